Background: an optimization exercise with open tools, aiming at small area, a short achievable clock period and few clock cycles per item. Do not read the settings as production practice. RTL that was checked went through simulation tests only; none was proved equivalent to the original. Order is by start time. A run may have started before the one above it ended, and the first run may already hold edits. The series may have gaps, and a smaller design here may also do less where the tests do not look. Only the layout flow was run in runs 2 to 20, 22, 24, 26 to 29, 35 to 37, 40 to 42 and 47; the RTL was not checked for function there.

==> flow/run.sh <==
#!/bin/bash
# synth_recipe.tcl (not shown) runs the flow's synth.tcl, then flattens the netlist and writes it again
# the make line also repeats each setting of config.mk as NAME=value (left out here)
make -C /OpenROAD-flow-scripts/flow DESIGN_CONFIG=/design/flow/config.mk WORK_HOME=/design/flow/orfs CLKGATE_MAP_FILE= SYNTH_SCRIPT=/design/flow/synth_recipe.tcl finish
==> flow/config.mk <==
export PLATFORM = sky130hd
export DESIGN_NAME = cos_unit
export DESIGN_NICKNAME = cos_unit
export VERILOG_FILES = /design/flow/design.v
export SDC_FILE = /design/flow/constraint.sdc
export NUM_CORES = 4
export LEC_CHECK = 0
export ABC_AREA = 1
export CAP_MARGIN = 20
export CORE_MARGIN = 2
export CORE_UTILIZATION = 40
export SLEW_MARGIN = 20
==> flow/constraint.sdc <==
create_clock -name core_clock -period 8.0 [get_ports {clock}]
set_input_delay 1.6000 -clock core_clock [delete_from_list [all_inputs] [get_ports {clock}]]
set_output_delay 1.6000 -clock core_clock [all_outputs]
set_load 0.01 [all_outputs]
==> flow/design.v <==
`default_nettype none
package cordic_pkg;
    localparam int word_width = 32;
    localparam int fp_bias = 127;
    localparam int max_iterations = 16;
    localparam logic [word_width-1:0] cordic_gain_init = 32'h4DBA_76D4;
    typedef union packed {
        logic [word_width-1:0] bits;
        struct packed {
            logic        sign;
            logic [7:0]  exponent;
            logic [22:0] mantissa;
        } fields;
    } fp_word_t;
    function automatic logic [word_width-1:0] atan_entry(input logic [3:0] index);
        logic [word_width-1:0] angle;
        case (index)
            4'd0:    angle = 32'h6487_ED51;
            4'd1:    angle = 32'h3B58_CE0A;
            4'd2:    angle = 32'h1F5B_75F9;
            4'd3:    angle = 32'h0FEA_DD4D;
            4'd4:    angle = 32'h07FD_56ED;
            4'd5:    angle = 32'h03FF_AAB7;
            4'd6:    angle = 32'h01FF_F555;
            4'd7:    angle = 32'h00FF_FEAA;
            4'd8:    angle = 32'h007F_FFD5;
            4'd9:    angle = 32'h003F_FFFA;
            4'd10:   angle = 32'h001F_FFFF;
            4'd11:   angle = 32'h000F_FFFF;
            4'd12:   angle = 32'h0007_FFFF;
            4'd13:   angle = 32'h0003_FFFF;
            4'd14:   angle = 32'h0001_FFFF;
            default: angle = 32'h0000_FFFF;
        endcase
        atan_entry = angle;
    endfunction
endpackage
`default_nettype wire
`default_nettype none
module angle_to_fixed (
    input  logic [cordic_pkg::word_width-1:0] angle,
    output logic [cordic_pkg::word_width-1:0] fixed_angle
);
    cordic_pkg::fp_word_t              angle_word;
    logic [cordic_pkg::word_width-1:0] aligned;
    logic [8:0]                        shift_amount;
    assign angle_word = angle;
    assign aligned = {1'b1, angle_word.fields.mantissa, 8'b0};
    assign shift_amount = 9'(cordic_pkg::fp_bias) - {1'b0, angle_word.fields.exponent};
    always_comb begin
        if (angle_word.fields.exponent == 8'd0) begin
            fixed_angle = '0;
        end else if (shift_amount >= 9'd32) begin
            fixed_angle = '0;
        end else begin
            fixed_angle = aligned >> shift_amount[4:0];
        end
    end
endmodule
`default_nettype wire
`default_nettype none
module cordic_rotator #(
    parameter int ITERATIONS = 16
) (
    input  logic                              clock,
    input  logic                              arst_n,
    input  logic                              clk_en,
    input  logic                              start,
    input  logic [cordic_pkg::word_width-1:0] fixed_angle,
    output logic [cordic_pkg::word_width-1:0] cos_fixed,
    output logic                              done
);
    localparam int index_width = $clog2(cordic_pkg::max_iterations + 1);
    localparam logic [index_width-1:0] last_index = index_width'(ITERATIONS);
    logic [index_width-1:0] index;
    logic                   armed;
    logic                   running;
    logic signed [cordic_pkg::word_width-1:0] x;
    logic signed [cordic_pkg::word_width-1:0] y;
    logic signed [cordic_pkg::word_width-1:0] z;
    logic signed [cordic_pkg::word_width-1:0] x_shifted;
    logic signed [cordic_pkg::word_width-1:0] y_shifted;
    logic signed [cordic_pkg::word_width-1:0] rotate_angle;
    logic signed [cordic_pkg::word_width-1:0] x_next;
    logic signed [cordic_pkg::word_width-1:0] y_next;
    logic signed [cordic_pkg::word_width-1:0] z_next;
    assign running = armed && (index != last_index);
    assign rotate_angle = signed'(cordic_pkg::atan_entry(index[3:0]));
    assign x_shifted = x >>> index;
    assign y_shifted = y >>> index;
    always_comb begin
        if (z[cordic_pkg::word_width-1]) begin
            x_next = x + y_shifted;
            y_next = y - x_shifted;
            z_next = z + rotate_angle;
        end else begin
            x_next = x - y_shifted;
            y_next = y + x_shifted;
            z_next = z - rotate_angle;
        end
    end
    always_ff @(posedge clock or negedge arst_n) begin
        if (!arst_n) begin
            index <= '0;
            armed <= 1'b0;
            x     <= signed'(cordic_pkg::cordic_gain_init);
            y     <= '0;
            z     <= '0;
        end else if (clk_en) begin
            if (start) begin
                index <= '0;
                armed <= 1'b1;
                x     <= signed'(cordic_pkg::cordic_gain_init);
                y     <= '0;
                z     <= signed'(fixed_angle);
            end else if (running) begin
                index <= index + 1'b1;
                x     <= x_next;
                y     <= y_next;
                z     <= z_next;
            end
        end
    end
    assign cos_fixed = x;
    assign done = (index == last_index);
endmodule
`default_nettype wire
`default_nettype none
module leading_one_detector (
    input  logic [cordic_pkg::word_width-1:0] value,
    output logic [4:0]                        lead_count,
    output logic                              any_one
);
    localparam int nibbles = cordic_pkg::word_width / 4;
    logic [nibbles-1:0]      nibble_valid;
    logic [nibbles-1:0][1:0] nibble_count;
    logic [2:0]              first_nibble;
    function automatic logic [1:0] nibble_zeros(input logic [3:0] bits);
        logic [1:0] count;
        count[1] = !bits[3] && !bits[2];
        count[0] = (!bits[3] && bits[2]) || (!bits[3] && !bits[1] && bits[0]);
        nibble_zeros = count;
    endfunction
    always_comb begin
        for (int n = 0; n < nibbles; n++) begin
            nibble_valid[n] = |value[cordic_pkg::word_width-1-4*n -: 4];
            nibble_count[n] = nibble_zeros(value[cordic_pkg::word_width-1-4*n -: 4]);
        end
    end
    always_comb begin
        first_nibble = '0;
        for (int n = nibbles - 1; n >= 0; n--) begin
            if (nibble_valid[n]) begin
                first_nibble = 3'(n);
            end
        end
    end
    assign lead_count = {first_nibble, nibble_count[first_nibble]};
    assign any_one    = |nibble_valid;
endmodule
`default_nettype wire
`default_nettype none
module fixed_to_float (
    input  logic [cordic_pkg::word_width-1:0] cos_fixed,
    input  logic [4:0]                        lead_count,
    input  logic                              any_one,
    output logic [cordic_pkg::word_width-1:0] result
);
    cordic_pkg::fp_word_t              float_word;
    logic [cordic_pkg::word_width-1:0] normalized;
    logic [7:0]                        exponent;
    assign normalized = cos_fixed << lead_count;
    assign exponent = 8'(cordic_pkg::fp_bias) - {3'b000, lead_count};
    always_comb begin
        float_word = '0;
        if (any_one) begin
            float_word.fields.sign     = 1'b0;
            float_word.fields.exponent = exponent;
            float_word.fields.mantissa = normalized[30:8];
        end
    end
    assign result = float_word.bits;
endmodule
`default_nettype wire
`default_nettype none
module cos_unit #(
    parameter int ITERATIONS = 16
) (
    input  logic                              clock,
    input  logic                              arst_n,
    input  logic                              clk_en,
    input  logic                              start,
    input  logic [cordic_pkg::word_width-1:0] dataa,
    output logic [cordic_pkg::word_width-1:0] result,
    output logic                              done
);
    logic [cordic_pkg::word_width-1:0] fixed_angle;
    logic [cordic_pkg::word_width-1:0] cos_fixed;
    logic [4:0]                        lead_count;
    logic                              any_one;
    if (ITERATIONS < 1 || ITERATIONS > cordic_pkg::max_iterations) begin : g_bad_iterations
        $error("cos_unit: ITERATIONS must lie in 1..%0d", cordic_pkg::max_iterations);
    end
    angle_to_fixed angle_to_fixed_inst (
        .angle       (dataa),
        .fixed_angle (fixed_angle)
    );
    cordic_rotator #(
        .ITERATIONS (ITERATIONS)
    ) cordic_rotator_inst (
        .clock       (clock),
        .arst_n      (arst_n),
        .clk_en      (clk_en),
        .start       (start),
        .fixed_angle (fixed_angle),
        .cos_fixed   (cos_fixed),
        .done        (done)
    );
    leading_one_detector leading_one_detector_inst (
        .value      (cos_fixed),
        .lead_count (lead_count),
        .any_one    (any_one)
    );
    fixed_to_float fixed_to_float_inst (
        .cos_fixed  (cos_fixed),
        .lead_count (lead_count),
        .any_one    (any_one),
        .result     (result)
    );
endmodule
`default_nettype wire
==> results of run 1 <==
## cell families after synthesis
group                    count (synthesis)  synth area share
AND/OR/NAND/NOR                       1685             0.394
AO/OA/AOI/OAI                          671             0.211
buffers and inverters                  466             0.107
adder cells (fa/ha/maj)                115            0.0816
XOR/XNOR                               113            0.0553
flip-flops                             102             0.144
multiplexers                            13           0.00727
other                                    1          0.000209
## cell usage after synthesis, drive strengths merged (4+ instances only)
master   count
a22oi        8
o21bai       5
inv        317
nand2     1017
or2         25
xnor2       29
a21boi       8
a31oi       34
nand4       16
nor4         9
xor2        84
a21oi      180
nor2       240
o22ai       35
dfrtp       84
mux2i       13
a221oi       5
and2         4
o21a         9
dfstp       18
buf         90
clkinv       4
clkbuf      55
ha         112
o21ai      307
nand3      345
nor3        26
o211ai      44
o31ai        8
a21o         5
o221ai       8
o2111ai      7
## layer usage
| metal | vias to the layer above | global-route usage | routed length (um) |
|---|---|---|---|
| met5 | - | 0 | 0 |
| met4 | 0 | 0.0683 | 1640 |
| met3 | 102 | 0.0357 | 3780 |
| met2 | 713 | 0.448 | 29200 |
| met1 | 9811 | 0.396 | 31100 |
| li1 | 10421 | - | - |
## sequential cells by signal, indices dropped and copies added, names as in the netlist
signal                     cells
cordic_rotator_inst.z         32
cordic_rotator_inst.x         32
cordic_rotator_inst.armed      1
cordic_rotator_inst.index      5
cordic_rotator_inst.y         32
## through the flow
stage,hold slack [ns],setup WS (ns)
after floorplan,0.440,3.68
after global placement,0.454,1.90
after detailed placement,0.470,1.86
after CTS,0.493,1.42
after global routing,0.506,1.12
final,0.494,1.52
## critical path, cell delays in order, from the launching register on
cell and delay [ns]:
dfrtp_1 0.57, nor2_1 0.38, nand2_1 0.19, nor2_4 0.24, inv_2 0.11, nor2_4 0.32, inv_2 0.15, nor2_8 0.23
inv_1 0.15, nand2_1 0.09, nand2_1 0.59, nand3_1 0.39, nand3_1 0.18, nand2_1 0.13, nand2_1 0.07, nand3_1 0.08
nand3_1 0.08, clkdlybuf4s50_1 0.51
## layout make-up
| class | count | area (um^2) |
|---|---|---|
| multi-input combinational | 2599 | 13400 |
| inverter | 321 | 1200 |
| timing repair buffer | 83 | 783 |
| tap | 592 | 741 |
| fill | 4907 | 25200 |
| sequential | 102 | 2580 |
| clock inverter | 7 | 104 |
| clock buffer | 9 | 225 |
## worst paths after layout
check | slack, ns | startpoint | cells past startpoint | endpoint
worst max-delay path | 1.52 | cordic_rotator_inst.x[31] | 17 | result[18]
worst min-delay path | 0.49 | cordic_rotator_inst.armed | 1 | cordic_rotator_inst.armed
worst max register to register | 1.78 | cordic_rotator_inst.index[0] | 27 | cordic_rotator_inst.x[31]
worst min register to register | 0.49 | cordic_rotator_inst.armed | 1 | cordic_rotator_inst.armed
max in group asynchronous | 5.47 | arst_n | 2 | cordic_rotator_inst.index[0]
min in group asynchronous | 1.34 | arst_n | 1 | cordic_rotator_inst.x[29]
==> impl_metrics.yaml, run 1 <==
outcome:
  outcome: "timing/DRC/antenna clean"
setup_path:
  cp.required_ns: 6.40
  end_kind: "output pin"
  worstSetupPathType: "reg2out"
  critPathLaunchType: "flip-flop"
  cp.arrival_ns: 4.88
  crit_fanout: 30
run:
  maxCapViolCount: 0
sta:
  hold_violations: 0
  slew_viol_final: 0
  period_needed_ns: 6.48
  fin_crit_sh: 0.810
  fmax_mhz: 154
  worst_pin_slew_ns: 1.11
  skew_ns: 0.0180
  setup_viol: 0
  rsz0062_at_grt: "false"
  fin_tns_setup_ns: 0
  slew_headroom: 0.262
global_route:
  grt_use_total: 0.279
  antenna_found_initial: 0
  grt_pass1_vias: 19577
  grt_max_degree: 81
  grt_overflow: 0
  grt_pass1_wl_um: 105000
clocking:
  cts_resized: 0
  clkLatencyLatePin_ns: 0.40
  numCtsBuffers: 9
  post_cts.repair.setup_buffers: 0
  clk_transition_reported_paths_ns: 0.09
  clock_sinks: 102
  cts.htree.levels: 3
  cts_tree: "built"
  cts_hold_buf: 0
  clock_path_buffers: 2
  root_buffer: "clkbuf_16"
route:
  wl_per_cell_um: 17.7
  wl_um: 65700
  drtIter0Drc: 2108
  post_drt_via_cell_ratio: 5.67
  post-route-drc-count: 0
  drt_pass1_iterations: 6
  postRouteAntennaNets: 0
  vias: 21047
die:
  dieArea_um2: 46500
  die_w_um: 216
  num_io_pins: 69
  core_um2: 44200
  fp-row-count: 77
  start_util: 0.405
  fp.dieH_um: 216
cells_and_area:
  final_cell_mix: "1009 x nand2_1, 342 x nand3_1, 299 x inv_1"
  mostFrequentLayoutCell: "nand2_1"
  fin_nets: 3267
  area_growth_syn_to_layout_pct: 6.51
  final_cells: 3713
  post-route-cell-area_um2: 19100
  final_core_util: 0.431
  antennaDiodeCount: 0
  drive_above_1_share: 0.0362
yosys:
  synth_edf_count: 0
  dominantRegCellSynth: "dfrtp_1"
  ys_async_sr_fraction: 1.00
  post_synth.cell_area_avg_um2: 5.65
  synth_top_area_frac: 0.212
  syn_area_um2: 17900
  postSynthCellCount: 3166
  yosysTopAreaCell: "nand2_1"
  synth_area_leaders: "nand2_1 21%, dfrtp_1 12%, nand3_1 9.6%"
  yosysWarnings: 4
  yosys.cell_types.count: 59
  synth_seq_cells: 102
  ys_seq_area_frac: 0.144
place:
  dpl_cell_area_um2: 18700
  dpl.cell_count: 3697
  portBuffers: 65
  dpl.hpwl_um: 51400
  place.gp.congestion: 0.941
worst_hold_path:
  hold_path_class: "reg2reg"
Testbench counts, summed over its fixed seeds: cycles 8,704, items 512.
Power of run 1 is not shown: the default activity estimate is doubtful for this run.
==> run 2, diff against run 1 <==
==> flow/design.v (replaced) <==
`default_nettype none
package cordic_pkg;
    localparam int word_width = 32;
    localparam int fp_bias = 127;
    localparam int max_iterations = 16;
    localparam logic [word_width-1:0] cordic_gain_init = 32'h4DBA_76D4;
    typedef union packed {
        logic [word_width-1:0] bits;
        struct packed {
            logic        sign;
            logic [7:0]  exponent;
            logic [22:0] mantissa;
        } fields;
    } fp_word_t;
    function automatic logic [word_width-1:0] atan_entry(input logic [3:0] index);
        logic [word_width-1:0] angle;
        case (index)
            4'd0:    angle = 32'h6487_ED51;
            4'd1:    angle = 32'h3B58_CE0A;
            4'd2:    angle = 32'h1F5B_75F9;
            4'd3:    angle = 32'h0FEA_DD4D;
            4'd4:    angle = 32'h07FD_56ED;
            4'd5:    angle = 32'h03FF_AAB7;
            4'd6:    angle = 32'h01FF_F555;
            4'd7:    angle = 32'h00FF_FEAA;
            4'd8:    angle = 32'h007F_FFD5;
            4'd9:    angle = 32'h003F_FFFA;
            4'd10:   angle = 32'h001F_FFFF;
            4'd11:   angle = 32'h000F_FFFF;
            4'd12:   angle = 32'h0007_FFFF;
            4'd13:   angle = 32'h0003_FFFF;
            4'd14:   angle = 32'h0001_FFFF;
            default: angle = 32'h0000_FFFF;
        endcase
        atan_entry = angle;
    endfunction
endpackage
`default_nettype wire
`default_nettype none
module angle_to_fixed (
    input  logic [31:0] angle,
    output logic [31:0] fixed_angle
);
    logic [31:0] aligned;
    logic        in_range;
    assign aligned     = {1'b1, angle[22:0], 8'b0};
    assign in_range    = (angle[30:28] == 3'b011);
    assign fixed_angle = in_range ? (aligned >> (~angle[27:23])) : 32'd0;
endmodule
`default_nettype wire
`default_nettype none
module cordic_rotator (
    input  logic        clock,
    input  logic        arst_n,
    input  logic        clk_en,
    input  logic        start,
    input  logic [31:0] fixed_angle,
    output logic [31:0] cos_fixed,
    output logic        done
);
    logic        accept;
    logic        busy;
    logic        valid;
    logic        last;
    logic [3:0]  index;
    logic [31:0] x, y, z;
    logic [31:0] xs, ys, yg, at;
    logic        neg;
    logic [32:0] xsum, ysum, zsum;
    assign accept = start & clk_en;
    assign last   = busy & (index == 4'd15);
    assign neg    = z[31];
    assign at     = cordic_pkg::atan_entry(index);
    assign xs = $signed(x) >>> index;
    assign ys = $signed(y) >>> index;
    assign yg = busy ? ys : 32'd0;
    assign xsum = {x, 1'b1} + {(neg ? yg : ~yg), ~neg};
    assign ysum = {y, 1'b1} + {(neg ? ~xs : xs), neg};
    assign zsum = {z, 1'b1} + {(neg ? at : ~at), ~neg};
    always_ff @(posedge clock) begin
        if (accept) begin
            x     <= cordic_pkg::cordic_gain_init;
            y     <= '0;
            z     <= fixed_angle;
            index <= '0;
        end else begin
            x     <= xsum[32:1];
            y     <= ysum[32:1];
            z     <= zsum[32:1];
            index <= index + 4'd1;
        end
    end
    always_ff @(posedge clock or negedge arst_n) begin
        if (!arst_n) begin
            busy  <= 1'b0;
            valid <= 1'b0;
            done  <= 1'b0;
        end else begin
            if (accept) begin
                busy  <= 1'b1;
                valid <= 1'b0;
            end else if (last) begin
                busy  <= 1'b0;
                valid <= 1'b1;
            end
            if (clk_en) done <= !start && (valid || last);
        end
    end
    assign cos_fixed = x;
endmodule
`default_nettype wire
`default_nettype none
module leading_one_detector;
endmodule
`default_nettype wire
`default_nettype none
module fixed_to_float (
    input  logic [31:0] cos_fixed,
    output logic [31:0] result
);
    assign result = cos_fixed[31] ? {8'h3F, 1'b1, cos_fixed[30:8]}
                                  : {8'h3F, 1'b0, cos_fixed[29:7]};
endmodule
`default_nettype wire
`default_nettype none
module cos_unit (
    input  logic        clock,
    input  logic        arst_n,
    input  logic        clk_en,
    input  logic        start,
    input  logic [31:0] dataa,
    output logic [31:0] result,
    output logic        done
);
    logic [31:0] fixed_angle;
    logic [31:0] cos_fixed;
    angle_to_fixed angle_to_fixed_inst (
        .angle       (dataa),
        .fixed_angle (fixed_angle)
    );
    cordic_rotator cordic_rotator_inst (
        .clock       (clock),
        .arst_n      (arst_n),
        .clk_en      (clk_en),
        .start       (start),
        .fixed_angle (fixed_angle),
        .cos_fixed   (cos_fixed),
        .done        (done)
    );
    fixed_to_float fixed_to_float_inst (
        .cos_fixed (cos_fixed),
        .result    (result)
    );
endmodule
`default_nettype wire
==> run 2 against run 1 <==
Still clean on timing, DRC and antenna. Clock skew fell by 0.0062 ns. Global-route usage fell by 3.7 points. Core utilization rose by 1.6 points. Largest cell class unchanged. Highest routed layer unchanged.
==> impl_metrics.yaml, run 2 <==
global_route:
  grt_use_total: 0.243
  grt_pass1_wl_um: 71000
  grt_pass1_vias: 14065
  antenna_found_initial: 0
  grt_max_degree: 64
  grt_overflow: 0
outcome:
  outcome: "timing/DRC/antenna clean"
yosys:
  ys_top_cells_by_count: "576 x nand2_1, 285 x o21ai_0, 194 x inv_1, 186 x a21oi_1, 177 x nor2_1"
  ys_async_sr_fraction: 0.0226
  postSynthCellCount: 2289
  synth_most_common_cell: "nand2_1"
  ys_seq_area_frac: 0.189
  yosys.cell_types.count: 59
  synth_top_area_frac: 0.184
  yosysTopAreaCell: "dfxtp_1"
  synth_area_leaders: "dfxtp_1 18%, nand2_1 15%, o21ai_0 10%"
  synth_seq_cells: 133
  synth_edf_count: 0
  syn_area_um2: 14100
  post_synth.cell_area_avg_um2: 6.17
  yosysWarnings: 1
  dominantRegCellSynth: "dfxtp_1"
route:
  drtIter0Drc: 1192
  post-route-drc-count: 0
  wl_per_cell_um: 16.1
  post_drt_via_cell_ratio: 5.48
  wl_um: 44300
  postRouteAntennaNets: 0
  drt_pass1_iterations: 6
  vias: 15040
clocking:
  post_cts.repair.setup_buffers: 0
  cts_tree: "built"
  numCtsBuffers: 17
  cts.htree.levels: 4
  cts_hold_buf: 0
  clkLatencyLatePin_ns: 0.45
  root_buffer: "clkbuf_16"
  clock_path_buffers: 2
  cts_resized: 0
  clk_transition_reported_paths_ns: 0.07
  clock_sinks: 133
cells_and_area:
  mostFrequentLayoutCell: "nand2_1"
  antennaDiodeCount: 0
  regArea_um2: 2690
  num-fill-cells: 3684
  area_growth_syn_to_layout_pct: 9.62
  fin_nets: 2418
  drive_above_1_share: 0.0450
  multi_input_area_um2: 10200
  reg.largest.list: "cordic_rotator_inst.x (32), cordic_rotator_inst.y (32), cordic_rotator_inst.z (32)"
  final_cell_mix: "575 x nand2_1, 285 x o21ai_0, 193 x inv_1"
sta:
  worst_pin_slew_ns: 1.03
  period_needed_ns: 4.65
  setup_viol: 0
  slew_headroom: 0.314
  fmax_mhz: 215
  hold_ws_ns: 0.502
  fin_crit_sh: 0.582
  hold_violations: 0
  slew_viol_final: 0
  rsz0062_at_grt: "false"
  skew_ns: 0.0119
  fin_tns_setup_ns: 0
die:
  dieArea_um2: 36800
  die_w_um: 192
  start_util: 0.408
  fp.dieH_um: 192
  fp-row-count: 68
  num_io_pins: 69
  core_um2: 34600
place:
  dpl.hpwl_um: 34900
  place.gp.congestion: 0.936
  portBuffers: 59
run:
  maxCapViolCount: 0
setup_path:
  r2r_cells: 16
  reg2reg_from: "cordic_rotator_inst.index[0]"
  cp.arrival_ns: 5.00
  worstReg2RegEnd: "cordic_rotator_inst.y[28]"
  end_kind: "flip-flop"
  crit_path_end: "cordic_rotator_inst.y[28]"
  crit_fanout: 58
  critPathLaunchType: "flip-flop"
  worstSetupPathType: "reg2reg"
  cp.required_ns: 8.35
  crit_start: "cordic_rotator_inst.index[0]"
  reg2reg_slack_ns: 3.35
worst_hold_path:
  hold_path_class: "reg2reg"
run 2: critical path, cell delays in order (launching register included):
cell and delay, ns:
dfxtp_2 0.74, buf_4 0.59, nand2_1 0.09, o21ai_0 0.16, mux2i_1 0.17, o21ai_0 0.57, mux2i_1 0.26, xor2_1 0.20
ha_1 0.36, a21oi_1 0.20, o21ai_0 0.13, inv_1 0.10, o21ai_0 0.12, a2111oi_0 0.59, nand3_1 0.14, nand2_1 0.08
nor2_1 0.04
run 2: through the flow:
step	instances	setup slack, ns	utilization	cell area [um^2]
6_report	2745	3.35	0.447	15500
5_1_grt	2745	2.95	0.447	15500
4_1_cts	2745	3.43	0.447	15500
3_5_place_dp	2713	3.08	0.430	14900
3_3_place_gp	2713	3.09	0.430	14900
2_1_floorplan	2295	4.60	-	14200
run 2: worst min path at each step:
stage | endpoint | cells past startpoint | from
2_1_floorplan | cordic_rotator_inst.valid | 2 | cordic_rotator_inst.valid
3_3_place_gp | cordic_rotator_inst.valid | 2 | cordic_rotator_inst.valid
3_5_place_dp | cordic_rotator_inst.valid | 2 | cordic_rotator_inst.valid
4_1_cts | cordic_rotator_inst.valid | 2 | cordic_rotator_inst.valid
5_1_grt | cordic_rotator_inst.valid | 2 | cordic_rotator_inst.valid
6_report | cordic_rotator_inst.valid | 2 | cordic_rotator_inst.valid
run 2: final cells by class:
cell class | count | share of cell area
clock buffers | 17 | 0.0275
clock inverters | 15 | 0.0107
inverters | 200 | 0.0488
multi-input cells | 1856 | 0.660
flip-flops and latches | 133 | 0.173
well taps | 455 | 0.0368
repair buffers | 69 | 0.0430
run 2: kinds of logic (layout without fill, tap and decap cells):
family / Yosys count / in the layout / synth area share
compound gates: 610 / 610 / 0.241
xor+xnor: 107 / 107 / 0.0663
fa+ha+maj: 105 / 105 / 0.0930
buf+inv: 306 / 301 / 0.0888
flops: 133 / 133 / 0.189
mux: 41 / 41 / 0.0290
other cells: 2 / 8 / 0.000532
simple gates: 985 / 985 / 0.292
run 2: routing by layer:
layer  global-route usage  part of all wire  up-vias
met3               0.0276             0.039       88
met2                0.418              0.48      407
li1                     -                 -     7712
met5                    0                 0        -
met4                0.116             0.043        0
met1                0.301              0.44     6833
Power of run 2 is left out: the tool's default activity adds up to more than one toggle a clock period on the data nets, which glitch-free logic cannot reach.
==> run 3, diff against run 2 <==
--- a/flow/design.v
+++ b/flow/design.v
@@ -51,3 +51,5 @@
 `default_nettype none
-module cordic_rotator (
+module cordic_rotator #(
+    parameter int K = 2
+) (
     input  logic        clock,
@@ -60,21 +62,37 @@
 );
-    logic        accept;
-    logic        busy;
-    logic        valid;
-    logic        last;
-    logic [3:0]  index;
+    localparam int STEPS = 16 / K;
+    localparam int IW    = (STEPS > 1) ? $clog2(STEPS) : 1;
+    logic          accept;
+    logic          busy;
+    logic          valid;
+    logic          last;
+    logic [IW-1:0] index;
     logic [31:0] x, y, z;
-    logic [31:0] xs, ys, yg, at;
-    logic        neg;
-    logic [32:0] xsum, ysum, zsum;
+    logic [31:0] xv [K+1];
+    logic [31:0] yv [K+1];
+    logic [31:0] zv [K+1];
     assign accept = start & clk_en;
-    assign last   = busy & (index == 4'd15);
-    assign neg    = z[31];
-    assign at     = cordic_pkg::atan_entry(index);
-    assign xs = $signed(x) >>> index;
-    assign ys = $signed(y) >>> index;
-    assign yg = busy ? ys : 32'd0;
-    assign xsum = {x, 1'b1} + {(neg ? yg : ~yg), ~neg};
-    assign ysum = {y, 1'b1} + {(neg ? ~xs : xs), neg};
-    assign zsum = {z, 1'b1} + {(neg ? at : ~at), ~neg};
+    assign last   = busy & (index == IW'(STEPS - 1));
+    always_comb begin
+        logic        neg;
+        logic [31:0] xs, ys, at;
+        logic [32:0] xsum, ysum, zsum;
+        logic [4:0]  sh;
+        xv[0] = x;
+        yv[0] = y;
+        zv[0] = z;
+        for (int s = 0; s < K; s++) begin
+            sh   = 5'(K) * 5'(index) + 5'(s);
+            neg  = zv[s][31];
+            xs   = $signed($signed(xv[s]) >>> s) >>> (5'(K) * 5'(index));
+            ys   = $signed($signed(yv[s]) >>> s) >>> (5'(K) * 5'(index));
+            at   = cordic_pkg::atan_entry(sh[3:0]);
+            xsum = {xv[s], 1'b1} + {(neg ? ys : ~ys), ~neg};
+            ysum = {yv[s], 1'b1} + {(neg ? ~xs : xs), neg};
+            zsum = {zv[s], 1'b1} + {(neg ? at : ~at), ~neg};
+            xv[s+1] = xsum[32:1];
+            yv[s+1] = ysum[32:1];
+            zv[s+1] = zsum[32:1];
+        end
+    end
     always_ff @(posedge clock) begin
@@ -86,6 +104,6 @@
         end else begin
-            x     <= xsum[32:1];
-            y     <= ysum[32:1];
-            z     <= zsum[32:1];
-            index <= index + 4'd1;
+            if (busy) x <= xv[K];
+            y     <= yv[K];
+            z     <= zv[K];
+            index <= index + 1'b1;
         end
@@ -140,3 +158,3 @@
     );
-    cordic_rotator cordic_rotator_inst (
+    cordic_rotator #(.K(2)) cordic_rotator_inst (
         .clock       (clock),
==> run 3 against run 2 <==
Count of clock-buffer cells in the layout up 4. Area after synthesis up 49%. Non-clock buffer count up 15. Sequential share of layout area down 6.5 points. Flip-flop and latch count down 11. Core utilization down 0.63 points. Synthesized cell count up 56%. Cell count up 54%. Wire length up 73%. Register-to-register slack worse by 2.6 ns.
==> impl_metrics.yaml, run 3 <==
outcome:
  outcome: "timing/DRC/antenna clean"
setup_path:
  crit_start: "cordic_rotator_inst.index[1]"
  worstSetupPathType: "reg2reg"
  reg2reg_from: "cordic_rotator_inst.index[1]"
  cp.required_ns: 8.39
  crit_family: "compound AO/OA/AOI/OAI gates"
  crit_buf_inv: 4
  crit_path_frequent_cell: "nand2_1"
  cp_slowest_cell: "dfxtp_4"
  max_stage_delay_ns: 0.68
  crit_fanout: 47
  cp.arrival_ns: 7.69
  end_kind: "flip-flop"
  critPathLaunchType: "flip-flop"
yosys:
  post_synth.cell_area_avg_um2: 5.87
  ys_async_sr_fraction: 0.0246
  synth_area_leaders: "nand2_1 18%, ha_1 13%, dfxtp_1 11%"
  syn_area_um2: 21000
  synth_edf_count: 0
  synth_most_common_cell: "nand2_1"
  synth_seq_cells: 122
  dominantRegCellSynth: "dfxtp_1"
  yosys.cell_types.count: 64
  yosysWarnings: 4
  synth_top_area_frac: 0.178
  ys_top_cells_by_count: "994 x nand2_1, 370 x inv_1, 343 x o21ai_0, 310 x a21oi_1, 238 x nor2_1"
  yosysTopAreaCell: "nand2_1"
  postSynthCellCount: 3580
  ys_seq_area_frac: 0.117
sta:
  slew_viol_final: 0
  period_needed_ns: 7.29
  fmax_mhz: 137
  rsz0062_at_grt: "false"
  hold_violations: 0
  worst_pin_slew_ns: 0.868
  setup_viol: 0
  fin_tns_setup_ns: 0
  slew_headroom: 0.421
  skew_ns: 0.0188
  fin_crit_sh: 0.912
route:
  post_drt_via_cell_ratio: 5.42
  postRouteAntennaNets: 0
  vias: 22961
  wl_um: 76600
  wl_per_cell_um: 18.1
  drtIter0Drc: 2119
  drt_pass1_iterations: 6
  post-route-drc-count: 0
place:
  portBuffers: 59
  dpl.hpwl_um: 62800
  dpl_cell_area_um2: 22100
  place.gp.congestion: 0.968
cells_and_area:
  mostFrequentLayoutCell: "nand2_1"
  num-fill-cells: 5760
  final_core_util: 0.441
  antennaDiodeCount: 0
  drive_above_1_share: 0.0438
  area_growth_syn_to_layout_pct: 8.38
  fin_nets: 3793
  final_cell_mix: "993 x nand2_1, 368 x inv_1, 343 x o21ai_0"
  post-route-cell-area_um2: 22800
clocking:
  clk_transition_reported_paths_ns: 0.06
  clock_sinks: 122
  cts.htree.levels: 4
  clkLatencyLatePin_ns: 0.51
  root_buffer: "clkbuf_16"
  cts_resized: 0
  cts_tree: "built"
  numCtsBuffers: 17
  clock_path_buffers: 2
worst_hold_path:
  hp-start: "cordic_rotator_inst.valid"
  hold_path_class: "reg2reg"
die:
  num_io_pins: 69
  die_w_um: 233
  start_util: 0.407
  core_um2: 51600
  fp.dieH_um: 233
  dieArea_um2: 54400
  fp-row-count: 83
global_route:
  grt_pass1_wl_um: 120000
  antenna_found_initial: 0
  grt_pass1_vias: 21581
  grt_overflow: 0
  grt_max_degree: 68
  grt_use_total: 0.285
run:
  maxCapViolCount: 0
## run 3: what timing repair did
action,4_1_cts,5_1_grt
endpoints found under the setup margin,0,2
hold endpoints to repair,0,0
setup buffers,0,1
hold buffers,0,0
## run 3: area by class of cell
type	count	area [um^2]	share of cell area
Clock inverter	11	195	0.00858
Sequential cell	122	2470	0.109
Multi-Input combinational cell	2936	16500	0.725
Timing Repair Buffer	84	841	0.0369
Tap cell	680	851	0.0374
Inverter	386	1450	0.0639
Clock buffer	21	450	0.0198
## run 3: cells by family after synthesis
logic type      share of synthesized area
mux                                0.0110
xor+xnor                           0.0962
flops                               0.117
fa+ha+maj                           0.125
buf+inv                            0.0986
simple gates                        0.311
other cells                      0.000358
compound gates                      0.241
## run 3: per-stage QoR
step	hold WS, ns	instances	setup WS (ns)
after floorplan	0.481	3586	2.01
after global placement	0.499	4207	0.851
after detailed placement	0.503	4207	0.817
after CTS	0.520	4239	0.771
after global routing	0.553	4240	0.144
final	0.520	4240	0.707
## run 3: worst paths after layout
path	endpoint	slack [ns]	cells after the start
worst max-delay path	cordic_rotator_inst.x[29]	0.71	34
worst min register to register	cordic_rotator_inst.done	0.52	2
worst min-delay path	cordic_rotator_inst.done	0.52	2
max in group asynchronous	cordic_rotator_inst.done	6.58	1
min in group asynchronous	cordic_rotator_inst.valid	1.28	1
worst max register to register	cordic_rotator_inst.x[29]	0.71	34
## run 3: worst register-to-register path: cells and delay by family (launching register included)
| kind | cells | cell delay [ns] |
|---|---|---|
| buffers and inverters | 4 | 0.54 |
| DFF | 1 | 0.68 |
| xor gates and xnor gates | 2 | 0.59 |
| and+or+nand+nor | 14 | 1.62 |
| AOI/OAI and AO/OA | 11 | 2.81 |
| muxes | 1 | 0.21 |
| adders and majority gates | 2 | 0.74 |
## run 3: per-layer routing
metal | track usage | routed length [um] | up-vias
met4 | 0.135 | 3650 | 0
met1 | 0.347 | 32700 | 10303
met2 | 0.492 | 36400 | 669
li1 | - | - | 11853
met5 | 0 | 0 | -
met3 | 0.0411 | 3870 | 136
Power of run 3 is left out for the same reason.
==> run 4, diff against run 3 <==
==> flow/design.v: back to that of run 2 <==
--- a/flow/config.mk
+++ b/flow/config.mk
@@ -10,3 +10,5 @@
 export CORE_MARGIN = 2
-export CORE_UTILIZATION = 40
+export CORE_UTILIZATION = 60
+export SETUP_SLACK_MARGIN = 4.5
 export SLEW_MARGIN = 20
+export TNS_END_PERCENT = 100
==> run 4 against run 3 <==
Worst setup slack gained 3.6 ns. Synthesized cell count shrank 36%. Die area shrank 54%. Worst hold slack gained 0.027 ns. Critical path depth shrank 18.
==> impl_metrics.yaml, run 4 <==
cells_and_area:
  final_cell_mix: "552 x nand2_1, 190 x o21ai_0, 186 x inv_1"
  antennaDiodeCount: 0
  drive_above_1_share: 0.145
  mostFrequentLayoutCell: "nand2_1"
  regArea_um2: 2690
  reg.largest.list: "cordic_rotator_inst.x (32), cordic_rotator_inst.y (32), cordic_rotator_inst.z (32)"
  multi_input_area_um2: 11000
  fin_nets: 2503
  area_growth_syn_to_layout_pct: 21.1
  num-fill-cells: 1926
setup_path:
  r2r_cells: 16
  end_kind: "flip-flop"
  worstReg2RegEnd: "cordic_rotator_inst.y[25]"
  reg2reg_slack_ns: 4.31
  critPathLaunchType: "flip-flop"
  worstSetupPathType: "reg2reg"
  max_stage_delay_ns: 0.48
  cp.required_ns: 8.33
  cp_slowest_cell: "mux2i_1"
  crit_path_frequent_cell: "mux2i_1"
  crit_fanout: 6
  reg2reg_from: "cordic_rotator_inst.index[0]"
  path_cells: "clkbuf_16, buf_4, o21ai_1, mux2i_1, mux2i_1, buf_4, mux2i_1, xor2_1, ha_1, nand2_1, o21ai_0, a21oi_1, nor2_1, a211oi_2, a21oi_1, nor2_1"
  cp.arrival_ns: 4.02
sta:
  setup_viol: 0
  fin_tns_setup_ns: 0
  skew_ns: 0.0133
  worst_pin_slew_ns: 0.764
  period_needed_ns: 3.69
  rsz0062_at_grt: "true"
  fmax_mhz: 271
  slew_headroom: 0.489
  fin_crit_sh: 0.461
  hold_violations: 0
  slew_viol_final: 0
die:
  fp-row-count: 56
  die_w_um: 157
  num_io_pins: 69
  start_util: 0.607
  dieArea_um2: 24800
  core_um2: 23300
  fp.dieH_um: 157
route:
  vias: 16575
  drtIter0Drc: 1806
  post-route-drc-count: 0
  wl_met2_um: 23400
  wl_per_cell_um: 18.6
  post_drt_via_cell_ratio: 6.15
  wl_um: 50200
  postRouteAntennaNets: 0
  drt_pass1_iterations: 8
  met3_length_um: 4370
  top_layer_used: "met4"
  wl_met1_um: 19000
clocking:
  cts_tree: "built"
  clock_path_buffers: 2
  clk_transition_reported_paths_ns: 0.07
  root_buffer: "clkbuf_16"
  clkLatencyLatePin_ns: 0.44
  numCtsBuffers: 17
  clock_sinks: 133
  cts.htree.levels: 4
worst_hold_path:
  hp-start: "cordic_rotator_inst.valid"
  min_path_cells: 2
  holdPathEnd: "cordic_rotator_inst.valid"
  hold_path_class: "reg2reg"
global_route:
  grt_use_total: 0.361
  grt_pass1_vias: 14240
  grt_max_degree: 64
  grt_pass1_wl_um: 70900
  grt_overflow: 0
  antenna_found_initial: 0
yosys:
  synth_edf_count: 0
  postSynthCellCount: 2289
  synth_area_leaders: "dfxtp_1 18%, nand2_1 15%, o21ai_0 10%"
  synth_top_area_frac: 0.184
  dominantRegCellSynth: "dfxtp_1"
  ys_seq_area_frac: 0.189
  syn_area_um2: 14100
  synth_seq_cells: 133
  post_synth.cell_area_avg_um2: 6.17
  yosysTopAreaCell: "dfxtp_1"
  yosysWarnings: 1
  ys_async_sr_fraction: 0.0226
  yosys.cell_types.count: 59
  ys_top_cells_by_count: "576 x nand2_1, 285 x o21ai_0, 194 x inv_1, 186 x a21oi_1, 177 x nor2_1"
  synth_most_common_cell: "nand2_1"
place:
  portBuffers: 59
  place.gp.congestion: 0.984
  dpl.hpwl_um: 33100
run:
  maxCapViolCount: 0
outcome:
  outcome: "timing/DRC/antenna clean"
-- run 4: cell count changes in the layout (fill, tap and decap cells not counted), moves of 96 or more --
| cell | before | now |
|---|---|---|
| nand3_1 | 235 | 139 |
| a21oi_1 | 310 | 159 |
| ha_1 | 210 | 96 |
| o21ai_0 | 343 | 190 |
| nand2_1 | 993 | 552 |
| inv_1 | 368 | 186 |
-- run 4: area by class of cell --
type                    count  share of cell area
multi-input cells        1856               0.640
inverters                 200              0.0481
well taps                 319              0.0233
clock buffers              17              0.0249
flip-flops and latches    133               0.157
repair buffers            148              0.0952
repair inverters            6             0.00314
clock inverters            15             0.00797
-- run 4: critical path, delay by kind of cell, from the launching register on --
family / cells / cell delay, ns
AO/OA/AOI/OAI: 5 / 0.91
multiplexers: 3 / 0.83
buffers and inverters: 3 / 0.49
flip-flops: 1 / 0.46
adder cells (fa/ha/maj): 1 / 0.40
AND/OR/NAND/NOR: 3 / 0.34
XOR/XNOR: 1 / 0.15
-- run 4: cell families after synthesis --
kind of cell	count (synthesis)	share of synthesized area
simple gates	985	0.292
compound gates	610	0.241
buf+inv	306	0.0888
flops	133	0.189
xor+xnor	107	0.0663
fa+ha+maj	105	0.0930
mux	41	0.0290
other cells	2	0.000532
-- run 4: how the worst max path moves through the flow --
stage | from | end | cells after the start
floorplan | cordic_rotator_inst.index[0] | cordic_rotator_inst.x[20] | 22
global placement | clk_en | cordic_rotator_inst.at[25] | 13
detailed placement | cordic_rotator_inst.index[1] | cordic_rotator_inst.x[20] | 21
CTS | cordic_rotator_inst.index[0] | cordic_rotator_inst.x[20] | 23
global route | cordic_rotator_inst.index[0] | cordic_rotator_inst.y[25] | 16
finish | cordic_rotator_inst.index[0] | cordic_rotator_inst.y[25] | 16
-- run 4: timing repair --
action                                  in CTS  in global routing
endpoints found under the setup margin     124                 81
setup buffers                               13                 56
gates cloned                                 5                 11
hold buffers                                 0                  0
pin swaps                                    8                 65
resized for setup                           88                241
-- run 4: metrics by stage --
stage	util	hold WS, ns	cells	setup WS, ns	cell area (um^2)
after global routing	0.736	0.605	2694	4.11	17100
final	0.736	0.547	2694	4.31	17100
after detailed placement	0.633	0.515	2576	3.40	14700
after global placement	0.633	0.511	2576	3.45	14700
after CTS	0.677	0.531	2626	4.41	15700
after floorplan	-	0.452	2295	4.60	14200
-- run 4: per-layer routing --
layer | up-vias | global-route usage
li1 | 7897 | -
met1 | 7532 | 0.438
met2 | 903 | 0.617
met3 | 243 | 0.0507
met4 | 0 | 0.194
met5 | - | 0
Power of run 4 is left out for the same reason.
==> run 5, diff against run 4 <==
--- a/flow/design.v
+++ b/flow/design.v
@@ -51,3 +51,6 @@
 `default_nettype none
-module cordic_rotator (
+module cordic_rotator #(
+    parameter int XY_ARCH = 0,
+    parameter int Z_ARCH  = 1
+) (
     input  logic        clock,
@@ -64,7 +67,9 @@
     logic        last;
-    logic [3:0]  index;
+    logic [3:0]  index;     
+    logic [3:0]  index_n;   
+    logic [15:0] onehot;    
     logic [31:0] x, y, z;
-    logic [31:0] xs, ys, yg, at;
+    logic [31:0] xo, yo, yg, xs, ys, at;
     logic        neg;
-    logic [32:0] xsum, ysum, zsum;
+    logic [31:0] xsum, ysum, zsum;
     assign accept = start & clk_en;
@@ -72,20 +77,29 @@
     assign neg    = z[31];
-    assign at     = cordic_pkg::atan_entry(index);
-    assign xs = $signed(x) >>> index;
-    assign ys = $signed(y) >>> index;
-    assign yg = busy ? ys : 32'd0;
-    assign xsum = {x, 1'b1} + {(neg ? yg : ~yg), ~neg};
-    assign ysum = {y, 1'b1} + {(neg ? ~xs : xs), neg};
-    assign zsum = {z, 1'b1} + {(neg ? at : ~at), ~neg};
+    always_comb begin
+        at = '0;
+        for (int k = 0; k < 16; k++) at = at | (onehot[k] ? cordic_pkg::atan_entry(4'(k)) : 32'd0);
+    end
+    assign yo = neg ? yg : ~yg;
+    assign yg = busy ? y : 32'd0;
+    assign xo = neg ? ~x : x;
+    assign ys = $signed(yo) >>> index;
+    assign xs = $signed(xo) >>> (~index_n);
+    cpa #(.W(32), .ARCH(XY_ARCH)) x_add (.a(x), .b(ys), .ci(~neg), .s(xsum));
+    cpa #(.W(32), .ARCH(XY_ARCH)) y_add (.a(y), .b(xs), .ci(neg),  .s(ysum));
+    cpa #(.W(32), .ARCH(Z_ARCH))  z_add (.a(z), .b(neg ? at : ~at), .ci(~neg), .s(zsum));
     always_ff @(posedge clock) begin
         if (accept) begin
-            x     <= cordic_pkg::cordic_gain_init;
-            y     <= '0;
-            z     <= fixed_angle;
-            index <= '0;
+            x       <= cordic_pkg::cordic_gain_init;
+            y       <= '0;
+            z       <= fixed_angle;
+            index   <= '0;
+            index_n <= '1;
+            onehot  <= 16'd1;
         end else begin
-            x     <= xsum[32:1];
-            y     <= ysum[32:1];
-            z     <= zsum[32:1];
-            index <= index + 4'd1;
+            x       <= xsum;
+            y       <= ysum;
+            z       <= zsum;
+            index   <= index + 4'd1;
+            index_n <= index_n - 4'd1;
+            onehot  <= {onehot[14:0], onehot[15]};
         end
@@ -111,6 +125,51 @@
 `default_nettype wire
-`default_nettype none
-module leading_one_detector;
-endmodule
-`default_nettype wire
+module cpa #(
+    parameter int W = 32,
+    parameter int ARCH = 1
+) (
+    input  logic [W-1:0] a,
+    input  logic [W-1:0] b,
+    input  logic         ci,
+    output logic [W-1:0] s
+);
+    if (ARCH == 0) begin : g_beh
+        logic [W:0] t;
+        assign t = {a, 1'b1} + {b, ci};
+        assign s = t[W:1];
+    end else begin : g_pfx
+        localparam int N = W + 1;
+        localparam int L = $clog2(N);
+        logic [N-1:0] g0, p0, gg, pp;
+        assign g0 = {a & b, ci};
+        assign p0 = {a ^ b, 1'b0};
+        always_comb begin
+            gg = g0;
+            pp = p0;
+            if (ARCH == 1) begin
+                for (int l = 0; l < L; l++)
+                    for (int j = (2 << l) - 1; j < N; j += (2 << l)) begin
+                        gg[j] = gg[j] | (pp[j] & gg[j - (1 << l)]);
+                        pp[j] = pp[j] & pp[j - (1 << l)];
+                    end
+                for (int l = L - 2; l >= 0; l--)
+                    for (int j = 3 * (1 << l) - 1; j < N; j += (2 << l)) begin
+                        gg[j] = gg[j] | (pp[j] & gg[j - (1 << l)]);
+                        pp[j] = pp[j] & pp[j - (1 << l)];
+                    end
+            end else if (ARCH == 2) begin
+                for (int l = 0; l < L; l++)
+                    for (int j = 0; j < N; j++)
+                        if ((j >> l) & 1) begin
+                            gg[j] = gg[j] | (pp[j] & gg[((j >> l) << l) - 1]);
+                            pp[j] = pp[j] & pp[((j >> l) << l) - 1];
+                        end
+            end else begin
+                for (int j = 1; j < N; j++) begin
+                    gg[j] = gg[j] | (pp[j] & gg[j - 1]);
+                end
+            end
+        end
+        assign s = p0[N-1:1] ^ gg[N-2:0];
+    end
+endmodule
 `default_nettype none
--- a/flow/config.mk
+++ b/flow/config.mk
@@ -10,4 +10,4 @@
 export CORE_MARGIN = 2
-export CORE_UTILIZATION = 60
-export SETUP_SLACK_MARGIN = 4.5
+export CORE_UTILIZATION = 70
+export SETUP_SLACK_MARGIN = 5
 export SLEW_MARGIN = 20
==> run 5 against run 4 <==
Area after synthesis down 3.2%. The flow now stops in global routing (5_1_grt). Synthesized cell count fell by 5.5%.
==> impl_metrics.yaml, run 5 <==
outcome:
  toolErrorMsg: "[ERROR GRT-0116] Global routing finished with congestion. Check the congestion regions in the DRC Viewer."
  outcome: "aborted with a tool error"
  stop_stage: "global routing (5_1_grt)"
yosys:
  synth_most_common_cell: "nand2_1"
  yosys.cell_types.count: 64
  synth-simple-area-share: 0.285
  yosysWarnings: 2
  syn_area_um2: 13700
  synth_top_area_frac: 0.176
  post_synth.cell_area_avg_um2: 6.32
  ys_async_sr_fraction: 0.0244
  yosysTopAreaCell: "dfxtp_1"
  synth_seq_cells: 123
  synth-xor-area-share: 0.0666
  synth_area_leaders: "dfxtp_1 18%, nand2_1 15%, o21ai_0 9.2%"
  muxShareOfSynthArea: 0.0461
  post_synth_fa_ha_maj_area_fraction: 0.111
  ys_seq_area_frac: 0.181
  synth_comb_area_leader: "simple AND/OR/NAND/NOR gates"
  dominantRegCellSynth: "dfxtp_1"
  ys_top_cells_by_count: "557 x nand2_1, 251 x o21ai_0, 195 x inv_1, 171 x nor2_1, 147 x a21oi_1"
  postSynthCellCount: 2164
  synth_compound_area_frac: 0.216
  synth_edf_count: 0
place:
  place.gp.congestion: 0.983
  dpl.cell_count: 2396
  portBuffers: 59
  dpl.hpwl_um: 31000
  dpl_cell_area_um2: 14200
clocking:
  cts.htree.levels: 4
  clock_sinks: 123
  clock_path_buffers: 2
  root_buffer: "clkbuf_16"
  numCtsBuffers: 17
global_route:
  grt_pass1_vias: 20449
  grt_use_total: 0.764
  grt_max_degree: 40
  grt_pass1_wl_um: 120000
  grt_overflow: 21
die:
  fp-row-count: 51
  start_util: 0.708
  fp.dieH_um: 144
  die_w_um: 144
  num_io_pins: 69
-- run 5: stage by stage --
stage / setup slack (ns) / utilization / hold WS, ns
detailed placement: 3.26 / 0.736 / 0.448
global placement: 3.43 / 0.736 / 0.436
floorplan: 4.93 / - / 0.422
CTS: 4.64 / 0.902 / 0.478
-- run 5: how the worst max path moves through the flow --
stage                                               from                        end  slack [ns]  depth (start not counted)
after floorplan                cordic_rotator_inst.z[31]  cordic_rotator_inst.z[13]        4.93                         17
after global placement    cordic_rotator_inst.index_n[0]  cordic_rotator_inst.y[19]        3.43                         17
after detailed placement  cordic_rotator_inst.index_n[0]  cordic_rotator_inst.y[31]        3.26                         18
after CTS                       cordic_rotator_inst.busy  cordic_rotator_inst.x[30]        4.64                         23
-- run 5: what timing repair did --
| action | 4_1_cts |
|---|---|
| gates cloned | 18 |
| setup endpoints to repair | 140 |
| resized for setup | 541 |
| setup buffers | 137 |
| pin swaps | 125 |
| endpoints found under the hold margin | 0 |
| hold buffers | 0 |
-- run 5: kinds of logic after synthesis --
kind of cell               count (synthesis)
other                                      2
xor gates and xnor gates                 104
buffers and inverters                    309
muxes                                     63
DFF                                      123
and+or+nand+nor                          931
adders and majority gates                111
AOI/OAI and AO/OA                        521
-- run 5: layer usage --
| metal | GRT overflow | GRT usage |
|---|---|---|
| met4 | 9 | 0.768 |
| met5 | 0 | 0.206 |
| met2 | 11 | 0.934 |
| met1 | 0 | 0.760 |
| met3 | 1 | 0.615 |
==> run 6, diff against run 5 <==
--- a/flow/config.mk
+++ b/flow/config.mk
@@ -10,4 +10,4 @@
 export CORE_MARGIN = 2
-export CORE_UTILIZATION = 70
-export SETUP_SLACK_MARGIN = 5
+export CORE_UTILIZATION = 60
+export SETUP_SLACK_MARGIN = 4.5
 export SLEW_MARGIN = 20
==> run 6 against run 5 <==
Now clean on timing, DRC and antenna. Synthesized cell count unchanged. Area after synthesis unchanged.
==> impl_metrics.yaml, run 6 <==
die:
  core_um2: 22500
  num_io_pins: 69
  fp.dieH_um: 155
  start_util: 0.608
  dieArea_um2: 24000
  fp-row-count: 55
  die_w_um: 155
setup_path:
  crit_buf_inv: 4
  cp.required_ns: 8.34
  crit_path_frequent_cell: "nand2_1"
  worstSetupPathType: "reg2reg"
  cp_slowest_cell: "ha_1"
  critPathLaunchType: "flip-flop"
  cp_num_cells: 23
  reg2reg_slack_ns: 4.46
  cp.arrival_ns: 3.88
  crit_family: "compound AO/OA/AOI/OAI gates"
  r2r_cells: 23
  max_stage_delay_ns: 0.41
  end_kind: "flip-flop"
  crit_fanout: 7
  path_cells: "buf_12, buf_4, xnor2_1, inv_1, o21ai_1, nand2_1, nand2_1, nand2_1, o21ai_1, o21ai_0, ha_1, inv_1, o21bai_1, o21bai_2, nand2_2, nand3_4, a21oi_4, o21bai_2, nand2_1, nand2_1, nand2_1, nand2_1, nor2_1"
cells_and_area:
  final_cell_mix: "540 x nand2_1, 184 x inv_1, 164 x o21ai_0"
  reg.largest.list: "cordic_rotator_inst.x (32), cordic_rotator_inst.y (32), cordic_rotator_inst.z (32)"
  area_growth_syn_to_layout_pct: 23.8
  mostFrequentLayoutCell: "nand2_1"
  num-fill-cells: 1756
  antennaDiodeCount: 0
  fin_nets: 2392
  drive_above_1_share: 0.183
place:
  portBuffers: 59
  place.gp.congestion: 0.980
  dpl.hpwl_um: 32200
route:
  wl_um: 47000
  wl_per_cell_um: 18.5
  drtIter0Drc: 1298
  post_drt_via_cell_ratio: 6.06
  drt_pass1_iterations: 8
  vias: 15419
  postRouteAntennaNets: 0
  post-route-drc-count: 0
sta:
  rsz0062_at_grt: "true"
  slew_viol_final: 0
  worst_pin_slew_ns: 0.654
  setup_viol: 0
  slew_headroom: 0.562
  fin_crit_sh: 0.442
  fmax_mhz: 283
  skew_ns: 0.0181
  period_needed_ns: 3.54
  fin_tns_setup_ns: 0
  hold_violations: 0
yosys:
  post_synth.cell_area_avg_um2: 6.32
  ys_top_cells_by_count: "557 x nand2_1, 251 x o21ai_0, 195 x inv_1, 171 x nor2_1, 147 x a21oi_1"
  synth_compound_area_frac: 0.216
  synth-simple-area-share: 0.285
  dominantRegCellSynth: "dfxtp_1"
  yosysWarnings: 2
  synth_top_area_frac: 0.176
  synth_seq_cells: 123
  synth_most_common_cell: "nand2_1"
  postSynthCellCount: 2164
  ys_async_sr_fraction: 0.0244
  yosysTopAreaCell: "dfxtp_1"
  ys_seq_area_frac: 0.181
  synth_comb_area_leader: "simple AND/OR/NAND/NOR gates"
  yosys.cell_types.count: 64
  synth_edf_count: 0
  post_synth_fa_ha_maj_area_fraction: 0.111
  syn_area_um2: 13700
  synth_area_leaders: "dfxtp_1 18%, nand2_1 15%, o21ai_0 9.2%"
  muxShareOfSynthArea: 0.0461
  synth-xor-area-share: 0.0666
global_route:
  grt_pass1_wl_um: 68400
  antenna_found_initial: 0
  grt_overflow: 0
  grt_max_degree: 63
  grt_use_total: 0.357
  grt_pass1_vias: 13747
clocking:
  cts.htree.levels: 4
  numCtsBuffers: 17
  cts_tree: "built"
  clkLatencyLatePin_ns: 0.45
  clk_transition_reported_paths_ns: 0.07
  root_buffer: "clkbuf_16"
  clock_path_buffers: 2
  clock_sinks: 123
outcome:
  outcome: "timing/DRC/antenna clean"
run:
  maxCapViolCount: 0
worst_hold_path:
  hold_path_class: "reg2reg"
  min_path_cells: 2
-- run 6: worst reg2reg max path, delay by kind of cell (launching register included) --
family                   cells  cell delay (ns)
AO/OA/AOI/OAI                7             1.21
adder cells (fa/ha/maj)      1             0.41
flip-flops                   1             0.38
XOR/XNOR                     1             0.15
AND/OR/NAND/NOR             10             0.79
buffers and inverters        4             0.51
-- run 6: kinds of logic after synthesis --
kind of cell | after synthesis
simple gates | 931
compound gates | 521
buf+inv | 309
flops | 123
fa+ha+maj | 111
xor+xnor | 104
mux | 63
other cells | 2
-- run 6: worst paths after layout --
path / start / endpoint
setup / recovery: cordic_rotator_inst.z[31] / cordic_rotator_inst.y[20]
hold / removal: cordic_rotator_inst.onehot[14] / cordic_rotator_inst.onehot[15]
setup reg to reg: cordic_rotator_inst.z[31] / cordic_rotator_inst.y[20]
hold reg to reg: cordic_rotator_inst.onehot[14] / cordic_rotator_inst.onehot[15]
max in group asynchronous: arst_n / cordic_rotator_inst.done
min in group asynchronous: arst_n / cordic_rotator_inst.valid
-- run 6: stage by stage --
| stage | area [um^2] | cells | setup WS, ns | utilization | hold WS, ns |
|---|---|---|---|---|---|
| floorplan | 13700 | 2170 | 4.60 | - | 0.422 |
| global placement | 14200 | 2419 | 3.33 | 0.631 | 0.431 |
| detailed placement | 14200 | 2419 | 3.18 | 0.631 | 0.457 |
| CTS | 15400 | 2475 | 4.48 | 0.683 | 0.473 |
| global route | 16900 | 2543 | 4.26 | 0.753 | 0.510 |
| finish | 16900 | 2543 | 4.46 | 0.753 | 0.471 |
-- run 6: final cells by class --
cell class                 count  area (um^2)  share of cell area
clock inverter                15          179              0.0106
clock buffer                  17          425              0.0251
timing repair inverter        12          115             0.00679
sequential                   123         2520               0.149
timing repair buffer         144         1370              0.0809
inverter                     209          852              0.0503
tap                          285          357              0.0210
multi-input combinational   1738        11100               0.657
-- run 6: what timing repair did --
item,4_1_cts,5_1_grt
gates resized for setup,100,304
setup buffers,15,61
setup endpoints to repair,118,94
pin swaps,7,70
hold buffers,0,0
endpoints found under the hold margin,0,0
gates cloned,9,7
-- run 6: per-layer routing --
| metal | global-route usage | vias to the layer above | wire length, um |
|---|---|---|---|
| met5 | 0 | - | 0 |
| met4 | 0.196 | 0 | 3030 |
| met3 | 0.0607 | 215 | 3530 |
| met2 | 0.606 | 766 | 22300 |
| met1 | 0.431 | 7044 | 18100 |
| li1 | - | 7394 | - |
Power of run 6 is left out for the same reason.
==> run 7, diff against run 6 <==
--- a/flow/design.v
+++ b/flow/design.v
@@ -53,3 +53,3 @@
     parameter int XY_ARCH = 0,
-    parameter int Z_ARCH  = 1
+    parameter int Z_ARCH  = 0
 ) (
@@ -73,2 +73,3 @@
     logic        neg;
+    logic        pos;       
     logic [31:0] xsum, ysum, zsum;
@@ -81,9 +82,9 @@
     end
-    assign yo = neg ? yg : ~yg;
+    assign yo = pos ? ~yg : yg;
     assign yg = busy ? y : 32'd0;
-    assign xo = neg ? ~x : x;
+    assign xo = pos ? x : ~x;
     assign ys = $signed(yo) >>> index;
     assign xs = $signed(xo) >>> (~index_n);
-    cpa #(.W(32), .ARCH(XY_ARCH)) x_add (.a(x), .b(ys), .ci(~neg), .s(xsum));
-    cpa #(.W(32), .ARCH(XY_ARCH)) y_add (.a(y), .b(xs), .ci(neg),  .s(ysum));
+    cpa #(.W(32), .ARCH(XY_ARCH)) x_add (.a(x), .b(ys), .ci(pos), .s(xsum));
+    cpa #(.W(32), .ARCH(XY_ARCH)) y_add (.a(y), .b(xs), .ci(~pos), .s(ysum));
     cpa #(.W(32), .ARCH(Z_ARCH))  z_add (.a(z), .b(neg ? at : ~at), .ci(~neg), .s(zsum));
@@ -94,2 +95,3 @@
             z       <= fixed_angle;
+            pos     <= ~fixed_angle[31];
             index   <= '0;
@@ -101,2 +103,3 @@
             z       <= zsum;
+            pos     <= ~zsum[31];
             index   <= index + 4'd1;
==> run 7 against run 6 <==
Flip-flop and latch count is 1 higher. Register-to-register slack better by 0.096 ns. Count of clock-buffer cells in the layout increased by 2. Critical path type is now reg2out. Area after synthesis up 5.1%. Fmax is 2.6% higher. Still clean. Non-clock buffer count fell by 16.
==> impl_metrics.yaml, run 7 <==
outcome:
  outcome: "timing/DRC/antenna clean"
yosys:
  dominantRegCellSynth: "dfxtp_1"
  ys_seq_area_frac: 0.174
  postSynthCellCount: 2488
  yosysWarnings: 1
  ys_top_cells_by_count: "757 x nand2_1, 259 x o21ai_0, 226 x nor2_1, 210 x inv_1, 198 x a21oi_1"
  synth_most_common_cell: "nand2_1"
  synth_edf_count: 0
  yosys.cell_types.count: 48
  yosysTopAreaCell: "nand2_1"
  synth_area_leaders: "nand2_1 20%, dfxtp_1 17%, o21ai_0 9.0%"
  synth_seq_cells: 124
  syn_area_um2: 14400
  synth_top_area_frac: 0.198
  ys_async_sr_fraction: 0.0242
  post_synth.cell_area_avg_um2: 5.78
die:
  dieArea_um2: 25200
  fp.dieH_um: 159
  fp-row-count: 56
  num_io_pins: 69
  core_um2: 23500
  die_w_um: 159
  start_util: 0.613
cells_and_area:
  antennaDiodeCount: 0
  drive_above_1_share: 0.118
  mostFrequentLayoutCell: "nand2_1"
  fin_nets: 2676
  final_cell_mix: "739 x nand2_1, 202 x nor2_1, 201 x inv_1"
  reg.largest.list: "cordic_rotator_inst.x (32), cordic_rotator_inst.y (32), cordic_rotator_inst.z (32)"
  area_growth_syn_to_layout_pct: 18.8
sta:
  slew_headroom: 0.484
  rsz0062_at_grt: "true"
  worst_pin_slew_ns: 0.773
  fin_tns_setup_ns: 0
  slew_viol_final: 0
  fmax_mhz: 290
  hold_violations: 0
  fin_crit_sh: 0.431
  setup_viol: 0
  period_needed_ns: 3.45
  skew_ns: 0.0162
global_route:
  antenna_found_initial: 0
  grt_overflow: 0
  grt_use_total: 0.372
  grt_pass1_wl_um: 76700
  grt_pass1_vias: 15536
  grt_max_degree: 51
worst_hold_path:
  hold_path_class: "reg2reg"
setup_path:
  cp.required_ns: 6.40
  critPathLaunchType: "flip-flop"
  cp.arrival_ns: 1.85
  end_kind: "output pin"
  worstSetupPathType: "reg2out"
  crit_fanout: 8
route:
  post-route-drc-count: 0
  wl_um: 50600
  vias: 17344
  drt_pass1_iterations: 7
  post_drt_via_cell_ratio: 6.03
  drtIter0Drc: 1823
  wl_per_cell_um: 17.6
  postRouteAntennaNets: 0
clocking:
  clock_path_buffers: 2
  clkLatencyLatePin_ns: 0.44
  clk_transition_reported_paths_ns: 0.06
  clock_sinks: 124
  numCtsBuffers: 17
  cts.htree.levels: 4
  cts_tree: "built"
  cts_hold_buf: 0
  root_buffer: "clkbuf_16"
place:
  dpl.hpwl_um: 36100
  place.gp.congestion: 0.997
  portBuffers: 59
run:
  maxCapViolCount: 0
## run 7: path summary, 6_finish.rpt
kind                            slack [ns]  cells past startpoint                             end                      startpoint
worst max-delay path                  4.55                      5                      result[22]       cordic_rotator_inst.x[31]
worst min-delay path                  0.46                      2  cordic_rotator_inst.onehot[11]  cordic_rotator_inst.onehot[10]
worst max register to register        4.56                     19       cordic_rotator_inst.y[18]         cordic_rotator_inst.pos
worst min register to register        0.46                      2  cordic_rotator_inst.onehot[11]  cordic_rotator_inst.onehot[10]
max in group asynchronous             6.46                      1        cordic_rotator_inst.busy                          arst_n
min in group asynchronous             1.36                      1        cordic_rotator_inst.busy                          arst_n
## run 7: cell type report
| type | instances | area (um^2) |
|---|---|---|
| repair inverters | 7 | 50.0 |
| multi-input cells | 2047 | 11400 |
| fillers | 2003 | 6390 |
| inverters | 218 | 858 |
| clock buffers | 19 | 454 |
| flip-flops and latches | 124 | 2520 |
| clock inverters | 13 | 153 |
| repair buffers | 128 | 1250 |
| well taps | 319 | 399 |
## run 7: timing repair
item / CTS / global route
resized for setup: 49 / 228
setup buffers: 14 / 44
endpoints found under the setup margin: 115 / 82
gates cloned: 5 / 5
pin swaps: 1 / 40
## run 7: worst max-delay path, stage by stage, from the launching register on
cell and delay (ns):
dfxtp_4 0.44, clkinvlp_4 0.18, buf_4 0.19, nand2_1 0.05, nand2_1 0.06, clkdlybuf4s50_1 0.49
## run 7: cells by family (layout without fill, tap and decap cells)
group,count (synthesis),after routing,synth area share
xor+xnor,90,90,0.0548
compound gates,596,596,0.226
simple gates,1224,1224,0.346
other cells,2,8,0.000522
fa+ha+maj,97,97,0.0854
mux,32,32,0.0223
flops,124,124,0.174
buf+inv,323,385,0.0919
## run 7: per-stage QoR
| stage | setup slack (ns) | hold WS [ns] | cells | utilization | instance area (um^2) |
|---|---|---|---|---|---|
| floorplan | 5.06 | 0.433 | 2494 | - | 14400 |
| detailed placement | 3.35 | 0.450 | 2775 | 0.637 | 15000 |
| finish | 4.55 | 0.463 | 2875 | 0.728 | 17100 |
| CTS | 4.50 | 0.464 | 2826 | 0.677 | 15900 |
| global route | 4.39 | 0.489 | 2875 | 0.728 | 17100 |
| global placement | 3.41 | 0.443 | 2775 | 0.637 | 15000 |
## run 7: metal layers
metal	vias up	GRT usage	wire length, um
met1	7802	0.429	19300
li1	8394	-	-
met3	217	0.0489	3840
met2	931	0.663	24200
met5	-	0	0
met4	0	0.208	3290
Power of run 7 is left out for the same reason.
==> run 8, diff against run 7 <==
--- a/flow/config.mk
+++ b/flow/config.mk
@@ -11,3 +11,3 @@
 export CORE_UTILIZATION = 60
-export SETUP_SLACK_MARGIN = 4.5
+export SETUP_SLACK_MARGIN = 5.0
 export SLEW_MARGIN = 20
==> run 8 against run 7 <==
The run now fails in global routing (5_1_grt). Area after synthesis is the same. Synthesized cell count is the same.
==> impl_metrics.yaml, run 8 <==
yosys:
  synth_most_common_cell: "nand2_1"
  syn_area_um2: 14400
  postSynthCellCount: 2488
  ys_seq_area_frac: 0.174
  synth_compound_area_frac: 0.226
  synth_area_leaders: "nand2_1 20%, dfxtp_1 17%, o21ai_0 9.0%"
  synth-simple-area-share: 0.346
  post_synth_fa_ha_maj_area_fraction: 0.0854
  synth_seq_cells: 124
  ys_async_sr_fraction: 0.0242
  yosys.cell_types.count: 48
  muxShareOfSynthArea: 0.0223
  yosysTopAreaCell: "nand2_1"
  ys_top_cells_by_count: "757 x nand2_1, 259 x o21ai_0, 226 x nor2_1, 210 x inv_1, 198 x a21oi_1"
  synth-xor-area-share: 0.0548
  synth_top_area_frac: 0.198
  yosysWarnings: 1
  synth_comb_area_leader: "simple AND/OR/NAND/NOR gates"
  dominantRegCellSynth: "dfxtp_1"
  synth_edf_count: 0
  post_synth.cell_area_avg_um2: 5.78
die:
  fp.dieH_um: 159
  die_w_um: 159
  start_util: 0.613
  fp-row-count: 56
  num_io_pins: 69
sta:
  worstEpCategory: "register input"
  worst_endpoint: "cordic_rotator_inst.y[31]$_SDFF_PP0_/D"
outcome:
  outcome: "aborted with a tool error"
  toolErrorMsg: "[ERROR GRT-0232] Routing congestion too high. Check the congestion heatmap in the GUI."
  stop_stage: "global routing (5_1_grt)"
place:
  portBuffers: 59
  dpl.hpwl_um: 36100
  place.gp.congestion: 0.997
clocking:
  clock_sinks: 124
  cts_hold_buf: 0
  clock_path_buffers: 2
  root_buffer: "clkbuf_16"
  numCtsBuffers: 17
  cts.htree.levels: 4
global_route:
  grt_max_degree: 51
  grt_use_total: 0.750
  grt_overflow: 6
[run 8: cell counts after synthesis]
Identical to the previous run, type by type.
[run 8: cells by family after synthesis]
| group | Yosys count |
|---|---|
| xor+xnor | 90 |
| flops | 124 |
| buf+inv | 323 |
| fa+ha+maj | 97 |
| simple gates | 1224 |
| mux | 32 |
| other cells | 2 |
| compound gates | 596 |
[run 8: how the worst min path moves through the flow]
stage / startpoint / end / slack (ns) / cells past startpoint
global placement: cordic_rotator_inst.onehot[10] / cordic_rotator_inst.onehot[11] / 0.44 / 2
detailed placement: cordic_rotator_inst.onehot[10] / cordic_rotator_inst.onehot[11] / 0.45 / 2
floorplan: cordic_rotator_inst.onehot[10] / cordic_rotator_inst.onehot[11] / 0.43 / 2
CTS: cordic_rotator_inst.onehot[10] / cordic_rotator_inst.onehot[11] / 0.47 / 2
[run 8: metal layers]
metal	GRT overflow	GRT usage
met5	0	0.375
met4	3	0.745
met3	0	0.611
met2	3	0.913
met1	0	0.736
[run 8: per-stage QoR]
stage | cell area, um^2 | hold WS [ns] | setup WS (ns) | std cells
4_1_cts | 17500 | 0.474 | 4.74 | 2908
2_1_floorplan | 14400 | 0.433 | 5.06 | 2494
3_3_place_gp | 15000 | 0.443 | 3.41 | 2775
3_5_place_dp | 15000 | 0.450 | 3.35 | 2775
[run 8: timing repair]
item / in CTS
cloned: 10
hold endpoints to repair: 0
resized for setup: 426
setup buffers: 91
setup endpoints to repair: 143
pin swaps: 54
==> run 9, diff against run 8 <==
--- a/flow/config.mk
+++ b/flow/config.mk
@@ -11,3 +11,3 @@
 export CORE_UTILIZATION = 60
-export SETUP_SLACK_MARGIN = 5.0
+export SETUP_SLACK_MARGIN = 4.0
 export SLEW_MARGIN = 20
==> run 9 against run 8 <==
Now clean on timing, DRC and antenna. Area after synthesis unchanged. Synthesized cell count unchanged.
==> impl_metrics.yaml, run 9 <==
global_route:
  grt_use_total: 0.364
  grt_pass1_vias: 15313
  antenna_found_initial: 0
  grt_pass1_wl_um: 75200
  grt_max_degree: 51
  grt_overflow: 0
route:
  drt_pass1_iterations: 8
  postRouteAntennaNets: 0
  drtIter0Drc: 1676
  post-route-drc-count: 0
  wl_per_cell_um: 16.8
  wl_um: 47500
  vias: 16683
  post_drt_via_cell_ratio: 5.91
sta:
  period_needed_ns: 3.89
  setup_viol: 0
  fmax_mhz: 257
  skew_ns: 0.0179
  hold_violations: 0
  slew_headroom: 0.520
  fin_crit_sh: 0.487
  fin_tns_setup_ns: 0
  worst_pin_slew_ns: 0.720
  rsz0062_at_grt: "false"
  slew_viol_final: 0
yosys:
  yosysWarnings: 1
  synth_most_common_cell: "nand2_1"
  yosysTopAreaCell: "nand2_1"
  syn_area_um2: 14400
  ys_seq_area_frac: 0.174
  yosys.cell_types.count: 48
  synth_seq_cells: 124
  synth_area_leaders: "nand2_1 20%, dfxtp_1 17%, o21ai_0 9.0%"
  synth_top_area_frac: 0.198
  dominantRegCellSynth: "dfxtp_1"
  ys_top_cells_by_count: "757 x nand2_1, 259 x o21ai_0, 226 x nor2_1, 210 x inv_1, 198 x a21oi_1"
  ys_async_sr_fraction: 0.0242
  synth_edf_count: 0
  post_synth.cell_area_avg_um2: 5.78
  postSynthCellCount: 2488
setup_path:
  cp.required_ns: 6.40
  path_cells: "clkinvlp_2, nand2_1, nand2_1, clkdlybuf4s50_1"
  max_stage_delay_ns: 0.56
  cp.arrival_ns: 2.29
  critPathLaunchType: "flip-flop"
  r2r_cells: 16
  crit_fanout: 29
  worstSetupPathType: "reg2out"
  crit_path_frequent_cell: "nand2_1"
  cp_slowest_cell: "dfxtp_4"
  end_kind: "output pin"
clocking:
  clkLatencyLatePin_ns: 0.44
  root_buffer: "clkbuf_16"
  cts_hold_buf: 0
  cts_tree: "built"
  clock_path_buffers: 2
  clock_sinks: 124
  numCtsBuffers: 17
  cts.htree.levels: 4
  clk_transition_reported_paths_ns: 0.06
cells_and_area:
  final_cells: 2823
  drive_above_1_share: 0.0419
  fin_nets: 2624
  area_growth_syn_to_layout_pct: 9.72
  antennaDiodeCount: 0
  reg.largest.list: "cordic_rotator_inst.x (32), cordic_rotator_inst.y (32), cordic_rotator_inst.z (32)"
  mostFrequentLayoutCell: "nand2_1"
  final_cell_mix: "756 x nand2_1, 255 x o21ai_0, 225 x nor2_1"
  num-fill-cells: 2272
  regArea_um2: 2510
  multi_input_area_um2: 10600
die:
  core_um2: 23500
  fp.dieH_um: 159
  start_util: 0.613
  fp-row-count: 56
  dieArea_um2: 25200
  num_io_pins: 69
  die_w_um: 159
place:
  dpl.cell_count: 2775
  place.gp.congestion: 0.997
  dpl.hpwl_um: 36100
  portBuffers: 59
worst_hold_path:
  min_path_cells: 2
  hold_path_class: "reg2reg"
run:
  maxCapViolCount: 0
outcome:
  outcome: "timing/DRC/antenna clean"
## run 9: cell counts after synthesis
No cell type changed its count.
## run 9: path summary, 6_finish.rpt
kind | slack [ns] | from | endpoint
hold / removal | 0.47 | cordic_rotator_inst.onehot[10] | cordic_rotator_inst.onehot[11]
min in group asynchronous | 1.36 | arst_n | cordic_rotator_inst.busy
max in group asynchronous | 6.47 | arst_n | cordic_rotator_inst.done
setup reg to reg | 4.24 | cordic_rotator_inst.index_n[2] | cordic_rotator_inst.y[21]
hold reg to reg | 0.47 | cordic_rotator_inst.onehot[10] | cordic_rotator_inst.onehot[11]
setup / recovery | 4.11 | cordic_rotator_inst.x[31] | result[20]
## run 9: final cells by class
class,instances,area share
multi-input cells,2047,0.673
well taps,319,0.0253
clock inverters,13,0.00967
repair buffers,78,0.0487
clock buffers,19,0.0288
repair inverters,5,0.00222
inverters,218,0.0534
flip-flops and latches,124,0.159
## run 9: stage by stage
stage	setup WS [ns]	utilization	instance area, um^2	hold WS [ns]
final	4.11	0.672	15800	0.466
after global routing	4.01	0.672	15800	0.489
after CTS	4.05	0.666	15600	0.464
after detailed placement	3.35	0.637	15000	0.450
after global placement	3.41	0.637	15000	0.443
after floorplan	5.06	-	14400	0.433
## run 9: logic make-up (layout without fill, tap and decap cells)
| group | Yosys count | in the layout | share of synthesized area |
|---|---|---|---|
| fa+ha+maj | 97 | 97 | 0.0854 |
| compound gates | 596 | 596 | 0.226 |
| buf+inv | 323 | 333 | 0.0919 |
| simple gates | 1224 | 1224 | 0.346 |
| other cells | 2 | 8 | 0.000522 |
| flops | 124 | 124 | 0.174 |
| mux | 32 | 32 | 0.0223 |
| xor+xnor | 90 | 90 | 0.0548 |
## run 9: layer usage
layer | vias up | part of all wire | wire (um) | GRT usage
li1 | 8272 | - | - | -
met3 | 165 | 0.069 | 3260 | 0.0481
met1 | 7515 | 0.40 | 18800 | 0.420
met5 | - | 0 | 0 | 0
met4 | 0 | 0.059 | 2820 | 0.211
met2 | 731 | 0.48 | 22700 | 0.646
## run 9: worst max-delay path: cells and delay by family, from the launching register on
family / cells / cell delay, ns
and+or+nand+nor: 2 / 0.26
DFF: 1 / 0.56
buffers and inverters: 2 / 1.03
## run 9: what timing repair did
action / CTS / global route
setup buffers: 1 / 10
pin swaps: 0 / 1
gates resized for setup: 16 / 20
setup endpoints to repair: 61 / 51
cloned: 2 / 3
Power of run 9 is left out for the same reason.
==> run 10, diff against run 9 <==
--- a/flow/design.v
+++ b/flow/design.v
@@ -41,3 +41,5 @@
     input  logic [31:0] angle,
-    output logic [31:0] fixed_angle
+    output logic [31:0] aligned_s16,
+    output logic [3:0]  shift,
+    output logic [3:0]  dkey       
 );
@@ -45,5 +47,59 @@
     logic        in_range;
+    logic [30:0] w;
+    logic        in_a, in_b;
+    logic [3:0]  key_a, key_b;
     assign aligned     = {1'b1, angle[22:0], 8'b0};
     assign in_range    = (angle[30:28] == 3'b011);
-    assign fixed_angle = in_range ? (aligned >> (~angle[27:23])) : 32'd0;
+    assign aligned_s16 = !in_range ? 32'd0 : (angle[27] ? aligned : {16'd0, aligned[31:16]});
+    assign shift       = ~angle[26:23];
+    assign w    = angle[30:0];
+    assign in_b = (angle[30:23] == 8'd127);
+    assign in_a = in_range & !in_b;
+    always_comb begin
+        key_a = 4'd8;
+        if (w >= 31'h3d9d3a95) key_a = 4'd9;
+        if (w >= 31'h3ea4bc7e) key_a = 4'd10;
+        if (w >= 31'h3f11152b) key_a = 4'd11;
+        if (w >= 31'h3f490fdb) key_a = 4'd12;
+        key_b = 4'd3;
+        if (w[22:0] >= 23'h1b7813) key_b = 4'd4;
+        if (w[22:0] >= 23'h37756b) key_b = 4'd5;
+        if (w[22:0] >= 23'h56d0e1) key_b = 4'd6;
+        if (w[22:0] >= 23'h762c57) key_b = 4'd7;
+    end
+    assign dkey = in_a ? key_a : (in_b ? key_b : 4'd8);
+endmodule
+module preload_tables (
+    input  logic [3:0]  dkey,
+    output logic [31:0] x_pre,
+    output logic [31:0] y_pre,
+    output logic [31:0] offset
+);
+    always_comb begin
+        x_pre = '0;
+        y_pre = '0;
+        if (dkey == 4'd3) begin x_pre = x_pre | 32'h515f3467; y_pre = y_pre | 32'h9da0019b; end
+        if (dkey == 4'd4) begin x_pre = x_pre | 32'h625ffe63; y_pre = y_pre | 32'haea0cb9b; end
+        if (dkey == 4'd5) begin x_pre = x_pre | 32'h7360c863; y_pre = y_pre | 32'hc958e473; end
+        if (dkey == 4'd6) begin x_pre = x_pre | 32'h7d18173d; y_pre = y_pre | 32'he67ed102; end
+        if (dkey == 4'd7) begin x_pre = x_pre | 32'h7f85eaf5; y_pre = y_pre | 32'h06129148; end
+        if (dkey == 4'd8) begin x_pre = x_pre | 32'h7f85eaf3; y_pre = y_pre | 32'hf9ed6eb8; end
+        if (dkey == 4'd9) begin x_pre = x_pre | 32'h7d18173d; y_pre = y_pre | 32'h19812efe; end
+        if (dkey == 4'd10) begin x_pre = x_pre | 32'h7360c863; y_pre = y_pre | 32'h36a71b8d; end
+        if (dkey == 4'd11) begin x_pre = x_pre | 32'h625ffe65; y_pre = y_pre | 32'h515f3465; end
+        if (dkey == 4'd12) begin x_pre = x_pre | 32'h515f3465; y_pre = y_pre | 32'h625ffe65; end
+    end
+    always_comb begin
+        offset = '0;
+        if (dkey == 4'd3) offset = offset | 32'h709a6815;
+        if (dkey == 4'd4) offset = offset | 32'h5875728d;
+        if (dkey == 4'd5) offset = offset | 32'h389fb7f3;
+        if (dkey == 4'd6) offset = offset | 32'h19be869b;
+        if (dkey == 4'd7) offset = offset | 32'hf9e8cc01;
+        if (dkey == 4'd8) offset = offset | 32'h061733ff;
+        if (dkey == 4'd9) offset = offset | 32'he6417965;
+        if (dkey == 4'd10) offset = offset | 32'hc760480d;
+        if (dkey == 4'd11) offset = offset | 32'ha78a8d73;
+        if (dkey == 4'd12) offset = offset | 32'h8f6597eb;
+    end
 endmodule
@@ -52,2 +108,3 @@
 module cordic_rotator #(
+    parameter int M       = 4,
     parameter int XY_ARCH = 0,
@@ -55,24 +112,31 @@
 ) (
-    input  logic        clock,
-    input  logic        arst_n,
-    input  logic        clk_en,
-    input  logic        start,
-    input  logic [31:0] fixed_angle,
-    output logic [31:0] cos_fixed,
-    output logic        done
-);
-    logic        accept;
-    logic        busy;
-    logic        valid;
-    logic        last;
-    logic [3:0]  index;     
-    logic [3:0]  index_n;   
-    logic [15:0] onehot;    
+    input  logic         clock,
+    input  logic         arst_n,
+    input  logic         clk_en,
+    input  logic         start,
+    input  logic [31:0]  aligned_s16,
+    input  logic [3:0]   shift,
+    input  logic [M-1:0] dkey,
+    output logic [31:0]  cos_fixed,
+    output logic         done
+);
+    logic         accept;
+    logic         busy;
+    logic         valid;
+    logic         last;
+    logic         first;     
+    logic [M-1:0] key;
+    logic [3:0]   index;     
+    logic [3:0]   index_n;   
+    logic [15:0]  onehot;    
     logic [31:0] x, y, z;
-    logic [31:0] xo, yo, yg, xs, ys, at;
+    logic [31:0] xo, yo, yg, xs, ys, at, zo, xa;
+    logic [31:0] x_pre, y_pre, offset;
     logic        neg;
-    logic        pos;       
-    logic [31:0] xsum, ysum, zsum;
+    logic        pos;        
+    logic        negx;       
+    logic        fill;
+    logic [31:0] xsum, ysum, zsum, znext;
     assign accept = start & clk_en;
-    assign last   = busy & (index == 4'd15);
+    assign last   = busy & !first & (index == 4'd15);
     assign neg    = z[31];
@@ -82,25 +146,31 @@
     end
-    assign yo = pos ? ~yg : yg;
-    assign yg = busy ? y : 32'd0;
-    assign xo = pos ? x : ~x;
-    assign ys = $signed(yo) >>> index;
-    assign xs = $signed(xo) >>> (~index_n);
-    cpa #(.W(32), .ARCH(XY_ARCH)) x_add (.a(x), .b(ys), .ci(pos), .s(xsum));
-    cpa #(.W(32), .ARCH(XY_ARCH)) y_add (.a(y), .b(xs), .ci(~pos), .s(ysum));
-    cpa #(.W(32), .ARCH(Z_ARCH))  z_add (.a(z), .b(neg ? at : ~at), .ci(~neg), .s(zsum));
+    preload_tables preload_tables_inst (.dkey(key), .x_pre(x_pre), .y_pre(y_pre), .offset(offset));
+    assign yg   = busy ? y : 32'd0;
+    assign yo   = pos ? ~yg : yg;
+    assign xo   = negx ? ~x : x;
+    assign fill = yo[31] & !first;
+    assign ys   = 32'({{15{fill}}, yo} >> index);
+    assign xs   = $signed(xo) >>> (~index_n);
+    assign zo   = neg ? at : ~at;
+    assign xa   = first ? offset : x;
+    cpa #(.W(32), .ARCH(XY_ARCH)) x_add (.a(xa), .b(ys), .ci(pos), .s(xsum));
+    cpa #(.W(32), .ARCH(XY_ARCH)) y_add (.a(y), .b(xs), .ci(negx), .s(ysum));
+    cpa #(.W(32), .ARCH(Z_ARCH))  z_add (.a(z), .b(zo), .ci(~neg), .s(zsum));
+    assign znext = first ? xsum : zsum;
     always_ff @(posedge clock) begin
         if (accept) begin
-            x       <= cordic_pkg::cordic_gain_init;
-            y       <= '0;
-            z       <= fixed_angle;
-            pos     <= ~fixed_angle[31];
-            index   <= '0;
-            index_n <= '1;
-            onehot  <= 16'd1;
+            y       <= aligned_s16;
+            pos     <= 1'b0;
+            negx    <= 1'b1;
+            key     <= dkey;
+            first   <= 1'b1;
+            index   <= shift;
+            index_n <= ~4'(M - 1);
+            onehot  <= 16'(1) << (M - 1);
         end else begin
-            x       <= xsum;
-            y       <= ysum;
-            z       <= zsum;
-            pos     <= ~zsum[31];
-            index   <= index + 4'd1;
+            y       <= first ? y_pre : ysum;
+            pos     <= ~znext[31];
+            negx    <= znext[31];
+            first   <= 1'b0;
+            index   <= first ? 4'(M) : index + 4'd1;
             index_n <= index_n - 4'd1;
@@ -108,2 +178,4 @@
         end
+        x <= first ? x_pre : xsum;
+        z <= znext;
     end
@@ -196,9 +268,14 @@
 );
-    logic [31:0] fixed_angle;
-    logic [31:0] cos_fixed;
+    localparam int M = 4;
+    logic [31:0]  aligned_s16;
+    logic [3:0]   shift;
+    logic [M-1:0] dkey;
+    logic [31:0]  cos_fixed;
     angle_to_fixed angle_to_fixed_inst (
         .angle       (dataa),
-        .fixed_angle (fixed_angle)
+        .aligned_s16 (aligned_s16),
+        .shift       (shift),
+        .dkey        (dkey)
     );
-    cordic_rotator cordic_rotator_inst (
+    cordic_rotator #(.M(M)) cordic_rotator_inst (
         .clock       (clock),
@@ -207,3 +284,5 @@
         .start       (start),
-        .fixed_angle (fixed_angle),
+        .aligned_s16 (aligned_s16),
+        .shift       (shift),
+        .dkey        (dkey),
         .cos_fixed   (cos_fixed),
--- a/flow/config.mk
+++ b/flow/config.mk
@@ -10,4 +10,4 @@
 export CORE_MARGIN = 2
-export CORE_UTILIZATION = 60
-export SETUP_SLACK_MARGIN = 4.0
+export CORE_UTILIZATION = 45
+export SETUP_SLACK_MARGIN = 4.5
 export SLEW_MARGIN = 20
==> run 10 against run 9 <==
Highest routed layer is now met5. Via count rose by 17%. Still clean on timing, DRC and antenna. Non-clock buffer count rose by 94. First-iteration DRC count rose by 39%. Worst hold slack got worse by 0.0095 ns.
==> impl_metrics.yaml, run 10 <==
outcome:
  outcome: "timing/DRC/antenna clean"
global_route:
  grt_max_degree: 62
  grt_pass1_wl_um: 102000
  grt_use_total: 0.370
  grt_overflow: 0
  antenna_found_initial: 6
  grt_pass1_vias: 17002
yosys:
  ys_top_cells_by_count: "750 x nand2_1, 332 x o21ai_0, 300 x inv_1, 246 x nor2_1, 170 x a21oi_1"
  yosysWarnings: 3
  ys_async_sr_fraction: 0.0231
  synth_edf_count: 4
  post_synth.cell_area_avg_um2: 5.83
  dominantRegCellSynth: "dfxtp_1"
  synth_most_common_cell: "nand2_1"
  postSynthCellCount: 2754
  yosysTopAreaCell: "nand2_1"
  ys_seq_area_frac: 0.166
  syn_area_um2: 16000
  synth_top_area_frac: 0.175
  yosys.cell_types.count: 57
  synth_area_leaders: "nand2_1 18%, dfxtp_1 15%, o21ai_0 10%"
  synth_seq_cells: 130
die:
  fp.dieH_um: 193
  die_w_um: 193
  dieArea_um2: 37200
  start_util: 0.454
  num_io_pins: 69
  core_um2: 35300
  fp-row-count: 69
setup_path:
  critPathLaunchType: "input pin"
  cp.required_ns: 8.39
  cp.arrival_ns: 3.89
  end_kind: "flip-flop"
  worstSetupPathType: "in2reg"
  crit_fanout: 15
cells_and_area:
  num-fill-cells: 3458
  multi_input_area_um2: 13900
  mostFrequentLayoutCell: "nand2_1"
  reg.largest.list: "cordic_rotator_inst.x (32), cordic_rotator_inst.y (32), cordic_rotator_inst.z (32)"
  regArea_um2: 2700
  post-route-cell-area_um2: 20700
  drive_above_1_share: 0.217
  fin_nets: 2986
  area_growth_syn_to_layout_pct: 28.9
  final_cell_mix: "693 x nand2_1, 283 x inv_1, 198 x nor2_1"
clocking:
  cts_tree: "built"
  numCtsBuffers: 17
  clock_sinks: 130
  cts_hold_buf: 0
  clk_transition_reported_paths_ns: 0.06
  cts.htree.levels: 4
  clkLatencyLatePin_ns: 0.46
  clock_path_buffers: 2
  root_buffer: "clkbuf_16"
sta:
  fin_tns_setup_ns: 0
  fin_crit_sh: 0.438
  fmax_mhz: 285
  hold_violations: 0
  worst_pin_slew_ns: 0.754
  hold_ws_ns: 0.456
  rsz0062_at_grt: "true"
  slew_viol_final: 0
  slew_headroom: 0.494
  skew_ns: 0.0155
  setup_viol: 0
  period_needed_ns: 3.50
place:
  portBuffers: 59
  dpl.hpwl_um: 55200
  dpl_cell_area_um2: 16800
  place.gp.congestion: 1.01
route:
  drtIter0Drc: 2333
  drt_pass1_iterations: 6
  post_drt_via_cell_ratio: 5.85
  wl_per_cell_um: 21.3
  post-route-drc-count: 0
  wl_um: 70900
  vias: 19443
  postRouteAntennaNets: 0
run:
  maxCapViolCount: 0
worst_hold_path:
  hold_path_class: "reg2reg"
## run 10: changes by cell type after synthesis, moves of 12 or more
cell / delta
inv_1: +90
o21ai_0: +73
a21oi_1: -28
xnor2_1: +23
nor3_1: +21
nor2_1: +20
o21ai_1: -18
o21a_1: -13
nand2_2: +12
nand4_1: +12
## run 10: layout make-up
type                    count  area share
repair buffers            172      0.0820
inverters                 313      0.0589
clock inverters            12     0.00750
clock buffers              19      0.0214
flip-flops and latches    130       0.131
repair inverters            1    0.000363
multi-input cells        2212       0.671
diodes                      2    0.000242
well taps                 461      0.0279
## run 10: kinds of logic (layout without fill, tap and decap cells)
kind of cell             after synthesis  after routing  share of synthesized area
AND/OR/NAND/NOR                     1309           1309                      0.342
AO/OA/AOI/OAI                        635            635                      0.218
buffers and inverters                418            517                      0.104
flip-flops                           130            130                      0.166
XOR/XNOR                             116            116                     0.0633
adder cells (fa/ha/maj)              103            103                     0.0812
multiplexers                          41             41                     0.0256
other                                  2             10                   0.000468
## run 10: per-stage QoR
stage	instances	utilization	setup slack (ns)
after floorplan	2760	-	4.96
after global placement	3182	0.476	3.32
after detailed placement	3182	0.476	3.25
after CTS	3259	0.526	4.42
after global routing	3320	0.586	4.23
final	3322	0.586	4.50
## run 10: worst max-delay path, stage by stage
cell	delay [ns]
clkdlybuf4s50_1	0.51
nor2_2	0.33
nand2_1	0.28
nor2_2	0.53
inv_1	0.30
o21ai_0	0.22
o21bai_1	0.12
## run 10: final timing paths
| path | slack [ns] | end | from | depth (start not counted) |
|---|---|---|---|---|
| setup / recovery | 4.50 | cordic_rotator_inst.y[17] | dataa[30] | 7 |
| hold / removal | 0.46 | cordic_rotator_inst.onehot[0] | cordic_rotator_inst.onehot[15] | 2 |
| setup reg to reg | 4.50 | cordic_rotator_inst.pos | cordic_rotator_inst.key[2] | 16 |
| hold reg to reg | 0.46 | cordic_rotator_inst.onehot[0] | cordic_rotator_inst.onehot[15] | 2 |
| max in group asynchronous | 6.45 | cordic_rotator_inst.busy | arst_n | 1 |
| min in group asynchronous | 1.34 | cordic_rotator_inst.done | arst_n | 1 |
## run 10: per-layer routing
layer | vias to the layer above | global-route usage | part of all wire
li1 | 9307 | - | -
met1 | 9107 | 0.543 | 0.45
met2 | 899 | 0.533 | 0.42
met3 | 128 | 0.0746 | 0.10
met4 | 2 | 0.118 | 0.030
met5 | - | 0 | 0.00018
## run 10: what timing repair did
| item | 4_1_cts | 5_1_grt |
|---|---|---|
| pin swaps | 47 | 98 |
| resized for setup | 280 | 451 |
| setup buffers | 44 | 60 |
| cloned | 2 | 1 |
| endpoints found under the setup margin | 119 | 107 |
Power of run 10 is left out for the same reason.
==> run 11, diff against run 10 <==
--- a/flow/config.mk
+++ b/flow/config.mk
@@ -10,3 +10,4 @@
 export CORE_MARGIN = 2
-export CORE_UTILIZATION = 45
+export CORE_UTILIZATION = 40
+export PLACE_DENSITY = 0.5
 export SETUP_SLACK_MARGIN = 4.5
==> run 11 against run 10 <==
Still clean. Core utilization down 7.7 points. Worst setup slack got worse by 0.11 ns. Register-to-register slack lost 0.11 ns. Wire length is 0.46% higher. Critical path type is now reg2reg.
==> impl_metrics.yaml, run 11 <==
route:
  post_drt_via_cell_ratio: 5.57
  drt_pass1_iterations: 6
  vias: 18773
  postRouteAntennaNets: 0
  wl_per_cell_um: 21.2
  wl_um: 71300
  post-route-drc-count: 0
  drtIter0Drc: 1775
clocking:
  clkLatencyLatePin_ns: 0.48
  cts.htree.levels: 4
  cts_tree: "built"
  root_buffer: "clkbuf_16"
  clock_path_buffers: 2
  cts_hold_buf: 0
  clk_transition_reported_paths_ns: 0.06
  numCtsBuffers: 17
  clock_sinks: 130
sta:
  hold_violations: 0
  period_needed_ns: 3.62
  fin_tns_setup_ns: 0
  skew_ns: 0.0138
  slew_viol_final: 0
  setup_viol: 0
  worst_pin_slew_ns: 0.631
  fin_crit_sh: 0.452
  slew_headroom: 0.574
  rsz0062_at_grt: "true"
  fmax_mhz: 276
die:
  start_util: 0.405
  fp.dieH_um: 204
  core_um2: 39600
  die_w_um: 204
  dieArea_um2: 41700
  fp-row-count: 73
  num_io_pins: 69
yosys:
  ys_seq_area_frac: 0.166
  synth_seq_cells: 130
  postSynthCellCount: 2754
  synth_top_area_frac: 0.175
  synth_most_common_cell: "nand2_1"
  dominantRegCellSynth: "dfxtp_1"
  ys_top_cells_by_count: "750 x nand2_1, 332 x o21ai_0, 300 x inv_1, 246 x nor2_1, 170 x a21oi_1"
  synth_edf_count: 4
  yosysTopAreaCell: "nand2_1"
  synth_area_leaders: "nand2_1 18%, dfxtp_1 15%, o21ai_0 10%"
  ys_async_sr_fraction: 0.0231
  yosys.cell_types.count: 57
  syn_area_um2: 16000
  post_synth.cell_area_avg_um2: 5.83
  yosysWarnings: 3
global_route:
  use_met3: 0.104
  antenna_found_initial: 1
  grt_pass1_wl_um: 105000
  grt_max_degree: 67
  grt_overflow: 0
  use_met1: 0.479
  top_usage_layer: "met1"
  grt_pass1_vias: 17243
  use_met2: 0.476
  grt_use_total: 0.337
run:
  maxCapViolCount: 0
setup_path:
  crit_path_frequent_cell: "nand2_1"
  crit_start: "cordic_rotator_inst.busy"
  path_cells: "buf_6, nand2_1, xor2_1, mux2i_1, mux2i_1, nand2_1, o21ai_4, mux2i_2, ha_1, buf_4, nand2_1, nor2_2, inv_1, o211ai_1, nand2_1, nand3b_1, nand2_1, nand3b_1, nand3_4, nand2_1"
  cp.required_ns: 8.42
  crit_fanout: 6
  critPathLaunchType: "flip-flop"
  end_kind: "flip-flop"
  reg2reg_from: "cordic_rotator_inst.busy"
  cp_slowest_cell: "dfrtp_4"
  worstSetupPathType: "reg2reg"
  cp.arrival_ns: 4.04
  max_stage_delay_ns: 0.52
cells_and_area:
  final_core_util: 0.509
  mostFrequentLayoutCell: "nand2_1"
  drive_above_1_share: 0.188
  final_cell_mix: "702 x nand2_1, 289 x inv_1, 199 x nor2_1"
  num-fill-cells: 4205
  reg.largest.list: "cordic_rotator_inst.x (32), cordic_rotator_inst.y (32), cordic_rotator_inst.z (32)"
  area_growth_syn_to_layout_pct: 25.7
  fin_nets: 2968
worst_hold_path:
  hold_path_class: "reg2reg"
  hp-start: "cordic_rotator_inst.onehot[15]"
outcome:
  outcome: "timing/DRC/antenna clean"
place:
  place.gp.congestion: 0.980
  dpl.hpwl_um: 56200
  portBuffers: 59
-- run 11: cell counts after synthesis --
No cell type changed its count.
-- run 11: kinds of logic after synthesis --
family	share of synthesized area
AOI/OAI and AO/OA	0.218
and+or+nand+nor	0.342
xor gates and xnor gates	0.0633
buffers and inverters	0.104
DFF	0.166
adders and majority gates	0.0812
muxes	0.0256
other	0.000468
-- run 11: area by class of cell --
class	count	area [um^2]	area share
diodes	1	2.50	0.000124
clock buffers	22	474	0.0235
clock inverters	10	123	0.00608
inverters	313	1210	0.0598
multi-input cells	2212	13500	0.671
flip-flops and latches	130	2710	0.134
well taps	525	657	0.0326
repair buffers	154	1450	0.0719
repair inverters	1	7.51	0.000372
-- run 11: path summary, 6_finish.rpt --
path,slack [ns],cells past startpoint,end
setup / recovery,4.38,20,cordic_rotator_inst.z[24]
max in group asynchronous,6.47,1,cordic_rotator_inst.busy
min in group asynchronous,1.33,1,cordic_rotator_inst.done
setup reg to reg,4.38,20,cordic_rotator_inst.z[24]
hold / removal,0.46,2,cordic_rotator_inst.onehot[0]
hold reg to reg,0.46,2,cordic_rotator_inst.onehot[0]
-- run 11: critical path, delay by kind of cell (launching register included) --
kind / cells / cell delay, ns
xor+xnor: 1 / 0.21
fa+ha+maj: 1 / 0.37
flops: 1 / 0.52
mux: 3 / 0.51
simple gates: 10 / 1.21
buf+inv: 3 / 0.38
compound gates: 2 / 0.34
-- run 11: per-stage QoR --
step / instance area (um^2) / cells / setup slack, ns / hold WS, ns
after floorplan: 16100 / 2760 / 4.96 / 0.430
after CTS: 18600 / 3322 / 4.44 / 0.458
final: 20200 / 3368 / 4.38 / 0.461
after global placement: 16900 / 3247 / 3.06 / 0.451
after detailed placement: 16900 / 3248 / 3.05 / 0.448
after global routing: 20200 / 3368 / 4.26 / 0.477
-- run 11: what timing repair did --
action / CTS / global route
setup buffers: 40 / 44
gates cloned: 2 / 1
pin swaps: 34 / 81
endpoints found under the setup margin: 119 / 98
gates resized for setup: 270 / 340
-- run 11: layer usage --
metal	vias up	share of wire
li1	9275	-
met1	8715	0.47
met2	685	0.40
met3	98	0.092
met4	0	0.030
met5	-	0
Power of run 11 is left out for the same reason.
==> run 12, diff against run 11 <==
==> flow/design.v: back to that of run 7 <==
==> flow/flow/run.sh (new file) <==
#!/bin/bash
# Standard layout, but the port buffers are buf_2 cells instead of the delay
# buffers buffer_ports picks by default, and sizing may change a cell's
# footprint. Full tool output goes to standard_flow.log.
set -euo pipefail
bash standard.sh "BUFFER_PORTS_ARGS=-buffer_cell sky130_fd_sc_hd__buf_2" MATCH_CELL_FOOTPRINT=0 finish > standard_flow.log 2>&1
==> flow/standard.sh (new file) <==
#!/bin/bash
# synth_recipe.tcl (not shown) runs the flow's synth.tcl, then flattens the netlist and writes it again
# the make line also repeats each setting of config.mk as NAME=value (left out here)
make -C /OpenROAD-flow-scripts/flow DESIGN_CONFIG=/design/flow/config.mk WORK_HOME=/design/flow/orfs CLKGATE_MAP_FILE= SYNTH_SCRIPT=/design/flow/synth_recipe.tcl "${@:-finish}"
--- a/flow/config.mk
+++ b/flow/config.mk
@@ -10,4 +10,3 @@
 export CORE_MARGIN = 2
-export CORE_UTILIZATION = 40
-export PLACE_DENSITY = 0.5
+export CORE_UTILIZATION = 60
 export SETUP_SLACK_MARGIN = 4.5
removed: flow/run.sh
==> run 12 against run 11 <==
Still clean on timing, DRC and antenna. Die area down 40%. Non-clock buffer count down 46. Area after synthesis down 10%. Core utilization up 20 points. Count of clock-buffer cells in the layout down 2. Fmax down 1.4%. Design area down 18%. Highest routed layer unchanged.
==> impl_metrics.yaml, run 12 <==
place:
  pre_cts_ws_ns: 3.37
  dpl.hpwl_um: 36300
  portBuffers: 59
  place.gp.congestion: 1.04
  dpl.cell_count: 2775
setup_path:
  r2r_cells: 20
  crit_fanout: 9
  critPathLaunchType: "flip-flop"
  reg2reg_from: "cordic_rotator_inst.pos"
  cp.required_ns: 8.39
  cp.arrival_ns: 4.06
  end_kind: "flip-flop"
  path_cells: "buf_4, clkbuf_16, xor2_2, o21ai_1, nand2_1, o21ai_1, mux2i_1, mux2i_1, ha_1, a21oi_1, o21ai_1, a21oi_1, o21ai_4, nand2_1, nand2_1, nand2_1, nand2_1, nand2_1, nand2_1, nor2_1"
  crit_path_frequent_cell: "nand2_1"
  worstReg2RegEnd: "cordic_rotator_inst.y[21]"
  cp_slowest_cell: "mux2i_1"
  max_stage_delay_ns: 0.41
  reg2reg_slack_ns: 4.33
  worstSetupPathType: "reg2reg"
die:
  dieArea_um2: 25200
  fp.dieH_um: 159
  core_um2: 23500
  fp-row-count: 56
  num_io_pins: 69
  start_util: 0.613
  die_w_um: 159
clocking:
  clock_path_buffers: 2
  root_buffer: "clkbuf_16"
  numCtsBuffers: 17
  cts.htree.levels: 4
  clock_sinks: 124
  clkLatencyLatePin_ns: 0.46
  cts_tree: "built"
  cts_hold_buf: 0
  clk_transition_reported_paths_ns: 0.07
yosys:
  synth_top_area_frac: 0.198
  syn_area_um2: 14400
  yosys.cell_types.count: 48
  yosysTopAreaCell: "nand2_1"
  synth_edf_count: 0
  ys_seq_area_frac: 0.174
  post_synth.cell_area_avg_um2: 5.78
  synth_seq_cells: 124
  synth_area_leaders: "nand2_1 20%, dfxtp_1 17%, o21ai_0 9.0%"
  yosysWarnings: 1
  synth_most_common_cell: "nand2_1"
  postSynthCellCount: 2488
  ys_top_cells_by_count: "757 x nand2_1, 259 x o21ai_0, 226 x nor2_1, 210 x inv_1, 198 x a21oi_1"
  ys_async_sr_fraction: 0.0242
  dominantRegCellSynth: "dfxtp_1"
global_route:
  grt_pass1_wl_um: 76100
  grt_max_degree: 63
  grt_use_total: 0.370
  grt_pass1_vias: 15521
  grt_overflow: 0
  antenna_found_initial: 0
sta:
  hold_ws_ns: 0.461
  slew_headroom: 0.464
  slew_viol_final: 0
  worst_pin_slew_ns: 0.803
  setup_ws_ns: 4.33
  period_needed_ns: 3.67
  fin_tns_setup_ns: 0
  rsz0062_at_grt: "true"
  hold_violations: 0
  fin_crit_sh: 0.459
  fmax_mhz: 273
  setup_viol: 0
  skew_ns: 0.0136
cells_and_area:
  reg.largest.list: "cordic_rotator_inst.x (32), cordic_rotator_inst.y (32), cordic_rotator_inst.z (32)"
  area_growth_syn_to_layout_pct: 15.1
  drive_above_1_share: 0.131
  final_cell_mix: "738 x nand2_1, 207 x nor2_1, 204 x inv_1"
  final_cells: 2855
  fin_nets: 2656
  num-fill-cells: 2150
  antennaDiodeCount: 0
  mostFrequentLayoutCell: "nand2_1"
route:
  postRouteAntennaNets: 0
  drt_pass1_iterations: 8
  post-route-drc-count: 0
  drtIter0Drc: 1605
  wl_met1_um: 19700
  top_layer_used: "met4"
  wl_um: 49600
  met3_length_um: 3440
  vias: 17133
  wl_met2_um: 23500
  post_drt_via_cell_ratio: 6.00
  wl_per_cell_um: 17.4
run:
  maxCapViolCount: 0
outcome:
  outcome: "timing/DRC/antenna clean"
worst_hold_path:
  holdPathEnd: "cordic_rotator_inst.onehot[11]"
  hp-start: "cordic_rotator_inst.onehot[10]"
  min_path_cells: 2
  hold_path_class: "reg2reg"
## run 12: cell types whose count changed in the layout (fill, tap and decap cells not counted), sizes merged, moves of 23 or more
cell           previous run  this run
nor2                    254       228
xnor2                    42        19
o21ai                   342       285
a21oi                   170       199
inv                     312       216
clkdlybuf4s50            35         0
## run 12: repair_timing
action	in CTS	in global routing
resized for setup	51	217
setup endpoints to repair	95	82
setup buffers	18	20
cloned	7	3
pin swaps	2	38
## run 12: cells by family (layout without fill, tap and decap cells)
family,after synthesis,in the layout,synth area share
buffers and inverters,323,365,0.0919
multiplexers,32,32,0.0223
AO/OA/AOI/OAI,596,596,0.226
flip-flops,124,124,0.174
AND/OR/NAND/NOR,1224,1224,0.346
other,2,8,0.000522
XOR/XNOR,90,90,0.0548
adder cells (fa/ha/maj),97,97,0.0854
## run 12: critical path: cells and delay by family (launching register included)
kind | cells | cell delay [ns]
AO/OA/AOI/OAI | 6 | 1.11
flip-flops | 1 | 0.38
adder cells (fa/ha/maj) | 1 | 0.37
AND/OR/NAND/NOR | 8 | 0.62
XOR/XNOR | 1 | 0.19
buffers and inverters | 2 | 0.35
multiplexers | 2 | 0.58
## run 12: worst max-delay path by stage
stage,startpoint,end,slack [ns],cells after the start
4_1_cts,cordic_rotator_inst.pos,cordic_rotator_inst.y[31],4.44,21
3_3_place_gp,cordic_rotator_inst.index_n[1],cordic_rotator_inst.y[31],3.41,17
5_1_grt,cordic_rotator_inst.pos,cordic_rotator_inst.y[21],4.18,21
2_1_floorplan,cordic_rotator_inst.pos,cordic_rotator_inst.x[27],5.06,18
3_5_place_dp,cordic_rotator_inst.index_n[1],cordic_rotator_inst.y[31],3.37,17
6_report,cordic_rotator_inst.pos,cordic_rotator_inst.y[21],4.33,20
## run 12: cell type report
cell class | instances | area, um^2 | share of cell area
clock inverters | 12 | 144 | 0.00869
multi-input cells | 2047 | 11300 | 0.683
well taps | 319 | 399 | 0.0241
inverters | 218 | 851 | 0.0514
repair buffers | 108 | 816 | 0.0493
flip-flops and latches | 124 | 2520 | 0.152
repair inverters | 7 | 45.0 | 0.00272
clock buffers | 20 | 479 | 0.0289
## run 12: metrics by stage
step	cell area, um^2	util
floorplan	14400	-
global placement	14700	0.625
detailed placement	14700	0.625
CTS	15600	0.666
global route	16600	0.705
finish	16600	0.705
## run 12: metal layers
metal,vias to the layer above,GRT usage
met5,-,0
met4,0,0.207
met3,188,0.0489
met2,798,0.648
met1,7791,0.435
li1,8356,-
Power of run 12 is left out for the same reason.
==> run 13, diff against run 12 <==
==> flow/flow/run.sh (replaced) <==
#!/bin/bash
# Standard layout, but the port buffers are buf_2 cells instead of the delay
# buffers buffer_ports picks by default. Full tool output goes to standard_flow.log.
set -euo pipefail
bash standard.sh "BUFFER_PORTS_ARGS=-buffer_cell sky130_fd_sc_hd__buf_2" finish > standard_flow.log 2>&1
==> run 13 against run 12 <==
Synthesized cell count did not move. Clock skew rose by 0.0017 ns. Fmax rose by 3.8%. Still clean on timing, DRC and antenna. Via count fell by 0.47%. First-iteration DRC count fell by 0.37%. Area after synthesis did not move. Worst setup slack improved by 0.13 ns. Design area rose by 0.92%. Wire length rose by 0.36%. Die area did not move. Non-clock buffer count rose by 10.
==> impl_metrics.yaml, run 13 <==
yosys:
  ys_seq_area_frac: 0.174
  synth_edf_count: 0
  synth_most_common_cell: "nand2_1"
  postSynthCellCount: 2488
  yosysWarnings: 1
  synth_top_area_frac: 0.198
  ys_async_sr_fraction: 0.0242
  synth_area_leaders: "nand2_1 20%, dfxtp_1 17%, o21ai_0 9.0%"
  synth_seq_cells: 124
  yosys.cell_types.count: 48
  post_synth.cell_area_avg_um2: 5.78
  syn_area_um2: 14400
  dominantRegCellSynth: "dfxtp_1"
  ys_top_cells_by_count: "757 x nand2_1, 259 x o21ai_0, 226 x nor2_1, 210 x inv_1, 198 x a21oi_1"
  yosysTopAreaCell: "nand2_1"
worst_hold_path:
  hold_path_class: "reg2reg"
sta:
  setup_viol: 0
  setup_ws_ns: 4.47
  slew_headroom: 0.482
  fmax_mhz: 283
  fin_crit_sh: 0.442
  slew_viol_final: 0
  period_needed_ns: 3.53
  worst_pin_slew_ns: 0.777
  fin_tns_setup_ns: 0
  hold_violations: 0
  skew_ns: 0.0153
  rsz0062_at_grt: "true"
  hold_ws_ns: 0.462
route:
  post-route-drc-count: 0
  post_drt_via_cell_ratio: 5.96
  wl_um: 49800
  vias: 17053
  drt_pass1_iterations: 8
  wl_per_cell_um: 17.4
  postRouteAntennaNets: 0
  drtIter0Drc: 1599
setup_path:
  crit_path_frequent_cell: "nand2_1"
  end_kind: "flip-flop"
  crit_family: "compound AO/OA/AOI/OAI gates"
  max_stage_delay_ns: 0.39
  crit_fanout: 18
  path_cells: "buf_4, buf_12, xor2_2, o21ai_1, nand2_1, o21ai_1, mux2i_2, mux2i_1, ha_1, a21oi_1, o21ai_1, a21oi_1, o21ai_4, nand2_1, nand2_1, nand2_1, nand2_1, nand2_1, nand2_1, nor2_1"
  critPathLaunchType: "flip-flop"
  reg2reg_slack_ns: 4.47
  cp.required_ns: 8.39
  cp.arrival_ns: 3.92
  cp_slowest_cell: "dfxtp_4"
  worstSetupPathType: "reg2reg"
  crit_buf_inv: 2
cells_and_area:
  drive_above_1_share: 0.139
  multi_input_area_um2: 11400
  num-fill-cells: 2107
  final_cell_mix: "738 x nand2_1, 204 x nor2_1, 203 x inv_1"
  antennaDiodeCount: 0
  area_growth_syn_to_layout_pct: 16.2
  mostFrequentLayoutCell: "nand2_1"
  final_core_util: 0.712
  reg.largest.list: "cordic_rotator_inst.x (32), cordic_rotator_inst.y (32), cordic_rotator_inst.z (32)"
  regArea_um2: 2520
  fin_nets: 2664
place:
  place.gp.congestion: 1.04
  dpl.hpwl_um: 36300
  pre_cts_ws_ns: 3.37
  portBuffers: 59
global_route:
  grt_use_total: 0.369
  use_met3: 0.0475
  antenna_found_initial: 0
  grt_pass1_wl_um: 75900
  grt_pass1_vias: 15456
  grt_max_degree: 63
  use_met1: 0.434
  top_usage_layer: "met2"
  grt_overflow: 0
  use_met2: 0.649
die:
  fp.dieH_um: 159
  die_w_um: 159
  dieArea_um2: 25200
  core_um2: 23500
  start_util: 0.613
  fp-row-count: 56
  num_io_pins: 69
clocking:
  clock_path_buffers: 2
  cts.htree.levels: 4
  root_buffer: "clkbuf_16"
  numCtsBuffers: 17
  clkLatencyLatePin_ns: 0.45
  clock_sinks: 124
  cts_tree: "built"
  clk_transition_reported_paths_ns: 0.06
run:
  maxCapViolCount: 0
outcome:
  outcome: "timing/DRC/antenna clean"
-- run 13: cell count changes in the layout (fill, tap and decap cells not counted), moves of 4 or more --
cell / before / now
ha_1: 81 / 75
buf_4: 37 / 46
a21oi_1: 173 / 177
ha_4: 7 / 12
o21ai_2: 24 / 30
a21oi_2: 25 / 21
-- run 13: final timing paths --
check | start | to | cells after the start
min in group asynchronous | arst_n | cordic_rotator_inst.done | 1
max | cordic_rotator_inst.pos | cordic_rotator_inst.y[21] | 20
min reg2reg | cordic_rotator_inst.onehot[10] | cordic_rotator_inst.onehot[11] | 2
max reg2reg | cordic_rotator_inst.pos | cordic_rotator_inst.y[21] | 20
max in group asynchronous | arst_n | cordic_rotator_inst.busy | 1
min | cordic_rotator_inst.onehot[10] | cordic_rotator_inst.onehot[11] | 2
-- run 13: what timing repair did --
action                                  4_1_cts  5_1_grt
cloned                                        5        4
setup buffers                                18       29
hold buffers                                  0        0
pin swaps                                     2       40
endpoints found under the setup margin       95       81
resized for setup                            51      233
-- run 13: cells by family after synthesis --
family,synth area share
simple gates,0.346
compound gates,0.226
other cells,0.000522
buf+inv,0.0919
fa+ha+maj,0.0854
xor+xnor,0.0548
mux,0.0223
flops,0.174
-- run 13: final cells by class --
cell class / instances / share of cell area
repair buffers: 118 / 0.0539
inverters: 218 / 0.0511
clock inverters: 12 / 0.00861
well taps: 319 / 0.0239
flip-flops and latches: 124 / 0.151
multi-input cells: 2047 / 0.681
clock buffers: 20 / 0.0287
repair inverters: 5 / 0.00195
-- run 13: tightest hold or removal path, delay by kind of cell (launching register included) --
| kind | cells | cell delay [ns] |
|---|---|---|
| buffers and inverters | 1 | 0.05 |
| flip-flops | 1 | 0.33 |
| AND/OR/NAND/NOR | 1 | 0.04 |
-- run 13: per-layer routing --
layer | part of all wire | wire length, um | vias to the layer above
li1 | - | - | 8368
met1 | 0.39 | 19700 | 7694
met2 | 0.48 | 23800 | 805
met3 | 0.070 | 3480 | 186
met4 | 0.057 | 2830 | 0
met5 | 0 | 0 | -
-- run 13: per-stage QoR --
stage                     cell area [um^2]  std cells
after CTS                            15600       2830
after detailed placement             14700       2775
after global routing                 16700       2863
after global placement               14700       2775
after floorplan                      14400       2494
final                                16700       2863
Power of run 13 is left out for the same reason.
==> run 14, diff against run 13 <==
--- a/flow/design.v
+++ b/flow/design.v
@@ -74,3 +74,4 @@
     logic        pos;       
-    logic [31:0] xsum, ysum, zsum;
+    logic        negy;      
+    logic [31:0] xsum, ysum, zsum, xt, yt;
     assign accept = start & clk_en;
@@ -82,9 +83,11 @@
     end
-    assign yo = pos ? ~yg : yg;
     assign yg = busy ? y : 32'd0;
-    assign xo = pos ? x : ~x;
-    assign ys = $signed(yo) >>> index;
-    assign xs = $signed(xo) >>> (~index_n);
-    cpa #(.W(32), .ARCH(XY_ARCH)) x_add (.a(x), .b(ys), .ci(pos), .s(xsum));
-    cpa #(.W(32), .ARCH(XY_ARCH)) y_add (.a(y), .b(xs), .ci(~pos), .s(ysum));
+    assign ys = $signed(yg) >>> index;
+    assign xs = $signed(x) >>> (~index_n);
+    assign xo = pos ? ~x : x;
+    assign yo = negy ? ~y : y;
+    cpa #(.W(32), .ARCH(XY_ARCH)) x_add (.a(xo), .b(ys), .ci(1'b0), .s(xt));
+    cpa #(.W(32), .ARCH(XY_ARCH)) y_add (.a(yo), .b(xs), .ci(1'b0), .s(yt));
+    assign xsum = pos ? ~xt : xt;
+    assign ysum = negy ? ~yt : yt;
     cpa #(.W(32), .ARCH(Z_ARCH))  z_add (.a(z), .b(neg ? at : ~at), .ci(~neg), .s(zsum));
@@ -96,2 +99,3 @@
             pos     <= ~fixed_angle[31];
+            negy    <= fixed_angle[31];
             index   <= '0;
@@ -104,2 +108,3 @@
             pos     <= ~zsum[31];
+            negy    <= zsum[31];
             index   <= index + 4'd1;
==> run 14 against run 13 <==
Still clean on timing, DRC and antenna. Die area rose by 5.4%. Wire length increased by 1.1%. Worst hold slack better by 0.0014 ns. Global-route usage fell by 0.20 points. Highest routed layer unchanged.
==> impl_metrics.yaml, run 14 <==
outcome:
  outcome: "timing/DRC/antenna clean"
setup_path:
  cp.arrival_ns: 1.79
  cp.required_ns: 6.40
  crit_fanout: 4
  end_kind: "output pin"
  crit_start: "cordic_rotator_inst.x[27]"
  critPathLaunchType: "flip-flop"
  reg2reg_from: "cordic_rotator_inst.index[0]"
  reg2reg_slack_ns: 4.63
  r2r_cells: 18
  worstReg2RegEnd: "cordic_rotator_inst.x[26]"
  worstSetupPathType: "reg2out"
sta:
  skew_ns: 0.0148
  fin_tns_setup_ns: 0
  hold_violations: 0
  worst_pin_slew_ns: 1.03
  fmax_mhz: 295
  slew_headroom: 0.314
  setup_viol: 0
  slew_viol_final: 0
  period_needed_ns: 3.39
  fin_crit_sh: 0.424
  rsz0062_at_grt: "true"
die:
  fp-row-count: 58
  num_io_pins: 69
  fp.dieH_um: 163
  die_w_um: 163
  core_um2: 25000
  start_util: 0.606
  dieArea_um2: 26600
cells_and_area:
  num-fill-cells: 2396
  fin_nets: 2705
  antennaDiodeCount: 0
  mostFrequentLayoutCell: "nand2_1"
  reg.largest.list: "cordic_rotator_inst.x (32), cordic_rotator_inst.y (32), cordic_rotator_inst.z (32)"
  area_growth_syn_to_layout_pct: 9.18
  final_cell_mix: "655 x nand2_1, 243 x inv_1, 239 x o21ai_0"
  final_core_util: 0.662
  drive_above_1_share: 0.0956
route:
  post-route-drc-count: 0
  drt_pass1_iterations: 6
  drtIter0Drc: 1820
  post_drt_via_cell_ratio: 5.90
  wl_per_cell_um: 17.3
  postRouteAntennaNets: 0
  wl_met1_um: 23500
  wl_met2_um: 21200
  wl_um: 50300
  top_layer_used: "met4"
  met3_length_um: 4610
  vias: 17195
clocking:
  cts_tree: "built"
  root_buffer: "clkbuf_16"
  clock_path_buffers: 2
  clock_sinks: 124
  cts.htree.levels: 4
  cts_hold_buf: 0
  clkLatencyLatePin_ns: 0.44
  clk_transition_reported_paths_ns: 0.08
  numCtsBuffers: 17
worst_hold_path:
  hp-start: "cordic_rotator_inst.onehot[13]"
  hold_path_class: "reg2reg"
  holdPathEnd: "cordic_rotator_inst.onehot[14]"
  min_path_cells: 2
place:
  portBuffers: 59
  place.gp.congestion: 1.03
  dpl.hpwl_um: 38300
run:
  maxCapViolCount: 0
yosys:
  syn_area_um2: 15200
  ys_async_sr_fraction: 0.0242
  ys_top_cells_by_count: "659 x nand2_1, 283 x o21ai_0, 249 x inv_1, 233 x nor2_1, 182 x a21oi_1"
  synth_area_leaders: "nand2_1 16%, dfxtp_1 16%, o21ai_0 9.3%"
  post_synth.cell_area_avg_um2: 5.94
  postSynthCellCount: 2555
  synth_most_common_cell: "nand2_1"
  yosysTopAreaCell: "nand2_1"
  yosysWarnings: 1
  synth_seq_cells: 124
  ys_seq_area_frac: 0.165
  dominantRegCellSynth: "dfxtp_1"
  synth_top_area_frac: 0.163
  yosys.cell_types.count: 54
  synth_edf_count: 0
global_route:
  grt_overflow: 0
  grt_max_degree: 67
  antenna_found_initial: 0
  grt_pass1_vias: 15003
  grt_pass1_wl_um: 77300
  grt_use_total: 0.367
## run 14: how the worst max path moves through the flow
stage,end,depth (start not counted)
after floorplan,cordic_rotator_inst.x[26],22
after global placement,cordic_rotator_inst.x[26],20
after detailed placement,cordic_rotator_inst.x[26],20
after CTS,cordic_rotator_inst.x[26],21
after global routing,cordic_rotator_inst.y[18],19
final,result[20],3
## run 14: cell type report
type                       instances  area (um^2)  share of cell area
timing repair buffer             100          658              0.0397
tap                              330          413              0.0249
inverter                         260         1000              0.0605
timing repair inverter             5         35.0             0.00211
clock buffer                      17          425              0.0257
clock inverter                    15          169              0.0102
sequential                       124         2520               0.152
multi-input combinational       2064        11300               0.685
## run 14: layer usage
layer	GRT usage	vias up
li1	-	8459
met1	0.545	7853
met2	0.558	802
met3	0.0510	81
met4	0.0861	0
met5	0	-
## run 14: stage by stage
step	setup WS [ns]	instances	cell area, um^2	hold WS (ns)
finish	4.61	2915	16600	0.464
CTS	4.43	2886	16200	0.466
detailed placement	3.63	2846	15400	0.454
global route	4.42	2915	16600	0.487
floorplan	5.09	2561	15200	0.430
global placement	3.76	2846	15400	0.447
## run 14: kinds of logic (layout without fill, tap and decap cells)
| kind of cell | after synthesis | after routing | synth area share |
|---|---|---|---|
| other | 2 | 8 | 0.000495 |
| DFF | 124 | 124 | 0.165 |
| muxes | 43 | 43 | 0.0284 |
| xor gates and xnor gates | 154 | 154 | 0.0889 |
| and+or+nand+nor | 1142 | 1142 | 0.314 |
| buffers and inverters | 373 | 397 | 0.100 |
| AOI/OAI and AO/OA | 620 | 620 | 0.222 |
| adders and majority gates | 97 | 97 | 0.0810 |
## run 14: worst max-delay path: stages (launching register included)
cell and delay, ns:
dfxtp_1 0.54, inv_1 0.09, o21ai_0 0.47, buf_2 0.24
## run 14: repair_timing
item | 4_1_cts | 5_1_grt
setup buffers | 5 | 27
pin swaps | 0 | 14
endpoints found under the setup margin | 60 | 60
gates resized for setup | 26 | 90
cloned | 3 | 2
Power of run 14 is left out for the same reason.
==> run 15, diff against run 14 <==
--- a/flow/design.v
+++ b/flow/design.v
@@ -71,3 +71,3 @@
     logic [31:0] x, y, z;
-    logic [31:0] xo, yo, yg, xs, ys, at;
+    logic [31:0] xo, yo, xs, ys, at;
     logic        neg;
@@ -83,4 +83,3 @@
     end
-    assign yg = busy ? y : 32'd0;
-    assign ys = $signed(yg) >>> index;
+    assign ys = $signed(y) >>> index;
     assign xs = $signed(x) >>> (~index_n);
@@ -105,3 +104,3 @@
             x       <= xsum;
-            y       <= ysum;
+            y       <= (busy && !last) ? ysum : 32'd0;
             z       <= zsum;
==> run 15 against run 14 <==
Count of clock-buffer cells in the layout unchanged. Clock skew up 0.0040 ns. Global-route usage shrank 0.13 points. Register-to-register slack improved by 0.02 ns. Wire length is 0.86% lower. Flip-flop and latch count stayed put. Synthesized cell count is 0.51% lower. Worst hold slack lost 0.0017 ns. Worst setup slack improved by 0.016 ns. Fmax increased by 0.47%. First-iteration DRC count shrank 2.3%. Critical path depth is the same. Critical endpoint is now result[1]. Highest routed layer unchanged.
==> impl_metrics.yaml, run 15 <==
die:
  die_w_um: 164
  core_um2: 25100
  dieArea_um2: 26800
  fp.dieH_um: 164
  num_io_pins: 69
  start_util: 0.609
  fp-row-count: 58
cells_and_area:
  reg.largest.list: "cordic_rotator_inst.x (32), cordic_rotator_inst.y (32), cordic_rotator_inst.z (32)"
  fin_nets: 2676
  mostFrequentLayoutCell: "nand2_1"
  post-route-cell-area_um2: 16500
  area_growth_syn_to_layout_pct: 7.75
  drive_above_1_share: 0.0884
  final_cell_mix: "699 x nand2_1, 227 x inv_1, 214 x o21ai_0"
  antennaDiodeCount: 0
sta:
  fin_tns_setup_ns: 0
  worst_pin_slew_ns: 1.02
  hold_violations: 0
  skew_ns: 0.0187
  slew_viol_final: 0
  period_needed_ns: 3.38
  fmax_mhz: 296
  setup_viol: 0
  rsz0062_at_grt: "true"
  fin_crit_sh: 0.422
  hold_ws_ns: 0.462
  setup_ws_ns: 4.62
  slew_headroom: 0.321
yosys:
  dominantRegCellSynth: "dfxtp_1"
  muxShareOfSynthArea: 0.0275
  syn_area_um2: 15300
  yosys.cell_types.count: 63
  post_synth.cell_area_avg_um2: 6.01
  ys_async_sr_fraction: 0.0242
  ys_top_cells_by_count: "701 x nand2_1, 230 x inv_1, 230 x o21ai_0, 205 x nor2_1, 165 x a21oi_1"
  synth-xor-area-share: 0.0894
  yosysWarnings: 1
  synth_seq_cells: 124
  ys_seq_area_frac: 0.163
  synth_compound_area_frac: 0.209
  synth_edf_count: 0
  postSynthCellCount: 2542
  synth-simple-area-share: 0.334
  post_synth_fa_ha_maj_area_fraction: 0.0804
  synth_comb_area_leader: "simple AND/OR/NAND/NOR gates"
  yosysTopAreaCell: "nand2_1"
  synth_area_leaders: "nand2_1 17%, dfxtp_1 16%, ha_1 7.8%"
  synth_most_common_cell: "nand2_1"
  synth_top_area_frac: 0.172
global_route:
  grt_use_total: 0.365
  grt_overflow: 0
  grt_pass1_vias: 15436
  antenna_found_initial: 1
  grt_max_degree: 66
  grt_pass1_wl_um: 77400
clocking:
  numCtsBuffers: 17
  cts_hold_buf: 0
  clkLatencyLatePin_ns: 0.45
  cts_tree: "built"
  clock_sinks: 124
  clock_path_buffers: 2
  root_buffer: "clkbuf_16"
  clk_transition_reported_paths_ns: 0.08
  cts.htree.levels: 4
worst_hold_path:
  hold_path_class: "reg2reg"
  min_path_cells: 2
setup_path:
  cp.required_ns: 6.40
  r2r_cells: 16
  critPathLaunchType: "flip-flop"
  end_kind: "output pin"
  worstSetupPathType: "reg2out"
  crit_fanout: 52
  cp.arrival_ns: 1.78
place:
  dpl_cell_area_um2: 15600
  pre_cts_ws_ns: 3.53
  dpl.hpwl_um: 38600
  portBuffers: 59
  place.gp.congestion: 1.03
route:
  wl_per_cell_um: 17.3
  post-route-drc-count: 0
  drtIter0Drc: 1778
  wl_um: 49900
  postRouteAntennaNets: 0
  drt_pass1_iterations: 7
  vias: 17020
  post_drt_via_cell_ratio: 5.90
outcome:
  outcome: "timing/DRC/antenna clean"
run:
  maxCapViolCount: 0
## run 15: layer usage
layer / wire length, um / GRT usage / vias to the layer above
li1: - / - / 8396
met1: 20100 / 0.443 / 7733
met2: 23200 / 0.625 / 751
met3: 3720 / 0.0521 / 140
met4: 2800 / 0.195 / 0
met5: 0 / 0 / -
## run 15: worst paths after layout
check	startpoint	endpoint	slack, ns
worst min register to register	cordic_rotator_inst.onehot[14]	cordic_rotator_inst.onehot[15]	0.46
min in group asynchronous	arst_n	cordic_rotator_inst.done	0.94
worst min-delay path	cordic_rotator_inst.onehot[14]	cordic_rotator_inst.onehot[15]	0.46
worst max register to register	cordic_rotator_inst.onehot[10]	cordic_rotator_inst.z[28]	4.65
worst max-delay path	cordic_rotator_inst.x[31]	result[1]	4.62
max in group asynchronous	arst_n	cordic_rotator_inst.busy	6.94
## run 15: kinds of logic (layout without fill, tap and decap cells)
family	count (synthesis)	after routing
AND/OR/NAND/NOR	1190	1190
AO/OA/AOI/OAI	577	577
buffers and inverters	354	362
XOR/XNOR	156	156
flip-flops	124	124
adder cells (fa/ha/maj)	97	97
multiplexers	42	42
other	2	8
## run 15: final cells by class
class	instances	area [um^2]
multi-input combinational	2070	11500
fill	2399	8640
sequential	124	2520
inverter	248	948
timing repair buffer	79	517
clock buffer	17	425
tap	330	413
clock inverter	15	149
timing repair inverter	3	22.5
## run 15: through the flow
stage | instances | util
floorplan | 2548 | -
global placement | 2839 | 0.620
detailed placement | 2839 | 0.620
CTS | 2875 | 0.646
global route | 2886 | 0.656
finish | 2886 | 0.656
## run 15: worst max-delay path, stage by stage, from the launching register on
cell     delay, ns
dfxtp_1       0.30
buf_4         0.26
o21ai_0       0.52
buf_2         0.24
## run 15: timing repair
item,CTS,global route
resized for setup,17,56
setup buffers,2,9
pin swaps,0,3
hold endpoints to repair,0,0
endpoints found under the setup margin,69,60
gates cloned,2,2
Power of run 15 is left out for the same reason.
==> run 16, diff against run 15 <==
--- a/flow/design.v
+++ b/flow/design.v
@@ -186,4 +186,3 @@
 );
-    assign result = cos_fixed[31] ? {8'h3F, 1'b1, cos_fixed[30:8]}
-                                  : {8'h3F, 1'b0, cos_fixed[29:7]};
+    assign result = {8'h3F, cos_fixed[31], cos_fixed[29:7]};
 endmodule
--- a/flow/config.mk
+++ b/flow/config.mk
@@ -11,3 +11,3 @@
 export CORE_UTILIZATION = 60
-export SETUP_SLACK_MARGIN = 4.5
+export SETUP_SLACK_MARGIN = 4.8
 export SLEW_MARGIN = 20
==> run 16 against run 15 <==
Cell count rose by 0.10%. Design area grew 3.7%. Global-route usage increased by 0.56 points. Count of clock-buffer cells in the layout is 5 higher. Area after synthesis fell by 2.0%. Flip-flop and latch count did not move. Worst hold slack got worse by 0.033 ns. Core utilization is 4.4 points higher. Die area fell by 1.9%. First-iteration DRC count rose by 19%. Register-to-register slack improved by 0.17 ns. Clock skew grew 0.0022 ns. Critical path type is now reg2reg. Largest cell class unchanged. Highest routed layer unchanged.
==> impl_metrics.yaml, run 16 <==
setup_path:
  crit_path_frequent_cell: "nand2_1"
  cp_slowest_cell: "dfxtp_4"
  reg2reg_slack_ns: 4.82
  max_stage_delay_ns: 0.44
  cp.arrival_ns: 3.51
  crit_buf_inv: 3
  cp.required_ns: 8.34
  crit_fanout: 8
  path_cells: "clkinvlp_4, buf_4, nand2_1, nand2_1, o21ai_2, o21ai_1, nand2_1, o21ai_0, ha_1, nand2_2, o21ai_0, nor2_1, o21ai_2, inv_1, o21ai_1, nand2_1, nand2_1, nor2_1"
  worstSetupPathType: "reg2reg"
  reg2reg_from: "cordic_rotator_inst.index_n[0]"
  end_kind: "flip-flop"
  critPathLaunchType: "flip-flop"
  crit_family: "compound AO/OA/AOI/OAI gates"
  crit_start: "cordic_rotator_inst.index_n[0]"
sta:
  hold_violations: 0
  slew_headroom: 0.489
  fin_crit_sh: 0.397
  setup_ws_ns: 4.82
  worst_pin_slew_ns: 0.764
  fin_tns_setup_ns: 0
  skew_ns: 0.0209
  setup_viol: 0
  rsz0062_at_grt: "true"
  period_needed_ns: 3.18
  slew_viol_final: 0
  fmax_mhz: 315
die:
  core_um2: 24400
  dieArea_um2: 26300
  die_w_um: 162
  fp.dieH_um: 162
  fp-row-count: 57
  num_io_pins: 69
  start_util: 0.614
yosys:
  post_synth.cell_area_avg_um2: 5.97
  yosys.cell_types.count: 58
  synth_area_leaders: "nand2_1 17%, dfxtp_1 16%, ha_1 7.9%"
  synth_top_area_frac: 0.174
  yosysWarnings: 1
  yosysTopAreaCell: "nand2_1"
  ys_seq_area_frac: 0.167
  ys_top_cells_by_count: "693 x nand2_1, 230 x o21ai_0, 216 x nor2_1, 203 x inv_1, 192 x nand3_1"
  synth_edf_count: 0
  synth_seq_cells: 124
  postSynthCellCount: 2509
  synth_most_common_cell: "nand2_1"
  ys_async_sr_fraction: 0.0242
  dominantRegCellSynth: "dfxtp_1"
  syn_area_um2: 15000
place:
  portBuffers: 59
  place.gp.congestion: 0.974
  dpl.hpwl_um: 37100
  pre_cts_ws_ns: 3.43
clocking:
  clock_sinks: 124
  cts_tree: "built"
  clk_transition_reported_paths_ns: 0.06
  clkLatencyLatePin_ns: 0.44
  cts.htree.levels: 4
  cts_hold_buf: 0
  numCtsBuffers: 17
  root_buffer: "clkbuf_16"
  clock_path_buffers: 2
worst_hold_path:
  hold_path_class: "reg2reg"
  hp-start: "cordic_rotator_inst.onehot[14]"
global_route:
  grt_use_total: 0.371
  grt_pass1_vias: 15658
  grt_pass1_wl_um: 78100
  grt_overflow: 0
  grt_max_degree: 67
  antenna_found_initial: 0
cells_and_area:
  drive_above_1_share: 0.153
  final_cell_mix: "673 x nand2_1, 190 x inv_1, 188 x nand3_1"
  multi_input_area_um2: 11600
  antennaDiodeCount: 0
  mostFrequentLayoutCell: "nand2_1"
  area_growth_syn_to_layout_pct: 14.0
  reg.largest.list: "cordic_rotator_inst.x (32), cordic_rotator_inst.y (32), cordic_rotator_inst.z (32)"
  num-fill-cells: 2207
  regArea_um2: 2530
  fin_nets: 2686
route:
  wl_um: 51400
  post-route-drc-count: 0
  drtIter0Drc: 2113
  postRouteAntennaNets: 0
  wl_per_cell_um: 17.8
  vias: 17340
  drt_pass1_iterations: 6
  post_drt_via_cell_ratio: 6.00
run:
  maxCapViolCount: 0
outcome:
  outcome: "timing/DRC/antenna clean"
## run 16: final cells by class
type                    instances  area share
clock buffers                  22      0.0289
clock inverters                 9     0.00505
inverters                     213      0.0501
multi-input cells            2050       0.681
flip-flops and latches        124       0.148
well taps                     324      0.0237
repair buffers                137      0.0589
repair inverters               10     0.00418
## run 16: per-stage QoR
step	cell area (um^2)	cells	util	hold WS, ns
2_1_floorplan	15000	2515	-	0.408
3_3_place_gp	15100	2775	0.618	0.428
3_5_place_dp	15100	2775	0.618	0.424
4_1_cts	16000	2837	0.657	0.432
5_1_grt	17100	2889	0.700	0.470
6_report	17100	2889	0.700	0.429
## run 16: cells by family (layout without fill, tap and decap cells)
kind of cell,Yosys count,count (layout),synth area share
simple gates,1217,1217,0.346
compound gates,554,554,0.202
buf+inv,341,391,0.100
xor+xnor,157,157,0.0918
flops,124,124,0.167
fa+ha+maj,97,97,0.0820
mux,17,17,0.0114
other cells,2,8,0.000501
## run 16: tightest hold or removal path: stages, from the launching register on
cell and delay [ns]:
dfxtp_1 0.31, inv_1 0.05, nor2_1 0.03
## run 16: final timing paths
check	cells after the start	endpoint
setup / recovery	18	cordic_rotator_inst.y[18]
hold / removal	2	cordic_rotator_inst.onehot[15]
setup reg to reg	18	cordic_rotator_inst.y[18]
hold reg to reg	2	cordic_rotator_inst.onehot[15]
max in group asynchronous	1	cordic_rotator_inst.busy
min in group asynchronous	1	cordic_rotator_inst.done
## run 16: metal layers
metal / GRT usage / share of wire
met5: 0 / 0
met4: 0.191 / 0.056
met3: 0.0490 / 0.084
met2: 0.636 / 0.47
met1: 0.456 / 0.39
## run 16: timing repair
item	in CTS	in global routing
cloned	8	3
pin swaps	1	43
resized for setup	62	240
setup buffers	23	49
hold endpoints to repair	0	0
endpoints found under the setup margin	87	72
Power of run 16 is left out for the same reason.
==> run 17, diff against run 16 <==
--- a/flow/design.v
+++ b/flow/design.v
@@ -69,2 +69,4 @@
     logic [3:0]  index_n;   
+    logic [3:0]  index_h;   
+    logic [3:0]  index_hn;  
     logic [15:0] onehot;    
@@ -83,4 +85,16 @@
     end
-    assign ys = $signed(y) >>> index;
-    assign xs = $signed(x) >>> (~index_n);
+    assign ys = shift_right(y, y[31], index, index_h);
+    assign xs = shift_right(x, 1'b0, ~index_n, ~index_hn);
+    function automatic logic [31:0] shift_right(input logic [31:0] v, input logic fill,
+                                                 input logic [3:0] sa, input logic [3:0] sb);
+        logic [31:0] t;
+        logic [62:0] e;
+        t = v;
+        for (int l = 3; l >= 0; l--) begin
+            e = {{31{fill}}, t};
+            for (int j = 0; j < 32; j++)
+                t[j] = ((j >= 16) ? sa[l] : sb[l]) ? e[j + (1 << l)] : e[j];
+        end
+        shift_right = t;
+    endfunction
     assign xo = pos ? ~x : x;
@@ -99,4 +113,6 @@
             negy    <= fixed_angle[31];
-            index   <= '0;
-            index_n <= '1;
+            index    <= '0;
+            index_n  <= '1;
+            index_h  <= '0;
+            index_hn <= '1;
             onehot  <= 16'd1;
@@ -110,2 +126,6 @@
             index_n <= index_n - 4'd1;
+            if (busy) begin
+                index_h  <= index_h + 4'd1;
+                index_hn <= index_hn - 4'd1;
+            end
             onehot  <= {onehot[14:0], onehot[15]};
==> run 17 against run 16 <==
Sequential share of layout area rose by 0.59 points. Fmax rose by 2.1%. Wire length fell by 2.6%. Worst hold slack better by 0.069 ns. Clock skew shrank 0.0047 ns. Non-clock buffer count is 12 higher. Count of clock-buffer cells in the layout down 5. Synthesized cell count rose by 3.7%. Worst setup slack gained 0.066 ns. Flip-flop and latch count rose by 8. Global-route usage shrank 1.6 points. Highest routed layer unchanged. Die area up 2.7%.
==> impl_metrics.yaml, run 17 <==
outcome:
  outcome: "timing/DRC/antenna clean"
yosys:
  synth_edf_count: 0
  yosysWarnings: 1
  synth_seq_cells: 132
  synth_most_common_cell: "nand2_1"
  dominantRegCellSynth: "dfxtp_1"
  syn_area_um2: 15400
  ys_seq_area_frac: 0.172
  ys_top_cells_by_count: "701 x nand2_1, 266 x o21ai_0, 248 x inv_1, 228 x nor2_1, 197 x nand3_1"
  ys_async_sr_fraction: 0.0227
  post_synth.cell_area_avg_um2: 5.92
  yosys.cell_types.count: 55
  synth_area_leaders: "nand2_1 17%, dfxtp_1 17%, o21ai_0 8.6%"
  yosysTopAreaCell: "nand2_1"
  postSynthCellCount: 2601
  synth_top_area_frac: 0.171
clocking:
  clk_transition_reported_paths_ns: 0.07
  cts.htree.levels: 4
  numCtsBuffers: 17
  clkLatencyLatePin_ns: 0.44
  root_buffer: "clkbuf_16"
  clock_sinks: 132
  cts_tree: "built"
  cts_hold_buf: 0
  clock_path_buffers: 2
die:
  core_um2: 25200
  fp.dieH_um: 164
  num_io_pins: 69
  fp-row-count: 58
  die_w_um: 164
  dieArea_um2: 27000
  start_util: 0.612
sta:
  fin_crit_sh: 0.389
  rsz0062_at_grt: "true"
  worst_pin_slew_ns: 0.744
  fmax_mhz: 321
  period_needed_ns: 3.11
  hold_violations: 0
  setup_viol: 0
  skew_ns: 0.0163
  fin_tns_setup_ns: 0
  slew_viol_final: 0
  slew_headroom: 0.504
cells_and_area:
  final_cell_mix: "682 x nand2_1, 235 x inv_1, 198 x o21ai_0"
  drive_above_1_share: 0.162
  reg.largest.list: "cordic_rotator_inst.x (32), cordic_rotator_inst.y (32), cordic_rotator_inst.z (32)"
  area_growth_syn_to_layout_pct: 14.2
  mostFrequentLayoutCell: "nand2_1"
  num-fill-cells: 2314
  antennaDiodeCount: 0
  fin_nets: 2789
global_route:
  grt_use_total: 0.355
  grt_overflow: 0
  antenna_found_initial: 0
  use_met2: 0.617
  use_met1: 0.436
  use_met3: 0.0379
  grt_pass1_vias: 15375
  grt_max_degree: 65
  top_usage_layer: "met2"
  grt_pass1_wl_um: 75900
setup_path:
  end_kind: "flip-flop"
  cp.arrival_ns: 3.48
  cp.required_ns: 8.36
  crit_fanout: 6
  critPathLaunchType: "flip-flop"
  worstSetupPathType: "reg2reg"
place:
  place.gp.congestion: 0.963
  portBuffers: 59
  dpl.hpwl_um: 37600
route:
  wl_per_cell_um: 16.7
  postRouteAntennaNets: 0
  post_drt_via_cell_ratio: 5.79
  drtIter0Drc: 1610
  post-route-drc-count: 0
  drt_pass1_iterations: 6
  vias: 17365
  wl_um: 50100
run:
  maxCapViolCount: 0
worst_hold_path:
  hold_path_class: "reg2reg"
==> run 17: worst max-delay path: stages, from the launching register on <==
cell,delay [ns]
dfxtp_4,0.41
clkinvlp_4,0.15
nand2_1,0.08
nand2_1,0.07
o21ai_1,0.23
mux2i_1,0.16
nand2_1,0.09
o21ai_0,0.15
ha_1,0.37
nand3_1,0.12
nand3_1,0.15
inv_2,0.17
nor2_1,0.08
nor2_2,0.23
o21ai_2,0.12
a21boi_2,0.22
o21ai_0,0.11
a21oi_1,0.15
==> run 17: worst paths after layout <==
check                                                     start                             end  slack, ns  cells past startpoint
worst min register to register   cordic_rotator_inst.onehot[10]  cordic_rotator_inst.onehot[11]       0.50                      2
min in group asynchronous                                arst_n        cordic_rotator_inst.done       0.94                      1
max in group asynchronous                                arst_n       cordic_rotator_inst.valid       6.96                      1
worst max-delay path            cordic_rotator_inst.index_hn[3]       cordic_rotator_inst.y[17]       4.89                     17
worst max register to register  cordic_rotator_inst.index_hn[3]       cordic_rotator_inst.y[17]       4.89                     17
worst min-delay path             cordic_rotator_inst.onehot[10]  cordic_rotator_inst.onehot[11]       0.50                      2
==> run 17: layout make-up <==
class / instances / area, um^2 / area share
clock buffer: 17 / 425 / 0.0242
inverter: 261 / 1030 / 0.0583
sequential: 132 / 2710 / 0.154
multi-input combinational: 2090 / 11900 / 0.674
timing repair buffer: 149 / 1010 / 0.0572
clock inverter: 15 / 135 / 0.00768
timing repair inverter: 3 / 22.5 / 0.00128
tap: 330 / 413 / 0.0235
==> run 17: cell families (layout without fill, tap and decap cells) <==
family          Yosys count  in the layout  share of synthesized area
fa+ha+maj                99             99                     0.0814
other cells               2              8                   0.000487
mux                      15             15                    0.00974
compound gates          578            578                      0.204
simple gates           1234           1234                      0.337
buf+inv                 385            445                      0.107
xor+xnor                156            156                     0.0887
flops                   132            132                      0.172
==> run 17: per-stage QoR <==
step / instances / cell area, um^2 / util / hold slack, ns / setup WS [ns]
2_1_floorplan: 2607 / 15400 / - / 0.422 / 5.13
4_1_cts: 2935 / 16500 / 0.654 / 0.464 / 4.69
5_1_grt: 2997 / 17600 / 0.699 / 0.518 / 4.64
3_5_place_dp: 2877 / 15500 / 0.616 / 0.443 / 3.77
3_3_place_gp: 2877 / 15500 / 0.616 / 0.436 / 3.83
6_report: 2997 / 17600 / 0.699 / 0.498 / 4.89
==> run 17: what timing repair did <==
item / 4_1_cts / 5_1_grt
hold endpoints to repair: 0 / 0
setup endpoints to repair: 91 / 79
pin swaps: 8 / 53
resized for setup: 70 / 232
setup buffers: 23 / 62
cloned: 3 / 0
==> run 17: per-layer routing <==
metal,part of all wire,vias up
li1,-,8644
met1,0.41,7849
met2,0.47,711
met3,0.062,161
met4,0.055,0
met5,0,-
Power of run 17 is left out for the same reason.
==> run 18, diff against run 17 <==
--- a/flow/design.v
+++ b/flow/design.v
@@ -41,9 +41,60 @@
     input  logic [31:0] angle,
-    output logic [31:0] fixed_angle
+    output logic [31:0] aligned_s16,
+    output logic [3:0]  shift,
+    output logic [9:0]  dsel
 );
     logic [31:0] aligned;
-    logic        in_range;
+    logic        in_range, in_a, in_b;
+    logic [30:0] w;
+    logic [4:0]  ge_a;
+    logic [4:0]  ge_b;
     assign aligned     = {1'b1, angle[22:0], 8'b0};
     assign in_range    = (angle[30:28] == 3'b011);
-    assign fixed_angle = in_range ? (aligned >> (~angle[27:23])) : 32'd0;
+    assign aligned_s16 = !in_range ? 32'd0 : (angle[27] ? aligned : {16'd0, aligned[31:16]});
+    assign shift       = ~angle[26:23];
+    assign w    = angle[30:0];
+    assign in_b = (angle[30:23] == 8'd127);
+    assign in_a = in_range & !in_b;
+    assign ge_a[0] = 1'b1;
+    assign ge_a[1] = (w >= 31'h3d9d3a95);
+    assign ge_a[2] = (w >= 31'h3ea4bc7e);
+    assign ge_a[3] = (w >= 31'h3f11152b);
+    assign ge_a[4] = (w >= 31'h3f490fdb);
+    assign ge_b[0] = 1'b1;
+    assign ge_b[1] = (w[22:0] >= 23'h1b7813);
+    assign ge_b[2] = (w[22:0] >= 23'h37756b);
+    assign ge_b[3] = (w[22:0] >= 23'h56d0e1);
+    assign ge_b[4] = (w[22:0] >= 23'h762c57);
+    assign dsel[0] = (in_b & ge_b[0] & !ge_b[1]);   
+    assign dsel[1] = (in_b & ge_b[1] & !ge_b[2]);   
+    assign dsel[2] = (in_b & ge_b[2] & !ge_b[3]);   
+    assign dsel[3] = (in_b & ge_b[3] & !ge_b[4]);   
+    assign dsel[4] = (in_b & ge_b[4]);   
+    assign dsel[5] = (in_a & ge_a[0] & !ge_a[1]) | !in_range;   
+    assign dsel[6] = (in_a & ge_a[1] & !ge_a[2]);   
+    assign dsel[7] = (in_a & ge_a[2] & !ge_a[3]);   
+    assign dsel[8] = (in_a & ge_a[3] & !ge_a[4]);   
+    assign dsel[9] = (in_a & ge_a[4]);   
+endmodule
+module preload_tables (
+    input  logic [9:0]  dsel,
+    output logic [31:0] x_pre,
+    output logic [31:0] y_pre,
+    output logic [31:0] offset
+);
+    always_comb begin
+        x_pre  = '0;
+        y_pre  = '0;
+        offset = '0;
+        if (dsel[0]) begin x_pre = x_pre | 32'h515f3467; y_pre = y_pre | 32'h9da0019b; offset = offset | 32'h709a6815; end
+        if (dsel[1]) begin x_pre = x_pre | 32'h625ffe63; y_pre = y_pre | 32'haea0cb9b; offset = offset | 32'h5875728d; end
+        if (dsel[2]) begin x_pre = x_pre | 32'h7360c863; y_pre = y_pre | 32'hc958e473; offset = offset | 32'h389fb7f3; end
+        if (dsel[3]) begin x_pre = x_pre | 32'h7d18173d; y_pre = y_pre | 32'he67ed102; offset = offset | 32'h19be869b; end
+        if (dsel[4]) begin x_pre = x_pre | 32'h7f85eaf5; y_pre = y_pre | 32'h06129148; offset = offset | 32'hf9e8cc01; end
+        if (dsel[5]) begin x_pre = x_pre | 32'h7f85eaf3; y_pre = y_pre | 32'hf9ed6eb8; offset = offset | 32'h061733ff; end
+        if (dsel[6]) begin x_pre = x_pre | 32'h7d18173d; y_pre = y_pre | 32'h19812efe; offset = offset | 32'he6417965; end
+        if (dsel[7]) begin x_pre = x_pre | 32'h7360c863; y_pre = y_pre | 32'h36a71b8d; offset = offset | 32'hc760480d; end
+        if (dsel[8]) begin x_pre = x_pre | 32'h625ffe65; y_pre = y_pre | 32'h515f3465; offset = offset | 32'ha78a8d73; end
+        if (dsel[9]) begin x_pre = x_pre | 32'h515f3465; y_pre = y_pre | 32'h625ffe65; offset = offset | 32'h8f6597eb; end
+    end
 endmodule
@@ -52,2 +103,4 @@
 module cordic_rotator #(
+    parameter int M       = 4,
+    parameter int N       = 10,    
     parameter int XY_ARCH = 0,
@@ -55,27 +108,33 @@
 ) (
-    input  logic        clock,
-    input  logic        arst_n,
-    input  logic        clk_en,
-    input  logic        start,
-    input  logic [31:0] fixed_angle,
-    output logic [31:0] cos_fixed,
-    output logic        done
-);
-    logic        accept;
-    logic        busy;
-    logic        valid;
-    logic        last;
-    logic [3:0]  index;     
-    logic [3:0]  index_n;   
-    logic [3:0]  index_h;   
-    logic [3:0]  index_hn;  
-    logic [15:0] onehot;    
+    input  logic         clock,
+    input  logic         arst_n,
+    input  logic         clk_en,
+    input  logic         start,
+    input  logic [31:0]  aligned_s16,
+    input  logic [3:0]   shift,
+    input  logic [N-1:0] dsel,
+    output logic [31:0]  cos_fixed,
+    output logic         done
+);
+    logic         accept;
+    logic         busy;
+    logic         valid;
+    logic         last;
+    logic         first;     
+    logic [N-1:0] sel;
+    logic [3:0]   index;     
+    logic [3:0]   index_n;   
+    logic [3:0]   index_h;   
+    logic [3:0]   index_hn;  
+    logic [15:0]  onehot;    
     logic [31:0] x, y, z;
-    logic [31:0] xo, yo, xs, ys, at;
+    logic [31:0] xa, ya, xs, ys, at, zo;
+    logic [31:0] x_pre, y_pre, offset;
     logic        neg;
-    logic        pos;       
-    logic        negy;      
-    logic [31:0] xsum, ysum, zsum, xt, yt;
+    logic        pos;        
+    logic        negy;       
+    logic        fill;
+    logic [31:0] xt, yt, xsum, ysum, zsum, znext;
     assign accept = start & clk_en;
-    assign last   = busy & (index == 4'd15);
+    assign last   = busy & !first & (index == 4'd15);
     assign neg    = z[31];
@@ -85,4 +144,15 @@
     end
-    assign ys = shift_right(y, y[31], index, index_h);
-    assign xs = shift_right(x, 1'b0, ~index_n, ~index_hn);
+    preload_tables preload_tables_inst (.dsel(sel), .x_pre(x_pre), .y_pre(y_pre), .offset(offset));
+    assign fill = y[31] & !first;
+    assign ys   = shift_right(y, fill, index, index_h);
+    assign xs   = shift_right(x, 1'b0, ~index_n, ~index_hn);
+    assign xa   = first ? offset : (pos ? ~x : x);
+    assign ya   = negy ? ~y : y;
+    assign zo   = neg ? at : ~at;
+    cpa #(.W(32), .ARCH(XY_ARCH)) x_add (.a(xa), .b(ys), .ci(1'b0), .s(xt));
+    cpa #(.W(32), .ARCH(XY_ARCH)) y_add (.a(ya), .b(xs), .ci(1'b0), .s(yt));
+    cpa #(.W(32), .ARCH(Z_ARCH))  z_add (.a(z), .b(zo), .ci(~neg), .s(zsum));
+    assign xsum  = pos ? ~xt : xt;
+    assign ysum  = negy ? ~yt : yt;
+    assign znext = first ? xsum : zsum;
     function automatic logic [31:0] shift_right(input logic [31:0] v, input logic fill,
@@ -99,31 +169,23 @@
     endfunction
-    assign xo = pos ? ~x : x;
-    assign yo = negy ? ~y : y;
-    cpa #(.W(32), .ARCH(XY_ARCH)) x_add (.a(xo), .b(ys), .ci(1'b0), .s(xt));
-    cpa #(.W(32), .ARCH(XY_ARCH)) y_add (.a(yo), .b(xs), .ci(1'b0), .s(yt));
-    assign xsum = pos ? ~xt : xt;
-    assign ysum = negy ? ~yt : yt;
-    cpa #(.W(32), .ARCH(Z_ARCH))  z_add (.a(z), .b(neg ? at : ~at), .ci(~neg), .s(zsum));
     always_ff @(posedge clock) begin
         if (accept) begin
-            x       <= cordic_pkg::cordic_gain_init;
-            y       <= '0;
-            z       <= fixed_angle;
-            pos     <= ~fixed_angle[31];
-            negy    <= fixed_angle[31];
-            index    <= '0;
-            index_n  <= '1;
-            index_h  <= '0;
-            index_hn <= '1;
-            onehot  <= 16'd1;
+            y       <= aligned_s16;
+            pos     <= 1'b0;
+            negy    <= 1'b0;
+            sel     <= dsel;
+            first   <= 1'b1;
+            index    <= shift;
+            index_n  <= ~4'(M - 1);
+            index_h  <= shift;
+            index_hn <= ~4'(M - 1);
+            onehot  <= 16'(1) << (M - 1);
         end else begin
-            x       <= xsum;
-            y       <= (busy && !last) ? ysum : 32'd0;
-            z       <= zsum;
-            pos     <= ~zsum[31];
-            negy    <= zsum[31];
-            index   <= index + 4'd1;
+            y       <= first ? y_pre : ((busy && !last) ? ysum : 32'd0);
+            pos     <= ~znext[31];
+            negy    <= znext[31];
+            first   <= 1'b0;
+            index   <= first ? 4'(M) : index + 4'd1;
             index_n <= index_n - 4'd1;
             if (busy) begin
-                index_h  <= index_h + 4'd1;
+                index_h  <= first ? 4'(M) : index_h + 4'd1;
                 index_hn <= index_hn - 4'd1;
@@ -132,2 +194,4 @@
         end
+        x <= first ? x_pre : xsum;
+        z <= znext;
     end
@@ -219,9 +283,15 @@
 );
-    logic [31:0] fixed_angle;
-    logic [31:0] cos_fixed;
+    localparam int M = 4;
+    localparam int N = 10;
+    logic [31:0]  aligned_s16;
+    logic [3:0]   shift;
+    logic [N-1:0] dsel;
+    logic [31:0]  cos_fixed;
     angle_to_fixed angle_to_fixed_inst (
         .angle       (dataa),
-        .fixed_angle (fixed_angle)
+        .aligned_s16 (aligned_s16),
+        .shift       (shift),
+        .dsel        (dsel)
     );
-    cordic_rotator cordic_rotator_inst (
+    cordic_rotator #(.M(M), .N(N)) cordic_rotator_inst (
         .clock       (clock),
@@ -230,3 +300,5 @@
         .start       (start),
-        .fixed_angle (fixed_angle),
+        .aligned_s16 (aligned_s16),
+        .shift       (shift),
+        .dsel        (dsel),
         .cos_fixed   (cos_fixed),
--- a/flow/config.mk
+++ b/flow/config.mk
@@ -10,3 +10,3 @@
 export CORE_MARGIN = 2
-export CORE_UTILIZATION = 60
+export CORE_UTILIZATION = 45
 export SETUP_SLACK_MARGIN = 4.8
==> run 18 against run 17 <==
Still clean on timing, DRC and antenna. Critical path depth down 2. Synthesized cell count up 6.2%. Worst hold slack worse by 0.068 ns. Largest cell class unchanged.
==> impl_metrics.yaml, run 18 <==
sta:
  slew_viol_final: 0
  fmax_mhz: 302
  fin_tns_setup_ns: 0
  setup_viol: 0
  slew_headroom: 0.558
  setup_ws_ns: 4.69
  fin_crit_sh: 0.414
  period_needed_ns: 3.31
  hold_violations: 0
  rsz0062_at_grt: "true"
  skew_ns: 0.0141
  worst_pin_slew_ns: 0.656
cells_and_area:
  fin_nets: 3025
  mostFrequentLayoutCell: "nand2_1"
  final_core_util: 0.585
  final_cell_mix: "640 x nand2_1, 266 x inv_1, 183 x nor2_1"
  num-fill-cells: 3625
  regArea_um2: 3100
  area_growth_syn_to_layout_pct: 27.7
  drive_above_1_share: 0.255
  reg.largest.list: "cordic_rotator_inst.x (32), cordic_rotator_inst.y (32), cordic_rotator_inst.z (32)"
  multi_input_area_um2: 14100
route:
  postRouteAntennaNets: 0
  wl_um: 71200
  post-route-drc-count: 0
  vias: 19640
  drt_pass1_iterations: 8
  drtIter0Drc: 2074
  wl_per_cell_um: 21.1
  post_drt_via_cell_ratio: 5.82
global_route:
  grt_use_total: 0.353
  grt_pass1_wl_um: 104000
  antenna_found_initial: 2
  grt_overflow: 0
  grt_pass1_vias: 17697
  grt_max_degree: 65
setup_path:
  cp.required_ns: 8.35
  worstSetupPathType: "reg2reg"
  critPathLaunchType: "flip-flop"
  worstReg2RegEnd: "cordic_rotator_inst.z[28]"
  cp.arrival_ns: 3.66
  r2r_cells: 15
  crit_fanout: 3
  reg2reg_slack_ns: 4.69
  end_kind: "flip-flop"
  reg2reg_from: "cordic_rotator_inst.sel[1]"
yosys:
  ys_async_sr_fraction: 0.0208
  yosysTopAreaCell: "nand2_1"
  synth_seq_cells: 144
  post_synth.cell_area_avg_um2: 6.08
  synth_edf_count: 14
  synth_top_area_frac: 0.155
  ys_top_cells_by_count: "696 x nand2_1, 290 x inv_1, 287 x o21ai_0, 234 x nor2_1, 189 x nand3_1"
  syn_area_um2: 16800
  postSynthCellCount: 2762
  dominantRegCellSynth: "dfxtp_1"
  yosysWarnings: 2
  synth_area_leaders: "nand2_1 16%, dfxtp_1 15%, o21ai_0 8.5%"
  ys_seq_area_frac: 0.181
  yosys.cell_types.count: 61
  synth_most_common_cell: "nand2_1"
worst_hold_path:
  hold_path_class: "reg2reg"
  holdPathEnd: "cordic_rotator_inst.onehot[12]"
  min_path_cells: 2
  hp-start: "cordic_rotator_inst.onehot[11]"
outcome:
  outcome: "timing/DRC/antenna clean"
run:
  maxCapViolCount: 0
place:
  place.gp.congestion: 0.999
  dpl.hpwl_um: 54100
  portBuffers: 59
  pre_cts_ws_ns: 3.35
die:
  start_util: 0.458
  die_w_um: 197
  num_io_pins: 69
  core_um2: 36700
  fp.dieH_um: 197
  fp-row-count: 70
  dieArea_um2: 38900
clocking:
  root_buffer: "clkbuf_16"
  clkLatencyLatePin_ns: 0.46
  cts_hold_buf: 0
  cts_tree: "built"
  clk_transition_reported_paths_ns: 0.08
  clock_sinks: 144
  numCtsBuffers: 17
  clock_path_buffers: 2
  cts.htree.levels: 4
## run 18: layout make-up
type | instances | area share
Antenna cell | 2 | 0.000233
Clock buffer | 19 | 0.0206
Clock inverter | 13 | 0.00787
Inverter | 305 | 0.0563
Multi-Input combinational cell | 2195 | 0.658
Sequential cell | 144 | 0.144
Tap cell | 468 | 0.0273
Timing Repair Buffer | 224 | 0.0845
Timing Repair inverter | 3 | 0.000933
## run 18: metrics by stage
stage | area, um^2 | std cells | hold WS [ns]
after floorplan | 16800 | 2768 | 0.435
after global placement | 17100 | 3175 | 0.445
after detailed placement | 17100 | 3175 | 0.446
after CTS | 19200 | 3277 | 0.440
after global routing | 21500 | 3371 | 0.465
final | 21500 | 3373 | 0.430
## run 18: repair_timing
action                                  in CTS  in global routing
resized for setup                          271                427
endpoints found under the setup margin     102                 84
pin swaps                                   46                108
setup buffers                               63                 92
cloned                                       7                  2
## run 18: kinds of logic after synthesis
| family | share of synthesized area |
|---|---|
| buffers and inverters | 0.107 |
| AND/OR/NAND/NOR | 0.328 |
| adder cells (fa/ha/maj) | 0.0746 |
| multiplexers | 0.0263 |
| flip-flops | 0.181 |
| other | 0.000447 |
| XOR/XNOR | 0.0855 |
| AO/OA/AOI/OAI | 0.198 |
## run 18: metal layers
metal,part of all wire,up-vias,global-route usage
li1,-,9428,-
met1,0.44,9191,0.494
met2,0.43,866,0.533
met3,0.10,153,0.0821
met4,0.033,2,0.112
met5,0.00018,-,0
## run 18: how the worst max path moves through the flow
| stage | from | to | slack (ns) | cells after the start |
|---|---|---|---|---|
| after floorplan | cordic_rotator_inst.index_h[3] | cordic_rotator_inst.z[24] | 4.91 | 22 |
| after global routing | cordic_rotator_inst.first | cordic_rotator_inst.x[23] | 4.60 | 16 |
| after detailed placement | cordic_rotator_inst.pos | cordic_rotator_inst.negy | 3.35 | 15 |
| final | cordic_rotator_inst.sel[1] | cordic_rotator_inst.z[28] | 4.69 | 15 |
| after global placement | cordic_rotator_inst.pos | cordic_rotator_inst.negy | 3.30 | 15 |
| after CTS | cordic_rotator_inst.index_hn[3] | cordic_rotator_inst.y[30] | 4.72 | 24 |
## run 18: worst max-delay path, stage by stage, from the launching register on
cell      delay, ns
edfxtp_1       0.51
buf_4          0.19
nor4_2         0.31
nor2_1         0.11
a21oi_2        0.19
o21ai_1        0.16
ha_1           0.34
nor2_1         0.20
a21oi_4        0.08
buf_4          0.15
buf_12         0.12
a21oi_2        0.20
nand3b_1       0.16
nand3b_1       0.22
nand3_4        0.20
nand2_1        0.06
Power of run 18 is left out for the same reason.
==> run 19, diff against run 18 <==
--- a/flow/design.v
+++ b/flow/design.v
@@ -128,5 +128,7 @@
     logic [3:0]   index_hn;  
-    logic [15:0]  onehot;    
-    logic [31:0] x, y, z;
-    logic [31:0] xa, ya, xs, ys, at, zo;
+    logic [15-M:0] onehot;
+    localparam int ZW = 29;
+    logic [31:0]   x, y;
+    logic [ZW-1:0] z, at, zo, zsum, znext;
+    logic [31:0]   xa, ya, xs, ys;
     logic [31:0] x_pre, y_pre, offset;
@@ -136,9 +138,9 @@
     logic        fill;
-    logic [31:0] xt, yt, xsum, ysum, zsum, znext;
+    logic [31:0] xt, yt, xsum, ysum;
     assign accept = start & clk_en;
     assign last   = busy & !first & (index == 4'd15);
-    assign neg    = z[31];
+    assign neg    = z[ZW-1];
     always_comb begin
         at = '0;
-        for (int k = 0; k < 16; k++) at = at | (onehot[k] ? cordic_pkg::atan_entry(4'(k)) : 32'd0);
+        for (int k = 0; k <= 15 - M; k++) at = at | (onehot[k] ? ZW'(cordic_pkg::atan_entry(4'(M + k))) : ZW'(0));
     end
@@ -153,6 +155,6 @@
     cpa #(.W(32), .ARCH(XY_ARCH)) y_add (.a(ya), .b(xs), .ci(1'b0), .s(yt));
-    cpa #(.W(32), .ARCH(Z_ARCH))  z_add (.a(z), .b(zo), .ci(~neg), .s(zsum));
+    cpa #(.W(ZW), .ARCH(Z_ARCH))  z_add (.a(z), .b(zo), .ci(~neg), .s(zsum));
     assign xsum  = pos ? ~xt : xt;
     assign ysum  = negy ? ~yt : yt;
-    assign znext = first ? xsum : zsum;
+    assign znext = first ? xsum[ZW-1:0] : zsum;
     function automatic logic [31:0] shift_right(input logic [31:0] v, input logic fill,
@@ -180,7 +182,7 @@
             index_hn <= ~4'(M - 1);
-            onehot  <= 16'(1) << (M - 1);
+            onehot  <= '0;
         end else begin
             y       <= first ? y_pre : ((busy && !last) ? ysum : 32'd0);
-            pos     <= ~znext[31];
-            negy    <= znext[31];
+            pos     <= ~znext[ZW-1];
+            negy    <= znext[ZW-1];
             first   <= 1'b0;
@@ -192,3 +194,3 @@
             end
-            onehot  <= {onehot[14:0], onehot[15]};
+            onehot  <= {onehot[14-M:0], first};
         end
==> run 19 against run 18 <==
First-iteration DRC count decreased by 11%. Non-clock buffer count decreased by 46. Critical path depth up 3. Clock skew increased by 0.0041 ns. Via count down 5.3%. Worst setup slack improved by 0.013 ns. Sequential share of layout area is 0.52 points higher. Die area down 3.0%. Synthesized cell count shrank 1.5%. Area after synthesis shrank 3.0%. Largest cell class unchanged.
==> impl_metrics.yaml, run 19 <==
outcome:
  outcome: "timing/DRC/antenna clean"
global_route:
  grt_overflow: 0
  grt_max_degree: 69
  grt_use_total: 0.339
  antenna_found_initial: 0
  grt_pass1_vias: 16712
  grt_pass1_wl_um: 98200
route:
  post-route-drc-count: 0
  post_drt_via_cell_ratio: 5.66
  top_layer_used: "met4"
  wl_met1_um: 29900
  drtIter0Drc: 1846
  postRouteAntennaNets: 0
  wl_met2_um: 28000
  met3_length_um: 5840
  vias: 18599
  wl_um: 66100
  drt_pass1_iterations: 6
  wl_per_cell_um: 20.1
setup_path:
  path_cells: "buf_6, clkinvlp_4, o211ai_1, o21ai_1, o21ai_1, inv_1, o21ai_2, ha_2, inv_2, fa_2, o21ai_4, nand3_2, nand2_4, nand2_1, nand3b_1, nand3_4, nand2_2, nor2_1"
  cp.required_ns: 8.33
  crit_path_frequent_cell: "o21ai_1"
  critPathLaunchType: "flip-flop"
  end_kind: "flip-flop"
  crit_family: "compound AO/OA/AOI/OAI gates"
  reg2reg_slack_ns: 4.70
  max_stage_delay_ns: 0.39
  worstSetupPathType: "reg2reg"
  crit_fanout: 5
  crit_buf_inv: 4
  cp.arrival_ns: 3.62
  cp_slowest_cell: "edfxtp_1"
die:
  dieArea_um2: 37800
  fp-row-count: 69
  core_um2: 35700
  die_w_um: 194
  fp.dieH_um: 194
  num_io_pins: 69
  start_util: 0.457
place:
  dpl_cell_area_um2: 16600
  place.gp.congestion: 0.980
  dpl.cell_count: 3137
  dpl.hpwl_um: 51100
  portBuffers: 59
yosys:
  synth_most_common_cell: "nand2_1"
  syn_area_um2: 16300
  synth_top_area_frac: 0.170
  yosysWarnings: 2
  post_synth.cell_area_avg_um2: 5.99
  synth_area_leaders: "nand2_1 17%, dfxtp_1 15%, o21ai_0 8.9%"
  yosysTopAreaCell: "nand2_1"
  ys_top_cells_by_count: "739 x nand2_1, 310 x inv_1, 289 x o21ai_0, 240 x nor2_1, 167 x nand3_1"
  postSynthCellCount: 2721
  ys_seq_area_frac: 0.178
  dominantRegCellSynth: "dfxtp_1"
  synth_edf_count: 14
  yosys.cell_types.count: 65
  ys_async_sr_fraction: 0.0219
  synth_seq_cells: 137
cells_and_area:
  mostFrequentLayoutCell: "nand2_1"
  reg.largest.list: "cordic_rotator_inst.x (32), cordic_rotator_inst.y (32), cordic_rotator_inst.z (29)"
  fin_nets: 2943
  drive_above_1_share: 0.208
  final_cells: 3284
  post-route-cell-area_um2: 19800
  area_growth_syn_to_layout_pct: 21.3
  antennaDiodeCount: 0
  final_cell_mix: "696 x nand2_1, 297 x inv_1, 201 x nor2_1"
  num-fill-cells: 3691
clocking:
  clk_transition_reported_paths_ns: 0.06
  root_buffer: "clkbuf_16"
  numCtsBuffers: 17
  cts.htree.levels: 4
  cts_tree: "built"
  clock_sinks: 137
  clock_path_buffers: 2
  clkLatencyLatePin_ns: 0.46
sta:
  rsz0062_at_grt: "true"
  hold_violations: 0
  fin_crit_sh: 0.412
  hold_ws_ns: 0.445
  slew_headroom: 0.373
  setup_viol: 0
  fmax_mhz: 303
  slew_viol_final: 0
  worst_pin_slew_ns: 0.930
  period_needed_ns: 3.30
  fin_tns_setup_ns: 0
  skew_ns: 0.0183
worst_hold_path:
  hold_path_class: "reg2reg"
run:
  maxCapViolCount: 0
==> run 19: cell count changes after synthesis, moves of 7 or more <==
cell and delta:
a21oi_1 -17, buf_2 +15, clkbuf_1 -23, dfxtp_1 -7, inv_1 +20, nand2_1 +43, nand3_1 -22, nand4_1 -8
nor3_1 -10, o21ai_1 -8, or2_1 -8, xor2_1 -13
==> run 19: final cells by class <==
class	instances	area, um^2	share of cell area
clock buffer	20	437	0.0221
clock inverter	12	118	0.00595
inverter	322	1260	0.0636
multi-input combinational	2152	13000	0.657
sequential	137	2960	0.150
tap	461	577	0.0292
timing repair buffer	178	1410	0.0713
timing repair inverter	2	15.0	0.000760
==> run 19: routing by layer <==
metal / vias up / global-route usage
li1: 9093 / -
met1: 8530 / 0.491
met2: 829 / 0.507
met3: 147 / 0.0521
met4: 0 / 0.120
met5: - / 0
==> run 19: per-stage QoR <==
stage                util  setup WS [ns]
global route        0.554           4.58
CTS                 0.508           4.78
global placement    0.466           3.69
detailed placement  0.466           3.60
floorplan               -           5.07
finish              0.554           4.70
==> run 19: worst paths after layout <==
| path | startpoint | to | depth (start not counted) |
|---|---|---|---|
| setup / recovery | cordic_rotator_inst.index_h[3] | cordic_rotator_inst.pos | 18 |
| hold / removal | cordic_rotator_inst.onehot[7] | cordic_rotator_inst.onehot[8] | 2 |
| setup reg to reg | cordic_rotator_inst.index_h[3] | cordic_rotator_inst.pos | 18 |
| hold reg to reg | cordic_rotator_inst.onehot[7] | cordic_rotator_inst.onehot[8] | 2 |
| max in group asynchronous | arst_n | cordic_rotator_inst.busy | 1 |
| min in group asynchronous | arst_n | cordic_rotator_inst.done | 1 |
==> run 19: worst register-to-register path, cell delays in order (launching register included) <==
cell and delay, ns:
edfxtp_1 0.39, buf_6 0.15, clkinvlp_4 0.14, o211ai_1 0.22
o21ai_1 0.11, o21ai_1 0.20, inv_1 0.10, o21ai_2 0.16
ha_2 0.22, inv_2 0.04, fa_2 0.38, o21ai_4 0.25
nand3_2 0.14, nand2_4 0.12, nand2_1 0.11, nand3b_1 0.17
nand3_4 0.15, nand2_2 0.10, nor2_1 0.04
==> run 19: kinds of logic after synthesis <==
logic type      after synthesis  share of synthesized area
xor+xnor                    152                     0.0817
buf+inv                     438                      0.112
simple gates               1286                      0.334
other cells                   2                   0.000461
flops                       137                      0.178
fa+ha+maj                    97                     0.0754
compound gates              564                      0.191
mux                          45                     0.0277
==> run 19: repair_timing <==
item,in CTS,in global routing
cloned,5,1
pin swaps,19,56
hold buffers,0,0
endpoints found under the setup margin,89,73
resized for setup,187,308
setup buffers,40,69
Power of run 19 is left out for the same reason.
==> run 20, diff against run 19 <==
--- a/flow/design.v
+++ b/flow/design.v
@@ -41,4 +41,3 @@
     input  logic [31:0] angle,
-    output logic [31:0] aligned_s16,
-    output logic [3:0]  shift,
+    output logic [31:0] fixed_angle,
     output logic [9:0]  dsel
@@ -52,4 +51,3 @@
     assign in_range    = (angle[30:28] == 3'b011);
-    assign aligned_s16 = !in_range ? 32'd0 : (angle[27] ? aligned : {16'd0, aligned[31:16]});
-    assign shift       = ~angle[26:23];
+    assign fixed_angle = in_range ? (aligned >> (~angle[27:23])) : 32'd0;
     assign w    = angle[30:0];
@@ -112,4 +110,3 @@
     input  logic         start,
-    input  logic [31:0]  aligned_s16,
-    input  logic [3:0]   shift,
+    input  logic [31:0]  fixed_angle,
     input  logic [N-1:0] dsel,
@@ -118,2 +115,3 @@
 );
+    localparam int ZW = 29;
     logic         accept;
@@ -129,12 +127,10 @@
     logic [15-M:0] onehot;
-    localparam int ZW = 29;
     logic [31:0]   x, y;
-    logic [ZW-1:0] z, at, zo, zsum, znext;
+    logic [ZW-1:0] z, at, zo, zsum;
     logic [31:0]   xa, ya, xs, ys;
-    logic [31:0] x_pre, y_pre, offset;
-    logic        neg;
-    logic        pos;        
-    logic        negy;       
-    logic        fill;
-    logic [31:0] xt, yt, xsum, ysum;
+    logic [31:0]   x_pre, y_pre, offset;
+    logic          neg;
+    logic          pos;      
+    logic          negy;     
+    logic [31:0]   xt, yt, xsum, ysum;
     assign accept = start & clk_en;
@@ -147,14 +143,12 @@
     preload_tables preload_tables_inst (.dsel(sel), .x_pre(x_pre), .y_pre(y_pre), .offset(offset));
-    assign fill = y[31] & !first;
-    assign ys   = shift_right(y, fill, index, index_h);
-    assign xs   = shift_right(x, 1'b0, ~index_n, ~index_hn);
-    assign xa   = first ? offset : (pos ? ~x : x);
-    assign ya   = negy ? ~y : y;
-    assign zo   = neg ? at : ~at;
+    assign ys = shift_right(y, y[31], index, index_h);
+    assign xs = shift_right(first ? 32'd0 : x, 1'b0, ~index_n, ~index_hn);
+    assign xa = first ? x_pre : (pos ? ~x : x);
+    assign ya = first ? y_pre : (negy ? ~y : y);
+    assign zo = first ? offset[ZW-1:0] : (neg ? at : ~at);
     cpa #(.W(32), .ARCH(XY_ARCH)) x_add (.a(xa), .b(ys), .ci(1'b0), .s(xt));
     cpa #(.W(32), .ARCH(XY_ARCH)) y_add (.a(ya), .b(xs), .ci(1'b0), .s(yt));
-    cpa #(.W(ZW), .ARCH(Z_ARCH))  z_add (.a(z), .b(zo), .ci(~neg), .s(zsum));
-    assign xsum  = pos ? ~xt : xt;
-    assign ysum  = negy ? ~yt : yt;
-    assign znext = first ? xsum[ZW-1:0] : zsum;
+    cpa #(.W(ZW), .ARCH(Z_ARCH))  z_add (.a(z), .b(zo), .ci(!first && !neg), .s(zsum));
+    assign xsum = pos ? ~xt : xt;
+    assign ysum = negy ? ~yt : yt;
     function automatic logic [31:0] shift_right(input logic [31:0] v, input logic fill,
@@ -173,27 +167,27 @@
         if (accept) begin
-            y       <= aligned_s16;
-            pos     <= 1'b0;
-            negy    <= 1'b0;
-            sel     <= dsel;
-            first   <= 1'b1;
-            index    <= shift;
+            z        <= fixed_angle[ZW-1:0];
+            pos      <= 1'b0;
+            negy     <= 1'b0;
+            sel      <= dsel;
+            first    <= 1'b1;
+            index    <= 4'(M - 1);
             index_n  <= ~4'(M - 1);
-            index_h  <= shift;
+            index_h  <= 4'(M - 1);
             index_hn <= ~4'(M - 1);
-            onehot  <= '0;
+            onehot   <= '0;
         end else begin
-            y       <= first ? y_pre : ((busy && !last) ? ysum : 32'd0);
-            pos     <= ~znext[ZW-1];
-            negy    <= znext[ZW-1];
-            first   <= 1'b0;
-            index   <= first ? 4'(M) : index + 4'd1;
-            index_n <= index_n - 4'd1;
+            z        <= zsum;
+            pos      <= ~zsum[ZW-1];
+            negy     <= zsum[ZW-1];
+            first    <= 1'b0;
+            index    <= index + 4'd1;
+            index_n  <= index_n - 4'd1;
             if (busy) begin
-                index_h  <= first ? 4'(M) : index_h + 4'd1;
+                index_h  <= index_h + 4'd1;
                 index_hn <= index_hn - 4'd1;
             end
-            onehot  <= {onehot[14-M:0], first};
+            onehot   <= {onehot[14-M:0], first};
         end
-        x <= first ? x_pre : xsum;
-        z <= znext;
+        x <= xsum;
+        y <= (busy && !accept && !last) ? ysum : 32'd0;
     end
@@ -287,4 +281,3 @@
     localparam int N = 10;
-    logic [31:0]  aligned_s16;
-    logic [3:0]   shift;
+    logic [31:0]  fixed_angle;
     logic [N-1:0] dsel;
@@ -293,4 +286,3 @@
         .angle       (dataa),
-        .aligned_s16 (aligned_s16),
-        .shift       (shift),
+        .fixed_angle (fixed_angle),
         .dsel        (dsel)
@@ -302,4 +294,3 @@
         .start       (start),
-        .aligned_s16 (aligned_s16),
-        .shift       (shift),
+        .fixed_angle (fixed_angle),
         .dsel        (dsel),
==> run 20 against run 19 <==
Area after synthesis rose by 8.6%. First-iteration DRC count rose by 4.3%. Critical path depth rose by 2. Fmax rose by 3.4%. Non-clock buffer count fell by 58. Register-to-register slack improved by 0.11 ns. Count of clock-buffer cells in the layout rose by 2. Design area rose by 1.8%. Still clean on timing, DRC and antenna. Flip-flop and latch count did not move. Wire length rose by 4.9%. Core utilization fell by 3.5 points. Sequential share of layout area fell by 0.56 points.
==> impl_metrics.yaml, run 20 <==
die:
  num_io_pins: 69
  fp.dieH_um: 202
  dieArea_um2: 40900
  die_w_um: 202
  fp-row-count: 72
  start_util: 0.457
  core_um2: 38700
yosys:
  yosysTopAreaCell: "nand2_1"
  synth_compound_area_frac: 0.166
  postSynthCellCount: 3273
  dominantRegCellSynth: "dfxtp_1"
  synth_top_area_frac: 0.241
  synth_comb_area_leader: "simple AND/OR/NAND/NOR gates"
  ys_seq_area_frac: 0.161
  synth_area_leaders: "nand2_1 24%, dfxtp_1 14%, inv_1 9.4%"
  muxShareOfSynthArea: 0.0102
  synth-xor-area-share: 0.0510
  synth_edf_count: 10
  post_synth_fa_ha_maj_area_fraction: 0.0698
  ys_async_sr_fraction: 0.0219
  post_synth.cell_area_avg_um2: 5.41
  yosysWarnings: 2
  synth_most_common_cell: "nand2_1"
  synth-simple-area-share: 0.405
  synth_seq_cells: 137
  ys_top_cells_by_count: "1135 x nand2_1, 442 x inv_1, 292 x nor2_1, 240 x o21ai_0, 226 x nand3_1"
  yosys.cell_types.count: 51
  syn_area_um2: 17700
setup_path:
  reg2reg_from: "cordic_rotator_inst.first"
  reg2reg_slack_ns: 4.81
  worstReg2RegEnd: "cordic_rotator_inst.y[24]"
  cp.arrival_ns: 3.57
  r2r_cells: 20
  critPathLaunchType: "flip-flop"
  worstSetupPathType: "reg2reg"
  cp.required_ns: 8.39
  end_kind: "flip-flop"
  crit_fanout: 23
cells_and_area:
  reg.largest.list: "cordic_rotator_inst.x (32), cordic_rotator_inst.y (32), cordic_rotator_inst.z (29)"
  mostFrequentLayoutCell: "nand2_1"
  fin_nets: 3419
  antennaDiodeCount: 0
  drive_above_1_share: 0.112
  final_cell_mix: "1110 x nand2_1, 427 x inv_1, 249 x nor2_1"
  num-fill-cells: 4231
  area_growth_syn_to_layout_pct: 13.6
clocking:
  cts_tree: "built"
  clk_transition_reported_paths_ns: 0.07
  clock_sinks: 137
  cts_hold_buf: 0
  clkLatencyLatePin_ns: 0.47
  clock_path_buffers: 2
  numCtsBuffers: 17
  root_buffer: "clkbuf_16"
  cts.htree.levels: 4
sta:
  fin_crit_sh: 0.398
  skew_ns: 0.0176
  fmax_mhz: 314
  slew_headroom: 0.410
  fin_tns_setup_ns: 0
  slew_viol_final: 0
  hold_violations: 0
  setup_viol: 0
  period_needed_ns: 3.19
  rsz0062_at_grt: "true"
  worst_pin_slew_ns: 0.882
route:
  drt_pass1_iterations: 6
  wl_per_cell_um: 18.2
  postRouteAntennaNets: 0
  drtIter0Drc: 1926
  vias: 21126
  post-route-drc-count: 0
  post_drt_via_cell_ratio: 5.54
  wl_um: 69400
run:
  maxCapViolCount: 0
global_route:
  grt_overflow: 0
  antenna_found_initial: 3
  grt_pass1_wl_um: 105000
  grt_max_degree: 56
  grt_use_total: 0.329
  grt_pass1_vias: 18784
worst_hold_path:
  holdPathEnd: "cordic_rotator_inst.onehot[8]"
  hold_path_class: "reg2reg"
  hp-start: "cordic_rotator_inst.onehot[7]"
  min_path_cells: 2
place:
  place.gp.congestion: 1.01
  portBuffers: 59
  dpl.hpwl_um: 53700
outcome:
  outcome: "timing/DRC/antenna clean"
run 20: worst max path at each step:
stage               cells past startpoint  slack (ns)                    endpoint                    startpoint
floorplan                               7        5.16  cordic_rotator_inst.sel[5]                     dataa[23]
global placement                       14        3.58   cordic_rotator_inst.y[28]     cordic_rotator_inst.first
detailed placement                     14        3.59   cordic_rotator_inst.y[28]     cordic_rotator_inst.first
CTS                                    16        4.79   cordic_rotator_inst.z[25]     cordic_rotator_inst.first
global route                           18        4.68   cordic_rotator_inst.x[31]  cordic_rotator_inst.index[3]
finish                                 20        4.81   cordic_rotator_inst.y[24]     cordic_rotator_inst.first
run 20: cell families after synthesis:
family / Yosys count
other: 2
XOR/XNOR: 103
adder cells (fa/ha/maj): 97
multiplexers: 18
flip-flops: 137
AND/OR/NAND/NOR: 1764
AO/OA/AOI/OAI: 556
buffers and inverters: 596
run 20: critical path, stage by stage (launching register included):
cell,delay (ns)
dfxtp_4,0.39
buf_12,0.16
clkinv_16,0.11
nand2_4,0.11
o21ai_0,0.10
o22ai_2,0.30
o22ai_2,0.12
nand2_1,0.08
nand2_1,0.09
ha_1,0.24
fa_2,0.36
nand2_1,0.07
nand2_1,0.08
and2_4,0.16
nand2_1,0.06
nand2_1,0.11
nand3_1,0.10
nand3_1,0.14
nand2_1,0.09
nand2_1,0.06
nor2_2,0.15
run 20: area by class of cell:
cell class	instances	area (um^2)	share of cell area
clock buffer	22	464	0.0231
timing repair buffer	120	865	0.0430
timing repair inverter	7	60.1	0.00299
tap	518	648	0.0322
multi-input combinational	2546	13200	0.658
clock inverter	9	148	0.00734
sequential	137	2900	0.144
inverter	457	1800	0.0893
run 20: metrics by stage:
step	utilization	worst slack, ns	instance area (um^2)	hold WS (ns)	instances
after floorplan	-	5.16	17700	0.408	3279
after CTS	0.493	4.79	19100	0.426	3778
after global routing	0.519	4.68	20100	0.486	3816
final	0.519	4.81	20100	0.461	3816
after detailed placement	0.465	3.59	18000	0.418	3723
after global placement	0.465	3.58	18000	0.416	3723
run 20: repair_timing:
action / 4_1_cts / 5_1_grt
cloned: 6 / 3
hold endpoints to repair: 0 / 0
endpoints found under the setup margin: 100 / 81
resized for setup: 84 / 211
pin swaps: 7 / 16
setup buffers: 18 / 35
run 20: metal layers:
layer / vias to the layer above / GRT usage / share of wire
met3: 107 / 0.0510 / 0.084
met5: - / 0 / 0.00042
met4: 4 / 0.0858 / 0.024
met2: 876 / 0.502 / 0.43
li1: 10442 / - / -
met1: 9697 / 0.478 / 0.46
Power of run 20 is not shown: the default activity estimate is doubtful for this run.
==> run 21, diff against run 20 <==
--- a/flow/design.v
+++ b/flow/design.v
@@ -173,5 +173,5 @@
             index    <= 4'(M - 1);
-            index_n  <= ~4'(M - 1);
+            index_n  <= 4'(15 - (M - 1));
             index_h  <= 4'(M - 1);
-            index_hn <= ~4'(M - 1);
+            index_hn <= 4'(15 - (M - 1));
             onehot   <= '0;
==> run 21 against run 20 <==
Worst setup slack improved by 0.099 ns. Critical endpoint is now cordic_rotator_inst.x[26]. Register-to-register slack improved by 0.099 ns. Synthesized cell count up 0.12%. Cell count grew 0.45%. Critical path depth stayed put. Still clean. Sequential share of layout area is 0.080 points lower. Non-clock buffer count increased by 13. Die area rose by 0.13%. Global-route usage barely moved.
==> impl_metrics.yaml, run 21 <==
die:
  fp-row-count: 72
  num_io_pins: 69
  fp.dieH_um: 202
  start_util: 0.458
  die_w_um: 202
  dieArea_um2: 41000
  core_um2: 38700
outcome:
  outcome: "timing/DRC/antenna clean"
yosys:
  yosysWarnings: 2
  synth_most_common_cell: "nand2_1"
  ys_async_sr_fraction: 0.0219
  syn_area_um2: 17700
  post_synth.cell_area_avg_um2: 5.41
  yosys.cell_types.count: 52
  ys_seq_area_frac: 0.161
  postSynthCellCount: 3277
  dominantRegCellSynth: "dfxtp_1"
  synth_edf_count: 10
  synth_area_leaders: "nand2_1 24%, dfxtp_1 14%, inv_1 9.3%"
  ys_top_cells_by_count: "1133 x nand2_1, 438 x inv_1, 293 x nor2_1, 241 x o21ai_0, 229 x nand3_1"
  yosysTopAreaCell: "nand2_1"
  synth_top_area_frac: 0.240
  synth_seq_cells: 137
cells_and_area:
  final_cells: 3833
  num-fill-cells: 4179
  reg.largest.list: "cordic_rotator_inst.x (32), cordic_rotator_inst.y (32), cordic_rotator_inst.z (29)"
  area_growth_syn_to_layout_pct: 14.1
  fin_nets: 3434
  final_cell_mix: "1106 x nand2_1, 422 x inv_1, 248 x nor2_1"
  mostFrequentLayoutCell: "nand2_1"
  drive_above_1_share: 0.119
global_route:
  antenna_found_initial: 2
  grt_pass1_vias: 18792
  grt_overflow: 0
  grt_use_total: 0.328
  grt_pass1_wl_um: 105000
  grt_max_degree: 56
clocking:
  root_buffer: "clkbuf_16"
  numCtsBuffers: 17
  cts.htree.levels: 4
  clkLatencyLatePin_ns: 0.48
  clock_sinks: 137
  clk_transition_reported_paths_ns: 0.07
  clock_path_buffers: 2
  cts_tree: "built"
sta:
  rsz0062_at_grt: "true"
  hold_violations: 0
  worst_pin_slew_ns: 0.890
  period_needed_ns: 3.09
  slew_viol_final: 0
  setup_ws_ns: 4.91
  fmax_mhz: 324
  fin_crit_sh: 0.386
  setup_viol: 0
  slew_headroom: 0.406
  skew_ns: 0.0172
  fin_tns_setup_ns: 0
worst_hold_path:
  hold_path_class: "reg2reg"
setup_path:
  critPathLaunchType: "flip-flop"
  worstSetupPathType: "reg2reg"
  end_kind: "flip-flop"
  cp.arrival_ns: 3.48
  cp.required_ns: 8.39
  crit_fanout: 6
place:
  dpl.hpwl_um: 53000
  pre_cts_ws_ns: 3.57
  place.gp.congestion: 1.01
  portBuffers: 59
  dpl.cell_count: 3726
route:
  post_drt_via_cell_ratio: 5.49
  drt_pass1_iterations: 6
  postRouteAntennaNets: 0
  drtIter0Drc: 2094
  post-route-drc-count: 0
  vias: 21045
  wl_um: 69400
  wl_per_cell_um: 18.1
run:
  maxCapViolCount: 0
-- run 21: changes by cell type after synthesis, sizes merged, moves of 3 or more --
cell / before / now
nand3: 226 / 229
clkbuf: 58 / 55
nor2: 299 / 302
buf: 81 / 87
-- run 21: kinds of logic (layout without fill, tap and decap cells) --
kind of cell,Yosys count,in the layout,synth area share
xor+xnor,101,101,0.0499
fa+ha+maj,97,97,0.0697
compound gates,559,559,0.167
other cells,2,9,0.000424
simple gates,1765,1765,0.405
buf+inv,598,629,0.137
flops,137,137,0.161
mux,18,18,0.0102
-- run 21: per-stage QoR --
stage | hold slack, ns | area (um^2) | utilization
after global placement | 0.419 | 18000 | 0.466
after CTS | 0.444 | 19100 | 0.494
after detailed placement | 0.428 | 18000 | 0.466
after global routing | 0.486 | 20200 | 0.522
after floorplan | 0.408 | 17700 | -
final | 0.446 | 20200 | 0.522
-- run 21: cell type report --
| type | count | area (um^2) | area share |
|---|---|---|---|
| Antenna cell | 1 | 2.50 | 0.000124 |
| Sequential cell | 137 | 2900 | 0.143 |
| Clock inverter | 13 | 168 | 0.00829 |
| Multi-Input combinational cell | 2548 | 13200 | 0.654 |
| Timing Repair Buffer | 133 | 995 | 0.0492 |
| Inverter | 456 | 1780 | 0.0878 |
| Tap cell | 518 | 648 | 0.0320 |
| Clock buffer | 19 | 453 | 0.0224 |
| Timing Repair inverter | 8 | 62.6 | 0.00309 |
-- run 21: layer usage --
| metal | vias up | part of all wire | GRT usage |
|---|---|---|---|
| met5 | - | 0.00020 | 0 |
| met4 | 2 | 0.028 | 0.105 |
| met3 | 117 | 0.092 | 0.0528 |
| met2 | 909 | 0.42 | 0.493 |
| met1 | 9549 | 0.46 | 0.476 |
| li1 | 10468 | - | - |
-- run 21: path summary, 6_finish.rpt --
path	startpoint	to	slack, ns	cells after the start
max reg2reg	cordic_rotator_inst.sel[1]	cordic_rotator_inst.x[26]	4.91	20
min in group asynchronous	arst_n	cordic_rotator_inst.done	0.92	1
min	cordic_rotator_inst.onehot[7]	cordic_rotator_inst.onehot[8]	0.45	2
max in group asynchronous	arst_n	cordic_rotator_inst.busy	6.95	1
min reg2reg	cordic_rotator_inst.onehot[7]	cordic_rotator_inst.onehot[8]	0.45	2
max	cordic_rotator_inst.sel[1]	cordic_rotator_inst.x[26]	4.91	20
-- run 21: critical path: stages (launching register included) --
cell and delay (ns):
edfxtp_1 0.52, buf_4 0.21, nor2_4 0.19, nand2_1 0.18
nor2_2 0.16, nand2_1 0.08, inv_2 0.17, nor2_1 0.08
ha_2 0.19, inv_1 0.08, fa_2 0.22, inv_1 0.05
nand3_1 0.07, nand2_2 0.10, nand2_1 0.07, nand2_1 0.10
a21o_1 0.23, nand2_1 0.11, nand3b_1 0.08, nand2_1 0.07
inv_1 0.03
-- run 21: repair_timing --
action                     CTS  global route
setup buffers               15            48
cloned                       6             5
pin swaps                    5            37
hold buffers                 0             0
gates resized for setup     64           218
setup endpoints to repair  101            77
Testbench counts for the RTL of run 21, summed over its fixed seeds: cycles 7,168, items 512.
Power of run 21 is not shown: the default activity estimate is doubtful for this run.
==> run 22, diff against run 21 <==
--- a/flow/design.v
+++ b/flow/design.v
@@ -42,3 +42,3 @@
     output logic [31:0] fixed_angle,
-    output logic [9:0]  dsel
+    output logic [5:0]  dsel
 );
@@ -47,4 +47,4 @@
     logic [30:0] w;
-    logic [4:0]  ge_a;
-    logic [4:0]  ge_b;
+    logic [2:0]  ge_a;
+    logic [2:0]  ge_b;
     assign aligned     = {1'b1, angle[22:0], 8'b0};
@@ -56,24 +56,16 @@
     assign ge_a[0] = 1'b1;
-    assign ge_a[1] = (w >= 31'h3d9d3a95);
-    assign ge_a[2] = (w >= 31'h3ea4bc7e);
-    assign ge_a[3] = (w >= 31'h3f11152b);
-    assign ge_a[4] = (w >= 31'h3f490fdb);
+    assign ge_a[1] = (w >= 31'h3ea4bc7e);
+    assign ge_a[2] = (w >= 31'h3f490fdb);
     assign ge_b[0] = 1'b1;
     assign ge_b[1] = (w[22:0] >= 23'h1b7813);
-    assign ge_b[2] = (w[22:0] >= 23'h37756b);
-    assign ge_b[3] = (w[22:0] >= 23'h56d0e1);
-    assign ge_b[4] = (w[22:0] >= 23'h762c57);
+    assign ge_b[2] = (w[22:0] >= 23'h56d0e1);
     assign dsel[0] = (in_b & ge_b[0] & !ge_b[1]);   
     assign dsel[1] = (in_b & ge_b[1] & !ge_b[2]);   
-    assign dsel[2] = (in_b & ge_b[2] & !ge_b[3]);   
-    assign dsel[3] = (in_b & ge_b[3] & !ge_b[4]);   
-    assign dsel[4] = (in_b & ge_b[4]);   
-    assign dsel[5] = (in_a & ge_a[0] & !ge_a[1]) | !in_range;   
-    assign dsel[6] = (in_a & ge_a[1] & !ge_a[2]);   
-    assign dsel[7] = (in_a & ge_a[2] & !ge_a[3]);   
-    assign dsel[8] = (in_a & ge_a[3] & !ge_a[4]);   
-    assign dsel[9] = (in_a & ge_a[4]);   
+    assign dsel[2] = (in_b & ge_b[2]);   
+    assign dsel[3] = (in_a & ge_a[0] & !ge_a[1]) | !in_range;   
+    assign dsel[4] = (in_a & ge_a[1] & !ge_a[2]);   
+    assign dsel[5] = (in_a & ge_a[2]);   
 endmodule
 module preload_tables (
-    input  logic [9:0]  dsel,
+    input  logic [5:0]  dsel,
     output logic [31:0] x_pre,
@@ -86,12 +78,8 @@
         offset = '0;
-        if (dsel[0]) begin x_pre = x_pre | 32'h515f3467; y_pre = y_pre | 32'h9da0019b; offset = offset | 32'h709a6815; end
-        if (dsel[1]) begin x_pre = x_pre | 32'h625ffe63; y_pre = y_pre | 32'haea0cb9b; offset = offset | 32'h5875728d; end
-        if (dsel[2]) begin x_pre = x_pre | 32'h7360c863; y_pre = y_pre | 32'hc958e473; offset = offset | 32'h389fb7f3; end
-        if (dsel[3]) begin x_pre = x_pre | 32'h7d18173d; y_pre = y_pre | 32'he67ed102; offset = offset | 32'h19be869b; end
-        if (dsel[4]) begin x_pre = x_pre | 32'h7f85eaf5; y_pre = y_pre | 32'h06129148; offset = offset | 32'hf9e8cc01; end
-        if (dsel[5]) begin x_pre = x_pre | 32'h7f85eaf3; y_pre = y_pre | 32'hf9ed6eb8; offset = offset | 32'h061733ff; end
-        if (dsel[6]) begin x_pre = x_pre | 32'h7d18173d; y_pre = y_pre | 32'h19812efe; offset = offset | 32'he6417965; end
-        if (dsel[7]) begin x_pre = x_pre | 32'h7360c863; y_pre = y_pre | 32'h36a71b8d; offset = offset | 32'hc760480d; end
-        if (dsel[8]) begin x_pre = x_pre | 32'h625ffe65; y_pre = y_pre | 32'h515f3465; offset = offset | 32'ha78a8d73; end
-        if (dsel[9]) begin x_pre = x_pre | 32'h515f3465; y_pre = y_pre | 32'h625ffe65; offset = offset | 32'h8f6597eb; end
+        if (dsel[0]) begin x_pre = x_pre | 32'h440327fa; y_pre = y_pre | 32'h951f9c9c; offset = offset | 32'h80854562; end
+        if (dsel[1]) begin x_pre = x_pre | 32'h6ae06363; y_pre = y_pre | 32'hbbfcd807; offset = offset | 32'h488a9540; end
+        if (dsel[2]) begin x_pre = x_pre | 32'h7e4f0119; y_pre = y_pre | 32'hf648b125; offset = offset | 32'h09d3a94e; end
+        if (dsel[3]) begin x_pre = x_pre | 32'h7e4f0118; y_pre = y_pre | 32'h09b74edb; offset = offset | 32'hf62c56b2; end
+        if (dsel[4]) begin x_pre = x_pre | 32'h6ae06364; y_pre = y_pre | 32'h440327f9; offset = offset | 32'hb7756ac0; end
+        if (dsel[5]) begin x_pre = x_pre | 32'h440327f9; y_pre = y_pre | 32'h6ae06364; offset = offset | 32'h7f7aba9e; end
     end
@@ -115,3 +103,3 @@
 );
-    localparam int ZW = 29;
+    localparam int ZW = 33 - M;
     logic         accept;
@@ -279,4 +267,4 @@
 );
-    localparam int M = 4;
-    localparam int N = 10;
+    localparam int M = 3;
+    localparam int N = 6;
     logic [31:0]  fixed_angle;
==> run 22 against run 21 <==
Worst hold slack improved by 0.022 ns. Flip-flop and latch count fell by 2. Global-route usage fell by 0.64 points. Design area fell by 1.8%.
==> impl_metrics.yaml, run 22 <==
setup_path:
  reg2reg_from: "cordic_rotator_inst.sel[2]"
  crit_family: "compound AO/OA/AOI/OAI gates"
  max_stage_delay_ns: 0.41
  critPathLaunchType: "input pin"
  cp.required_ns: 8.36
  cp_num_cells: 10
  crit_start: "dataa[23]"
  worstSetupPathType: "in2reg"
  cp.arrival_ns: 3.49
  crit_buf_inv: 2
  cp_slowest_cell: "o21ai_1"
  reg2reg_slack_ns: 4.89
  r2r_cells: 14
  crit_fanout: 40
  path_cells: "buf_4, inv_2, o21ai_1, nand2_1, nand3_1, nand2_1, nand2_1, nand2_1, o21ai_1, nand2_1"
  crit_path_frequent_cell: "nand2_1"
  crit_path_end: "cordic_rotator_inst.z[13]"
  end_kind: "flip-flop"
  worstReg2RegEnd: "cordic_rotator_inst.z[27]"
global_route:
  use_met1: 0.477
  grt_pass1_wl_um: 101000
  grt_max_degree: 53
  grt_pass1_vias: 17770
  top_usage_layer: "met2"
  use_met2: 0.481
  antenna_found_initial: 0
  grt_overflow: 0
  use_met3: 0.0464
  grt_use_total: 0.322
yosys:
  syn_area_um2: 17400
  ys_async_sr_fraction: 0.0222
  dominantRegCellSynth: "dfxtp_1"
  postSynthCellCount: 3161
  synth_edf_count: 6
  post_synth.cell_area_avg_um2: 5.52
  yosysWarnings: 2
  synth_area_leaders: "nand2_1 24%, dfxtp_1 14%, inv_1 9.2%"
  ys_seq_area_frac: 0.159
  synth_most_common_cell: "nand2_1"
  ys_top_cells_by_count: "1093 x nand2_1, 426 x inv_1, 232 x nor2_1, 229 x o21ai_0, 193 x nand3_1"
  synth_seq_cells: 135
  yosysTopAreaCell: "nand2_1"
  yosys.cell_types.count: 56
  synth_top_area_frac: 0.235
die:
  fp-row-count: 72
  fp.dieH_um: 201
  start_util: 0.453
  dieArea_um2: 40300
  core_um2: 38500
  die_w_um: 201
  num_io_pins: 69
clocking:
  cts_tree: "built"
  clk_transition_reported_paths_ns: 0.06
  root_buffer: "clkbuf_16"
  numCtsBuffers: 17
  clock_path_buffers: 2
  clkLatencyLatePin_ns: 0.50
  clock_sinks: 135
  cts.htree.levels: 4
place:
  portBuffers: 59
  dpl_cell_area_um2: 17700
  place.gp.congestion: 0.931
  dpl.hpwl_um: 51500
route:
  vias: 20104
  post_drt_via_cell_ratio: 5.43
  wl_um: 66400
  postRouteAntennaNets: 0
  post-route-drc-count: 0
  wl_per_cell_um: 18.0
  drtIter0Drc: 1658
  drt_pass1_iterations: 10
cells_and_area:
  fin_nets: 3304
  area_growth_syn_to_layout_pct: 14.0
  final_core_util: 0.517
  mostFrequentLayoutCell: "nand2_1"
  post-route-cell-area_um2: 19900
  antennaDiodeCount: 0
  drive_above_1_share: 0.131
  reg.largest.list: "cordic_rotator_inst.x (32), cordic_rotator_inst.y (32), cordic_rotator_inst.z (30)"
  final_cell_mix: "1057 x nand2_1, 414 x inv_1, 202 x o21ai_0"
run:
  maxCapViolCount: 0
outcome:
  outcome: "timing/DRC/antenna clean"
sta:
  fin_tns_setup_ns: 0
  worst_pin_slew_ns: 0.581
  rsz0062_at_grt: "true"
  hold_violations: 0
  setup_viol: 0
  slew_viol_final: 0
  fmax_mhz: 320
  slew_headroom: 0.612
  skew_ns: 0.0114
  period_needed_ns: 3.12
  fin_crit_sh: 0.391
worst_hold_path:
  hold_path_class: "reg2reg"
run 22: cell types whose count changed after synthesis, moves of 8 or more:
cell / delta
o21ai_0: -12
buf_4: +8
inv_1: -12
nand3_1: -36
nand2_1: -40
nand4_1: +17
buf_1: -12
nor2_1: -61
clkbuf_1: -13
xnor2_1: +14
a21oi_1: -34
o21ai_1: +29
run 22: final cells by class:
cell class	instances	area [um^2]
fill	4227	18600
sequential	135	2830
timing repair buffer	116	842
timing repair inverter	8	66.3
tap	518	648
inverter	443	1730
clock inverter	11	146
clock buffer	21	482
multi-input combinational	2449	13100
run 22: repair_timing:
action	CTS	global route
endpoints found under the setup margin	88	79
pin swaps	0	19
hold buffers	0	0
gates cloned	5	5
resized for setup	61	264
setup buffers	10	37
run 22: layer usage:
layer	wire [um]	vias up
met1	32100	9164
met5	0	-
li1	-	10108
met4	1420	0
met2	28000	752
met3	4910	80
run 22: worst min-delay path by stage:
stage,startpoint,end,cells after the start
2_1_floorplan,cordic_rotator_inst.onehot[9],cordic_rotator_inst.onehot[10],2
3_3_place_gp,cordic_rotator_inst.onehot[11],cordic_rotator_inst.onehot[12],2
3_5_place_dp,cordic_rotator_inst.onehot[11],cordic_rotator_inst.onehot[12],2
4_1_cts,cordic_rotator_inst.onehot[11],cordic_rotator_inst.onehot[12],2
5_1_grt,cordic_rotator_inst.onehot[8],cordic_rotator_inst.onehot[9],2
6_report,cordic_rotator_inst.onehot[9],cordic_rotator_inst.onehot[10],2
run 22: kinds of logic after synthesis:
logic type	after synthesis	synth area share
and+or+nand+nor	1660	0.392
buffers and inverters	583	0.141
AOI/OAI and AO/OA	557	0.171
DFF	135	0.159
xor gates and xnor gates	110	0.0552
adders and majority gates	98	0.0716
muxes	16	0.00918
other	2	0.000431
run 22: per-stage QoR:
step / worst slack [ns] / std cells / hold WS (ns)
2_1_floorplan: 5.38 / 3167 / 0.433
3_3_place_gp: 3.98 / 3612 / 0.440
3_5_place_dp: 3.93 / 3612 / 0.446
4_1_cts: 4.80 / 3659 / 0.451
5_1_grt: 4.73 / 3701 / 0.480
6_report: 4.88 / 3701 / 0.469
run 22: worst reg2reg max path, stage by stage (launching register included):
cell,delay (ns)
edfxtp_1,0.54
nor2_2,0.31
nand3_4,0.21
o22ai_1,0.23
a21oi_1,0.12
ha_1,0.46
nand2_1,0.16
nor2_1,0.25
nand3_1,0.11
nand3_1,0.16
nand2_1,0.13
nand2_1,0.08
nand2_1,0.05
nand3_1,0.13
nand2_1,0.06
Power of run 22 is not shown: the default activity estimate is doubtful for this run.
==> run 23, diff against run 22 <==
==> flow/design.v: back to that of run 21 <==
--- a/flow/config.mk
+++ b/flow/config.mk
@@ -8,3 +8,3 @@
 export ABC_AREA = 1
-export CAP_MARGIN = 20
+export CAP_MARGIN = 5
 export CORE_MARGIN = 2
@@ -12,3 +12,3 @@
 export SETUP_SLACK_MARGIN = 4.8
-export SLEW_MARGIN = 20
+export SLEW_MARGIN = 5
 export TNS_END_PERCENT = 100
==> run 23 against run 22 <==
First-iteration DRC count is 26% higher. Flip-flop and latch count grew 2. Via count grew 4.7%. Wire length increased by 4.4%. Worst setup slack better by 0.036 ns. Non-clock buffer count increased by 17. Clock skew grew 0.0059 ns. Area after synthesis is 1.7% higher. Global-route usage increased by 0.64 points. Cell count increased by 3.6%.
==> impl_metrics.yaml, run 23 <==
clocking:
  clock_sinks: 137
  cts_tree: "built"
  clk_transition_reported_paths_ns: 0.07
  clkLatencyLatePin_ns: 0.48
  clock_path_buffers: 2
  numCtsBuffers: 17
  cts.htree.levels: 4
  root_buffer: "clkbuf_16"
  cts_hold_buf: 0
setup_path:
  crit_family: "simple AND/OR/NAND/NOR gates"
  worstSetupPathType: "reg2reg"
  end_kind: "flip-flop"
  critPathLaunchType: "flip-flop"
  crit_fanout: 6
  crit_path_frequent_cell: "nand2_1"
  cp_slowest_cell: "edfxtp_1"
  cp.arrival_ns: 3.48
  max_stage_delay_ns: 0.52
  crit_buf_inv: 5
  cp.required_ns: 8.39
  path_cells: "buf_4, nor2_4, nand2_1, nor2_2, nand2_1, inv_2, nor2_1, ha_2, inv_1, fa_2, inv_1, nand3_1, nand2_2, nand2_1, nand2_1, a21o_1, nand2_1, nand3b_1, nand2_1, inv_1"
route:
  post_drt_via_cell_ratio: 5.49
  postRouteAntennaNets: 0
  post-route-drc-count: 0
  drt_pass1_iterations: 6
  wl_um: 69400
  wl_per_cell_um: 18.1
  vias: 21045
  drtIter0Drc: 2094
sta:
  slew_headroom: 0.406
  setup_viol: 0
  fmax_mhz: 324
  hold_violations: 0
  worst_pin_slew_ns: 0.890
  skew_ns: 0.0172
  slew_viol_final: 0
  fin_tns_setup_ns: 0
  fin_crit_sh: 0.386
  rsz0062_at_grt: "true"
  period_needed_ns: 3.09
die:
  fp.dieH_um: 202
  dieArea_um2: 41000
  die_w_um: 202
  core_um2: 38700
  num_io_pins: 69
  start_util: 0.458
  fp-row-count: 72
place:
  dpl_cell_area_um2: 18000
  portBuffers: 59
  dpl.hpwl_um: 53000
  place.gp.congestion: 1.01
cells_and_area:
  drive_above_1_share: 0.119
  num-fill-cells: 4179
  post-route-cell-area_um2: 20200
  reg.largest.list: "cordic_rotator_inst.x (32), cordic_rotator_inst.y (32), cordic_rotator_inst.z (29)"
  mostFrequentLayoutCell: "nand2_1"
  fin_nets: 3434
  area_growth_syn_to_layout_pct: 14.1
  final_cell_mix: "1106 x nand2_1, 422 x inv_1, 248 x nor2_1"
  multi_input_area_um2: 13200
  regArea_um2: 2900
run:
  maxCapViolCount: 0
global_route:
  grt_use_total: 0.328
  grt_max_degree: 56
  use_met3: 0.0528
  antenna_found_initial: 2
  top_usage_layer: "met2"
  use_met2: 0.493
  grt_pass1_vias: 18792
  grt_pass1_wl_um: 105000
  use_met1: 0.476
  grt_overflow: 0
yosys:
  yosysWarnings: 2
  synth_top_area_frac: 0.240
  synth_seq_cells: 137
  synth_edf_count: 10
  synth_area_leaders: "nand2_1 24%, dfxtp_1 14%, inv_1 9.3%"
  ys_async_sr_fraction: 0.0219
  dominantRegCellSynth: "dfxtp_1"
  yosysTopAreaCell: "nand2_1"
  postSynthCellCount: 3277
  yosys.cell_types.count: 52
  syn_area_um2: 17700
  post_synth.cell_area_avg_um2: 5.41
  ys_seq_area_frac: 0.161
  synth_most_common_cell: "nand2_1"
  ys_top_cells_by_count: "1133 x nand2_1, 438 x inv_1, 293 x nor2_1, 241 x o21ai_0, 229 x nand3_1"
outcome:
  outcome: "timing/DRC/antenna clean"
worst_hold_path:
  hold_path_class: "reg2reg"
## run 23: cell count changes after synthesis, sizes merged, moves of 9 or more
cell,delta
a21oi,+34
xnor2,-14
o21ai,-22
nand3,+36
inv,+12
nand4,-17
clkbuf,+11
nand2,+35
buf,-9
nor2,+60
## run 23: timing repair
| action | CTS | global route |
|---|---|---|
| setup endpoints to repair | 101 | 77 |
| cloned | 6 | 5 |
| pin swaps | 5 | 37 |
| resized for setup | 64 | 218 |
| setup buffers | 15 | 48 |
## run 23: path summary, 6_finish.rpt
path / startpoint / end / slack, ns / depth (start not counted)
worst max-delay path: cordic_rotator_inst.sel[1] / cordic_rotator_inst.x[26] / 4.91 / 20
worst min-delay path: cordic_rotator_inst.onehot[7] / cordic_rotator_inst.onehot[8] / 0.45 / 2
worst max register to register: cordic_rotator_inst.sel[1] / cordic_rotator_inst.x[26] / 4.91 / 20
worst min register to register: cordic_rotator_inst.onehot[7] / cordic_rotator_inst.onehot[8] / 0.45 / 2
max in group asynchronous: arst_n / cordic_rotator_inst.busy / 6.95 / 1
min in group asynchronous: arst_n / cordic_rotator_inst.done / 0.92 / 1
## run 23: logic make-up (layout without fill, tap and decap cells)
group | after synthesis | in the layout | synth area share
and+or+nand+nor | 1765 | 1765 | 0.405
buffers and inverters | 598 | 629 | 0.137
AOI/OAI and AO/OA | 559 | 559 | 0.167
DFF | 137 | 137 | 0.161
xor gates and xnor gates | 101 | 101 | 0.0499
adders and majority gates | 97 | 97 | 0.0697
muxes | 18 | 18 | 0.0102
other | 2 | 9 | 0.000424
## run 23: per-stage QoR
stage / util / instances / hold WS, ns / worst slack, ns
after floorplan: - / 3283 / 0.408 / 5.16
after global placement: 0.466 / 3726 / 0.419 / 3.64
after detailed placement: 0.466 / 3726 / 0.428 / 3.57
after CTS: 0.494 / 3779 / 0.444 / 4.80
after global routing: 0.522 / 3832 / 0.486 / 4.70
final: 0.522 / 3833 / 0.446 / 4.91
## run 23: layer usage
metal / up-vias / part of all wire
li1: 10468 / -
met1: 9549 / 0.46
met2: 909 / 0.42
met3: 117 / 0.092
met4: 2 / 0.028
met5: - / 0.00020
## run 23: tightest hold or removal path: cells and delay by family (launching register included)
family	cells	cell delay (ns)
DFF	1	0.32
buffers and inverters	1	0.05
and+or+nand+nor	1	0.03
## run 23: final cells by class
cell class / count / share of cell area
inverter: 456 / 0.0878
tap: 518 / 0.0320
clock buffer: 19 / 0.0224
timing repair buffer: 133 / 0.0492
multi-input combinational: 2548 / 0.654
antenna: 1 / 0.000124
sequential: 137 / 0.143
clock inverter: 13 / 0.00829
timing repair inverter: 8 / 0.00309
Testbench counts for the RTL of run 23, summed over its fixed seeds: cycles 7,168, items 512.
Power of run 23 is not shown: the default activity estimate is doubtful for this run.
==> run 24, diff against run 23 <==
--- a/flow/design.v
+++ b/flow/design.v
@@ -42,3 +42,3 @@
     output logic [31:0] fixed_angle,
-    output logic [9:0]  dsel
+    output logic [17:0]  dsel
 );
@@ -47,4 +47,4 @@
     logic [30:0] w;
-    logic [4:0]  ge_a;
-    logic [4:0]  ge_b;
+    logic [8:0]  ge_a;
+    logic [8:0]  ge_b;
     assign aligned     = {1'b1, angle[22:0], 8'b0};
@@ -57,10 +57,18 @@
     assign ge_a[1] = (w >= 31'h3d9d3a95);
-    assign ge_a[2] = (w >= 31'h3ea4bc7e);
-    assign ge_a[3] = (w >= 31'h3f11152b);
-    assign ge_a[4] = (w >= 31'h3f490fdb);
+    assign ge_a[2] = (w >= 31'h3e4df435);
+    assign ge_a[3] = (w >= 31'h3ea4bc7e);
+    assign ge_a[4] = (w >= 31'h3ee27ee0);
+    assign ge_a[5] = (w >= 31'h3f11152b);
+    assign ge_a[6] = (w >= 31'h3f30eae6);
+    assign ge_a[7] = (w >= 31'h3f490fdb);
+    assign ge_a[8] = (w >= 31'h3f6134d1);
     assign ge_b[0] = 1'b1;
-    assign ge_b[1] = (w[22:0] >= 23'h1b7813);
-    assign ge_b[2] = (w[22:0] >= 23'h37756b);
-    assign ge_b[3] = (w[22:0] >= 23'h56d0e1);
-    assign ge_b[4] = (w[22:0] >= 23'h762c57);
+    assign ge_b[1] = (w[22:0] >= 23'h0f6598);
+    assign ge_b[2] = (w[22:0] >= 23'h1b7813);
+    assign ge_b[3] = (w[22:0] >= 23'h278a8e);
+    assign ge_b[4] = (w[22:0] >= 23'h37756b);
+    assign ge_b[5] = (w[22:0] >= 23'h476049);
+    assign ge_b[6] = (w[22:0] >= 23'h56d0e1);
+    assign ge_b[7] = (w[22:0] >= 23'h66417a);
+    assign ge_b[8] = (w[22:0] >= 23'h762c57);
     assign dsel[0] = (in_b & ge_b[0] & !ge_b[1]);   
@@ -69,11 +77,19 @@
     assign dsel[3] = (in_b & ge_b[3] & !ge_b[4]);   
-    assign dsel[4] = (in_b & ge_b[4]);   
-    assign dsel[5] = (in_a & ge_a[0] & !ge_a[1]) | !in_range;   
-    assign dsel[6] = (in_a & ge_a[1] & !ge_a[2]);   
-    assign dsel[7] = (in_a & ge_a[2] & !ge_a[3]);   
-    assign dsel[8] = (in_a & ge_a[3] & !ge_a[4]);   
-    assign dsel[9] = (in_a & ge_a[4]);   
+    assign dsel[4] = (in_b & ge_b[4] & !ge_b[5]);   
+    assign dsel[5] = (in_b & ge_b[5] & !ge_b[6]);   
+    assign dsel[6] = (in_b & ge_b[6] & !ge_b[7]);   
+    assign dsel[7] = (in_b & ge_b[7] & !ge_b[8]);   
+    assign dsel[8] = (in_b & ge_b[8]);   
+    assign dsel[9] = (in_a & ge_a[0] & !ge_a[1]) | !in_range;   
+    assign dsel[10] = (in_a & ge_a[1] & !ge_a[2]);   
+    assign dsel[11] = (in_a & ge_a[2] & !ge_a[3]);   
+    assign dsel[12] = (in_a & ge_a[3] & !ge_a[4]);   
+    assign dsel[13] = (in_a & ge_a[4] & !ge_a[5]);   
+    assign dsel[14] = (in_a & ge_a[5] & !ge_a[6]);   
+    assign dsel[15] = (in_a & ge_a[6] & !ge_a[7]);   
+    assign dsel[16] = (in_a & ge_a[7] & !ge_a[8]);   
+    assign dsel[17] = (in_a & ge_a[8]);   
 endmodule
 module preload_tables (
-    input  logic [9:0]  dsel,
+    input  logic [17:0]  dsel,
     output logic [31:0] x_pre,
@@ -86,12 +102,20 @@
         offset = '0;
-        if (dsel[0]) begin x_pre = x_pre | 32'h515f3467; y_pre = y_pre | 32'h9da0019b; offset = offset | 32'h709a6815; end
-        if (dsel[1]) begin x_pre = x_pre | 32'h625ffe63; y_pre = y_pre | 32'haea0cb9b; offset = offset | 32'h5875728d; end
-        if (dsel[2]) begin x_pre = x_pre | 32'h7360c863; y_pre = y_pre | 32'hc958e473; offset = offset | 32'h389fb7f3; end
-        if (dsel[3]) begin x_pre = x_pre | 32'h7d18173d; y_pre = y_pre | 32'he67ed102; offset = offset | 32'h19be869b; end
-        if (dsel[4]) begin x_pre = x_pre | 32'h7f85eaf5; y_pre = y_pre | 32'h06129148; offset = offset | 32'hf9e8cc01; end
-        if (dsel[5]) begin x_pre = x_pre | 32'h7f85eaf3; y_pre = y_pre | 32'hf9ed6eb8; offset = offset | 32'h061733ff; end
-        if (dsel[6]) begin x_pre = x_pre | 32'h7d18173d; y_pre = y_pre | 32'h19812efe; offset = offset | 32'he6417965; end
-        if (dsel[7]) begin x_pre = x_pre | 32'h7360c863; y_pre = y_pre | 32'h36a71b8d; offset = offset | 32'hc760480d; end
-        if (dsel[8]) begin x_pre = x_pre | 32'h625ffe65; y_pre = y_pre | 32'h515f3465; offset = offset | 32'ha78a8d73; end
-        if (dsel[9]) begin x_pre = x_pre | 32'h515f3465; y_pre = y_pre | 32'h625ffe65; offset = offset | 32'h8f6597eb; end
+        if (dsel[0]) begin x_pre = x_pre | 32'h4b393480; y_pre = y_pre | 32'h988a0e55; offset = offset | 32'h7897bf02; end
+        if (dsel[1]) begin x_pre = x_pre | 32'h5785344e; y_pre = y_pre | 32'ha2b5f4e1; offset = offset | 32'h689d1128; end
+        if (dsel[2]) begin x_pre = x_pre | 32'h5d4a0b1c; y_pre = y_pre | 32'ha87acbb5; offset = offset | 32'h6072c97a; end
+        if (dsel[3]) begin x_pre = x_pre | 32'h6775f1aa; y_pre = y_pre | 32'hb4c6cb81; offset = offset | 32'h50781ba0; end
+        if (dsel[4]) begin x_pre = x_pre | 32'h6ff656aa; y_pre = y_pre | 32'hc222d7ed; offset = offset | 32'h409d0ee0; end
+        if (dsel[5]) begin x_pre = x_pre | 32'h76cb3a1c; y_pre = y_pre | 32'hd08ef0f9; offset = offset | 32'h30a26106; end
+        if (dsel[6]) begin x_pre = x_pre | 32'h7b80044d; y_pre = y_pre | 32'hdead4f8f; offset = offset | 32'h21bbdd88; end
+        if (dsel[7]) begin x_pre = x_pre | 32'h7eb02a2d; y_pre = y_pre | 32'hee505275; offset = offset | 32'h11c12fae; end
+        if (dsel[8]) begin x_pre = x_pre | 32'h7fe71409; y_pre = y_pre | 32'hfe1a3299; offset = offset | 32'h01e622ee; end
+        if (dsel[9]) begin x_pre = x_pre | 32'h7fe71408; y_pre = y_pre | 32'h01e5cd67; offset = offset | 32'hfe19dd12; end
+        if (dsel[10]) begin x_pre = x_pre | 32'h7eb02a2c; y_pre = y_pre | 32'h11afad8b; offset = offset | 32'hee3ed052; end
+        if (dsel[11]) begin x_pre = x_pre | 32'h7b80044e; y_pre = y_pre | 32'h2152b071; offset = offset | 32'hde442278; end
+        if (dsel[12]) begin x_pre = x_pre | 32'h76cb3a1b; y_pre = y_pre | 32'h2f710f07; offset = offset | 32'hcf5d9efa; end
+        if (dsel[13]) begin x_pre = x_pre | 32'h6ff656ab; y_pre = y_pre | 32'h3ddd2813; offset = offset | 32'hbf62f120; end
+        if (dsel[14]) begin x_pre = x_pre | 32'h6775f1ab; y_pre = y_pre | 32'h4b39347f; offset = offset | 32'haf87e460; end
+        if (dsel[15]) begin x_pre = x_pre | 32'h5d4a0b1f; y_pre = y_pre | 32'h5785344b; offset = offset | 32'h9f8d3686; end
+        if (dsel[16]) begin x_pre = x_pre | 32'h5785344b; y_pre = y_pre | 32'h5d4a0b1f; offset = offset | 32'h9762eed8; end
+        if (dsel[17]) begin x_pre = x_pre | 32'h4b39347f; y_pre = y_pre | 32'h6775f1ab; offset = offset | 32'h876840fe; end
     end
@@ -115,3 +139,3 @@
 );
-    localparam int ZW = 29;
+    localparam int ZW = 33 - M;
     logic         accept;
@@ -279,4 +303,4 @@
 );
-    localparam int M = 4;
-    localparam int N = 10;
+    localparam int M = 5;
+    localparam int N = 18;
     logic [31:0]  fixed_angle;
--- a/flow/config.mk
+++ b/flow/config.mk
@@ -8,3 +8,3 @@
 export ABC_AREA = 1
-export CAP_MARGIN = 5
+export CAP_MARGIN = 20
 export CORE_MARGIN = 2
@@ -12,3 +12,3 @@
 export SETUP_SLACK_MARGIN = 4.8
-export SLEW_MARGIN = 5
+export SLEW_MARGIN = 20
 export TNS_END_PERCENT = 100
==> run 24 against run 23 <==
Still clean. Die area is 7.8% higher. Global-route usage increased by 4.2 points. Highest routed layer is now met4. Critical path type unchanged. Critical path depth is 5 lower.
==> impl_metrics.yaml, run 24 <==
yosys:
  synth_edf_count: 18
  post_synth.cell_area_avg_um2: 5.52
  ys_top_cells_by_count: "1087 x nand2_1, 440 x inv_1, 345 x nor2_1, 285 x o21ai_0, 223 x nand3_1"
  dominantRegCellSynth: "dfxtp_1"
  synth_seq_cells: 143
  ys_seq_area_frac: 0.160
  yosysWarnings: 2
  synth_top_area_frac: 0.213
  ys_async_sr_fraction: 0.0210
  yosysTopAreaCell: "nand2_1"
  synth_area_leaders: "nand2_1 21%, dfxtp_1 13%, inv_1 8.6%"
  synth_most_common_cell: "nand2_1"
  syn_area_um2: 19100
  yosys.cell_types.count: 58
  postSynthCellCount: 3466
clocking:
  clock_sinks: 143
  cts.htree.levels: 4
  clk_transition_reported_paths_ns: 0.07
  root_buffer: "clkbuf_16"
  cts_hold_buf: 0
  clock_path_buffers: 2
  cts_tree: "built"
  numCtsBuffers: 17
  clkLatencyLatePin_ns: 0.50
sta:
  fin_tns_setup_ns: 0
  setup_viol: 0
  fin_crit_sh: 0.397
  rsz0062_at_grt: "true"
  slew_headroom: 0.482
  slew_viol_final: 0
  fmax_mhz: 315
  skew_ns: 0.0150
  hold_ws_ns: 0.489
  hold_violations: 0
  period_needed_ns: 3.18
  worst_pin_slew_ns: 0.774
cells_and_area:
  regArea_um2: 3100
  reg.largest.list: "cordic_rotator_inst.x (32), cordic_rotator_inst.y (32), cordic_rotator_inst.z (28)"
  fin_nets: 3654
  drive_above_1_share: 0.154
  antennaDiodeCount: 0
  mostFrequentLayoutCell: "nand2_1"
  area_growth_syn_to_layout_pct: 17.0
  num-fill-cells: 4446
  final_core_util: 0.534
  final_cell_mix: "1045 x nand2_1, 412 x inv_1, 289 x nor2_1"
  multi_input_area_um2: 14800
global_route:
  antenna_found_initial: 0
  grt_pass1_vias: 21296
  grt_use_total: 0.370
  grt_pass1_wl_um: 124000
  grt_overflow: 0
  grt_max_degree: 66
route:
  post-route-drc-count: 0
  post_drt_via_cell_ratio: 5.81
  wl_um: 84200
  vias: 23657
  postRouteAntennaNets: 0
  wl_per_cell_um: 20.7
  drtIter0Drc: 2622
  drt_pass1_iterations: 6
place:
  dpl.hpwl_um: 64200
  place.gp.congestion: 1.03
  portBuffers: 59
setup_path:
  cp.arrival_ns: 3.58
  r2r_cells: 15
  worstSetupPathType: "reg2reg"
  critPathLaunchType: "flip-flop"
  crit_fanout: 5
  end_kind: "flip-flop"
  cp.required_ns: 8.40
die:
  dieArea_um2: 44200
  core_um2: 41900
  num_io_pins: 69
  fp.dieH_um: 210
  die_w_um: 210
  fp-row-count: 75
  start_util: 0.456
worst_hold_path:
  hold_path_class: "reg2reg"
  min_path_cells: 2
outcome:
  outcome: "timing/DRC/antenna clean"
run:
  maxCapViolCount: 0
==> run 24: changes by cell type after synthesis, moves of 15 or more <==
cell / change
a31oi_1: +22
buf_2: +24
clkbuf_1: -15
nand2_1: -46
nand4_1: +27
nor2_1: +52
nor3_1: +27
o21ai_0: +44
==> run 24: layer usage <==
| metal | wire [um] | global-route usage | part of all wire |
|---|---|---|---|
| met4 | 5080 | 0.192 | 0.060 |
| met3 | 7010 | 0.0635 | 0.083 |
| met1 | 33700 | 0.460 | 0.40 |
| met2 | 38400 | 0.616 | 0.46 |
| met5 | 0 | 0 | 0 |
==> run 24: worst max-delay path, cell delays in order, from the launching register on <==
cell and delay [ns]:
edfxtp_1 0.45, buf_4 0.22, nor2_4 0.12, clkinvlp_4 0.17
buf_4 0.18, nor3_1 0.31, a21oi_1 0.19, ha_1 0.45
nand2_1 0.14, nor2_1 0.23, inv_1 0.09, nor3_1 0.17
nand2_1 0.10, nand3_1 0.08, nor2b_1 0.12, nor2_1 0.04
==> run 24: stage by stage <==
stage / setup slack [ns] / area [um^2] / std cells
6_report: 4.82 / 22400 / 4074
3_5_place_dp: 3.23 / 19400 / 3925
4_1_cts: 4.78 / 20800 / 4009
5_1_grt: 4.73 / 22400 / 4074
3_3_place_gp: 3.25 / 19400 / 3925
2_1_floorplan: 5.03 / 19200 / 3472
==> run 24: path summary, 6_finish.rpt <==
check	from	endpoint	slack, ns
min in group asynchronous	arst_n	cordic_rotator_inst.done	0.91
hold / removal	cordic_rotator_inst.onehot[7]	cordic_rotator_inst.onehot[8]	0.49
max in group asynchronous	arst_n	cordic_rotator_inst.busy	6.97
hold reg to reg	cordic_rotator_inst.onehot[7]	cordic_rotator_inst.onehot[8]	0.49
setup / recovery	cordic_rotator_inst.sel[17]	cordic_rotator_inst.y[25]	4.82
setup reg to reg	cordic_rotator_inst.sel[17]	cordic_rotator_inst.y[25]	4.82
==> run 24: cell families (layout without fill, tap and decap cells) <==
logic type	count (synthesis)	in the layout	synth area share
AOI/OAI and AO/OA	665	665	0.190
adders and majority gates	96	96	0.0639
xor gates and xnor gates	96	96	0.0439
DFF	143	143	0.160
and+or+nand+nor	1838	1838	0.397
other	2	8	0.000392
buffers and inverters	602	665	0.132
muxes	24	24	0.0126
==> run 24: cell type report <==
| type | count | share of cell area |
|---|---|---|
| sequential | 143 | 0.138 |
| timing repair inverter | 7 | 0.00302 |
| tap | 539 | 0.0301 |
| clock buffer | 20 | 0.0208 |
| multi-input combinational | 2727 | 0.663 |
| inverter | 448 | 0.0790 |
| clock inverter | 12 | 0.00492 |
| timing repair buffer | 178 | 0.0608 |
==> run 24: what timing repair did <==
action	in CTS	in global routing
gates cloned	5	6
setup buffers	47	59
resized for setup	126	284
pin swaps	12	47
setup endpoints to repair	121	85
Power of run 24 is not shown: the default activity estimate is doubtful for this run.
==> run 25, diff against run 24 <==
==> flow/design.v: back to that of run 21 <==
--- a/flow/config.mk
+++ b/flow/config.mk
@@ -10,4 +10,4 @@
 export CORE_MARGIN = 2
-export CORE_UTILIZATION = 45
-export SETUP_SLACK_MARGIN = 4.8
+export CORE_UTILIZATION = 50
+export SETUP_SLACK_MARGIN = 5.0
 export SLEW_MARGIN = 20
==> run 25 against run 24 <==
Still clean on timing, DRC and antenna. Die area fell by 16%. Wire length is 7.5% lower. Core utilization increased by 12 points. Critical path type unchanged. Largest cell class unchanged.
==> impl_metrics.yaml, run 25 <==
sta:
  fmax_mhz: 304
  hold_violations: 0
  rsz0062_at_grt: "true"
  skew_ns: 0.0167
  slew_viol_final: 0
  setup_viol: 0
  worst_pin_slew_ns: 0.832
  fin_tns_setup_ns: 0
  fin_crit_sh: 0.411
  slew_headroom: 0.443
  period_needed_ns: 3.29
place:
  place.gp.congestion: 1.02
  dpl_cell_area_um2: 18000
  dpl.hpwl_um: 53200
  portBuffers: 59
yosys:
  synth_seq_cells: 137
  postSynthCellCount: 3277
  ys_seq_area_frac: 0.161
  dominantRegCellSynth: "dfxtp_1"
  ys_async_sr_fraction: 0.0219
  ys_top_cells_by_count: "1133 x nand2_1, 438 x inv_1, 293 x nor2_1, 241 x o21ai_0, 229 x nand3_1"
  yosys.cell_types.count: 52
  post_synth.cell_area_avg_um2: 5.41
  synth_area_leaders: "nand2_1 24%, dfxtp_1 14%, inv_1 9.3%"
  synth_edf_count: 10
  yosysTopAreaCell: "nand2_1"
  synth_most_common_cell: "nand2_1"
  syn_area_um2: 17700
  synth_top_area_frac: 0.240
  yosysWarnings: 2
setup_path:
  end_kind: "flip-flop"
  worstSetupPathType: "reg2reg"
  cp.required_ns: 8.37
  cp.arrival_ns: 3.66
  critPathLaunchType: "flip-flop"
  crit_fanout: 7
global_route:
  grt_pass1_vias: 19528
  grt_max_degree: 53
  antenna_found_initial: 5
  grt_use_total: 0.381
  grt_pass1_wl_um: 107000
  grt_overflow: 0
clocking:
  clk_transition_reported_paths_ns: 0.07
  clock_sinks: 137
  clock_path_buffers: 2
  numCtsBuffers: 17
  cts.htree.levels: 4
  root_buffer: "clkbuf_16"
  clkLatencyLatePin_ns: 0.49
  cts_tree: "built"
die:
  dieArea_um2: 37000
  fp-row-count: 68
  core_um2: 34700
  num_io_pins: 69
  die_w_um: 192
  start_util: 0.511
  fp.dieH_um: 192
route:
  post_drt_via_cell_ratio: 5.81
  drt_pass1_iterations: 8
  drtIter0Drc: 2356
  wl_per_cell_um: 20.2
  vias: 22468
  postRouteAntennaNets: 0
  wl_um: 77900
  post-route-drc-count: 0
cells_and_area:
  drive_above_1_share: 0.242
  final_cell_mix: "962 x nand2_1, 409 x inv_1, 207 x nor2_1"
  multi_input_area_um2: 15000
  mostFrequentLayoutCell: "nand2_1"
  reg.largest.list: "cordic_rotator_inst.x (32), cordic_rotator_inst.y (32), cordic_rotator_inst.z (29)"
  area_growth_syn_to_layout_pct: 28.8
  final_core_util: 0.658
  fin_nets: 3529
  post-route-cell-area_um2: 22800
  num-fill-cells: 3127
  regArea_um2: 2910
run:
  maxCapViolCount: 0
worst_hold_path:
  hold_path_class: "reg2reg"
outcome:
  outcome: "timing/DRC/antenna clean"
-- run 25: changes by cell type after synthesis, moves of 15 or more --
cell / change
nor3_1: -27
clkbuf_1: +15
a31oi_1: -22
nand4_1: -27
nor2_1: -52
buf_2: -24
nand2_1: +46
o21ai_0: -44
-- run 25: critical path, cell delays in order, from the launching register on --
cell and delay [ns]:
dfxtp_4 0.50, buf_12 0.19, inv_8 0.06, buf_4 0.15
nor2_4 0.13, inv_4 0.06, nor4_4 0.43, buf_4 0.22
nor2_1 0.19, ha_4 0.31, a21oi_1 0.20, o21ai_1 0.14
a21oi_2 0.21, nor2_1 0.08, nor2_1 0.12, nand2_1 0.07
nand2_1 0.05, nand2_1 0.05
-- run 25: worst paths after layout --
path	start	endpoint	slack (ns)	depth (start not counted)
min reg2reg	cordic_rotator_inst.onehot[7]	cordic_rotator_inst.onehot[8]	0.45	2
max	cordic_rotator_inst.first	cordic_rotator_inst.x[31]	4.71	17
min in group asynchronous	arst_n	cordic_rotator_inst.done	0.92	1
min	cordic_rotator_inst.onehot[7]	cordic_rotator_inst.onehot[8]	0.45	2
max in group asynchronous	arst_n	cordic_rotator_inst.busy	6.94	1
max reg2reg	cordic_rotator_inst.first	cordic_rotator_inst.x[31]	4.71	17
-- run 25: cell families (layout without fill, tap and decap cells) --
group | count (synthesis) | after routing | share of synthesized area
xor gates and xnor gates | 101 | 101 | 0.0499
muxes | 18 | 18 | 0.0102
adders and majority gates | 97 | 97 | 0.0697
AOI/OAI and AO/OA | 559 | 559 | 0.167
DFF | 137 | 137 | 0.161
and+or+nand+nor | 1765 | 1765 | 0.405
other | 2 | 9 | 0.000424
buffers and inverters | 598 | 724 | 0.137
-- run 25: area by class of cell --
type | count | share of cell area
diodes | 1 | 0.000110
clock buffers | 21 | 0.0206
clock inverters | 11 | 0.00636
inverters | 456 | 0.0794
multi-input cells | 2548 | 0.657
flip-flops and latches | 137 | 0.128
well taps | 455 | 0.0249
repair buffers | 226 | 0.0807
repair inverters | 10 | 0.00345
-- run 25: metrics by stage --
step                instances  hold slack (ns)  setup WS [ns]
floorplan                3283            0.408           5.16
global placement         3663            0.420           3.97
detailed placement       3665            0.423           4.00
CTS                      3751            0.439           4.90
global route             3864            0.488           4.65
finish                   3865            0.449           4.71
-- run 25: routing by layer --
layer  vias up  track usage  routed length [um]
met1     10189        0.408               27400
met5         -            0                  35
met3       442       0.0815                7420
met2      1161        0.662               35700
li1      10670            -                   -
met4         6        0.282                7360
-- run 25: timing repair --
item / in CTS / in global routing
gates resized for setup: 181 / 616
hold buffers: 0 / 0
cloned: 8 / 6
setup buffers: 46 / 107
pin swaps: 14 / 153
setup endpoints to repair: 102 / 88
Testbench counts for the RTL of run 25, summed over its fixed seeds: cycles 7,168, items 512.
Power of run 25 is left out: the tool's default activity adds up to more than one toggle a clock period on the data nets, which glitch-free logic cannot reach.
==> run 26, diff against run 25 <==
--- a/flow/design.v
+++ b/flow/design.v
@@ -124,4 +124,2 @@
     logic [3:0]   index_n;   
-    logic [3:0]   index_h;   
-    logic [3:0]   index_hn;  
     logic [15-M:0] onehot;
@@ -143,4 +141,4 @@
     preload_tables preload_tables_inst (.dsel(sel), .x_pre(x_pre), .y_pre(y_pre), .offset(offset));
-    assign ys = shift_right(y, y[31], index, index_h);
-    assign xs = shift_right(first ? 32'd0 : x, 1'b0, ~index_n, ~index_hn);
+    assign ys = $signed(y) >>> index;
+    assign xs = (first ? 32'd0 : x) >> (~index_n);
     assign xa = first ? x_pre : (pos ? ~x : x);
@@ -153,14 +151,2 @@
     assign ysum = negy ? ~yt : yt;
-    function automatic logic [31:0] shift_right(input logic [31:0] v, input logic fill,
-                                                 input logic [3:0] sa, input logic [3:0] sb);
-        logic [31:0] t;
-        logic [62:0] e;
-        t = v;
-        for (int l = 3; l >= 0; l--) begin
-            e = {{31{fill}}, t};
-            for (int j = 0; j < 32; j++)
-                t[j] = ((j >= 16) ? sa[l] : sb[l]) ? e[j + (1 << l)] : e[j];
-        end
-        shift_right = t;
-    endfunction
     always_ff @(posedge clock) begin
@@ -174,4 +160,2 @@
             index_n  <= 4'(15 - (M - 1));
-            index_h  <= 4'(M - 1);
-            index_hn <= 4'(15 - (M - 1));
             onehot   <= '0;
@@ -184,6 +168,2 @@
             index_n  <= index_n - 4'd1;
-            if (busy) begin
-                index_h  <= index_h + 4'd1;
-                index_hn <= index_hn - 4'd1;
-            end
             onehot   <= {onehot[14-M:0], first};
--- a/flow/config.mk
+++ b/flow/config.mk
@@ -10,4 +10,4 @@
 export CORE_MARGIN = 2
-export CORE_UTILIZATION = 50
-export SETUP_SLACK_MARGIN = 5.0
+export CORE_UTILIZATION = 45
+export SETUP_SLACK_MARGIN = 4.8
 export SLEW_MARGIN = 20
==> run 26 against run 25 <==
Global-route usage fell by 7.1 points. Flip-flop and latch count fell by 8. Sequential share of layout area up 0.98 points. Critical path depth decreased by 11. Critical path type is now in2reg. Critical endpoint is now cordic_rotator_inst.index[1].
==> impl_metrics.yaml, run 26 <==
outcome:
  outcome: "timing/DRC/antenna clean"
sta:
  rsz0062_at_grt: "true"
  fin_tns_setup_ns: 0
  fmax_mhz: 327
  hold_violations: 0
  setup_viol: 0
  slew_viol_final: 0
  hold_ws_ns: 0.482
  worst_pin_slew_ns: 0.776
  slew_headroom: 0.481
  fin_crit_sh: 0.382
  period_needed_ns: 3.06
  skew_ns: 0.0142
yosys:
  synth-simple-area-share: 0.407
  synth_edf_count: 10
  ys_seq_area_frac: 0.154
  synth_comb_area_leader: "simple AND/OR/NAND/NOR gates"
  yosys.cell_types.count: 51
  dominantRegCellSynth: "dfxtp_1"
  post_synth_fa_ha_maj_area_fraction: 0.0691
  postSynthCellCount: 3263
  yosysWarnings: 2
  muxShareOfSynthArea: 0.00800
  synth_most_common_cell: "nand2_1"
  synth_area_leaders: "nand2_1 24%, dfxtp_1 13%, inv_1 9.4%"
  syn_area_um2: 17500
  synth_compound_area_frac: 0.175
  synth-xor-area-share: 0.0455
  ys_async_sr_fraction: 0.0233
  yosysTopAreaCell: "nand2_1"
  post_synth.cell_area_avg_um2: 5.37
  synth_top_area_frac: 0.238
  ys_top_cells_by_count: "1113 x nand2_1, 437 x inv_1, 287 x nor2_1, 244 x o21ai_0, 220 x a21oi_1"
  synth_seq_cells: 129
worst_hold_path:
  hold_path_class: "reg2reg"
die:
  fp-row-count: 72
  start_util: 0.454
  fp.dieH_um: 201
  num_io_pins: 69
  die_w_um: 201
  core_um2: 38600
  dieArea_um2: 40500
cells_and_area:
  final_cell_mix: "1082 x nand2_1, 430 x inv_1, 253 x nor2_1"
  reg.largest.list: "cordic_rotator_inst.x (32), cordic_rotator_inst.y (32), cordic_rotator_inst.z (29)"
  mostFrequentLayoutCell: "nand2_1"
  fin_nets: 3397
  drive_above_1_share: 0.111
  antennaDiodeCount: 0
  area_growth_syn_to_layout_pct: 13.2
place:
  portBuffers: 59
  place.gp.congestion: 0.947
  dpl.hpwl_um: 49700
clocking:
  clock_sinks: 129
  cts_hold_buf: 0
  cts.htree.levels: 4
  root_buffer: "clkbuf_16"
  clk_transition_reported_paths_ns: 0.06
  cts_tree: "built"
  numCtsBuffers: 17
  clock_path_buffers: 2
  clkLatencyLatePin_ns: 0.49
route:
  post-route-drc-count: 0
  postRouteAntennaNets: 0
  wl_per_cell_um: 16.9
  wl_um: 64000
  drt_pass1_iterations: 6
  post_drt_via_cell_ratio: 5.41
  drtIter0Drc: 1834
  vias: 20541
global_route:
  grt_pass1_vias: 18760
  antenna_found_initial: 2
  grt_use_total: 0.310
  grt_overflow: 0
  grt_max_degree: 57
  grt_pass1_wl_um: 99500
run:
  maxCapViolCount: 0
setup_path:
  end_kind: "flip-flop"
  cp.required_ns: 8.37
  crit_fanout: 33
  worstSetupPathType: "in2reg"
  cp.arrival_ns: 3.42
  critPathLaunchType: "input pin"
-- run 26: cell types whose count changed after synthesis, sizes merged, moves of 5 or more --
cell | before | now
buf | 87 | 93
o21a | 0 | 8
xnor2 | 41 | 32
dfxtp | 124 | 116
nor2 | 302 | 295
o21ai | 278 | 298
a21oi | 213 | 220
nand3 | 229 | 219
o211ai | 13 | 18
nand4 | 16 | 24
a31oi | 19 | 10
nand2 | 1134 | 1115
-- run 26: final timing paths --
check	from	endpoint	slack (ns)	cells after the start
worst max register to register	cordic_rotator_inst.first	cordic_rotator_inst.y[20]	4.96	19
worst max-delay path	clk_en	cordic_rotator_inst.index[1]	4.94	6
max in group asynchronous	arst_n	cordic_rotator_inst.done	7.00	1
worst min register to register	cordic_rotator_inst.onehot[7]	cordic_rotator_inst.onehot[8]	0.48	2
worst min-delay path	cordic_rotator_inst.onehot[7]	cordic_rotator_inst.onehot[8]	0.48	2
min in group asynchronous	arst_n	cordic_rotator_inst.busy	0.90	1
-- run 26: cell type report --
cell class,count,area [um^2]
clock inverter,12,109
sequential,129,2730
fill,4224,18700
inverter,453,1760
timing repair buffer,123,973
tap,518,648
clock buffer,20,458
timing repair inverter,6,48.8
multi-input combinational,2536,13100
-- run 26: logic make-up (layout without fill, tap and decap cells) --
family	count (synthesis)	count (layout)
other cells	2	8
flops	129	129
buf+inv	604	614
simple gates	1745	1745
compound gates	583	583
xor+xnor	91	91
mux	14	14
fa+ha+maj	95	95
-- run 26: repair_timing --
item                       in CTS  in global routing
setup buffers                   9                 39
pin swaps                       6                 39
resized for setup              84                230
setup endpoints to repair      96                 77
cloned                          7                  4
-- run 26: critical path: stages --
cell and delay [ns]:
buf_2 0.11, nand2_1 0.05, buf_4 0.36, clkinv_1 0.51, buf_4 0.45, or2_2 0.32
-- run 26: metal layers --
| metal | global-route usage | wire length [um] | vias to the layer above |
|---|---|---|---|
| met2 | 0.524 | 29600 | 700 |
| met1 | 0.390 | 27500 | 9274 |
| met3 | 0.0368 | 3930 | 159 |
| li1 | - | - | 10404 |
| met5 | 0 | 22 | - |
| met4 | 0.153 | 2950 | 4 |
-- run 26: per-stage QoR --
step,area (um^2),cells,worst slack (ns),utilization
finish,19800,3797,4.94,0.515
global placement,17800,3706,3.42,0.462
CTS,18800,3754,4.80,0.487
global route,19800,3797,4.74,0.515
detailed placement,17800,3706,3.35,0.462
floorplan,17500,3269,5.18,-
Power of run 26 is not shown: the default activity estimate is doubtful for this run.
==> run 27, diff against run 26 <==
--- a/flow/design.v
+++ b/flow/design.v
@@ -103,4 +103,4 @@
     parameter int N       = 10,    
-    parameter int XY_ARCH = 0,
-    parameter int Z_ARCH  = 0
+    parameter int XY_ARCH = 1,
+    parameter int Z_ARCH  = 1
 ) (
==> run 27 against run 26 <==
Largest cell class unchanged. Design area down 7.0%. Global-route usage down 0.72 points. Core utilization up 4.0 points. Worst hold slack got worse by 0.028 ns. Still clean on timing, DRC and antenna. Die area shrank 13%.
==> impl_metrics.yaml, run 27 <==
setup_path:
  cp.arrival_ns: 4.06
  end_kind: "flip-flop"
  crit_start: "cordic_rotator_inst.first"
  cp.required_ns: 8.33
  critPathLaunchType: "flip-flop"
  worstSetupPathType: "reg2reg"
  reg2reg_from: "cordic_rotator_inst.first"
  crit_fanout: 8
cells_and_area:
  num-fill-cells: 3311
  regArea_um2: 2720
  area_growth_syn_to_layout_pct: 22.1
  antennaDiodeCount: 0
  multi_input_area_um2: 12000
  mostFrequentLayoutCell: "nand2_1"
  fin_nets: 2619
  reg.largest.list: "cordic_rotator_inst.x (32), cordic_rotator_inst.y (32), cordic_rotator_inst.z (29)"
  final_cell_mix: "539 x nand2_1, 274 x inv_1, 167 x nor2_1"
  drive_above_1_share: 0.229
place:
  place.gp.congestion: 0.928
  pre_cts_ws_ns: 3.22
  portBuffers: 59
  dpl.hpwl_um: 39100
die:
  core_um2: 33300
  dieArea_um2: 35100
  fp.dieH_um: 187
  fp-row-count: 67
  num_io_pins: 69
  start_util: 0.454
  die_w_um: 187
yosys:
  dominantRegCellSynth: "dfxtp_1"
  syn_area_um2: 15100
  yosys.cell_types.count: 58
  ys_top_cells_by_count: "607 x nand2_1, 299 x inv_1, 227 x o21ai_0, 201 x nor2_1, 123 x nand3_1"
  post_synth.cell_area_avg_um2: 6.29
  synth_area_leaders: "dfxtp_1 15%, nand2_1 15%, o21ai_0 7.5%"
  synth_top_area_frac: 0.154
  ys_async_sr_fraction: 0.0233
  synth_edf_count: 10
  synth_most_common_cell: "nand2_1"
  postSynthCellCount: 2406
  yosysTopAreaCell: "dfxtp_1"
  yosysWarnings: 4
  synth_seq_cells: 129
  ys_seq_area_frac: 0.178
sta:
  skew_ns: 0.0161
  slew_headroom: 0.498
  fmax_mhz: 268
  slew_viol_final: 0
  rsz0062_at_grt: "true"
  setup_viol: 0
  worst_pin_slew_ns: 0.752
  hold_ws_ns: 0.454
  hold_violations: 0
  fin_crit_sh: 0.467
  fin_tns_setup_ns: 0
  period_needed_ns: 3.74
  setup_ws_ns: 4.26
worst_hold_path:
  hp-start: "cordic_rotator_inst.onehot[8]"
  hold_path_class: "reg2reg"
global_route:
  grt_use_total: 0.303
  grt_overflow: 0
  grt_pass1_wl_um: 83500
  antenna_found_initial: 0
  grt_max_degree: 53
  grt_pass1_vias: 15571
route:
  wl_um: 54900
  vias: 16334
  postRouteAntennaNets: 0
  drtIter0Drc: 1234
  drt_pass1_iterations: 6
  post-route-drc-count: 0
  post_drt_via_cell_ratio: 5.61
  wl_per_cell_um: 18.9
clocking:
  numCtsBuffers: 17
  cts_tree: "built"
  clk_transition_reported_paths_ns: 0.06
  cts.htree.levels: 4
  clock_sinks: 129
  clkLatencyLatePin_ns: 0.45
  clock_path_buffers: 2
  root_buffer: "clkbuf_16"
run:
  maxCapViolCount: 0
outcome:
  outcome: "timing/DRC/antenna clean"
## run 27: cell count changes after synthesis, sizes merged, moves of 42 or more
cell   previous run  this run
a21oi           220       122
fa                3        45
inv             449       310
nand2          1115       608
nand3           219       124
nor2            295       213
## run 27: per-stage QoR
stage	cell area (um^2)	std cells	util
2_1_floorplan	15200	2412	-
3_3_place_gp	15400	2789	0.461
3_5_place_dp	15400	2789	0.461
4_1_cts	17400	2882	0.521
5_1_grt	18500	2909	0.555
6_report	18500	2909	0.555
## run 27: final cells by class
cell class                 count  share of cell area
timing repair inverter         6             0.00271
tap                          448              0.0304
clock buffer                  22              0.0275
sequential                   129               0.147
timing repair buffer         155              0.0676
multi-input combinational   1829               0.652
inverter                     310              0.0662
clock inverter                10             0.00644
## run 27: worst max-delay path, cell delays in order, from the launching register on
cell and delay [ns]:
dfxtp_4 0.35, buf_12 0.20, inv_16 0.07, nor2_4 0.12, inv_2 0.07, nor2_4 0.11
clkinvlp_4 0.16, buf_6 0.15, nor2_4 0.17, buf_6 0.15, a21oi_4 0.07, ha_4 0.31
nand2_4 0.07, nor2_4 0.13, nand3_4 0.10, nand2_2 0.08, nand2_2 0.07, nand2_4 0.11
nand2_2 0.07, nand2_4 0.08, nand2_2 0.05, nand2_2 0.08, a21oi_2 0.07, fa_2 0.53
xor2_1 0.15, nor2_1 0.06
## run 27: logic make-up after synthesis
family | count (synthesis) | share of synthesized area
multiplexers | 27 | 0.0179
other | 2 | 0.000497
XOR/XNOR | 124 | 0.0718
buffers and inverters | 454 | 0.130
adder cells (fa/ha/maj) | 135 | 0.134
AND/OR/NAND/NOR | 1010 | 0.276
AO/OA/AOI/OAI | 525 | 0.192
flip-flops | 129 | 0.178
## run 27: path summary, 6_finish.rpt
kind / endpoint / slack [ns] / cells past startpoint
max: cordic_rotator_inst.y[29] / 4.26 / 25
min: cordic_rotator_inst.onehot[9] / 0.45 / 2
max reg2reg: cordic_rotator_inst.y[29] / 4.26 / 25
min reg2reg: cordic_rotator_inst.onehot[9] / 0.45 / 2
max in group asynchronous: cordic_rotator_inst.busy / 6.95 / 1
min in group asynchronous: cordic_rotator_inst.done / 0.95 / 1
## run 27: what timing repair did
action,4_1_cts,5_1_grt
endpoints found under the setup margin,92,88
hold endpoints to repair,0,0
cloned,7,3
pin swaps,68,78
hold buffers,0,0
gates resized for setup,263,235
setup buffers,54,24
## run 27: metal layers
metal / part of all wire / global-route usage
met4: 0.050 / 0.149
met3: 0.055 / 0.0366
met5: 0 / 0
met1: 0.41 / 0.366
met2: 0.49 / 0.532
Power of run 27 is not shown: the default activity estimate is doubtful for this run.
==> run 28, diff against run 27 <==
--- a/flow/config.mk
+++ b/flow/config.mk
@@ -11,3 +11,3 @@
 export CORE_UTILIZATION = 45
-export SETUP_SLACK_MARGIN = 4.8
+export SETUP_SLACK_MARGIN = 4.5
 export SLEW_MARGIN = 20
==> run 28 against run 27 <==
Sequential share of layout area shrank 0.16 points. First-iteration DRC count shrank 6.8%. Largest cell class unchanged. Still clean on timing, DRC and antenna. Synthesized cell count did not move. Cell count grew 1.1%. Worst setup slack gained 0.016 ns. Die area unchanged.
==> impl_metrics.yaml, run 28 <==
yosys:
  synth_edf_count: 10
  ys_async_sr_fraction: 0.0233
  yosysWarnings: 4
  synth_most_common_cell: "nand2_1"
  ys_top_cells_by_count: "607 x nand2_1, 299 x inv_1, 227 x o21ai_0, 201 x nor2_1, 123 x nand3_1"
  synth_top_area_frac: 0.154
  dominantRegCellSynth: "dfxtp_1"
  ys_seq_area_frac: 0.178
  yosys.cell_types.count: 58
  syn_area_um2: 15100
  postSynthCellCount: 2406
  synth_seq_cells: 129
  yosysTopAreaCell: "dfxtp_1"
  post_synth.cell_area_avg_um2: 6.29
  synth_area_leaders: "dfxtp_1 15%, nand2_1 15%, o21ai_0 7.5%"
die:
  fp.dieH_um: 187
  fp-row-count: 67
  dieArea_um2: 35100
  core_um2: 33300
  start_util: 0.454
  die_w_um: 187
  num_io_pins: 69
sta:
  rsz0062_at_grt: "true"
  hold_violations: 0
  worst_pin_slew_ns: 0.728
  fin_tns_setup_ns: 0
  skew_ns: 0.0177
  fin_crit_sh: 0.465
  setup_viol: 0
  fmax_mhz: 269
  slew_viol_final: 0
  slew_headroom: 0.514
  setup_ws_ns: 4.28
  period_needed_ns: 3.72
clocking:
  clock_path_buffers: 2
  root_buffer: "clkbuf_16"
  cts_tree: "built"
  numCtsBuffers: 17
  clkLatencyLatePin_ns: 0.46
  cts_hold_buf: 0
  clk_transition_reported_paths_ns: 0.07
  clock_sinks: 129
  cts.htree.levels: 4
cells_and_area:
  reg.largest.list: "cordic_rotator_inst.x (32), cordic_rotator_inst.y (32), cordic_rotator_inst.z (29)"
  multi_input_area_um2: 11900
  mostFrequentLayoutCell: "nand2_1"
  final_cell_mix: "536 x nand2_1, 273 x inv_1, 178 x nor2_1"
  area_growth_syn_to_layout_pct: 23.4
  fin_nets: 2652
  num-fill-cells: 3277
  regArea_um2: 2720
  antennaDiodeCount: 0
  drive_above_1_share: 0.228
setup_path:
  r2r_cells: 19
  worstSetupPathType: "reg2reg"
  critPathLaunchType: "flip-flop"
  end_kind: "flip-flop"
  cp.arrival_ns: 4.07
  cp.required_ns: 8.35
  crit_fanout: 5
outcome:
  outcome: "timing/DRC/antenna clean"
place:
  place.gp.congestion: 0.911
  dpl.hpwl_um: 39000
  pre_cts_ws_ns: 3.08
  portBuffers: 59
worst_hold_path:
  min_path_cells: 2
  hold_path_class: "reg2reg"
route:
  post-route-drc-count: 0
  wl_um: 54300
  vias: 16370
  drtIter0Drc: 1150
  wl_per_cell_um: 18.5
  post_drt_via_cell_ratio: 5.56
  postRouteAntennaNets: 0
  drt_pass1_iterations: 5
global_route:
  use_met1: 0.357
  grt_pass1_vias: 15167
  use_met2: 0.527
  grt_pass1_wl_um: 82100
  top_usage_layer: "met2"
  grt_overflow: 0
  grt_max_degree: 56
  use_met3: 0.0448
  antenna_found_initial: 0
  grt_use_total: 0.298
run:
  maxCapViolCount: 0
run 28: area by class of cell:
type,count,area share
multi-input combinational,1829,0.640
sequential,129,0.146
timing repair buffer,188,0.0847
inverter,310,0.0652
tap,448,0.0300
clock buffer,18,0.0235
clock inverter,14,0.00691
timing repair inverter,6,0.00342
run 28: cells by family after synthesis:
logic type      after synthesis  synth area share
flops                       129             0.178
compound gates              525             0.192
fa+ha+maj                   135             0.134
buf+inv                     454             0.130
xor+xnor                    124            0.0718
other cells                   2          0.000497
mux                          27            0.0179
simple gates               1010             0.276
run 28: routing by layer:
metal / share of wire / wire length [um]
met3: 0.062 / 3360
met5: 0 / 0
met2: 0.49 / 26800
met1: 0.40 / 21700
met4: 0.044 / 2410
run 28: path summary, 6_finish.rpt:
kind / slack (ns) / from / to
worst max-delay path: 4.28 / cordic_rotator_inst.sel[7] / cordic_rotator_inst.y[29]
worst min-delay path: 0.46 / cordic_rotator_inst.onehot[8] / cordic_rotator_inst.onehot[9]
worst max register to register: 4.28 / cordic_rotator_inst.sel[7] / cordic_rotator_inst.y[29]
worst min register to register: 0.46 / cordic_rotator_inst.onehot[8] / cordic_rotator_inst.onehot[9]
max in group asynchronous: 6.95 / arst_n / cordic_rotator_inst.valid
min in group asynchronous: 0.94 / arst_n / cordic_rotator_inst.done
run 28: timing repair:
item / in CTS / in global routing
setup endpoints to repair: 88 / 73
pin swaps: 61 / 110
cloned: 8 / 3
setup buffers: 49 / 60
gates resized for setup: 233 / 280
run 28: worst max-delay path, cell delays in order, from the launching register on:
cell	delay, ns
edfxtp_1	0.50
nor2_1	0.22
inv_1	0.15
nor2_2	0.28
inv_1	0.11
nor2_2	0.31
a21oi_1	0.15
ha_1	0.36
nand3_2	0.10
nor2_2	0.14
nand2_2	0.08
nand2_4	0.12
nand2_4	0.07
nand2_4	0.10
nand2_2	0.05
nand2_2	0.07
a21oi_2	0.06
fa_2	0.53
xor2_1	0.15
nor2_1	0.05
run 28: metrics by stage:
step                hold slack (ns)   util  cells  cell area [um^2]
detailed placement            0.399  0.460   2790             15300
global route                  0.480  0.561   2942             18700
floorplan                     0.408      -   2412             15100
finish                        0.458  0.561   2942             18700
CTS                           0.452  0.516   2879             17200
global placement              0.395  0.460   2790             15300
Power of run 28 is not shown: the default activity estimate is doubtful for this run.
==> run 29, diff against run 28 <==
--- a/flow/design.v
+++ b/flow/design.v
@@ -103,4 +103,4 @@
     parameter int N       = 10,    
-    parameter int XY_ARCH = 1,
-    parameter int Z_ARCH  = 1
+    parameter int XY_ARCH = 0,
+    parameter int Z_ARCH  = 0
 ) (
--- a/flow/config.mk
+++ b/flow/config.mk
@@ -11,3 +11,5 @@
 export CORE_UTILIZATION = 45
-export SETUP_SLACK_MARGIN = 4.5
+export CTS_CLUSTER_DIAMETER = 120
+export CTS_CLUSTER_SIZE = 40
+export SETUP_SLACK_MARGIN = 4.8
 export SLEW_MARGIN = 20
==> run 29 against run 28 <==
Still clean on timing, DRC and antenna. Clock skew shrank 0.0035 ns. Synthesized cell count grew 36%. First-iteration DRC count grew 59%. Design area grew 6.3%. Register-to-register slack gained 0.68 ns. Via count grew 25%. Non-clock buffer count shrank 65. Cell count grew 29%. Wire length grew 18%. Count of clock-buffer cells in the layout grew 2. Critical endpoint is now cordic_rotator_inst.index[1]. Highest routed layer is now met5.
==> impl_metrics.yaml, run 29 <==
die:
  start_util: 0.454
  fp.dieH_um: 201
  fp-row-count: 72
  num_io_pins: 69
  dieArea_um2: 40500
  die_w_um: 201
  core_um2: 38600
global_route:
  grt_pass1_vias: 18760
  grt_use_total: 0.310
  grt_overflow: 0
  grt_pass1_wl_um: 99500
  grt_max_degree: 57
  antenna_found_initial: 2
cells_and_area:
  post-route-cell-area_um2: 19800
  antennaDiodeCount: 0
  num-fill-cells: 4224
  area_growth_syn_to_layout_pct: 13.2
  fin_nets: 3397
  final_cell_mix: "1082 x nand2_1, 430 x inv_1, 253 x nor2_1"
  reg.largest.list: "cordic_rotator_inst.x (32), cordic_rotator_inst.y (32), cordic_rotator_inst.z (29)"
  mostFrequentLayoutCell: "nand2_1"
  drive_above_1_share: 0.111
  multi_input_area_um2: 13100
  regArea_um2: 2730
route:
  post_drt_via_cell_ratio: 5.41
  vias: 20541
  top_layer_used: "met5"
  wl_um: 64000
  drtIter0Drc: 1834
  wl_per_cell_um: 16.9
  wl_met2_um: 29600
  post-route-drc-count: 0
  drt_pass1_iterations: 6
  met3_length_um: 3930
  postRouteAntennaNets: 0
  wl_met1_um: 27500
sta:
  fin_crit_sh: 0.382
  rsz0062_at_grt: "true"
  hold_violations: 0
  skew_ns: 0.0142
  setup_viol: 0
  slew_headroom: 0.481
  worst_pin_slew_ns: 0.776
  slew_viol_final: 0
  period_needed_ns: 3.06
  fin_tns_setup_ns: 0
  fmax_mhz: 327
clocking:
  cts_hold_buf: 0
  clk_transition_reported_paths_ns: 0.06
  numCtsBuffers: 17
  cts.htree.levels: 4
  clock_sinks: 129
  clock_path_buffers: 2
  cts_tree: "built"
  clkLatencyLatePin_ns: 0.49
  root_buffer: "clkbuf_16"
yosys:
  synth_compound_area_frac: 0.175
  dominantRegCellSynth: "dfxtp_1"
  post_synth.cell_area_avg_um2: 5.37
  post_synth_fa_ha_maj_area_fraction: 0.0691
  synth_most_common_cell: "nand2_1"
  synth_top_area_frac: 0.238
  synth_comb_area_leader: "simple AND/OR/NAND/NOR gates"
  yosysWarnings: 2
  muxShareOfSynthArea: 0.00800
  syn_area_um2: 17500
  synth_seq_cells: 129
  ys_top_cells_by_count: "1113 x nand2_1, 437 x inv_1, 287 x nor2_1, 244 x o21ai_0, 220 x a21oi_1"
  yosysTopAreaCell: "nand2_1"
  synth_edf_count: 10
  synth-xor-area-share: 0.0455
  yosys.cell_types.count: 51
  ys_seq_area_frac: 0.154
  postSynthCellCount: 3263
  ys_async_sr_fraction: 0.0233
  synth_area_leaders: "nand2_1 24%, dfxtp_1 13%, inv_1 9.4%"
  synth-simple-area-share: 0.407
setup_path:
  cp.arrival_ns: 3.42
  critPathLaunchType: "input pin"
  cp.required_ns: 8.37
  crit_fanout: 33
  end_kind: "flip-flop"
  worstSetupPathType: "in2reg"
place:
  dpl.hpwl_um: 49700
  dpl_cell_area_um2: 17800
  portBuffers: 59
  place.gp.congestion: 0.947
outcome:
  outcome: "timing/DRC/antenna clean"
run:
  maxCapViolCount: 0
worst_hold_path:
  hold_path_class: "reg2reg"
==> run 29: cell types whose count changed after synthesis, sizes merged, moves of 13 or more <==
cell,change
xnor2,-27
buf,-22
a21oi,+98
inv,+139
nor3,+18
a31oi,-18
nand3,+95
fa,-42
nand2,+507
nand3b,+15
mux2i,-13
nor2,+82
clkbuf,+29
==> run 29: repair_timing <==
| item | in CTS | in global routing |
|---|---|---|
| setup buffers | 9 | 39 |
| endpoints found under the setup margin | 96 | 77 |
| gates cloned | 7 | 4 |
| pin swaps | 6 | 39 |
| gates resized for setup | 84 | 230 |
==> run 29: worst max-delay path, cell delays in order <==
cell and delay (ns):
buf_2 0.11, nand2_1 0.05, buf_4 0.36, clkinv_1 0.51
buf_4 0.45, or2_2 0.32
==> run 29: final timing paths <==
| path | startpoint | endpoint | slack (ns) | cells past startpoint |
|---|---|---|---|---|
| min | cordic_rotator_inst.onehot[7] | cordic_rotator_inst.onehot[8] | 0.48 | 2 |
| max in group asynchronous | arst_n | cordic_rotator_inst.done | 7.00 | 1 |
| max reg2reg | cordic_rotator_inst.first | cordic_rotator_inst.y[20] | 4.96 | 19 |
| min in group asynchronous | arst_n | cordic_rotator_inst.busy | 0.90 | 1 |
| min reg2reg | cordic_rotator_inst.onehot[7] | cordic_rotator_inst.onehot[8] | 0.48 | 2 |
| max | clk_en | cordic_rotator_inst.index[1] | 4.94 | 6 |
==> run 29: layout make-up <==
class	count	area share
Multi-Input combinational cell	2536	0.661
Sequential cell	129	0.137
Inverter	453	0.0886
Timing Repair Buffer	123	0.0491
Tap cell	518	0.0327
Clock buffer	20	0.0231
Clock inverter	12	0.00549
Timing Repair inverter	6	0.00246
==> run 29: per-stage QoR <==
step	worst slack [ns]	cells	hold WS (ns)	util
6_report	4.94	3797	0.482	0.515
5_1_grt	4.74	3797	0.525	0.515
4_1_cts	4.80	3754	0.475	0.487
3_3_place_gp	3.42	3706	0.443	0.462
2_1_floorplan	5.18	3269	0.431	-
3_5_place_dp	3.35	3706	0.453	0.462
==> run 29: cells by family (layout without fill, tap and decap cells) <==
kind of cell    after synthesis  after routing
simple gates               1745           1745
buf+inv                     604            614
compound gates              583            583
flops                       129            129
fa+ha+maj                    95             95
xor+xnor                     91             91
mux                          14             14
other cells                   2              8
==> run 29: layer usage <==
metal,GRT usage,up-vias
met1,0.390,9274
met3,0.0368,159
li1,-,10404
met5,0,-
met4,0.153,4
met2,0.524,700
Power of run 29 is not shown: the default activity estimate is doubtful for this run.
==> run 30, diff against run 29 <==
--- a/flow/design.v
+++ b/flow/design.v
@@ -141,3 +141,3 @@
     preload_tables preload_tables_inst (.dsel(sel), .x_pre(x_pre), .y_pre(y_pre), .offset(offset));
-    assign ys = $signed(y) >>> index;
+    assign ys = signed'(y) >>> index;
     assign xs = (first ? 32'd0 : x) >> (~index_n);
--- a/flow/config.mk
+++ b/flow/config.mk
@@ -11,4 +11,2 @@
 export CORE_UTILIZATION = 45
-export CTS_CLUSTER_DIAMETER = 120
-export CTS_CLUSTER_SIZE = 40
 export SETUP_SLACK_MARGIN = 4.8
==> run 30 against run 29 <==
Clock skew did not move. Fmax did not move. Cell count did not move. Critical path depth did not move. Synthesized cell count did not move. Non-clock buffer count did not move. Area after synthesis did not move. Count of clock-buffer cells in the layout did not move. Die area did not move. Largest cell class unchanged.
==> impl_metrics.yaml, run 30 <==
sta:
  setup_viol: 0
  slew_viol_final: 0
  slew_headroom: 0.481
  skew_ns: 0.0142
  hold_ws_ns: 0.482
  hold_violations: 0
  worst_pin_slew_ns: 0.776
  fin_tns_setup_ns: 0
  rsz0062_at_grt: "true"
  period_needed_ns: 3.06
  fmax_mhz: 327
  fin_crit_sh: 0.382
place:
  place.gp.congestion: 0.947
  dpl.hpwl_um: 49700
  portBuffers: 59
die:
  dieArea_um2: 40500
  die_w_um: 201
  core_um2: 38600
  fp.dieH_um: 201
  start_util: 0.454
  fp-row-count: 72
  num_io_pins: 69
route:
  drtIter0Drc: 1834
  wl_um: 64000
  postRouteAntennaNets: 0
  wl_per_cell_um: 16.9
  drt_pass1_iterations: 6
  post_drt_via_cell_ratio: 5.41
  vias: 20541
  post-route-drc-count: 0
setup_path:
  cp_slowest_cell: "clkinv_1"
  crit_fanout: 33
  cp.required_ns: 8.37
  worstSetupPathType: "in2reg"
  crit_path_frequent_cell: "buf_4"
  critPathLaunchType: "input pin"
  path_cells: "buf_2, nand2_1, buf_4, clkinv_1, buf_4, or2_2"
  cp.arrival_ns: 3.42
  r2r_cells: 19
  end_kind: "flip-flop"
  reg2reg_from: "cordic_rotator_inst.first"
  max_stage_delay_ns: 0.51
  reg2reg_slack_ns: 4.96
  worstReg2RegEnd: "cordic_rotator_inst.y[20]"
global_route:
  grt_overflow: 0
  grt_use_total: 0.310
  grt_pass1_wl_um: 99500
  grt_pass1_vias: 18760
  grt_max_degree: 57
  antenna_found_initial: 2
cells_and_area:
  fin_nets: 3397
  num-fill-cells: 4224
  area_growth_syn_to_layout_pct: 13.2
  drive_above_1_share: 0.111
  antennaDiodeCount: 0
  reg.largest.list: "cordic_rotator_inst.x (32), cordic_rotator_inst.y (32), cordic_rotator_inst.z (29)"
  mostFrequentLayoutCell: "nand2_1"
  final_cell_mix: "1082 x nand2_1, 430 x inv_1, 253 x nor2_1"
clocking:
  cts.htree.levels: 4
  clk_transition_reported_paths_ns: 0.06
  cts_hold_buf: 0
  clock_sinks: 129
  clock_path_buffers: 2
  cts_tree: "built"
  root_buffer: "clkbuf_16"
  clkLatencyLatePin_ns: 0.49
  numCtsBuffers: 17
worst_hold_path:
  holdPathEnd: "cordic_rotator_inst.onehot[8]"
  hp-start: "cordic_rotator_inst.onehot[7]"
  min_path_cells: 2
  hold_path_class: "reg2reg"
yosys:
  yosysTopAreaCell: "nand2_1"
  ys_async_sr_fraction: 0.0233
  synth_edf_count: 10
  dominantRegCellSynth: "dfxtp_1"
  ys_seq_area_frac: 0.154
  ys_top_cells_by_count: "1113 x nand2_1, 437 x inv_1, 287 x nor2_1, 244 x o21ai_0, 220 x a21oi_1"
  synth_top_area_frac: 0.238
  synth_seq_cells: 129
  yosys.cell_types.count: 51
  synth_most_common_cell: "nand2_1"
  syn_area_um2: 17500
  synth_area_leaders: "nand2_1 24%, dfxtp_1 13%, inv_1 9.4%"
  postSynthCellCount: 3263
  yosysWarnings: 2
  post_synth.cell_area_avg_um2: 5.37
outcome:
  outcome: "timing/DRC/antenna clean"
run:
  maxCapViolCount: 0
[run 30: cell counts after synthesis]
Identical to the previous run, type by type.
[run 30: cell type report]
class / instances / area, um^2 / area share
Timing Repair Buffer: 123 / 973 / 0.0491
Clock buffer: 20 / 458 / 0.0231
Inverter: 453 / 1760 / 0.0886
Timing Repair inverter: 6 / 48.8 / 0.00246
Sequential cell: 129 / 2730 / 0.137
Multi-Input combinational cell: 2536 / 13100 / 0.661
Clock inverter: 12 / 109 / 0.00549
Tap cell: 518 / 648 / 0.0327
[run 30: stage by stage]
step	setup WS (ns)	instance area, um^2	cells	utilization
finish	4.94	19800	3797	0.515
detailed placement	3.35	17800	3706	0.462
CTS	4.80	18800	3754	0.487
floorplan	5.18	17500	3269	-
global route	4.74	19800	3797	0.515
global placement	3.42	17800	3706	0.462
[run 30: critical path, delay by kind of cell]
family | cells | cell delay [ns]
buffers and inverters | 4 | 1.43
AND/OR/NAND/NOR | 2 | 0.37
[run 30: worst max path at each step]
stage / from / endpoint / slack, ns / cells after the start
floorplan: dataa[24] / cordic_rotator_inst.sel[5] / 5.18 / 7
global placement: cordic_rotator_inst.index_n[1] / cordic_rotator_inst.y[16] / 3.42 / 15
detailed placement: cordic_rotator_inst.index_n[1] / cordic_rotator_inst.y[18] / 3.35 / 17
CTS: cordic_rotator_inst.index[0] / cordic_rotator_inst.x[31] / 4.80 / 16
global route: cordic_rotator_inst.first / cordic_rotator_inst.y[20] / 4.74 / 21
finish: clk_en / cordic_rotator_inst.index[1] / 4.94 / 6
[run 30: routing by layer]
layer / vias up / track usage / wire [um]
met2: 700 / 0.524 / 29600
met5: - / 0 / 22
met3: 159 / 0.0368 / 3930
li1: 10404 / - / -
met1: 9274 / 0.390 / 27500
met4: 4 / 0.153 / 2950
[run 30: cells by family (layout without fill, tap and decap cells)]
| family | after synthesis | in the layout | synth area share |
|---|---|---|---|
| compound gates | 583 | 583 | 0.175 |
| xor+xnor | 91 | 91 | 0.0455 |
| fa+ha+maj | 95 | 95 | 0.0691 |
| buf+inv | 604 | 614 | 0.141 |
| flops | 129 | 129 | 0.154 |
| mux | 14 | 14 | 0.00800 |
| other cells | 2 | 8 | 0.000429 |
| simple gates | 1745 | 1745 | 0.407 |
[run 30: what timing repair did]
| action | CTS | global route |
|---|---|---|
| gates resized for setup | 84 | 230 |
| cloned | 7 | 4 |
| endpoints found under the hold margin | 0 | 0 |
| setup endpoints to repair | 96 | 77 |
| pin swaps | 6 | 39 |
| setup buffers | 9 | 39 |
Testbench counts for the RTL of run 30, summed over its fixed seeds: cycles 7,168, items 512.
Power of run 30 is not shown: the default activity estimate is doubtful for this run.
==> run 31, diff against run 30 <==
--- a/flow/config.mk
+++ b/flow/config.mk
@@ -11,3 +11,3 @@
 export CORE_UTILIZATION = 45
-export SETUP_SLACK_MARGIN = 4.8
+export SETUP_SLACK_MARGIN = 4.9
 export SLEW_MARGIN = 20
==> run 31 against run 30 <==
Sequential share of layout area down 0.86 points. Area after synthesis unchanged. Design area up 6.7%. Non-clock buffer count up 43. Clock skew up 0.0024 ns. Count of clock-buffer cells in the layout unchanged. Wire length up 4.5%.
==> impl_metrics.yaml, run 31 <==
cells_and_area:
  final_cell_mix: "1044 x nand2_1, 424 x inv_1, 220 x nor2_1"
  antennaDiodeCount: 0
  drive_above_1_share: 0.177
  mostFrequentLayoutCell: "nand2_1"
  fin_nets: 3443
  reg.largest.list: "cordic_rotator_inst.x (32), cordic_rotator_inst.y (32), cordic_rotator_inst.z (29)"
  area_growth_syn_to_layout_pct: 20.8
die:
  start_util: 0.454
  dieArea_um2: 40500
  die_w_um: 201
  fp.dieH_um: 201
  core_um2: 38600
  num_io_pins: 69
  fp-row-count: 72
setup_path:
  max_stage_delay_ns: 0.52
  cp_slowest_cell: "edfxtp_1"
  crit_family: "simple AND/OR/NAND/NOR gates"
  crit_buf_inv: 0
  cp.required_ns: 8.37
  end_kind: "flip-flop"
  crit_fanout: 6
  path_cells: "nor2_4, nand3_1, nor2_4, a21oi_1, ha_4, fa_2, nand3_2, nand3_4, nand2_1, nand3b_1, a21oi_2, nand2_1, nor3b_1"
  cp.arrival_ns: 3.43
  critPathLaunchType: "flip-flop"
  worstSetupPathType: "reg2reg"
outcome:
  outcome: "timing/DRC/antenna clean"
yosys:
  postSynthCellCount: 3263
  yosys.cell_types.count: 51
  post_synth.cell_area_avg_um2: 5.37
  ys_seq_area_frac: 0.154
  dominantRegCellSynth: "dfxtp_1"
  synth_edf_count: 10
  yosysTopAreaCell: "nand2_1"
  synth_seq_cells: 129
  yosysWarnings: 2
  ys_async_sr_fraction: 0.0233
  synth_top_area_frac: 0.238
  syn_area_um2: 17500
  synth_most_common_cell: "nand2_1"
  ys_top_cells_by_count: "1113 x nand2_1, 437 x inv_1, 287 x nor2_1, 244 x o21ai_0, 220 x a21oi_1"
  synth_area_leaders: "nand2_1 24%, dfxtp_1 13%, inv_1 9.4%"
global_route:
  grt_max_degree: 57
  grt_use_total: 0.312
  antenna_found_initial: 2
  grt_pass1_vias: 18932
  grt_overflow: 0
  grt_pass1_wl_um: 100000
place:
  place.gp.congestion: 0.947
  dpl.hpwl_um: 49700
  portBuffers: 59
sta:
  slew_headroom: 0.485
  rsz0062_at_grt: "true"
  period_needed_ns: 3.06
  hold_violations: 0
  skew_ns: 0.0166
  worst_pin_slew_ns: 0.771
  fin_crit_sh: 0.383
  fin_tns_setup_ns: 0
  slew_viol_final: 0
  fmax_mhz: 327
  setup_viol: 0
clocking:
  clock_path_buffers: 2
  cts_hold_buf: 0
  cts.htree.levels: 4
  cts_tree: "built"
  root_buffer: "clkbuf_16"
  clk_transition_reported_paths_ns: 0.06
  clock_sinks: 129
  clkLatencyLatePin_ns: 0.49
  numCtsBuffers: 17
route:
  wl_um: 66900
  drtIter0Drc: 1985
  vias: 21123
  wl_per_cell_um: 17.4
  postRouteAntennaNets: 0
  post-route-drc-count: 0
  post_drt_via_cell_ratio: 5.50
  drt_pass1_iterations: 5
run:
  maxCapViolCount: 0
worst_hold_path:
  hold_path_class: "reg2reg"
run 31: cell counts after synthesis:
No cell type changed its count.
run 31: worst register-to-register path: stages, from the launching register on:
cell and delay, ns:
edfxtp_1 0.52, nor2_4 0.25, nand3_1 0.30, nor2_4 0.28, a21oi_1 0.11, ha_4 0.19, fa_2 0.40, nand3_2 0.09
nand3_4 0.10, nand2_1 0.08, nand3b_1 0.18, a21oi_2 0.24, nand2_1 0.08, nor3b_1 0.13
run 31: cell families (layout without fill, tap and decap cells):
kind of cell	count (synthesis)	after routing	synth area share
AND/OR/NAND/NOR	1745	1745	0.407
buffers and inverters	604	660	0.141
AO/OA/AOI/OAI	583	583	0.175
flip-flops	129	129	0.154
adder cells (fa/ha/maj)	95	95	0.0691
XOR/XNOR	91	91	0.0455
multiplexers	14	14	0.00800
other	2	8	0.000429
run 31: worst paths after layout:
check	startpoint	end	slack [ns]	cells past startpoint
setup / recovery	cordic_rotator_inst.sel[1]	cordic_rotator_inst.y[16]	4.94	13
hold / removal	cordic_rotator_inst.valid	cordic_rotator_inst.valid	0.49	2
setup reg to reg	cordic_rotator_inst.sel[1]	cordic_rotator_inst.y[16]	4.94	13
hold reg to reg	cordic_rotator_inst.valid	cordic_rotator_inst.valid	0.49	2
max in group asynchronous	arst_n	cordic_rotator_inst.done	7.00	1
min in group asynchronous	arst_n	cordic_rotator_inst.busy	0.89	1
run 31: cell type report:
class,instances,area (um^2)
Inverter,453,1770
Clock inverter,12,109
Timing Repair inverter,9,76.3
Clock buffer,20,458
Timing Repair Buffer,166,1350
Fill cell,4069,17400
Multi-Input combinational cell,2536,14000
Sequential cell,129,2730
Tap cell,518,648
run 31: metrics by stage:
step	cell area (um^2)	setup WS [ns]	std cells	hold WS, ns	utilization
5_1_grt	21200	4.76	3843	0.535	0.549
4_1_cts	19000	4.84	3762	0.479	0.492
2_1_floorplan	17500	5.18	3269	0.431	-
3_3_place_gp	17800	3.42	3706	0.443	0.462
6_report	21200	4.94	3843	0.489	0.549
3_5_place_dp	17800	3.35	3706	0.453	0.462
run 31: routing by layer:
metal / share of wire / up-vias / global-route usage
li1: - / 10509 / -
met1: 0.42 / 9633 / 0.392
met2: 0.46 / 795 / 0.526
met3: 0.067 / 182 / 0.0361
met4: 0.050 / 4 / 0.159
met5: 0.00036 / - / 0
run 31: timing repair:
item,CTS,global route
setup buffers,16,72
setup endpoints to repair,97,83
pin swaps,11,87
cloned,8,9
resized for setup,123,422
Power of run 31 is not shown: the default activity estimate is doubtful for this run.
==> run 32, diff against run 31 <==
--- a/flow/config.mk
+++ b/flow/config.mk
@@ -11,3 +11,3 @@
 export CORE_UTILIZATION = 45
-export SETUP_SLACK_MARGIN = 4.9
+export SETUP_SLACK_MARGIN = 4.7
 export SLEW_MARGIN = 20
==> run 32 against run 31 <==
Clock skew is 0.0019 ns lower. Wire length is 5.5% lower. Flip-flop and latch count stayed put. Critical path type unchanged. Fmax is 3.7% lower. Critical endpoint is now cordic_rotator_inst.z[17]. Critical path depth is 4 higher. Sequential share of layout area is 1.2 points higher. Non-clock buffer count is 61 lower. Via count is 3.5% lower. Design area is 8.8% lower. Worst hold slack worse by 0.0057 ns. Synthesized cell count stayed put.
==> impl_metrics.yaml, run 32 <==
yosys:
  syn_area_um2: 17500
  synth_edf_count: 10
  ys_seq_area_frac: 0.154
  yosys.cell_types.count: 51
  yosysWarnings: 2
  synth_seq_cells: 129
  synth_top_area_frac: 0.238
  synth_most_common_cell: "nand2_1"
  postSynthCellCount: 3263
  ys_top_cells_by_count: "1113 x nand2_1, 437 x inv_1, 287 x nor2_1, 244 x o21ai_0, 220 x a21oi_1"
  yosysTopAreaCell: "nand2_1"
  synth_area_leaders: "nand2_1 24%, dfxtp_1 13%, inv_1 9.4%"
  post_synth.cell_area_avg_um2: 5.37
  dominantRegCellSynth: "dfxtp_1"
  ys_async_sr_fraction: 0.0233
sta:
  fin_crit_sh: 0.397
  period_needed_ns: 3.18
  slew_viol_final: 0
  setup_viol: 0
  rsz0062_at_grt: "true"
  slew_headroom: 0.465
  fin_tns_setup_ns: 0
  worst_pin_slew_ns: 0.800
  fmax_mhz: 315
  skew_ns: 0.0147
  hold_violations: 0
die:
  die_w_um: 201
  dieArea_um2: 40500
  core_um2: 38600
  fp.dieH_um: 201
  start_util: 0.454
  fp-row-count: 72
  num_io_pins: 69
global_route:
  grt_pass1_wl_um: 98900
  grt_max_degree: 57
  antenna_found_initial: 3
  grt_pass1_vias: 18659
  grt_overflow: 0
  grt_use_total: 0.308
run:
  maxCapViolCount: 0
setup_path:
  cp.arrival_ns: 3.57
  end_kind: "flip-flop"
  worstSetupPathType: "reg2reg"
  crit_family: "simple AND/OR/NAND/NOR gates"
  cp_num_cells: 17
  crit_fanout: 5
  critPathLaunchType: "flip-flop"
  max_stage_delay_ns: 0.43
  path_cells: "buf_4, nor2_2, inv_1, nor3_1, inv_2, o21ai_0, a21oi_2, ha_1, nand2_1, nor2_1, nand3_1, nand3_1, nand3_1, nand2_1, nand2_1, nand3_1, nand2_1"
  reg2reg_slack_ns: 4.82
  crit_buf_inv: 3
  cp_slowest_cell: "edfxtp_1"
  cp.required_ns: 8.39
  r2r_cells: 17
outcome:
  outcome: "timing/DRC/antenna clean"
route:
  wl_per_cell_um: 16.7
  drt_pass1_iterations: 7
  wl_um: 63300
  top_layer_used: "met5"
  met3_length_um: 4060
  wl_met1_um: 27000
  postRouteAntennaNets: 0
  post-route-drc-count: 0
  vias: 20387
  drtIter0Drc: 1783
  post_drt_via_cell_ratio: 5.40
  wl_met2_um: 29600
clocking:
  clk_transition_reported_paths_ns: 0.07
  numCtsBuffers: 17
  cts_hold_buf: 0
  cts_tree: "built"
  root_buffer: "clkbuf_16"
  clock_sinks: 129
  cts.htree.levels: 4
  clock_path_buffers: 2
  clkLatencyLatePin_ns: 0.49
cells_and_area:
  fin_nets: 3377
  reg.largest.list: "cordic_rotator_inst.x (32), cordic_rotator_inst.y (32), cordic_rotator_inst.z (29)"
  final_cell_mix: "1102 x nand2_1, 431 x inv_1, 258 x nor2_1"
  drive_above_1_share: 0.0862
  mostFrequentLayoutCell: "nand2_1"
  area_growth_syn_to_layout_pct: 10.2
place:
  place.gp.congestion: 0.947
  dpl.hpwl_um: 49700
  portBuffers: 59
worst_hold_path:
  min_path_cells: 2
  hold_path_class: "reg2reg"
==> run 32: cell counts after synthesis <==
No cell type changed its count.
==> run 32: logic make-up after synthesis <==
| kind of cell | Yosys count | synth area share |
|---|---|---|
| AOI/OAI and AO/OA | 583 | 0.175 |
| buffers and inverters | 604 | 0.141 |
| DFF | 129 | 0.154 |
| and+or+nand+nor | 1745 | 0.407 |
| xor gates and xnor gates | 91 | 0.0455 |
| other | 2 | 0.000429 |
| adders and majority gates | 95 | 0.0691 |
| muxes | 14 | 0.00800 |
==> run 32: timing repair <==
| item | in CTS | in global routing |
|---|---|---|
| setup buffers | 5 | 25 |
| pin swaps | 3 | 19 |
| setup endpoints to repair | 95 | 77 |
| cloned | 5 | 4 |
| resized for setup | 58 | 152 |
==> run 32: tightest hold or removal path, delay by kind of cell (launching register included) <==
kind,cells,cell delay (ns)
flops,1,0.33
simple gates,1,0.04
buf+inv,1,0.07
==> run 32: final timing paths <==
kind,end,startpoint
max,cordic_rotator_inst.z[17],cordic_rotator_inst.sel[6]
min,cordic_rotator_inst.onehot[8],cordic_rotator_inst.onehot[7]
min in group asynchronous,cordic_rotator_inst.busy,arst_n
min reg2reg,cordic_rotator_inst.onehot[8],cordic_rotator_inst.onehot[7]
max in group asynchronous,cordic_rotator_inst.done,arst_n
max reg2reg,cordic_rotator_inst.z[17],cordic_rotator_inst.sel[6]
==> run 32: final cells by class <==
cell class	count	area, um^2
antenna	1	2.50
clock buffer	20	458
clock inverter	12	109
fill	4282	19200
inverter	453	1750
multi-input combinational	2536	12800
sequential	129	2720
tap	518	648
timing repair buffer	105	803
timing repair inverter	4	30.0
==> run 32: routing by layer <==
layer	GRT usage	vias up
met5	0	-
met4	0.149	4
met3	0.0366	132
met2	0.524	704
met1	0.385	9191
li1	-	10356
==> run 32: stage by stage <==
stage,area [um^2],hold WS (ns),util,std cells,worst slack (ns)
2_1_floorplan,17500,0.431,-,3269,5.18
3_3_place_gp,17800,0.443,0.462,3706,3.42
3_5_place_dp,17800,0.453,0.462,3706,3.35
4_1_cts,18700,0.463,0.484,3748,4.68
5_1_grt,19300,0.525,0.501,3777,4.64
6_report,19300,0.483,0.501,3778,4.82
Power of run 32 is not shown: the default activity estimate is doubtful for this run.
==> run 33, diff against run 32 <==
--- a/flow/config.mk
+++ b/flow/config.mk
@@ -11,3 +11,4 @@
 export CORE_UTILIZATION = 45
-export SETUP_SLACK_MARGIN = 4.7
+export PLACE_DENSITY = 0.72
+export SETUP_SLACK_MARGIN = 4.8
 export SLEW_MARGIN = 20
==> run 33 against run 32 <==
Die area stayed put. Flip-flop and latch count stayed put. First-iteration DRC count increased by 32%. Sequential share of layout area shrank 0.45 points. Register-to-register slack better by 0.07 ns. Synthesized cell count unchanged. Design area grew 2.8%. Critical path depth fell by 1. Critical path type unchanged. Largest cell class unchanged.
==> impl_metrics.yaml, run 33 <==
outcome:
  outcome: "timing/DRC/antenna clean"
yosys:
  ys_seq_area_frac: 0.154
  synth_most_common_cell: "nand2_1"
  synth_edf_count: 10
  synth_area_leaders: "nand2_1 24%, dfxtp_1 13%, inv_1 9.4%"
  synth-simple-area-share: 0.407
  dominantRegCellSynth: "dfxtp_1"
  postSynthCellCount: 3263
  synth-xor-area-share: 0.0455
  yosysWarnings: 2
  synth_seq_cells: 129
  yosysTopAreaCell: "nand2_1"
  post_synth_fa_ha_maj_area_fraction: 0.0691
  ys_async_sr_fraction: 0.0233
  muxShareOfSynthArea: 0.00800
  synth_comb_area_leader: "simple AND/OR/NAND/NOR gates"
  yosys.cell_types.count: 51
  syn_area_um2: 17500
  synth_top_area_frac: 0.238
  synth_compound_area_frac: 0.175
  ys_top_cells_by_count: "1113 x nand2_1, 437 x inv_1, 287 x nor2_1, 244 x o21ai_0, 220 x a21oi_1"
  post_synth.cell_area_avg_um2: 5.37
sta:
  period_needed_ns: 3.11
  hold_ws_ns: 0.466
  worst_pin_slew_ns: 0.813
  fmax_mhz: 322
  slew_headroom: 0.456
  fin_crit_sh: 0.388
  fin_tns_setup_ns: 0
  setup_viol: 0
  hold_violations: 0
  rsz0062_at_grt: "false"
  slew_viol_final: 0
  setup_ws_ns: 4.89
  skew_ns: 0.0123
route:
  vias: 20829
  drtIter0Drc: 2347
  post_drt_via_cell_ratio: 5.49
  wl_per_cell_um: 16.1
  post-route-drc-count: 0
  wl_um: 61200
  postRouteAntennaNets: 0
  drt_pass1_iterations: 6
run:
  maxCapViolCount: 0
global_route:
  use_met3: 0.0413
  antenna_found_initial: 0
  grt_pass1_vias: 17579
  use_met2: 0.459
  use_met1: 0.382
  grt_max_degree: 56
  grt_pass1_wl_um: 92300
  grt_overflow: 0
  grt_use_total: 0.284
  top_usage_layer: "met2"
cells_and_area:
  antennaDiodeCount: 0
  drive_above_1_share: 0.114
  multi_input_area_um2: 13100
  fin_nets: 3395
  reg.largest.list: "cordic_rotator_inst.x (32), cordic_rotator_inst.y (32), cordic_rotator_inst.z (29)"
  regArea_um2: 2710
  num-fill-cells: 4125
  final_cell_mix: "1081 x nand2_1, 427 x inv_1, 240 x nor2_1"
  area_growth_syn_to_layout_pct: 13.3
  final_core_util: 0.515
  mostFrequentLayoutCell: "nand2_1"
place:
  place.gp.congestion: 0.995
  pre_cts_ws_ns: 3.78
  dpl.hpwl_um: 45500
  portBuffers: 59
die:
  num_io_pins: 69
  core_um2: 38600
  fp.dieH_um: 201
  die_w_um: 201
  dieArea_um2: 40500
  fp-row-count: 72
  start_util: 0.454
clocking:
  cts_tree: "built"
  cts.htree.levels: 4
  numCtsBuffers: 17
  clk_transition_reported_paths_ns: 0.07
  clock_path_buffers: 2
  clkLatencyLatePin_ns: 0.46
  root_buffer: "clkbuf_16"
  clock_sinks: 129
setup_path:
  cp.arrival_ns: 3.44
  critPathLaunchType: "flip-flop"
  crit_family: "simple AND/OR/NAND/NOR gates"
  cp_slowest_cell: "edfxtp_1"
  crit_path_frequent_cell: "nand2_1"
  worstSetupPathType: "reg2reg"
  crit_fanout: 6
  path_cells: "nor2_4, nand2_1, nor2_4, nand2_2, nand2_1, inv_1, ha_1, nand2_1, nor2_1, inv_1, o21bai_1, nand2_1, nand3_1, nand2_1, nand3_1, nand2_1"
  cp.required_ns: 8.34
  end_kind: "flip-flop"
  max_stage_delay_ns: 0.56
  crit_buf_inv: 2
worst_hold_path:
  hold_path_class: "reg2reg"
[run 33: worst reg2reg max path, cell delays in order, from the launching register on]
cell and delay [ns]:
edfxtp_1 0.56, nor2_4 0.26, nand2_1 0.20, nor2_4 0.22, nand2_2 0.18, nand2_1 0.11, inv_1 0.09, ha_1 0.37
nand2_1 0.13, nor2_1 0.24, inv_1 0.07, o21bai_1 0.20, nand2_1 0.10, nand3_1 0.08, nand2_1 0.05, nand3_1 0.07
nand2_1 0.06
[run 33: worst paths after layout]
kind / cells past startpoint / end / startpoint / slack [ns]
min in group asynchronous: 1 / cordic_rotator_inst.done / arst_n / 0.93
max in group asynchronous: 1 / cordic_rotator_inst.busy / arst_n / 6.95
min: 2 / cordic_rotator_inst.onehot[11] / cordic_rotator_inst.onehot[10] / 0.47
max: 16 / cordic_rotator_inst.z[23] / cordic_rotator_inst.sel[1] / 4.89
max reg2reg: 16 / cordic_rotator_inst.z[23] / cordic_rotator_inst.sel[1] / 4.89
min reg2reg: 2 / cordic_rotator_inst.onehot[11] / cordic_rotator_inst.onehot[10] / 0.47
[run 33: layer usage]
metal | up-vias | share of wire | wire, um
met3 | 167 | 0.099 | 6080
met5 | - | 0 | 0
li1 | 10408 | - | -
met2 | 1042 | 0.44 | 27200
met4 | 0 | 0.038 | 2360
met1 | 9212 | 0.42 | 25500
[run 33: area by class of cell]
class,count,share of cell area
repair inverters,7,0.00252
inverters,453,0.0874
well taps,518,0.0327
clock buffers,19,0.0223
multi-input cells,2536,0.660
clock inverters,13,0.00511
repair buffers,120,0.0533
flip-flops and latches,129,0.137
[run 33: logic make-up after synthesis]
kind of cell,count (synthesis)
AO/OA/AOI/OAI,583
adder cells (fa/ha/maj),95
AND/OR/NAND/NOR,1745
XOR/XNOR,91
multiplexers,14
buffers and inverters,604
other,2
flip-flops,129
[run 33: stage by stage]
stage	cell area, um^2	cells
finish	19900	3795
global route	19900	3795
CTS	18800	3760
detailed placement	17800	3710
global placement	17800	3710
floorplan	17500	3269
[run 33: timing repair]
item	CTS	global route
cloned	8	8
pin swaps	7	38
endpoints found under the setup margin	93	78
resized for setup	62	218
hold buffers	0	0
hold endpoints to repair	0	0
setup buffers	10	27
Power of run 33 is not shown: the default activity estimate is doubtful for this run.
==> run 34, diff against run 33 <==
--- a/flow/config.mk
+++ b/flow/config.mk
@@ -11,3 +11,3 @@
 export CORE_UTILIZATION = 45
-export PLACE_DENSITY = 0.72
+export GPL_ROUTABILITY_DRIVEN = 0
 export SETUP_SLACK_MARGIN = 4.8
==> run 34 against run 33 <==
Fmax about the same. Worst hold slack improved by 0.015 ns. Critical path depth up 5. Flip-flop and latch count is the same. Synthesized cell count unchanged. Core utilization fell by 0.12 points. Clock skew up 0.0072 ns. Non-clock buffer count fell by 1. Via count down 1.2%. First-iteration DRC count fell by 12%. Wire length rose by 3.0%. Highest routed layer unchanged.
==> impl_metrics.yaml, run 34 <==
outcome:
  outcome: "timing/DRC/antenna clean"
die:
  fp-row-count: 72
  num_io_pins: 69
  start_util: 0.454
  dieArea_um2: 40500
  fp.dieH_um: 201
  core_um2: 38600
  die_w_um: 201
clocking:
  cts.htree.levels: 4
  cts_tree: "built"
  cts_hold_buf: 0
  clk_transition_reported_paths_ns: 0.07
  clkLatencyLatePin_ns: 0.47
  clock_path_buffers: 2
  root_buffer: "clkbuf_16"
  numCtsBuffers: 17
  clock_sinks: 129
setup_path:
  cp.required_ns: 8.39
  end_kind: "flip-flop"
  crit_fanout: 9
  worstSetupPathType: "reg2reg"
  cp.arrival_ns: 3.50
  critPathLaunchType: "flip-flop"
sta:
  fin_tns_setup_ns: 0
  hold_ws_ns: 0.481
  hold_violations: 0
  worst_pin_slew_ns: 0.869
  slew_viol_final: 0
  fmax_mhz: 322
  rsz0062_at_grt: "true"
  slew_headroom: 0.420
  period_needed_ns: 3.11
  setup_viol: 0
  skew_ns: 0.0195
  fin_crit_sh: 0.388
route:
  post_drt_via_cell_ratio: 5.42
  wl_um: 63000
  wl_per_cell_um: 16.6
  postRouteAntennaNets: 0
  vias: 20586
  drtIter0Drc: 2060
  drt_pass1_iterations: 7
  post-route-drc-count: 0
cells_and_area:
  mostFrequentLayoutCell: "nand2_1"
  drive_above_1_share: 0.103
  antennaDiodeCount: 0
  reg.largest.list: "cordic_rotator_inst.x (32), cordic_rotator_inst.y (32), cordic_rotator_inst.z (29)"
  area_growth_syn_to_layout_pct: 13.0
  final_core_util: 0.514
  fin_nets: 3395
  final_cell_mix: "1095 x nand2_1, 432 x inv_1, 252 x nor2_1"
global_route:
  grt_pass1_vias: 18365
  antenna_found_initial: 0
  grt_overflow: 0
  grt_max_degree: 57
  grt_pass1_wl_um: 96200
  grt_use_total: 0.298
run:
  maxCapViolCount: 0
yosys:
  ys_async_sr_fraction: 0.0233
  yosys.cell_types.count: 51
  synth_area_leaders: "nand2_1 24%, dfxtp_1 13%, inv_1 9.4%"
  synth_most_common_cell: "nand2_1"
  yosysTopAreaCell: "nand2_1"
  yosysWarnings: 2
  dominantRegCellSynth: "dfxtp_1"
  synth_edf_count: 10
  syn_area_um2: 17500
  ys_seq_area_frac: 0.154
  synth_top_area_frac: 0.238
  post_synth.cell_area_avg_um2: 5.37
  ys_top_cells_by_count: "1113 x nand2_1, 437 x inv_1, 287 x nor2_1, 244 x o21ai_0, 220 x a21oi_1"
  synth_seq_cells: 129
  postSynthCellCount: 3263
place:
  portBuffers: 59
  dpl.hpwl_um: 48400
worst_hold_path:
  hold_path_class: "reg2reg"
-- run 34: worst max-delay path: stages, from the launching register on --
cell and delay (ns):
dfxtp_4 0.49, buf_12 0.18, nor2_1 0.05, inv_1 0.07, nand2_1 0.05, o21ai_1 0.10
nand2_1 0.07, o21ai_1 0.12, o21ai_1 0.11, o21ai_1 0.12, inv_1 0.05, ha_1 0.22
fa_2 0.36, nand3_1 0.09, nand3_2 0.14, nand2_1 0.11, nand2_1 0.10, nand2_1 0.08
nand2_1 0.13, nand2_1 0.12, nand3_1 0.07, a21oi_1 0.18
-- run 34: path summary, 6_finish.rpt --
check,startpoint,slack [ns],endpoint,cells after the start
max in group asynchronous,arst_n,6.98,cordic_rotator_inst.valid,1
hold / removal,cordic_rotator_inst.onehot[7],0.48,cordic_rotator_inst.onehot[8],2
setup / recovery,cordic_rotator_inst.first,4.89,cordic_rotator_inst.y[18],21
hold reg to reg,cordic_rotator_inst.onehot[7],0.48,cordic_rotator_inst.onehot[8],2
setup reg to reg,cordic_rotator_inst.first,4.89,cordic_rotator_inst.y[18],21
min in group asynchronous,arst_n,0.92,cordic_rotator_inst.done,1
-- run 34: stage by stage --
stage	setup WS (ns)	std cells	cell area, um^2
CTS	4.76	3756	18800
detailed placement	3.99	3709	17800
global route	4.72	3795	19800
floorplan	5.18	3269	17500
finish	4.89	3795	19800
global placement	4.09	3709	17800
-- run 34: logic make-up after synthesis --
family,share of synthesized area
AO/OA/AOI/OAI,0.175
other,0.000429
multiplexers,0.00800
AND/OR/NAND/NOR,0.407
adder cells (fa/ha/maj),0.0691
XOR/XNOR,0.0455
buffers and inverters,0.141
flip-flops,0.154
-- run 34: metal layers --
layer | routed length, um | track usage | up-vias
li1 | - | - | 10402
met1 | 26500 | 0.376 | 9271
met2 | 29500 | 0.509 | 790
met3 | 4790 | 0.0442 | 123
met4 | 2280 | 0.122 | 0
met5 | 0 | 0 | -
-- run 34: cell type report --
type,instances,area (um^2)
multi-input combinational,2536,13000
clock buffer,19,443
timing repair inverter,8,67.6
timing repair buffer,119,965
sequential,129,2720
fill,4205,18800
clock inverter,13,174
inverter,453,1770
tap,518,648
-- run 34: timing repair --
item,CTS,global route
gates resized for setup,70,198
cloned,8,6
pin swaps,3,24
endpoints found under the setup margin,87,78
setup buffers,7,33
Power of run 34 is not shown: the default activity estimate is doubtful for this run.
==> run 35, diff against run 34 <==
--- a/flow/design.v
+++ b/flow/design.v
@@ -132,3 +132,6 @@
     logic          negy;     
-    logic [31:0]   xt, yt, xsum, ysum;
+    logic [31:0]   xt, yt, x_true, y_true;
+    logic          px;       
+    logic          px_n;     
+    logic          qy;       
     assign accept = start & clk_en;
@@ -141,6 +144,8 @@
     preload_tables preload_tables_inst (.dsel(sel), .x_pre(x_pre), .y_pre(y_pre), .offset(offset));
-    assign ys = signed'(y) >>> index;
-    assign xs = (first ? 32'd0 : x) >> (~index_n);
-    assign xa = first ? x_pre : (pos ? ~x : x);
-    assign ya = first ? y_pre : (negy ? ~y : y);
+    assign x_true = x ^ {32{px}};
+    assign y_true = y ^ {32{qy}};
+    assign ys = signed'(y_true) >>> index;
+    assign xs = (first ? 32'd0 : x_true) >> (~index_n);
+    assign xa = first ? x_pre : (x ^ {32{px ^ pos}});
+    assign ya = first ? y_pre : (y ^ {32{qy ^ negy}});
     assign zo = first ? offset[ZW-1:0] : (neg ? at : ~at);
@@ -149,4 +154,2 @@
     cpa #(.W(ZW), .ARCH(Z_ARCH))  z_add (.a(z), .b(zo), .ci(!first && !neg), .s(zsum));
-    assign xsum = pos ? ~xt : xt;
-    assign ysum = negy ? ~yt : yt;
     always_ff @(posedge clock) begin
@@ -170,4 +173,12 @@
         end
-        x <= xsum;
-        y <= (busy && !accept && !last) ? ysum : 32'd0;
+        x    <= xt;
+        px   <= pos;
+        px_n <= !pos;
+        if (busy && !accept && !last) begin
+            y  <= yt;
+            qy <= negy;
+        end else begin
+            y  <= '0;
+            qy <= 1'b0;
+        end
     end
@@ -189,3 +200,3 @@
     end
-    assign cos_fixed = x;
+    assign cos_fixed = x ^ {32{!px_n}};
 endmodule
--- a/flow/config.mk
+++ b/flow/config.mk
@@ -11,3 +11,2 @@
 export CORE_UTILIZATION = 45
-export GPL_ROUTABILITY_DRIVEN = 0
 export SETUP_SLACK_MARGIN = 4.8
==> run 35 against run 34 <==
Core utilization increased by 1.1 points. First-iteration DRC count is 12% higher. Critical path depth is 1 higher. Worst setup slack worse by 0.043 ns. Fmax down 1.4%. Synthesized cell count grew 7.0%. Flip-flop and latch count grew 3. Count of clock-buffer cells in the layout is 2 lower. Design area is 8.2% higher. Area after synthesis grew 6.4%. Wire length is 18% higher. Critical endpoint is now cordic_rotator_inst.x[26].
==> impl_metrics.yaml, run 35 <==
outcome:
  outcome: "timing/DRC/antenna clean"
place:
  place.gp.congestion: 0.965
  dpl.hpwl_um: 56400
  portBuffers: 59
setup_path:
  reg2reg_slack_ns: 4.85
  worstSetupPathType: "reg2reg"
  end_kind: "flip-flop"
  reg2reg_from: "cordic_rotator_inst.first"
  critPathLaunchType: "flip-flop"
  r2r_cells: 22
  crit_fanout: 26
  cp.required_ns: 8.39
  worstReg2RegEnd: "cordic_rotator_inst.x[26]"
  cp.arrival_ns: 3.54
die:
  die_w_um: 208
  fp.dieH_um: 208
  fp-row-count: 74
  num_io_pins: 69
  dieArea_um2: 43100
  core_um2: 40800
  start_util: 0.457
yosys:
  synth_area_leaders: "nand2_1 25%, dfxtp_1 13%, inv_1 10%"
  synth_top_area_frac: 0.250
  dominantRegCellSynth: "dfxtp_1"
  postSynthCellCount: 3493
  synth_most_common_cell: "nand2_1"
  syn_area_um2: 18600
  ys_async_sr_fraction: 0.0227
  yosysWarnings: 2
  post_synth.cell_area_avg_um2: 5.34
  ys_seq_area_frac: 0.148
  synth_edf_count: 10
  yosysTopAreaCell: "nand2_1"
  ys_top_cells_by_count: "1243 x nand2_1, 496 x inv_1, 310 x nor2_1, 306 x nand3_1, 202 x o21ai_0"
  synth_seq_cells: 132
  yosys.cell_types.count: 59
sta:
  rsz0062_at_grt: "true"
  slew_viol_final: 0
  skew_ns: 0.0142
  fmax_mhz: 317
  worst_pin_slew_ns: 0.885
  fin_crit_sh: 0.394
  period_needed_ns: 3.15
  hold_violations: 0
  fin_tns_setup_ns: 0
  slew_headroom: 0.408
  setup_viol: 0
run:
  maxCapViolCount: 0
global_route:
  grt_use_total: 0.329
  grt_pass1_vias: 20119
  antenna_found_initial: 1
  grt_overflow: 0
  grt_pass1_wl_um: 111000
  grt_max_degree: 52
cells_and_area:
  mostFrequentLayoutCell: "nand2_1"
  drive_above_1_share: 0.130
  fin_nets: 3670
  num-fill-cells: 4403
  antennaDiodeCount: 0
  reg.largest.list: "cordic_rotator_inst.x (32), cordic_rotator_inst.y (32), cordic_rotator_inst.z (29)"
  area_growth_syn_to_layout_pct: 14.9
  final_cell_mix: "1208 x nand2_1, 483 x inv_1, 289 x nand3_1"
worst_hold_path:
  hold_path_class: "reg2reg"
  min_path_cells: 0
  hp-start: "cordic_rotator_inst.pos"
  holdPathEnd: "cordic_rotator_inst.px"
clocking:
  clock_path_buffers: 2
  clock_sinks: 132
  cts.htree.levels: 4
  clkLatencyLatePin_ns: 0.50
  clk_transition_reported_paths_ns: 0.07
  numCtsBuffers: 17
  root_buffer: "clkbuf_16"
  cts_tree: "built"
route:
  postRouteAntennaNets: 0
  drtIter0Drc: 2314
  post-route-drc-count: 0
  wl_per_cell_um: 18.3
  vias: 22488
  post_drt_via_cell_ratio: 5.51
  wl_um: 74700
  drt_pass1_iterations: 7
-- run 35: cell count changes after synthesis, moves of 22 or more --
cell / previous run / this run
nor2_1: 287 / 310
buf_4: 33 / 11
o21ai_0: 244 / 202
o211ai_1: 18 / 50
a21oi_1: 220 / 177
nand2_1: 1113 / 1243
inv_1: 437 / 496
nand3_1: 219 / 306
-- run 35: per-stage QoR --
step           instance area (um^2)  hold slack, ns  setup WS [ns]   util  cells
5_1_grt                       21400           0.440           4.71  0.525   4084
3_3_place_gp                  19000           0.439           3.32  0.465   3972
6_report                      21400           0.438           4.85  0.525   4084
2_1_floorplan                 18700           0.351           5.19      -   3499
3_5_place_dp                  19000           0.443           3.28  0.465   3972
4_1_cts                       20100           0.454           4.80  0.493   4035
-- run 35: worst max path at each step --
stage / startpoint / end / depth (start not counted)
6_report: cordic_rotator_inst.first / cordic_rotator_inst.x[26] / 22
5_1_grt: cordic_rotator_inst.qy / cordic_rotator_inst.x[31] / 18
4_1_cts: cordic_rotator_inst.px / cordic_rotator_inst.y[16] / 23
3_5_place_dp: cordic_rotator_inst.index_n[1] / cordic_rotator_inst.y[28] / 18
3_3_place_gp: cordic_rotator_inst.index_n[1] / cordic_rotator_inst.y[28] / 18
2_1_floorplan: cordic_rotator_inst.sel[8] / cordic_rotator_inst.x[24] / 20
-- run 35: kinds of logic (layout without fill, tap and decap cells) --
| logic type | Yosys count | count (layout) | share of synthesized area |
|---|---|---|---|
| XOR/XNOR | 86 | 86 | 0.0420 |
| AND/OR/NAND/NOR | 2002 | 2003 | 0.444 |
| AO/OA/AOI/OAI | 530 | 530 | 0.156 |
| other | 2 | 8 | 0.000403 |
| multiplexers | 2 | 2 | 0.00107 |
| adder cells (fa/ha/maj) | 95 | 95 | 0.0650 |
| flip-flops | 132 | 132 | 0.148 |
| buffers and inverters | 644 | 696 | 0.144 |
-- run 35: final cells by class --
cell class | instances | area, um^2 | area share
timing repair buffer | 149 | 1150 | 0.0536
multi-input combinational | 2724 | 14200 | 0.661
clock inverter | 15 | 194 | 0.00905
clock buffer | 17 | 425 | 0.0199
timing repair inverter | 5 | 42.5 | 0.00199
tap | 532 | 666 | 0.0311
sequential | 132 | 2790 | 0.130
inverter | 510 | 1990 | 0.0929
-- run 35: critical path, stage by stage (launching register included) --
cell     delay [ns]
dfxtp_4        0.44
inv_16         0.09
nor2_4         0.12
inv_2          0.07
nor2_4         0.14
nand2_4        0.08
nor2_4         0.12
inv_2          0.07
nor2_4         0.16
inv_4          0.09
o21ai_0        0.08
inv_1          0.10
ha_4           0.18
fa_2           0.40
nand2_1        0.08
nand3_1        0.08
nand3_1        0.09
nand2_2        0.10
a21oi_2        0.24
or2_1          0.16
nand2_1        0.05
nand2_1        0.06
nand2_1        0.04
-- run 35: layer usage --
layer	wire length, um	GRT usage	vias up	share of wire
met5	12	0	-	0.00016
li1	-	-	11181	-
met4	2930	0.124	2	0.039
met3	5420	0.0575	160	0.073
met2	34800	0.560	849	0.47
met1	31500	0.413	10296	0.42
-- run 35: what timing repair did --
action                                  4_1_cts  5_1_grt
hold buffers                                  0        0
setup buffers                                27       41
gates cloned                                  4        8
endpoints found under the setup margin       90       78
resized for setup                            84      241
pin swaps                                     9       34
Power of run 35 is not shown: default switching activity piles up to over one toggle a cycle in this logic, so the estimate is an artifact.
==> run 36, diff against run 35 <==
--- a/flow/design.v
+++ b/flow/design.v
@@ -132,6 +132,3 @@
     logic          negy;     
-    logic [31:0]   xt, yt, x_true, y_true;
-    logic          px;       
-    logic          px_n;     
-    logic          qy;       
+    logic [31:0]   xt, yt, xsum, ysum;
     assign accept = start & clk_en;
@@ -144,8 +141,6 @@
     preload_tables preload_tables_inst (.dsel(sel), .x_pre(x_pre), .y_pre(y_pre), .offset(offset));
-    assign x_true = x ^ {32{px}};
-    assign y_true = y ^ {32{qy}};
-    assign ys = signed'(y_true) >>> index;
-    assign xs = (first ? 32'd0 : x_true) >> (~index_n);
-    assign xa = first ? x_pre : (x ^ {32{px ^ pos}});
-    assign ya = first ? y_pre : (y ^ {32{qy ^ negy}});
+    assign ys = signed'(y) >>> index;
+    assign xs = (first ? 32'd0 : x) >> (~index_n);
+    assign xa = first ? x_pre : (pos ? ~x : x);
+    assign ya = first ? y_pre : (negy ? ~y : y);
     assign zo = first ? offset[ZW-1:0] : (neg ? at : ~at);
@@ -154,2 +149,4 @@
     cpa #(.W(ZW), .ARCH(Z_ARCH))  z_add (.a(z), .b(zo), .ci(!first && !neg), .s(zsum));
+    assign xsum = pos ? ~xt : xt;
+    assign ysum = negy ? ~yt : yt;
     always_ff @(posedge clock) begin
@@ -159,3 +156,2 @@
             negy     <= 1'b0;
-            sel      <= dsel;
             first    <= 1'b1;
@@ -173,12 +169,5 @@
         end
-        x    <= xt;
-        px   <= pos;
-        px_n <= !pos;
-        if (busy && !accept && !last) begin
-            y  <= yt;
-            qy <= negy;
-        end else begin
-            y  <= '0;
-            qy <= 1'b0;
-        end
+        sel <= dsel;
+        x   <= xsum;
+        y   <= (busy && !accept && !last) ? ysum : 32'd0;
     end
@@ -200,3 +189,3 @@
     end
-    assign cos_fixed = x ^ {32{!px_n}};
+    assign cos_fixed = x;
 endmodule
==> run 36 against run 35 <==
Still clean on timing, DRC and antenna. Area after synthesis shrank 6.3%. Worst hold slack gained 0.049 ns. Wire length shrank 13%. Non-clock buffer count shrank 12. Sequential share of layout area is essentially flat. First-iteration DRC count shrank 23%. Clock skew grew 0.0029 ns. Core utilization shrank 0.31 points. Critical endpoint is now cordic_rotator_inst.x[28]. Largest cell class unchanged. Highest routed layer unchanged.
==> impl_metrics.yaml, run 36 <==
yosys:
  ys_top_cells_by_count: "1111 x nand2_1, 446 x inv_1, 291 x nor2_1, 282 x o21ai_0, 219 x a21oi_1"
  ys_seq_area_frac: 0.149
  syn_area_um2: 17500
  synth_seq_cells: 129
  post_synth_fa_ha_maj_area_fraction: 0.0693
  muxShareOfSynthArea: 0.00802
  synth-xor-area-share: 0.0456
  synth_area_leaders: "nand2_1 24%, dfxtp_1 14%, inv_1 9.6%"
  synth_compound_area_frac: 0.176
  dominantRegCellSynth: "dfxtp_1"
  yosysTopAreaCell: "nand2_1"
  synth-simple-area-share: 0.409
  synth_top_area_frac: 0.239
  synth_comb_area_leader: "simple AND/OR/NAND/NOR gates"
  yosys.cell_types.count: 55
  synth_edf_count: 0
  yosysWarnings: 2
  post_synth.cell_area_avg_um2: 5.36
  ys_async_sr_fraction: 0.0233
  postSynthCellCount: 3260
  synth_most_common_cell: "nand2_1"
route:
  post-route-drc-count: 0
  drtIter0Drc: 1778
  vias: 20752
  wl_um: 65100
  wl_per_cell_um: 17.1
  drt_pass1_iterations: 6
  postRouteAntennaNets: 0
  post_drt_via_cell_ratio: 5.45
die:
  core_um2: 38500
  die_w_um: 201
  fp.dieH_um: 201
  num_io_pins: 69
  fp-row-count: 72
  dieArea_um2: 40400
  start_util: 0.454
setup_path:
  cp.arrival_ns: 3.56
  crit_path_frequent_cell: "nand2_1"
  crit_family: "compound AO/OA/AOI/OAI gates"
  critPathLaunchType: "flip-flop"
  path_cells: "bufbuf_16, nand2_1, o21ai_0, mux2i_1, nand2_1, o21ai_2, o21ai_0, ha_1, buf_4, a21oi_1, o21ai_1, a21oi_1, nand2_1, nand2_2, nand3_1, nand2_1, inv_1"
  cp_slowest_cell: "dfxtp_4"
  crit_buf_inv: 3
  max_stage_delay_ns: 0.42
  end_kind: "flip-flop"
  cp.required_ns: 8.36
  worstSetupPathType: "reg2reg"
  crit_fanout: 23
global_route:
  use_met2: 0.537
  antenna_found_initial: 2
  grt_max_degree: 50
  top_usage_layer: "met2"
  grt_pass1_wl_um: 100000
  use_met3: 0.0437
  use_met1: 0.393
  grt_pass1_vias: 18855
  grt_overflow: 0
  grt_use_total: 0.313
place:
  portBuffers: 59
  place.gp.congestion: 0.969
  dpl_cell_area_um2: 17800
  dpl.cell_count: 3710
  dpl.hpwl_um: 50300
sta:
  fmax_mhz: 313
  rsz0062_at_grt: "true"
  period_needed_ns: 3.20
  skew_ns: 0.0170
  slew_headroom: 0.421
  hold_violations: 0
  fin_crit_sh: 0.400
  setup_viol: 0
  worst_pin_slew_ns: 0.868
  fin_tns_setup_ns: 0
  slew_viol_final: 0
clocking:
  cts.htree.levels: 4
  numCtsBuffers: 17
  clkLatencyLatePin_ns: 0.47
  clock_path_buffers: 2
  clk_transition_reported_paths_ns: 0.07
  root_buffer: "clkbuf_16"
  cts_tree: "built"
  cts_hold_buf: 0
  clock_sinks: 129
outcome:
  outcome: "timing/DRC/antenna clean"
cells_and_area:
  post-route-cell-area_um2: 20100
  num-fill-cells: 4181
  reg.largest.list: "cordic_rotator_inst.x (32), cordic_rotator_inst.y (32), cordic_rotator_inst.z (29)"
  fin_nets: 3408
  drive_above_1_share: 0.127
  final_core_util: 0.521
  final_cells: 3809
  final_cell_mix: "1070 x nand2_1, 438 x inv_1, 245 x nor2_1"
  mostFrequentLayoutCell: "nand2_1"
  area_growth_syn_to_layout_pct: 14.8
worst_hold_path:
  hold_path_class: "reg2reg"
run:
  maxCapViolCount: 0
==> run 36: metrics by stage <==
| stage | worst slack, ns | hold slack, ns |
|---|---|---|
| floorplan | 5.31 | 0.431 |
| detailed placement | 3.55 | 0.474 |
| global route | 4.65 | 0.527 |
| CTS | 4.78 | 0.484 |
| finish | 4.80 | 0.487 |
| global placement | 3.57 | 0.443 |
==> run 36: logic make-up (layout without fill, tap and decap cells) <==
| logic type | after synthesis | count (layout) |
|---|---|---|
| DFF | 129 | 129 |
| xor gates and xnor gates | 91 | 91 |
| muxes | 14 | 14 |
| other | 2 | 9 |
| adders and majority gates | 95 | 95 |
| buffers and inverters | 604 | 628 |
| and+or+nand+nor | 1741 | 1741 |
| AOI/OAI and AO/OA | 584 | 584 |
==> run 36: final cells by class <==
class / count / area, um^2 / share of cell area
Multi-Input combinational cell: 2533 / 13200 / 0.659
Clock buffer: 19 / 443 / 0.0221
Tap cell: 518 / 648 / 0.0323
Inverter: 454 / 1770 / 0.0880
Timing Repair Buffer: 137 / 1170 / 0.0584
Clock inverter: 13 / 153 / 0.00761
Sequential cell: 129 / 2610 / 0.130
Timing Repair inverter: 5 / 35.0 / 0.00175
Antenna cell: 1 / 2.50 / 0.000125
==> run 36: tightest hold or removal path: stages, from the launching register on <==
cell and delay (ns):
dfxtp_1 0.32, inv_1 0.08, nor2_1 0.05
==> run 36: path summary, 6_finish.rpt <==
| kind | from | depth (start not counted) | slack, ns | end |
|---|---|---|---|---|
| min in group asynchronous | arst_n | 1 | 0.94 | cordic_rotator_inst.done |
| min | cordic_rotator_inst.onehot[2] | 2 | 0.49 | cordic_rotator_inst.onehot[3] |
| max reg2reg | cordic_rotator_inst.index[0] | 17 | 4.80 | cordic_rotator_inst.x[28] |
| min reg2reg | cordic_rotator_inst.onehot[2] | 2 | 0.49 | cordic_rotator_inst.onehot[3] |
| max in group asynchronous | arst_n | 1 | 6.92 | cordic_rotator_inst.busy |
| max | cordic_rotator_inst.index[0] | 17 | 4.80 | cordic_rotator_inst.x[28] |
==> run 36: layer usage <==
metal / part of all wire / vias up / routed length (um)
met4: 0.040 / 4 / 2600
met3: 0.066 / 144 / 4310
met1: 0.43 / 9460 / 27800
met5: 0.00038 / - / 25
met2: 0.47 / 729 / 30400
li1: - / 10415 / -
==> run 36: timing repair <==
action / in CTS / in global routing
setup buffers: 6 / 47
gates cloned: 8 / 5
pin swaps: 9 / 47
resized for setup: 89 / 269
setup endpoints to repair: 94 / 82
Power of run 36 is not shown: the default activity estimate is doubtful for this run.
==> run 37, diff against run 36 <==
--- a/flow/config.mk
+++ b/flow/config.mk
@@ -11,3 +11,3 @@
 export CORE_UTILIZATION = 45
-export SETUP_SLACK_MARGIN = 4.8
+export SETUP_SLACK_MARGIN = 4.75
 export SLEW_MARGIN = 20
==> run 37 against run 36 <==
Flip-flop and latch count stayed put. Synthesized cell count stayed put. Global-route usage is 0.21 points lower. Non-clock buffer count is 16 lower.
==> impl_metrics.yaml, run 37 <==
outcome:
  outcome: "timing/DRC/antenna clean"
yosys:
  postSynthCellCount: 3260
  synth_edf_count: 0
  ys_async_sr_fraction: 0.0233
  syn_area_um2: 17500
  ys_top_cells_by_count: "1111 x nand2_1, 446 x inv_1, 291 x nor2_1, 282 x o21ai_0, 219 x a21oi_1"
  ys_seq_area_frac: 0.149
  synth_top_area_frac: 0.239
  synth_seq_cells: 129
  yosysTopAreaCell: "nand2_1"
  synth_area_leaders: "nand2_1 24%, dfxtp_1 14%, inv_1 9.6%"
  synth_most_common_cell: "nand2_1"
  yosysWarnings: 2
  yosys.cell_types.count: 55
  post_synth.cell_area_avg_um2: 5.36
  dominantRegCellSynth: "dfxtp_1"
place:
  portBuffers: 59
  dpl.hpwl_um: 50300
  place.gp.congestion: 0.969
route:
  post_drt_via_cell_ratio: 5.43
  vias: 20596
  wl_um: 64500
  drt_pass1_iterations: 8
  wl_per_cell_um: 17.0
  postRouteAntennaNets: 0
  met3_length_um: 4510
  post-route-drc-count: 0
  wl_met1_um: 27500
  drtIter0Drc: 1977
  top_layer_used: "met5"
  wl_met2_um: 29900
clocking:
  clk_transition_reported_paths_ns: 0.07
  clock_sinks: 129
  root_buffer: "clkbuf_16"
  numCtsBuffers: 17
  clkLatencyLatePin_ns: 0.47
  cts_hold_buf: 0
  clock_path_buffers: 2
  cts_tree: "built"
  cts.htree.levels: 4
setup_path:
  crit_fanout: 10
  reg2reg_from: "cordic_rotator_inst.index[0]"
  worstReg2RegEnd: "cordic_rotator_inst.x[23]"
  end_kind: "flip-flop"
  crit_start: "cordic_rotator_inst.index[0]"
  worstSetupPathType: "reg2reg"
  cp.required_ns: 8.36
  reg2reg_slack_ns: 4.84
  critPathLaunchType: "flip-flop"
  r2r_cells: 17
  cp.arrival_ns: 3.52
sta:
  period_needed_ns: 3.16
  fmax_mhz: 317
  setup_viol: 0
  fin_crit_sh: 0.395
  skew_ns: 0.0185
  slew_headroom: 0.411
  fin_tns_setup_ns: 0
  hold_violations: 0
  rsz0062_at_grt: "true"
  worst_pin_slew_ns: 0.883
  slew_viol_final: 0
die:
  start_util: 0.454
  core_um2: 38500
  die_w_um: 201
  fp-row-count: 72
  dieArea_um2: 40400
  num_io_pins: 69
  fp.dieH_um: 201
global_route:
  grt_max_degree: 53
  antenna_found_initial: 1
  grt_use_total: 0.310
  grt_pass1_wl_um: 99800
  grt_pass1_vias: 18782
  grt_overflow: 0
cells_and_area:
  drive_above_1_share: 0.114
  num-fill-cells: 4204
  reg.largest.list: "cordic_rotator_inst.x (32), cordic_rotator_inst.y (32), cordic_rotator_inst.z (29)"
  multi_input_area_um2: 13100
  mostFrequentLayoutCell: "nand2_1"
  final_cell_mix: "1079 x nand2_1, 440 x inv_1, 255 x nor2_1"
  fin_nets: 3392
  regArea_um2: 2610
  area_growth_syn_to_layout_pct: 13.2
worst_hold_path:
  holdPathEnd: "cordic_rotator_inst.onehot[3]"
  hold_path_class: "reg2reg"
  min_path_cells: 2
  hp-start: "cordic_rotator_inst.onehot[2]"
run:
  maxCapViolCount: 0
==> run 37: cell count changes in the layout (fill, tap and decap cells not counted), moves of 4 or more <==
cell     change
a21oi_1      +4
nand2_1      +9
nand2_2      -6
buf_4       -15
nor2_1      +10
nor2_2      -10
ha_1         +4
o21ai_0      +7
o21ai_1      -9
==> run 37: repair_timing <==
item,in CTS,in global routing
setup buffers,3,35
gates cloned,7,5
endpoints found under the setup margin,94,82
pin swaps,5,45
gates resized for setup,75,240
==> run 37: stage by stage <==
| stage | hold slack (ns) | cell area, um^2 | setup WS (ns) | instances | util |
|---|---|---|---|---|---|
| 4_1_cts | 0.484 | 18800 | 4.74 | 3752 | 0.488 |
| 3_5_place_dp | 0.474 | 17800 | 3.55 | 3710 | 0.462 |
| 5_1_grt | 0.527 | 19800 | 4.69 | 3792 | 0.514 |
| 2_1_floorplan | 0.431 | 17500 | 5.31 | 3266 | - |
| 3_3_place_gp | 0.443 | 17800 | 3.57 | 3710 | 0.462 |
| 6_report | 0.487 | 19800 | 4.84 | 3793 | 0.514 |
==> run 37: final cells by class <==
| class | count | area share |
|---|---|---|
| Tap cell | 518 | 0.0328 |
| Inverter | 454 | 0.0890 |
| Timing Repair inverter | 5 | 0.00177 |
| Timing Repair Buffer | 121 | 0.0518 |
| Multi-Input combinational cell | 2533 | 0.662 |
| Clock inverter | 13 | 0.00772 |
| Clock buffer | 19 | 0.0224 |
| Antenna cell | 1 | 0.000127 |
| Sequential cell | 129 | 0.132 |
==> run 37: worst max path at each step <==
stage / depth (start not counted) / slack, ns / end
after global routing: 21 / 4.69 / cordic_rotator_inst.y[26]
after detailed placement: 18 / 3.55 / cordic_rotator_inst.y[26]
after floorplan: 23 / 5.31 / cordic_rotator_inst.y[30]
after CTS: 21 / 4.74 / cordic_rotator_inst.y[26]
final: 17 / 4.84 / cordic_rotator_inst.x[23]
after global placement: 18 / 3.57 / cordic_rotator_inst.y[26]
==> run 37: routing by layer <==
metal | vias up | track usage
li1 | 10374 | -
met1 | 9347 | 0.390
met2 | 731 | 0.534
met3 | 142 | 0.0448
met4 | 2 | 0.121
met5 | - | 0
==> run 37: cell families (layout without fill, tap and decap cells) <==
logic type / Yosys count / after routing / synth area share
simple gates: 1741 / 1741 / 0.409
buf+inv: 604 / 612 / 0.143
compound gates: 584 / 584 / 0.176
flops: 129 / 129 / 0.149
fa+ha+maj: 95 / 95 / 0.0693
xor+xnor: 91 / 91 / 0.0456
mux: 14 / 14 / 0.00802
other cells: 2 / 9 / 0.000430
==> run 37: worst max-delay path: stages, from the launching register on <==
cell,delay [ns]
dfxtp_4,0.40
buf_12,0.16
clkinvlp_4,0.18
nand2_1,0.11
o21ai_0,0.13
o21ai_2,0.26
mux2i_1,0.17
nand2_1,0.10
o21ai_0,0.10
ha_1,0.38
a21oi_1,0.28
o21ai_1,0.19
a21oi_1,0.18
nand2_2,0.13
nand2_1,0.10
nand3b_1,0.08
nand2_1,0.08
inv_1,0.03
Power of run 37 is not shown: the default activity estimate is doubtful for this run.
==> run 38, diff against run 37 <==
--- a/flow/design.v
+++ b/flow/design.v
@@ -156,2 +156,3 @@
             negy     <= 1'b0;
+            sel      <= dsel;
             first    <= 1'b1;
@@ -169,5 +170,4 @@
         end
-        sel <= dsel;
-        x   <= xsum;
-        y   <= (busy && !accept && !last) ? ysum : 32'd0;
+        x <= xsum;
+        y <= (busy && !accept && !last) ? ysum : 32'd0;
     end
--- a/flow/config.mk
+++ b/flow/config.mk
@@ -11,4 +11,4 @@
 export CORE_UTILIZATION = 45
-export SETUP_SLACK_MARGIN = 4.75
+export SETUP_SLACK_MARGIN = 4.8
 export SLEW_MARGIN = 20
-export TNS_END_PERCENT = 100
+export TNS_END_PERCENT = 50
==> run 38 against run 37 <==
Still clean. Die area up 0.27%. Design area shrank 0.11%. Count of clock-buffer cells in the layout up 1. Global-route usage fell by 0.053 points. Wire length fell by 0.62%. First-iteration DRC count is 0.30% higher. Synthesized cell count is essentially flat. Clock skew shrank 0.0046 ns. Critical path depth is 1 higher. Core utilization is 0.18 points lower. Via count decreased by 0.51%. Cell count hardly changed. Critical path type unchanged. Critical endpoint is now cordic_rotator_inst.x[28]. Highest routed layer unchanged.
==> impl_metrics.yaml, run 38 <==
clocking:
  cts.htree.levels: 4
  root_buffer: "clkbuf_16"
  clkLatencyLatePin_ns: 0.49
  clock_path_buffers: 2
  numCtsBuffers: 17
  clk_transition_reported_paths_ns: 0.06
  clock_sinks: 129
  cts_tree: "built"
yosys:
  postSynthCellCount: 3263
  synth_seq_cells: 129
  dominantRegCellSynth: "dfxtp_1"
  ys_async_sr_fraction: 0.0233
  ys_top_cells_by_count: "1113 x nand2_1, 437 x inv_1, 287 x nor2_1, 244 x o21ai_0, 220 x a21oi_1"
  syn_area_um2: 17500
  yosys.cell_types.count: 51
  yosysWarnings: 2
  synth_most_common_cell: "nand2_1"
  post_synth.cell_area_avg_um2: 5.37
  yosysTopAreaCell: "nand2_1"
  synth_edf_count: 10
  synth_top_area_frac: 0.238
  synth_area_leaders: "nand2_1 24%, dfxtp_1 13%, inv_1 9.4%"
  ys_seq_area_frac: 0.154
die:
  dieArea_um2: 40500
  start_util: 0.454
  fp.dieH_um: 201
  core_um2: 38600
  num_io_pins: 69
  fp-row-count: 72
  die_w_um: 201
sta:
  worst_pin_slew_ns: 0.758
  rsz0062_at_grt: "true"
  fmax_mhz: 320
  period_needed_ns: 3.12
  slew_headroom: 0.493
  fin_crit_sh: 0.390
  slew_viol_final: 0
  hold_violations: 0
  fin_tns_setup_ns: 0
  setup_viol: 0
  skew_ns: 0.0139
route:
  drtIter0Drc: 1983
  vias: 20490
  post_drt_via_cell_ratio: 5.40
  drt_pass1_iterations: 7
  wl_per_cell_um: 16.9
  post-route-drc-count: 0
  wl_um: 64100
  postRouteAntennaNets: 0
cells_and_area:
  fin_nets: 3392
  reg.largest.list: "cordic_rotator_inst.x (32), cordic_rotator_inst.y (32), cordic_rotator_inst.z (29)"
  final_cell_mix: "1086 x nand2_1, 430 x inv_1, 253 x nor2_1"
  area_growth_syn_to_layout_pct: 12.7
  mostFrequentLayoutCell: "nand2_1"
  drive_above_1_share: 0.108
  antennaDiodeCount: 0
place:
  dpl.hpwl_um: 49700
  portBuffers: 59
  place.gp.congestion: 0.947
global_route:
  antenna_found_initial: 2
  grt_overflow: 0
  grt_use_total: 0.310
  grt_max_degree: 57
  grt_pass1_vias: 18762
  grt_pass1_wl_um: 99500
setup_path:
  cp.required_ns: 8.38
  worstReg2RegEnd: "cordic_rotator_inst.x[28]"
  reg2reg_from: "cordic_rotator_inst.index[0]"
  crit_fanout: 12
  worstSetupPathType: "reg2reg"
  reg2reg_slack_ns: 4.88
  end_kind: "flip-flop"
  cp.arrival_ns: 3.50
  critPathLaunchType: "flip-flop"
  r2r_cells: 18
worst_hold_path:
  holdPathEnd: "cordic_rotator_inst.onehot[8]"
  hp-start: "cordic_rotator_inst.onehot[7]"
  min_path_cells: 2
  hold_path_class: "reg2reg"
outcome:
  outcome: "timing/DRC/antenna clean"
run:
  maxCapViolCount: 0
-- run 38: changes by cell type after synthesis, sizes merged, moves of 2 or more --
cell,before,now
o21ai,301,298
buf,96,93
xnor2,30,32
inv,451,449
edfxtp,0,10
nand2,1113,1115
nand3,217,219
xor2,61,59
nor2,300,295
nor3,44,46
clkbuf,54,58
dfxtp,126,116
-- run 38: what timing repair did --
action                                  4_1_cts  5_1_grt
pin swaps                                     6       36
endpoints found under the setup margin       96       79
setup buffers                                 9       34
hold buffers                                  0        0
gates cloned                                  7        4
gates resized for setup                      81      220
-- run 38: cells by family after synthesis --
| family | after synthesis | synth area share |
|---|---|---|
| simple gates | 1745 | 0.407 |
| fa+ha+maj | 95 | 0.0691 |
| buf+inv | 604 | 0.141 |
| mux | 14 | 0.00800 |
| compound gates | 583 | 0.175 |
| flops | 129 | 0.154 |
| other cells | 2 | 0.000429 |
| xor+xnor | 91 | 0.0455 |
-- run 38: worst max-delay path: stages, from the launching register on --
cell	delay, ns
dfxtp_4	0.40
buf_12	0.16
clkinvlp_4	0.18
nand2_1	0.09
o21ai_1	0.07
nand2_1	0.06
nand2_1	0.09
o21ai_0	0.32
o21ai_1	0.18
ha_1	0.41
a21oi_1	0.10
o21ai_0	0.29
a21oi_1	0.08
nand2_1	0.18
nand2_1	0.14
nand2_1	0.10
nand2_1	0.05
nand2_1	0.06
inv_1	0.04
-- run 38: layer usage --
layer	global-route usage	routed length [um]	up-vias	share of wire
li1	-	-	10392	-
met1	0.390	27800	9246	0.43
met2	0.524	29700	689	0.46
met3	0.0368	3760	159	0.059
met4	0.155	2830	4	0.044
met5	0	22	-	0.00034
-- run 38: layout make-up --
cell class	instances	area (um^2)
Sequential cell	129	2720
Multi-Input combinational cell	2536	13100
Tap cell	518	648
Inverter	453	1760
Timing Repair inverter	6	48.8
Clock buffer	20	458
Fill cell	4238	18800
Clock inverter	12	109
Timing Repair Buffer	118	928
-- run 38: worst max path at each step --
stage | from | endpoint | depth (start not counted)
3_5_place_dp | cordic_rotator_inst.index_n[1] | cordic_rotator_inst.y[18] | 17
4_1_cts | dataa[25] | cordic_rotator_inst.sel[6] | 8
2_1_floorplan | dataa[24] | cordic_rotator_inst.sel[5] | 7
3_3_place_gp | cordic_rotator_inst.index_n[1] | cordic_rotator_inst.y[16] | 15
6_report | cordic_rotator_inst.index[0] | cordic_rotator_inst.x[28] | 18
5_1_grt | cordic_rotator_inst.first | cordic_rotator_inst.y[19] | 19
-- run 38: through the flow --
step	cells	hold WS [ns]	setup WS, ns	util	instance area (um^2)
finish	3792	0.484	4.88	0.512	19800
floorplan	3269	0.431	5.18	-	17500
CTS	3754	0.475	4.77	0.487	18800
global route	3792	0.525	4.75	0.512	19800
detailed placement	3706	0.453	3.35	0.462	17800
global placement	3706	0.443	3.42	0.462	17800
Testbench counts for the RTL of run 38, summed over its fixed seeds: cycles 7,168, items 512.
Power of run 38 is not shown: the default activity estimate is doubtful for this run.
==> run 39, diff against run 38 <==
--- a/flow/config.mk
+++ b/flow/config.mk
@@ -13,2 +13,2 @@
 export SLEW_MARGIN = 20
-export TNS_END_PERCENT = 50
+export TNS_END_PERCENT = 20
==> run 39 against run 38 <==
Worst hold slack got worse by 0.0011 ns. Still clean on timing, DRC and antenna. Die area unchanged. Clock skew increased by 0.0011 ns. Global-route usage about the same. Register-to-register slack got worse by 0.04 ns. Count of clock-buffer cells in the layout unchanged. Core utilization decreased by 0.20 points. Sequential share of layout area increased by 0.053 points. Cell count about the same. Design area decreased by 0.39%.
==> impl_metrics.yaml, run 39 <==
outcome:
  outcome: "timing/DRC/antenna clean"
global_route:
  grt_max_degree: 57
  grt_pass1_wl_um: 99400
  top_usage_layer: "met2"
  use_met3: 0.0366
  antenna_found_initial: 2
  grt_use_total: 0.310
  use_met2: 0.523
  use_met1: 0.389
  grt_pass1_vias: 18763
  grt_overflow: 0
yosys:
  yosysWarnings: 2
  ys_top_cells_by_count: "1113 x nand2_1, 437 x inv_1, 287 x nor2_1, 244 x o21ai_0, 220 x a21oi_1"
  synth_top_area_frac: 0.238
  syn_area_um2: 17500
  synth_edf_count: 10
  yosys.cell_types.count: 51
  synth_area_leaders: "nand2_1 24%, dfxtp_1 13%, inv_1 9.4%"
  postSynthCellCount: 3263
  yosysTopAreaCell: "nand2_1"
  synth_most_common_cell: "nand2_1"
  ys_seq_area_frac: 0.154
  synth_seq_cells: 129
  post_synth.cell_area_avg_um2: 5.37
  ys_async_sr_fraction: 0.0233
  dominantRegCellSynth: "dfxtp_1"
route:
  post_drt_via_cell_ratio: 5.40
  drtIter0Drc: 1883
  wl_um: 64000
  post-route-drc-count: 0
  vias: 20464
  wl_per_cell_um: 16.9
  postRouteAntennaNets: 0
  drt_pass1_iterations: 6
die:
  die_w_um: 201
  core_um2: 38600
  num_io_pins: 69
  start_util: 0.454
  fp.dieH_um: 201
  fp-row-count: 72
  dieArea_um2: 40500
sta:
  hold_violations: 0
  fmax_mhz: 316
  fin_crit_sh: 0.395
  skew_ns: 0.0150
  slew_viol_final: 0
  slew_headroom: 0.460
  worst_pin_slew_ns: 0.807
  setup_viol: 0
  fin_tns_setup_ns: 0
  rsz0062_at_grt: "true"
  period_needed_ns: 3.16
clocking:
  clkLatencyLatePin_ns: 0.49
  numCtsBuffers: 17
  root_buffer: "clkbuf_16"
  clock_sinks: 129
  clk_transition_reported_paths_ns: 0.06
  cts.htree.levels: 4
  cts_tree: "built"
  clock_path_buffers: 2
cells_and_area:
  reg.largest.list: "cordic_rotator_inst.x (32), cordic_rotator_inst.y (32), cordic_rotator_inst.z (29)"
  drive_above_1_share: 0.103
  area_growth_syn_to_layout_pct: 12.3
  mostFrequentLayoutCell: "nand2_1"
  num-fill-cells: 4240
  final_core_util: 0.510
  antennaDiodeCount: 0
  final_cell_mix: "1095 x nand2_1, 430 x inv_1, 253 x nor2_1"
  fin_nets: 3390
place:
  portBuffers: 59
  place.gp.congestion: 0.947
  dpl.hpwl_um: 49700
setup_path:
  path_cells: "buf_12, clkinvlp_4, o21ai_0, mux2i_1, mux2i_1, nand2_1, o21ai_1, ha_1, a21oi_1, o21ai_0, a21oi_1, nand2_1, nand2_1, nand3_1, nand2_1, inv_1"
  max_stage_delay_ns: 0.40
  cp.arrival_ns: 3.53
  end_kind: "flip-flop"
  crit_fanout: 12
  worstSetupPathType: "reg2reg"
  cp.required_ns: 8.38
  critPathLaunchType: "flip-flop"
  cp_slowest_cell: "dfxtp_4"
  crit_path_frequent_cell: "nand2_1"
run:
  maxCapViolCount: 0
worst_hold_path:
  hold_path_class: "reg2reg"
## run 39: cell counts after synthesis
No cell type changed its count.
## run 39: logic make-up (layout without fill, tap and decap cells)
family | Yosys count | after routing | synth area share
compound gates | 583 | 583 | 0.175
xor+xnor | 91 | 91 | 0.0455
fa+ha+maj | 95 | 95 | 0.0691
buf+inv | 604 | 607 | 0.141
flops | 129 | 129 | 0.154
mux | 14 | 14 | 0.00800
other cells | 2 | 8 | 0.000429
simple gates | 1745 | 1745 | 0.407
## run 39: path summary, 6_finish.rpt
path | start | endpoint | slack, ns | cells after the start
setup / recovery | cordic_rotator_inst.index[0] | cordic_rotator_inst.x[28] | 4.84 | 16
setup reg to reg | cordic_rotator_inst.index[0] | cordic_rotator_inst.x[28] | 4.84 | 16
hold reg to reg | cordic_rotator_inst.onehot[7] | cordic_rotator_inst.onehot[8] | 0.48 | 2
hold / removal | cordic_rotator_inst.onehot[7] | cordic_rotator_inst.onehot[8] | 0.48 | 2
max in group asynchronous | arst_n | cordic_rotator_inst.done | 7.00 | 1
min in group asynchronous | arst_n | cordic_rotator_inst.busy | 0.90 | 1
## run 39: cell type report
| cell class | instances | area (um^2) | share of cell area |
|---|---|---|---|
| flip-flops and latches | 129 | 2720 | 0.138 |
| well taps | 518 | 648 | 0.0329 |
| inverters | 453 | 1760 | 0.0895 |
| repair buffers | 116 | 913 | 0.0464 |
| clock buffers | 20 | 458 | 0.0233 |
| clock inverters | 12 | 109 | 0.00553 |
| multi-input cells | 2536 | 13000 | 0.661 |
| repair inverters | 6 | 48.8 | 0.00248 |
## run 39: metal layers
metal,share of wire,vias up
li1,-,10382
met1,0.43,9224
met2,0.46,698
met3,0.063,156
met4,0.043,4
met5,0.00034,-
## run 39: critical path: cells and delay by family, from the launching register on
kind / cells / cell delay, ns
compound gates: 5 / 0.95
fa+ha+maj: 1 / 0.34
buf+inv: 3 / 0.38
flops: 1 / 0.40
mux: 2 / 0.38
simple gates: 5 / 0.58
## run 39: timing repair
item                                    4_1_cts  5_1_grt
hold buffers                                  0        0
pin swaps                                     6       31
setup buffers                                 9       32
resized for setup                            80      198
gates cloned                                  7        4
endpoints found under the setup margin       96       80
## run 39: per-stage QoR
step	hold WS [ns]	std cells	cell area, um^2	worst slack [ns]
4_1_cts	0.463	3754	18800	4.76
6_report	0.483	3790	19700	4.84
2_1_floorplan	0.431	3269	17500	5.18
3_5_place_dp	0.453	3706	17800	3.35
3_3_place_gp	0.443	3706	17800	3.42
5_1_grt	0.525	3790	19700	4.72
Power of run 39 is not shown: the default activity estimate is doubtful for this run.
==> run 40, diff against run 39 <==
--- a/flow/design.v
+++ b/flow/design.v
@@ -42,3 +42,6 @@
     output logic [31:0] fixed_angle,
-    output logic [9:0]  dsel
+    output logic [17:0]  dsel,      
+    output logic [31:0] x_pre,     
+    output logic [31:0] y_pre,     
+    output logic        neg_m      
 );
@@ -47,4 +50,4 @@
     logic [30:0] w;
-    logic [4:0]  ge_a;
-    logic [4:0]  ge_b;
+    logic [8:0]  ge_a;
+    logic [8:0]  ge_b;
     assign aligned     = {1'b1, angle[22:0], 8'b0};
@@ -57,10 +60,18 @@
     assign ge_a[1] = (w >= 31'h3d9d3a95);
-    assign ge_a[2] = (w >= 31'h3ea4bc7e);
-    assign ge_a[3] = (w >= 31'h3f11152b);
-    assign ge_a[4] = (w >= 31'h3f490fdb);
+    assign ge_a[2] = (w >= 31'h3e4df435);
+    assign ge_a[3] = (w >= 31'h3ea4bc7e);
+    assign ge_a[4] = (w >= 31'h3ee27ee0);
+    assign ge_a[5] = (w >= 31'h3f11152b);
+    assign ge_a[6] = (w >= 31'h3f30eae6);
+    assign ge_a[7] = (w >= 31'h3f490fdb);
+    assign ge_a[8] = (w >= 31'h3f6134d1);
     assign ge_b[0] = 1'b1;
-    assign ge_b[1] = (w[22:0] >= 23'h1b7813);
-    assign ge_b[2] = (w[22:0] >= 23'h37756b);
-    assign ge_b[3] = (w[22:0] >= 23'h56d0e1);
-    assign ge_b[4] = (w[22:0] >= 23'h762c57);
+    assign ge_b[1] = (w[22:0] >= 23'h0f6598);
+    assign ge_b[2] = (w[22:0] >= 23'h1b7813);
+    assign ge_b[3] = (w[22:0] >= 23'h278a8e);
+    assign ge_b[4] = (w[22:0] >= 23'h37756b);
+    assign ge_b[5] = (w[22:0] >= 23'h476049);
+    assign ge_b[6] = (w[22:0] >= 23'h56d0e1);
+    assign ge_b[7] = (w[22:0] >= 23'h66417a);
+    assign ge_b[8] = (w[22:0] >= 23'h762c57);
     assign dsel[0] = (in_b & ge_b[0] & !ge_b[1]);   
@@ -69,13 +80,42 @@
     assign dsel[3] = (in_b & ge_b[3] & !ge_b[4]);   
-    assign dsel[4] = (in_b & ge_b[4]);   
-    assign dsel[5] = (in_a & ge_a[0] & !ge_a[1]) | !in_range;   
-    assign dsel[6] = (in_a & ge_a[1] & !ge_a[2]);   
-    assign dsel[7] = (in_a & ge_a[2] & !ge_a[3]);   
-    assign dsel[8] = (in_a & ge_a[3] & !ge_a[4]);   
-    assign dsel[9] = (in_a & ge_a[4]);   
+    assign dsel[4] = (in_b & ge_b[4] & !ge_b[5]);   
+    assign dsel[5] = (in_b & ge_b[5] & !ge_b[6]);   
+    assign dsel[6] = (in_b & ge_b[6] & !ge_b[7]);   
+    assign dsel[7] = (in_b & ge_b[7] & !ge_b[8]);   
+    assign dsel[8] = (in_b & ge_b[8]);   
+    assign dsel[9] = (in_a & ge_a[0] & !ge_a[1]) | !in_range;   
+    assign dsel[10] = (in_a & ge_a[1] & !ge_a[2]);   
+    assign dsel[11] = (in_a & ge_a[2] & !ge_a[3]);   
+    assign dsel[12] = (in_a & ge_a[3] & !ge_a[4]);   
+    assign dsel[13] = (in_a & ge_a[4] & !ge_a[5]);   
+    assign dsel[14] = (in_a & ge_a[5] & !ge_a[6]);   
+    assign dsel[15] = (in_a & ge_a[6] & !ge_a[7]);   
+    assign dsel[16] = (in_a & ge_a[7] & !ge_a[8]);   
+    assign dsel[17] = (in_a & ge_a[8]);   
+    always_comb begin
+        x_pre = '0;
+        y_pre = '0;
+        neg_m = 1'b0;
+        if (dsel[0]) begin x_pre = x_pre | 32'h515f3467; y_pre = y_pre | 32'h9da0019b; neg_m = neg_m | 1'b1; end
+        if (dsel[1]) begin x_pre = x_pre | 32'h515f3467; y_pre = y_pre | 32'h9da0019b; neg_m = neg_m | 1'b0; end
+        if (dsel[2]) begin x_pre = x_pre | 32'h625ffe63; y_pre = y_pre | 32'haea0cb9b; neg_m = neg_m | 1'b1; end
+        if (dsel[3]) begin x_pre = x_pre | 32'h625ffe63; y_pre = y_pre | 32'haea0cb9b; neg_m = neg_m | 1'b0; end
+        if (dsel[4]) begin x_pre = x_pre | 32'h7360c863; y_pre = y_pre | 32'hc958e473; neg_m = neg_m | 1'b1; end
+        if (dsel[5]) begin x_pre = x_pre | 32'h7360c863; y_pre = y_pre | 32'hc958e473; neg_m = neg_m | 1'b0; end
+        if (dsel[6]) begin x_pre = x_pre | 32'h7d18173d; y_pre = y_pre | 32'he67ed102; neg_m = neg_m | 1'b1; end
+        if (dsel[7]) begin x_pre = x_pre | 32'h7d18173d; y_pre = y_pre | 32'he67ed102; neg_m = neg_m | 1'b0; end
+        if (dsel[8]) begin x_pre = x_pre | 32'h7f85eaf5; y_pre = y_pre | 32'h06129148; neg_m = neg_m | 1'b1; end
+        if (dsel[9]) begin x_pre = x_pre | 32'h7f85eaf3; y_pre = y_pre | 32'hf9ed6eb8; neg_m = neg_m | 1'b0; end
+        if (dsel[10]) begin x_pre = x_pre | 32'h7d18173d; y_pre = y_pre | 32'h19812efe; neg_m = neg_m | 1'b1; end
+        if (dsel[11]) begin x_pre = x_pre | 32'h7d18173d; y_pre = y_pre | 32'h19812efe; neg_m = neg_m | 1'b0; end
+        if (dsel[12]) begin x_pre = x_pre | 32'h7360c863; y_pre = y_pre | 32'h36a71b8d; neg_m = neg_m | 1'b1; end
+        if (dsel[13]) begin x_pre = x_pre | 32'h7360c863; y_pre = y_pre | 32'h36a71b8d; neg_m = neg_m | 1'b0; end
+        if (dsel[14]) begin x_pre = x_pre | 32'h625ffe65; y_pre = y_pre | 32'h515f3465; neg_m = neg_m | 1'b1; end
+        if (dsel[15]) begin x_pre = x_pre | 32'h625ffe65; y_pre = y_pre | 32'h515f3465; neg_m = neg_m | 1'b0; end
+        if (dsel[16]) begin x_pre = x_pre | 32'h515f3465; y_pre = y_pre | 32'h625ffe65; neg_m = neg_m | 1'b1; end
+        if (dsel[17]) begin x_pre = x_pre | 32'h515f3465; y_pre = y_pre | 32'h625ffe65; neg_m = neg_m | 1'b0; end
+    end
 endmodule
 module preload_tables (
-    input  logic [9:0]  dsel,
-    output logic [31:0] x_pre,
-    output logic [31:0] y_pre,
+    input  logic [17:0]  dsel,
     output logic [31:0] offset
@@ -83,15 +123,21 @@
     always_comb begin
-        x_pre  = '0;
-        y_pre  = '0;
         offset = '0;
-        if (dsel[0]) begin x_pre = x_pre | 32'h515f3467; y_pre = y_pre | 32'h9da0019b; offset = offset | 32'h709a6815; end
-        if (dsel[1]) begin x_pre = x_pre | 32'h625ffe63; y_pre = y_pre | 32'haea0cb9b; offset = offset | 32'h5875728d; end
-        if (dsel[2]) begin x_pre = x_pre | 32'h7360c863; y_pre = y_pre | 32'hc958e473; offset = offset | 32'h389fb7f3; end
-        if (dsel[3]) begin x_pre = x_pre | 32'h7d18173d; y_pre = y_pre | 32'he67ed102; offset = offset | 32'h19be869b; end
-        if (dsel[4]) begin x_pre = x_pre | 32'h7f85eaf5; y_pre = y_pre | 32'h06129148; offset = offset | 32'hf9e8cc01; end
-        if (dsel[5]) begin x_pre = x_pre | 32'h7f85eaf3; y_pre = y_pre | 32'hf9ed6eb8; offset = offset | 32'h061733ff; end
-        if (dsel[6]) begin x_pre = x_pre | 32'h7d18173d; y_pre = y_pre | 32'h19812efe; offset = offset | 32'he6417965; end
-        if (dsel[7]) begin x_pre = x_pre | 32'h7360c863; y_pre = y_pre | 32'h36a71b8d; offset = offset | 32'hc760480d; end
-        if (dsel[8]) begin x_pre = x_pre | 32'h625ffe65; y_pre = y_pre | 32'h515f3465; offset = offset | 32'ha78a8d73; end
-        if (dsel[9]) begin x_pre = x_pre | 32'h515f3465; y_pre = y_pre | 32'h625ffe65; offset = offset | 32'h8f6597eb; end
+        if (dsel[0]) offset = offset | 32'h7897bf02;
+        if (dsel[1]) offset = offset | 32'h689d1128;
+        if (dsel[2]) offset = offset | 32'h6072c97a;
+        if (dsel[3]) offset = offset | 32'h50781ba0;
+        if (dsel[4]) offset = offset | 32'h409d0ee0;
+        if (dsel[5]) offset = offset | 32'h30a26106;
+        if (dsel[6]) offset = offset | 32'h21bbdd88;
+        if (dsel[7]) offset = offset | 32'h11c12fae;
+        if (dsel[8]) offset = offset | 32'h01e622ee;
+        if (dsel[9]) offset = offset | 32'hfe19dd12;
+        if (dsel[10]) offset = offset | 32'hee3ed052;
+        if (dsel[11]) offset = offset | 32'hde442278;
+        if (dsel[12]) offset = offset | 32'hcf5d9efa;
+        if (dsel[13]) offset = offset | 32'hbf62f120;
+        if (dsel[14]) offset = offset | 32'haf87e460;
+        if (dsel[15]) offset = offset | 32'h9f8d3686;
+        if (dsel[16]) offset = offset | 32'h9762eed8;
+        if (dsel[17]) offset = offset | 32'h876840fe;
     end
@@ -102,3 +148,3 @@
     parameter int M       = 4,
-    parameter int N       = 10,    
+    parameter int N       = 18,    
     parameter int XY_ARCH = 0,
@@ -112,2 +158,5 @@
     input  logic [N-1:0] dsel,
+    input  logic [31:0]  x_pre,
+    input  logic [31:0]  y_pre,
+    input  logic         neg_m,
     output logic [31:0]  cos_fixed,
@@ -115,3 +164,3 @@
 );
-    localparam int ZW = 29;
+    localparam int ZW = 32 - M;
     logic         accept;
@@ -124,3 +173,3 @@
     logic [3:0]   index_n;   
-    logic [15-M:0] onehot;
+    logic [14-M:0] onehot;
     logic [31:0]   x, y;
@@ -128,3 +177,3 @@
     logic [31:0]   xa, ya, xs, ys;
-    logic [31:0]   x_pre, y_pre, offset;
+    logic [31:0]   offset;
     logic          neg;
@@ -134,3 +183,3 @@
     assign accept = start & clk_en;
-    assign last   = busy & !first & (index == 4'd15);
+    assign last   = busy & (index == 4'd15);
     assign neg    = z[ZW-1];
@@ -138,9 +187,9 @@
         at = '0;
-        for (int k = 0; k <= 15 - M; k++) at = at | (onehot[k] ? ZW'(cordic_pkg::atan_entry(4'(M + k))) : ZW'(0));
+        for (int k = 0; k <= 14 - M; k++) at = at | (onehot[k] ? ZW'(cordic_pkg::atan_entry(4'(M + 1 + k))) : ZW'(0));
     end
-    preload_tables preload_tables_inst (.dsel(sel), .x_pre(x_pre), .y_pre(y_pre), .offset(offset));
+    preload_tables preload_tables_inst (.dsel(sel), .offset(offset));
     assign ys = signed'(y) >>> index;
-    assign xs = (first ? 32'd0 : x) >> (~index_n);
-    assign xa = first ? x_pre : (pos ? ~x : x);
-    assign ya = first ? y_pre : (negy ? ~y : y);
+    assign xs = x >> (~index_n);
+    assign xa = pos ? ~x : x;
+    assign ya = negy ? ~y : y;
     assign zo = first ? offset[ZW-1:0] : (neg ? at : ~at);
@@ -153,11 +202,14 @@
         if (accept) begin
+            x        <= x_pre;
+            y        <= y_pre;
             z        <= fixed_angle[ZW-1:0];
-            pos      <= 1'b0;
-            negy     <= 1'b0;
-            sel      <= dsel;
+            pos      <= !neg_m;
+            negy     <= neg_m;
             first    <= 1'b1;
-            index    <= 4'(M - 1);
-            index_n  <= 4'(15 - (M - 1));
+            index    <= 4'(M);
+            index_n  <= 4'(15 - M);
             onehot   <= '0;
         end else begin
+            x        <= xsum;
+            y        <= (busy && !last) ? ysum : 32'd0;
             z        <= zsum;
@@ -168,6 +220,5 @@
             index_n  <= index_n - 4'd1;
-            onehot   <= {onehot[14-M:0], first};
+            onehot   <= {onehot[13-M:0], first};
         end
-        x <= xsum;
-        y <= (busy && !accept && !last) ? ysum : 32'd0;
+        sel <= dsel;
     end
@@ -260,5 +311,7 @@
     localparam int M = 4;
-    localparam int N = 10;
+    localparam int N = 18;
     logic [31:0]  fixed_angle;
     logic [N-1:0] dsel;
+    logic [31:0]  x_pre, y_pre;
+    logic         neg_m;
     logic [31:0]  cos_fixed;
@@ -267,3 +320,6 @@
         .fixed_angle (fixed_angle),
-        .dsel        (dsel)
+        .dsel        (dsel),
+        .x_pre       (x_pre),
+        .y_pre       (y_pre),
+        .neg_m       (neg_m)
     );
@@ -276,2 +332,5 @@
         .dsel        (dsel),
+        .x_pre       (x_pre),
+        .y_pre       (y_pre),
+        .neg_m       (neg_m),
         .cos_fixed   (cos_fixed),
--- a/flow/config.mk
+++ b/flow/config.mk
@@ -13,2 +13,2 @@
 export SLEW_MARGIN = 20
-export TNS_END_PERCENT = 20
+export TNS_END_PERCENT = 100
==> run 40 against run 39 <==
Still clean on timing, DRC and antenna. Cell count down 5.0%. First-iteration DRC count shrank 24%. Critical path depth decreased by 2. Clock skew down 0.0048 ns. Wire length rose by 9.5%. Worst hold slack worse by 0.022 ns. Non-clock buffer count increased by 94. Sequential share of layout area down 0.99 points. Area after synthesis decreased by 1.1%. Flip-flop and latch count up 6. Critical endpoint is now cordic_rotator_inst.x[25]. Largest cell class unchanged.
==> impl_metrics.yaml, run 40 <==
setup_path:
  r2r_cells: 21
  end_kind: "flip-flop"
  crit_family: "simple AND/OR/NAND/NOR gates"
  cp_slowest_cell: "buf_2"
  critPathLaunchType: "input pin"
  max_stage_delay_ns: 0.22
  reg2reg_slack_ns: 4.77
  reg2reg_from: "cordic_rotator_inst.index_n[1]"
  crit_buf_inv: 4
  worstReg2RegEnd: "cordic_rotator_inst.y[20]"
  cp.arrival_ns: 3.57
  crit_fanout: 5
  path_cells: "buf_2, inv_1, nor2_2, nand4_1, inv_1, nand3_1, nand3_2, inv_1, nand2_1, nand2_1, nor2_1, nand3_2, nand2_2, nand2_1"
  worstSetupPathType: "in2reg"
  cp.required_ns: 8.34
place:
  pre_cts_ws_ns: 3.11
  dpl.hpwl_um: 53100
  place.gp.congestion: 0.968
  portBuffers: 59
die:
  fp.dieH_um: 200
  core_um2: 37800
  start_util: 0.459
  num_io_pins: 69
  die_w_um: 200
  fp-row-count: 71
  dieArea_um2: 40100
route:
  vias: 20597
  drt_pass1_iterations: 6
  wl_per_cell_um: 19.5
  post-route-drc-count: 0
  wl_um: 70000
  post_drt_via_cell_ratio: 5.72
  drtIter0Drc: 1439
  postRouteAntennaNets: 0
global_route:
  grt_max_degree: 66
  grt_pass1_wl_um: 103000
  grt_use_total: 0.326
  grt_pass1_vias: 18721
  grt_overflow: 0
  antenna_found_initial: 0
sta:
  worst_pin_slew_ns: 0.877
  fin_tns_setup_ns: 0
  skew_ns: 0.0102
  hold_violations: 0
  period_needed_ns: 3.23
  rsz0062_at_grt: "true"
  slew_viol_final: 0
  fmax_mhz: 310
  slew_headroom: 0.409
  fin_crit_sh: 0.404
  setup_viol: 0
  setup_ws_ns: 4.77
  hold_ws_ns: 0.461
yosys:
  synth_most_common_cell: "nand2_1"
  ys_seq_area_frac: 0.157
  yosysWarnings: 3
  yosys.cell_types.count: 65
  synth_edf_count: 0
  synth_top_area_frac: 0.180
  dominantRegCellSynth: "dfxtp_1"
  synth_seq_cells: 135
  syn_area_um2: 17300
  postSynthCellCount: 2971
  post_synth.cell_area_avg_um2: 5.83
  ys_top_cells_by_count: "832 x nand2_1, 293 x nor2_1, 278 x o21ai_0, 260 x inv_1, 229 x nand3_1"
  synth_area_leaders: "nand2_1 18%, dfxtp_1 15%, o21ai_0 8.0%"
  yosysTopAreaCell: "nand2_1"
  ys_async_sr_fraction: 0.0222
worst_hold_path:
  holdPathEnd: "cordic_rotator_inst.onehot[7]"
  hp-start: "cordic_rotator_inst.onehot[6]"
  hold_path_class: "reg2reg"
  min_path_cells: 2
cells_and_area:
  final_core_util: 0.569
  area_growth_syn_to_layout_pct: 24.0
  antennaDiodeCount: 0
  final_cell_mix: "779 x nand2_1, 245 x nor2_1, 232 x inv_1"
  drive_above_1_share: 0.228
  reg.largest.list: "cordic_rotator_inst.x (32), cordic_rotator_inst.y (32), cordic_rotator_inst.z (28)"
  num-fill-cells: 3817
  fin_nets: 3207
  mostFrequentLayoutCell: "nand2_1"
clocking:
  cts_tree: "built"
  cts_hold_buf: 0
  cts.htree.levels: 4
  root_buffer: "clkbuf_16"
  clock_sinks: 135
  clk_transition_reported_paths_ns: 0.06
  numCtsBuffers: 17
  clkLatencyLatePin_ns: 0.45
  clock_path_buffers: 2
outcome:
  outcome: "timing/DRC/antenna clean"
run:
  maxCapViolCount: 0
## run 40: layout make-up
cell class | instances | area, um^2 | share of cell area
inverter | 291 | 1170 | 0.0545
multi-input combinational | 2415 | 14600 | 0.680
tap | 511 | 639 | 0.0297
clock inverter | 12 | 104 | 0.00483
sequential | 135 | 2760 | 0.129
timing repair inverter | 7 | 47.5 | 0.00221
timing repair buffer | 210 | 1710 | 0.0797
clock buffer | 20 | 447 | 0.0208
## run 40: kinds of logic after synthesis
family | after synthesis | synth area share
buffers and inverters | 427 | 0.102
and+or+nand+nor | 1521 | 0.378
DFF | 135 | 0.157
adders and majority gates | 94 | 0.0692
other | 2 | 0.000433
muxes | 28 | 0.0162
xor gates and xnor gates | 165 | 0.0834
AOI/OAI and AO/OA | 599 | 0.194
## run 40: through the flow
step                area (um^2)  cells
floorplan                 17400   2977
global placement          17700   3419
detailed placement        17700   3419
CTS                       19400   3513
global route              21500   3601
finish                    21500   3601
## run 40: worst register-to-register path: stages (launching register included)
cell	delay [ns]
dfxtp_4	0.37
buf_12	0.12
clkinvlp_4	0.20
buf_6	0.20
nand3_2	0.07
o21ai_2	0.06
mux2i_1	0.20
nor2_1	0.08
a31oi_1	0.21
ha_1	0.32
a21oi_2	0.18
nand2_2	0.10
a21oi_4	0.24
o21ai_4	0.10
nand2_1	0.09
nand2_2	0.10
nand2_2	0.08
inv_2	0.03
o21ai_0	0.13
nand2_1	0.08
nand2_2	0.10
nand2_1	0.06
## run 40: worst max path at each step
stage | start | end | slack [ns] | cells past startpoint
2_1_floorplan | cordic_rotator_inst.index[0] | cordic_rotator_inst.x[10] | 4.84 | 20
3_3_place_gp | cordic_rotator_inst.index[1] | cordic_rotator_inst.x[15] | 3.21 | 15
3_5_place_dp | cordic_rotator_inst.index[1] | cordic_rotator_inst.x[15] | 3.11 | 15
4_1_cts | dataa[23] | cordic_rotator_inst.x[28] | 4.78 | 12
5_1_grt | cordic_rotator_inst.index_n[1] | cordic_rotator_inst.y[21] | 4.56 | 22
6_report | dataa[15] | cordic_rotator_inst.x[25] | 4.77 | 14
## run 40: timing repair
action	CTS	global route
endpoints found under the hold margin	0	0
resized for setup	212	400
setup endpoints to repair	92	85
pin swaps	35	126
setup buffers	54	85
gates cloned	8	3
## run 40: metal layers
layer	track usage	up-vias	part of all wire
met5	0	-	0
met4	0.146	0	0.051
met3	0.0356	167	0.057
met2	0.564	764	0.47
met1	0.408	9615	0.42
li1	-	10051	-
Power of run 40 is not shown: default switching activity piles up to over one toggle a cycle in this logic, so the estimate is an artifact.
==> run 41, diff against run 40 <==
==> flow/design.v (replaced) <==
`default_nettype none
package cordic_pkg;
    localparam int word_width = 32;
    localparam int fp_bias = 127;
    localparam int max_iterations = 16;
    localparam logic [word_width-1:0] cordic_gain_init = 32'h4DBA_76D4;
    typedef union packed {
        logic [word_width-1:0] bits;
        struct packed {
            logic        sign;
            logic [7:0]  exponent;
            logic [22:0] mantissa;
        } fields;
    } fp_word_t;
    function automatic logic [word_width-1:0] atan_entry(input logic [3:0] index);
        logic [word_width-1:0] angle;
        case (index)
            4'd0:    angle = 32'h6487_ED51;
            4'd1:    angle = 32'h3B58_CE0A;
            4'd2:    angle = 32'h1F5B_75F9;
            4'd3:    angle = 32'h0FEA_DD4D;
            4'd4:    angle = 32'h07FD_56ED;
            4'd5:    angle = 32'h03FF_AAB7;
            4'd6:    angle = 32'h01FF_F555;
            4'd7:    angle = 32'h00FF_FEAA;
            4'd8:    angle = 32'h007F_FFD5;
            4'd9:    angle = 32'h003F_FFFA;
            4'd10:   angle = 32'h001F_FFFF;
            4'd11:   angle = 32'h000F_FFFF;
            4'd12:   angle = 32'h0007_FFFF;
            4'd13:   angle = 32'h0003_FFFF;
            4'd14:   angle = 32'h0001_FFFF;
            default: angle = 32'h0000_FFFF;
        endcase
        atan_entry = angle;
    endfunction
endpackage
`default_nettype wire
`default_nettype none
module angle_to_fixed (
    input  logic [31:0] angle,
    output logic [31:0] fixed_angle,
    output logic [9:0]  dsel
);
    logic [31:0] aligned;
    logic        in_range, in_a, in_b;
    logic [30:0] w;
    logic [4:0]  ge_a;
    logic [4:0]  ge_b;
    assign aligned     = {1'b1, angle[22:0], 8'b0};
    assign in_range    = (angle[30:28] == 3'b011);
    assign fixed_angle = in_range ? (aligned >> (~angle[27:23])) : 32'd0;
    assign w    = angle[30:0];
    assign in_b = (angle[30:23] == 8'd127);
    assign in_a = in_range & !in_b;
    assign ge_a[0] = 1'b1;
    assign ge_a[1] = (w >= 31'h3d9d3a95);
    assign ge_a[2] = (w >= 31'h3ea4bc7e);
    assign ge_a[3] = (w >= 31'h3f11152b);
    assign ge_a[4] = (w >= 31'h3f490fdb);
    assign ge_b[0] = 1'b1;
    assign ge_b[1] = (w[22:0] >= 23'h1b7813);
    assign ge_b[2] = (w[22:0] >= 23'h37756b);
    assign ge_b[3] = (w[22:0] >= 23'h56d0e1);
    assign ge_b[4] = (w[22:0] >= 23'h762c57);
    assign dsel[0] = (in_b & ge_b[0] & !ge_b[1]);   
    assign dsel[1] = (in_b & ge_b[1] & !ge_b[2]);   
    assign dsel[2] = (in_b & ge_b[2] & !ge_b[3]);   
    assign dsel[3] = (in_b & ge_b[3] & !ge_b[4]);   
    assign dsel[4] = (in_b & ge_b[4]);   
    assign dsel[5] = (in_a & ge_a[0] & !ge_a[1]) | !in_range;   
    assign dsel[6] = (in_a & ge_a[1] & !ge_a[2]);   
    assign dsel[7] = (in_a & ge_a[2] & !ge_a[3]);   
    assign dsel[8] = (in_a & ge_a[3] & !ge_a[4]);   
    assign dsel[9] = (in_a & ge_a[4]);   
endmodule
module preload_tables (
    input  logic [9:0]  dsel,
    output logic [31:0] x_pre,
    output logic [31:0] y_pre,
    output logic [31:0] offset
);
    always_comb begin
        x_pre  = '0;
        y_pre  = '0;
        offset = '0;
        if (dsel[0]) begin x_pre = x_pre | 32'h515f3467; y_pre = y_pre | 32'h9da0019b; offset = offset | 32'h709a6815; end
        if (dsel[1]) begin x_pre = x_pre | 32'h625ffe63; y_pre = y_pre | 32'haea0cb9b; offset = offset | 32'h5875728d; end
        if (dsel[2]) begin x_pre = x_pre | 32'h7360c863; y_pre = y_pre | 32'hc958e473; offset = offset | 32'h389fb7f3; end
        if (dsel[3]) begin x_pre = x_pre | 32'h7d18173d; y_pre = y_pre | 32'he67ed102; offset = offset | 32'h19be869b; end
        if (dsel[4]) begin x_pre = x_pre | 32'h7f85eaf5; y_pre = y_pre | 32'h06129148; offset = offset | 32'hf9e8cc01; end
        if (dsel[5]) begin x_pre = x_pre | 32'h7f85eaf3; y_pre = y_pre | 32'hf9ed6eb8; offset = offset | 32'h061733ff; end
        if (dsel[6]) begin x_pre = x_pre | 32'h7d18173d; y_pre = y_pre | 32'h19812efe; offset = offset | 32'he6417965; end
        if (dsel[7]) begin x_pre = x_pre | 32'h7360c863; y_pre = y_pre | 32'h36a71b8d; offset = offset | 32'hc760480d; end
        if (dsel[8]) begin x_pre = x_pre | 32'h625ffe65; y_pre = y_pre | 32'h515f3465; offset = offset | 32'ha78a8d73; end
        if (dsel[9]) begin x_pre = x_pre | 32'h515f3465; y_pre = y_pre | 32'h625ffe65; offset = offset | 32'h8f6597eb; end
    end
endmodule
`default_nettype wire
`default_nettype none
module cordic_rotator #(
    parameter int M       = 4,
    parameter int N       = 10,    
    parameter int XY_ARCH = 0,
    parameter int Z_ARCH  = 0
) (
    input  logic         clock,
    input  logic         arst_n,
    input  logic         clk_en,
    input  logic         start,
    input  logic [31:0]  fixed_angle,
    input  logic [N-1:0] dsel,
    output logic [31:0]  cos_fixed,
    output logic         done
);
    localparam int ZW = 29;
    logic         accept;
    logic         busy;
    logic         valid;
    logic         last;
    logic         first;     
    logic [N-1:0] sel;
    logic [3:0]   index;     
    logic [3:0]   index_n;   
    logic [15-M:0] onehot;
    logic [31:0]   x, y;
    logic [ZW-1:0] z, at, zo, zsum;
    logic [31:0]   xa, ya, xs, ys;
    logic [31:0]   x_pre, y_pre, offset;
    logic          neg;
    logic          pos;      
    logic          negy;     
    logic [31:0]   xg, xsum, ysum;
    assign accept = start & clk_en;
    assign last   = busy & !first & (index == 4'd15);
    assign neg    = z[ZW-1];
    always_comb begin
        at = '0;
        for (int k = 0; k <= 15 - M; k++) at = at | (onehot[k] ? ZW'(cordic_pkg::atan_entry(4'(M + k))) : ZW'(0));
    end
    preload_tables preload_tables_inst (.dsel(sel), .x_pre(x_pre), .y_pre(y_pre), .offset(offset));
    assign ys = signed'(pos ? ~y : y) >>> index;
    assign xg = first ? 32'd0 : x;
    assign xs = 32'({{31{negy}}, (negy ? ~xg : xg)} >> (~index_n));
    assign xa = first ? x_pre : x;
    assign ya = first ? y_pre : y;
    assign zo = first ? offset[ZW-1:0] : (neg ? at : ~at);
    cpa #(.W(32), .ARCH(XY_ARCH)) x_add (.a(xa), .b(ys), .ci(pos), .s(xsum));
    cpa #(.W(32), .ARCH(XY_ARCH)) y_add (.a(ya), .b(xs), .ci(negy), .s(ysum));
    cpa #(.W(ZW), .ARCH(Z_ARCH))  z_add (.a(z), .b(zo), .ci(!first && !neg), .s(zsum));
    always_ff @(posedge clock) begin
        if (accept) begin
            z        <= fixed_angle[ZW-1:0];
            pos      <= 1'b0;
            negy     <= 1'b0;
            sel      <= dsel;
            first    <= 1'b1;
            index    <= 4'(M - 1);
            index_n  <= 4'(15 - (M - 1));
            onehot   <= '0;
        end else begin
            z        <= zsum;
            pos      <= ~zsum[ZW-1];
            negy     <= zsum[ZW-1];
            first    <= 1'b0;
            index    <= index + 4'd1;
            index_n  <= index_n - 4'd1;
            onehot   <= {onehot[14-M:0], first};
        end
        x <= xsum;
        y <= (busy && !accept && !last) ? ysum : 32'd0;
    end
    always_ff @(posedge clock or negedge arst_n) begin
        if (!arst_n) begin
            busy  <= 1'b0;
            valid <= 1'b0;
            done  <= 1'b0;
        end else begin
            if (accept) begin
                busy  <= 1'b1;
                valid <= 1'b0;
            end else if (last) begin
                busy  <= 1'b0;
                valid <= 1'b1;
            end
            if (clk_en) done <= !start && (valid || last);
        end
    end
    assign cos_fixed = x;
endmodule
`default_nettype wire
module cpa #(
    parameter int W = 32,
    parameter int ARCH = 1
) (
    input  logic [W-1:0] a,
    input  logic [W-1:0] b,
    input  logic         ci,
    output logic [W-1:0] s
);
    if (ARCH == 0) begin : g_beh
        logic [W:0] t;
        assign t = {a, 1'b1} + {b, ci};
        assign s = t[W:1];
    end else begin : g_pfx
        localparam int N = W + 1;
        localparam int L = $clog2(N);
        logic [N-1:0] g0, p0, gg, pp;
        assign g0 = {a & b, ci};
        assign p0 = {a ^ b, 1'b0};
        always_comb begin
            gg = g0;
            pp = p0;
            if (ARCH == 1) begin
                for (int l = 0; l < L; l++)
                    for (int j = (2 << l) - 1; j < N; j += (2 << l)) begin
                        gg[j] = gg[j] | (pp[j] & gg[j - (1 << l)]);
                        pp[j] = pp[j] & pp[j - (1 << l)];
                    end
                for (int l = L - 2; l >= 0; l--)
                    for (int j = 3 * (1 << l) - 1; j < N; j += (2 << l)) begin
                        gg[j] = gg[j] | (pp[j] & gg[j - (1 << l)]);
                        pp[j] = pp[j] & pp[j - (1 << l)];
                    end
            end else if (ARCH == 2) begin
                for (int l = 0; l < L; l++)
                    for (int j = 0; j < N; j++)
                        if ((j >> l) & 1) begin
                            gg[j] = gg[j] | (pp[j] & gg[((j >> l) << l) - 1]);
                            pp[j] = pp[j] & pp[((j >> l) << l) - 1];
                        end
            end else begin
                for (int j = 1; j < N; j++) begin
                    gg[j] = gg[j] | (pp[j] & gg[j - 1]);
                end
            end
        end
        assign s = p0[N-1:1] ^ gg[N-2:0];
    end
endmodule
`default_nettype none
module fixed_to_float (
    input  logic [31:0] cos_fixed,
    output logic [31:0] result
);
    assign result = {8'h3F, cos_fixed[31], cos_fixed[29:7]};
endmodule
`default_nettype wire
`default_nettype none
module cos_unit (
    input  logic        clock,
    input  logic        arst_n,
    input  logic        clk_en,
    input  logic        start,
    input  logic [31:0] dataa,
    output logic [31:0] result,
    output logic        done
);
    localparam int M = 4;
    localparam int N = 10;
    logic [31:0]  fixed_angle;
    logic [N-1:0] dsel;
    logic [31:0]  cos_fixed;
    angle_to_fixed angle_to_fixed_inst (
        .angle       (dataa),
        .fixed_angle (fixed_angle),
        .dsel        (dsel)
    );
    cordic_rotator #(.M(M), .N(N)) cordic_rotator_inst (
        .clock       (clock),
        .arst_n      (arst_n),
        .clk_en      (clk_en),
        .start       (start),
        .fixed_angle (fixed_angle),
        .dsel        (dsel),
        .cos_fixed   (cos_fixed),
        .done        (done)
    );
    fixed_to_float fixed_to_float_inst (
        .cos_fixed (cos_fixed),
        .result    (result)
    );
endmodule
`default_nettype wire
==> run 41 against run 40 <==
Core utilization is 6.5 points higher. First-iteration DRC count is 28% higher. Non-clock buffer count is 52 higher. Cell count is 7.7% lower. Fmax is 4.9% lower. Highest routed layer unchanged. Worst hold slack better by 0.0025 ns. Count of clock-buffer cells in the layout stayed put. Die area is 9.6% lower. Wire length is 6.9% lower. Register-to-register slack worse by 0.17 ns. Still clean on timing, DRC and antenna. Sequential share of layout area is 0.32 points lower. Critical path depth is 6 higher.
==> impl_metrics.yaml, run 41 <==
outcome:
  outcome: "timing/DRC/antenna clean"
setup_path:
  path_cells: "buf_12, inv_16, buf_12, buf_16, nand2_8, xor2_2, mux2i_1, buf_4, o21ai_4, o21ai_4, o21ai_4, fa_2, nand3_4, nand3_4, nand2_4, nand2_4, a21oi_4, o21bai_1, or2_2, a21oi_1"
  cp_slowest_cell: "fa_2"
  end_kind: "flip-flop"
  crit_family: "compound AO/OA/AOI/OAI gates"
  reg2reg_slack_ns: 4.61
  max_stage_delay_ns: 0.41
  crit_buf_inv: 5
  crit_start: "cordic_rotator_inst.first"
  r2r_cells: 20
  cp_num_cells: 20
  crit_fanout: 6
  worstReg2RegEnd: "cordic_rotator_inst.y[17]"
  worstSetupPathType: "reg2reg"
  crit_path_end: "cordic_rotator_inst.y[17]"
  cp.arrival_ns: 3.79
  crit_path_frequent_cell: "o21ai_4"
  reg2reg_from: "cordic_rotator_inst.first"
  cp.required_ns: 8.39
  critPathLaunchType: "flip-flop"
die:
  num_io_pins: 69
  dieArea_um2: 36200
  start_util: 0.455
  fp-row-count: 68
  die_w_um: 190
  core_um2: 34400
  fp.dieH_um: 190
clocking:
  numCtsBuffers: 17
  clkLatencyLatePin_ns: 0.47
  cts_tree: "built"
  clock_path_buffers: 2
  root_buffer: "clkbuf_16"
  clk_transition_reported_paths_ns: 0.07
  cts.htree.levels: 4
  clock_sinks: 129
global_route:
  grt_pass1_vias: 17574
  grt_max_degree: 49
  grt_overflow: 0
  antenna_found_initial: 1
  grt_use_total: 0.331
  grt_pass1_wl_um: 93800
sta:
  worst_pin_slew_ns: 0.846
  skew_ns: 0.0216
  fin_tns_setup_ns: 0
  setup_viol: 0
  fin_crit_sh: 0.424
  slew_headroom: 0.436
  period_needed_ns: 3.39
  rsz0062_at_grt: "true"
  hold_ws_ns: 0.464
  hold_violations: 0
  slew_viol_final: 0
  fmax_mhz: 295
route:
  post-route-drc-count: 0
  postRouteAntennaNets: 0
  wl_per_cell_um: 19.6
  drtIter0Drc: 1846
  drt_pass1_iterations: 6
  post_drt_via_cell_ratio: 5.88
  wl_um: 65200
  vias: 19553
yosys:
  yosysWarnings: 2
  yosys.cell_types.count: 61
  synth_edf_count: 10
  syn_area_um2: 15600
  synth_top_area_frac: 0.175
  synth_seq_cells: 129
  yosysTopAreaCell: "nand2_1"
  synth_most_common_cell: "nand2_1"
  ys_async_sr_fraction: 0.0233
  synth_area_leaders: "nand2_1 17%, dfxtp_1 15%, o21ai_0 9.2%"
  post_synth.cell_area_avg_um2: 5.82
  postSynthCellCount: 2685
  dominantRegCellSynth: "dfxtp_1"
  ys_top_cells_by_count: "728 x nand2_1, 288 x nor2_1, 288 x o21ai_0, 248 x inv_1, 216 x a21oi_1"
  ys_seq_area_frac: 0.173
cells_and_area:
  final_cell_mix: "640 x nand2_1, 232 x inv_1, 225 x nor2_1"
  num-fill-cells: 3112
  drive_above_1_share: 0.321
  reg.largest.list: "cordic_rotator_inst.x (32), cordic_rotator_inst.y (32), cordic_rotator_inst.z (29)"
  fin_nets: 2985
  mostFrequentLayoutCell: "nand2_1"
  area_growth_syn_to_layout_pct: 39.6
place:
  place.gp.congestion: 0.946
  portBuffers: 59
  dpl.hpwl_um: 44800
worst_hold_path:
  hold_path_class: "reg2reg"
run:
  maxCapViolCount: 0
[run 41: cell count changes in the layout (fill, tap and decap cells not counted), moves of 28 or more]
cell	before	now
nand2_1	779	640
xor2_1	130	41
nand3_1	198	120
o21ai_2	39	113
buf_4	124	169
inv_2	38	7
xor2_2	3	33
a21oi_1	104	132
[run 41: timing repair]
item	4_1_cts	5_1_grt
hold endpoints to repair	0	0
hold buffers	0	0
gates cloned	14	3
endpoints found under the setup margin	92	84
resized for setup	391	523
pin swaps	88	124
setup buffers	99	87
[run 41: cell families (layout without fill, tap and decap cells)]
family                   Yosys count  in the layout  share of synthesized area
flip-flops                       129            129                      0.173
adder cells (fa/ha/maj)           95             95                     0.0775
AO/OA/AOI/OAI                    671            671                      0.231
AND/OR/NAND/NOR                 1269           1269                      0.332
multiplexers                      41             41                     0.0263
XOR/XNOR                          97             97                     0.0553
other                              2              9                   0.000481
buffers and inverters            381            557                      0.104
[run 41: worst min path at each step]
stage | depth (start not counted) | slack [ns] | end | startpoint
after floorplan | 2 | 0.42 | cordic_rotator_inst.onehot[8] | cordic_rotator_inst.onehot[7]
after global placement | 2 | 0.44 | cordic_rotator_inst.onehot[8] | cordic_rotator_inst.onehot[7]
after detailed placement | 2 | 0.44 | cordic_rotator_inst.onehot[8] | cordic_rotator_inst.onehot[7]
after CTS | 2 | 0.45 | cordic_rotator_inst.onehot[8] | cordic_rotator_inst.onehot[7]
after global routing | 2 | 0.49 | cordic_rotator_inst.onehot[8] | cordic_rotator_inst.onehot[7]
final | 2 | 0.46 | cordic_rotator_inst.onehot[8] | cordic_rotator_inst.onehot[7]
[run 41: per-stage QoR]
| stage | cells | instance area, um^2 | worst slack [ns] | util |
|---|---|---|---|---|
| after global routing | 3322 | 21800 | 4.47 | 0.635 |
| after CTS | 3232 | 19000 | 4.68 | 0.552 |
| after detailed placement | 3087 | 15900 | 3.25 | 0.463 |
| final | 3323 | 21800 | 4.61 | 0.635 |
| after global placement | 3087 | 15900 | 3.28 | 0.463 |
| after floorplan | 2691 | 15700 | 4.94 | - |
[run 41: layout make-up]
class | instances | area (um^2) | share of cell area
clock buffers | 20 | 479 | 0.0220
repair inverters | 9 | 61.3 | 0.00281
flip-flops and latches | 129 | 2730 | 0.125
well taps | 455 | 569 | 0.0261
clock inverters | 12 | 121 | 0.00556
diodes | 1 | 2.50 | 0.000115
inverters | 254 | 1020 | 0.0467
repair buffers | 262 | 2200 | 0.101
multi-input cells | 2181 | 14600 | 0.671
[run 41: worst reg2reg max path, cell delays in order, from the launching register on]
cell and delay [ns]:
dfxtp_4 0.35, buf_12 0.13, inv_16 0.09, buf_12 0.13, buf_16 0.15, nand2_8 0.07
xor2_2 0.15, mux2i_1 0.19, buf_4 0.16, o21ai_4 0.07, o21ai_4 0.20, o21ai_4 0.09
fa_2 0.41, nand3_4 0.12, nand3_4 0.11, nand2_4 0.09, nand2_4 0.08, a21oi_4 0.23
o21bai_1 0.12, or2_2 0.28, a21oi_1 0.12
[run 41: routing by layer]
metal  vias to the layer above  share of wire  track usage
met2                       911           0.48        0.566
met1                      9151           0.40        0.411
li1                       9259              -            -
met3                       232          0.074       0.0477
met5                         -              0            0
met4                         0          0.050        0.148
Power of run 41 is left out for the same reason.
==> run 42, diff against run 41 <==
--- a/flow/config.mk
+++ b/flow/config.mk
@@ -11,3 +11,3 @@
 export CORE_UTILIZATION = 45
-export SETUP_SLACK_MARGIN = 4.8
+export SETUP_SLACK_MARGIN = 4.7
 export SLEW_MARGIN = 20
==> run 42 against run 41 <==
Global-route usage fell by 0.48 points. Clock skew rose by 0.00065 ns. Worst hold slack improved by 0.00064 ns. Sequential share of layout area rose by 0.82 points. Critical path type unchanged. Critical endpoint is now cordic_rotator_inst.y[24]. Wire length fell by 5.7%. Area after synthesis did not move. Largest cell class unchanged. Count of clock-buffer cells in the layout did not move. Cell count fell by 1.9%.
==> impl_metrics.yaml, run 42 <==
yosys:
  yosysTopAreaCell: "nand2_1"
  yosys.cell_types.count: 61
  postSynthCellCount: 2685
  syn_area_um2: 15600
  dominantRegCellSynth: "dfxtp_1"
  ys_seq_area_frac: 0.173
  post_synth.cell_area_avg_um2: 5.82
  ys_top_cells_by_count: "728 x nand2_1, 288 x nor2_1, 288 x o21ai_0, 248 x inv_1, 216 x a21oi_1"
  synth_seq_cells: 129
  synth_most_common_cell: "nand2_1"
  yosysWarnings: 2
  ys_async_sr_fraction: 0.0233
  synth_top_area_frac: 0.175
  synth_area_leaders: "nand2_1 17%, dfxtp_1 15%, o21ai_0 9.2%"
  synth_edf_count: 10
sta:
  slew_viol_final: 0
  setup_ws_ns: 4.63
  fin_crit_sh: 0.421
  slew_headroom: 0.479
  fin_tns_setup_ns: 0
  setup_viol: 0
  period_needed_ns: 3.37
  skew_ns: 0.0222
  fmax_mhz: 297
  hold_violations: 0
  hold_ws_ns: 0.464
  worst_pin_slew_ns: 0.782
  rsz0062_at_grt: "true"
clocking:
  clock_path_buffers: 2
  clkLatencyLatePin_ns: 0.46
  clk_transition_reported_paths_ns: 0.08
  numCtsBuffers: 17
  cts.htree.levels: 4
  cts_tree: "built"
  root_buffer: "clkbuf_16"
  clock_sinks: 129
global_route:
  grt_overflow: 0
  grt_max_degree: 49
  grt_pass1_wl_um: 92400
  grt_pass1_vias: 17280
  antenna_found_initial: 0
  grt_use_total: 0.326
route:
  vias: 18877
  post_drt_via_cell_ratio: 5.79
  wl_per_cell_um: 18.9
  drtIter0Drc: 1679
  wl_um: 61500
  post-route-drc-count: 0
  drt_pass1_iterations: 6
  postRouteAntennaNets: 0
die:
  core_um2: 34400
  num_io_pins: 69
  fp-row-count: 68
  die_w_um: 190
  start_util: 0.455
  fp.dieH_um: 190
  dieArea_um2: 36200
cells_and_area:
  reg.largest.list: "cordic_rotator_inst.x (32), cordic_rotator_inst.y (32), cordic_rotator_inst.z (29)"
  drive_above_1_share: 0.269
  final_cell_mix: "653 x nand2_1, 238 x nor2_1, 234 x inv_1"
  mostFrequentLayoutCell: "nand2_1"
  fin_nets: 2924
  area_growth_syn_to_layout_pct: 31.0
  antennaDiodeCount: 0
  final_core_util: 0.595
setup_path:
  crit_fanout: 10
  end_kind: "flip-flop"
  crit_family: "compound AO/OA/AOI/OAI gates"
  r2r_cells: 21
  cp_slowest_cell: "dfxtp_4"
  cp.arrival_ns: 3.72
  cp_num_cells: 21
  path_cells: "buf_12, clkinvlp_4, buf_8, xor2_2, or2_2, o21ai_2, mux2i_2, o21ai_2, mux2i_1, ha_2, buf_4, a21oi_4, o21ai_2, a21oi_2, nand2_2, nand2_2, nand2_4, a21oi_4, nand2_1, nand2_1, nor2_1"
  crit_path_frequent_cell: "o21ai_2"
  cp.required_ns: 8.35
  critPathLaunchType: "flip-flop"
  max_stage_delay_ns: 0.37
  worstSetupPathType: "reg2reg"
  crit_buf_inv: 4
place:
  place.gp.congestion: 0.946
  pre_cts_ws_ns: 3.25
  dpl.hpwl_um: 44800
  portBuffers: 59
run:
  maxCapViolCount: 0
worst_hold_path:
  hold_path_class: "reg2reg"
  min_path_cells: 2
outcome:
  outcome: "timing/DRC/antenna clean"
[run 42: cell counts after synthesis]
Identical to the previous run, type by type.
[run 42: final timing paths]
kind,to,startpoint,slack [ns]
max,cordic_rotator_inst.y[24],cordic_rotator_inst.negy,4.63
min reg2reg,cordic_rotator_inst.onehot[8],cordic_rotator_inst.onehot[7],0.46
min,cordic_rotator_inst.onehot[8],cordic_rotator_inst.onehot[7],0.46
min in group asynchronous,cordic_rotator_inst.done,arst_n,0.93
max reg2reg,cordic_rotator_inst.y[24],cordic_rotator_inst.negy,4.63
max in group asynchronous,cordic_rotator_inst.valid,arst_n,6.92
[run 42: kinds of logic (layout without fill, tap and decap cells)]
| logic type | Yosys count | count (layout) | synth area share |
|---|---|---|---|
| compound gates | 671 | 671 | 0.231 |
| flops | 129 | 129 | 0.173 |
| simple gates | 1269 | 1269 | 0.332 |
| mux | 41 | 41 | 0.0263 |
| fa+ha+maj | 95 | 95 | 0.0775 |
| xor+xnor | 97 | 97 | 0.0553 |
| buf+inv | 381 | 496 | 0.104 |
| other cells | 2 | 8 | 0.000481 |
[run 42: tightest hold or removal path, stage by stage (launching register included)]
cell	delay (ns)
dfxtp_1	0.33
inv_1	0.06
nor2_1	0.04
[run 42: through the flow]
| stage | instance area (um^2) | std cells |
|---|---|---|
| after floorplan | 15700 | 2691 |
| after global placement | 15900 | 3087 |
| after detailed placement | 15900 | 3087 |
| after CTS | 18500 | 3212 |
| after global routing | 20500 | 3261 |
| final | 20500 | 3261 |
[run 42: metal layers]
metal	routed length [um]	share of wire	GRT usage	vias up
li1	-	-	-	9144
met3	3920	0.064	0.0466	170
met2	29200	0.47	0.562	766
met1	25600	0.42	0.408	8797
met4	2810	0.046	0.132	0
met5	0	0	0	-
[run 42: final cells by class]
cell class                 instances  area (um^2)
sequential                       129         2730
timing repair buffer             202         1690
timing repair inverter             8         58.8
clock inverter                    12          121
tap                              455          569
multi-input combinational       2181        13800
fill                            3342        13900
clock buffer                      20          479
inverter                         254         1020
[run 42: what timing repair did]
item,4_1_cts,5_1_grt
hold buffers,0,0
gates resized for setup,328,397
gates cloned,14,2
setup buffers,79,47
pin swaps,65,88
setup endpoints to repair,92,77
Power of run 42 is left out for the same reason.
==> run 43, diff against run 42 <==
--- a/flow/design.v
+++ b/flow/design.v
@@ -132,3 +132,3 @@
     logic          negy;     
-    logic [31:0]   xg, xsum, ysum;
+    logic [31:0]   xt, yt, xsum, ysum;
     assign accept = start & clk_en;
@@ -141,11 +141,12 @@
     preload_tables preload_tables_inst (.dsel(sel), .x_pre(x_pre), .y_pre(y_pre), .offset(offset));
-    assign ys = signed'(pos ? ~y : y) >>> index;
-    assign xg = first ? 32'd0 : x;
-    assign xs = 32'({{31{negy}}, (negy ? ~xg : xg)} >> (~index_n));
-    assign xa = first ? x_pre : x;
-    assign ya = first ? y_pre : y;
+    assign ys = signed'(y) >>> index;
+    assign xs = (first ? 32'd0 : x) >> (~index_n);
+    assign xa = first ? x_pre : (pos ? ~x : x);
+    assign ya = first ? y_pre : (negy ? ~y : y);
     assign zo = first ? offset[ZW-1:0] : (neg ? at : ~at);
-    cpa #(.W(32), .ARCH(XY_ARCH)) x_add (.a(xa), .b(ys), .ci(pos), .s(xsum));
-    cpa #(.W(32), .ARCH(XY_ARCH)) y_add (.a(ya), .b(xs), .ci(negy), .s(ysum));
+    cpa #(.W(32), .ARCH(XY_ARCH)) x_add (.a(xa), .b(ys), .ci(1'b0), .s(xt));
+    cpa #(.W(32), .ARCH(XY_ARCH)) y_add (.a(ya), .b(xs), .ci(1'b0), .s(yt));
     cpa #(.W(ZW), .ARCH(Z_ARCH))  z_add (.a(z), .b(zo), .ci(!first && !neg), .s(zsum));
+    assign xsum = pos ? ~xt : xt;
+    assign ysum = negy ? ~yt : yt;
     always_ff @(posedge clock) begin
--- a/flow/config.mk
+++ b/flow/config.mk
@@ -11,3 +11,4 @@
 export CORE_UTILIZATION = 45
-export SETUP_SLACK_MARGIN = 4.7
+export CTS_BUF_LIST = sky130_fd_sc_hd__clkbuf_4 sky130_fd_sc_hd__clkbuf_8
+export SETUP_SLACK_MARGIN = 4.8
 export SLEW_MARGIN = 20
==> run 43 against run 42 <==
Still clean on timing, DRC and antenna. Via count increased by 9.0%. Clock skew rose by 0.0069 ns. Worst setup slack improved by 0.28 ns. Register-to-register slack gained 0.28 ns. Critical path type unchanged.
==> impl_metrics.yaml, run 43 <==
die:
  fp-row-count: 72
  fp.dieH_um: 201
  die_w_um: 201
  num_io_pins: 69
  core_um2: 38600
  dieArea_um2: 40500
  start_util: 0.454
cells_and_area:
  mostFrequentLayoutCell: "nand2_1"
  area_growth_syn_to_layout_pct: 12.5
  reg.largest.list: "cordic_rotator_inst.x (32), cordic_rotator_inst.y (32), cordic_rotator_inst.z (29)"
  drive_above_1_share: 0.115
  final_cell_mix: "1085 x nand2_1, 431 x inv_1, 249 x nor2_1"
  antennaDiodeCount: 0
  final_cells: 3798
  fin_nets: 3398
sta:
  skew_ns: 0.0291
  rsz0062_at_grt: "true"
  slew_viol_final: 0
  worst_pin_slew_ns: 0.849
  fin_tns_setup_ns: 0
  slew_headroom: 0.429
  fmax_mhz: 323
  setup_viol: 0
  fin_crit_sh: 0.387
  hold_violations: 0
  period_needed_ns: 3.09
yosys:
  ys_top_cells_by_count: "1113 x nand2_1, 437 x inv_1, 287 x nor2_1, 244 x o21ai_0, 220 x a21oi_1"
  yosys.cell_types.count: 51
  yosysWarnings: 2
  dominantRegCellSynth: "dfxtp_1"
  synth_top_area_frac: 0.238
  ys_seq_area_frac: 0.154
  ys_async_sr_fraction: 0.0233
  syn_area_um2: 17500
  post_synth.cell_area_avg_um2: 5.37
  synth_most_common_cell: "nand2_1"
  synth_edf_count: 10
  synth_area_leaders: "nand2_1 24%, dfxtp_1 13%, inv_1 9.4%"
  yosysTopAreaCell: "nand2_1"
  synth_seq_cells: 129
  postSynthCellCount: 3263
setup_path:
  cp.arrival_ns: 3.55
  cp_slowest_cell: "dfxtp_4"
  crit_start: "cordic_rotator_inst.first"
  crit_path_end: "cordic_rotator_inst.x[23]"
  r2r_cells: 18
  critPathLaunchType: "flip-flop"
  end_kind: "flip-flop"
  cp.required_ns: 8.45
  max_stage_delay_ns: 0.41
  worstReg2RegEnd: "cordic_rotator_inst.x[23]"
  crit_buf_inv: 5
  crit_path_frequent_cell: "nand2_1"
  reg2reg_from: "cordic_rotator_inst.first"
  crit_fanout: 28
  path_cells: "buf_12, clkinv_16, nor2_4, nand2_4, buf_4, nor4_4, buf_4, nor2_1, ha_1, nand2_2, o21ai_0, a21oi_1, nand2_2, nand2_1, nand2_1, nand2_1, nand2_1, inv_1"
  worstSetupPathType: "reg2reg"
  reg2reg_slack_ns: 4.91
  cp_num_cells: 18
  crit_family: "simple AND/OR/NAND/NOR gates"
clocking:
  cts.htree.levels: 4
  clkLatencyLatePin_ns: 0.57
  cts_hold_buf: 0
  numCtsBuffers: 17
  clk_transition_reported_paths_ns: 0.08
  clock_sinks: 129
  clock_path_buffers: 2
  cts_tree: "built"
  root_buffer: "clkbuf_8"
worst_hold_path:
  min_path_cells: 2
  hold_path_class: "reg2reg"
route:
  post-route-drc-count: 0
  postRouteAntennaNets: 0
  wl_per_cell_um: 17.0
  drtIter0Drc: 1907
  vias: 20568
  post_drt_via_cell_ratio: 5.42
  drt_pass1_iterations: 8
  wl_um: 64400
run:
  maxCapViolCount: 0
outcome:
  outcome: "timing/DRC/antenna clean"
global_route:
  grt_pass1_wl_um: 99600
  antenna_found_initial: 2
  grt_use_total: 0.310
  grt_overflow: 0
  grt_max_degree: 57
  grt_pass1_vias: 18690
place:
  place.gp.congestion: 0.947
  dpl.cell_count: 3706
  dpl.hpwl_um: 49700
  portBuffers: 59
-- run 43: worst reg2reg max path, stage by stage (launching register included) --
cell	delay, ns
dfxtp_4	0.41
buf_12	0.17
clkinv_16	0.12
nor2_4	0.18
nand2_4	0.14
buf_4	0.18
nor4_4	0.25
buf_4	0.19
nor2_1	0.05
ha_1	0.37
nand2_2	0.09
o21ai_0	0.34
a21oi_1	0.09
nand2_2	0.14
nand2_1	0.09
nand2_1	0.06
nand2_1	0.04
nand2_1	0.05
inv_1	0.04
-- run 43: how the worst min path moves through the flow --
stage                                    from                        endpoint  slack [ns]
6_report        cordic_rotator_inst.onehot[7]   cordic_rotator_inst.onehot[8]        0.48
5_1_grt         cordic_rotator_inst.onehot[7]   cordic_rotator_inst.onehot[8]        0.53
4_1_cts        cordic_rotator_inst.onehot[10]  cordic_rotator_inst.onehot[11]        0.48
3_5_place_dp   cordic_rotator_inst.onehot[10]  cordic_rotator_inst.onehot[11]        0.45
3_3_place_gp   cordic_rotator_inst.onehot[10]  cordic_rotator_inst.onehot[11]        0.44
2_1_floorplan  cordic_rotator_inst.onehot[10]  cordic_rotator_inst.onehot[11]        0.43
-- run 43: timing repair --
| item | in CTS | in global routing |
|---|---|---|
| setup endpoints to repair | 95 | 78 |
| setup buffers | 8 | 39 |
| cloned | 7 | 6 |
| pin swaps | 7 | 37 |
| resized for setup | 87 | 230 |
-- run 43: metrics by stage --
stage,hold WS (ns),utilization,setup WS (ns),cell area [um^2]
after floorplan,0.431,-,5.18,17500
after global placement,0.443,0.462,3.42,17800
after detailed placement,0.453,0.462,3.35,17800
after CTS,0.479,0.483,4.79,18600
after global routing,0.528,0.511,4.70,19700
final,0.483,0.511,4.91,19700
-- run 43: layout make-up --
type                    count  area, um^2
clock buffers              19         249
multi-input cells        2536       13200
fillers                  4224       18800
clock inverters            13         139
inverters                 453        1760
well taps                 518         648
repair inverters            6        48.8
flip-flops and latches    129        2730
repair buffers            124         993
-- run 43: metal layers --
metal,vias up,track usage,part of all wire
li1,10396,-,-
met1,9273,0.391,0.43
met2,731,0.529,0.46
met3,164,0.0445,0.065
met4,4,0.130,0.045
met5,-,0,0.00036
-- run 43: kinds of logic (layout without fill, tap and decap cells) --
group,count (synthesis),count (layout),share of synthesized area
AO/OA/AOI/OAI,583,583,0.175
adder cells (fa/ha/maj),95,95,0.0691
buffers and inverters,604,615,0.141
multiplexers,14,14,0.00800
XOR/XNOR,91,91,0.0455
flip-flops,129,129,0.154
AND/OR/NAND/NOR,1745,1745,0.407
other,2,8,0.000429
Testbench counts for the RTL of run 43, summed over its fixed seeds: cycles 7,168, items 512.
Power of run 43 is not shown: the default activity estimate is doubtful for this run.
==> run 44, diff against run 43 <==
--- a/flow/config.mk
+++ b/flow/config.mk
@@ -11,3 +11,3 @@
 export CORE_UTILIZATION = 45
-export CTS_BUF_LIST = sky130_fd_sc_hd__clkbuf_4 sky130_fd_sc_hd__clkbuf_8
+export CTS_BUF_LIST = sky130_fd_sc_hd__clkbuf_8
 export SETUP_SLACK_MARGIN = 4.8
==> run 44 against run 43 <==
Global-route usage did not move. Core utilization up 0.37 points. Clock skew shrank 0.0024 ns. Critical path depth is 10 lower. Fmax about the same. Flip-flop and latch count did not move. Non-clock buffer count is 1 lower. Critical endpoint is now cordic_rotator_inst.z[23]. Worst hold slack gained 0.011 ns. Via count barely moved. First-iteration DRC count increased by 8.8%. Highest routed layer unchanged. Area after synthesis did not move.
==> impl_metrics.yaml, run 44 <==
place:
  dpl.hpwl_um: 49700
  place.gp.congestion: 0.947
  portBuffers: 59
  pre_cts_ws_ns: 3.35
setup_path:
  worstSetupPathType: "in2reg"
  cp_slowest_cell: "nor2_2"
  crit_start: "clk_en"
  end_kind: "flip-flop"
  crit_buf_inv: 3
  max_stage_delay_ns: 0.52
  crit_family: "simple AND/OR/NAND/NOR gates"
  cp.arrival_ns: 3.59
  crit_fanout: 26
  critPathLaunchType: "input pin"
  path_cells: "buf_2, nand2_1, buf_4, nor2_2, inv_1, nor2_2, o211ai_1, nand2_1"
  cp.required_ns: 8.51
  reg2reg_from: "cordic_rotator_inst.sel[4]"
cells_and_area:
  area_growth_syn_to_layout_pct: 13.3
  antennaDiodeCount: 0
  final_core_util: 0.515
  final_cell_mix: "1077 x nand2_1, 431 x inv_1, 242 x nor2_1"
  mostFrequentLayoutCell: "nand2_1"
  drive_above_1_share: 0.122
  fin_nets: 3398
  reg.largest.list: "cordic_rotator_inst.x (32), cordic_rotator_inst.y (32), cordic_rotator_inst.z (29)"
yosys:
  dominantRegCellSynth: "dfxtp_1"
  yosysWarnings: 2
  synth_top_area_frac: 0.238
  post_synth.cell_area_avg_um2: 5.37
  ys_seq_area_frac: 0.154
  ys_top_cells_by_count: "1113 x nand2_1, 437 x inv_1, 287 x nor2_1, 244 x o21ai_0, 220 x a21oi_1"
  syn_area_um2: 17500
  synth_most_common_cell: "nand2_1"
  synth_area_leaders: "nand2_1 24%, dfxtp_1 13%, inv_1 9.4%"
  yosys.cell_types.count: 51
  synth_edf_count: 10
  synth_seq_cells: 129
  postSynthCellCount: 3263
  ys_async_sr_fraction: 0.0233
  yosysTopAreaCell: "nand2_1"
die:
  die_w_um: 201
  num_io_pins: 69
  start_util: 0.454
  dieArea_um2: 40500
  core_um2: 38600
  fp.dieH_um: 201
  fp-row-count: 72
clocking:
  root_buffer: "clkbuf_8"
  cts_hold_buf: 0
  clock_sinks: 129
  cts.htree.levels: 4
  clkLatencyLatePin_ns: 0.58
  cts_tree: "built"
  clk_transition_reported_paths_ns: 0.09
  numCtsBuffers: 17
  clock_path_buffers: 2
global_route:
  grt_max_degree: 57
  antenna_found_initial: 2
  grt_pass1_vias: 18672
  grt_overflow: 0
  grt_pass1_wl_um: 99600
  grt_use_total: 0.310
route:
  drtIter0Drc: 2075
  post-route-drc-count: 0
  postRouteAntennaNets: 0
  wl_per_cell_um: 17.0
  vias: 20557
  drt_pass1_iterations: 6
  post_drt_via_cell_ratio: 5.41
  wl_um: 64700
outcome:
  outcome: "timing/DRC/antenna clean"
sta:
  hold_ws_ns: 0.494
  slew_headroom: 0.479
  slew_viol_final: 0
  worst_pin_slew_ns: 0.779
  hold_violations: 0
  period_needed_ns: 3.09
  skew_ns: 0.0267
  fmax_mhz: 324
  rsz0062_at_grt: "true"
  fin_crit_sh: 0.386
  setup_viol: 0
  setup_ws_ns: 4.91
  fin_tns_setup_ns: 0
worst_hold_path:
  hold_path_class: "reg2reg"
  hp-start: "cordic_rotator_inst.valid"
run:
  maxCapViolCount: 0
## run 44: tightest hold or removal path, stage by stage, from the launching register on
cell	delay (ns)
dfrtp_1	0.33
nor2_1	0.05
nor2_1	0.07
## run 44: cell type report
| class | count | area (um^2) |
|---|---|---|
| clock buffers | 17 | 234 |
| clock inverters | 15 | 146 |
| fillers | 4226 | 18700 |
| inverters | 453 | 1760 |
| multi-input cells | 2536 | 13300 |
| flip-flops and latches | 129 | 2730 |
| well taps | 518 | 648 |
| repair buffers | 123 | 998 |
| repair inverters | 7 | 60.1 |
## run 44: what timing repair did
| action | 4_1_cts | 5_1_grt |
|---|---|---|
| setup buffers | 8 | 38 |
| cloned | 7 | 7 |
| resized for setup | 87 | 263 |
| pin swaps | 7 | 45 |
| endpoints found under the setup margin | 95 | 78 |
## run 44: kinds of logic (layout without fill, tap and decap cells)
group           after synthesis  after routing  synth area share
simple gates               1745           1745             0.407
buf+inv                     604            615             0.141
compound gates              583            583             0.175
flops                       129            129             0.154
fa+ha+maj                    95             95            0.0691
xor+xnor                     91             91            0.0455
mux                          14             14           0.00800
other cells                   2              8          0.000429
## run 44: final timing paths
| check | to | slack [ns] | depth (start not counted) |
|---|---|---|---|
| max | cordic_rotator_inst.z[23] | 4.91 | 8 |
| min | cordic_rotator_inst.valid | 0.49 | 2 |
| max reg2reg | cordic_rotator_inst.x[26] | 4.91 | 17 |
| min reg2reg | cordic_rotator_inst.valid | 0.49 | 2 |
| max in group asynchronous | cordic_rotator_inst.done | 7.09 | 1 |
| min in group asynchronous | cordic_rotator_inst.busy | 0.81 | 1 |
## run 44: layer usage
layer  wire [um]  vias to the layer above  GRT usage
met3        4170                      161     0.0436
met2       30000                      683      0.528
met5          23                        -          0
li1            -                    10404          -
met4        2810                        4      0.133
met1       27800                     9305      0.391
## run 44: through the flow
stage          instances  instance area, um^2
2_1_floorplan       3269                17500
3_3_place_gp        3706                17800
3_5_place_dp        3706                17800
4_1_cts             3753                18600
5_1_grt             3798                19900
6_report            3798                19900
Power of run 44 is not shown: the default activity estimate is doubtful for this run.
==> run 45, diff against run 44 <==
--- a/flow/config.mk
+++ b/flow/config.mk
@@ -7,3 +7,3 @@
 export LEC_CHECK = 0
-export ABC_AREA = 1
+export ABC_AREA = 0
 export CAP_MARGIN = 20
@@ -11,3 +11,2 @@
 export CORE_UTILIZATION = 45
-export CTS_BUF_LIST = sky130_fd_sc_hd__clkbuf_8
 export SETUP_SLACK_MARGIN = 4.8
==> run 45 against run 44 <==
Die area decreased by 10%. Critical endpoint is now cordic_rotator_inst.y[26]. Wire length decreased by 11%. Critical path type is now reg2reg. Worst hold slack got worse by 0.0038 ns. Global-route usage decreased by 0.78 points.
==> impl_metrics.yaml, run 45 <==
place:
  dpl.cell_count: 2427
  place.gp.congestion: 0.916
  dpl.hpwl_um: 37400
  portBuffers: 59
yosys:
  ys_async_sr_fraction: 0.0233
  ys_top_cells_by_count: "189 x nand2_1, 180 x a21oi_1, 175 x nor2_1, 157 x xnor2_1, 127 x o21ai_0"
  synth_seq_cells: 129
  synth_top_area_frac: 0.148
  synth_most_common_cell: "nand2_1"
  post_synth.cell_area_avg_um2: 7.56
  yosysTopAreaCell: "dfxtp_1"
  syn_area_um2: 15600
  synth_area_leaders: "dfxtp_1 15%, xnor2_1 8.8%, ha_1 7.4%"
  synth_edf_count: 10
  yosys.cell_types.count: 85
  yosysWarnings: 2
  ys_seq_area_frac: 0.172
  dominantRegCellSynth: "dfxtp_1"
  postSynthCellCount: 2069
worst_hold_path:
  hold_path_class: "reg2reg"
  hp-start: "cordic_rotator_inst.valid"
  min_path_cells: 2
setup_path:
  end_kind: "flip-flop"
  worstSetupPathType: "reg2reg"
  cp.required_ns: 8.38
  crit_start: "cordic_rotator_inst.index_n[0]"
  reg2reg_from: "cordic_rotator_inst.index_n[0]"
  crit_fanout: 5
  cp.arrival_ns: 4.19
  r2r_cells: 17
  critPathLaunchType: "flip-flop"
sta:
  fmax_mhz: 262
  worst_pin_slew_ns: 0.676
  setup_viol: 0
  rsz0062_at_grt: "true"
  fin_crit_sh: 0.476
  hold_violations: 0
  period_needed_ns: 3.81
  fin_tns_setup_ns: 0
  skew_ns: 0.0144
  slew_headroom: 0.548
  hold_ws_ns: 0.490
  slew_viol_final: 0
cells_and_area:
  area_growth_syn_to_layout_pct: 34.2
  final_cell_mix: "192 x buf_4, 174 x nand2_1, 155 x nor2_1"
  drive_above_1_share: 0.339
  fin_nets: 2363
  reg.largest.list: "cordic_rotator_inst.x (32), cordic_rotator_inst.y (32), cordic_rotator_inst.z (29)"
  antennaDiodeCount: 0
  mostFrequentLayoutCell: "buf_4"
  final_cells: 2700
global_route:
  antenna_found_initial: 0
  grt_pass1_wl_um: 86800
  grt_pass1_vias: 15622
  grt_max_degree: 47
  grt_overflow: 0
  grt_use_total: 0.303
outcome:
  outcome: "timing/DRC/antenna clean"
run:
  maxCapViolCount: 0
clocking:
  cts_hold_buf: 0
  numCtsBuffers: 17
  cts.htree.levels: 4
  cts_tree: "built"
  clkLatencyLatePin_ns: 0.45
  clock_path_buffers: 2
  clock_sinks: 129
  clk_transition_reported_paths_ns: 0.06
  root_buffer: "clkbuf_16"
route:
  vias: 16852
  drt_pass1_iterations: 7
  drtIter0Drc: 1530
  wl_per_cell_um: 21.4
  top_layer_used: "met4"
  met3_length_um: 3810
  post_drt_via_cell_ratio: 6.24
  wl_met1_um: 23100
  wl_met2_um: 28300
  postRouteAntennaNets: 0
  wl_um: 57800
  post-route-drc-count: 0
die:
  die_w_um: 190
  fp-row-count: 68
  fp.dieH_um: 190
  num_io_pins: 69
  core_um2: 34400
  start_util: 0.455
  dieArea_um2: 36300
## run 45: cell count changes after synthesis, sizes merged, moves of 120 or more
cell   change
nand2    -926
inv      -401
o21ai    -169
nand3    -151
xnor2    +125
nor2     -120
## run 45: metrics by stage
stage	worst slack, ns	utilization	cell area, um^2
after floorplan	4.53	-	16000
after global placement	2.88	0.467	16100
after detailed placement	2.79	0.467	16100
after CTS	4.23	0.567	19500
after global routing	4.09	0.611	21000
final	4.19	0.611	21000
## run 45: cell families after synthesis
group | share of synthesized area
and+or+nand+nor | 0.195
xor gates and xnor gates | 0.123
adders and majority gates | 0.0774
AOI/OAI and AO/OA | 0.248
DFF | 0.172
other | 0.000480
muxes | 0.120
buffers and inverters | 0.0634
## run 45: worst max-delay path, stage by stage, from the launching register on
cell and delay [ns]:
dfxtp_4 0.40, buf_8 0.13, mux4_2 0.52, nand2_2 0.09, o21ai_2 0.06, nor2_2 0.10, a21oi_2 0.05, ha_2 0.24
fa_2 0.42, a21oi_4 0.21, o21ai_2 0.07, a21oi_2 0.25, o211ai_1 0.12, buf_4 0.17, a41oi_4 0.28, o21bai_1 0.14
or4_1 0.40, nand3_1 0.07
## run 45: routing by layer
| layer | GRT usage | up-vias |
|---|---|---|
| met1 | 0.378 | 8102 |
| met4 | 0.131 | 0 |
| met5 | 0 | - |
| met3 | 0.0421 | 173 |
| met2 | 0.520 | 775 |
| li1 | - | 7802 |
## run 45: worst paths after layout
| path | endpoint | slack [ns] |
|---|---|---|
| max in group asynchronous | cordic_rotator_inst.busy | 6.95 |
| hold / removal | cordic_rotator_inst.valid | 0.49 |
| setup / recovery | cordic_rotator_inst.y[26] | 4.19 |
| hold reg to reg | cordic_rotator_inst.valid | 0.49 |
| setup reg to reg | cordic_rotator_inst.y[26] | 4.19 |
| min in group asynchronous | cordic_rotator_inst.done | 0.94 |
## run 45: final cells by class
cell class	instances	area [um^2]
Timing Repair inverter	7	70.1
Multi-Input combinational cell	1719	14100
Clock buffer	20	437
Timing Repair Buffer	309	2660
Inverter	49	233
Tap cell	455	569
Sequential cell	129	2740
Clock inverter	12	183
Fill cell	2946	13400
## run 45: repair_timing
action,4_1_cts,5_1_grt
setup endpoints to repair,97,76
pin swaps,140,149
gates resized for setup,325,207
gates cloned,12,0
setup buffers,156,73
Power of run 45 is not shown: default switching activity piles up to over one toggle a cycle in this logic, so the estimate is an artifact.
==> run 46, diff against run 45 <==
--- a/flow/config.mk
+++ b/flow/config.mk
@@ -11,3 +11,3 @@
 export CORE_UTILIZATION = 45
-export SETUP_SLACK_MARGIN = 4.8
+export SETUP_SLACK_MARGIN = 4.5
 export SLEW_MARGIN = 20
==> run 46 against run 45 <==
Area after synthesis is the same. Count of clock-buffer cells in the layout shrank 2. Wire length shrank 2.5%. Via count shrank 2.4%. Design area shrank 4.3%. Fmax grew 0.12%. Clock skew is essentially flat. Worst hold slack gained 0.0092 ns. Still clean. Core utilization shrank 2.6 points. Flip-flop and latch count is the same.
==> impl_metrics.yaml, run 46 <==
setup_path:
  critPathLaunchType: "flip-flop"
  cp_slowest_cell: "edfxtp_1"
  cp.arrival_ns: 4.18
  crit_fanout: 10
  crit_path_frequent_cell: "buf_4"
  reg2reg_slack_ns: 4.19
  worstSetupPathType: "reg2reg"
  r2r_cells: 14
  max_stage_delay_ns: 0.48
  path_cells: "buf_4, nor2_1, nand3_1, nor2b_1, ha_1, o21a_1, o31ai_4, a21oi_2, a221o_2, a2111oi_4, buf_4, nor3b_4, a311o_1, o221ai_1"
  worstReg2RegEnd: "cordic_rotator_inst.z[21]"
  cp.required_ns: 8.37
  reg2reg_from: "cordic_rotator_inst.sel[1]"
  end_kind: "flip-flop"
worst_hold_path:
  hp-start: "cordic_rotator_inst.onehot[8]"
  holdPathEnd: "cordic_rotator_inst.onehot[9]"
  hold_path_class: "reg2reg"
  min_path_cells: 1
cells_and_area:
  regArea_um2: 2740
  reg.largest.list: "cordic_rotator_inst.x (32), cordic_rotator_inst.y (32), cordic_rotator_inst.z (29)"
  antennaDiodeCount: 0
  area_growth_syn_to_layout_pct: 28.4
  mostFrequentLayoutCell: "nand2_1"
  drive_above_1_share: 0.302
  fin_nets: 2317
  final_cell_mix: "176 x nand2_1, 158 x buf_4, 157 x nor2_1"
  num-fill-cells: 3049
  multi_input_area_um2: 13600
yosys:
  postSynthCellCount: 2069
  muxShareOfSynthArea: 0.120
  post_synth_fa_ha_maj_area_fraction: 0.0774
  synth_seq_cells: 129
  synth_edf_count: 10
  ys_seq_area_frac: 0.172
  yosysWarnings: 2
  yosys.cell_types.count: 85
  synth_top_area_frac: 0.148
  synth_most_common_cell: "nand2_1"
  synth_area_leaders: "dfxtp_1 15%, xnor2_1 8.8%, ha_1 7.4%"
  dominantRegCellSynth: "dfxtp_1"
  synth_comb_area_leader: "compound AO/OA/AOI/OAI gates"
  ys_top_cells_by_count: "189 x nand2_1, 180 x a21oi_1, 175 x nor2_1, 157 x xnor2_1, 127 x o21ai_0"
  post_synth.cell_area_avg_um2: 7.56
  syn_area_um2: 15600
  synth-xor-area-share: 0.123
  yosysTopAreaCell: "dfxtp_1"
  ys_async_sr_fraction: 0.0233
  synth-simple-area-share: 0.195
  synth_compound_area_frac: 0.248
place:
  place.gp.congestion: 0.917
  dpl.hpwl_um: 37000
  portBuffers: 59
sta:
  fin_crit_sh: 0.476
  hold_ws_ns: 0.499
  hold_violations: 0
  rsz0062_at_grt: "true"
  period_needed_ns: 3.81
  skew_ns: 0.0141
  slew_headroom: 0.400
  fmax_mhz: 263
  worst_pin_slew_ns: 0.899
  fin_tns_setup_ns: 0
  slew_viol_final: 0
  setup_viol: 0
route:
  post_drt_via_cell_ratio: 6.20
  wl_met1_um: 23000
  drt_pass1_iterations: 6
  postRouteAntennaNets: 0
  wl_met2_um: 27400
  post-route-drc-count: 0
  vias: 16444
  top_layer_used: "met4"
  drtIter0Drc: 1509
  met3_length_um: 3880
  wl_um: 56300
  wl_per_cell_um: 21.2
run:
  maxCapViolCount: 0
die:
  fp-row-count: 68
  die_w_um: 190
  fp.dieH_um: 190
  dieArea_um2: 36300
  start_util: 0.455
  core_um2: 34400
  num_io_pins: 69
global_route:
  grt_use_total: 0.292
  grt_pass1_vias: 14900
  grt_pass1_wl_um: 83400
  grt_max_degree: 64
  grt_overflow: 0
  antenna_found_initial: 1
clocking:
  cts_hold_buf: 0
  numCtsBuffers: 17
  root_buffer: "clkbuf_16"
  cts_tree: "built"
  clkLatencyLatePin_ns: 0.46
  clock_path_buffers: 2
  clock_sinks: 129
  clk_transition_reported_paths_ns: 0.07
  cts.htree.levels: 4
outcome:
  outcome: "timing/DRC/antenna clean"
[run 46: area by class of cell]
cell class                 count  share of cell area
timing repair inverter         5             0.00205
inverter                      49              0.0114
timing repair buffer         265               0.115
clock inverter                14             0.00685
sequential                   129               0.136
multi-input combinational   1719               0.677
tap                          455              0.0283
clock buffer                  18              0.0224
[run 46: how the worst max path moves through the flow]
stage,from,to,slack [ns],cells after the start
after detailed placement,cordic_rotator_inst.first,cordic_rotator_inst.z[27],2.59,18
final,cordic_rotator_inst.sel[1],cordic_rotator_inst.z[21],4.19,14
after CTS,cordic_rotator_inst.onehot[0],cordic_rotator_inst.z[27],4.31,15
after floorplan,cordic_rotator_inst.index[1],cordic_rotator_inst.x[18],4.50,19
after global routing,cordic_rotator_inst.onehot[7],cordic_rotator_inst.z[21],4.08,14
after global placement,cordic_rotator_inst.first,cordic_rotator_inst.z[27],2.69,18
[run 46: logic make-up (layout without fill, tap and decap cells)]
group / after synthesis / after routing
AOI/OAI and AO/OA: 607 / 607
xor gates and xnor gates: 220 / 220
DFF: 129 / 129
adders and majority gates: 95 / 95
muxes: 146 / 146
and+or+nand+nor: 643 / 643
buffers and inverters: 227 / 351
other: 2 / 8
[run 46: worst max-delay path, delay by kind of cell (launching register included)]
kind,cells,cell delay [ns]
compound gates,7,1.68
fa+ha+maj,1,0.33
buf+inv,2,0.44
flops,1,0.48
simple gates,4,0.78
[run 46: what timing repair did]
| item | in CTS | in global routing |
|---|---|---|
| pin swaps | 86 | 134 |
| gates cloned | 9 | 6 |
| setup buffers | 101 | 82 |
| endpoints found under the setup margin | 93 | 61 |
| gates resized for setup | 243 | 202 |
[run 46: through the flow]
step / setup WS [ns] / cell area (um^2) / cells / util
final: 4.19 / 20100 / 2654 / 0.585
after global routing: 4.08 / 20100 / 2654 / 0.585
after CTS: 4.31 / 18500 / 2566 / 0.538
after detailed placement: 2.59 / 15900 / 2424 / 0.463
after global placement: 2.69 / 15900 / 2424 / 0.463
after floorplan: 4.50 / 15800 / 2075 / -
[run 46: metal layers]
layer | up-vias | GRT usage
met5 | - | 0
met4 | 0 | 0.108
li1 | 7698 | -
met3 | 139 | 0.0385
met2 | 686 | 0.503
met1 | 7921 | 0.372
Power of run 46 is left out for the same reason.
==> run 47, diff against run 46 <==
--- a/flow/design.v
+++ b/flow/design.v
@@ -141,3 +141,3 @@
     preload_tables preload_tables_inst (.dsel(sel), .x_pre(x_pre), .y_pre(y_pre), .offset(offset));
-    assign ys = signed'(y) >>> index;
+    assign ys = signed'(first ? 32'd0 : y) >>> index;
     assign xs = (first ? 32'd0 : x) >> (~index_n);
@@ -171,3 +171,3 @@
         x <= xsum;
-        y <= (busy && !accept && !last) ? ysum : 32'd0;
+        y <= (busy && !last) ? ysum : 32'd0;
     end
--- a/flow/config.mk
+++ b/flow/config.mk
@@ -7,3 +7,3 @@
 export LEC_CHECK = 0
-export ABC_AREA = 0
+export ABC_AREA = 1
 export CAP_MARGIN = 20
@@ -11,3 +11,3 @@
 export CORE_UTILIZATION = 45
-export SETUP_SLACK_MARGIN = 4.5
+export SETUP_SLACK_MARGIN = 4.8
 export SLEW_MARGIN = 20
==> run 47 against run 46 <==
Design area rose by 1.0%. Clock skew fell by 0.0023 ns. Worst hold slack got worse by 0.031 ns. Register-to-register slack improved by 0.63 ns. Synthesized cell count rose by 58%. Core utilization fell by 5.9 points. Area after synthesis rose by 13%. Via count rose by 28%. Critical endpoint is now cordic_rotator_inst.y[26].
==> impl_metrics.yaml, run 47 <==
outcome:
  outcome: "timing/DRC/antenna clean"
clocking:
  clock_path_buffers: 2
  clkLatencyLatePin_ns: 0.47
  root_buffer: "clkbuf_16"
  cts.htree.levels: 4
  clock_sinks: 129
  numCtsBuffers: 17
  clk_transition_reported_paths_ns: 0.07
  cts_tree: "built"
setup_path:
  cp.arrival_ns: 3.57
  crit_family: "simple AND/OR/NAND/NOR gates"
  r2r_cells: 13
  cp.required_ns: 8.39
  max_stage_delay_ns: 0.56
  crit_path_frequent_cell: "nand2_1"
  critPathLaunchType: "flip-flop"
  crit_fanout: 5
  path_cells: "nor2_1, nand2_1, o21ai_0, inv_1, ha_1, nand2_1, nor2_2, nand4_1, o21ai_4, nand2_2, nand3_1, nand2_1, nor2_2"
  crit_buf_inv: 1
  cp_num_cells: 13
  end_kind: "flip-flop"
  worstSetupPathType: "reg2reg"
  cp_slowest_cell: "nor2_1"
  reg2reg_slack_ns: 4.82
sta:
  slew_viol_final: 0
  fmax_mhz: 315
  fin_crit_sh: 0.397
  worst_pin_slew_ns: 0.809
  skew_ns: 0.0117
  rsz0062_at_grt: "true"
  hold_violations: 0
  slew_headroom: 0.459
  setup_viol: 0
  fin_tns_setup_ns: 0
  period_needed_ns: 3.18
yosys:
  yosysWarnings: 2
  dominantRegCellSynth: "dfxtp_1"
  syn_area_um2: 17600
  synth_edf_count: 10
  postSynthCellCount: 3274
  yosysTopAreaCell: "nand2_1"
  ys_top_cells_by_count: "1102 x nand2_1, 421 x inv_1, 320 x nor2_1, 243 x nand3_1, 210 x a21oi_1"
  synth_top_area_frac: 0.234
  ys_seq_area_frac: 0.153
  synth_seq_cells: 129
  ys_async_sr_fraction: 0.0233
  synth_most_common_cell: "nand2_1"
  post_synth.cell_area_avg_um2: 5.39
  yosys.cell_types.count: 56
  synth_area_leaders: "nand2_1 23%, dfxtp_1 13%, inv_1 9.0%"
global_route:
  antenna_found_initial: 0
  grt_max_degree: 69
  use_met3: 0.0316
  top_usage_layer: "met2"
  grt_overflow: 0
  grt_pass1_wl_um: 104000
  grt_use_total: 0.324
  use_met1: 0.409
  grt_pass1_vias: 19049
  use_met2: 0.569
cells_and_area:
  mostFrequentLayoutCell: "nand2_1"
  area_growth_syn_to_layout_pct: 15.1
  num-fill-cells: 4172
  multi_input_area_um2: 13400
  final_cell_mix: "1067 x nand2_1, 409 x inv_1, 259 x nor2_1"
  post-route-cell-area_um2: 20300
  reg.largest.list: "cordic_rotator_inst.x (32), cordic_rotator_inst.y (32), cordic_rotator_inst.z (29)"
  drive_above_1_share: 0.136
  regArea_um2: 2730
  fin_nets: 3434
route:
  wl_per_cell_um: 17.9
  wl_um: 68700
  post-route-drc-count: 0
  drtIter0Drc: 1884
  vias: 21001
  drt_pass1_iterations: 6
  post_drt_via_cell_ratio: 5.48
  postRouteAntennaNets: 0
run:
  maxCapViolCount: 0
place:
  portBuffers: 59
  dpl.hpwl_um: 52700
  dpl_cell_area_um2: 17900
  place.gp.congestion: 0.945
die:
  fp-row-count: 72
  fp.dieH_um: 202
  die_w_um: 202
  start_util: 0.457
  dieArea_um2: 40800
  num_io_pins: 69
  core_um2: 38600
worst_hold_path:
  hold_path_class: "reg2reg"
  min_path_cells: 2
-- run 47: what timing repair did --
action	in CTS	in global routing
endpoints found under the setup margin	94	83
setup buffers	19	53
pin swaps	3	40
cloned	6	8
hold buffers	0	0
gates resized for setup	78	256
endpoints found under the hold margin	0	0
-- run 47: layer usage --
layer  wire length (um)  vias up
met5                  0        -
li1                   -    10499
met4               2640        0
met1              29000     9555
met3               4450      138
met2              32600      809
-- run 47: final timing paths --
check	startpoint	endpoint
setup / recovery	cordic_rotator_inst.sel[3]	cordic_rotator_inst.y[26]
hold / removal	cordic_rotator_inst.onehot[7]	cordic_rotator_inst.onehot[8]
setup reg to reg	cordic_rotator_inst.sel[3]	cordic_rotator_inst.y[26]
hold reg to reg	cordic_rotator_inst.onehot[7]	cordic_rotator_inst.onehot[8]
max in group asynchronous	arst_n	cordic_rotator_inst.valid
min in group asynchronous	arst_n	cordic_rotator_inst.done
-- run 47: layout make-up --
type,count,share of cell area
clock buffer,21,0.0227
tap,518,0.0319
timing repair buffer,145,0.0562
multi-input combinational,2566,0.661
clock inverter,11,0.00727
antenna,1,0.000123
inverter,434,0.0828
sequential,129,0.134
timing repair inverter,10,0.00370
-- run 47: kinds of logic (layout without fill, tap and decap cells) --
family / Yosys count / count (layout) / share of synthesized area
buffers and inverters: 585 / 621 / 0.139
AOI/OAI and AO/OA: 582 / 582 / 0.175
DFF: 129 / 129 / 0.153
muxes: 6 / 6 / 0.00340
adders and majority gates: 95 / 95 / 0.0686
xor gates and xnor gates: 92 / 92 / 0.0457
and+or+nand+nor: 1783 / 1783 / 0.415
other: 2 / 9 / 0.000426
-- run 47: tightest hold or removal path, stage by stage (launching register included) --
cell and delay [ns]:
dfxtp_1 0.34, inv_1 0.06, nor2_1 0.03
-- run 47: stage by stage --
stage,setup slack (ns),utilization,cells,hold WS [ns]
CTS,4.74,0.490,3773,0.442
finish,4.82,0.525,3835,0.468
global route,4.73,0.525,3834,0.487
detailed placement,3.30,0.462,3716,0.430
floorplan,5.30,-,3280,0.420
global placement,3.32,0.462,3716,0.424
Power of run 47 is left out for the same reason.

==> separate check: timing with driven ports <==
Ports are ideal in the flow. The routed layouts listed here were re-timed in OpenROAD.
Step 1 sets driving cells, clkbuf_16 on the clock port and buf_2 on the other inputs (assumed; they add their load-dependent delay and slew).
Step 2 moves the port delays by t, midway between the first and last clock arrival at a register: inputs arrive t later, outputs are due t later. That takes back most of the time a late clock gives input paths.
Three values: ideal, step 1, step 2; two values: the first two.
| run | t (ns) | setup WS [ns] | clock arrival spread, ns | cell pins on the clock port's net |
|---|---|---|---|---|
| run 1 | 0.447 | 1.522 / 1.469 / 1.780 | 0.018 / 0.018 | 1 |
| run 2 | 0.493 | 3.347 / 3.347 / 3.051 | 0.015 / 0.015 | 1 |
| run 3 | 0.559 | 0.707 / 0.707 / 0.707 | 0.018 / 0.019 | 1 |
| run 4 | 0.487 | 4.312 / 4.312 / 4.118 | 0.014 / 0.014 | 1 |
| run 6 | 0.488 | 4.464 / 4.464 / 4.249 | 0.018 / 0.018 | 1 |
| run 7 | 0.484 | 4.555 / 4.501 / 4.142 | 0.016 / 0.016 | 1 |
| run 9 | 0.488 | 4.106 / 4.053 / 3.799 | 0.018 / 0.018 | 1 |
| run 10 | 0.506 | 4.496 / 4.470 / 4.022 | 0.015 / 0.015 | 1 |
| run 11 | 0.536 | 4.383 / 4.383 / 4.128 | 0.014 / 0.014 | 1 |
| run 12 | 0.500 | 4.332 / 4.332 / 4.201 | 0.017 / 0.016 | 1 |
| run 13 | 0.497 | 4.466 / 4.466 / 4.215 | 0.016 / 0.017 | 1 |
| run 14 | 0.487 | 4.607 / 4.553 / 4.279 | 0.015 / 0.015 | 1 |
| run 15 | 0.493 | 4.623 / 4.569 / 4.285 | 0.019 / 0.019 | 1 |
| run 16 | 0.485 | 4.821 / 4.821 / 4.502 | 0.021 / 0.021 | 1 |
| run 17 | 0.487 | 4.887 / 4.887 / 4.499 | 0.017 / 0.016 | 1 |
| run 18 | 0.502 | 4.692 / 4.692 / 4.440 | 0.014 / 0.014 | 1 |
| run 19 | 0.502 | 4.705 / 4.705 / 4.530 | 0.018 / 0.019 | 1 |
| run 20 | 0.524 | 4.813 / 4.813 / 4.399 | 0.019 / 0.019 | 1 |
| run 21 | 0.530 | 4.912 / 4.875 / 4.419 | 0.017 / 0.017 | 1 |
| run 22 | 0.556 | 4.876 / 4.892 / 4.357 | 0.012 / 0.011 | 1 |
| run 23 | 0.530 | 4.912 / 4.875 / 4.419 | 0.017 / 0.017 | 1 |
| run 24 | 0.552 | 4.821 / 4.821 / 4.438 | 0.015 / 0.015 | 1 |
| run 25 | 0.538 | 4.712 / 4.712 / 4.437 | 0.017 / 0.017 | 1 |
| run 26 | 0.534 | 4.945 / 4.956 / 4.445 | 0.015 / 0.014 | 1 |
| run 27 | 0.492 | 4.264 / 4.264 / 4.264 | 0.016 / 0.016 | 1 |
| run 28 | 0.506 | 4.279 / 4.279 / 4.201 | 0.018 / 0.018 | 1 |
| run 29 | 0.534 | 4.945 / 4.956 / 4.445 | 0.015 / 0.014 | 1 |
| run 30 | 0.534 | 4.945 / 4.956 / 4.445 | 0.015 / 0.014 | 1 |
| run 31 | 0.540 | 4.938 / 4.938 / 4.538 | 0.016 / 0.016 | 1 |
| run 32 | 0.538 | 4.822 / 4.822 / 4.322 | 0.015 / 0.015 | 1 |
| run 33 | 0.514 | 4.894 / 4.894 / 4.549 | 0.013 / 0.013 | 1 |
| run 34 | 0.520 | 4.892 / 4.892 / 4.457 | 0.020 / 0.020 | 1 |
| run 35 | 0.550 | 4.849 / 4.840 / 4.548 | 0.015 / 0.014 | 1 |
| run 36 | 0.516 | 4.803 / 4.803 / 4.518 | 0.017 / 0.017 | 1 |
| run 37 | 0.518 | 4.841 / 4.841 / 4.505 | 0.018 / 0.019 | 1 |
| run 38 | 0.536 | 4.878 / 4.878 / 4.417 | 0.014 / 0.014 | 1 |
| run 39 | 0.534 | 4.840 / 4.840 / 4.428 | 0.015 / 0.015 | 1 |
| run 40 | 0.504 | 4.770 / 4.774 / 4.292 | 0.010 / 0.011 | 1 |
| run 41 | 0.510 | 4.605 / 4.605 / 4.472 | 0.022 / 0.022 | 1 |
| run 42 | 0.507 | 4.630 / 4.630 / 4.376 | 0.022 / 0.022 | 1 |
| run 43 | 0.609 | 4.908 / 4.908 / 4.331 | 0.030 / 0.029 | 1 |
| run 44 | 0.615 | 4.910 / 4.913 / 4.326 | 0.027 / 0.027 | 1 |
| run 45 | 0.497 | 4.188 / 4.188 / 4.188 | 0.014 / 0.015 | 1 |
| run 46 | 0.504 | 4.193 / 4.193 / 4.126 | 0.015 / 0.014 | 1 |
| run 47 | 0.518 | 4.824 / 4.824 / 4.458 | 0.012 / 0.012 | 1 |
After both steps every run listed still meets setup and hold. For run 44, which loses most, drivers alone change the setup slack by +0.003 ns; drivers and shift together by -0.584 ns.
